Source: an optimization exercise on an open RTL-to-GDS flow (aim: small area, a short achievable clock period and few clock cycles). Production flows keep margins and buffers that such runs may drop. RTL that was checked went through simulation tests only; none was proved equivalent to the original. Order is by start time. A run may have started before the one above it ended, and the first run may already hold edits. Not every run is shown, and edits may drop behaviour that the tests do not exercise. Only the layout flow was run in runs 3 to 7, 9 to 15, 18, 21, 24, 31 and 34; the RTL was not checked for function there. Power figures rest on the tool's default switching activity, not on a simulated workload.

==> design/flow/config.mk <==
export PLATFORM = sky130hd
export DESIGN_NAME = n_queens_backtrack_search
export DESIGN_NICKNAME = n_queens_backtrack_search
export VERILOG_FILES = /design/flow/design.v
export SDC_FILE = /design/flow/constraint.sdc
export NUM_CORES = 4
export LEC_CHECK = 0
export CAP_MARGIN = 20
export CORE_MARGIN = 2
export CORE_UTILIZATION = 40
export SLEW_MARGIN = 20
==> design/flow/constraint.sdc <==
create_clock -name core_clock -period 10.0 [get_ports {clk}]
set_input_delay 2.0000 -clock core_clock [delete_from_list [all_inputs] [get_ports {clk}]]
set_output_delay 2.0000 -clock core_clock [all_outputs]
set_load 0.01 [all_outputs]
==> design/flow/design.v <==
package nqbs_pkg;
  localparam int DEF_MAX_QUEENS = 16;
  localparam int CFG_IDX_W  = 1;
  localparam int CFG_DATA_W = 32;
  localparam int BOARD_W    = 5;
  localparam int BUDGET_W   = 32;
  localparam logic [CFG_IDX_W-1:0] REG_BOARD_SIZE  = 1'd0;
  localparam logic [CFG_IDX_W-1:0] REG_STEP_BUDGET = 1'd1;
  localparam logic [BOARD_W-1:0]  BOARD_RST  = 5'd8;
  localparam logic [BUDGET_W-1:0] BUDGET_RST = 32'd1000000;
  localparam int IN_TDATA_W  = 8;
  localparam int OUT_TDATA_W = 16;
  localparam int COL_OUT_W   = 4;
  localparam int ROW_OUT_W   = 4;
  localparam int DEPTH_OUT_W = 5;
  typedef struct packed {
    logic init;
    logic step;
    logic finish;
    logic emit_adv;
  } dp_cmd_t;
  typedef struct packed {
    logic at_full;
    logic budget_hit;
    logic exhaust;
    logic emit_last;
  } dp_sts_t;
endpackage
import nqbs_pkg::*;
module nqbs_ctrl
(
  input  logic    clk,
  input  logic    rst_n,
  input  logic    in_tvalid,
  input  logic    start_req,
  output logic    in_tready,
  output logic    out_tvalid,
  input  logic    out_tready,
  input  nqbs_pkg::dp_sts_t sts,
  output nqbs_pkg::dp_cmd_t cmd
);
  typedef enum logic [1:0] {
    S_IDLE,
    S_SEARCH,
    S_EMIT
  } state_t;
  state_t state_r;
  logic   in_tready_r;
  logic   out_tvalid_r;
  assign in_tready  = in_tready_r;
  assign out_tvalid = out_tvalid_r;
  always_comb begin
    cmd = '0;
    unique case (state_r)
      S_IDLE: begin
        cmd.init = in_tvalid & start_req;
      end
      S_SEARCH: begin
        if (sts.at_full || sts.budget_hit) begin
          cmd.finish = 1'b1;
        end else begin
          cmd.step = 1'b1;
        end
      end
      S_EMIT: begin
        cmd.emit_adv = out_tready;
      end
      default: begin
        cmd = '0;
      end
    endcase
  end
  always_ff @(posedge clk) begin
    if (!rst_n) begin
      state_r      <= S_IDLE;
      in_tready_r  <= 1'b1;
      out_tvalid_r <= 1'b0;
    end else begin
      unique case (state_r)
        S_IDLE: begin
          if (in_tvalid && start_req) begin
            state_r     <= S_SEARCH;
            in_tready_r <= 1'b0;
          end
        end
        S_SEARCH: begin
          if (sts.at_full || sts.budget_hit || sts.exhaust) begin
            state_r      <= S_EMIT;
            out_tvalid_r <= 1'b1;
          end
        end
        S_EMIT: begin
          if (out_tready && sts.emit_last) begin
            state_r      <= S_IDLE;
            out_tvalid_r <= 1'b0;
            in_tready_r  <= 1'b1;
          end
        end
        default: begin
          state_r <= S_IDLE;
        end
      endcase
    end
  end
endmodule
import nqbs_pkg::*;
module nqbs_dp
#(
  parameter int MAX_QUEENS = DEF_MAX_QUEENS
) (
  input  logic                   clk,
  input  logic                   rst_n,
  input  logic                   cfg_we,
  input  logic [CFG_IDX_W-1:0]   cfg_index,
  input  logic [CFG_DATA_W-1:0]  cfg_data,
  input  nqbs_pkg::dp_cmd_t                cmd,
  output nqbs_pkg::dp_sts_t                sts,
  output logic [OUT_TDATA_W-1:0] out_tdata,
  output logic                   out_tlast
);
  localparam int COL_W = $clog2(MAX_QUEENS);
  localparam int CNT_W = $clog2(MAX_QUEENS + 1);
  localparam int ROW_W = COL_W;
  logic [BOARD_W-1:0]  board_size_r;
  logic [BUDGET_W-1:0] step_budget_r;
  logic [ROW_W-1:0] rows_r      [MAX_QUEENS];
  logic [ROW_W-1:0] rows_upd    [MAX_QUEENS];
  logic [ROW_W-1:0] best_rows_r [MAX_QUEENS];
  logic [MAX_QUEENS-1:0] valid_r;
  logic [CNT_W-1:0]    active_r;
  logic [CNT_W-1:0]    best_depth_r;
  logic [BUDGET_W-1:0] steps_r;
  logic                solved_r;
  logic                ran_out_r;
  logic [COL_W-1:0]    k_r;
  logic [CNT_W-1:0] n;
  logic [COL_W-1:0] col;
  logic [CNT_W-1:0] r_try;
  logic [CNT_W-1:0] active_inc;
  logic             over;
  logic             fits;
  logic [MAX_QUEENS-1:0] clash;
  logic [CNT_W-1:0] lane_other [MAX_QUEENS];
  logic [CNT_W-1:0] lane_diff  [MAX_QUEENS];
  logic [CNT_W-1:0] lane_dist  [MAX_QUEENS];
  logic             placed;
  logic [ROW_OUT_W-1:0] row_out;
  always_comb begin
    if (board_size_r == '0) begin
      n = CNT_W'(1);
    end else if (32'(board_size_r) > MAX_QUEENS) begin
      n = CNT_W'(MAX_QUEENS);
    end else begin
      n = CNT_W'(board_size_r);
    end
  end
  assign col        = active_r[COL_W-1:0];
  assign r_try      = valid_r[col] ? CNT_W'(rows_r[col]) + CNT_W'(1) : '0;
  assign over       = (r_try >= n);
  assign active_inc = active_r + CNT_W'(1);
  always_comb begin
    for (int i = 0; i < MAX_QUEENS; i++) begin
      lane_other[i] = CNT_W'(rows_r[i]);
      lane_dist[i]  = active_r - CNT_W'(i);
      lane_diff[i]  = (lane_other[i] > r_try) ? lane_other[i] - r_try
                                              : r_try - lane_other[i];
      clash[i]      = (CNT_W'(i) < active_r) &&
                      ((lane_diff[i] == '0) || (lane_diff[i] == lane_dist[i]));
    end
  end
  assign fits = ~|clash;
  always_comb begin
    for (int i = 0; i < MAX_QUEENS; i++) begin
      rows_upd[i] = rows_r[i];
    end
    rows_upd[col] = r_try[ROW_W-1:0];
  end
  assign sts.at_full    = (active_r >= n);
  assign sts.budget_hit = (steps_r >= step_budget_r);
  assign sts.exhaust    = over && (active_r == '0);
  assign sts.emit_last  = ((CNT_W'(k_r) + CNT_W'(1)) == n);
  always_ff @(posedge clk) begin
    if (!rst_n) begin
      board_size_r  <= BOARD_RST;
      step_budget_r <= BUDGET_RST;
      valid_r       <= '0;
      active_r      <= '0;
      best_depth_r  <= '0;
      steps_r       <= '0;
      solved_r      <= 1'b0;
      ran_out_r     <= 1'b0;
      k_r           <= '0;
    end else begin
      if (cfg_we) begin
        unique case (cfg_index)
          REG_BOARD_SIZE:  board_size_r  <= cfg_data[BOARD_W-1:0];
          REG_STEP_BUDGET: step_budget_r <= cfg_data[BUDGET_W-1:0];
          default: ;
        endcase
      end
      if (cmd.init) begin
        valid_r      <= '0;
        active_r     <= '0;
        best_depth_r <= '0;
        steps_r      <= '0;
        solved_r     <= 1'b0;
        ran_out_r    <= 1'b0;
        k_r          <= '0;
      end
      if (cmd.step) begin
        steps_r <= steps_r + BUDGET_W'(1);
        if (over) begin
          valid_r[col] <= 1'b0;
          if (active_r != '0) begin
            active_r <= active_r - CNT_W'(1);
          end
        end else begin
          valid_r[col] <= 1'b1;
          if (fits) begin
            active_r <= active_inc;
            if (active_inc > best_depth_r) begin
              best_depth_r <= active_inc;
            end
          end
        end
      end
      if (cmd.finish) begin
        solved_r  <= sts.at_full;
        ran_out_r <= ~sts.at_full & sts.budget_hit;
      end
      if (cmd.emit_adv) begin
        k_r <= k_r + COL_W'(1);
      end
    end
  end
  always_ff @(posedge clk) begin
    if (cmd.step && !over) begin
      rows_r[col] <= r_try[ROW_W-1:0];
      if (fits && (active_inc > best_depth_r)) begin
        for (int i = 0; i < MAX_QUEENS; i++) begin
          best_rows_r[i] <= rows_upd[i];
        end
      end
    end
  end
  assign placed  = (CNT_W'(k_r) < best_depth_r);
  assign row_out = placed ? ROW_OUT_W'(best_rows_r[k_r]) : '0;
  assign out_tdata = {ran_out_r,
                      solved_r,
                      DEPTH_OUT_W'(best_depth_r),
                      placed,
                      row_out,
                      COL_OUT_W'(k_r)};
  assign out_tlast = sts.emit_last;
endmodule
import nqbs_pkg::*;
module n_queens_backtrack_search
#(
  parameter int MAX_QUEENS = DEF_MAX_QUEENS
) (
  input  logic                   clk,
  input  logic                   rst_n,
  input  logic                   cfg_valid,
  output logic                   cfg_ready,
  input  logic [CFG_IDX_W-1:0]   cfg_index,
  input  logic [CFG_DATA_W-1:0]  cfg_data,
  input  logic                   in_tvalid,
  output logic                   in_tready,
  input  logic [IN_TDATA_W-1:0]  in_tdata,    
  output logic                   out_tvalid,
  input  logic                   out_tready,
  output logic [OUT_TDATA_W-1:0] out_tdata,
  output logic                   out_tlast
);
  nqbs_pkg::dp_cmd_t cmd;
  nqbs_pkg::dp_sts_t sts;
  assign cfg_ready = 1'b1;
  nqbs_ctrl u_ctrl (
    .clk        (clk),
    .rst_n      (rst_n),
    .in_tvalid  (in_tvalid),
    .start_req  (in_tdata[0]),
    .in_tready  (in_tready),
    .out_tvalid (out_tvalid),
    .out_tready (out_tready),
    .sts        (sts),
    .cmd        (cmd)
  );
  nqbs_dp #(
    .MAX_QUEENS (MAX_QUEENS)
  ) u_dp (
    .clk       (clk),
    .rst_n     (rst_n),
    .cfg_we    (cfg_valid),
    .cfg_index (cfg_index),
    .cfg_data  (cfg_data),
    .cmd       (cmd),
    .sts       (sts),
    .out_tdata (out_tdata),
    .out_tlast (out_tlast)
  );
endmodule
==> design/flow/run.sh <==
#!/bin/bash
# synth_recipe.tcl (not shown) runs the flow's synth.tcl, then flattens the netlist and writes it again
# the make line also repeats each setting of config.mk as NAME=value (left out here)
make -C /OpenROAD-flow-scripts/flow DESIGN_CONFIG=/design/flow/config.mk WORK_HOME=/design/flow/orfs CLKGATE_MAP_FILE= SYNTH_SCRIPT=/design/flow/synth_recipe.tcl finish
==> results of run 1 <==
==> logic make-up (layout without fill, tap and decap cells) <==
| group | after synthesis | in the layout | synth area share [%] |
|---|---|---|---|
| xor gates and xnor gates | 126 | 126 | 5.70 |
| muxes | 92 | 92 | 5.82 |
| AOI/OAI and AO/OA | 698 | 698 | 21.3 |
| DFF | 233 | 233 | 28.2 |
| adders and majority gates | 239 | 239 | 15.3 |
| and+or+nand+nor | 753 | 753 | 17.6 |
| buffers and inverters | 326 | 339 | 6.09 |
| other | 1 | 2 | 0.0178 |
==> worst max-delay path by stage <==
| stage | startpoint | endpoint | cells after the start |
|---|---|---|---|
| 6_report | u_dp.active_r[0]$_SDFF_PN0_ | u_dp.best_rows_r[14][3]$_DFFE_PP_ | 20 |
| 2_1_floorplan | u_dp.active_r[0]$_SDFF_PN0_ | u_dp.best_rows_r[0][0]$_DFFE_PP_ | 22 |
| 5_1_grt | u_dp.active_r[0]$_SDFF_PN0_ | u_dp.best_rows_r[14][3]$_DFFE_PP_ | 20 |
| 3_5_place_dp | u_dp.active_r[0]$_SDFF_PN0_ | u_dp.best_rows_r[6][2]$_DFFE_PP_ | 20 |
| 3_3_place_gp | u_dp.active_r[0]$_SDFF_PN0_ | u_dp.best_rows_r[4][1]$_DFFE_PP_ | 20 |
| 4_1_cts | u_dp.active_r[0]$_SDFF_PN0_ | u_dp.best_rows_r[15][0]$_DFFE_PP_ | 20 |
==> worst reg2reg max path, cell delays in order (launching register included) <==
cell	delay, ps
dfxtp_2	890
buf_4	480
mux4_2	620
mux4_2	590
nor2b_4	170
inv_1	650
ha_1	290
inv_1	60
fa_1	440
a21o_1	190
a21o_1	200
or2_2	270
a31oi_1	360
mux2_2	390
a221oi_1	310
nor3_1	110
nor4_1	600
nand4_1	200
buf_4	260
nor2_4	110
buf_4	620
==> flip-flops by register name, summed over array words and instances (netlist names) <==
| signal | cells |
|---|---|
| u_dp.best_rows_r | 64 |
| u_dp.valid_r | 16 |
| u_dp.active_r | 5 |
| u_dp.ran_out_r | 1 |
| u_ctrl.in_tready_r | 1 |
| u_dp.best_depth_r | 5 |
| u_ctrl.out_tvalid_r | 1 |
| u_dp.step_budget_r | 32 |
| u_ctrl.state_r | 2 |
| u_dp.rows_r | 64 |
| u_dp.solved_r | 1 |
| u_dp.k_r | 4 |
| u_dp.steps_r | 32 |
| u_dp.board_size_r | 5 |
==> cell type report <==
cell class	instances	area share [%]
antenna	1	0.0108
clock buffer	36	3.19
clock inverter	10	0.432
inverter	196	3.19
multi-input combinational	1909	60.0
sequential	233	25.7
tap	688	3.72
timing repair buffer	97	3.76
==> routing by layer <==
| layer | GRT usage (%) | up-vias | wire, um |
|---|---|---|---|
| met1 | 33.5 | 9164 | 29600 |
| met2 | 42.0 | 845 | 32800 |
| met4 | 10.8 | 0 | 3560 |
| met5 | 0 | - | 0 |
| met3 | 3.78 | 176 | 5560 |
| li1 | - | 8909 | - |
==> power groups by stage <==
| stage | logic (mW) | registers, mW | clock network [mW] |
|---|---|---|---|
| after global placement | 0.610 | 1.09 | 0 |
| after floorplan | 0.443 | 1.08 | 0 |
| after detailed placement | 0.620 | 1.09 | 0 |
| after CTS | 0.623 | 1.07 | 0.978 |
| after global routing | 0.689 | 1.07 | 1.01 |
| final | 0.631 | 1.07 | 0.961 |
==> cell usage after synthesis (22+ instances only) <==
cell type  number
nand2b_1       23
mux4_2         23
edfxtp_1      128
a21oi_1       187
a21o_1         54
o21a_1         32
nand4_1        33
fa_1           32
ha_1          207
mux2i_1        55
clkbuf_1       93
a31oi_1        32
nand3_1        54
o211ai_1       32
and2_1         22
nor3_1         34
xnor2_1        81
dfxtp_1       105
o21ai_0       167
xor2_1         38
a211oi_1       31
nor2b_1        43
nand2_1       266
nor2_1        137
inv_1         193
and3_1         47
==> placed cells by master (no fill, tap or decap), drive strengths merged, types with 36 or more instances in the layout <==
master	Yosys	final
nand2	266	266
ha	207	207
inv	195	195
a21oi	187	187
o21ai	175	175
nor2	137	137
edfxtp	128	128
dfxtp	105	105
xnor2	81	81
clkdlybuf4s50	0	57
mux2i	55	55
nand3	54	54
a21o	54	54
and3	47	47
nor2b	43	43
buf	37	40
xor2	38	38
clkbuf	93	36
==> metrics by stage <==
step                power, mW  worst slack, ps  hold WS (ps)  cells  instance area, um^2
floorplan                1.52              578           435   2468                21100
global placement         1.70             2000           444   3123                22300
detailed placement       1.71             1870           448   3123                22300
CTS                      2.67             1870           455   3169                23200
global route             2.77             1490           473   3169                23200
finish                   2.66             1790           454   3170                23200
==> flow_metrics.env, run 1 <==
export IMPL_status="complete, no violations"
export IMPL_post_cts_buffers=0
export IMPL_cp_slowest_stage_delay_ps=890
export IMPL_syn_nets=2753
export IMPL_die_area_mm2=0.0546
export IMPL_fin_setup_tns_ps=0
export IMPL_postSynthCellCount=2468
export IMPL_p_int_mw=1.85
export IMPL_fin_util_pct=44.2
export IMPL_drive_above_1_share_pct=6.05
export IMPL_path_class="register to register"
export IMPL_synthToLayoutAreaGrowth_pct=9.84
export IMPL_cts_sinks=233
export IMPL_die_w_um=234
export IMPL_drc=0
export IMPL_worstRegToRegCells=20
export IMPL_hold_path_class="register to register"
export IMPL_multiInputGateArea_mm2=0.0139
export IMPL_rows=84
export IMPL_critical_path_buf_inv_count=5
export IMPL_place_gp_congestion=0.964
export IMPL_htreeDepth=1
export IMPL_core_area_mm2=0.0523
export IMPL_grt_max_degree=76
export IMPL_worst_pin_slew_ps=1130
export IMPL_cpMostUsedCell="buf_4"
export IMPL_final_setup_viol_count=0
export IMPL_fin_crit_ps=8210
export IMPL_p_sw_mw=0.811
export IMPL_path_max_fanout=65
export IMPL_antenna_found_initial=2
export IMPL_rr_endpoint="u_dp.best_rows_r[14][3]$_DFFE_PP_"
export IMPL_wl_mm=71.5
export IMPL_combPwrFrac_pct=23.7
export IMPL_clock_latency_ps=560
export IMPL_regArea_mm2=0.00595
export IMPL_rr_startpoint="u_dp.active_r[0]$_SDFF_PN0_"
export IMPL_grt_pass1_vias=17900
export IMPL_numPortBuffers=57
export IMPL_nets=2749
export IMPL_swShare_pct=30.5
export IMPL_min_path_cells=2
export IMPL_cts_tree="done"
export IMPL_antenna_left=0
export IMPL_ys_flop_type="edfxtp_1"
export IMPL_critPathTopFamily="buffers and inverters"
export IMPL_finClkSkew_ps=34.0
export IMPL_cts_resized=0
export IMPL_synthArstFlopShare_pct=0
export IMPL_arrival_ps=8400
export IMPL_yosys_area_top_type="edfxtp_1"
export IMPL_path_clk_slew_ps=60
export IMPL_critPathLaunchType="register"
export IMPL_finalMaxSlewViolations=0
export IMPL_dp_hpwl_mm=51.9
export IMPL_path_cells="buf_4, mux4_2, mux4_2, nor2b_4, inv_1, ha_1, inv_1, fa_1, a21o_1, a21o_1, or2_2, a31oi_1, mux2_2, a221oi_1, nor3_1, nor4_1, nand4_1, buf_4, nor2_4, buf_4"
export IMPL_n_fill_cell=5139
export IMPL_grt_usage_pct=25.6
export IMPL_grt_pass1_wl_mm=107
export IMPL_p_per_area_mw_per_mm2=115
export IMPL_vias=19100
export IMPL_yosys_top_cells_area="edfxtp_1, ha_1, dfxtp_1"
export IMPL_synth_top_area_share_pct=18.2
export IMPL_pin_count=66
export IMPL_leakagePower_nw=9.45
export IMPL_vdd_drop_max_uv=111
export IMPL_cp_slowest_cell="dfxtp_2"
export IMPL_slew_headroom_pct=23.6
export IMPL_fmaxAchievable_mhz=122
export IMPL_die_y_um=234
export IMPL_final_hold_violation_count=0
export IMPL_cap_violations=0
export IMPL_synth_area_mm2=0.0211
export IMPL_drt_initial_drc_count=1757
export IMPL_hold_end="u_dp.step_budget_r[23]$_SDFFE_PN0P_"
export IMPL_timing_hold_worst_start="u_dp.step_budget_r[23]$_SDFFE_PN0P_"
export IMPL_r2r_slack_ps=1790
export IMPL_synth_edf_count=128
export IMPL_clockPowerShare_pct=36.1
export IMPL_pwr_share_seq_pct=40.2
export IMPL_ys_warn_count=7
export IMPL_hold_buffers=0
export IMPL_synth_seq_cells=233
export IMPL_dr_pass1_iters=5
export IMPL_cts_buffer_depth=3
export IMPL_worstSetupEndpointType="register"
export IMPL_numCtsBuffers=27
export IMPL_cts_root_buf="clkbuf_16"
export IMPL_seq_area_frac_synth_pct=28.2
export IMPL_ys_types=88
export IMPL_grt_overflow=0
export IMPL_critical_path_required_ps=10180
export IMPL_rsz0062_at_grt="no"
export IMPL_final_period_utilization_pct=82.1
export IMPL_avgSynthCellArea_um2=8.54
export IMPL_via_per_inst=6.02
export IMPL_drt_wirelength_per_cell_um=22.6
export IMPL_start_util_pct=40.3
Testbench counts, summed over its fixed seeds: cycles 2,469,233.
==> inputs of run 2 (changes only) <==
==> design/flow/design.v (replaced) <==
package nqbs_pkg;
  localparam int DEF_MAX_QUEENS = 16;
  localparam int CFG_IDX_W  = 1;
  localparam int CFG_DATA_W = 32;
  localparam int BOARD_W    = 5;
  localparam int BUDGET_W   = 32;
  localparam logic [CFG_IDX_W-1:0] REG_BOARD_SIZE  = 1'd0;
  localparam logic [CFG_IDX_W-1:0] REG_STEP_BUDGET = 1'd1;
  localparam logic [BOARD_W-1:0]  BOARD_RST  = 5'd8;
  localparam logic [BUDGET_W-1:0] BUDGET_RST = 32'd1000000;
  localparam int IN_TDATA_W  = 8;
  localparam int OUT_TDATA_W = 16;
endpackage
import nqbs_pkg::*;
module n_queens_backtrack_search
#(
  parameter int MAX_QUEENS = DEF_MAX_QUEENS
) (
  input  logic                   clk,
  input  logic                   rst_n,
  input  logic                   cfg_valid,
  output logic                   cfg_ready,
  input  logic [CFG_IDX_W-1:0]   cfg_index,
  input  logic [CFG_DATA_W-1:0]  cfg_data,
  input  logic                   in_tvalid,
  output logic                   in_tready,
  input  logic [IN_TDATA_W-1:0]  in_tdata,    
  output logic                   out_tvalid,
  input  logic                   out_tready,
  output logic [OUT_TDATA_W-1:0] out_tdata,
  output logic                   out_tlast
);
  logic [4:0]  n_r;           
  logic [31:0] budget_r;
  logic        idle_r, search_r, emit_r;
  logic [31:0] rem_r;         
  logic [3:0]  col_r;         
  logic [4:0]  rs_r;          
  logic [3:0]  q_r;           
  logic [3:0]  rows_r [16];   
  logic [3:0]  best_r [16];
  logic [4:0]  depth_r;
  logic [15:0] cm_r;          
  logic [30:0] ld_r;          
  logic [30:0] rd_r;          
  logic        solved_r, ran_out_r;
  logic [3:0]  k_r;           
  assign cfg_ready  = 1'b1;
  assign in_tready  = idle_r;
  assign out_tvalid = emit_r;
  logic [5:0]  rem_s;
  logic [6:0]  lim_c;         
  logic [6:0]  lim_p;         
  logic [15:0] att_c, att_p, av_c, av_p, avb_c, avb_p;
  logic [15:0] oh_c, oh_p, oh_q, oh_q2;
  logic [15:0] pre_c, pre_p;
  logic [15:0] ge_rs, lt_n, gt_q, lt_limc, lt_limp, eq_limc, eq_limp;
  logic [3:0]  f_c, f_p;
  logic        any_c, any_p, adv, repl, fail_ok, dbl_ok;
  logic        mv_adv, mv_repl, mv_dbl, stop, stop_solved, stop_ranout;
  logic [3:0]  q2, q3;
  logic [5:0]  k_steps;
  logic [31:0] rem_nx;
  assign rem_s = (|rem_r[31:6]) ? 6'd63 : rem_r[5:0];
  assign lim_c = 7'(rs_r) + 7'(rem_s);
  assign lim_p = lim_c + 7'(q_r) + 7'd16 - 7'(n_r);
  always_comb begin
    for (int j = 0; j < 16; j++) begin
      ge_rs[j]   = (5'(j) >= rs_r);
      lt_n[j]    = (5'(j) <  n_r);
      gt_q[j]    = (4'(j) >  q_r);
      oh_q[j]    = (4'(j) == q_r);
      oh_q2[j]   = (4'(j) == q2);
      lt_limc[j] = (7'(j) <  lim_c);
      lt_limp[j] = (7'(j + 16) < lim_p);
      eq_limc[j] = (7'(j + 1) == lim_c);
      eq_limp[j] = (7'(j + 17) == lim_p);
      att_c[j]   = cm_r[j] | ld_r[j]     | rd_r[j + 15];
      att_p[j]   = cm_r[j] | ld_r[j + 1] | rd_r[j + 14];
    end
  end
  assign av_c  = ~att_c & ge_rs & lt_n;
  assign av_p  = ~att_p & gt_q & lt_n;
  assign avb_c = av_c & lt_limc;
  assign avb_p = av_p & lt_limp;
  assign any_c = |av_c;
  assign any_p = |av_p;
  assign adv   = |avb_c;
  assign repl  = |avb_p;
  always_comb begin
    pre_c[0] = 1'b0;
    pre_p[0] = 1'b0;
    for (int j = 1; j < 16; j++) begin
      pre_c[j] = pre_c[j-1] | avb_c[j-1];
      pre_p[j] = pre_p[j-1] | avb_p[j-1];
    end
  end
  assign oh_c = avb_c & ~pre_c;
  assign oh_p = avb_p & ~pre_p;
  always_comb begin
    f_c = '0;
    f_p = '0;
    for (int j = 0; j < 16; j++) begin
      if (oh_c[j]) f_c = f_c | 4'(j);
      if (oh_p[j]) f_p = f_p | 4'(j);
    end
  end
  assign fail_ok = (7'(n_r) < lim_c);
  assign dbl_ok  = (7'(n_r) + 7'd16 < lim_p);
  assign q2 = rows_r[col_r - 4'd2];
  assign q3 = rows_r[col_r - 4'd3];
  always_comb begin
    mv_adv = 1'b0; mv_repl = 1'b0; mv_dbl = 1'b0;
    stop_solved = 1'b0; stop_ranout = 1'b0; stop = 1'b0;
    if (adv) begin
      mv_adv = 1'b1;
      if (5'(col_r) + 5'd1 == n_r) begin
        stop = 1'b1; stop_solved = 1'b1;
      end else if (|(oh_c & eq_limc)) begin
        stop = 1'b1; stop_ranout = 1'b1;
      end
    end else if (any_c || !fail_ok) begin
      stop = 1'b1; stop_ranout = 1'b1;
    end else if (col_r == 4'd0) begin
      stop = 1'b1;
    end else if (repl) begin
      mv_repl = 1'b1;
      if (|(oh_p & eq_limp)) begin
        stop = 1'b1; stop_ranout = 1'b1;
      end
    end else if (any_p || !dbl_ok) begin
      stop = 1'b1; stop_ranout = 1'b1;
    end else if (col_r == 4'd1) begin
      stop = 1'b1;
    end else begin
      mv_dbl = 1'b1;
      if (7'(n_r) + 7'd17 == lim_p) begin
        stop = 1'b1; stop_ranout = 1'b1;
      end
    end
  end
  always_comb begin
    if (mv_adv) k_steps = 6'(f_c) + 6'd1 - 6'(rs_r);
    else if (mv_repl) k_steps = 6'(n_r) + 6'd1 - 6'(rs_r) + 6'(f_p) - 6'(q_r);
    else k_steps = 6'(n_r) + 6'd1 - 6'(rs_r) + 6'(n_r) - 6'(q_r);
  end
  assign rem_nx = rem_r - 32'(k_steps);
  logic [30:0] ld_dbl, rd_dbl;
  assign ld_dbl = ld_r & ~(31'(oh_q) << 1) & ~(31'(oh_q2) << 2);
  assign rd_dbl = rd_r & ~(31'(oh_q) << 14) & ~(31'(oh_q2) << 13);
  logic take;
  assign take = idle_r & in_tvalid & in_tdata[0];
  always_ff @(posedge clk) begin
    if (!rst_n) begin
      n_r      <= 5'(BOARD_RST);
      budget_r <= BUDGET_RST;
      idle_r   <= 1'b1;
      search_r <= 1'b0;
      emit_r   <= 1'b0;
    end else begin
      if (cfg_valid) begin
        if (cfg_index == REG_BOARD_SIZE) begin
          if (cfg_data[4:0] == 5'd0) n_r <= 5'd1;
          else if (cfg_data[4:0] > 5'd16) n_r <= 5'd16;
          else n_r <= cfg_data[4:0];
        end else begin
          budget_r <= cfg_data;
        end
      end
      if (idle_r) begin
        if (take) begin
          idle_r <= 1'b0;
          if (budget_r == 32'd0 || n_r == 5'd1) emit_r <= 1'b1;
          else search_r <= 1'b1;
        end
      end else if (search_r) begin
        if (stop) begin
          search_r <= 1'b0;
          emit_r   <= 1'b1;
        end
      end else if (emit_r) begin
        if (out_tready && (5'(k_r) + 5'd1 == n_r)) begin
          emit_r <= 1'b0;
          idle_r <= 1'b1;
        end
      end
    end
  end
  always_ff @(posedge clk) begin
    if (idle_r) begin
      rem_r     <= budget_r - 32'd1;
      col_r     <= 4'd1;
      rs_r      <= 5'd0;
      q_r       <= 4'd0;
      rows_r[0] <= 4'd0;
      best_r[0] <= 4'd0;
      depth_r   <= (budget_r == 32'd0) ? 5'd0 : 5'd1;
      cm_r      <= 16'h0001;
      ld_r      <= 31'h0000_0002;
      rd_r      <= 31'h0000_4000;
      solved_r  <= (budget_r != 32'd0) && (n_r == 5'd1);
      ran_out_r <= (budget_r == 32'd0);
      k_r       <= 4'd0;
    end else if (search_r) begin
      rem_r <= rem_nx;
      if (mv_adv) begin
        rows_r[col_r] <= f_c;
        q_r   <= f_c;
        rs_r  <= 5'd0;
        col_r <= col_r + 4'd1;
        cm_r  <= cm_r | oh_c;
        ld_r  <= {ld_r[29:0] | {14'd0, oh_c}, 1'b0};
        rd_r  <= {1'b0, rd_r[30:1] | {oh_c, 14'd0}};
        if (5'(col_r) == depth_r) begin
          depth_r <= depth_r + 5'd1;
          for (int i = 0; i < 16; i++) begin
            best_r[i] <= (4'(i) == col_r) ? f_c : rows_r[i];
          end
        end
      end else if (mv_repl) begin
        rows_r[col_r - 4'd1] <= f_p;
        q_r  <= f_p;
        rs_r <= 5'd0;
        cm_r <= (cm_r & ~oh_q) | oh_p;
        ld_r <= (ld_r & ~{14'd0, oh_q, 1'b0}) | {14'd0, oh_p, 1'b0};
        rd_r <= (rd_r & ~{1'b0, oh_q, 14'd0}) | {1'b0, oh_p, 14'd0};
      end else if (mv_dbl) begin
        q_r   <= q3;
        rs_r  <= 5'(q2) + 5'd1;
        col_r <= col_r - 4'd2;
        cm_r  <= cm_r & ~oh_q & ~oh_q2;
        ld_r  <= ld_dbl >> 2;
        rd_r  <= rd_dbl << 2;
      end
      if (stop) begin
        solved_r  <= stop_solved;
        ran_out_r <= stop_ranout;
      end
    end else if (emit_r) begin
      if (out_tready) k_r <= k_r + 4'd1;
    end
  end
  logic placed;
  assign placed    = (5'(k_r) < depth_r);
  assign out_tdata = {ran_out_r,
                      solved_r,
                      depth_r,
                      placed,
                      placed ? best_r[k_r] : 4'd0,
                      k_r};
  assign out_tlast = (5'(k_r) + 5'd1 == n_r);
endmodule
==> run 2 against run 1 <==
Effect of this change: die area about the same; highest routed layer unchanged; setup slack worse by 1400 ps; global-route usage rose by 2.3 points; clock skew fell by 13 ps; clock power up 44%; sequential power grew 31%; synthesized cell count shrank 5.1%; non-clock buffer count grew 169; power grew 37%; largest power group unchanged; clock-buffer cell count is 11 higher; still clean on timing, DRC and antenna; sequential cell count up 69.
==> flow_metrics.env, run 2 <==
export IMPL_final_period_utilization_pct=96.6
export IMPL_path_class="register to register"
export IMPL_cts_sinks=302
export IMPL_yosys_cell_count_top_type="nand2_1"
export IMPL_grt_pass1_wl_mm=117
export IMPL_antenna_cells=0
export IMPL_final_hold_violation_count=0
export IMPL_ys_warn_count=2
export IMPL_postSynthCellCount=2343
export IMPL_ys_flop_type="edfxtp_1"
export IMPL_final_setup_viol_count=0
export IMPL_total_power_mw=3.66
export IMPL_dp_hpwl_mm=56.1
export IMPL_worst_slack_ps=340
export IMPL_placedCellCount=3136
export IMPL_start_util_pct=40.3
export IMPL_yosys_area_top_type="edfxtp_1"
export IMPL_grt_usage_pct=27.9
export IMPL_fin_cells=3219
export IMPL_fin_crit_ps=9660
export IMPL_synthArstFlopShare_pct=0
export IMPL_finalMaxSlewViolations=0
export IMPL_drive_above_1_share_pct=18.6
export IMPL_leakagePower_nw=9.06
export IMPL_p_per_area_mw_per_mm2=146
export IMPL_mostFrequentLayoutCells="nand2_1, buf_4, nor2_1, edfxtp_1, o21ai_0"
export IMPL_cts_root_buf="clkbuf_16"
export IMPL_use_met1_pct=36.2
export IMPL_cp_slowest_stage_delay_ps=560
export IMPL_path_clk_slew_ps=60
export IMPL_place_gp_congestion=1.01
export IMPL_status="complete, no violations"
export IMPL_worst_pin_slew_ps=1090
export IMPL_rows=84
export IMPL_grt_max_degree=85
export IMPL_synth_top_area_share_pct=23.2
export IMPL_grtUsageMet3_pct=3.60
export IMPL_numCtsBuffers=36
export IMPL_cap_violations=0
export IMPL_critical_path_required_ps=10270
export IMPL_yosys_top_cells_area="edfxtp_1, dfxtp_1, nand2_1"
export IMPL_antenna_found_initial=1
export IMPL_die_w_um=234
export IMPL_seq_area_frac_synth_pct=36.4
export IMPL_via_per_inst=6.22
export IMPL_r2r_slack_ps=340
export IMPL_worstSetupEndpointType="register"
export IMPL_syn_nets=2485
export IMPL_cp_slowest_cell="fa_1"
export IMPL_cts_tree="done"
export IMPL_grt_overflow=0
export IMPL_ys_top_cells_by_count="nand2_1, nor2_1, edfxtp_1"
export IMPL_numPortBuffers=57
export IMPL_finClkSkew_ps=21.3
export IMPL_ys_types=114
export IMPL_nets=2645
export IMPL_drt_initial_drc_count=1750
export IMPL_fmaxAchievable_mhz=104
export IMPL_final_common_cell="nand2_1"
export IMPL_grt_pass1_vias=19600
export IMPL_fin_util_pct=47.9
export IMPL_vias=20000
export IMPL_core_area_mm2=0.0523
export IMPL_synth_seq_cells=302
export IMPL_die_area_mm2=0.0546
export IMPL_drt_wirelength_per_cell_um=24.0
export IMPL_critPathLaunchType="register"
export IMPL_arrival_ps=9930
export IMPL_hold_path_class="register to register"
export IMPL_path_max_fanout=7
export IMPL_die_y_um=234
export IMPL_synth_edf_count=163
export IMPL_met2_usage_pct=45.6
export IMPL_reg_top3="best_r (64), rows_r (64)"
export IMPL_synthToLayoutAreaGrowth_pct=18.8
export IMPL_clock_latency_ps=550
export IMPL_dr_pass1_iters=7
export IMPL_antenna_left=0
export IMPL_cts_buffer_depth=3
export IMPL_slew_headroom_pct=26.9
export IMPL_drc=0
export IMPL_wl_mm=77.2
export IMPL_top_usage_layer="met2"
export IMPL_synth_area_mm2=0.0211
export IMPL_pre_cts_ws_ps=-328
export IMPL_avgSynthCellArea_um2=9.00
export IMPL_htreeDepth=2
export IMPL_vdd_drop_max_uv=129
export IMPL_pin_count=66
run 2: changes by cell type after synthesis, sizes merged, moves of 41 or more:
cell,change
nor3,+51
a21boi,+43
inv,-119
nor2,+71
mux2,+51
ha,-127
mux2i,-41
a21oi,-55
run 2: area by class of cell:
| cell class | count | area (um^2) |
|---|---|---|
| clock buffers | 47 | 975 |
| fillers | 4959 | 27300 |
| inverters | 77 | 289 |
| well taps | 688 | 861 |
| clock inverters | 19 | 235 |
| multi-input cells | 1820 | 12900 |
| repair buffers | 266 | 2140 |
| flip-flops and latches | 302 | 7680 |
run 2: per-layer routing:
layer / wire length [um] / vias to the layer above
met3: 5460 / 236
li1: - / 9060
met2: 35500 / 946
met4: 4320 / 0
met1: 31900 / 9765
met5: 0 / -
run 2: metrics by stage:
| step | hold slack [ps] | TNS [ps] | cell area, um^2 |
|---|---|---|---|
| finish | 468 | 0 | 25100 |
| global route | 503 | -88.2 | 25100 |
| CTS | 463 | 0 | 24700 |
| detailed placement | 456 | -2910 | 23500 |
| global placement | 453 | -1940 | 23400 |
| floorplan | 442 | 0 | 21100 |
run 2: final timing paths:
path,endpoint,depth (start not counted),start
worst max-delay path,rem_r[24]$_DFFE_PP_,38,rem_r[24]$_DFFE_PP_
worst min-delay path,ld_r[0]$_SDFFE_PP0P_,2,ld_r[0]$_SDFFE_PP0P_
worst max register to register,rem_r[24]$_DFFE_PP_,38,rem_r[24]$_DFFE_PP_
worst min register to register,ld_r[0]$_SDFFE_PP0P_,2,ld_r[0]$_SDFFE_PP0P_
run 2: worst max-delay path: cells and delay by family (launching register included):
family / cells / cell delay, ps
buffers and inverters: 6 / 770
and+or+nand+nor: 13 / 3350
muxes: 1 / 100
DFF: 1 / 390
AOI/OAI and AO/OA: 11 / 2130
xor gates and xnor gates: 1 / 180
adders and majority gates: 6 / 2450
run 2: kinds of logic after synthesis:
kind of cell             synth area share, %
adder cells (fa/ha/maj)                 6.26
flip-flops                              36.4
buffers and inverters                   4.13
AND/OR/NAND/NOR                         20.3
AO/OA/AOI/OAI                           20.3
other                                 0.0178
XOR/XNOR                                4.44
multiplexers                            8.19
run 2: where the power goes:
part	internal (mW)	total, mW	switching (mW)
Combinational	0.399	0.882	0.483
Clock	0.822	1.38	0.554
Sequential	1.35	1.40	0.0510
run 2: what timing repair did:
item                                    CTS  global route
setup buffers                             4            13
pin swaps                                 4            31
resized for setup                        13            53
endpoints found under the hold margin     0             0
endpoints found under the setup margin   19            22
hold buffers                              0             0
Testbench counts for the RTL of run 2, summed over its fixed seeds: cycles 220,473.
==> inputs of run 3 (changes only) <==
==> design/flow/design.v (replaced) <==
package nqbs_pkg;
  localparam int DEF_MAX_QUEENS = 16;
  localparam int CFG_IDX_W  = 1;
  localparam int CFG_DATA_W = 32;
  localparam int BOARD_W    = 5;
  localparam int BUDGET_W   = 32;
  localparam logic [CFG_IDX_W-1:0] REG_BOARD_SIZE  = 1'd0;
  localparam logic [CFG_IDX_W-1:0] REG_STEP_BUDGET = 1'd1;
  localparam logic [BOARD_W-1:0]  BOARD_RST  = 5'd8;
  localparam logic [BUDGET_W-1:0] BUDGET_RST = 32'd1000000;
  localparam int IN_TDATA_W  = 8;
  localparam int OUT_TDATA_W = 16;
endpackage
import nqbs_pkg::*;
module n_queens_backtrack_search
#(
  parameter int MAX_QUEENS = DEF_MAX_QUEENS
) (
  input  logic                   clk,
  input  logic                   rst_n,
  input  logic                   cfg_valid,
  output logic                   cfg_ready,
  input  logic [CFG_IDX_W-1:0]   cfg_index,
  input  logic [CFG_DATA_W-1:0]  cfg_data,
  input  logic                   in_tvalid,
  output logic                   in_tready,
  input  logic [IN_TDATA_W-1:0]  in_tdata,    
  output logic                   out_tvalid,
  input  logic                   out_tready,
  output logic [OUT_TDATA_W-1:0] out_tdata,
  output logic                   out_tlast
);
  logic [4:0]  n_r;           
  logic [31:0] budget_r;
  logic        idle_r, search_r, emit_r;
  logic [3:0]  col_r;         
  logic [4:0]  rs_r;          
  logic [3:0]  stk_r [16];    
  logic [3:0]  best_r [16];   
  logic [4:0]  depth_r;
  logic [15:0] cm_r;          
  logic [30:0] ld_r;          
  logic [30:0] rd_r;          
  logic        solved_r, ran_out_r;
  logic [3:0]  k_r;           
  assign cfg_ready  = 1'b1;
  assign in_tready  = idle_r;
  assign out_tvalid = emit_r;
  logic [25:0] rem_hi_r;      
  logic [5:0]  rem_lo_r;
  logic        first_r;       
  logic        hi_nz;
  logic [25:0] hi_dec;
  logic [7:0]  base, base_a, base_r, base_d, base_x, v_a, v_r, v_sel;
  logic [15:0] att_c, att_p, av_c, av_p;
  logic [15:0] oh_c, oh_p, oh_q, oh_q2;
  logic [15:0] pre_c, pre_p;
  logic [15:0] ge_rs, lt_n, gt_q;
  logic [3:0]  f_c, f_p;
  logic        any_c, any_p;
  logic        mv_adv, mv_repl, mv_dbl, mv_exh, ok, exact, last_col;
  logic        stop, stop_solved, stop_ranout;
  logic [3:0]  q_r, q2;
  assign hi_nz  = |rem_hi_r;
  assign hi_dec = rem_hi_r - 26'd1;
  always_comb begin
    for (int j = 0; j < 16; j++) begin
      ge_rs[j] = (5'(j) >= rs_r);
      lt_n[j]  = (5'(j) <  n_r);
      gt_q[j]  = (4'(j) >  q_r);
      oh_q[j]  = (4'(j) == q_r);
      oh_q2[j] = (4'(j) == q2);
      att_c[j] = cm_r[j] | ld_r[j]     | rd_r[j + 15];
      att_p[j] = cm_r[j] | ld_r[j + 1] | rd_r[j + 14];
    end
  end
  assign av_c  = ~att_c & ge_rs & lt_n;
  assign av_p  = ~att_p & gt_q & lt_n;
  assign any_c = |av_c;
  assign any_p = |av_p;
  always_comb begin
    pre_c[0] = 1'b0;
    pre_p[0] = 1'b0;
    for (int j = 1; j < 16; j++) begin
      pre_c[j] = pre_c[j-1] | av_c[j-1];
      pre_p[j] = pre_p[j-1] | av_p[j-1];
    end
  end
  assign oh_c = av_c & ~pre_c;
  assign oh_p = av_p & ~pre_p;
  always_comb begin
    f_c = '0;
    f_p = '0;
    for (int j = 0; j < 16; j++) begin
      if (oh_c[j]) f_c = f_c | 4'(j);
      if (oh_p[j]) f_p = f_p | 4'(j);
    end
  end
  assign q_r = stk_r[0];
  assign q2  = stk_r[1];
  assign base   = 8'(rem_lo_r) + 8'(rs_r) - 8'(first_r);
  assign base_a = base - 8'd1;                                    
  assign base_r = base - 8'(n_r) - 8'd1 + 8'(q_r);                
  assign base_d = base - 8'(n_r) - 8'(n_r) - 8'd1 + 8'(q_r);
  assign base_x = base - 8'(n_r) - 8'd1;
  assign v_a    = base_a - 8'(f_c);
  assign v_r    = base_r - 8'(f_p);
  assign mv_adv  = any_c;
  assign mv_repl = !any_c && (col_r != 4'd0) && any_p;
  assign mv_dbl  = !any_c && (col_r > 4'd1) && !any_p;
  assign mv_exh  = !any_c && ((col_r == 4'd0) || (col_r == 4'd1 && !any_p));
  always_comb begin
    if (mv_adv) v_sel = v_a;
    else if (mv_repl) v_sel = v_r;
    else if (col_r == 4'd0) v_sel = base_x;
    else v_sel = base_d;
  end
  assign ok       = hi_nz | ~v_sel[7];
  assign exact    = !hi_nz && (v_sel == 8'd0);
  assign last_col = (5'(col_r) + 5'd1 == n_r);
  always_comb begin
    stop_solved = 1'b0; stop_ranout = 1'b0; stop = 1'b0;
    if (!ok) begin
      stop = 1'b1; stop_ranout = 1'b1;
    end else if (mv_adv && last_col) begin
      stop = 1'b1; stop_solved = 1'b1;
    end else if (mv_exh) begin
      stop = 1'b1;
    end else if (exact) begin
      stop = 1'b1; stop_ranout = 1'b1;
    end
  end
  logic [30:0] ld_dbl, rd_dbl;
  assign ld_dbl = ld_r & ~(31'(oh_q) << 1) & ~(31'(oh_q2) << 2);
  assign rd_dbl = rd_r & ~(31'(oh_q) << 14) & ~(31'(oh_q2) << 13);
  logic take;
  assign take = idle_r & in_tvalid & in_tdata[0];
  always_ff @(posedge clk) begin
    if (!rst_n) begin
      n_r      <= 5'(BOARD_RST);
      budget_r <= BUDGET_RST;
      idle_r   <= 1'b1;
      search_r <= 1'b0;
      emit_r   <= 1'b0;
    end else begin
      if (cfg_valid) begin
        if (cfg_index == REG_BOARD_SIZE) begin
          if (cfg_data[4:0] == 5'd0) n_r <= 5'd1;
          else if (cfg_data[4:0] > 5'd16) n_r <= 5'd16;
          else n_r <= cfg_data[4:0];
        end else begin
          budget_r <= cfg_data;
        end
      end
      if (idle_r) begin
        if (take) begin
          idle_r <= 1'b0;
          if (budget_r == 32'd0 || n_r == 5'd1) emit_r <= 1'b1;
          else search_r <= 1'b1;
        end
      end else if (search_r) begin
        if (stop) begin
          search_r <= 1'b0;
          emit_r   <= 1'b1;
        end
      end else if (emit_r) begin
        if (out_tready && (5'(k_r) + 5'd1 == n_r)) begin
          emit_r <= 1'b0;
          idle_r <= 1'b1;
        end
      end
    end
  end
  always_ff @(posedge clk) begin
    if (idle_r) begin
      rem_hi_r  <= budget_r[31:6];
      rem_lo_r  <= budget_r[5:0];
      first_r   <= 1'b1;
      col_r     <= 4'd1;
      rs_r      <= 5'd0;
      stk_r[0]  <= 4'd0;
      best_r[0] <= 4'd0;
      depth_r   <= (budget_r == 32'd0) ? 5'd0 : 5'd1;
      cm_r      <= 16'h0001;
      ld_r      <= 31'h0000_0002;
      rd_r      <= 31'h0000_4000;
      solved_r  <= (budget_r != 32'd0) && (n_r == 5'd1);
      ran_out_r <= (budget_r == 32'd0);
      k_r       <= 4'd0;
    end else if (search_r) begin
      first_r  <= 1'b0;
      rem_lo_r <= v_sel[5:0];
      if (v_sel[7]) rem_hi_r <= hi_dec;
      if (mv_adv) begin
        stk_r[0] <= f_c;
        for (int i = 1; i < 16; i++) stk_r[i] <= stk_r[i-1];
        rs_r  <= 5'd0;
        col_r <= col_r + 4'd1;
        cm_r  <= cm_r | oh_c;
        ld_r  <= {ld_r[29:0] | {14'd0, oh_c}, 1'b0};
        rd_r  <= {1'b0, rd_r[30:1] | {oh_c, 14'd0}};
        if (ok && 5'(col_r) == depth_r) begin
          depth_r <= depth_r + 5'd1;
          for (int i = 0; i < 16; i++) begin
            best_r[i] <= (i == 0) ? f_c : stk_r[(i + 15) % 16];
          end
        end
      end else if (mv_repl) begin
        stk_r[0] <= f_p;
        rs_r <= 5'd0;
        cm_r <= (cm_r & ~oh_q) | oh_p;
        ld_r <= (ld_r & ~{14'd0, oh_q, 1'b0}) | {14'd0, oh_p, 1'b0};
        rd_r <= (rd_r & ~{1'b0, oh_q, 14'd0}) | {1'b0, oh_p, 14'd0};
      end else if (mv_dbl) begin
        for (int i = 0; i < 14; i++) stk_r[i] <= stk_r[i+2];
        rs_r  <= 5'(q2) + 5'd1;
        col_r <= col_r - 4'd2;
        cm_r  <= cm_r & ~oh_q & ~oh_q2;
        ld_r  <= ld_dbl >> 2;
        rd_r  <= rd_dbl << 2;
      end
      if (stop) begin
        solved_r  <= stop_solved;
        ran_out_r <= stop_ranout;
      end
    end else if (emit_r) begin
      if (out_tready) k_r <= k_r + 4'd1;
    end
  end
  logic placed;
  assign placed    = (5'(k_r) < depth_r);
  assign out_tdata = {ran_out_r,
                      solved_r,
                      depth_r,
                      placed,
                      placed ? best_r[4'(depth_r) - 4'd1 - k_r] : 4'd0,
                      k_r};
  assign out_tlast = (5'(k_r) + 5'd1 == n_r);
endmodule
--- a/design/flow/config.mk
+++ b/design/flow/config.mk
@@ -5,6 +5,7 @@
 export SDC_FILE = /design/flow/constraint.sdc
 export NUM_CORES = 4
 export LEC_CHECK = 0
+export ABC_CLOCK_PERIOD_IN_PS = 4000
 export CAP_MARGIN = 20
 export CORE_MARGIN = 2
 export CORE_UTILIZATION = 40
==> run 3 against run 2 <==
Effect of this change: hold slack got worse by 3.5 ps; fmax rose by 40%; wire length down 29%; setup slack better by 2800 ps; synthesized cell count fell by 13%; power grew 35%; combinational power grew to 2.6 times the previous value; register-to-register slack gained 2800 ps; sequential cell count decreased by 3; critical path type unchanged; largest cell class unchanged; highest routed layer is now met5.
==> flow_metrics.env, run 3 <==
export IMPL_synth_area_mm2=0.0178
export IMPL_p_int_mw=3.09
export IMPL_htreeDepth=2
export IMPL_antenna_left=0
export IMPL_wl_mm=54.6
export IMPL_ys_flop_type="edfxtp_1"
export IMPL_synthToLayoutAreaGrowth_pct=12.4
export IMPL_pin_count=66
export IMPL_via_per_inst=5.90
export IMPL_slew_headroom_pct=24.1
export IMPL_rows=77
export IMPL_ys_types=99
export IMPL_postSynthCellCount=2043
export IMPL_start_util_pct=40.4
export IMPL_die_area_mm2=0.0461
export IMPL_final_hold_violation_count=0
export IMPL_arrival_ps=7050
export IMPL_path_cells="buf_4, nor4_1, and4_4, nor4_4, nand4_4, or2_1, nand3b_4, nand4_1, nor3_1, fa_1, ha_1, nand2_1, o21ai_0, nand3_1, nand2_1, xnor3_1, o211a_1, nor3_2, nor4_4, buf_4"
export IMPL_wirelength_met1_mm=24.0
export IMPL_vias=15700
export IMPL_seq_area_frac_synth_pct=42.6
export IMPL_worst_slack_ps=3110
export IMPL_fin_setup_tns_ps=0
export IMPL_critical_path_required_ps=10160
export IMPL_grt_overflow=0
export IMPL_post_cts_buffers=0
export IMPL_syn_nets=2159
export IMPL_pre_cts_ws_ps=3280
export IMPL_hold_buffers=0
export IMPL_synth_top_area_share_pct=26.9
export IMPL_wl_met2_mm=24.9
export IMPL_numCtsBuffers=35
export IMPL_die_w_um=215
export IMPL_combPwrFrac_pct=45.4
export IMPL_worstSetupEndpointType="register"
export IMPL_synth_edf_count=159
export IMPL_yosys_area_top_type="edfxtp_1"
export IMPL_cts_sinks=299
export IMPL_core_area_mm2=0.0440
export IMPL_worst_pin_slew_ps=1140
export IMPL_fin_crit_ps=6890
export IMPL_fin_util_pct=45.4
export IMPL_drive_above_1_share_pct=7.16
export IMPL_antenna_found_initial=1
export IMPL_antenna_cells=0
export IMPL_numPortBuffers=57
export IMPL_swShare_pct=37.6
export IMPL_critPathLaunchType="register"
export IMPL_yosys_cell_count_top_type="nand2_1"
export IMPL_ys_warn_count=3
export IMPL_status="complete, no violations"
export IMPL_hold_path_class="register to register"
export IMPL_path_clk_slew_ps=60
export IMPL_dr_pass1_iters=6
export IMPL_top_layer="met5"
export IMPL_cts_buffer_depth=3
export IMPL_cts_resized=0
export IMPL_vdd_drop_max_uv=266
export IMPL_rsz0062_at_grt="no"
export IMPL_cap_violations=0
export IMPL_ys_top_cells_by_count="nand2_1, nor2_1, edfxtp_1"
export IMPL_final_common_cell="nand2_1"
export IMPL_drt_initial_drc_count=1587
export IMPL_die_y_um=215
export IMPL_yosys_top_cells_area="edfxtp_1, dfxtp_1, nand2_1"
export IMPL_path_max_fanout=60
export IMPL_synthArstFlopShare_pct=0
export IMPL_reg_top3="best_r (64), stk_r (64), budget_r (32)"
export IMPL_place_gp_congestion=0.948
export IMPL_p_per_area_mw_per_mm2=248
export IMPL_cp_slowest_stage_delay_ps=750
export IMPL_dpl_instance_area_mm2=0.0188
export IMPL_grt_max_degree=87
export IMPL_leakagePower_nw=7.23
export IMPL_nets=2157
export IMPL_n_fill_cell=4266
export IMPL_final_period_utilization_pct=68.9
export IMPL_synth_seq_cells=299
export IMPL_pwr_share_seq_pct=28.1
export IMPL_total_power_mw=4.95
export IMPL_cts_root_buf="clkbuf_16"
export IMPL_grt_usage_pct=23.3
export IMPL_grt_pass1_vias=15200
export IMPL_grt_pass1_wl_mm=86.1
export IMPL_avgSynthCellArea_um2=8.70
export IMPL_fmaxAchievable_mhz=145
export IMPL_final_setup_viol_count=0
export IMPL_finalInstanceArea_mm2=0.0200
export IMPL_finClkSkew_ps=22.2
export IMPL_drc=0
export IMPL_path_class="register to register"
export IMPL_cp_slowest_cell="nor4_1"
export IMPL_mostFrequentLayoutCells="nand2_1, nor2_1, edfxtp_1, o21ai_0, dfxtp_1"
export IMPL_cts_tree="done"
export IMPL_drt_wirelength_per_cell_um=20.5
export IMPL_dp_hpwl_mm=37.9
export IMPL_clockPowerShare_pct=26.5
export IMPL_clock_latency_ps=550
export IMPL_p_sw_mw=1.86
export IMPL_dr_wl_met3_mm=3.98
export IMPL_finalMaxSlewViolations=0
## run 3: power by group through the flow
| stage | combinational (mW) | sequential (mW) | clock, mW |
|---|---|---|---|
| after floorplan | 1.70 | 1.40 | 0 |
| after global placement | 2.16 | 1.41 | 0 |
| after detailed placement | 2.21 | 1.41 | 0 |
| after CTS | 2.23 | 1.39 | 1.34 |
| after global routing | 2.46 | 1.40 | 1.38 |
| final | 2.25 | 1.39 | 1.31 |
## run 3: area by class of cell
| type | count | area [um^2] | share of cell area (%) |
|---|---|---|---|
| clock buffers | 48 | 1010 | 5.03 |
| clock inverters | 16 | 171 | 0.858 |
| inverters | 83 | 312 | 1.56 |
| multi-input cells | 1537 | 9390 | 47.0 |
| flip-flops and latches | 299 | 7580 | 37.9 |
| well taps | 592 | 741 | 3.71 |
| repair buffers | 85 | 776 | 3.88 |
## run 3: stage by stage
stage | cells | hold slack [ps]
final | 2660 | 465
after floorplan | 2043 | 403
after global placement | 2596 | 441
after global routing | 2660 | 479
after CTS | 2660 | 468
after detailed placement | 2596 | 454
## run 3: worst max-delay path, delay by kind of cell, from the launching register on
| family | cells | cell delay (ps) |
|---|---|---|
| AND/OR/NAND/NOR | 13 | 3410 |
| buffers and inverters | 2 | 930 |
| adder cells (fa/ha/maj) | 2 | 900 |
| AO/OA/AOI/OAI | 2 | 630 |
| flip-flops | 1 | 400 |
| XOR/XNOR | 1 | 130 |
## run 3: path summary, 6_finish.rpt
kind | from | end | slack (ps) | depth (start not counted)
worst max-delay path | stk_r[0][3]$_SDFFE_PP0P_ | best_r[1][0]$_DFFE_PP_ | 3110 | 20
worst min-delay path | first_r$_SDFFE_PP1P_ | first_r$_SDFFE_PP1P_ | 460 | 1
worst max register to register | stk_r[0][3]$_SDFFE_PP0P_ | best_r[1][0]$_DFFE_PP_ | 3110 | 20
worst min register to register | first_r$_SDFFE_PP1P_ | first_r$_SDFFE_PP1P_ | 460 | 1
## run 3: per-layer routing
metal  global-route usage [%]  vias to the layer above
li1                         -                     7393
met1                     31.2                     7504
met2                     38.0                      667
met3                     3.88                      126
met4                     8.75                        2
met5                        0                        -
## run 3: logic make-up (layout without fill, tap and decap cells)
family          Yosys count  after routing  share of synthesized area, %
fa+ha+maj                70             70                          5.43
other cells               1              1                        0.0211
compound gates          513            513                          18.8
flops                   299            299                          42.6
buf+inv                 207            232                          4.96
simple gates            857            857                          23.1
xor+xnor                 77             77                          3.91
mux                      19             19                          1.16
==> inputs of run 4 (changes only) <==
--- a/design/flow/config.mk
+++ b/design/flow/config.mk
@@ -9,4 +9,5 @@
 export CAP_MARGIN = 20
 export CORE_MARGIN = 2
 export CORE_UTILIZATION = 40
+export SETUP_SLACK_MARGIN = 5
 export SLEW_MARGIN = 20
==> run 4 against run 3 <==
Effect of this change: power is 17% higher; synthesized cell count stayed put; largest power group unchanged; first-iteration DRC count is 18% higher; synthesized area stayed put; wire length is 15% higher; clock skew is 9.4 ps higher; via count is 6.7% higher.
==> flow_metrics.env, run 4 <==
export IMPL_status="complete, no violations"
export IMPL_dpl_instance_area_mm2=0.0190
export IMPL_antenna_found_initial=0
export IMPL_fin_crit_ps=5520
export IMPL_cp_slowest_stage_delay_ps=570
export IMPL_synth_area_mm2=0.0178
export IMPL_via_per_inst=5.95
export IMPL_die_area_mm2=0.0461
export IMPL_p_per_area_mw_per_mm2=256
export IMPL_n_fill_cell=4026
export IMPL_final_hold_violation_count=0
export IMPL_finalMaxSlewViolations=0
export IMPL_cts_tree="done"
export IMPL_core_area_mm2=0.0440
export IMPL_drt_initial_drc_count=1865
export IMPL_path_class="register to register"
export IMPL_postSynthCellCount=2043
export IMPL_critical_path_buf_inv_count=10
export IMPL_cpMostUsedCell="buf_6"
export IMPL_pin_count=66
export IMPL_clock_latency_ps=560
export IMPL_dr_pass1_iters=6
export IMPL_ys_types=99
export IMPL_timing_hold_worst_start="first_r$_SDFFE_PP1P_"
export IMPL_drive_above_1_share_pct=19.8
export IMPL_ys_flop_type="edfxtp_1"
export IMPL_finClkSkew_ps=31.6
export IMPL_numCtsBuffers=35
export IMPL_finalInstanceArea_mm2=0.0226
export IMPL_grt_pass1_vias=16100
export IMPL_die_y_um=215
export IMPL_critPathLaunchType="register"
export IMPL_vias=16700
export IMPL_final_period_utilization_pct=55.2
export IMPL_rr_endpoint="best_r[1][3]$_DFFE_PP_"
export IMPL_grt_usage_pct=26.5
export IMPL_drc=0
export IMPL_arrival_ps=5780
export IMPL_wl_mm=62.7
export IMPL_ys_warn_count=3
export IMPL_drt_wirelength_per_cell_um=22.3
export IMPL_start_util_pct=40.4
export IMPL_r2r_slack_ps=4480
export IMPL_path_clk_slew_ps=50
export IMPL_grt_max_degree=87
export IMPL_dp_hpwl_mm=39.8
export IMPL_fin_cells=2812
export IMPL_synth_top_area_share_pct=26.9
export IMPL_slew_headroom_pct=28.2
export IMPL_total_power_mw=5.79
export IMPL_cts_sinks=299
export IMPL_hold_path_class="register to register"
export IMPL_numPortBuffers=57
export IMPL_placedCellCount=2594
export IMPL_rr_startpoint="stk_r[0][3]$_SDFFE_PP0P_"
export IMPL_syn_nets=2159
export IMPL_cap_violations=0
export IMPL_fin_setup_tns_ps=0
export IMPL_min_path_cells=1
export IMPL_worst_pin_slew_ps=1070
export IMPL_leakagePower_nw=8.35
export IMPL_pre_cts_ws_ps=3110
export IMPL_fin_util_pct=51.4
export IMPL_die_w_um=215
export IMPL_antenna_cells=0
export IMPL_grt_overflow=0
export IMPL_cts_buffer_depth=3
export IMPL_seq_area_frac_synth_pct=42.6
export IMPL_cts_root_buf="clkbuf_16"
export IMPL_holdWs_ps=465
export IMPL_reg_top3="best_r (64), stk_r (64), budget_r (32)"
export IMPL_hold_buffers=0
export IMPL_antenna_left=0
export IMPL_grt_pass1_wl_mm=95.6
export IMPL_yosys_area_top_type="edfxtp_1"
export IMPL_final_common_cell="nand2_1"
export IMPL_rsz0062_at_grt="yes"
export IMPL_path_max_fanout=7
export IMPL_vdd_drop_max_uv=306
export IMPL_worstRegToRegCells=26
export IMPL_rows=77
export IMPL_synthToLayoutAreaGrowth_pct=27.2
export IMPL_ys_top_cells_by_count="nand2_1, nor2_1, edfxtp_1"
export IMPL_worstSetupEndpointType="register"
export IMPL_fmaxAchievable_mhz=181
export IMPL_final_setup_viol_count=0
export IMPL_mostFrequentLayoutCells="nand2_1, edfxtp_1, nor2_1, o21ai_0, buf_4"
export IMPL_critPathTopFamily="simple AND/OR/NAND/NOR gates"
export IMPL_synth_edf_count=159
export IMPL_avgSynthCellArea_um2=8.70
export IMPL_critical_path_required_ps=10270
export IMPL_cp_slowest_cell="fa_1"
export IMPL_htreeDepth=2
export IMPL_hold_end="first_r$_SDFFE_PP1P_"
export IMPL_place_gp_congestion=0.920
export IMPL_nets=2310
export IMPL_yosys_cell_count_top_type="nand2_1"
export IMPL_synth_seq_cells=299
export IMPL_synthArstFlopShare_pct=0
export IMPL_worst_slack_ps=4480
export IMPL_yosys_top_cells_area="edfxtp_1, dfxtp_1, nand2_1"
[run 4: power by group]
group | switching (mW) | internal [mW]
Clock | 0.520 | 0.758
Combinational | 1.58 | 1.54
Sequential | 0.0481 | 1.34
Total | 2.15 | 3.64
[run 4: timing repair]
action | CTS | global route
pin swaps | 85 | 32
setup buffers | 111 | 30
gates resized for setup | 193 | 51
setup endpoints to repair | 182 | 125
cloned | 10 | 4
[run 4: layer usage]
layer  vias to the layer above  part of all wire, %  global-route usage, %
met5                         -                    0                      0
met4                         0                  4.5                   12.0
met3                       181                  7.8                   4.67
met2                       799                   45                   42.1
met1                      8051                   42                   35.2
li1                       7712                    -                      -
[run 4: cell families (layout without fill, tap and decap cells)]
kind of cell             after synthesis  in the layout  share of synthesized area (%)
AND/OR/NAND/NOR                      857            857                           23.1
AO/OA/AOI/OAI                        513            513                           18.8
flip-flops                           299            299                           42.6
buffers and inverters                207            384                           4.96
XOR/XNOR                              77             77                           3.91
adder cells (fa/ha/maj)               70             70                           5.43
multiplexers                          19             19                           1.16
other                                  1              1                         0.0211
[run 4: worst max-delay path by stage]
stage,start,to,cells after the start
detailed placement,n_r[4]$_SDFFE_PN0P_,best_r[13][2]$_DFFE_PP_,19
CTS,stk_r[0][2]$_SDFFE_PP0P_,ran_out_r$_DFFE_PP_,24
global placement,n_r[4]$_SDFFE_PN0P_,best_r[15][2]$_DFFE_PP_,19
finish,stk_r[0][3]$_SDFFE_PP0P_,best_r[1][3]$_DFFE_PP_,26
floorplan,n_r[3]$_SDFFE_PN1P_,best_r[10][0]$_DFFE_PP_,20
global route,stk_r[0][3]$_SDFFE_PP0P_,best_r[1][3]$_DFFE_PP_,26
[run 4: final cells by class]
class / count / area [um^2] / share of cell area (%)
Sequential cell: 299 / 7630 / 33.7
Tap cell: 592 / 741 / 3.28
Inverter: 83 / 318 / 1.41
Clock inverter: 15 / 166 / 0.736
Clock buffer: 48 / 966 / 4.27
Multi-Input combinational cell: 1537 / 10300 / 45.5
Timing Repair Buffer: 238 / 2510 / 11.1
==> inputs of run 5 (changes only) <==
--- a/design/flow/design.v
+++ b/design/flow/design.v
@@ -31,7 +31,8 @@
   output logic                   out_tlast
 );
   logic [4:0]  n_r;           
-  logic [31:0] budget_r;
+  localparam int BW = 18;
+  logic [BW-1:0] budget_r;
   logic        idle_r, search_r, emit_r;
   logic [3:0]  col_r;         
   logic [4:0]  rs_r;          
@@ -46,11 +47,11 @@
   assign cfg_ready  = 1'b1;
   assign in_tready  = idle_r;
   assign out_tvalid = emit_r;
-  logic [25:0] rem_hi_r;      
+  logic [BW-7:0] rem_hi_r;      
   logic [5:0]  rem_lo_r;
   logic        first_r;       
   logic        hi_nz;
-  logic [25:0] hi_dec;
+  logic [BW-7:0] hi_dec;
   logic [7:0]  base, base_a, base_r, base_d, base_x, v_a, v_r, v_sel;
   logic [15:0] att_c, att_p, av_c, av_p;
   logic [15:0] oh_c, oh_p, oh_q, oh_q2;
@@ -62,7 +63,7 @@
   logic        stop, stop_solved, stop_ranout;
   logic [3:0]  q_r, q2;
   assign hi_nz  = |rem_hi_r;
-  assign hi_dec = rem_hi_r - 26'd1;
+  assign hi_dec = rem_hi_r - 1'b1;
   always_comb begin
     for (int j = 0; j < 16; j++) begin
       ge_rs[j] = (5'(j) >= rs_r);
@@ -115,8 +116,35 @@
     else if (col_r == 4'd0) v_sel = base_x;
     else v_sel = base_d;
   end
-  assign ok       = hi_nz | ~v_sel[7];
-  assign exact    = !hi_nz && (v_sel == 8'd0);
+  logic [15:0] le_a, le_r, eq_a, eq_r;
+  logic        ok_c, ok_p, borrow, ex_sel;
+  always_comb begin
+    for (int j = 0; j < 16; j++) begin
+      le_a[j] = ($signed(base_a) >= $signed(8'(j)));
+      le_r[j] = ($signed(base_r) >= $signed(8'(j)));
+      eq_a[j] = (base_a == 8'(j));
+      eq_r[j] = (base_r == 8'(j));
+    end
+  end
+  assign ok_c = |(av_c & le_a);
+  assign ok_p = |(av_p & le_r);
+  always_comb begin
+    if (mv_adv) begin
+      borrow = ~ok_c;
+      ex_sel = |(oh_c & eq_a);
+    end else if (mv_repl) begin
+      borrow = ~ok_p;
+      ex_sel = |(oh_p & eq_r);
+    end else if (col_r == 4'd0) begin
+      borrow = base_x[7];
+      ex_sel = (base_x == 8'd0);
+    end else begin
+      borrow = base_d[7];
+      ex_sel = (base_d == 8'd0);
+    end
+  end
+  assign ok       = hi_nz | ~borrow;
+  assign exact    = !hi_nz && ex_sel;
   assign last_col = (5'(col_r) + 5'd1 == n_r);
   always_comb begin
     stop_solved = 1'b0; stop_ranout = 1'b0; stop = 1'b0;
@@ -138,7 +166,7 @@
   always_ff @(posedge clk) begin
     if (!rst_n) begin
       n_r      <= 5'(BOARD_RST);
-      budget_r <= BUDGET_RST;
+      budget_r <= (BUDGET_RST >= 32'(2**BW - 1)) ? '1 : BW'(BUDGET_RST);
       idle_r   <= 1'b1;
       search_r <= 1'b0;
       emit_r   <= 1'b0;
@@ -149,13 +177,13 @@
           else if (cfg_data[4:0] > 5'd16) n_r <= 5'd16;
           else n_r <= cfg_data[4:0];
         end else begin
-          budget_r <= cfg_data;
+          budget_r <= (|cfg_data[31:BW]) ? '1 : cfg_data[BW-1:0];
         end
       end
       if (idle_r) begin
         if (take) begin
           idle_r <= 1'b0;
-          if (budget_r == 32'd0 || n_r == 5'd1) emit_r <= 1'b1;
+          if (budget_r == '0 || n_r == 5'd1) emit_r <= 1'b1;
           else search_r <= 1'b1;
         end
       end else if (search_r) begin
@@ -173,24 +201,24 @@
   end
   always_ff @(posedge clk) begin
     if (idle_r) begin
-      rem_hi_r  <= budget_r[31:6];
+      rem_hi_r  <= budget_r[BW-1:6];
       rem_lo_r  <= budget_r[5:0];
       first_r   <= 1'b1;
       col_r     <= 4'd1;
       rs_r      <= 5'd0;
       stk_r[0]  <= 4'd0;
       best_r[0] <= 4'd0;
-      depth_r   <= (budget_r == 32'd0) ? 5'd0 : 5'd1;
+      depth_r   <= (budget_r == '0) ? 5'd0 : 5'd1;
       cm_r      <= 16'h0001;
       ld_r      <= 31'h0000_0002;
       rd_r      <= 31'h0000_4000;
-      solved_r  <= (budget_r != 32'd0) && (n_r == 5'd1);
-      ran_out_r <= (budget_r == 32'd0);
+      solved_r  <= (budget_r != '0) && (n_r == 5'd1);
+      ran_out_r <= (budget_r == '0);
       k_r       <= 4'd0;
     end else if (search_r) begin
       first_r  <= 1'b0;
       rem_lo_r <= v_sel[5:0];
-      if (v_sel[7]) rem_hi_r <= hi_dec;
+      if (borrow) rem_hi_r <= hi_dec;
       if (mv_adv) begin
         stk_r[0] <= f_c;
         for (int i = 1; i < 16; i++) stk_r[i] <= stk_r[i-1];
==> run 5 against run 4 <==
Effect of this change: still clean on timing, DRC and antenna; combinational power decreased by 26%; synthesized cell count is 4.1% higher; power decreased by 20%; via count rose by 5.3%; sequential cell count decreased by 28; synthesized area is 0.37% higher; clock power is 16% lower; final cell count up 1.2%; clock skew increased by 1.1 ps; die area grew 0.36%; critical path depth rose by 3; clock-buffer cell count grew 1; largest cell class unchanged.
==> flow_metrics.env, run 5 <==
export IMPL_yosys_top_cells_area="edfxtp_1, dfxtp_1, nand2_1"
export IMPL_finalMaxSlewViolations=0
export IMPL_pin_count=66
export IMPL_antenna_found_initial=0
export IMPL_drt_wirelength_per_cell_um=23.1
export IMPL_vias=17600
export IMPL_arrival_ps=6470
export IMPL_core_area_mm2=0.0441
export IMPL_synthToLayoutAreaGrowth_pct=22.3
export IMPL_cp_slowest_cell="a2111oi_4"
export IMPL_numPortBuffers=57
export IMPL_ys_top_cells_by_count="nand2_1, nor2_1, edfxtp_1"
export IMPL_syn_nets=2249
export IMPL_final_setup_viol_count=0
export IMPL_drive_above_1_share_pct=17.1
export IMPL_synth_area_mm2=0.0178
export IMPL_place_gp_congestion=0.958
export IMPL_antenna_cells=0
export IMPL_path_class="register to register"
export IMPL_synth_edf_count=145
export IMPL_fmaxAchievable_mhz=163
export IMPL_total_power_mw=4.61
export IMPL_ys_flop_type="edfxtp_1"
export IMPL_dpl_instance_area_mm2=0.0194
export IMPL_drc=0
export IMPL_ys_types=105
export IMPL_nets=2352
export IMPL_hold_buffers=0
export IMPL_via_per_inst=6.19
export IMPL_postSynthCellCount=2127
export IMPL_rsz0062_at_grt="yes"
export IMPL_antenna_left=0
export IMPL_cts_buffer_depth=3
export IMPL_drt_initial_drc_count=1909
export IMPL_synth_top_area_share_pct=24.4
export IMPL_status="complete, no violations"
export IMPL_avgSynthCellArea_um2=8.39
export IMPL_cts_tree="done"
export IMPL_synth_seq_cells=271
export IMPL_clock_latency_ps=610
export IMPL_fin_setup_tns_ps=0
export IMPL_critPathLaunchType="register"
export IMPL_mostFrequentLayoutCells="nand2_1, nor2_1, edfxtp_1, a21oi_1, dfxtp_1"
export IMPL_vdd_drop_max_uv=150
export IMPL_worst_pin_slew_ps=1070
export IMPL_cpMostUsedCell="ha_4"
export IMPL_die_w_um=215
export IMPL_slew_headroom_pct=28.5
export IMPL_dp_hpwl_mm=44.1
export IMPL_grt_pass1_vias=16600
export IMPL_grt_overflow=0
export IMPL_placedCellCount=2685
export IMPL_grt_max_degree=86
export IMPL_ys_warn_count=3
export IMPL_holdWs_ps=461
export IMPL_yosys_area_top_type="edfxtp_1"
export IMPL_finClkSkew_ps=32.6
export IMPL_fin_cells=2847
export IMPL_dr_pass1_iters=6
export IMPL_die_y_um=215
export IMPL_cap_violations=0
export IMPL_path_max_fanout=8
export IMPL_numCtsBuffers=31
export IMPL_path_clk_slew_ps=60
export IMPL_critical_path_required_ps=10330
export IMPL_start_util_pct=40.4
export IMPL_reg_top3="best_r (64), stk_r (64)"
export IMPL_worstSetupEndpointType="register"
export IMPL_rows=77
export IMPL_cts_root_buf="clkbuf_16"
export IMPL_finalInstanceArea_mm2=0.0218
export IMPL_grt_pass1_wl_mm=99.1
export IMPL_final_period_utilization_pct=61.3
export IMPL_synthArstFlopShare_pct=0
export IMPL_wl_mm=65.9
export IMPL_fin_crit_ps=6130
export IMPL_cp_slowest_stage_delay_ps=430
export IMPL_die_area_mm2=0.0463
export IMPL_p_per_area_mw_per_mm2=211
export IMPL_final_hold_violation_count=0
export IMPL_yosys_cell_count_top_type="nand2_1"
export IMPL_seq_area_frac_synth_pct=38.5
export IMPL_hold_path_class="register to register"
export IMPL_grt_usage_pct=27.1
export IMPL_leakagePower_nw=8.01
export IMPL_htreeDepth=1
export IMPL_cts_sinks=271
export IMPL_final_common_cell="nand2_1"
==> run 5: cell types whose count changed in the layout (fill, tap and decap cells not counted), sizes merged, moves of 10 or more <==
cell	change
buf	-32
nor2	+15
o211ai	+18
dfxtp	-14
a22oi	-11
o22ai	+14
o21ai	-60
a2111oi	+13
edfxtp	-14
a21oi	+34
a31oi	+14
and2	+14
a21boi	-21
o221ai	+10
==> run 5: cell families (layout without fill, tap and decap cells) <==
| kind of cell | after synthesis | in the layout | share of synthesized area [%] |
|---|---|---|---|
| and+or+nand+nor | 896 | 904 | 23.6 |
| AOI/OAI and AO/OA | 568 | 568 | 22.1 |
| DFF | 271 | 271 | 38.5 |
| buffers and inverters | 228 | 348 | 5.10 |
| adders and majority gates | 77 | 77 | 5.81 |
| xor gates and xnor gates | 67 | 67 | 3.44 |
| muxes | 19 | 19 | 1.35 |
| other | 1 | 1 | 0.0210 |
==> run 5: final timing paths <==
path | start | to | slack, ps | cells past startpoint
setup / recovery | rs_r[1]$_SDFFE_PP0P_ | best_r[15][0]$_DFFE_PP_ | 3870 | 29
hold / removal | ld_r[30]$_SDFFE_PP0P_ | ld_r[30]$_SDFFE_PP0P_ | 460 | 2
setup reg to reg | rs_r[1]$_SDFFE_PP0P_ | best_r[15][0]$_DFFE_PP_ | 3870 | 29
hold reg to reg | ld_r[30]$_SDFFE_PP0P_ | ld_r[30]$_SDFFE_PP0P_ | 460 | 2
==> run 5: timing repair <==
item,4_1_cts,5_1_grt
pin swaps,51,22
setup buffers,64,30
endpoints found under the setup margin,151,116
gates cloned,8,2
gates resized for setup,125,58
==> run 5: stage by stage <==
| step | setup slack, ps | util [%] |
|---|---|---|
| 2_1_floorplan | 4060 | - |
| 3_3_place_gp | 3020 | 43.9 |
| 3_5_place_dp | 2880 | 43.9 |
| 4_1_cts | 3900 | 48.3 |
| 5_1_grt | 3680 | 49.5 |
| 6_report | 3870 | 49.5 |
==> run 5: power breakdown <==
group          total [mW]  switching [mW]  internal (mW)
logic                2.31            1.29           1.02
registers            1.22          0.0263           1.19
clock network        1.08           0.470          0.611
total                4.61            1.78           2.83
==> run 5: worst max-delay path, delay by kind of cell, from the launching register on <==
kind	cells	cell delay, ps
multiplexers	1	60
AND/OR/NAND/NOR	5	730
XOR/XNOR	2	260
flip-flops	1	400
adder cells (fa/ha/maj)	4	960
buffers and inverters	6	750
AO/OA/AOI/OAI	11	2660
==> run 5: layout make-up <==
class / instances / area (um^2)
clock buffer: 49 / 853
timing repair buffer: 199 / 1780
inverter: 91 / 360
tap: 592 / 741
clock inverter: 9 / 86.3
multi-input combinational: 1636 / 11100
fill: 4265 / 22300
sequential: 271 / 6910
==> run 5: metal layers <==
layer | vias to the layer above | wire length (um) | global-route usage, %
met3 | 158 | 5880 | 5.38
li1 | 8059 | - | -
met4 | 0 | 2780 | 11.4
met1 | 8594 | 28400 | 37.3
met5 | - | 0 | 0
met2 | 822 | 28800 | 41.6
==> inputs of run 6 (changes only) <==
--- a/design/flow/config.mk
+++ b/design/flow/config.mk
@@ -5,7 +5,7 @@
 export SDC_FILE = /design/flow/constraint.sdc
 export NUM_CORES = 4
 export LEC_CHECK = 0
-export ABC_CLOCK_PERIOD_IN_PS = 4000
+export ABC_CLOCK_PERIOD_IN_PS = 3000
 export CAP_MARGIN = 20
 export CORE_MARGIN = 2
 export CORE_UTILIZATION = 40
==> run 6 against run 5 <==
Effect of this change: clock power barely moved; register-to-register slack about the same; die area unchanged; sequential power hardly changed; non-clock buffer count is the same; power is the same; utilization unchanged; sequential share of layout area stayed put; synthesized area unchanged; combinational power about the same; final cell count did not move; largest cell class unchanged.
==> flow_metrics.env, run 6 <==
export IMPL_vias=17600
export IMPL_htreeDepth=1
export IMPL_rows=77
export IMPL_path_class="register to register"
export IMPL_avgSynthCellArea_um2=8.39
export IMPL_seq_area_frac_synth_pct=38.5
export IMPL_drive_above_1_share_pct=17.1
export IMPL_dr_pass1_iters=6
export IMPL_antenna_cells=0
export IMPL_cts_buffer_depth=3
export IMPL_cts_sinks=271
export IMPL_cp_slowest_cell="a2111oi_4"
export IMPL_ys_types=105
export IMPL_via_per_inst=6.19
export IMPL_nets=2352
export IMPL_rsz0062_at_grt="yes"
export IMPL_cpMostUsedCell="ha_4"
export IMPL_vdd_drop_max_uv=150
export IMPL_worstSetupEndpointType="register"
export IMPL_dp_hpwl_mm=44.1
export IMPL_postSynthCellCount=2127
export IMPL_drc=0
export IMPL_arrival_ps=6470
export IMPL_ys_flop_type="edfxtp_1"
export IMPL_synth_top_area_share_pct=24.4
export IMPL_numPortBuffers=57
export IMPL_cp_slowest_stage_delay_ps=430
export IMPL_fin_crit_ps=6130
export IMPL_path_max_fanout=8
export IMPL_antenna_found_initial=0
export IMPL_numCtsBuffers=31
export IMPL_slew_headroom_pct=28.5
export IMPL_final_common_cell="nand2_1"
export IMPL_clock_latency_ps=610
export IMPL_p_per_area_mw_per_mm2=211
export IMPL_place_gp_congestion=0.958
export IMPL_yosys_area_top_type="edfxtp_1"
export IMPL_antenna_left=0
export IMPL_fin_setup_tns_ps=0
export IMPL_finClkSkew_ps=32.6
export IMPL_die_w_um=215
export IMPL_cap_violations=0
export IMPL_critPathLaunchType="register"
export IMPL_drt_initial_drc_count=1909
export IMPL_fin_util_pct=49.5
export IMPL_synthToLayoutAreaGrowth_pct=22.3
export IMPL_synth_area_mm2=0.0178
export IMPL_grt_pass1_vias=16600
export IMPL_reg_top3="best_r (64), stk_r (64)"
export IMPL_final_hold_violation_count=0
export IMPL_final_setup_viol_count=0
export IMPL_finalMaxSlewViolations=0
export IMPL_cts_tree="done"
export IMPL_critical_path_required_ps=10330
export IMPL_die_y_um=215
export IMPL_synth_seq_cells=271
export IMPL_die_area_mm2=0.0463
export IMPL_pin_count=66
export IMPL_fmaxAchievable_mhz=163
export IMPL_leakagePower_nw=8.01
export IMPL_grt_max_degree=86
export IMPL_synth_edf_count=145
export IMPL_worst_pin_slew_ps=1070
export IMPL_grt_usage_pct=27.1
export IMPL_final_period_utilization_pct=61.3
export IMPL_hold_path_class="register to register"
export IMPL_status="complete, no violations"
export IMPL_mostFrequentLayoutCells="nand2_1, nor2_1, edfxtp_1, a21oi_1, dfxtp_1"
export IMPL_path_clk_slew_ps=60
export IMPL_ys_top_cells_by_count="nand2_1, nor2_1, edfxtp_1"
export IMPL_cts_root_buf="clkbuf_16"
export IMPL_syn_nets=2249
export IMPL_wl_mm=65.9
export IMPL_ys_warn_count=3
export IMPL_yosys_cell_count_top_type="nand2_1"
export IMPL_yosys_top_cells_area="edfxtp_1, dfxtp_1, nand2_1"
export IMPL_drt_wirelength_per_cell_um=23.1
export IMPL_synthArstFlopShare_pct=0
export IMPL_grt_overflow=0
export IMPL_grt_pass1_wl_mm=99.1
export IMPL_core_area_mm2=0.0441
export IMPL_start_util_pct=40.4
run 6: cell counts in the layout (fill, tap and decap cells not counted):
Identical to the previous run, type by type.
run 6: kinds of logic (layout without fill, tap and decap cells):
kind of cell / count (synthesis) / in the layout / synth area share (%)
other cells: 1 / 1 / 0.0210
simple gates: 896 / 904 / 23.6
mux: 19 / 19 / 1.35
compound gates: 568 / 568 / 22.1
xor+xnor: 67 / 67 / 3.44
flops: 271 / 271 / 38.5
fa+ha+maj: 77 / 77 / 5.81
buf+inv: 228 / 348 / 5.10
run 6: area by class of cell:
type                            count  area [um^2]
Tap cell                          592          741
Sequential cell                   271         6910
Inverter                           91          360
Multi-Input combinational cell   1636        11100
Clock inverter                      9         86.3
Timing Repair Buffer              199         1780
Fill cell                        4265        22300
Clock buffer                       49          853
run 6: where the power goes:
group | total [mW] | internal [mW] | switching, mW
Combinational | 2.31 | 1.02 | 1.29
Clock | 1.08 | 0.611 | 0.470
Sequential | 1.22 | 1.19 | 0.0263
Total | 4.61 | 2.83 | 1.78
run 6: path summary, 6_finish.rpt:
check / slack, ps / to / cells after the start / start
worst max-delay path: 3870 / best_r[15][0]$_DFFE_PP_ / 29 / rs_r[1]$_SDFFE_PP0P_
worst min register to register: 460 / ld_r[30]$_SDFFE_PP0P_ / 2 / ld_r[30]$_SDFFE_PP0P_
worst max register to register: 3870 / best_r[15][0]$_DFFE_PP_ / 29 / rs_r[1]$_SDFFE_PP0P_
worst min-delay path: 460 / ld_r[30]$_SDFFE_PP0P_ / 2 / ld_r[30]$_SDFFE_PP0P_
run 6: stage by stage:
stage / hold WS (ps) / std cells / area [um^2] / setup WS [ps] / total power [mW]
floorplan: 424 / 2127 / 18200 / 4060 / 2.62
global placement: 442 / 2685 / 19400 / 3020 / 3.01
detailed placement: 453 / 2685 / 19400 / 2880 / 3.04
CTS: 461 / 2815 / 21300 / 3900 / 4.39
global route: 482 / 2847 / 21800 / 3680 / 4.83
finish: 461 / 2847 / 21800 / 3870 / 4.61
run 6: metal layers:
| metal | vias up | share of wire, % | GRT usage (%) |
|---|---|---|---|
| met3 | 158 | 8.9 | 5.38 |
| li1 | 8059 | - | - |
| met5 | - | 0 | 0 |
| met2 | 822 | 44 | 41.6 |
| met1 | 8594 | 43 | 37.3 |
| met4 | 0 | 4.2 | 11.4 |
run 6: critical path, delay by kind of cell (launching register included):
kind,cells,cell delay (ps)
buffers and inverters,6,750
AND/OR/NAND/NOR,5,730
XOR/XNOR,2,260
AO/OA/AOI/OAI,11,2660
adder cells (fa/ha/maj),4,960
flip-flops,1,400
multiplexers,1,60
run 6: repair_timing:
action | CTS | global route
setup buffers | 64 | 30
gates cloned | 8 | 2
pin swaps | 51 | 22
endpoints found under the setup margin | 151 | 116
hold buffers | 0 | 0
endpoints found under the hold margin | 0 | 0
resized for setup | 125 | 58
==> inputs of run 7 (changes only) <==
==> design/flow/design.v (replaced) <==
package nqbs_pkg;
  localparam int DEF_MAX_QUEENS = 16;
  localparam int CFG_IDX_W  = 1;
  localparam int CFG_DATA_W = 32;
  localparam int BOARD_W    = 5;
  localparam int BUDGET_W   = 32;
  localparam logic [CFG_IDX_W-1:0] REG_BOARD_SIZE  = 1'd0;
  localparam logic [CFG_IDX_W-1:0] REG_STEP_BUDGET = 1'd1;
  localparam logic [BOARD_W-1:0]  BOARD_RST  = 5'd8;
  localparam logic [BUDGET_W-1:0] BUDGET_RST = 32'd1000000;
  localparam int IN_TDATA_W  = 8;
  localparam int OUT_TDATA_W = 16;
endpackage
import nqbs_pkg::*;
module n_queens_backtrack_search
#(
  parameter int MAX_QUEENS = DEF_MAX_QUEENS
) (
  input  logic                   clk,
  input  logic                   rst_n,
  input  logic                   cfg_valid,
  output logic                   cfg_ready,
  input  logic [CFG_IDX_W-1:0]   cfg_index,
  input  logic [CFG_DATA_W-1:0]  cfg_data,
  input  logic                   in_tvalid,
  output logic                   in_tready,
  input  logic [IN_TDATA_W-1:0]  in_tdata,    
  output logic                   out_tvalid,
  input  logic                   out_tready,
  output logic [OUT_TDATA_W-1:0] out_tdata,
  output logic                   out_tlast
);
  localparam int BW = 18;
  logic [4:0]    n_r;           
  logic [BW-1:0] budget_r;
  logic          idle_r, search_r, emit_r;
  logic [BW-7:0] hi_r;
  logic [7:0]    b_r;
  logic [3:0]    col_r;         
  logic [4:0]    rs_r;          
  logic [3:0]    stk_r [16];    
  logic [3:0]    best_r [16];   
  logic [4:0]    depth_r;
  logic [15:0]   cm_r;          
  logic [30:0]   ld_r;          
  logic [30:0]   rd_r;          
  logic          solved_r, ran_out_r;
  logic [3:0]    k_r;           
  assign cfg_ready  = 1'b1;
  assign in_tready  = idle_r;
  assign out_tvalid = emit_r;
  logic [3:0]  q, q2;
  logic [15:0] att_c, att_p, av_c, av_p;
  logic [15:0] oh_c, oh_p, oh_q, oh_q2;
  logic [15:0] pre_c, pre_p;
  logic [15:0] ge_rs, lt_n, gt_q, le_a, le_r;
  logic [3:0]  f_c, f_p;
  logic        any_c, any_p, ok_c, ok_p;
  logic        mv_adv, mv_repl, mv_dbl, mv_exh, borrow, ok, last_col, hi_nz;
  logic [7:0]  base_x, base_r, base_d, w_a, w_r, w_d, b_nx;
  logic [BW-7:0] hi_dec;
  assign q  = stk_r[0];
  assign q2 = stk_r[1];
  always_comb begin
    for (int j = 0; j < 16; j++) begin
      ge_rs[j] = (5'(j) >= rs_r);
      lt_n[j]  = (5'(j) <  n_r);
      gt_q[j]  = (4'(j) >  q);
      oh_q[j]  = (4'(j) == q);
      oh_q2[j] = (4'(j) == q2);
      att_c[j] = cm_r[j] | ld_r[j]     | rd_r[j + 15];
      att_p[j] = cm_r[j] | ld_r[j + 1] | rd_r[j + 14];
    end
  end
  assign av_c  = ~att_c & ge_rs & lt_n;
  assign av_p  = ~att_p & gt_q & lt_n;
  assign any_c = |av_c;
  assign any_p = |av_p;
  always_comb begin
    pre_c[0] = 1'b0;
    pre_p[0] = 1'b0;
    for (int j = 1; j < 16; j++) begin
      pre_c[j] = pre_c[j-1] | av_c[j-1];
      pre_p[j] = pre_p[j-1] | av_p[j-1];
    end
  end
  assign oh_c = av_c & ~pre_c;
  assign oh_p = av_p & ~pre_p;
  always_comb begin
    f_c = '0;
    f_p = '0;
    for (int j = 0; j < 16; j++) begin
      if (oh_c[j]) f_c = f_c | 4'(j);
      if (oh_p[j]) f_p = f_p | 4'(j);
    end
  end
  logic [15:0] att_n, av_n, dead, oh_2, pre_2, oh_a;
  logic [3:0]  f_2, f_a;
  logic        any_2, dskip, ok_2;
  always_comb begin
    for (int j = 0; j < 16; j++) begin
      att_n[j] = cm_r[j] | ((j > 0) ? ld_r[(j + 30) % 31] : 1'b0)
                        | ((j < 15) ? rd_r[(j + 16) % 31] : 1'b0);
    end
  end
  assign av_n = ~att_n & lt_n;
  always_comb begin
    for (int j = 0; j < 16; j++) begin
      dead[j] = ~|(av_n & ~16'((18'h7 << j) >> 1));
    end
  end
  always_comb begin
    pre_2[0] = 1'b0;
    for (int j = 1; j < 16; j++) pre_2[j] = pre_2[j-1] | (pre_c[j-1] & av_c[j-1]);
  end
  assign oh_2  = av_c & pre_c & ~pre_2;
  assign any_2 = |oh_2;
  always_comb begin
    f_2 = '0;
    for (int j = 0; j < 16; j++) if (oh_2[j]) f_2 = f_2 | 4'(j);
  end
  assign last_col = (5'(col_r) + 5'd1 == n_r);
  assign dskip    = (|(oh_c & dead)) && !last_col && (5'(col_r) < depth_r);
  assign oh_a     = dskip ? oh_2 : oh_c;
  assign f_a      = dskip ? f_2  : f_c;
  logic [7:0] bx1, base_x0, base_x1, base_r0, base_r1, base_d0, base_d1, w_2;
  logic [15:0] le_2, le_r0, le_r1;
  logic ok_p0, ok_p1;
  assign base_x0 = b_r - 8'(n_r);
  assign bx1     = base_x0 - 8'd1;
  assign base_x1 = bx1 - 8'(n_r);
  assign base_r0 = base_x0 + 8'(q);
  assign base_r1 = base_x1 + 8'(q);
  assign base_d0 = base_r0 - 8'(n_r);
  assign base_d1 = base_r1 - 8'(n_r);
  assign base_x  = dskip ? base_x1 : base_x0;
  assign base_r  = dskip ? base_r1 : base_r0;
  assign base_d  = dskip ? base_d1 : base_d0;
  always_comb begin
    for (int j = 0; j < 16; j++) begin
      le_a[j]  = !b_r[7]     && ((|b_r[6:4])     || (b_r[3:0]     >= 4'(j)));
      le_2[j]  = !bx1[7]     && ((|bx1[6:4])     || (bx1[3:0]     >= 4'(j)));
      le_r0[j] = !base_r0[7] && ((|base_r0[6:4]) || (base_r0[3:0] >= 4'(j)));
      le_r1[j] = !base_r1[7] && ((|base_r1[6:4]) || (base_r1[3:0] >= 4'(j)));
    end
  end
  assign ok_c  = |(av_c & le_a);
  assign ok_2  = |(oh_2 & le_2);
  assign ok_p0 = |(av_p & le_r0);
  assign ok_p1 = |(av_p & le_r1);
  assign ok_p  = dskip ? ok_p1 : ok_p0;
  assign mv_adv  = any_c && (!dskip || any_2);
  assign mv_repl = !mv_adv && (col_r != 4'd0) && any_p;
  assign mv_dbl  = !mv_adv && (col_r > 4'd1) && !any_p;
  assign mv_exh  = !mv_adv && ((col_r == 4'd0) || (col_r == 4'd1 && !any_p));
  always_comb begin
    if (mv_adv) borrow = dskip ? !ok_2 : !ok_c;
    else if (mv_repl) borrow = !ok_p;
    else if (col_r == 4'd0) borrow = base_x[7];
    else borrow = base_d[7];
  end
  assign hi_nz    = |hi_r;
  assign hi_dec   = hi_r - 1'b1;
  assign ok       = hi_nz | !borrow;
  assign w_a = b_r + {4'hf, ~f_c};
  assign w_2 = bx1 + {4'hf, ~f_2};
  assign w_r = base_r + {4'hf, ~f_p};
  assign w_d = {2'b00, base_d[5:0]} + 8'(q2);
  always_comb begin
    if (mv_adv) b_nx = dskip ? w_2 : w_a;
    else if (mv_repl) b_nx = w_r;
    else b_nx = w_d;
    if (borrow && !mv_dbl) b_nx[7:6] = 2'b00;
  end
  logic [30:0] ld_dbl, rd_dbl;
  assign ld_dbl = ld_r & ~(31'(oh_q) << 1) & ~(31'(oh_q2) << 2);
  assign rd_dbl = rd_r & ~(31'(oh_q) << 14) & ~(31'(oh_q2) << 13);
  logic take, stop;
  assign take = idle_r & in_tvalid & in_tdata[0];
  assign stop = !ok || (mv_adv && last_col) || mv_exh;
  always_ff @(posedge clk) begin
    if (!rst_n) begin
      n_r      <= 5'(BOARD_RST);
      budget_r <= (BUDGET_RST >= 32'(2**BW - 1)) ? '1 : BW'(BUDGET_RST);
      idle_r   <= 1'b1;
      search_r <= 1'b0;
      emit_r   <= 1'b0;
    end else begin
      if (cfg_valid) begin
        if (cfg_index == REG_BOARD_SIZE) begin
          if (cfg_data[4:0] == 5'd0) n_r <= 5'd1;
          else if (cfg_data[4:0] > 5'd16) n_r <= 5'd16;
          else n_r <= cfg_data[4:0];
        end else begin
          budget_r <= (|cfg_data[31:BW]) ? '1 : cfg_data[BW-1:0];
        end
      end
      if (idle_r) begin
        if (take) begin
          idle_r <= 1'b0;
          if (budget_r == '0 || n_r == 5'd1) emit_r <= 1'b1;
          else search_r <= 1'b1;
        end
      end else if (search_r) begin
        if (stop) begin
          search_r <= 1'b0;
          emit_r   <= 1'b1;
        end
      end else if (emit_r) begin
        if (out_tready && (5'(k_r) + 5'd1 == n_r)) begin
          emit_r <= 1'b0;
          idle_r <= 1'b1;
        end
      end
    end
  end
  always_ff @(posedge clk) begin
    if (idle_r) begin
      hi_r      <= budget_r[BW-1:6];
      b_r       <= {2'b00, budget_r[5:0]} - 8'd2;
      col_r     <= 4'd1;
      rs_r      <= 5'd0;
      stk_r[0]  <= 4'd0;
      best_r[0] <= 4'd0;
      depth_r   <= (budget_r == '0) ? 5'd0 : 5'd1;
      cm_r      <= 16'h0001;
      ld_r      <= 31'h0000_0002;
      rd_r      <= 31'h0000_4000;
      solved_r  <= (budget_r != '0) && (n_r == 5'd1);
      ran_out_r <= (budget_r == '0);
      k_r       <= 4'd0;
    end else if (search_r) begin
      b_r <= b_nx;
      if (borrow) hi_r <= hi_dec;
      if (mv_adv) begin
        stk_r[0] <= f_a;
        for (int i = 1; i < 16; i++) stk_r[i] <= stk_r[i-1];
        rs_r  <= 5'd0;
        col_r <= col_r + 4'd1;
        cm_r  <= cm_r | oh_a;
        ld_r  <= {ld_r[29:0] | {14'd0, oh_a}, 1'b0};
        rd_r  <= {1'b0, rd_r[30:1] | {oh_a, 14'd0}};
        if ((hi_nz || ok_c) && 5'(col_r) == depth_r) begin
          depth_r <= depth_r + 5'd1;
          best_r[0] <= f_c;
          for (int i = 1; i < 16; i++) best_r[i] <= stk_r[i-1];
        end
      end else if (mv_repl) begin
        stk_r[0] <= f_p;
        rs_r <= 5'd0;
        cm_r <= (cm_r & ~oh_q) | oh_p;
        ld_r <= (ld_r & ~{14'd0, oh_q, 1'b0}) | {14'd0, oh_p, 1'b0};
        rd_r <= (rd_r & ~{1'b0, oh_q, 14'd0}) | {1'b0, oh_p, 14'd0};
      end else if (mv_dbl) begin
        for (int i = 0; i < 14; i++) stk_r[i] <= stk_r[i+2];
        rs_r  <= 5'(q2) + 5'd1;
        col_r <= col_r - 4'd2;
        cm_r  <= cm_r & ~oh_q & ~oh_q2;
        ld_r  <= ld_dbl >> 2;
        rd_r  <= rd_dbl << 2;
      end
      if (stop) begin
        solved_r  <= ok && mv_adv && last_col;
        ran_out_r <= !ok;
      end
    end else if (emit_r) begin
      if (out_tready) k_r <= k_r + 4'd1;
    end
  end
  logic placed;
  assign placed    = (5'(k_r) < depth_r);
  assign out_tdata = {ran_out_r,
                      solved_r,
                      depth_r,
                      placed,
                      placed ? best_r[4'(depth_r) - 4'd1 - k_r] : 4'd0,
                      k_r};
  assign out_tlast = (5'(k_r) + 5'd1 == n_r);
endmodule
--- a/design/flow/config.mk
+++ b/design/flow/config.mk
@@ -5,7 +5,7 @@
 export SDC_FILE = /design/flow/constraint.sdc
 export NUM_CORES = 4
 export LEC_CHECK = 0
-export ABC_CLOCK_PERIOD_IN_PS = 3000
+export ABC_CLOCK_PERIOD_IN_PS = 4000
 export CAP_MARGIN = 20
 export CORE_MARGIN = 2
 export CORE_UTILIZATION = 40
==> run 7 against run 6 <==
Effect of this change: first-iteration DRC count up 1.9%; synthesized cell count rose by 9.3%; clock skew decreased by 23 ps; sequential cell count rose by 1; still clean; sequential power is essentially flat; final cell count increased by 7.6%; non-clock buffer count is 24 higher; utilization rose by 1.1 points; power shrank 21%; global-route usage up 1.3 points; clock-buffer cell count is 8 lower; fmax up 11%.
==> flow_metrics.env, run 7 <==
export IMPL_dr_pass1_iters=6
export IMPL_dpl_instance_area_mm2=0.0204
export IMPL_avgSynthCellArea_um2=8.18
export IMPL_drt_initial_drc_count=1945
export IMPL_antenna_found_initial=0
export IMPL_via_per_inst=6.37
export IMPL_die_y_um=222
export IMPL_fin_crit_ps=5530
export IMPL_hold_end="best_r[0][0]$_SDFFE_PP0P_"
export IMPL_path_class="register to register"
export IMPL_numCtsBuffers=31
export IMPL_numPortBuffers=57
export IMPL_critical_path_required_ps=10480
export IMPL_vdd_drop_max_uv=141
export IMPL_yosys_top_cells_area="edfxtp_1, dfxtp_1, nand2_1"
export IMPL_syn_nets=2448
export IMPL_finClkSkew_ps=10.1
export IMPL_worstRegToRegCells=26
export IMPL_p_per_area_mw_per_mm2=155
export IMPL_finalInstanceArea_mm2=0.0236
export IMPL_core_area_mm2=0.0468
export IMPL_grt_max_degree=76
export IMPL_hold_buffers=0
export IMPL_cpMostUsedCell="ha_4"
export IMPL_drc=0
export IMPL_die_w_um=222
export IMPL_synth_seq_cells=272
export IMPL_drive_above_1_share_pct=18.5
export IMPL_critPathTopFamily="adder cells"
export IMPL_synth_area_mm2=0.0190
export IMPL_ys_warn_count=3
export IMPL_clock_latency_ps=590
export IMPL_critPathLaunchType="register"
export IMPL_timing_hold_worst_start="best_r[0][0]$_SDFFE_PP0P_"
export IMPL_nets=2555
export IMPL_ys_top_cells_by_count="nand2_1, nor2_1, a21oi_1"
export IMPL_grt_pass1_wl_mm=111
export IMPL_synth_edf_count=147
export IMPL_path_max_fanout=7
export IMPL_yosys_cell_count_top_type="nand2_1"
export IMPL_grt_overflow=0
export IMPL_cts_buffer_depth=3
export IMPL_cp_slowest_stage_delay_ps=600
export IMPL_worst_pin_slew_ps=1140
export IMPL_rows=79
export IMPL_dp_hpwl_mm=49.5
export IMPL_hold_path_class="register to register"
export IMPL_final_period_utilization_pct=55.3
export IMPL_grt_usage_pct=28.4
export IMPL_reg_top3="best_r (64), stk_r (64)"
export IMPL_finalMaxSlewViolations=0
export IMPL_synthToLayoutAreaGrowth_pct=24.1
export IMPL_final_hold_violation_count=0
export IMPL_synthArstFlopShare_pct=0
export IMPL_vias=19500
export IMPL_synth_top_area_share_pct=23.2
export IMPL_rr_endpoint="emit_r$_SDFFE_PN0P_"
export IMPL_cts_tree="done"
export IMPL_cts_root_buf="clkbuf_16"
export IMPL_leakagePower_nw=8.38
export IMPL_cts_sinks=272
export IMPL_drt_wirelength_per_cell_um=23.9
export IMPL_arrival_ps=6010
export IMPL_antenna_cells=0
export IMPL_r2r_slack_ps=4470
export IMPL_pin_count=66
export IMPL_antenna_left=0
export IMPL_status="complete, no violations"
export IMPL_mostFrequentLayoutCells="nand2_1, nor2_1, edfxtp_1, a21oi_1, buf_4"
export IMPL_place_gp_congestion=0.984
export IMPL_rr_startpoint="b_r[0]$_DFFE_PP_"
export IMPL_worstSetupEndpointType="register"
export IMPL_cp_slowest_cell="fa_2"
export IMPL_seq_area_frac_synth_pct=36.4
export IMPL_die_area_mm2=0.0493
export IMPL_yosys_area_top_type="edfxtp_1"
export IMPL_rsz0062_at_grt="yes"
export IMPL_fmaxAchievable_mhz=181
export IMPL_wl_mm=73.3
export IMPL_critical_path_buf_inv_count=5
export IMPL_min_path_cells=2
export IMPL_fin_setup_tns_ps=0
export IMPL_n_fill_cell=4349
export IMPL_slew_headroom_pct=23.9
export IMPL_cap_violations=0
export IMPL_ys_flop_type="edfxtp_1"
export IMPL_htreeDepth=1
export IMPL_ys_types=99
export IMPL_grt_pass1_vias=18300
export IMPL_postSynthCellCount=2325
export IMPL_path_clk_slew_ps=60
export IMPL_start_util_pct=40.7
export IMPL_final_setup_viol_count=0
export IMPL_final_common_cell="nand2_1"
[run 7: changes by cell type after synthesis, moves of 18 or more]
cell and delta:
o21ai_0 +43, nor3_1 -25, a221oi_1 -18, a311oi_1 +23, a21oi_1 +28, inv_1 -19, nand2_1 +49, nand3_1 +37
[run 7: kinds of logic after synthesis]
| kind of cell | synth area share [%] |
|---|---|
| XOR/XNOR | 4.27 |
| other | 0.0197 |
| adder cells (fa/ha/maj) | 5.62 |
| flip-flops | 36.4 |
| buffers and inverters | 4.72 |
| AO/OA/AOI/OAI | 23.8 |
| AND/OR/NAND/NOR | 23.9 |
| multiplexers | 1.35 |
[run 7: area by class of cell]
class,count,area (um^2),area share (%)
Inverter,70,288,1.22
Timing Repair Buffer,223,2040,8.65
Sequential cell,272,6950,29.4
Clock buffer,41,843,3.57
Multi-Input combinational cell,1834,12500,53.1
Clock inverter,17,200,0.848
Tap cell,607,759,3.22
[run 7: worst max-delay path by stage]
stage                        start                endpoint  slack (ps)  cells past startpoint
2_1_floorplan     b_r[0]$_DFFE_PP_     emit_r$_SDFFE_PN0P_        4580                     28
3_3_place_gp   n_r[0]$_SDFFE_PN0P_  best_r[5][1]$_DFFE_PP_        3380                     13
3_5_place_dp   n_r[0]$_SDFFE_PN0P_  best_r[5][1]$_DFFE_PP_        3320                     13
4_1_cts           b_r[0]$_DFFE_PP_        b_r[5]$_DFFE_PP_        4590                     24
5_1_grt           b_r[0]$_DFFE_PP_     emit_r$_SDFFE_PN0P_        4350                     26
6_report          b_r[0]$_DFFE_PP_     emit_r$_SDFFE_PN0P_        4470                     26
[run 7: what timing repair did]
action	CTS	global route
pin swaps	73	40
setup buffers	81	36
cloned	6	2
endpoints found under the setup margin	275	170
resized for setup	219	76
[run 7: worst register-to-register path, delay by kind of cell, from the launching register on]
kind	cells	cell delay, ps
muxes	1	310
xor gates and xnor gates	1	260
buffers and inverters	5	280
adders and majority gates	6	1790
DFF	1	450
and+or+nand+nor	5	650
AOI/OAI and AO/OA	8	1710
[run 7: through the flow]
stage	power (mW)	hold WS [ps]	instances	setup slack, ps	util (%)
4_1_cts	3.56	470	3026	4590	49.0
6_report	3.66	469	3064	4470	50.5
2_1_floorplan	1.89	432	2325	4580	-
3_3_place_gp	2.16	446	2881	3380	43.6
3_5_place_dp	2.17	452	2881	3320	43.6
5_1_grt	3.80	487	3064	4350	50.5
[run 7: routing by layer]
layer | vias to the layer above | GRT usage [%] | part of all wire (%)
met5 | - | 0 | 0
met1 | 9402 | 39.0 | 42
met4 | 0 | 14.5 | 5.6
met2 | 1029 | 43.6 | 44
met3 | 213 | 4.12 | 9.0
li1 | 8871 | - | -
[run 7: power by group]
group	switching [mW]	leakage [nW]	total (mW)	internal [mW]
combinational	0.713	5.50	1.26	0.547
clock	0.475	0.515	1.17	0.696
sequential	0.0329	2.36	1.23	1.20
total	1.22	8.38	3.66	2.44
==> inputs of run 8 (changes only) <==
--- a/design/flow/design.v
+++ b/design/flow/design.v
@@ -94,67 +94,23 @@
       if (oh_p[j]) f_p = f_p | 4'(j);
     end
   end
-  logic [15:0] att_n, av_n, dead, oh_2, pre_2, oh_a;
-  logic [3:0]  f_2, f_a;
-  logic        any_2, dskip, ok_2;
+  assign base_x = b_r - 8'(n_r);
+  assign base_r = base_x + 8'(q);
+  assign base_d = base_r - 8'(n_r);
   always_comb begin
     for (int j = 0; j < 16; j++) begin
-      att_n[j] = cm_r[j] | ((j > 0) ? ld_r[(j + 30) % 31] : 1'b0)
-                        | ((j < 15) ? rd_r[(j + 16) % 31] : 1'b0);
-    end
-  end
-  assign av_n = ~att_n & lt_n;
-  always_comb begin
-    for (int j = 0; j < 16; j++) begin
-      dead[j] = ~|(av_n & ~16'((18'h7 << j) >> 1));
-    end
-  end
-  always_comb begin
-    pre_2[0] = 1'b0;
-    for (int j = 1; j < 16; j++) pre_2[j] = pre_2[j-1] | (pre_c[j-1] & av_c[j-1]);
-  end
-  assign oh_2  = av_c & pre_c & ~pre_2;
-  assign any_2 = |oh_2;
-  always_comb begin
-    f_2 = '0;
-    for (int j = 0; j < 16; j++) if (oh_2[j]) f_2 = f_2 | 4'(j);
-  end
-  assign last_col = (5'(col_r) + 5'd1 == n_r);
-  assign dskip    = (|(oh_c & dead)) && !last_col && (5'(col_r) < depth_r);
-  assign oh_a     = dskip ? oh_2 : oh_c;
-  assign f_a      = dskip ? f_2  : f_c;
-  logic [7:0] bx1, base_x0, base_x1, base_r0, base_r1, base_d0, base_d1, w_2;
-  logic [15:0] le_2, le_r0, le_r1;
-  logic ok_p0, ok_p1;
-  assign base_x0 = b_r - 8'(n_r);
-  assign bx1     = base_x0 - 8'd1;
-  assign base_x1 = bx1 - 8'(n_r);
-  assign base_r0 = base_x0 + 8'(q);
-  assign base_r1 = base_x1 + 8'(q);
-  assign base_d0 = base_r0 - 8'(n_r);
-  assign base_d1 = base_r1 - 8'(n_r);
-  assign base_x  = dskip ? base_x1 : base_x0;
-  assign base_r  = dskip ? base_r1 : base_r0;
-  assign base_d  = dskip ? base_d1 : base_d0;
-  always_comb begin
-    for (int j = 0; j < 16; j++) begin
-      le_a[j]  = !b_r[7]     && ((|b_r[6:4])     || (b_r[3:0]     >= 4'(j)));
-      le_2[j]  = !bx1[7]     && ((|bx1[6:4])     || (bx1[3:0]     >= 4'(j)));
-      le_r0[j] = !base_r0[7] && ((|base_r0[6:4]) || (base_r0[3:0] >= 4'(j)));
-      le_r1[j] = !base_r1[7] && ((|base_r1[6:4]) || (base_r1[3:0] >= 4'(j)));
-    end
-  end
-  assign ok_c  = |(av_c & le_a);
-  assign ok_2  = |(oh_2 & le_2);
-  assign ok_p0 = |(av_p & le_r0);
-  assign ok_p1 = |(av_p & le_r1);
-  assign ok_p  = dskip ? ok_p1 : ok_p0;
-  assign mv_adv  = any_c && (!dskip || any_2);
-  assign mv_repl = !mv_adv && (col_r != 4'd0) && any_p;
-  assign mv_dbl  = !mv_adv && (col_r > 4'd1) && !any_p;
-  assign mv_exh  = !mv_adv && ((col_r == 4'd0) || (col_r == 4'd1 && !any_p));
-  always_comb begin
-    if (mv_adv) borrow = dskip ? !ok_2 : !ok_c;
+      le_a[j] = !b_r[7]    && ((|b_r[6:4])    || (b_r[3:0]    >= 4'(j)));
+      le_r[j] = !base_r[7] && ((|base_r[6:4]) || (base_r[3:0] >= 4'(j)));
+    end
+  end
+  assign ok_c = |(av_c & le_a);
+  assign ok_p = |(av_p & le_r);
+  assign mv_adv  = any_c;
+  assign mv_repl = !any_c && (col_r != 4'd0) && any_p;
+  assign mv_dbl  = !any_c && (col_r > 4'd1) && !any_p;
+  assign mv_exh  = !any_c && ((col_r == 4'd0) || (col_r == 4'd1 && !any_p));
+  always_comb begin
+    if (mv_adv) borrow = !ok_c;
     else if (mv_repl) borrow = !ok_p;
     else if (col_r == 4'd0) borrow = base_x[7];
     else borrow = base_d[7];
@@ -162,12 +118,12 @@
   assign hi_nz    = |hi_r;
   assign hi_dec   = hi_r - 1'b1;
   assign ok       = hi_nz | !borrow;
+  assign last_col = (5'(col_r) + 5'd1 == n_r);
   assign w_a = b_r + {4'hf, ~f_c};
-  assign w_2 = bx1 + {4'hf, ~f_2};
   assign w_r = base_r + {4'hf, ~f_p};
   assign w_d = {2'b00, base_d[5:0]} + 8'(q2);
   always_comb begin
-    if (mv_adv) b_nx = dskip ? w_2 : w_a;
+    if (mv_adv) b_nx = w_a;
     else if (mv_repl) b_nx = w_r;
     else b_nx = w_d;
     if (borrow && !mv_dbl) b_nx[7:6] = 2'b00;
@@ -233,13 +189,13 @@
       b_r <= b_nx;
       if (borrow) hi_r <= hi_dec;
       if (mv_adv) begin
-        stk_r[0] <= f_a;
+        stk_r[0] <= f_c;
         for (int i = 1; i < 16; i++) stk_r[i] <= stk_r[i-1];
         rs_r  <= 5'd0;
         col_r <= col_r + 4'd1;
-        cm_r  <= cm_r | oh_a;
-        ld_r  <= {ld_r[29:0] | {14'd0, oh_a}, 1'b0};
-        rd_r  <= {1'b0, rd_r[30:1] | {oh_a, 14'd0}};
+        cm_r  <= cm_r | oh_c;
+        ld_r  <= {ld_r[29:0] | {14'd0, oh_c}, 1'b0};
+        rd_r  <= {1'b0, rd_r[30:1] | {oh_c, 14'd0}};
         if ((hi_nz || ok_c) && 5'(col_r) == depth_r) begin
           depth_r <= depth_r + 5'd1;
           best_r[0] <= f_c;
==> run 8 against run 7 <==
Effect of this change: still clean on timing, DRC and antenna; global-route usage fell by 3.4 points; synthesized cell count fell by 19%; fmax rose by 8.2%; combinational power fell by 29%; wire length fell by 26%; synthesized area fell by 15%; hold slack got worse by 13 ps; die area fell by 14%; register-to-register slack improved by 530 ps; non-clock buffer count fell by 96; sequential cell count did not move; critical endpoint is now out_tdata[6]; largest cell class unchanged; highest routed layer unchanged.
==> flow_metrics.env, run 8 <==
export IMPL_dr_pass1_iters=7
export IMPL_multiInputGateArea_mm2=0.00918
export IMPL_worstSetupEndpointType="output pin"
export IMPL_synthArstFlopShare_pct=0
export IMPL_numCtsBuffers=31
export IMPL_final_period_utilization_pct=51.1
export IMPL_grt_pass1_wl_mm=82.9
export IMPL_antenna_left=0
export IMPL_finalMaxSlewViolations=0
export IMPL_synth_area_mm2=0.0163
export IMPL_synth_compound_area_share_pct=21.1
export IMPL_core_area_mm2=0.0399
export IMPL_cap_violations=0
export IMPL_postSynthCellCount=1879
export IMPL_die_area_mm2=0.0423
export IMPL_start_util_pct=40.7
export IMPL_clock_latency_ps=580
export IMPL_grt_usage_pct=25.0
export IMPL_avgSynthCellArea_um2=8.65
export IMPL_seq_area_frac_synth_pct=42.5
export IMPL_vdd_drop_max_uv=140
export IMPL_yosys_area_top_type="edfxtp_1"
export IMPL_synth_seq_cells=272
export IMPL_worstRegToRegCells=19
export IMPL_drt_initial_drc_count=1615
export IMPL_worst_pin_slew_ps=962
export IMPL_p_per_area_mw_per_mm2=173
export IMPL_ys_types=93
export IMPL_synth_xor_area_share_pct=3.39
export IMPL_fmaxAchievable_mhz=196
export IMPL_via_per_inst=6.13
export IMPL_vias=15200
export IMPL_yosys_cell_count_top_type="nand2_1"
export IMPL_cts_root_buf="clkbuf_16"
export IMPL_slew_headroom_pct=35.4
export IMPL_antenna_cells=0
export IMPL_grt_overflow=0
export IMPL_rsz0062_at_grt="yes"
export IMPL_pin_count=66
export IMPL_rows=73
export IMPL_muxShareOfSynthArea_pct=1.00
export IMPL_fin_setup_tns_ps=0
export IMPL_path_class="register to output pin"
export IMPL_synth_edf_count=147
export IMPL_placedCellCount=2371
export IMPL_mostFrequentLayoutCells="nand2_1, nor2_1, edfxtp_1, a21oi_1, dfxtp_1"
export IMPL_numPortBuffers=57
export IMPL_reg_top3="best_r (64), stk_r (64)"
export IMPL_path_cells="ha_4, inv_2, fa_2, buf_12, mux2_4, a22o_1, a21oi_2, o22ai_1, a31oi_1, a21oi_1, buf_2"
export IMPL_critPathLaunchType="register"
export IMPL_synth_comb_area_leader="simple AND/OR/NAND/NOR gates"
export IMPL_pre_cts_ws_ps=4390
export IMPL_drt_wirelength_per_cell_um=21.8
export IMPL_ys_flop_type="edfxtp_1"
export IMPL_rr_endpoint="b_r[6]$_DFFE_PP_"
export IMPL_path_max_fanout=3
export IMPL_cts_sinks=272
export IMPL_path_clk_slew_ps=60
export IMPL_die_y_um=206
export IMPL_fin_util_pct=47.9
export IMPL_r2r_slack_ps=5000
export IMPL_final_setup_viol_count=0
export IMPL_arrival_ps=3110
export IMPL_rr_startpoint="n_r[1]$_SDFFE_PN0P_"
export IMPL_final_common_cell="nand2_1"
export IMPL_synth_top_area_share_pct=27.2
export IMPL_die_w_um=206
export IMPL_synth_adder_area_share_pct=4.53
export IMPL_yosys_top_cells_area="edfxtp_1, dfxtp_1, nand2_1"
export IMPL_antenna_found_initial=0
export IMPL_htreeDepth=1
export IMPL_worst_slack_ps=4890
export IMPL_hold_end="ld_r[30]$_SDFFE_PP0P_"
export IMPL_regArea_mm2=0.00694
export IMPL_fin_crit_ps=5110
export IMPL_cts_buffer_depth=3
export IMPL_hold_buffers=0
export IMPL_finalInstanceArea_mm2=0.0191
export IMPL_cp_slowest_cell="fa_2"
export IMPL_dp_hpwl_mm=36.3
export IMPL_final_hold_violation_count=0
export IMPL_n_fill_cell=3818
export IMPL_status="complete, no violations"
export IMPL_fin_cells=2476
export IMPL_drive_above_1_share_pct=12.6
export IMPL_syn_nets=1978
export IMPL_leakagePower_nw=6.84
export IMPL_dpl_instance_area_mm2=0.0172
export IMPL_timing_hold_worst_start="ld_r[30]$_SDFFE_PP0P_"
export IMPL_grt_max_degree=95
export IMPL_finClkSkew_ps=10.5
export IMPL_min_path_cells=2
export IMPL_synthToLayoutAreaGrowth_pct=17.6
export IMPL_hold_path_class="register to register"
export IMPL_grt_pass1_vias=14300
export IMPL_drc=0
export IMPL_critical_path_required_ps=8000
export IMPL_cts_tree="done"
export IMPL_yosys_area_share_simple_pct=23.1
export IMPL_ys_warn_count=3
export IMPL_ys_top_cells_by_count="nand2_1, nor2_1, edfxtp_1"
export IMPL_wl_mm=54.0
export IMPL_place_gp_congestion=0.989
export IMPL_nets=2025
export IMPL_cp_slowest_stage_delay_ps=660
-- run 8: worst max-delay path: cells and delay by family, from the launching register on --
family	cells	cell delay, ps
buf+inv	3	330
mux	1	290
compound gates	5	690
fa+ha+maj	2	820
flops	1	410
-- run 8: logic make-up after synthesis --
kind of cell / after synthesis
muxes: 11
AOI/OAI and AO/OA: 514
buffers and inverters: 170
xor gates and xnor gates: 63
other: 1
adders and majority gates: 55
DFF: 272
and+or+nand+nor: 793
-- run 8: repair_timing --
action                                  CTS  global route
endpoints found under the hold margin     0             0
setup buffers                            23            18
endpoints found under the setup margin   62            66
resized for setup                        87            45
pin swaps                                15            26
gates cloned                              3             3
-- run 8: metrics by stage --
stage | power (mW) | hold slack (ps)
6_report | 3.31 | 456
3_3_place_gp | 2.04 | 441
5_1_grt | 3.45 | 485
3_5_place_dp | 2.05 | 454
2_1_floorplan | 1.81 | 427
4_1_cts | 3.26 | 462
-- run 8: final cells by class --
type / instances / area share (%)
Clock inverter: 12 / 0.753
Tap cell: 525 / 3.44
Inverter: 52 / 1.04
Timing Repair Buffer: 127 / 5.98
Sequential cell: 272 / 36.3
Multi-Input combinational cell: 1442 / 48.0
Clock buffer: 46 / 4.51
-- run 8: report_power, final --
part           switching (mW)  total, mW  internal [mW]
Clock                   0.469       1.14          0.672
Combinational           0.530      0.892          0.362
Sequential             0.0574       1.28           1.22
Total                    1.06       3.31           2.26
-- run 8: metal layers --
metal  vias to the layer above  routed length [um]  part of all wire, %  global-route usage [%]
li1                       7072                   -                    -                       -
met1                      7349               23300                   43                    34.5
met2                       638               24800                   46                    39.9
met3                       113                4250                  7.9                    4.37
met4                         0                1600                  3.0                    7.55
met5                         -                   0                    0                       0
-- run 8: worst max path at each step --
stage | from | endpoint | slack, ps | cells past startpoint
final | depth_r[0]$_DFFE_PP_ | out_tdata[6] | 4890 | 11
after global routing | stk_r[0][0]$_SDFFE_PP0P_ | b_r[6]$_DFFE_PP_ | 4800 | 21
after CTS | depth_r[0]$_DFFE_PP_ | out_tdata[6] | 4920 | 11
after detailed placement | n_r[2]$_SDFFE_PN0P_ | hi_r[4]$_DFFE_PP_ | 4390 | 15
after global placement | n_r[1]$_SDFFE_PN0P_ | b_r[6]$_DFFE_PP_ | 4420 | 20
after floorplan | n_r[2]$_SDFFE_PN0P_ | stk_r[10][0]$_DFFE_PP_ | 5100 | 9
Testbench counts for the RTL of run 8, summed over its fixed seeds: cycles 220,514.
==> inputs of run 9 (changes only) <==
--- a/design/flow/design.v
+++ b/design/flow/design.v
@@ -94,21 +94,54 @@
       if (oh_p[j]) f_p = f_p | 4'(j);
     end
   end
-  assign base_x = b_r - 8'(n_r);
-  assign base_r = base_x + 8'(q);
-  assign base_d = base_r - 8'(n_r);
-  always_comb begin
-    for (int j = 0; j < 16; j++) begin
-      le_a[j] = !b_r[7]    && ((|b_r[6:4])    || (b_r[3:0]    >= 4'(j)));
-      le_r[j] = !base_r[7] && ((|base_r[6:4]) || (base_r[3:0] >= 4'(j)));
-    end
-  end
-  assign ok_c = |(av_c & le_a);
-  assign ok_p = |(av_p & le_r);
-  assign mv_adv  = any_c;
-  assign mv_repl = !any_c && (col_r != 4'd0) && any_p;
-  assign mv_dbl  = !any_c && (col_r > 4'd1) && !any_p;
-  assign mv_exh  = !any_c && ((col_r == 4'd0) || (col_r == 4'd1 && !any_p));
+  logic [15:0] att_n, av_n, dead;
+  logic        two_c, dskip;
+  always_comb begin
+    for (int j = 0; j < 16; j++) begin
+      att_n[j] = cm_r[j] | ((j > 0) ? ld_r[(j + 30) % 31] : 1'b0)
+                        | ((j < 15) ? rd_r[(j + 16) % 31] : 1'b0);
+    end
+  end
+  assign av_n = ~att_n & lt_n;
+  always_comb begin
+    for (int j = 0; j < 16; j++) begin
+      dead[j] = ~|(av_n & ~16'((18'h7 << j) >> 1));
+    end
+  end
+  assign two_c    = |(av_c & pre_c);
+  assign last_col = (5'(col_r) + 5'd1 == n_r);
+  assign dskip    = !two_c && (|(av_c & dead)) && !last_col && (5'(col_r) < depth_r);
+  logic [7:0]  base_x0, base_x1, base_r0, base_r1, base_d0, base_d1;
+  logic [7:0]  w_d0, w_d1, n1, n2, n3;
+  logic [15:0] le_r0, le_r1;
+  logic        ok_p0, ok_p1;
+  assign n1 = 8'(n_r);
+  assign n2 = 8'({n_r, 1'b1});                  
+  assign n3 = 8'(n_r) + 8'({n_r, 1'b1});        
+  assign base_x0 = b_r - n1;
+  assign base_x1 = b_r - n2;
+  assign base_r0 = b_r + 8'(q) - n1;
+  assign base_r1 = b_r + 8'(q) - n2;
+  assign base_d0 = b_r + 8'(q) - 8'({n_r, 1'b0});
+  assign base_d1 = b_r + 8'(q) - n3;
+  assign base_x  = dskip ? base_x1 : base_x0;
+  assign base_r  = dskip ? base_r1 : base_r0;
+  assign base_d  = dskip ? base_d1 : base_d0;
+  always_comb begin
+    for (int j = 0; j < 16; j++) begin
+      le_a[j]  = !b_r[7]     && ((|b_r[6:4])     || (b_r[3:0]     >= 4'(j)));
+      le_r0[j] = !base_r0[7] && ((|base_r0[6:4]) || (base_r0[3:0] >= 4'(j)));
+      le_r1[j] = !base_r1[7] && ((|base_r1[6:4]) || (base_r1[3:0] >= 4'(j)));
+    end
+  end
+  assign ok_c  = |(av_c & le_a);
+  assign ok_p0 = |(av_p & le_r0);
+  assign ok_p1 = |(av_p & le_r1);
+  assign ok_p  = dskip ? ok_p1 : ok_p0;
+  assign mv_adv  = any_c && !dskip;
+  assign mv_repl = !mv_adv && (col_r != 4'd0) && any_p;
+  assign mv_dbl  = !mv_adv && (col_r > 4'd1) && !any_p;
+  assign mv_exh  = !mv_adv && ((col_r == 4'd0) || (col_r == 4'd1 && !any_p));
   always_comb begin
     if (mv_adv) borrow = !ok_c;
     else if (mv_repl) borrow = !ok_p;
@@ -118,10 +151,11 @@
   assign hi_nz    = |hi_r;
   assign hi_dec   = hi_r - 1'b1;
   assign ok       = hi_nz | !borrow;
-  assign last_col = (5'(col_r) + 5'd1 == n_r);
-  assign w_a = b_r + {4'hf, ~f_c};
-  assign w_r = base_r + {4'hf, ~f_p};
-  assign w_d = {2'b00, base_d[5:0]} + 8'(q2);
+  assign w_a  = b_r + {4'hf, ~f_c};
+  assign w_r  = base_r + {4'hf, ~f_p};
+  assign w_d0 = {2'b00, base_d0[5:0]} + 8'(q2);
+  assign w_d1 = {2'b00, base_d1[5:0]} + 8'(q2);
+  assign w_d  = dskip ? w_d1 : w_d0;
   always_comb begin
     if (mv_adv) b_nx = w_a;
     else if (mv_repl) b_nx = w_r;
@@ -177,15 +211,10 @@
       col_r     <= 4'd1;
       rs_r      <= 5'd0;
       stk_r[0]  <= 4'd0;
-      best_r[0] <= 4'd0;
-      depth_r   <= (budget_r == '0) ? 5'd0 : 5'd1;
       cm_r      <= 16'h0001;
       ld_r      <= 31'h0000_0002;
       rd_r      <= 31'h0000_4000;
-      solved_r  <= (budget_r != '0) && (n_r == 5'd1);
-      ran_out_r <= (budget_r == '0);
-      k_r       <= 4'd0;
-    end else if (search_r) begin
+    end else begin
       b_r <= b_nx;
       if (borrow) hi_r <= hi_dec;
       if (mv_adv) begin
@@ -196,24 +225,34 @@
         cm_r  <= cm_r | oh_c;
         ld_r  <= {ld_r[29:0] | {14'd0, oh_c}, 1'b0};
         rd_r  <= {1'b0, rd_r[30:1] | {oh_c, 14'd0}};
-        if ((hi_nz || ok_c) && 5'(col_r) == depth_r) begin
-          depth_r <= depth_r + 5'd1;
-          best_r[0] <= f_c;
-          for (int i = 1; i < 16; i++) best_r[i] <= stk_r[i-1];
-        end
       end else if (mv_repl) begin
         stk_r[0] <= f_p;
         rs_r <= 5'd0;
         cm_r <= (cm_r & ~oh_q) | oh_p;
         ld_r <= (ld_r & ~{14'd0, oh_q, 1'b0}) | {14'd0, oh_p, 1'b0};
         rd_r <= (rd_r & ~{1'b0, oh_q, 14'd0}) | {1'b0, oh_p, 14'd0};
-      end else if (mv_dbl) begin
+      end else begin
         for (int i = 0; i < 14; i++) stk_r[i] <= stk_r[i+2];
         rs_r  <= 5'(q2) + 5'd1;
         col_r <= col_r - 4'd2;
         cm_r  <= cm_r & ~oh_q & ~oh_q2;
         ld_r  <= ld_dbl >> 2;
         rd_r  <= rd_dbl << 2;
+      end
+    end
+  end
+  always_ff @(posedge clk) begin
+    if (idle_r) begin
+      best_r[0] <= 4'd0;
+      depth_r   <= (budget_r == '0) ? 5'd0 : 5'd1;
+      solved_r  <= (budget_r != '0) && (n_r == 5'd1);
+      ran_out_r <= (budget_r == '0);
+      k_r       <= 4'd0;
+    end else if (search_r) begin
+      if (mv_adv && (hi_nz || ok_c) && 5'(col_r) == depth_r) begin
+        depth_r <= depth_r + 5'd1;
+        best_r[0] <= f_c;
+        for (int i = 1; i < 16; i++) best_r[i] <= stk_r[i-1];
       end
       if (stop) begin
         solved_r  <= ok && mv_adv && last_col;
==> run 9 against run 8 <==
Effect of this change: critical path type unchanged; utilization rose by 0.60 points; final cell count up 13%; fmax decreased by 2.8%; critical path depth shrank 1.
==> flow_metrics.env, run 9 <==
export IMPL_critPathLaunchType="register"
export IMPL_rows=77
export IMPL_synth_edf_count=139
export IMPL_die_y_um=215
export IMPL_die_w_um=215
export IMPL_critical_path_buf_inv_count=3
export IMPL_cts_sinks=272
export IMPL_ys_types=99
export IMPL_drc=0
export IMPL_worstSetupEndpointType="output pin"
export IMPL_status="complete, no violations"
export IMPL_cp_slowest_stage_delay_ps=600
export IMPL_critPathTopFamily="adder cells"
export IMPL_vias=17300
export IMPL_combPwrFrac_pct=32.5
export IMPL_pin_count=66
export IMPL_numPortBuffers=57
export IMPL_synth_seq_cells=272
export IMPL_grt_pass1_vias=16200
export IMPL_rr_endpoint="solved_r$_DFFE_PP_"
export IMPL_grt_pass1_wl_mm=97.8
export IMPL_avgSynthCellArea_um2=8.41
export IMPL_postSynthCellCount=2113
export IMPL_crit_cells=10
export IMPL_use_met1_pct=37.4
export IMPL_swShare_pct=34.5
export IMPL_core_area_mm2=0.0440
export IMPL_path_cells="ha_4, inv_4, fa_2, buf_12, mux2_2, a31oi_2, o221ai_2, a311oi_2, nor3_2, buf_2"
export IMPL_critical_path_required_ps=8000
export IMPL_fin_crit_ps=5260
export IMPL_final_hold_violation_count=0
export IMPL_drt_initial_drc_count=1886
export IMPL_cts_root_buf="clkbuf_16"
export IMPL_worst_pin_slew_ps=1090
export IMPL_leakagePower_nw=7.93
export IMPL_rsz0062_at_grt="yes"
export IMPL_path_clk_slew_ps=60
export IMPL_start_util_pct=40.4
export IMPL_pwr_share_seq_pct=36.8
export IMPL_p_int_mw=2.25
export IMPL_hold_path_class="register to register"
export IMPL_via_per_inst=6.17
export IMPL_yosys_cell_count_top_type="nand2_1"
export IMPL_min_path_cells=0
export IMPL_cp_slowest_cell="fa_2"
export IMPL_die_area_mm2=0.0461
export IMPL_clockPowerShare_pct=30.8
export IMPL_arrival_ps=3260
export IMPL_antenna_left=0
export IMPL_hold_end="stk_r[14][1]$_DFFE_PP_"
export IMPL_timing_hold_worst_start="stk_r[13][1]$_DFFE_PP_"
export IMPL_synth_top_area_share_pct=23.5
export IMPL_ys_warn_count=3
export IMPL_drive_above_1_share_pct=14.8
export IMPL_p_per_area_mw_per_mm2=161
export IMPL_fmaxAchievable_mhz=190
export IMPL_final_common_cell="nand2_1"
export IMPL_yosys_area_top_type="edfxtp_1"
export IMPL_wl_mm=64.3
export IMPL_cts_buffer_depth=3
export IMPL_mostFrequentLayoutCells="nand2_1, nor2_1, edfxtp_1, dfxtp_1, a21oi_1"
export IMPL_grt_usage_pct=26.8
export IMPL_finClkSkew_ps=25.5
export IMPL_holdWs_ps=477
export IMPL_ys_flop_type="edfxtp_1"
export IMPL_dr_pass1_iters=6
export IMPL_path_class="register to output pin"
export IMPL_nets=2317
export IMPL_antenna_cells=0
export IMPL_p_sw_mw=1.19
export IMPL_place_gp_congestion=0.969
export IMPL_synthToLayoutAreaGrowth_pct=20.1
export IMPL_final_period_utilization_pct=52.6
export IMPL_synth_area_mm2=0.0178
export IMPL_path_max_fanout=9
export IMPL_numCtsBuffers=31
export IMPL_dp_hpwl_mm=43.4
export IMPL_grt_overflow=0
export IMPL_met2_usage_pct=42.2
export IMPL_fin_setup_tns_ps=0
export IMPL_r2r_slack_ps=4920
export IMPL_finalMaxSlewViolations=0
export IMPL_grtUsageMet3_pct=3.47
export IMPL_grt_max_degree=84
export IMPL_top_usage_layer="met2"
export IMPL_cts_tree="done"
export IMPL_clock_latency_ps=580
export IMPL_seq_area_frac_synth_pct=38.5
export IMPL_hold_buffers=0
export IMPL_cap_violations=0
export IMPL_antenna_found_initial=0
export IMPL_vdd_drop_max_uv=137
export IMPL_synthArstFlopShare_pct=0
export IMPL_yosys_top_cells_area="edfxtp_1, dfxtp_1, nand2_1"
export IMPL_drt_wirelength_per_cell_um=23.0
export IMPL_rr_startpoint="n_r[4]$_SDFFE_PN0P_"
export IMPL_ys_top_cells_by_count="nand2_1, nor2_1, edfxtp_1"
export IMPL_slew_headroom_pct=27.5
export IMPL_final_setup_viol_count=0
export IMPL_reg_top3="best_r (64), stk_r (64), rd_r (31)"
export IMPL_worstRegToRegCells=23
export IMPL_htreeDepth=1
export IMPL_syn_nets=2246
run 9: cell types whose count changed in the layout (fill, tap and decap cells not counted), moves of 23 or more:
cell      delta
a311oi_1    +35
ha_1        +23
a31oi_1     -26
a221oi_1    -24
nand4_1     +27
nand2_1     +90
o21ai_0     -27
run 9: how the worst max path moves through the flow:
| stage | slack (ps) | startpoint | endpoint |
|---|---|---|---|
| 6_report | 4740 | depth_r[0]$_DFFE_PP_ | out_tdata[6] |
| 5_1_grt | 4700 | depth_r[0]$_DFFE_PP_ | out_tdata[6] |
| 4_1_cts | 4790 | depth_r[0]$_DFFE_PP_ | out_tdata[6] |
| 3_5_place_dp | 3580 | n_r[4]$_SDFFE_PN0P_ | solved_r$_DFFE_PP_ |
| 3_3_place_gp | 3660 | n_r[4]$_SDFFE_PN0P_ | solved_r$_DFFE_PP_ |
| 2_1_floorplan | 5000 | n_r[4]$_SDFFE_PN0P_ | ran_out_r$_DFFE_PP_ |
run 9: cell families (layout without fill, tap and decap cells):
group           count (synthesis)  count (layout)  share of synthesized area [%]
other cells                     1               1                         0.0211
simple gates                  953             956                           25.5
flops                         272             272                           38.5
xor+xnor                       71              72                           3.50
compound gates                513             513                           20.1
fa+ha+maj                      88              88                           6.69
mux                            17              17                          0.971
buf+inv                       198             289                           4.72
run 9: worst reg2reg max path, stage by stage (launching register included):
cell and delay [ps]:
dfxtp_4 380, clkinv_8 70, ha_4 180, buf_12 150, and2b_2 250, nor4_1 500
nor3_1 100, a222oi_1 460, nand4_1 170, buf_6 170, a2bb2oi_4 160, nand3_4 160
nor2_2 50, a21oi_1 120, ha_1 280, a21oi_2 180, o22ai_2 100, a2111oi_4 260
o21ai_1 120, a211o_1 270, a211oi_4 170, buf_6 170, o31ai_4 80, a31oi_2 240
run 9: per-layer routing:
| layer | vias up | share of wire (%) |
|---|---|---|
| met5 | - | 0 |
| met2 | 804 | 45 |
| met3 | 166 | 7.6 |
| met4 | 0 | 3.9 |
| met1 | 8356 | 44 |
| li1 | 7945 | - |
run 9: layout make-up:
cell class	count	area, um^2
fill	4277	22700
multi-input combinational	1647	10900
sequential	272	6880
timing repair buffer	162	1590
clock buffer	39	806
tap	592	741
inverter	70	289
clock inverter	18	120
run 9: power groups by stage:
stage	Sequential (mW)	Clock, mW	Combinational [mW]
6_report	1.26	1.06	1.12
5_1_grt	1.27	1.12	1.19
4_1_cts	1.26	1.08	1.03
3_5_place_dp	1.29	0	0.884
3_3_place_gp	1.29	0	0.878
2_1_floorplan	1.26	0	0.627
run 9: timing repair:
| action | 4_1_cts | 5_1_grt |
|---|---|---|
| pin swaps | 42 | 28 |
| gates resized for setup | 136 | 75 |
| setup buffers | 48 | 28 |
| cloned | 7 | 2 |
| endpoints found under the setup margin | 272 | 166 |
run 9: per-stage QoR:
| step | cells | power, mW | worst slack, ps | area [um^2] | utilization (%) |
|---|---|---|---|---|---|
| floorplan | 2113 | 1.89 | 5000 | 17900 | - |
| global placement | 2658 | 2.17 | 3660 | 18800 | 42.8 |
| detailed placement | 2658 | 2.17 | 3580 | 18800 | 42.8 |
| CTS | 2770 | 3.36 | 4790 | 20800 | 47.3 |
| global route | 2800 | 3.58 | 4700 | 21400 | 48.5 |
| finish | 2800 | 3.44 | 4740 | 21400 | 48.5 |
==> inputs of run 10 (changes only) <==
--- a/design/flow/config.mk
+++ b/design/flow/config.mk
@@ -9,5 +9,5 @@
 export CAP_MARGIN = 20
 export CORE_MARGIN = 2
 export CORE_UTILIZATION = 40
-export SETUP_SLACK_MARGIN = 5
+export SETUP_SLACK_MARGIN = 4
 export SLEW_MARGIN = 20
==> run 10 against run 9 <==
Effect of this change: register-to-register slack got worse by 680 ps; utilization down 2.9 points; sequential share of layout area increased by 1.9 points; largest cell class unchanged; highest routed layer is now met5.
==> flow_metrics.env, run 10 <==
export IMPL_synth_edf_count=139
export IMPL_rows=77
export IMPL_ys_types=99
export IMPL_placedCellCount=2662
export IMPL_synthToLayoutAreaGrowth_pct=13.0
export IMPL_critPathTopFamily="compound AO/OA/AOI/OAI gates"
export IMPL_critical_path_required_ps=8000
export IMPL_seq_area_frac_synth_pct=38.5
export IMPL_rr_startpoint="n_r[2]$_SDFFE_PN0P_"
export IMPL_antenna_cells=0
export IMPL_path_max_fanout=29
export IMPL_htreeDepth=1
export IMPL_cp_slowest_cell="clkdlybuf4s50_1"
export IMPL_vdd_drop_max_uv=119
export IMPL_clock_latency_ps=610
export IMPL_timing_hold_worst_start="rd_r[0]$_SDFFE_PP0N_"
export IMPL_synthArstFlopShare_pct=0
export IMPL_die_w_um=215
export IMPL_cp_slowest_stage_delay_ps=510
export IMPL_grt_overflow=0
export IMPL_holdWs_ps=472
export IMPL_final_hold_violation_count=0
export IMPL_grt_max_degree=89
export IMPL_numCtsBuffers=30
export IMPL_worstSetupEndpointType="output pin"
export IMPL_yosys_top_cells_area="edfxtp_1, dfxtp_1, nand2_1"
export IMPL_cts_buffer_depth=3
export IMPL_rsz0062_at_grt="yes"
export IMPL_yosys_cell_count_top_type="nand2_1"
export IMPL_cap_violations=0
export IMPL_synth_area_mm2=0.0178
export IMPL_arrival_ps=3840
export IMPL_die_area_mm2=0.0461
export IMPL_worst_slack_ps=4160
export IMPL_fin_setup_tns_ps=0
export IMPL_cts_tree="done"
export IMPL_pin_count=66
export IMPL_fin_crit_ps=5840
export IMPL_drc=0
export IMPL_n_fill_cell=4386
export IMPL_reg_top3="best_r (64), stk_r (64), rd_r (31)"
export IMPL_critical_path_buf_inv_count=4
export IMPL_final_setup_viol_count=0
export IMPL_finalInstanceArea_mm2=0.0201
export IMPL_grt_usage_pct=25.1
export IMPL_numPortBuffers=57
export IMPL_hold_buffers=0
export IMPL_grt_pass1_vias=15500
export IMPL_p_per_area_mw_per_mm2=163
export IMPL_ys_flop_type="edfxtp_1"
export IMPL_dp_hpwl_mm=43.0
export IMPL_hold_path_class="register to register"
export IMPL_postSynthCellCount=2113
export IMPL_critPathLaunchType="register"
export IMPL_dpl_instance_area_mm2=0.0188
export IMPL_antenna_left=0
export IMPL_path_cells="inv_1, ha_2, inv_1, fa_1, buf_6, nor2_1, a22o_1, a221oi_1, o22ai_1, a221oi_1, nor3_1, clkdlybuf4s50_1"
export IMPL_mostFrequentLayoutCells="nand2_1, nor2_1, edfxtp_1, dfxtp_1, a21oi_1"
export IMPL_yosys_area_top_type="edfxtp_1"
export IMPL_dr_pass1_iters=8
export IMPL_ys_warn_count=3
export IMPL_pre_cts_ws_ps=1970
export IMPL_fmaxAchievable_mhz=171
export IMPL_syn_nets=2246
export IMPL_antenna_found_initial=1
export IMPL_start_util_pct=40.4
export IMPL_r2r_slack_ps=4240
export IMPL_finClkSkew_ps=55.1
export IMPL_place_gp_congestion=0.944
export IMPL_die_y_um=215
export IMPL_leakagePower_nw=7.45
export IMPL_status="complete, no violations"
export IMPL_worst_pin_slew_ps=1160
export IMPL_drive_above_1_share_pct=7.60
export IMPL_cts_sinks=272
export IMPL_fin_cells=2736
export IMPL_grt_pass1_wl_mm=92.3
export IMPL_slew_headroom_pct=22.0
export IMPL_final_period_utilization_pct=58.4
export IMPL_drt_initial_drc_count=1710
export IMPL_cts_root_buf="clkbuf_16"
export IMPL_finalMaxSlewViolations=0
export IMPL_critPathLaunch="k_r[0]$_SDFFE_PP0P_"
export IMPL_ys_top_cells_by_count="nand2_1, nor2_1, edfxtp_1"
export IMPL_vias=16500
export IMPL_path_class="register to output pin"
export IMPL_core_area_mm2=0.0440
export IMPL_avgSynthCellArea_um2=8.41
export IMPL_synth_top_area_share_pct=23.5
export IMPL_path_clk_slew_ps=60
export IMPL_nets=2253
export IMPL_via_per_inst=6.05
export IMPL_synth_seq_cells=272
export IMPL_final_common_cell="nand2_1"
export IMPL_drt_wirelength_per_cell_um=21.8
export IMPL_wl_mm=59.6
[run 10: cell counts after synthesis]
Identical to the previous run, type by type.
[run 10: metal layers]
layer	up-vias	track usage (%)	routed length, um
li1	7774	-	-
met1	8046	35.7	27200
met2	621	39.8	26800
met3	98	2.97	3790
met4	2	7.99	1750
met5	-	0	8
[run 10: area by class of cell]
cell class                      instances  area [um^2]  area share (%)
Clock buffer                           50          895            4.45
Clock inverter                          6         58.8           0.293
Inverter                               70          270            1.35
Multi-Input combinational cell       1644        10400            51.5
Sequential cell                       272         6850            34.1
Tap cell                              592          741            3.69
Timing Repair Buffer                  102          927            4.61
[run 10: power by group]
group / switching (mW) / internal, mW / leakage (nW)
Combinational: 0.593 / 0.352 / 4.63
Sequential: 0.0498 / 1.21 / 2.36
Clock: 0.457 / 0.610 / 0.466
[run 10: final timing paths]
path	end	depth (start not counted)
hold / removal	rd_r[2]$_SDFFE_PP0N_	2
setup reg to reg	b_r[5]$_DFF_P_	20
setup / recovery	out_tdata[5]	12
hold reg to reg	rd_r[2]$_SDFFE_PP0N_	2
[run 10: kinds of logic after synthesis]
group,Yosys count,synth area share (%)
mux,17,0.971
other cells,1,0.0211
fa+ha+maj,88,6.69
simple gates,953,25.5
buf+inv,198,4.72
flops,272,38.5
compound gates,513,20.1
xor+xnor,71,3.50
[run 10: timing repair]
action                                  CTS  global route
gates cloned                              0             1
hold endpoints to repair                  0             0
setup buffers                             6            11
endpoints found under the setup margin  262            83
resized for setup                        22            20
pin swaps                                 5             7
[run 10: per-stage QoR]
step,util [%],power [mW]
finish,45.6,3.27
floorplan,-,1.88
global route,45.6,3.43
detailed placement,42.7,2.17
global placement,42.7,2.16
CTS,45.2,3.26
[run 10: worst register-to-register path: stages, from the launching register on]
cell	delay [ps]
dfxtp_1	310
inv_1	310
ha_1	410
and3b_1	270
or3b_1	210
o21ai_0	120
o22ai_1	330
o2111ai_1	350
or4_4	650
nor3_4	210
buf_4	260
mux2i_1	570
ha_1	360
a21o_1	170
a21oi_1	210
inv_1	70
a21oi_1	200
a21oi_1	70
mux2i_1	140
a211oi_1	270
o22ai_1	130
==> inputs of run 11 (changes only) <==
--- a/design/flow/design.v
+++ b/design/flow/design.v
@@ -37,7 +37,9 @@
   logic [BW-7:0] hi_r;
   logic [7:0]    b_r;
   logic [3:0]    col_r;         
-  logic [4:0]    rs_r;          
+  logic [15:0]   ltn_r;         
+  logic [15:0]   win_r;         
+  logic [15:0]   pwin_r;        
   logic [3:0]    stk_r [16];    
   logic [3:0]    best_r [16];   
   logic [4:0]    depth_r;
@@ -53,7 +55,8 @@
   logic [15:0] att_c, att_p, av_c, av_p;
   logic [15:0] oh_c, oh_p, oh_q, oh_q2;
   logic [15:0] pre_c, pre_p;
-  logic [15:0] ge_rs, lt_n, gt_q, le_a, le_r;
+  logic [15:0] gt_q2, gt_q3, le_a, le_r;
+  logic [3:0]  q3;
   logic [3:0]  f_c, f_p;
   logic        any_c, any_p, ok_c, ok_p;
   logic        mv_adv, mv_repl, mv_dbl, mv_exh, borrow, ok, last_col, hi_nz;
@@ -61,19 +64,19 @@
   logic [BW-7:0] hi_dec;
   assign q  = stk_r[0];
   assign q2 = stk_r[1];
-  always_comb begin
-    for (int j = 0; j < 16; j++) begin
-      ge_rs[j] = (5'(j) >= rs_r);
-      lt_n[j]  = (5'(j) <  n_r);
-      gt_q[j]  = (4'(j) >  q);
+  assign q3 = stk_r[2];
+  always_comb begin
+    for (int j = 0; j < 16; j++) begin
+      gt_q2[j] = (4'(j) >  q2);
+      gt_q3[j] = (4'(j) >  q3);
       oh_q[j]  = (4'(j) == q);
       oh_q2[j] = (4'(j) == q2);
       att_c[j] = cm_r[j] | ld_r[j]     | rd_r[j + 15];
       att_p[j] = cm_r[j] | ld_r[j + 1] | rd_r[j + 14];
     end
   end
-  assign av_c  = ~att_c & ge_rs & lt_n;
-  assign av_p  = ~att_p & gt_q & lt_n;
+  assign av_c  = ~att_c & win_r;
+  assign av_p  = ~att_p & pwin_r;
   assign any_c = |av_c;
   assign any_p = |av_p;
   always_comb begin
@@ -102,7 +105,7 @@
                         | ((j < 15) ? rd_r[(j + 16) % 31] : 1'b0);
     end
   end
-  assign av_n = ~att_n & lt_n;
+  assign av_n = ~att_n & ltn_r;
   always_comb begin
     for (int j = 0; j < 16; j++) begin
       dead[j] = ~|(av_n & ~16'((18'h7 << j) >> 1));
@@ -171,6 +174,7 @@
   always_ff @(posedge clk) begin
     if (!rst_n) begin
       n_r      <= 5'(BOARD_RST);
+      ltn_r    <= 16'((32'd1 << BOARD_RST) - 32'd1);
       budget_r <= (BUDGET_RST >= 32'(2**BW - 1)) ? '1 : BW'(BUDGET_RST);
       idle_r   <= 1'b1;
       search_r <= 1'b0;
@@ -178,9 +182,16 @@
     end else begin
       if (cfg_valid) begin
         if (cfg_index == REG_BOARD_SIZE) begin
-          if (cfg_data[4:0] == 5'd0) n_r <= 5'd1;
-          else if (cfg_data[4:0] > 5'd16) n_r <= 5'd16;
-          else n_r <= cfg_data[4:0];
+          if (cfg_data[4:0] == 5'd0) begin
+            n_r <= 5'd1;
+            ltn_r <= 16'h0001;
+          end else if (cfg_data[4:0] > 5'd16) begin
+            n_r <= 5'd16;
+            ltn_r <= 16'hffff;
+          end else begin
+            n_r <= cfg_data[4:0];
+            ltn_r <= 16'((32'd1 << cfg_data[4:0]) - 32'd1);
+          end
         end else begin
           budget_r <= (|cfg_data[31:BW]) ? '1 : cfg_data[BW-1:0];
         end
@@ -209,7 +220,8 @@
       hi_r      <= budget_r[BW-1:6];
       b_r       <= {2'b00, budget_r[5:0]} - 8'd2;
       col_r     <= 4'd1;
-      rs_r      <= 5'd0;
+      win_r     <= ltn_r;
+      pwin_r    <= ltn_r & 16'hfffe;
       stk_r[0]  <= 4'd0;
       cm_r      <= 16'h0001;
       ld_r      <= 31'h0000_0002;
@@ -220,20 +232,23 @@
       if (mv_adv) begin
         stk_r[0] <= f_c;
         for (int i = 1; i < 16; i++) stk_r[i] <= stk_r[i-1];
-        rs_r  <= 5'd0;
+        win_r  <= ltn_r;
+        pwin_r <= ltn_r & pre_c;
         col_r <= col_r + 4'd1;
         cm_r  <= cm_r | oh_c;
         ld_r  <= {ld_r[29:0] | {14'd0, oh_c}, 1'b0};
         rd_r  <= {1'b0, rd_r[30:1] | {oh_c, 14'd0}};
       end else if (mv_repl) begin
         stk_r[0] <= f_p;
-        rs_r <= 5'd0;
+        win_r  <= ltn_r;
+        pwin_r <= ltn_r & pre_p;
         cm_r <= (cm_r & ~oh_q) | oh_p;
         ld_r <= (ld_r & ~{14'd0, oh_q, 1'b0}) | {14'd0, oh_p, 1'b0};
         rd_r <= (rd_r & ~{1'b0, oh_q, 14'd0}) | {1'b0, oh_p, 14'd0};
       end else begin
         for (int i = 0; i < 14; i++) stk_r[i] <= stk_r[i+2];
-        rs_r  <= 5'(q2) + 5'd1;
+        win_r  <= ltn_r & gt_q2;
+        pwin_r <= ltn_r & gt_q3;
         col_r <= col_r - 4'd2;
         cm_r  <= cm_r & ~oh_q & ~oh_q2;
         ld_r  <= ld_dbl >> 2;
--- a/design/flow/config.mk
+++ b/design/flow/config.mk
@@ -9,5 +9,5 @@
 export CAP_MARGIN = 20
 export CORE_MARGIN = 2
 export CORE_UTILIZATION = 40
-export SETUP_SLACK_MARGIN = 4
+export SETUP_SLACK_MARGIN = 5
 export SLEW_MARGIN = 20
==> run 11 against run 10 <==
Effect of this change: combinational power is 0.6% lower; synthesized area is 8.6% higher; non-clock buffer count is 27 higher; via count is 7.7% higher; clock power is 31% higher; utilization is 1.5 points higher; cell area is 12% higher; synthesized cell count is 5.9% higher; clock skew is 30 ps lower; register-to-register slack better by 790 ps; fmax is 14% higher; sequential power is 15% higher; critical endpoint is now out_tdata[6]; largest power group unchanged; highest routed layer is now met4.
==> flow_metrics.env, run 11 <==
export IMPL_grt_max_degree=151
export IMPL_synth_area_mm2=0.0193
export IMPL_drive_above_1_share_pct=13.1
export IMPL_grt_pass1_wl_mm=101
export IMPL_grt_pass1_vias=16900
export IMPL_fin_setup_tns_ps=0
export IMPL_drt_wirelength_per_cell_um=22.7
export IMPL_place_gp_congestion=0.972
export IMPL_yosys_top_cells_area="edfxtp_1, dfxtp_1, nand2_1"
export IMPL_fin_crit_ps=5130
export IMPL_clock_latency_ps=550
export IMPL_path_class="register to output pin"
export IMPL_pin_count=66
export IMPL_htreeDepth=2
export IMPL_status="complete, no violations"
export IMPL_critical_path_required_ps=8000
export IMPL_worst_pin_slew_ps=1080
export IMPL_rsz0062_at_grt="yes"
export IMPL_cp_slowest_stage_delay_ps=560
export IMPL_finClkSkew_ps=25.0
export IMPL_cts_root_buf="clkbuf_16"
export IMPL_mostFrequentLayoutCells="nand2_1, nor2_1, dfxtp_1, edfxtp_1, a21oi_1"
export IMPL_antenna_found_initial=0
export IMPL_ys_top_cells_by_count="nand2_1, nor2_1, dfxtp_1"
export IMPL_final_hold_violation_count=0
export IMPL_worstSetupEndpointType="output pin"
export IMPL_antenna_cells=0
export IMPL_rows=80
export IMPL_synth_seq_cells=314
export IMPL_yosys_cell_count_top_type="nand2_1"
export IMPL_critPathTopFamily="adder cells"
export IMPL_core_area_mm2=0.0476
export IMPL_nets=2382
export IMPL_synthToLayoutAreaGrowth_pct=16.2
export IMPL_vdd_drop_max_uv=98.9
export IMPL_cts_tree="done"
export IMPL_reg_top3="best_r (64), stk_r (64)"
export IMPL_dp_hpwl_mm=45.6
export IMPL_hold_buffers=0
export IMPL_synth_compound_area_share_pct=20.7
export IMPL_via_per_inst=6.14
export IMPL_synth_top_area_share_pct=21.6
export IMPL_yosys_area_share_simple_pct=23.5
export IMPL_drc=0
export IMPL_cts_sinks=314
export IMPL_synthArstFlopShare_pct=0
export IMPL_synth_xor_area_share_pct=3.49
export IMPL_wl_mm=65.8
export IMPL_path_cells="ha_2, inv_2, fa_2, buf_12, mux4_2, mux2i_1, a21oi_1, a311oi_2, nor3_1, buf_2"
export IMPL_seq_area_frac_synth_pct=39.8
export IMPL_synth_adder_area_share_pct=5.69
export IMPL_hold_path_class="register to register"
export IMPL_cap_violations=0
export IMPL_fin_cells=2901
export IMPL_cts_buffer_depth=3
export IMPL_fmaxAchievable_mhz=195
export IMPL_critical_path_buf_inv_count=3
export IMPL_path_max_fanout=5
export IMPL_numCtsBuffers=37
export IMPL_yosys_area_top_type="edfxtp_1"
export IMPL_ys_types=100
export IMPL_final_common_cell="nand2_1"
export IMPL_cp_slowest_cell="fa_2"
export IMPL_synth_comb_area_leader="simple AND/OR/NAND/NOR gates"
export IMPL_syn_nets=2363
export IMPL_antenna_left=0
export IMPL_arrival_ps=3130
export IMPL_die_w_um=224
export IMPL_final_setup_viol_count=0
export IMPL_muxShareOfSynthArea_pct=1.91
export IMPL_p_per_area_mw_per_mm2=169
export IMPL_leakagePower_nw=8.04
export IMPL_vias=17800
export IMPL_die_area_mm2=0.0500
export IMPL_start_util_pct=40.5
export IMPL_final_period_utilization_pct=51.3
export IMPL_ys_warn_count=3
export IMPL_finalMaxSlewViolations=0
export IMPL_postSynthCellCount=2238
export IMPL_die_y_um=224
export IMPL_drt_initial_drc_count=2021
export IMPL_slew_headroom_pct=27.2
export IMPL_critPathLaunchType="register"
export IMPL_ys_flop_type="dfxtp_1"
export IMPL_grt_usage_pct=25.9
export IMPL_grt_overflow=0
export IMPL_numPortBuffers=57
export IMPL_placedCellCount=2795
export IMPL_dr_pass1_iters=6
export IMPL_avgSynthCellArea_um2=8.63
export IMPL_synth_edf_count=139
export IMPL_path_clk_slew_ps=60
## run 11: worst paths after layout
kind / startpoint / to / cells after the start / slack (ps)
hold reg to reg: ld_r[30]$_SDFFE_PP0N_ / ld_r[30]$_SDFFE_PP0N_ / 2 / 470
setup reg to reg: rd_r[18]$_SDFF_PP0_ / b_r[5]$_DFF_P_ / 21 / 5030
hold / removal: ld_r[30]$_SDFFE_PP0N_ / ld_r[30]$_SDFFE_PP0N_ / 2 / 470
setup / recovery: depth_r[0]$_DFFE_PP_ / out_tdata[6] / 10 / 4870
## run 11: power by group
part | leakage, nW | internal, mW | switching, mW | total (mW)
registers | 2.71 | 1.39 | 0.0597 | 1.45
clock network | 0.605 | 0.843 | 0.557 | 1.40
logic | 4.73 | 0.386 | 0.552 | 0.938
## run 11: layer usage
metal,vias to the layer above,GRT usage [%],wire [um]
met5,-,0,0
met4,0,10.6,2490
met3,142,4.75,4800
met2,703,41.0,29700
met1,8677,34.9,28800
li1,8287,-,-
## run 11: cell type report
cell class,instances,area [um^2]
Fill cell,4563,25200
Multi-Input combinational cell,1712,11200
Sequential cell,314,7710
Timing Repair Buffer,129,1230
Clock buffer,49,1040
Tap cell,615,769
Inverter,63,236
Clock inverter,19,206
## run 11: through the flow
step                      power (mW)  hold WS (ps)  instance area [um^2]  utilization, %  setup slack, ps
after floorplan                 2.01           424                 19300               -             5020
after global placement          2.27           455                 20300            42.5             3980
after detailed placement        2.28           462                 20300            42.5             3860
after CTS                       3.76           475                 22100            46.4             4790
after global routing            3.94           481                 22400            47.1             4740
final                           3.78           467                 22400            47.1             4870
## run 11: kinds of logic (layout without fill, tap and decap cells)
kind of cell	after synthesis	after routing
AO/OA/AOI/OAI	587	587
XOR/XNOR	77	77
adder cells (fa/ha/maj)	81	81
buffers and inverters	212	260
flip-flops	314	314
multiplexers	32	32
other	1	1
AND/OR/NAND/NOR	934	934
## run 11: timing repair
action / 4_1_cts / 5_1_grt
gates resized for setup: 88 / 67
setup endpoints to repair: 53 / 33
gates cloned: 3 / 0
pin swaps: 20 / 23
setup buffers: 26 / 9
## run 11: worst min-delay path, stage by stage, from the launching register on
cell	delay (ps)
dfxtp_1	300
nand3_1	60
a21oi_1	60
==> inputs of run 12 (changes only) <==
==> design/flow/design.v (replaced) <==
package nqbs_pkg;
  localparam int DEF_MAX_QUEENS = 16;
  localparam int CFG_IDX_W  = 1;
  localparam int CFG_DATA_W = 32;
  localparam int BOARD_W    = 5;
  localparam int BUDGET_W   = 32;
  localparam logic [CFG_IDX_W-1:0] REG_BOARD_SIZE  = 1'd0;
  localparam logic [CFG_IDX_W-1:0] REG_STEP_BUDGET = 1'd1;
  localparam logic [BOARD_W-1:0]  BOARD_RST  = 5'd8;
  localparam logic [BUDGET_W-1:0] BUDGET_RST = 32'd1000000;
  localparam int IN_TDATA_W  = 8;
  localparam int OUT_TDATA_W = 16;
endpackage
import nqbs_pkg::*;
module n_queens_backtrack_search
#(
  parameter int MAX_QUEENS = DEF_MAX_QUEENS
) (
  input  logic                   clk,
  input  logic                   rst_n,
  input  logic                   cfg_valid,
  output logic                   cfg_ready,
  input  logic [CFG_IDX_W-1:0]   cfg_index,
  input  logic [CFG_DATA_W-1:0]  cfg_data,
  input  logic                   in_tvalid,
  output logic                   in_tready,
  input  logic [IN_TDATA_W-1:0]  in_tdata,    
  output logic                   out_tvalid,
  input  logic                   out_tready,
  output logic [OUT_TDATA_W-1:0] out_tdata,
  output logic                   out_tlast
);
  localparam int BW = 18;
  logic [4:0]    n_r;           
  logic [BW-1:0] budget_r;
  logic          idle_r, search_r, emit_r;
  logic [BW-7:0] hi_r;
  logic [7:0]    b_r;
  logic [3:0]    col_r;         
  logic [4:0]    rs_r;          
  logic [3:0]    stk_r [16];    
  logic [3:0]    best_r [16];   
  logic [4:0]    depth_r;
  logic [15:0]   cm_r;          
  logic [30:0]   ld_r;          
  logic [30:0]   rd_r;          
  logic          solved_r, ran_out_r;
  logic [3:0]    k_r;           
  assign cfg_ready  = 1'b1;
  assign in_tready  = idle_r;
  assign out_tvalid = emit_r;
  logic [3:0]  q, q2, q3;
  logic [15:0] att_c, att_p, av_c, av_p;
  logic [15:0] oh_c, oh_p, oh_q, oh_q2, oh_q3, oh_qv, near_q, far_q;
  logic        has_q;
  logic [15:0] pre_c, pre_p;
  logic [15:0] ge_rs, lt_n, gt_q, le_a, le_r;
  logic [3:0]  f_c, f_p;
  logic        any_c, any_p, ok_c;
  logic        mv_adv, mv_repl, mv_dbl, mv_exh, borrow, ok, last_col, hi_nz;
  logic [7:0]  base_x, base_r, base_d, w_a, w_r, w_d, b_nx;
  logic [BW-7:0] hi_dec;
  assign q     = stk_r[0];
  assign q2    = stk_r[1];
  assign q3    = stk_r[2];
  assign has_q = (col_r != 4'd0);
  always_comb begin
    for (int j = 0; j < 16; j++) begin
      ge_rs[j] = (5'(j) >= rs_r);
      lt_n[j]  = (5'(j) <  n_r);
      gt_q[j]  = (4'(j) >  q);
      oh_q[j]  = (4'(j) == q);
      oh_q2[j] = (4'(j) == q2);
      oh_q3[j] = (4'(j) == q3);
    end
  end
  assign oh_qv  = has_q ? oh_q : 16'd0;
  assign near_q = oh_qv | (oh_qv << 1) | (oh_qv >> 1);
  assign far_q  = oh_qv | (oh_qv << 2) | (oh_qv >> 2);
  always_comb begin
    for (int j = 0; j < 16; j++) begin
      att_c[j] = cm_r[j] | ((j > 0) ? ld_r[(j + 30) % 31] : 1'b0)
                        | ((j < 15) ? rd_r[(j + 16) % 31] : 1'b0) | near_q[j];
      att_p[j] = cm_r[j] | ld_r[j] | rd_r[j + 15];
    end
  end
  assign av_c  = ~att_c & ge_rs & lt_n;
  assign av_p  = ~att_p & gt_q & lt_n;
  assign any_c = |av_c;
  assign any_p = |av_p;
  always_comb begin
    pre_c[0] = 1'b0;
    pre_p[0] = 1'b0;
    for (int j = 1; j < 16; j++) begin
      pre_c[j] = pre_c[j-1] | av_c[j-1];
      pre_p[j] = pre_p[j-1] | av_p[j-1];
    end
  end
  assign oh_c = av_c & ~pre_c;
  assign oh_p = av_p & ~pre_p;
  always_comb begin
    f_c = '0;
    f_p = '0;
    for (int j = 0; j < 16; j++) begin
      if (oh_c[j]) f_c = f_c | 4'(j);
      if (oh_p[j]) f_p = f_p | 4'(j);
    end
  end
  logic [15:0] att_n, av_n, dead;
  logic        two_c, dskip;
  always_comb begin
    for (int j = 0; j < 16; j++) begin
      att_n[j] = cm_r[j] | ((j > 1) ? ld_r[(j + 29) % 31] : 1'b0)
                        | ((j < 14) ? rd_r[(j + 17) % 31] : 1'b0) | far_q[j];
    end
  end
  assign av_n = ~att_n & lt_n;
  always_comb begin
    for (int j = 0; j < 16; j++) begin
      dead[j] = ~|(av_n & ~16'((18'h7 << j) >> 1));
    end
  end
  assign two_c    = |(av_c & pre_c);
  assign last_col = (5'(col_r) + 5'd1 == n_r);
  assign dskip    = !two_c && (|(av_c & dead)) && !last_col && (5'(col_r) < depth_r);
  logic [7:0]  bq, base_x0, base_x1, base_r0, base_r1, base_d0, base_d1;
  assign bq      = b_r + 8'(q);
  assign base_x0 = b_r - 8'(n_r);
  assign base_x1 = b_r - 8'({n_r, 1'b1});              
  assign base_r0 = bq - 8'(n_r);
  assign base_r1 = bq - 8'({n_r, 1'b1});
  assign base_d0 = bq - 8'({n_r, 1'b0});               
  assign base_d1 = bq - 8'(n_r) - 8'({n_r, 1'b1});     
  assign base_x  = dskip ? base_x1 : base_x0;
  assign base_r  = dskip ? base_r1 : base_r0;
  assign base_d  = dskip ? base_d1 : base_d0;
  always_comb begin
    for (int j = 0; j < 16; j++) begin
      le_a[j] = !b_r[7] && ((|b_r[6:4]) || (b_r[3:0] >= 4'(j)));
    end
  end
  assign ok_c = |(av_c & le_a);
  assign mv_adv  = any_c && !dskip;
  assign mv_repl = !mv_adv && (col_r != 4'd0) && any_p;
  assign mv_dbl  = !mv_adv && (col_r > 4'd1) && !any_p;
  assign mv_exh  = !mv_adv && ((col_r == 4'd0) || (col_r == 4'd1 && !any_p));
  assign w_a = b_r + {4'hf, ~f_c};
  assign w_r = base_r + {4'hf, ~f_p};                 
  assign w_d = {2'b00, base_d[5:0]} + 8'(q2);
  always_comb begin
    if (mv_adv) borrow = !ok_c;
    else if (mv_repl) borrow = w_r[7] && (w_r != 8'hff);
    else if (col_r == 4'd0) borrow = base_x[7];
    else borrow = base_d[7];
  end
  assign hi_nz    = |hi_r;
  assign hi_dec   = hi_r - 1'b1;
  assign ok       = hi_nz | !borrow;
  always_comb begin
    if (mv_adv) b_nx = w_a;
    else if (mv_repl) b_nx = w_r;
    else b_nx = w_d;
    if (borrow && !mv_dbl) b_nx[7:6] = 2'b00;
  end
  logic [30:0] ld_dbl, rd_dbl;
  assign ld_dbl = ld_r & ~(31'(oh_q2) << 1) & ~(31'(oh_q3) << 2);
  assign rd_dbl = rd_r & ~(31'(oh_q2) << 14) & ~(31'(oh_q3) << 13);
  logic take, stop;
  assign take = idle_r & in_tvalid & in_tdata[0];
  assign stop = !ok || (mv_adv && last_col) || mv_exh;
  always_ff @(posedge clk) begin
    if (!rst_n) begin
      n_r      <= 5'(BOARD_RST);
      budget_r <= (BUDGET_RST >= 32'(2**BW - 1)) ? '1 : BW'(BUDGET_RST);
      idle_r   <= 1'b1;
      search_r <= 1'b0;
      emit_r   <= 1'b0;
    end else begin
      if (cfg_valid) begin
        if (cfg_index == REG_BOARD_SIZE) begin
          if (cfg_data[4:0] == 5'd0) n_r <= 5'd1;
          else if (cfg_data[4:0] > 5'd16) n_r <= 5'd16;
          else n_r <= cfg_data[4:0];
        end else begin
          budget_r <= (|cfg_data[31:BW]) ? '1 : cfg_data[BW-1:0];
        end
      end
      if (idle_r) begin
        if (take) begin
          idle_r <= 1'b0;
          if (budget_r == '0 || n_r == 5'd1) emit_r <= 1'b1;
          else search_r <= 1'b1;
        end
      end else if (search_r) begin
        if (stop) begin
          search_r <= 1'b0;
          emit_r   <= 1'b1;
        end
      end else if (emit_r) begin
        if (out_tready && (5'(k_r) + 5'd1 == n_r)) begin
          emit_r <= 1'b0;
          idle_r <= 1'b1;
        end
      end
    end
  end
  always_ff @(posedge clk) begin
    if (idle_r) begin
      hi_r      <= budget_r[BW-1:6];
      b_r       <= {2'b00, budget_r[5:0]} - 8'd2;
      col_r     <= 4'd1;
      rs_r      <= 5'd0;
      stk_r[0]  <= 4'd0;
      cm_r      <= 16'h0000;
      ld_r      <= 31'h0000_0000;
      rd_r      <= 31'h0000_0000;
    end else begin
      b_r <= b_nx;
      if (borrow) hi_r <= hi_dec;
      if (mv_adv) begin
        stk_r[0] <= f_c;
        for (int i = 1; i < 16; i++) stk_r[i] <= stk_r[i-1];
        rs_r  <= 5'd0;
        col_r <= col_r + 4'd1;
        cm_r  <= cm_r | oh_qv;
        ld_r  <= {ld_r[29:0] | {14'd0, oh_qv}, 1'b0};
        rd_r  <= {1'b0, rd_r[30:1] | {oh_qv, 14'd0}};
      end else if (mv_repl) begin
        stk_r[0] <= f_p;
        rs_r <= 5'd0;
      end else begin
        for (int i = 0; i < 14; i++) stk_r[i] <= stk_r[i+2];
        rs_r  <= 5'(q2) + 5'd1;
        col_r <= col_r - 4'd2;
        cm_r  <= cm_r & ~oh_q2 & ~oh_q3;
        ld_r  <= ld_dbl >> 2;
        rd_r  <= rd_dbl << 2;
      end
    end
  end
  always_ff @(posedge clk) begin
    if (idle_r) begin
      best_r[0] <= 4'd0;
      depth_r   <= (budget_r == '0) ? 5'd0 : 5'd1;
      solved_r  <= (budget_r != '0) && (n_r == 5'd1);
      ran_out_r <= (budget_r == '0);
      k_r       <= 4'd0;
    end else if (search_r) begin
      if (mv_adv && (hi_nz || ok_c) && 5'(col_r) == depth_r) begin
        depth_r <= depth_r + 5'd1;
        best_r[0] <= f_c;
        for (int i = 1; i < 16; i++) best_r[i] <= stk_r[i-1];
      end
      if (stop) begin
        solved_r  <= ok && mv_adv && last_col;
        ran_out_r <= !ok;
      end
    end else if (emit_r) begin
      if (out_tready) k_r <= k_r + 4'd1;
    end
  end
  logic placed;
  assign placed    = (5'(k_r) < depth_r);
  assign out_tdata = {ran_out_r,
                      solved_r,
                      depth_r,
                      placed,
                      placed ? best_r[4'(depth_r) - 4'd1 - k_r] : 4'd0,
                      k_r};
  assign out_tlast = (5'(k_r) + 5'd1 == n_r);
endmodule
==> run 12 against run 11 <==
Effect of this change: hold slack got worse by 6.6 ps; synthesized area decreased by 14%; global-route usage decreased by 1.7 points; register-to-register slack got worse by 820 ps; clock-buffer cell count decreased by 11; cell area decreased by 8.1%; non-clock buffer count increased by 73; first-iteration DRC count decreased by 30%; critical endpoint is now search_r$_SDFFE_PN0P_.
==> flow_metrics.env, run 12 <==
export IMPL_synth_edf_count=139
export IMPL_dr_pass1_iters=6
export IMPL_finalMaxSlewViolations=0
export IMPL_grt_pass1_vias=14700
export IMPL_cpMostUsedCell="buf_4"
export IMPL_synth_comb_area_leader="simple AND/OR/NAND/NOR gates"
export IMPL_yosys_cell_count_top_type="nand2_1"
export IMPL_status="complete, no violations"
export IMPL_drive_above_1_share_pct=18.0
export IMPL_avgSynthCellArea_um2=8.58
export IMPL_pin_count=66
export IMPL_fin_setup_tns_ps=0
export IMPL_ys_top_cells_by_count="nand2_1, edfxtp_1, nor2_1"
export IMPL_antenna_found_initial=0
export IMPL_synth_top_area_share_pct=25.2
export IMPL_cts_tree="done"
export IMPL_ys_warn_count=3
export IMPL_ys_types=93
export IMPL_critical_path_required_ps=10490
export IMPL_cts_sinks=272
export IMPL_synth_adder_area_share_pct=5.90
export IMPL_mostFrequentLayoutCells="nand2_1, edfxtp_1, nor2_1, dfxtp_1, buf_4"
export IMPL_drc=0
export IMPL_drt_wirelength_per_cell_um=21.2
export IMPL_p_sw_mw=1.03
export IMPL_seq_area_frac_synth_pct=41.2
export IMPL_numPortBuffers=57
export IMPL_vdd_drop_max_uv=118
export IMPL_finalInstanceArea_mm2=0.0206
export IMPL_grt_max_degree=94
export IMPL_dp_hpwl_mm=35.5
export IMPL_arrival_ps=6290
export IMPL_antenna_cells=0
export IMPL_antenna_left=0
export IMPL_hold_path_class="register to register"
export IMPL_muxShareOfSynthArea_pct=2.30
export IMPL_synthArstFlopShare_pct=0
export IMPL_fin_crit_ps=5790
export IMPL_reg_top3="best_r (64), stk_r (64)"
export IMPL_synthToLayoutAreaGrowth_pct=24.3
export IMPL_grt_pass1_wl_mm=84.3
export IMPL_path_clk_slew_ps=60
export IMPL_rows=74
export IMPL_die_w_um=208
export IMPL_start_util_pct=40.5
export IMPL_die_area_mm2=0.0431
export IMPL_swShare_pct=31.7
export IMPL_cp_slowest_stage_delay_ps=520
export IMPL_rsz0062_at_grt="yes"
export IMPL_place_gp_congestion=0.968
export IMPL_cts_root_buf="clkbuf_16"
export IMPL_postSynthCellCount=1935
export IMPL_worst_slack_ps=4210
export IMPL_synth_seq_cells=272
export IMPL_core_area_mm2=0.0409
export IMPL_final_common_cell="nand2_1"
export IMPL_final_period_utilization_pct=57.9
export IMPL_synth_area_mm2=0.0166
export IMPL_combPwrFrac_pct=29.1
export IMPL_nets=2151
export IMPL_yosys_top_cells_area="edfxtp_1, dfxtp_1, nand2_1"
export IMPL_critPathLaunchType="register"
export IMPL_die_y_um=208
export IMPL_via_per_inst=6.01
export IMPL_yosys_area_top_type="edfxtp_1"
export IMPL_synth_xor_area_share_pct=4.49
export IMPL_holdWs_ps=460
export IMPL_p_per_area_mw_per_mm2=157
export IMPL_numCtsBuffers=30
export IMPL_p_int_mw=2.22
export IMPL_cp_slowest_cell="or4b_4"
export IMPL_dpl_instance_area_mm2=0.0176
export IMPL_worst_pin_slew_ps=1030
export IMPL_htreeDepth=1
export IMPL_path_max_fanout=7
export IMPL_worstSetupEndpointType="register"
export IMPL_hold_buffers=0
export IMPL_grt_usage_pct=24.2
export IMPL_clockPowerShare_pct=32.4
export IMPL_pre_cts_ws_ps=2780
export IMPL_ys_flop_type="edfxtp_1"
export IMPL_slew_headroom_pct=31.0
export IMPL_drt_initial_drc_count=1414
export IMPL_total_power_mw=3.24
export IMPL_synth_compound_area_share_pct=18.1
export IMPL_wl_mm=55.0
export IMPL_cts_buffer_depth=3
export IMPL_path_class="register to register"
export IMPL_finClkSkew_ps=46.9
export IMPL_pwr_share_seq_pct=38.5
export IMPL_final_hold_violation_count=0
export IMPL_vias=15600
export IMPL_leakagePower_nw=7.45
export IMPL_grt_overflow=0
export IMPL_syn_nets=2048
export IMPL_fmaxAchievable_mhz=173
export IMPL_cap_violations=0
export IMPL_clock_latency_ps=610
export IMPL_yosys_area_share_simple_pct=23.3
export IMPL_final_setup_viol_count=0
-- run 12: final timing paths --
path / from / cells past startpoint / end / slack [ps]
max: col_r[1]$_SDFFE_PP0N_ / 30 / search_r$_SDFFE_PN0P_ / 4210
min: stk_r[3][2]$_DFFE_PP_ / 0 / best_r[4][2]$_DFFE_PP_ / 460
max reg2reg: col_r[1]$_SDFFE_PP0N_ / 30 / search_r$_SDFFE_PN0P_ / 4210
min reg2reg: stk_r[3][2]$_DFFE_PP_ / 0 / best_r[4][2]$_DFFE_PP_ / 460
-- run 12: metal layers --
layer	vias to the layer above	wire length [um]	global-route usage (%)
li1	7269	-	-
met1	7490	23500	33.5
met2	677	25400	39.2
met3	130	4200	3.18
met4	0	1860	8.22
met5	-	0	0
-- run 12: cells by family after synthesis --
family | after synthesis
multiplexers | 34
AO/OA/AOI/OAI | 453
XOR/XNOR | 85
buffers and inverters | 190
flip-flops | 272
other | 1
AND/OR/NAND/NOR | 825
adder cells (fa/ha/maj) | 75
-- run 12: area by class of cell --
class	instances	area, um^2
Multi-Input combinational cell	1477	9940
Inverter	55	215
Sequential cell	272	6860
Fill cell	3863	20300
Timing Repair Buffer	202	2030
Clock inverter	16	133
Clock buffer	38	791
Tap cell	532	666
-- run 12: critical path, delay by kind of cell (launching register included) --
family,cells,cell delay [ps]
and+or+nand+nor,11,2080
AOI/OAI and AO/OA,8,1530
buffers and inverters,8,970
adders and majority gates,3,720
DFF,1,350
-- run 12: metrics by stage --
| step | utilization [%] | cells |
|---|---|---|
| global route | 50.4 | 2592 |
| global placement | 43.1 | 2415 |
| floorplan | - | 1935 |
| detailed placement | 43.1 | 2415 |
| finish | 50.4 | 2592 |
| CTS | 48.5 | 2547 |
-- run 12: what timing repair did --
| action | CTS | global route |
|---|---|---|
| cloned | 11 | 6 |
| pin swaps | 51 | 42 |
| setup endpoints to repair | 225 | 234 |
| setup buffers | 67 | 39 |
| gates resized for setup | 148 | 76 |
-- run 12: power by group through the flow --
stage | sequential [mW] | clock [mW] | combinational [mW]
after floorplan | 1.25 | 0 | 0.528
after global placement | 1.27 | 0 | 0.710
after detailed placement | 1.27 | 0 | 0.718
after CTS | 1.25 | 1.07 | 0.867
after global routing | 1.25 | 1.11 | 1.02
final | 1.25 | 1.05 | 0.944
==> inputs of run 13 (changes only) <==
--- a/design/flow/config.mk
+++ b/design/flow/config.mk
@@ -5,7 +5,7 @@
 export SDC_FILE = /design/flow/constraint.sdc
 export NUM_CORES = 4
 export LEC_CHECK = 0
-export ABC_CLOCK_PERIOD_IN_PS = 4000
+export ABC_AREA = 1
 export CAP_MARGIN = 20
 export CORE_MARGIN = 2
 export CORE_UTILIZATION = 40
==> run 13 against run 12 <==
Effect of this change: via count rose by 3.1%; largest cell class unchanged; critical path type is now register to output pin; sequential power barely moved; die area rose by 0.90%; critical endpoint is now out_tdata[7]; critical path depth fell by 16; still clean on timing, DRC and antenna; final cell count rose by 12%; synthesized cell count rose by 17%.
==> flow_metrics.env, run 13 <==
export IMPL_status="complete, no violations"
export IMPL_reg_top3="best_r (64), stk_r (64)"
export IMPL_p_sw_mw=1.33
export IMPL_synth_edf_count=139
export IMPL_grt_max_degree=99
export IMPL_path_cells="ha_4, inv_4, fa_2, xor2_4, buf_6, nor2_4, clkinv_4, nor2_4, buf_6, nand2_2, nand4_1, a211oi_2, a41oi_2, buf_2"
export IMPL_path_max_fanout=4
export IMPL_ys_warn_count=3
export IMPL_drc=0
export IMPL_grt_pass1_vias=15000
export IMPL_p_per_area_mw_per_mm2=182
export IMPL_finalMaxSlewViolations=0
export IMPL_via_per_inst=5.52
export IMPL_synthToLayoutAreaGrowth_pct=20.9
export IMPL_vias=16100
export IMPL_mostFrequentLayoutCells="nand2_1, inv_1, nor2_1, o21ai_0, edfxtp_1"
export IMPL_critPathLaunchType="register"
export IMPL_vdd_drop_max_uv=136
export IMPL_leakagePower_nw=8.37
export IMPL_pwr_share_seq_pct=34.4
export IMPL_die_w_um=209
export IMPL_seq_area_frac_synth_pct=40.8
export IMPL_antenna_cells=0
export IMPL_fin_setup_tns_ps=0
export IMPL_start_util_pct=40.7
export IMPL_antenna_left=0
export IMPL_grt_pass1_wl_mm=84.2
export IMPL_cts_root_buf="clkbuf_16"
export IMPL_critPathTopFamily="adder cells"
export IMPL_final_hold_violation_count=0
export IMPL_ys_flop_type="edfxtp_1"
export IMPL_ys_types=66
export IMPL_finalInstanceArea_mm2=0.0203
export IMPL_cts_sinks=272
export IMPL_htreeDepth=1
export IMPL_pre_cts_ws_ps=3750
export IMPL_place_gp_congestion=0.972
export IMPL_nets=2462
export IMPL_yosys_area_top_type="edfxtp_1"
export IMPL_numPortBuffers=57
export IMPL_antenna_found_initial=0
export IMPL_avgSynthCellArea_um2=7.41
export IMPL_rows=74
export IMPL_n_fill_cell=4104
export IMPL_numCtsBuffers=31
export IMPL_core_area_mm2=0.0411
export IMPL_dpl_instance_area_mm2=0.0178
export IMPL_swShare_pct=36.2
export IMPL_fin_crit_ps=5020
export IMPL_die_y_um=209
export IMPL_ys_top_cells_by_count="nand2_1, inv_1, nor2_1"
export IMPL_cp_slowest_cell="fa_2"
export IMPL_cts_buffer_depth=3
export IMPL_final_common_cell="nand2_1"
export IMPL_grt_overflow=0
export IMPL_synth_top_area_share_pct=24.9
export IMPL_path_clk_slew_ps=70
export IMPL_hold_buffers=0
export IMPL_postSynthCellCount=2259
export IMPL_yosys_cell_count_top_type="nand2_1"
export IMPL_fmaxAchievable_mhz=199
export IMPL_critical_path_buf_inv_count=5
export IMPL_grt_usage_pct=24.3
export IMPL_clock_latency_ps=600
export IMPL_wl_mm=55.3
export IMPL_worst_slack_ps=4980
export IMPL_synthArstFlopShare_pct=0
export IMPL_drive_above_1_share_pct=14.7
export IMPL_synth_area_mm2=0.0167
export IMPL_dp_hpwl_mm=38.8
export IMPL_clockPowerShare_pct=32.2
export IMPL_arrival_ps=3020
export IMPL_critical_path_required_ps=8000
export IMPL_worst_pin_slew_ps=1000
export IMPL_synth_seq_cells=272
export IMPL_path_class="register to output pin"
export IMPL_rsz0062_at_grt="yes"
export IMPL_slew_headroom_pct=33.0
export IMPL_worstSetupEndpointType="output pin"
export IMPL_holdWs_ps=446
export IMPL_drt_wirelength_per_cell_um=19.0
export IMPL_cp_slowest_stage_delay_ps=420
export IMPL_dr_pass1_iters=6
export IMPL_pin_count=66
export IMPL_final_setup_viol_count=0
export IMPL_die_area_mm2=0.0435
export IMPL_combPwrFrac_pct=33.4
export IMPL_hold_path_class="register to register"
export IMPL_drt_initial_drc_count=1550
export IMPL_finClkSkew_ps=19.2
export IMPL_p_int_mw=2.35
export IMPL_syn_nets=2372
export IMPL_final_period_utilization_pct=50.2
export IMPL_cts_tree="done"
export IMPL_yosys_top_cells_area="edfxtp_1, dfxtp_1, nand2_1"
export IMPL_cap_violations=0
run 13: changes by cell type in the layout (fill, tap and decap cells not counted), moves of 44 or more:
cell	delta
inv_1	+215
nand2_1	+149
o21ai_0	+145
nor2_1	+105
nor3_1	-49
buf_4	-48
nand3_1	+44
run 13: layout make-up:
cell class / count / area, um^2 / area share [%]
Multi-Input combinational cell: 1617 / 9310 / 46.0
Sequential cell: 272 / 6890 / 34.0
Inverter: 302 / 1190 / 5.88
Timing Repair Buffer: 125 / 1140 / 5.64
Clock buffer: 40 / 851 / 4.20
Tap cell: 532 / 666 / 3.29
Clock inverter: 18 / 204 / 1.01
run 13: cell families after synthesis:
group | Yosys count | share of synthesized area, %
DFF | 272 | 40.8
and+or+nand+nor | 1050 | 27.3
other | 1 | 0.0224
adders and majority gates | 67 | 5.36
muxes | 3 | 0.179
buffers and inverters | 377 | 8.88
xor gates and xnor gates | 49 | 2.56
AOI/OAI and AO/OA | 440 | 14.9
run 13: worst paths after layout:
kind	start	end	slack, ps	cells past startpoint
worst min-delay path	stk_r[7][2]$_DFFE_PP_	best_r[8][2]$_DFFE_PP_	450	0
worst min register to register	stk_r[7][2]$_DFFE_PP_	best_r[8][2]$_DFFE_PP_	450	0
worst max register to register	stk_r[0][1]$_SDFF_PP0_	solved_r$_DFFE_PP_	5200	31
worst max-delay path	depth_r[0]$_DFFE_PP_	out_tdata[7]	4980	14
run 13: layer usage:
layer / global-route usage, % / part of all wire, %
met5: 0 / 0
met4: 7.34 / 3.2
met3: 3.50 / 6.5
met2: 39.6 / 45
met1: 33.6 / 45
run 13: power groups by stage:
stage	sequential [mW]	combinational [mW]	clock, mW
2_1_floorplan	1.27	0.703	0
3_3_place_gp	1.29	0.950	0
3_5_place_dp	1.29	0.968	0
4_1_cts	1.27	1.06	1.20
5_1_grt	1.27	1.34	1.25
6_report	1.27	1.23	1.19
run 13: worst reg2reg max path: cells and delay by family (launching register included):
family,cells,cell delay [ps]
compound gates,7,940
simple gates,18,2300
buf+inv,5,560
flops,1,400
fa+ha+maj,1,290
run 13: repair_timing:
| action | 4_1_cts | 5_1_grt |
|---|---|---|
| cloned | 3 | 4 |
| setup buffers | 18 | 36 |
| endpoints found under the setup margin | 270 | 176 |
| gates resized for setup | 124 | 143 |
| pin swaps | 19 | 59 |
run 13: per-stage QoR:
step / utilization, % / total power [mW] / instances
after detailed placement: 43.2 / 2.26 / 2787
after floorplan: - / 1.97 / 2259
after global placement: 43.2 / 2.24 / 2787
after CTS: 47.1 / 3.53 / 2866
final: 49.3 / 3.68 / 2906
after global routing: 49.3 / 3.86 / 2906
==> inputs of run 14 (changes only) <==
--- a/design/flow/design.v
+++ b/design/flow/design.v
@@ -37,6 +37,7 @@
   logic [BW-7:0] hi_r;
   logic [7:0]    b_r;
   logic [3:0]    col_r;         
+  logic          has_q;         
   logic [4:0]    rs_r;          
   logic [3:0]    stk_r [16];    
   logic [3:0]    best_r [16];   
@@ -52,7 +53,6 @@
   logic [3:0]  q, q2, q3;
   logic [15:0] att_c, att_p, av_c, av_p;
   logic [15:0] oh_c, oh_p, oh_q, oh_q2, oh_q3, oh_qv, near_q, far_q;
-  logic        has_q;
   logic [15:0] pre_c, pre_p;
   logic [15:0] ge_rs, lt_n, gt_q, le_a, le_r;
   logic [3:0]  f_c, f_p;
@@ -63,7 +63,6 @@
   assign q     = stk_r[0];
   assign q2    = stk_r[1];
   assign q3    = stk_r[2];
-  assign has_q = (col_r != 4'd0);
   always_comb begin
     for (int j = 0; j < 16; j++) begin
       ge_rs[j] = (5'(j) >= rs_r);
@@ -134,12 +133,17 @@
   assign base_x  = dskip ? base_x1 : base_x0;
   assign base_r  = dskip ? base_r1 : base_r0;
   assign base_d  = dskip ? base_d1 : base_d0;
-  always_comb begin
-    for (int j = 0; j < 16; j++) begin
-      le_a[j] = !b_r[7] && ((|b_r[6:4]) || (b_r[3:0] >= 4'(j)));
+  logic [15:0] le_r0, le_r1;
+  logic        ok_p;
+  always_comb begin
+    for (int j = 0; j < 16; j++) begin
+      le_a[j]  = !b_r[7]     && ((|b_r[6:4])     || (b_r[3:0]     >= 4'(j)));
+      le_r0[j] = !base_r0[7] && ((|base_r0[6:4]) || (base_r0[3:0] >= 4'(j)));
+      le_r1[j] = !base_r1[7] && ((|base_r1[6:4]) || (base_r1[3:0] >= 4'(j)));
     end
   end
   assign ok_c = |(av_c & le_a);
+  assign ok_p = dskip ? |(av_p & le_r1) : |(av_p & le_r0);
   assign mv_adv  = any_c && !dskip;
   assign mv_repl = !mv_adv && (col_r != 4'd0) && any_p;
   assign mv_dbl  = !mv_adv && (col_r > 4'd1) && !any_p;
@@ -149,7 +153,7 @@
   assign w_d = {2'b00, base_d[5:0]} + 8'(q2);
   always_comb begin
     if (mv_adv) borrow = !ok_c;
-    else if (mv_repl) borrow = w_r[7] && (w_r != 8'hff);
+    else if (mv_repl) borrow = !ok_p;
     else if (col_r == 4'd0) borrow = base_x[7];
     else borrow = base_d[7];
   end
@@ -209,6 +213,7 @@
       hi_r      <= budget_r[BW-1:6];
       b_r       <= {2'b00, budget_r[5:0]} - 8'd2;
       col_r     <= 4'd1;
+      has_q     <= 1'b1;
       rs_r      <= 5'd0;
       stk_r[0]  <= 4'd0;
       cm_r      <= 16'h0000;
@@ -222,6 +227,7 @@
         for (int i = 1; i < 16; i++) stk_r[i] <= stk_r[i-1];
         rs_r  <= 5'd0;
         col_r <= col_r + 4'd1;
+        has_q <= 1'b1;
         cm_r  <= cm_r | oh_qv;
         ld_r  <= {ld_r[29:0] | {14'd0, oh_qv}, 1'b0};
         rd_r  <= {1'b0, rd_r[30:1] | {oh_qv, 14'd0}};
@@ -232,6 +238,7 @@
         for (int i = 0; i < 14; i++) stk_r[i] <= stk_r[i+2];
         rs_r  <= 5'(q2) + 5'd1;
         col_r <= col_r - 4'd2;
+        has_q <= (col_r != 4'd2);
         cm_r  <= cm_r & ~oh_q2 & ~oh_q3;
         ld_r  <= ld_dbl >> 2;
         rd_r  <= rd_dbl << 2;
--- a/design/flow/config.mk
+++ b/design/flow/config.mk
@@ -5,7 +5,7 @@
 export SDC_FILE = /design/flow/constraint.sdc
 export NUM_CORES = 4
 export LEC_CHECK = 0
-export ABC_AREA = 1
+export ABC_CLOCK_PERIOD_IN_PS = 4000
 export CAP_MARGIN = 20
 export CORE_MARGIN = 2
 export CORE_UTILIZATION = 40
==> run 14 against run 13 <==
Effect of this change: critical path depth rose by 7; non-clock buffer count up 84; via count is 5.3% higher; hold slack better by 20 ps; wire length grew 11%; setup slack worse by 64 ps; clock-buffer cell count up 5; final cell count fell by 4.1%; cell area increased by 7.0%; register-to-register slack worse by 280 ps; global-route usage grew 1.9 points; sequential cell count is 1 higher; critical path type is now register to register; highest routed layer unchanged.
==> flow_metrics.env, run 14 <==
export IMPL_status="complete, no violations"
export IMPL_cts_tree="done"
export IMPL_drc=0
export IMPL_start_util_pct=40.6
export IMPL_cp_slowest_stage_delay_ps=390
export IMPL_path_class="register to register"
export IMPL_hold_path_class="register to register"
export IMPL_p_per_area_mw_per_mm2=175
export IMPL_grt_max_degree=107
export IMPL_worst_pin_slew_ps=1120
export IMPL_reg_top3="best_r (64), stk_r (64)"
export IMPL_leakagePower_nw=7.98
export IMPL_drt_wirelength_per_cell_um=22.1
export IMPL_pin_count=66
export IMPL_rsz0062_at_grt="yes"
export IMPL_numCtsBuffers=30
export IMPL_synthToLayoutAreaGrowth_pct=23.8
export IMPL_synth_top_area_share_pct=23.9
export IMPL_ys_warn_count=3
export IMPL_critPathLaunchType="register"
export IMPL_drive_above_1_share_pct=18.1
export IMPL_vias=16900
export IMPL_yosys_area_top_type="edfxtp_1"
export IMPL_antenna_found_initial=0
export IMPL_n_fill_cell=4020
export IMPL_syn_nets=2180
export IMPL_nets=2295
export IMPL_cts_buffer_depth=3
export IMPL_ys_types=107
export IMPL_yosys_top_cells_area="edfxtp_1, dfxtp_1, nand2_1"
export IMPL_clock_latency_ps=580
export IMPL_final_setup_viol_count=0
export IMPL_ys_flop_type="edfxtp_1"
export IMPL_path_clk_slew_ps=70
export IMPL_grt_pass1_wl_mm=92.3
export IMPL_fin_crit_ps=5080
export IMPL_ys_top_cells_by_count="nand2_1, nor2_1, edfxtp_1"
export IMPL_via_per_inst=6.06
export IMPL_htreeDepth=1
export IMPL_grt_overflow=0
export IMPL_final_hold_violation_count=0
export IMPL_worstSetupEndpointType="register"
export IMPL_grt_usage_pct=26.2
export IMPL_dr_pass1_iters=6
export IMPL_mostFrequentLayoutCells="nand2_1, nor2_1, edfxtp_1, buf_4, dfxtp_1"
export IMPL_place_gp_congestion=0.976
export IMPL_dp_hpwl_mm=40.7
export IMPL_antenna_left=0
export IMPL_path_max_fanout=7
export IMPL_pre_cts_ws_ps=3740
export IMPL_drt_initial_drc_count=1730
export IMPL_critical_path_required_ps=10290
export IMPL_vdd_drop_max_uv=134
export IMPL_cts_sinks=273
export IMPL_fin_setup_tns_ps=0
export IMPL_hold_buffers=0
export IMPL_antenna_cells=0
export IMPL_die_y_um=213
export IMPL_die_area_mm2=0.0454
export IMPL_slew_headroom_pct=25.1
export IMPL_numPortBuffers=57
export IMPL_synthArstFlopShare_pct=0
export IMPL_core_area_mm2=0.0431
export IMPL_final_common_cell="nand2_1"
export IMPL_postSynthCellCount=2062
export IMPL_seq_area_frac_synth_pct=39.2
export IMPL_fmaxAchievable_mhz=197
export IMPL_final_period_utilization_pct=50.8
export IMPL_critical_path_buf_inv_count=1
export IMPL_rows=76
export IMPL_avgSynthCellArea_um2=8.48
export IMPL_cp_slowest_cell="dfxtp_4"
export IMPL_cap_violations=0
export IMPL_finClkSkew_ps=21.1
export IMPL_worst_slack_ps=4920
export IMPL_yosys_cell_count_top_type="nand2_1"
export IMPL_cts_root_buf="clkbuf_16"
export IMPL_die_w_um=213
export IMPL_path_cells="buf_12, ha_4, fa_2, a21o_1, a21oi_2, xnor2_2, ha_2, or2_4, o22a_1, xnor2_2, ha_4, and3_4, a21oi_2, o21ai_1, a211oi_2, xor2_1, o211ai_1, a211oi_2, a211o_1, or2_4, nand2_4"
export IMPL_critPathTopFamily="compound AO/OA/AOI/OAI gates"
export IMPL_wl_mm=61.5
export IMPL_finalMaxSlewViolations=0
export IMPL_synth_edf_count=139
export IMPL_fin_util_pct=50.3
export IMPL_synth_seq_cells=273
export IMPL_arrival_ps=5380
export IMPL_grt_pass1_vias=15700
export IMPL_synth_area_mm2=0.0175
==> run 14: cell types whose count changed in the layout (fill, tap and decap cells not counted), sizes merged, moves of 18 or more <==
| cell | delta |
|---|---|
| a21oi | +37 |
| xnor2 | +34 |
| o22ai | -18 |
| inv | -242 |
| a21o | +22 |
| a311oi | +35 |
| nand2 | -149 |
| nand3 | -18 |
| buf | +78 |
| nor2b | +22 |
| nor2 | -106 |
| a211oi | +51 |
| o21ai | -153 |
| and3 | +23 |
==> run 14: layer usage <==
layer  up-vias  part of all wire (%)  GRT usage [%]
met5         -                     0              0
met4         0                   3.9           9.36
met3       171                   8.2           4.56
met2       735                    45           41.2
met1      8168                    43           36.1
li1       7823                     -              -
==> run 14: per-stage QoR <==
stage / std cells / hold slack, ps / power [mW] / area, um^2
final: 2786 / 467 / 3.79 / 21700
after global routing: 2786 / 484 / 3.96 / 21700
after CTS: 2742 / 468 / 3.69 / 20900
after detailed placement: 2603 / 461 / 2.34 / 18500
after global placement: 2603 / 457 / 2.32 / 18500
after floorplan: 2062 / 424 / 2.02 / 17600
==> run 14: what timing repair did <==
action,4_1_cts,5_1_grt
pin swaps,41,38
gates resized for setup,165,87
setup endpoints to repair,132,90
gates cloned,8,0
setup buffers,75,43
==> run 14: kinds of logic after synthesis <==
logic type | count (synthesis) | synth area share [%]
compound gates | 518 | 20.6
other cells | 1 | 0.0214
simple gates | 914 | 24.7
flops | 273 | 39.2
xor+xnor | 80 | 4.01
fa+ha+maj | 75 | 5.67
mux | 15 | 1.02
buf+inv | 186 | 4.71
==> run 14: final cells by class <==
type / instances / area, um^2 / area share [%]
multi-input cells: 1606 / 10700 / 49.6
flip-flops and latches: 273 / 6910 / 31.9
repair buffers: 209 / 1990 / 9.18
clock buffers: 45 / 983 / 4.54
well taps: 585 / 732 / 3.38
inverters: 57 / 228 / 1.05
clock inverters: 11 / 82.6 / 0.381
==> run 14: worst min-delay path: stages, from the launching register on <==
cell	delay, ps
dfxtp_1	320
nand2_1	60
a21oi_1	50
==> run 14: worst paths after layout <==
check | start | end | slack, ps | cells after the start
min reg2reg | rd_r[1]$_SDFFE_PP0N_ | rd_r[0]$_SDFFE_PP0N_ | 470 | 2
min | rd_r[1]$_SDFFE_PP0N_ | rd_r[0]$_SDFFE_PP0N_ | 470 | 2
max reg2reg | stk_r[0][0]$_SDFF_PP0_ | hi_r[10]$_DFFE_PP_ | 4920 | 21
max | stk_r[0][0]$_SDFF_PP0_ | hi_r[10]$_DFFE_PP_ | 4920 | 21
==> run 14: power by group <==
group          internal (mW)  switching, mW  leakage, nW
clock                  0.684          0.489        0.527
combinational          0.585          0.769         5.08
sequential              1.21         0.0525         2.37
==> inputs of run 15 (changes only) <==
--- a/design/flow/design.v
+++ b/design/flow/design.v
@@ -37,7 +37,6 @@
   logic [BW-7:0] hi_r;
   logic [7:0]    b_r;
   logic [3:0]    col_r;         
-  logic          has_q;         
   logic [4:0]    rs_r;          
   logic [3:0]    stk_r [16];    
   logic [3:0]    best_r [16];   
@@ -53,6 +52,7 @@
   logic [3:0]  q, q2, q3;
   logic [15:0] att_c, att_p, av_c, av_p;
   logic [15:0] oh_c, oh_p, oh_q, oh_q2, oh_q3, oh_qv, near_q, far_q;
+  logic        has_q;
   logic [15:0] pre_c, pre_p;
   logic [15:0] ge_rs, lt_n, gt_q, le_a, le_r;
   logic [3:0]  f_c, f_p;
@@ -63,6 +63,7 @@
   assign q     = stk_r[0];
   assign q2    = stk_r[1];
   assign q3    = stk_r[2];
+  assign has_q = (col_r != 4'd0);
   always_comb begin
     for (int j = 0; j < 16; j++) begin
       ge_rs[j] = (5'(j) >= rs_r);
@@ -114,15 +115,41 @@
     end
   end
   assign av_n = ~att_n & lt_n;
-  always_comb begin
-    for (int j = 0; j < 16; j++) begin
-      dead[j] = ~|(av_n & ~16'((18'h7 << j) >> 1));
+  logic [15:0] free_far [16];
+  always_comb begin
+    for (int j = 0; j < 16; j++) begin
+      free_far[j] = av_n;
+      free_far[j][j] = 1'b0;
+      if (j > 0)  free_far[j][j-1] = 1'b0;
+      if (j < 15) free_far[j][j+1] = 1'b0;
+      dead[j] = ~|free_far[j];
     end
   end
   assign two_c    = |(av_c & pre_c);
   assign last_col = (5'(col_r) + 5'd1 == n_r);
   assign dskip    = !two_c && (|(av_c & dead)) && !last_col && (5'(col_r) < depth_r);
-  logic [7:0]  bq, base_x0, base_x1, base_r0, base_r1, base_d0, base_d1;
+  logic [15:0] att_c0, av_c0, dead_p;
+  logic        two_p, rdead;
+  always_comb begin
+    for (int j = 0; j < 16; j++) begin
+      att_c0[j] = cm_r[j] | ((j > 0) ? ld_r[(j + 30) % 31] : 1'b0)
+                         | ((j < 15) ? rd_r[(j + 16) % 31] : 1'b0);
+    end
+  end
+  assign av_c0 = ~att_c0 & lt_n;
+  logic [15:0] free_far_p [16];
+  always_comb begin
+    for (int j = 0; j < 16; j++) begin
+      free_far_p[j] = av_c0;
+      free_far_p[j][j] = 1'b0;
+      if (j > 0)  free_far_p[j][j-1] = 1'b0;
+      if (j < 15) free_far_p[j][j+1] = 1'b0;
+      dead_p[j] = ~|free_far_p[j];
+    end
+  end
+  assign two_p = |(av_p & pre_p);
+  assign rdead = !two_p && (|(av_p & dead_p));
+  logic [7:0]  bq, base_x0, base_x1, base_r0, base_r1, base_d0, base_d1, base_d2;
   assign bq      = b_r + 8'(q);
   assign base_x0 = b_r - 8'(n_r);
   assign base_x1 = b_r - 8'({n_r, 1'b1});              
@@ -130,30 +157,26 @@
   assign base_r1 = bq - 8'({n_r, 1'b1});
   assign base_d0 = bq - 8'({n_r, 1'b0});               
   assign base_d1 = bq - 8'(n_r) - 8'({n_r, 1'b1});     
+  assign base_d2 = bq - 8'({n_r, 2'b10});              
   assign base_x  = dskip ? base_x1 : base_x0;
   assign base_r  = dskip ? base_r1 : base_r0;
-  assign base_d  = dskip ? base_d1 : base_d0;
-  logic [15:0] le_r0, le_r1;
-  logic        ok_p;
-  always_comb begin
-    for (int j = 0; j < 16; j++) begin
-      le_a[j]  = !b_r[7]     && ((|b_r[6:4])     || (b_r[3:0]     >= 4'(j)));
-      le_r0[j] = !base_r0[7] && ((|base_r0[6:4]) || (base_r0[3:0] >= 4'(j)));
-      le_r1[j] = !base_r1[7] && ((|base_r1[6:4]) || (base_r1[3:0] >= 4'(j)));
+  assign base_d  = (dskip && rdead) ? base_d2 : (dskip || rdead) ? base_d1 : base_d0;
+  always_comb begin
+    for (int j = 0; j < 16; j++) begin
+      le_a[j] = !b_r[7] && ((|b_r[6:4]) || (b_r[3:0] >= 4'(j)));
     end
   end
   assign ok_c = |(av_c & le_a);
-  assign ok_p = dskip ? |(av_p & le_r1) : |(av_p & le_r0);
   assign mv_adv  = any_c && !dskip;
-  assign mv_repl = !mv_adv && (col_r != 4'd0) && any_p;
-  assign mv_dbl  = !mv_adv && (col_r > 4'd1) && !any_p;
-  assign mv_exh  = !mv_adv && ((col_r == 4'd0) || (col_r == 4'd1 && !any_p));
+  assign mv_repl = !mv_adv && (col_r != 4'd0) && any_p && !rdead;
+  assign mv_dbl  = !mv_adv && (col_r > 4'd1) && !(any_p && !rdead);
+  assign mv_exh  = !mv_adv && ((col_r == 4'd0) || (col_r == 4'd1 && !(any_p && !rdead)));
   assign w_a = b_r + {4'hf, ~f_c};
   assign w_r = base_r + {4'hf, ~f_p};                 
   assign w_d = {2'b00, base_d[5:0]} + 8'(q2);
   always_comb begin
     if (mv_adv) borrow = !ok_c;
-    else if (mv_repl) borrow = !ok_p;
+    else if (mv_repl) borrow = w_r[7] && (w_r != 8'hff);
     else if (col_r == 4'd0) borrow = base_x[7];
     else borrow = base_d[7];
   end
@@ -213,7 +236,6 @@
       hi_r      <= budget_r[BW-1:6];
       b_r       <= {2'b00, budget_r[5:0]} - 8'd2;
       col_r     <= 4'd1;
-      has_q     <= 1'b1;
       rs_r      <= 5'd0;
       stk_r[0]  <= 4'd0;
       cm_r      <= 16'h0000;
@@ -227,7 +249,6 @@
         for (int i = 1; i < 16; i++) stk_r[i] <= stk_r[i-1];
         rs_r  <= 5'd0;
         col_r <= col_r + 4'd1;
-        has_q <= 1'b1;
         cm_r  <= cm_r | oh_qv;
         ld_r  <= {ld_r[29:0] | {14'd0, oh_qv}, 1'b0};
         rd_r  <= {1'b0, rd_r[30:1] | {oh_qv, 14'd0}};
@@ -238,7 +259,6 @@
         for (int i = 0; i < 14; i++) stk_r[i] <= stk_r[i+2];
         rs_r  <= 5'(q2) + 5'd1;
         col_r <= col_r - 4'd2;
-        has_q <= (col_r != 4'd2);
         cm_r  <= cm_r & ~oh_q2 & ~oh_q3;
         ld_r  <= ld_dbl >> 2;
         rd_r  <= rd_dbl << 2;
--- a/design/flow/config.mk
+++ b/design/flow/config.mk
@@ -5,7 +5,7 @@
 export SDC_FILE = /design/flow/constraint.sdc
 export NUM_CORES = 4
 export LEC_CHECK = 0
-export ABC_CLOCK_PERIOD_IN_PS = 4000
+export ABC_AREA = 1
 export CAP_MARGIN = 20
 export CORE_MARGIN = 2
 export CORE_UTILIZATION = 40
==> run 15 against run 14 <==
Effect of this change: still clean; power fell by 0.79%; wire length rose by 2.9%; synthesized cell count rose by 17%; fmax fell by 1.7%; sequential power barely moved; cell area fell by 1.8%; largest power group unchanged.
==> flow_metrics.env, run 15 <==
export IMPL_status="complete, no violations"
export IMPL_grt_pass1_vias=16800
export IMPL_antenna_found_initial=0
export IMPL_grt_usage_pct=26.3
export IMPL_dp_hpwl_mm=44.8
export IMPL_hold_buffers=0
export IMPL_grt_pass1_wl_mm=96.1
export IMPL_grt_overflow=0
export IMPL_cts_root_buf="clkbuf_16"
export IMPL_total_power_mw=3.76
export IMPL_dr_pass1_iters=7
export IMPL_synth_top_area_share_pct=23.5
export IMPL_fin_util_pct=48.3
export IMPL_arrival_ps=3170
export IMPL_core_area_mm2=0.0440
export IMPL_die_area_mm2=0.0461
export IMPL_wl_mm=63.3
export IMPL_final_hold_violation_count=0
export IMPL_numCtsBuffers=29
export IMPL_ys_warn_count=5
export IMPL_rows=77
export IMPL_antenna_left=0
export IMPL_yosys_top_cells_area="edfxtp_1, dfxtp_1, nand2_1"
export IMPL_yosys_area_top_type="edfxtp_1"
export IMPL_nets=2635
export IMPL_synth_edf_count=139
export IMPL_fin_crit_ps=5170
export IMPL_dpl_instance_area_mm2=0.0188
export IMPL_synthToLayoutAreaGrowth_pct=19.8
export IMPL_finalMaxSlewViolations=0
export IMPL_final_common_cell="nand2_1"
export IMPL_ys_top_cells_by_count="nand2_1, inv_1, nor2_1"
export IMPL_cts_sinks=272
export IMPL_synth_area_mm2=0.0178
export IMPL_path_max_fanout=4
export IMPL_drive_above_1_share_pct=16.3
export IMPL_htreeDepth=1
export IMPL_holdWs_ps=442
export IMPL_final_period_utilization_pct=51.7
export IMPL_worst_slack_ps=4830
export IMPL_die_y_um=215
export IMPL_cts_tree="done"
export IMPL_postSynthCellCount=2412
export IMPL_ys_flop_type="edfxtp_1"
export IMPL_rsz0062_at_grt="yes"
export IMPL_seq_area_frac_synth_pct=38.5
export IMPL_leakagePower_nw=8.63
export IMPL_grt_max_degree=90
export IMPL_critical_path_required_ps=8000
export IMPL_critPathLaunchType="register"
export IMPL_worstRegToRegCells=35
export IMPL_worstSetupEndpointType="output pin"
export IMPL_drc=0
export IMPL_final_setup_viol_count=0
export IMPL_via_per_inst=5.73
export IMPL_synth_seq_cells=272
export IMPL_syn_nets=2531
export IMPL_cts_buffer_depth=3
export IMPL_vias=17900
export IMPL_die_w_um=215
export IMPL_fin_setup_tns_ps=0
export IMPL_pre_cts_ws_ps=3480
export IMPL_clock_latency_ps=570
export IMPL_mostFrequentLayoutCells="nand2_1, inv_1, nor2_1, o21ai_0, nand3_1"
export IMPL_yosys_cell_count_top_type="nand2_1"
export IMPL_avgSynthCellArea_um2=7.36
export IMPL_drt_wirelength_per_cell_um=20.2
export IMPL_p_per_area_mw_per_mm2=177
export IMPL_drt_initial_drc_count=1838
export IMPL_ys_types=65
export IMPL_hold_path_class="register to register"
export IMPL_min_path_cells=0
export IMPL_path_class="register to output pin"
export IMPL_finClkSkew_ps=12.4
export IMPL_fin_cells=3130
export IMPL_pin_count=66
export IMPL_finalInstanceArea_mm2=0.0213
export IMPL_slew_headroom_pct=32.0
export IMPL_fmaxAchievable_mhz=193
export IMPL_placedCellCount=2997
export IMPL_reg_top3="best_r (64), stk_r (64)"
export IMPL_vdd_drop_max_uv=124
export IMPL_synthArstFlopShare_pct=0
export IMPL_path_clk_slew_ps=60
export IMPL_n_fill_cell=4349
export IMPL_cap_violations=0
export IMPL_worst_pin_slew_ps=1010
export IMPL_place_gp_congestion=0.982
export IMPL_start_util_pct=40.3
export IMPL_antenna_cells=0
export IMPL_numPortBuffers=57
[run 15: cell types whose count changed in the layout (fill, tap and decap cells not counted), sizes merged, moves of 27 or more]
cell,before,now
nand3,102,182
nand4,29,56
inv,57,299
xnor2,48,12
o21ai,79,183
buf,150,91
nor2,171,289
a211oi,60,9
a311oi,36,0
nand2,395,590
a21oi,122,88
[run 15: cells by family (layout without fill, tap and decap cells)]
logic type	after synthesis	count (layout)	synth area share, %
AO/OA/AOI/OAI	436	436	14.4
XOR/XNOR	48	48	2.37
adder cells (fa/ha/maj)	73	73	5.53
buffers and inverters	382	502	8.69
flip-flops	272	272	38.5
multiplexers	1	1	0.0564
other	1	1	0.0211
AND/OR/NAND/NOR	1199	1205	30.4
[run 15: final timing paths]
check                              start                       to  slack [ps]
setup / recovery    depth_r[0]$_DFFE_PP_             out_tdata[4]        4830
hold / removal    stk_r[12][1]$_DFFE_PP_  best_r[13][1]$_DFFE_PP_         440
setup reg to reg   col_r[1]$_SDFFE_PP0N_      ran_out_r$_DFFE_PP_        4990
hold reg to reg   stk_r[12][1]$_DFFE_PP_  best_r[13][1]$_DFFE_PP_         440
[run 15: critical path: stages (launching register included)]
cell and delay (ps):
edfxtp_1 430, ha_2 210, inv_2 70, fa_2 510, nand2_2 200, nor2_4 90
nand2_1 80, nand3_2 90, a221oi_2 170, nand4_1 160, a2111oi_2 270, a21oi_1 150
buf_2 170
[run 15: power by group]
part | switching (mW) | internal (mW) | total (mW)
clock network | 0.460 | 0.557 | 1.02
logic | 0.935 | 0.540 | 1.48
registers | 0.0556 | 1.22 | 1.27
[run 15: final cells by class]
class	instances	area [um^2]	area share [%]
inverters	305	1200	5.65
flip-flops and latches	272	6890	32.4
well taps	592	741	3.48
clock buffers	39	793	3.73
clock inverters	14	82.6	0.388
multi-input cells	1764	10200	48.1
repair buffers	144	1330	6.27
[run 15: repair_timing]
action / CTS / global route
pin swaps: 29 / 53
resized for setup: 162 / 132
setup buffers: 35 / 39
gates cloned: 4 / 2
setup endpoints to repair: 262 / 179
[run 15: per-layer routing]
layer / wire, um / vias up / GRT usage, %
met5: 0 / - / 0
li1: - / 8402 / -
met1: 26700 / 8557 / 35.9
met2: 29200 / 821 / 42.8
met4: 2430 / 0 / 9.44
met3: 4930 / 140 / 3.43
==> inputs of run 16 (changes only) <==
--- a/design/flow/design.v
+++ b/design/flow/design.v
@@ -128,28 +128,7 @@
   assign two_c    = |(av_c & pre_c);
   assign last_col = (5'(col_r) + 5'd1 == n_r);
   assign dskip    = !two_c && (|(av_c & dead)) && !last_col && (5'(col_r) < depth_r);
-  logic [15:0] att_c0, av_c0, dead_p;
-  logic        two_p, rdead;
-  always_comb begin
-    for (int j = 0; j < 16; j++) begin
-      att_c0[j] = cm_r[j] | ((j > 0) ? ld_r[(j + 30) % 31] : 1'b0)
-                         | ((j < 15) ? rd_r[(j + 16) % 31] : 1'b0);
-    end
-  end
-  assign av_c0 = ~att_c0 & lt_n;
-  logic [15:0] free_far_p [16];
-  always_comb begin
-    for (int j = 0; j < 16; j++) begin
-      free_far_p[j] = av_c0;
-      free_far_p[j][j] = 1'b0;
-      if (j > 0)  free_far_p[j][j-1] = 1'b0;
-      if (j < 15) free_far_p[j][j+1] = 1'b0;
-      dead_p[j] = ~|free_far_p[j];
-    end
-  end
-  assign two_p = |(av_p & pre_p);
-  assign rdead = !two_p && (|(av_p & dead_p));
-  logic [7:0]  bq, base_x0, base_x1, base_r0, base_r1, base_d0, base_d1, base_d2;
+  logic [7:0]  bq, base_x0, base_x1, base_r0, base_r1, base_d0, base_d1;
   assign bq      = b_r + 8'(q);
   assign base_x0 = b_r - 8'(n_r);
   assign base_x1 = b_r - 8'({n_r, 1'b1});              
@@ -157,10 +136,9 @@
   assign base_r1 = bq - 8'({n_r, 1'b1});
   assign base_d0 = bq - 8'({n_r, 1'b0});               
   assign base_d1 = bq - 8'(n_r) - 8'({n_r, 1'b1});     
-  assign base_d2 = bq - 8'({n_r, 2'b10});              
   assign base_x  = dskip ? base_x1 : base_x0;
   assign base_r  = dskip ? base_r1 : base_r0;
-  assign base_d  = (dskip && rdead) ? base_d2 : (dskip || rdead) ? base_d1 : base_d0;
+  assign base_d  = dskip ? base_d1 : base_d0;
   always_comb begin
     for (int j = 0; j < 16; j++) begin
       le_a[j] = !b_r[7] && ((|b_r[6:4]) || (b_r[3:0] >= 4'(j)));
@@ -168,9 +146,9 @@
   end
   assign ok_c = |(av_c & le_a);
   assign mv_adv  = any_c && !dskip;
-  assign mv_repl = !mv_adv && (col_r != 4'd0) && any_p && !rdead;
-  assign mv_dbl  = !mv_adv && (col_r > 4'd1) && !(any_p && !rdead);
-  assign mv_exh  = !mv_adv && ((col_r == 4'd0) || (col_r == 4'd1 && !(any_p && !rdead)));
+  assign mv_repl = !mv_adv && (col_r != 4'd0) && any_p;
+  assign mv_dbl  = !mv_adv && (col_r > 4'd1) && !any_p;
+  assign mv_exh  = !mv_adv && ((col_r == 4'd0) || (col_r == 4'd1 && !any_p));
   assign w_a = b_r + {4'hf, ~f_c};
   assign w_r = base_r + {4'hf, ~f_p};                 
   assign w_d = {2'b00, base_d[5:0]} + 8'(q2);
==> run 16 against run 15 <==
Effect of this change: first-iteration DRC count is 12% lower; clock power increased by 21%; non-clock buffer count fell by 10; synthesized cell count decreased by 4.9%; largest cell class unchanged; largest power group is now registers; highest routed layer unchanged.
==> flow_metrics.env, run 16 <==
export IMPL_status="complete, no violations"
export IMPL_slew_headroom_pct=33.2
export IMPL_htreeDepth=2
export IMPL_path_class="register to output pin"
export IMPL_p_per_area_mw_per_mm2=184
export IMPL_grt_pass1_wl_mm=87.3
export IMPL_fin_crit_ps=5050
export IMPL_antenna_found_initial=0
export IMPL_via_per_inst=5.60
export IMPL_die_y_um=210
export IMPL_final_common_cell="nand2_1"
export IMPL_fin_util_pct=48.6
export IMPL_postSynthCellCount=2293
export IMPL_pin_count=66
export IMPL_finalMaxSlewViolations=0
export IMPL_final_hold_violation_count=0
export IMPL_nets=2508
export IMPL_antenna_cells=0
export IMPL_mostFrequentLayoutCells="nand2_1, inv_1, o21ai_0, nor2_1, edfxtp_1"
export IMPL_numCtsBuffers=34
export IMPL_dp_hpwl_mm=39.5
export IMPL_leakagePower_nw=8.31
export IMPL_synthArstFlopShare_pct=0
export IMPL_finalInstanceArea_mm2=0.0203
export IMPL_die_area_mm2=0.0439
export IMPL_cts_buffer_depth=3
export IMPL_reg_top3="best_r (64), stk_r (64)"
export IMPL_vias=16600
export IMPL_path_clk_slew_ps=60
export IMPL_hold_path_class="register to register"
export IMPL_wl_mm=57.1
export IMPL_start_util_pct=40.4
export IMPL_synth_area_mm2=0.0169
export IMPL_antenna_left=0
export IMPL_fmaxAchievable_mhz=198
export IMPL_avgSynthCellArea_um2=7.37
export IMPL_rows=75
export IMPL_final_setup_viol_count=0
export IMPL_yosys_top_cells_area="edfxtp_1, dfxtp_1, nand2_1"
export IMPL_drt_wirelength_per_cell_um=19.3
export IMPL_grt_overflow=0
export IMPL_place_gp_congestion=0.994
export IMPL_worst_pin_slew_ps=993
export IMPL_synthToLayoutAreaGrowth_pct=20.4
export IMPL_cp_slowest_cell="edfxtp_1"
export IMPL_drive_above_1_share_pct=13.6
export IMPL_vdd_drop_max_uv=98.9
export IMPL_cts_root_buf="clkbuf_16"
export IMPL_path_max_fanout=4
export IMPL_rsz0062_at_grt="yes"
export IMPL_die_w_um=210
export IMPL_n_fill_cell=4123
export IMPL_cp_slowest_stage_delay_ps=450
export IMPL_yosys_cell_count_top_type="nand2_1"
export IMPL_fin_setup_tns_ps=0
export IMPL_dr_pass1_iters=7
export IMPL_critPathLaunchType="register"
export IMPL_critical_path_required_ps=8000
export IMPL_grt_max_degree=93
export IMPL_ys_warn_count=4
export IMPL_cts_tree="done"
export IMPL_syn_nets=2407
export IMPL_ys_flop_type="edfxtp_1"
export IMPL_arrival_ps=3050
export IMPL_final_period_utilization_pct=50.5
export IMPL_clock_latency_ps=550
export IMPL_core_area_mm2=0.0419
export IMPL_cts_sinks=272
export IMPL_drc=0
export IMPL_cap_violations=0
export IMPL_grt_pass1_vias=15600
export IMPL_drt_initial_drc_count=1624
export IMPL_synth_top_area_share_pct=24.7
export IMPL_dpl_instance_area_mm2=0.0180
export IMPL_synth_edf_count=139
export IMPL_finClkSkew_ps=19.1
export IMPL_holdWs_ps=444
export IMPL_path_cells="ha_1, nand2_4, o21ai_2, xor2_1, buf_4, nor2_4, inv_4, nor2_4, buf_4, a22o_1, a221oi_4, a41oi_2, buf_2"
export IMPL_grt_usage_pct=25.5
export IMPL_yosys_area_top_type="edfxtp_1"
export IMPL_ys_top_cells_by_count="nand2_1, inv_1, nor2_1"
export IMPL_ys_types=68
export IMPL_worstSetupEndpointType="output pin"
export IMPL_seq_area_frac_synth_pct=40.5
export IMPL_numPortBuffers=57
export IMPL_synth_seq_cells=272
-- run 16: cell types whose count changed after synthesis, moves of 6 or more --
| cell | delta |
|---|---|
| nor3_1 | -6 |
| a211oi_1 | -7 |
| o21ai_0 | +40 |
| a31oi_1 | -22 |
| nand3_1 | -35 |
| nor2_1 | -18 |
| a221oi_1 | -10 |
| nand4_1 | -11 |
| o21ai_1 | -8 |
| nand2_1 | -14 |
| nand3_2 | -7 |
| o221ai_1 | -7 |
| clkbuf_1 | +9 |
-- run 16: kinds of logic (layout without fill, tap and decap cells) --
| kind of cell | after synthesis | after routing | share of synthesized area (%) |
|---|---|---|---|
| mux | 2 | 2 | 0.118 |
| compound gates | 435 | 435 | 14.8 |
| simple gates | 1092 | 1098 | 28.1 |
| xor+xnor | 45 | 45 | 2.33 |
| flops | 272 | 272 | 40.5 |
| other cells | 1 | 1 | 0.0222 |
| buf+inv | 378 | 498 | 8.75 |
| fa+ha+maj | 68 | 68 | 5.39 |
-- run 16: critical path: cells and delay by family (launching register included) --
| kind | cells | cell delay [ps] |
|---|---|---|
| xor gates and xnor gates | 1 | 170 |
| adders and majority gates | 1 | 360 |
| buffers and inverters | 4 | 580 |
| AOI/OAI and AO/OA | 4 | 780 |
| DFF | 1 | 450 |
| and+or+nand+nor | 3 | 180 |
-- run 16: power breakdown --
group | internal, mW | switching, mW | total (mW) | leakage, nW
combinational | 0.460 | 0.788 | 1.25 | 5.42
sequential | 1.21 | 0.0555 | 1.27 | 2.35
clock | 0.734 | 0.500 | 1.23 | 0.537
total | 2.41 | 1.34 | 3.75 | 8.31
-- run 16: layout make-up --
type | instances | area [um^2] | area share [%]
clock inverter | 21 | 231 | 1.14
tap | 539 | 674 | 3.31
clock buffer | 40 | 873 | 4.29
inverter | 303 | 1200 | 5.92
multi-input combinational | 1649 | 9240 | 45.4
timing repair buffer | 134 | 1240 | 6.11
sequential | 272 | 6880 | 33.8
-- run 16: final timing paths --
path	from	end	slack, ps	cells past startpoint
setup / recovery	depth_r[1]$_SDFFCE_PP0P_	out_tdata[6]	4950	13
setup reg to reg	col_r[0]$_SDFFE_PP1P_	ran_out_r$_DFFE_PP_	5140	36
hold reg to reg	stk_r[5][1]$_DFFE_PP_	best_r[6][1]$_DFFE_PP_	440	0
hold / removal	stk_r[5][1]$_DFFE_PP_	best_r[6][1]$_DFFE_PP_	440	0
-- run 16: layer usage --
metal	global-route usage [%]	vias to the layer above	routed length (um)
met5	0	-	0
met3	4.00	148	4600
met4	10.3	0	2430
met2	40.1	679	25300
li1	-	7913	-
met1	35.1	7818	24800
-- run 16: metrics by stage --
step	power, mW	std cells	setup WS (ps)
after detailed placement	2.35	2833	2680
after floorplan	2.05	2293	5200
after global placement	2.34	2833	2790
final	3.75	2958	4950
after CTS	3.67	2924	4950
after global routing	3.94	2958	4840
-- run 16: repair_timing --
| item | in CTS | in global routing |
|---|---|---|
| hold buffers | 0 | 0 |
| endpoints found under the setup margin | 289 | 173 |
| gates cloned | 4 | 3 |
| setup buffers | 26 | 31 |
| pin swaps | 35 | 42 |
| resized for setup | 153 | 74 |
Testbench counts for the RTL of run 16, summed over its fixed seeds: cycles 172,077.
==> inputs of run 17 (changes only) <==
--- a/design/flow/config.mk
+++ b/design/flow/config.mk
@@ -11,3 +11,4 @@
 export CORE_UTILIZATION = 40
 export SETUP_SLACK_MARGIN = 5
 export SLEW_MARGIN = 20
+export TNS_END_PERCENT = 0
==> run 17 against run 16 <==
Effect of this change: wire length decreased by 0.95%; sequential share of layout area increased by 0.48 points; die area unchanged; register-to-register slack got worse by 40 ps; final cell count decreased by 0.44%; clock-buffer cell count unchanged; via count decreased by 0.82%; synthesized area unchanged; power decreased by 0.93%; non-clock buffer count decreased by 11.
==> flow_metrics.env, run 17 <==
export IMPL_start_util_pct=40.4
export IMPL_dpl_instance_area_mm2=0.0180
export IMPL_via_per_inst=5.58
export IMPL_cts_buffer_depth=3
export IMPL_fin_setup_tns_ps=0
export IMPL_leakagePower_nw=8.19
export IMPL_critical_path_buf_inv_count=4
export IMPL_final_period_utilization_pct=50.9
export IMPL_seq_area_frac_synth_pct=40.5
export IMPL_worstRegToRegCells=33
export IMPL_rr_endpoint="ran_out_r$_DFFE_PP_"
export IMPL_fmaxAchievable_mhz=196
export IMPL_synthArstFlopShare_pct=0
export IMPL_grt_max_degree=93
export IMPL_rsz0062_at_grt="yes"
export IMPL_rows=75
export IMPL_path_clk_slew_ps=60
export IMPL_slew_headroom_pct=29.3
export IMPL_antenna_cells=0
export IMPL_synth_area_mm2=0.0169
export IMPL_syn_nets=2407
export IMPL_grt_pass1_vias=15500
export IMPL_synthToLayoutAreaGrowth_pct=18.7
export IMPL_drt_wirelength_per_cell_um=19.2
export IMPL_path_max_fanout=4
export IMPL_ys_top_cells_by_count="nand2_1, inv_1, nor2_1"
export IMPL_drt_initial_drc_count=1486
export IMPL_antenna_left=0
export IMPL_cp_slowest_cell="edfxtp_1"
export IMPL_dr_pass1_iters=6
export IMPL_grt_usage_pct=25.3
export IMPL_die_w_um=210
export IMPL_cts_sinks=272
export IMPL_cts_root_buf="clkbuf_16"
export IMPL_p_per_area_mw_per_mm2=185
export IMPL_vias=16400
export IMPL_die_area_mm2=0.0439
export IMPL_ys_flop_type="edfxtp_1"
export IMPL_cts_tree="done"
export IMPL_numCtsBuffers=34
export IMPL_critPathTopFamily="compound AO/OA/AOI/OAI gates"
export IMPL_critPathLaunchType="register"
export IMPL_postSynthCellCount=2293
export IMPL_yosys_cell_count_top_type="nand2_1"
export IMPL_yosys_area_top_type="edfxtp_1"
export IMPL_hold_end="best_r[6][1]$_DFFE_PP_"
export IMPL_reg_top3="best_r (64), stk_r (64)"
export IMPL_synth_edf_count=139
export IMPL_yosys_top_cells_area="edfxtp_1, dfxtp_1, nand2_1"
export IMPL_fin_crit_ps=5090
export IMPL_avgSynthCellArea_um2=7.37
export IMPL_die_y_um=210
export IMPL_dp_hpwl_mm=39.5
export IMPL_path_class="register to output pin"
export IMPL_wl_mm=56.5
export IMPL_finalMaxSlewViolations=0
export IMPL_antenna_found_initial=0
export IMPL_hold_path_class="register to register"
export IMPL_rr_startpoint="stk_r[0][1]$_SDFF_PP0_"
export IMPL_cp_slowest_stage_delay_ps=500
export IMPL_drive_above_1_share_pct=12.3
export IMPL_path_cells="ha_4, nand2_1, o21ai_2, xor2_1, buf_4, nor2_4, inv_4, nor2_4, buf_4, a221oi_4, nand4_1, a21oi_1, nor2_1, buf_2"
export IMPL_regArea_mm2=0.00688
export IMPL_total_power_mw=3.71
export IMPL_hold_buffers=0
export IMPL_ys_warn_count=4
export IMPL_mostFrequentLayoutCells="nand2_1, inv_1, nor2_1, o21ai_0, edfxtp_1"
export IMPL_finalInstanceArea_mm2=0.0200
export IMPL_numPortBuffers=57
export IMPL_r2r_slack_ps=5100
export IMPL_drc=0
export IMPL_final_common_cell="nand2_1"
export IMPL_timing_hold_worst_start="stk_r[5][1]$_DFFE_PP_"
export IMPL_worst_pin_slew_ps=1050
export IMPL_core_area_mm2=0.0419
export IMPL_n_fill_cell=4162
export IMPL_min_path_cells=0
export IMPL_pin_count=66
export IMPL_status="complete, no violations"
export IMPL_synth_seq_cells=272
export IMPL_place_gp_congestion=0.994
export IMPL_cap_violations=0
export IMPL_worst_slack_ps=4910
export IMPL_final_setup_viol_count=0
export IMPL_synth_top_area_share_pct=24.7
export IMPL_ys_types=68
export IMPL_worstSetupEndpointType="output pin"
export IMPL_pre_cts_ws_ps=2680
export IMPL_arrival_ps=3090
export IMPL_multiInputGateArea_mm2=0.00907
export IMPL_clock_latency_ps=550
export IMPL_critical_path_required_ps=8000
export IMPL_htreeDepth=2
export IMPL_nets=2495
export IMPL_vdd_drop_max_uv=99.1
export IMPL_final_hold_violation_count=0
export IMPL_grt_overflow=0
export IMPL_finClkSkew_ps=19.4
export IMPL_grt_pass1_wl_mm=86.8
run 17: cell counts after synthesis:
Identical to the previous run, type by type.
run 17: cell families (layout without fill, tap and decap cells):
logic type | Yosys count | after routing | share of synthesized area, %
flops | 272 | 272 | 40.5
compound gates | 435 | 435 | 14.8
xor+xnor | 45 | 45 | 2.33
fa+ha+maj | 68 | 68 | 5.39
other cells | 1 | 1 | 0.0222
mux | 2 | 2 | 0.118
simple gates | 1092 | 1096 | 28.1
buf+inv | 378 | 487 | 8.75
run 17: repair_timing:
item	4_1_cts	5_1_grt
pin swaps	25	31
gates cloned	2	2
setup buffers	21	26
setup endpoints to repair	289	201
resized for setup	120	64
run 17: area by class of cell:
cell class	count	area share, %
sequential	272	34.3
multi-input combinational	1647	45.3
clock inverter	21	1.15
clock buffer	40	4.36
timing repair buffer	123	5.64
inverter	303	5.92
tap	539	3.36
run 17: worst register-to-register path, delay by kind of cell (launching register included):
kind | cells | cell delay, ps
adders and majority gates | 1 | 270
and+or+nand+nor | 22 | 2980
buffers and inverters | 5 | 400
AOI/OAI and AO/OA | 5 | 540
DFF | 1 | 410
run 17: per-stage QoR:
step	std cells	utilization, %	hold slack, ps
6_report	2945	47.9	444
5_1_grt	2945	47.9	459
4_1_cts	2917	46.8	445
3_5_place_dp	2833	42.9	432
3_3_place_gp	2833	42.9	430
2_1_floorplan	2293	-	426
run 17: how the worst max path moves through the flow:
stage	cells past startpoint	slack, ps	from	end
floorplan	26	5200	col_r[0]$_SDFFE_PP1P_	best_r[0][0]$_SDFFE_PP0P_
CTS	29	4920	n_r[0]$_SDFFE_PN0P_	ld_r[11]$_SDFFE_PP0N_
global route	14	4780	depth_r[1]$_SDFFCE_PP0P_	out_tdata[7]
detailed placement	26	2680	n_r[1]$_SDFFE_PN0P_	best_r[0][1]$_SDFFE_PP0P_
finish	14	4910	depth_r[1]$_SDFFCE_PP0P_	out_tdata[7]
global placement	26	2790	n_r[1]$_SDFFE_PN0P_	best_r[0][2]$_SDFFE_PP0P_
run 17: layer usage:
metal | track usage [%] | share of wire [%] | vias to the layer above
li1 | - | - | 7897
met1 | 34.9 | 44 | 7718
met2 | 39.8 | 44 | 658
met3 | 4.11 | 7.9 | 149
met4 | 10.0 | 4.0 | 0
met5 | 0 | 0 | -
run 17: power by group:
part	total, mW	switching (mW)	leakage [nW]	internal [mW]
sequential	1.27	0.0556	2.35	1.21
combinational	1.21	0.766	5.30	0.444
clock	1.24	0.502	0.537	0.734
==> inputs of run 18 (changes only) <==
--- a/design/flow/design.v
+++ b/design/flow/design.v
@@ -128,6 +128,20 @@
   assign two_c    = |(av_c & pre_c);
   assign last_col = (5'(col_r) + 5'd1 == n_r);
   assign dskip    = !two_c && (|(av_c & dead)) && !last_col && (5'(col_r) < depth_r);
+  logic [15:0] pre_2, oh_2;
+  logic [3:0]  f_2, f_a;
+  logic        adv2;
+  always_comb begin
+    pre_2[0] = 1'b0;
+    for (int j = 1; j < 16; j++) pre_2[j] = pre_2[j-1] | (pre_c[j-1] & av_c[j-1]);
+  end
+  assign oh_2 = av_c & pre_c & ~pre_2;
+  always_comb begin
+    f_2 = '0;
+    for (int j = 0; j < 16; j++) if (oh_2[j]) f_2 = f_2 | 4'(j);
+  end
+  assign adv2 = two_c && (|(oh_c & dead)) && !last_col && (5'(col_r) < depth_r);
+  assign f_a  = adv2 ? f_2 : f_c;
   logic [7:0]  bq, base_x0, base_x1, base_r0, base_r1, base_d0, base_d1;
   assign bq      = b_r + 8'(q);
   assign base_x0 = b_r - 8'(n_r);
@@ -139,21 +153,28 @@
   assign base_x  = dskip ? base_x1 : base_x0;
   assign base_r  = dskip ? base_r1 : base_r0;
   assign base_d  = dskip ? base_d1 : base_d0;
+  logic [7:0]  bx1, w_2;
+  logic [15:0] le_2;
+  logic        ok_2;
+  assign bx1 = b_r - 8'(n_r) - 8'd1;
   always_comb begin
     for (int j = 0; j < 16; j++) begin
       le_a[j] = !b_r[7] && ((|b_r[6:4]) || (b_r[3:0] >= 4'(j)));
+      le_2[j] = !bx1[7] && ((|bx1[6:4]) || (bx1[3:0] >= 4'(j)));
     end
   end
   assign ok_c = |(av_c & le_a);
+  assign ok_2 = |(oh_2 & le_2);
   assign mv_adv  = any_c && !dskip;
   assign mv_repl = !mv_adv && (col_r != 4'd0) && any_p;
   assign mv_dbl  = !mv_adv && (col_r > 4'd1) && !any_p;
   assign mv_exh  = !mv_adv && ((col_r == 4'd0) || (col_r == 4'd1 && !any_p));
   assign w_a = b_r + {4'hf, ~f_c};
+  assign w_2 = bx1 + {4'hf, ~f_2};
   assign w_r = base_r + {4'hf, ~f_p};                 
   assign w_d = {2'b00, base_d[5:0]} + 8'(q2);
   always_comb begin
-    if (mv_adv) borrow = !ok_c;
+    if (mv_adv) borrow = adv2 ? !ok_2 : !ok_c;
     else if (mv_repl) borrow = w_r[7] && (w_r != 8'hff);
     else if (col_r == 4'd0) borrow = base_x[7];
     else borrow = base_d[7];
@@ -162,7 +183,7 @@
   assign hi_dec   = hi_r - 1'b1;
   assign ok       = hi_nz | !borrow;
   always_comb begin
-    if (mv_adv) b_nx = w_a;
+    if (mv_adv) b_nx = adv2 ? w_2 : w_a;
     else if (mv_repl) b_nx = w_r;
     else b_nx = w_d;
     if (borrow && !mv_dbl) b_nx[7:6] = 2'b00;
@@ -223,7 +244,7 @@
       b_r <= b_nx;
       if (borrow) hi_r <= hi_dec;
       if (mv_adv) begin
-        stk_r[0] <= f_c;
+        stk_r[0] <= f_a;
         for (int i = 1; i < 16; i++) stk_r[i] <= stk_r[i-1];
         rs_r  <= 5'd0;
         col_r <= col_r + 4'd1;
--- a/design/flow/config.mk
+++ b/design/flow/config.mk
@@ -11,4 +11,3 @@
 export CORE_UTILIZATION = 40
 export SETUP_SLACK_MARGIN = 5
 export SLEW_MARGIN = 20
-export TNS_END_PERCENT = 0
==> run 18 against run 17 <==
Effect of this change: die area increased by 7.5%; sequential share of layout area is 3.2 points lower; non-clock buffer count up 49; combinational power grew 44%; hold slack gained 6.5 ps; critical endpoint is now out_tdata[6]; via count is 11% higher; final cell count increased by 11%; critical path type unchanged; register-to-register slack improved by 30 ps; critical path depth decreased by 4.
==> flow_metrics.env, run 18 <==
export IMPL_status="complete, no violations"
export IMPL_yosys_cell_count_top_type="nand2_1"
export IMPL_cts_buffer_depth=3
export IMPL_syn_nets=2646
export IMPL_fin_util_pct=49.1
export IMPL_fin_setup_tns_ps=0
export IMPL_p_per_area_mw_per_mm2=185
export IMPL_cp_slowest_stage_delay_ps=490
export IMPL_slew_headroom_pct=48.3
export IMPL_placedCellCount=3115
export IMPL_via_per_inst=5.55
export IMPL_synth_area_mm2=0.0182
export IMPL_ys_warn_count=4
export IMPL_cap_violations=0
export IMPL_min_path_cells=0
export IMPL_avgSynthCellArea_um2=7.23
export IMPL_rr_startpoint="col_r[0]$_SDFFE_PP1P_"
export IMPL_cts_tree="done"
export IMPL_path_clk_slew_ps=60
export IMPL_path_class="register to output pin"
export IMPL_ys_types=64
export IMPL_synth_compound_area_share_pct=14.1
export IMPL_critPathTopFamily="adder cells"
export IMPL_start_util_pct=40.3
export IMPL_grt_max_degree=74
export IMPL_place_gp_congestion=1.02
export IMPL_synthToLayoutAreaGrowth_pct=21.7
export IMPL_critPathLaunch="depth_r[0]$_DFFE_PP_"
export IMPL_rr_endpoint="solved_r$_DFFE_PP_"
export IMPL_numCtsBuffers=31
export IMPL_synth_top_area_share_pct=22.9
export IMPL_seq_area_frac_synth_pct=37.6
export IMPL_finClkSkew_ps=19.0
export IMPL_grt_overflow=0
export IMPL_die_w_um=217
export IMPL_synth_edf_count=139
export IMPL_holdWs_ps=451
export IMPL_drt_wirelength_per_cell_um=19.5
export IMPL_ys_top_cells_by_count="nand2_1, inv_1, nor2_1"
export IMPL_final_setup_viol_count=0
export IMPL_synth_adder_area_share_pct=6.12
export IMPL_drc=0
export IMPL_drt_initial_drc_count=1667
export IMPL_n_fill_cell=4489
export IMPL_timing_hold_worst_start="stk_r[9][2]$_DFFE_PP_"
export IMPL_reg_top3="best_r (64), stk_r (64)"
export IMPL_fin_cells=3273
export IMPL_die_area_mm2=0.0472
export IMPL_worstRegToRegCells=27
export IMPL_ys_flop_type="edfxtp_1"
export IMPL_grt_pass1_vias=17200
export IMPL_dr_pass1_iters=5
export IMPL_numPortBuffers=57
export IMPL_drive_above_1_share_pct=16.9
export IMPL_path_max_fanout=5
export IMPL_final_hold_violation_count=0
export IMPL_die_y_um=217
export IMPL_postSynthCellCount=2517
export IMPL_critPathLaunchType="register"
export IMPL_hold_path_class="register to register"
export IMPL_hold_end="best_r[10][2]$_DFFE_PP_"
export IMPL_yosys_area_top_type="edfxtp_1"
export IMPL_top_usage_layer="met2"
export IMPL_synth_xor_area_share_pct=2.89
export IMPL_fmaxAchievable_mhz=198
export IMPL_yosys_area_share_simple_pct=30.3
export IMPL_cp_slowest_cell="fa_2"
export IMPL_nets=2777
export IMPL_cts_root_buf="clkbuf_16"
export IMPL_core_area_mm2=0.0451
export IMPL_vdd_drop_max_uv=155
export IMPL_fin_crit_ps=5040
export IMPL_cts_sinks=272
export IMPL_worstSetupEndpointType="output pin"
export IMPL_leakagePower_nw=9.04
export IMPL_pin_count=66
export IMPL_met2_usage_pct=43.0
export IMPL_worst_pin_slew_ps=774
export IMPL_yosys_top_cells_area="edfxtp_1, dfxtp_1, nand2_1"
export IMPL_synthArstFlopShare_pct=0
export IMPL_antenna_found_initial=0
export IMPL_synth_comb_area_leader="simple AND/OR/NAND/NOR gates"
export IMPL_grtUsageMet3_pct=2.80
export IMPL_wl_mm=63.9
export IMPL_dp_hpwl_mm=45.8
export IMPL_path_cells="ha_4, inv_2, fa_2, nand2_2, nor3b_2, a21o_1, a221oi_2, nand4_1, o21a_1, buf_2"
export IMPL_antenna_cells=0
export IMPL_critical_path_buf_inv_count=2
export IMPL_htreeDepth=1
export IMPL_clock_latency_ps=600
export IMPL_arrival_ps=3040
export IMPL_rsz0062_at_grt="yes"
export IMPL_rows=78
export IMPL_final_common_cell="nand2_1"
export IMPL_synth_seq_cells=272
export IMPL_critical_path_required_ps=8000
export IMPL_final_period_utilization_pct=50.4
export IMPL_finalMaxSlewViolations=0
export IMPL_muxShareOfSynthArea_pct=0.110
export IMPL_antenna_left=0
export IMPL_mostFrequentLayoutCells="nand2_1, inv_1, nor2_1, o21ai_0, edfxtp_1"
export IMPL_grt_usage_pct=26.3
export IMPL_use_met1_pct=35.7
export IMPL_r2r_slack_ps=5130
export IMPL_grt_pass1_wl_mm=97.2
export IMPL_vias=18200
run 18: metal layers:
metal	part of all wire (%)	wire [um]	up-vias
met3	6.5	4150	156
met1	43	27600	8638
met5	0	0	-
met4	4.6	2970	0
met2	46	29200	659
li1	-	-	8699
run 18: power by group:
group / switching [mW] / internal, mW / leakage (nW)
Combinational: 1.05 / 0.686 / 6.22
Clock: 0.482 / 0.601 / 0.464
Sequential: 0.0576 / 1.21 / 2.35
run 18: how the worst max path moves through the flow:
stage,to,depth (start not counted)
6_report,out_tdata[6],10
5_1_grt,out_tdata[6],12
4_1_cts,out_tdata[4],14
3_5_place_dp,best_r[2][3]$_DFFE_PP_,27
3_3_place_gp,hi_r[4]$_DFFE_PP_,29
2_1_floorplan,best_r[0][0]$_SDFFE_PP0P_,27
run 18: final cells by class:
type | instances | area (um^2) | area share [%]
multi-input combinational | 1837 | 10700 | 48.5
sequential | 272 | 6880 | 31.1
timing repair buffer | 172 | 1510 | 6.81
inverter | 334 | 1310 | 5.90
clock buffer | 47 | 870 | 3.93
tap | 600 | 751 | 3.39
clock inverter | 11 | 78.8 | 0.356
run 18: cell families after synthesis:
group,Yosys count
AND/OR/NAND/NOR,1241
AO/OA/AOI/OAI,447
buffers and inverters,411
flip-flops,272
adder cells (fa/ha/maj),83
XOR/XNOR,60
multiplexers,2
other,1
run 18: stage by stage:
step | power, mW | worst slack (ps) | instance area (um^2)
6_report | 4.10 | 4960 | 22100
5_1_grt | 4.32 | 4880 | 22100
4_1_cts | 3.87 | 4960 | 21100
3_5_place_dp | 2.64 | 3860 | 19300
3_3_place_gp | 2.61 | 3890 | 19300
2_1_floorplan | 2.23 | 5020 | 18200
run 18: repair_timing:
item                                    in CTS  in global routing
hold buffers                                 0                  0
pin swaps                                   32                 80
setup buffers                               39                 58
gates resized for setup                    161                157
endpoints found under the setup margin     270                190
cloned                                       2                  1
==> inputs of run 19 (changes only) <==
==> design/flow/design.v: back to that of run 16 <==
--- a/design/flow/config.mk
+++ b/design/flow/config.mk
@@ -8,6 +8,6 @@
 export ABC_AREA = 1
 export CAP_MARGIN = 20
 export CORE_MARGIN = 2
-export CORE_UTILIZATION = 40
+export CORE_UTILIZATION = 60
 export SETUP_SLACK_MARGIN = 5
 export SLEW_MARGIN = 20
==> run 19 against run 18 <==
Effect of this change: first-iteration DRC count up 28%; sequential power about the same; non-clock buffer count down 48; die area down 37%; sequential share of layout area up 3.4 points; global-route usage up 11 points; critical endpoint is now out_tdata[7]; highest routed layer unchanged; largest cell class unchanged; synthesized area down 7.1%.
==> flow_metrics.env, run 19 <==
export IMPL_ys_flop_type="edfxtp_1"
export IMPL_rows=61
export IMPL_syn_nets=2407
export IMPL_yosys_cell_count_top_type="nand2_1"
export IMPL_worst_pin_slew_ps=1070
export IMPL_wirelength_met1_mm=22.5
export IMPL_cts_sinks=272
export IMPL_htreeDepth=1
export IMPL_synthArstFlopShare_pct=0
export IMPL_mostFrequentLayoutCells="nand2_1, inv_1, nor2_1, o21ai_0, edfxtp_1"
export IMPL_rr_endpoint="emit_r$_SDFFE_PN0P_"
export IMPL_finalInstanceArea_mm2=0.0199
export IMPL_seq_area_frac_synth_pct=40.5
export IMPL_drt_initial_drc_count=2130
export IMPL_worstSetupEndpointType="output pin"
export IMPL_ys_top_cells_by_count="nand2_1, inv_1, nor2_1"
export IMPL_ys_warn_count=4
export IMPL_ys_types=68
export IMPL_dp_hpwl_mm=39.3
export IMPL_fin_setup_tns_ps=0
export IMPL_path_max_fanout=4
export IMPL_cts_buffer_depth=3
export IMPL_pin_count=66
export IMPL_clock_latency_ps=590
export IMPL_vdd_drop_max_uv=133
export IMPL_dr_wl_met3_mm=4.98
export IMPL_leakagePower_nw=8.19
export IMPL_hold_buffers=0
export IMPL_final_period_utilization_pct=52.3
export IMPL_yosys_top_cells_area="edfxtp_1, dfxtp_1, nand2_1"
export IMPL_start_util_pct=60.8
export IMPL_arrival_ps=3230
export IMPL_fmaxAchievable_mhz=191
export IMPL_antenna_left=0
export IMPL_path_class="register to output pin"
export IMPL_status="complete, no violations"
export IMPL_die_y_um=172
export IMPL_grt_pass1_wl_mm=85.8
export IMPL_place_gp_congestion=1.04
export IMPL_pre_cts_ws_ps=2960
export IMPL_hold_end="best_r[6][2]$_DFFE_PP_"
export IMPL_grt_pass1_vias=15800
export IMPL_final_setup_viol_count=0
export IMPL_finalMaxSlewViolations=0
export IMPL_drc=0
export IMPL_grt_overflow=0
export IMPL_reg_top3="best_r (64), stk_r (64)"
export IMPL_cts_tree="done"
export IMPL_worstRegToRegCells=25
export IMPL_vias=16800
export IMPL_antenna_cells=0
export IMPL_slew_headroom_pct=26.7
export IMPL_nets=2493
export IMPL_synth_seq_cells=272
export IMPL_synth_top_area_share_pct=24.7
export IMPL_numPortBuffers=57
export IMPL_die_area_mm2=0.0295
export IMPL_grt_usage_pct=37.8
export IMPL_cap_violations=0
export IMPL_rsz0062_at_grt="yes"
export IMPL_worst_slack_ps=4770
export IMPL_numCtsBuffers=29
export IMPL_hold_path_class="register to register"
export IMPL_path_clk_slew_ps=70
export IMPL_postSynthCellCount=2293
export IMPL_min_path_cells=0
export IMPL_final_hold_violation_count=0
export IMPL_critPathLaunchType="register"
export IMPL_fin_crit_ps=5230
export IMPL_synth_area_mm2=0.0169
export IMPL_dpl_instance_area_mm2=0.0177
export IMPL_synth_edf_count=139
export IMPL_rr_startpoint="rs_r[4]$_SDFF_PP0_"
export IMPL_core_area_mm2=0.0278
export IMPL_timing_hold_worst_start="stk_r[5][2]$_DFFE_PP_"
export IMPL_antenna_found_initial=0
export IMPL_cts_root_buf="clkbuf_16"
export IMPL_finClkSkew_ps=29.6
export IMPL_synthToLayoutAreaGrowth_pct=17.8
export IMPL_via_per_inst=6.04
export IMPL_top_layer="met4"
export IMPL_grt_max_degree=93
export IMPL_drive_above_1_share_pct=13.6
export IMPL_r2r_slack_ps=5090
export IMPL_die_w_um=172
export IMPL_p_per_area_mw_per_mm2=185
export IMPL_dr_pass1_iters=6
export IMPL_drt_wirelength_per_cell_um=20.3
export IMPL_critical_path_required_ps=8000
export IMPL_total_power_mw=3.68
export IMPL_wl_met2_mm=25.7
export IMPL_wl_mm=56.4
export IMPL_yosys_area_top_type="edfxtp_1"
export IMPL_avgSynthCellArea_um2=7.37
export IMPL_final_common_cell="nand2_1"
## run 19: cell count changes after synthesis, moves of 7 or more
cell	change
a31oi_1	+12
nand2_1	-30
nand2_2	-13
nand4_1	-15
o21ai_1	-16
inv_1	-34
xnor2_1	-9
nor2_1	-56
nand3_2	-7
o21ai_0	-8
ha_1	-13
## run 19: where the power goes
part	total (mW)	switching, mW	internal, mW	leakage (nW)
Sequential	1.27	0.0552	1.21	2.35
Combinational	1.31	0.833	0.477	5.36
Clock	1.10	0.470	0.635	0.479
Total	3.68	1.36	2.32	8.19
## run 19: worst max path at each step
stage	from	to
floorplan	col_r[0]$_SDFFE_PP1P_	best_r[0][0]$_SDFFE_PP0P_
global placement	n_r[2]$_SDFFE_PN0P_	best_r[15][3]$_DFFE_PP_
detailed placement	n_r[2]$_SDFFE_PN0P_	best_r[15][3]$_DFFE_PP_
CTS	depth_r[0]$_DFFE_PP_	out_tdata[7]
global route	depth_r[2]$_SDFFCE_PP0P_	out_tdata[6]
finish	depth_r[2]$_SDFFCE_PP0P_	out_tdata[7]
## run 19: repair_timing
| action | in CTS | in global routing |
|---|---|---|
| cloned | 4 | 2 |
| gates resized for setup | 146 | 81 |
| setup buffers | 19 | 31 |
| setup endpoints to repair | 290 | 140 |
| pin swaps | 25 | 47 |
## run 19: cell families after synthesis
family          count (synthesis)  synth area share [%]
other cells                     1                0.0222
simple gates                 1092                  28.1
buf+inv                       378                  8.75
mux                             2                 0.118
compound gates                435                  14.8
fa+ha+maj                      68                  5.39
xor+xnor                       45                  2.33
flops                         272                  40.5
## run 19: worst max-delay path, stage by stage (launching register included)
cell	delay (ps)
edfxtp_1	400
buf_6	140
ha_4	290
nand2_4	60
o21ai_2	150
xor2_1	160
buf_4	200
nor2_4	50
inv_4	100
nor2_4	60
a22o_1	250
a221oi_2	200
nand4_1	170
a21oi_2	200
nor2_1	70
buf_2	170
## run 19: per-stage QoR
| stage | utilization [%] | cells | hold WS (ps) |
|---|---|---|---|
| after floorplan | - | 2293 | 426 |
| after global placement | 63.9 | 2670 | 432 |
| after detailed placement | 63.9 | 2670 | 436 |
| after CTS | 69.7 | 2747 | 426 |
| after global routing | 71.6 | 2780 | 436 |
| final | 71.6 | 2780 | 430 |
## run 19: layer usage
| layer | vias up | GRT usage [%] |
|---|---|---|
| met5 | - | 0 |
| met4 | 0 | 19.9 |
| met3 | 200 | 4.99 |
| met2 | 851 | 61.4 |
| met1 | 7864 | 49.2 |
| li1 | 7887 | - |
## run 19: area by class of cell
class | count | area, um^2
multi-input cells | 1649 | 9250
fillers | 2313 | 7880
flip-flops and latches | 272 | 6870
inverters | 303 | 1220
repair buffers | 124 | 1120
clock buffers | 39 | 825
well taps | 378 | 473
clock inverters | 15 | 156
Testbench counts for the RTL of run 19, summed over its fixed seeds: cycles 172,077.
==> inputs of run 20 (changes only) <==
==> design/flow/flow/run.sh (new file) <==
#!/bin/bash
set -euo pipefail
bash standard.sh SETUP_SLACK_MARGIN=5.5 finish > standard.log 2>&1
==> design/flow/standard.sh (new file) <==
#!/bin/bash
# synth_recipe.tcl (not shown) runs the flow's synth.tcl, then flattens the netlist and writes it again
# the make line also repeats each setting of config.mk as NAME=value (left out here)
make -C /OpenROAD-flow-scripts/flow DESIGN_CONFIG=/design/flow/config.mk WORK_HOME=/design/flow/orfs CLKGATE_MAP_FILE= SYNTH_SCRIPT=/design/flow/synth_recipe.tcl "${@:-finish}"
--- a/design/flow/config.mk
+++ b/design/flow/config.mk
@@ -8,6 +8,6 @@
 export ABC_AREA = 1
 export CAP_MARGIN = 20
 export CORE_MARGIN = 2
-export CORE_UTILIZATION = 60
+export CORE_UTILIZATION = 40
 export SETUP_SLACK_MARGIN = 5
 export SLEW_MARGIN = 20
removed: design/flow/run.sh
==> run 20 against run 19 <==
Effect of this change: cell area increased by 4.8%; clock skew fell by 11 ps; largest power group unchanged; clock-buffer cell count decreased by 4; sequential power about the same; via count down 0.29%; global-route usage down 12 points; largest cell class unchanged; still clean; clock power barely moved; first-iteration DRC count decreased by 23%; combinational power rose by 8%; power grew 2.0%; critical path type unchanged; highest routed layer unchanged; wire length grew 2.1%; utilization fell by 22 points.
==> flow_metrics.env, run 20 <==
export IMPL_finClkSkew_ps=18.3
export IMPL_rr_startpoint="depth_r[2]$_SDFFCE_PP0P_"
export IMPL_grt_overflow=0
export IMPL_cap_violations=0
export IMPL_pin_count=66
export IMPL_avgSynthCellArea_um2=7.37
export IMPL_final_period_utilization_pct=51.1
export IMPL_finalMaxSlewViolations=0
export IMPL_cts_buffer_depth=3
export IMPL_final_common_cell="nand2_1"
export IMPL_htreeDepth=1
export IMPL_total_power_mw=3.75
export IMPL_status="complete, no violations"
export IMPL_fin_cells=2982
export IMPL_vdd_drop_max_uv=118
export IMPL_drt_initial_drc_count=1643
export IMPL_mostFrequentLayoutCells="nand2_1, inv_1, o21ai_0, nor2_1, edfxtp_1"
export IMPL_via_per_inst=5.62
export IMPL_yosys_top_cells_area="edfxtp_1, dfxtp_1, nand2_1"
export IMPL_nets=2535
export IMPL_die_w_um=210
export IMPL_timing_hold_worst_start="stk_r[11][0]$_DFFE_PP_"
export IMPL_numPortBuffers=57
export IMPL_grt_pass1_vias=15700
export IMPL_fin_setup_tns_ps=0
export IMPL_hold_end="best_r[12][0]$_DFFE_PP_"
export IMPL_fin_util_pct=49.8
export IMPL_numCtsBuffers=31
export IMPL_die_y_um=210
export IMPL_yosys_area_top_type="edfxtp_1"
export IMPL_synth_top_area_share_pct=24.7
export IMPL_min_path_cells=0
export IMPL_p_per_area_mw_per_mm2=180
export IMPL_holdWs_ps=449
export IMPL_cts_sinks=272
export IMPL_seq_area_frac_synth_pct=40.5
export IMPL_pre_cts_ws_ps=2690
export IMPL_syn_nets=2407
export IMPL_synth_area_mm2=0.0169
export IMPL_final_hold_violation_count=0
export IMPL_wl_mm=57.6
export IMPL_ys_warn_count=4
export IMPL_path_clk_slew_ps=60
export IMPL_hold_buffers=0
export IMPL_core_area_mm2=0.0419
export IMPL_dr_pass1_iters=6
export IMPL_path_max_fanout=4
export IMPL_vias=16800
export IMPL_drt_wirelength_per_cell_um=19.3
export IMPL_die_area_mm2=0.0439
export IMPL_rsz0062_at_grt="yes"
export IMPL_synthArstFlopShare_pct=0
export IMPL_dpl_instance_area_mm2=0.0179
export IMPL_path_class="register to output pin"
export IMPL_cts_root_buf="clkbuf_16"
export IMPL_postSynthCellCount=2293
export IMPL_grt_max_degree=92
export IMPL_antenna_cells=0
export IMPL_critical_path_required_ps=8000
export IMPL_ys_flop_type="edfxtp_1"
export IMPL_worst_slack_ps=4890
export IMPL_grt_usage_pct=25.3
export IMPL_reg_top3="best_r (64), stk_r (64)"
export IMPL_synthToLayoutAreaGrowth_pct=23.5
export IMPL_fin_crit_ps=5110
export IMPL_cts_tree="done"
export IMPL_placedCellCount=2831
export IMPL_rr_endpoint="ran_out_r$_DFFE_PP_"
export IMPL_ys_types=68
export IMPL_antenna_found_initial=0
export IMPL_ys_top_cells_by_count="nand2_1, inv_1, nor2_1"
export IMPL_drive_above_1_share_pct=16.6
export IMPL_grt_pass1_wl_mm=87.2
export IMPL_clock_latency_ps=600
export IMPL_critPathLaunchType="register"
export IMPL_hold_path_class="register to register"
export IMPL_finalInstanceArea_mm2=0.0209
export IMPL_rows=75
export IMPL_slew_headroom_pct=33.2
export IMPL_synth_edf_count=139
export IMPL_place_gp_congestion=0.997
export IMPL_worstSetupEndpointType="output pin"
export IMPL_dp_hpwl_mm=39.6
export IMPL_fmaxAchievable_mhz=196
export IMPL_worstRegToRegCells=34
export IMPL_synth_seq_cells=272
export IMPL_antenna_left=0
export IMPL_r2r_slack_ps=5280
export IMPL_start_util_pct=40.4
export IMPL_worst_pin_slew_ps=993
export IMPL_leakagePower_nw=8.42
export IMPL_drc=0
export IMPL_yosys_cell_count_top_type="nand2_1"
export IMPL_arrival_ps=3110
export IMPL_final_setup_viol_count=0
run 20: kinds of logic after synthesis:
kind of cell / synth area share (%)
AOI/OAI and AO/OA: 14.8
xor gates and xnor gates: 2.33
adders and majority gates: 5.39
buffers and inverters: 8.75
DFF: 40.5
muxes: 0.118
other: 0.0222
and+or+nand+nor: 28.1
run 20: routing by layer:
metal / global-route usage (%) / part of all wire, %
met4: 10.1 / 4.1
met5: 0 / 0
met3: 3.26 / 7.7
met2: 40.6 / 45
met1: 34.7 / 43
run 20: cell type report:
cell class,count,area (um^2)
timing repair buffer,163,1520
clock inverter,20,141
fill,4064,21000
sequential,272,6890
clock buffer,35,791
inverter,303,1250
tap,539,674
multi-input combinational,1650,9600
run 20: critical path: stages, from the launching register on:
cell and delay (ps):
edfxtp_1 420, ha_4 160, inv_2 50, fa_2 710, nor2_4 60, and3_4 180, a21o_1 180, a221oi_4 260
nand4_1 150, a21oi_2 140, nor2_1 80, buf_2 140
run 20: where the power goes:
group          total (mW)  internal [mW]  switching (mW)
Combinational        1.41          0.554           0.860
Sequential           1.27           1.21          0.0587
Clock                1.07          0.592           0.477
Total                3.75           2.36            1.40
run 20: what timing repair did:
item / CTS / global route
setup buffers: 56 / 31
setup endpoints to repair: 304 / 166
cloned: 7 / 2
gates resized for setup: 242 / 92
pin swaps: 75 / 63
run 20: worst max-delay path by stage:
stage	from	slack (ps)	to	cells after the start
global route	depth_r[1]$_SDFFCE_PP0P_	4800	out_tdata[7]	14
finish	depth_r[0]$_DFFE_PP_	4890	out_tdata[7]	11
floorplan	col_r[0]$_SDFFE_PP1P_	5510	ran_out_r$_DFFE_PP_	36
CTS	depth_r[0]$_DFFE_PP_	4930	out_tdata[7]	12
global placement	n_r[1]$_SDFFE_PN0P_	2780	stk_r[13][1]$_DFFE_PP_	24
detailed placement	n_r[1]$_SDFFE_PN0P_	2690	stk_r[13][1]$_DFFE_PP_	24
==> inputs of run 21 (changes only) <==
--- a/design/flow/design.v
+++ b/design/flow/design.v
@@ -42,8 +42,8 @@
   logic [3:0]    best_r [16];   
   logic [4:0]    depth_r;
   logic [15:0]   cm_r;          
-  logic [30:0]   ld_r;          
-  logic [30:0]   rd_r;          
+  logic [15:0]   ld_r;          
+  logic [15:0]   rd_r;          
   logic          solved_r, ran_out_r;
   logic [3:0]    k_r;           
   assign cfg_ready  = 1'b1;
@@ -79,9 +79,9 @@
   assign far_q  = oh_qv | (oh_qv << 2) | (oh_qv >> 2);
   always_comb begin
     for (int j = 0; j < 16; j++) begin
-      att_c[j] = cm_r[j] | ((j > 0) ? ld_r[(j + 30) % 31] : 1'b0)
-                        | ((j < 15) ? rd_r[(j + 16) % 31] : 1'b0) | near_q[j];
-      att_p[j] = cm_r[j] | ld_r[j] | rd_r[j + 15];
+      att_c[j] = cm_r[j] | ((j > 0) ? ld_r[(j + 15) % 16] : 1'b0)
+                        | ((j < 15) ? rd_r[(j + 1) % 16] : 1'b0) | near_q[j];
+      att_p[j] = cm_r[j] | ld_r[j] | rd_r[j];
     end
   end
   assign av_c  = ~att_c & ge_rs & lt_n;
@@ -110,8 +110,8 @@
   logic        two_c, dskip;
   always_comb begin
     for (int j = 0; j < 16; j++) begin
-      att_n[j] = cm_r[j] | ((j > 1) ? ld_r[(j + 29) % 31] : 1'b0)
-                        | ((j < 14) ? rd_r[(j + 17) % 31] : 1'b0) | far_q[j];
+      att_n[j] = cm_r[j] | ((j > 1) ? ld_r[(j + 14) % 16] : 1'b0)
+                        | ((j < 14) ? rd_r[(j + 2) % 16] : 1'b0) | far_q[j];
     end
   end
   assign av_n = ~att_n & lt_n;
@@ -167,9 +167,21 @@
     else b_nx = w_d;
     if (borrow && !mv_dbl) b_nx[7:6] = 2'b00;
   end
-  logic [30:0] ld_dbl, rd_dbl;
-  assign ld_dbl = ld_r & ~(31'(oh_q2) << 1) & ~(31'(oh_q3) << 2);
-  assign rd_dbl = rd_r & ~(31'(oh_q2) << 14) & ~(31'(oh_q3) << 13);
+  logic [15:0] ld_dbl, rd_dbl;
+  assign ld_dbl = ld_r & ~(oh_q2 << 1) & ~(oh_q3 << 2);
+  assign rd_dbl = rd_r & ~(oh_q2 >> 1) & ~(oh_q3 >> 2);
+  logic [3:0] back;           
+  always_comb begin
+    back = 4'd0;
+    for (int i = 3; i < 15; i++) begin
+      if (4'(i) < col_r) begin
+        if (stk_r[i] == 4'(16 - i)) back[2] = 1'b1;
+        if (stk_r[i] == 4'(17 - i)) back[3] = 1'b1;
+        if (stk_r[i] == 4'(i - 2))  back[0] = 1'b1;
+        if (stk_r[i] == 4'(i - 1))  back[1] = 1'b1;
+      end
+    end
+  end
   logic take, stop;
   assign take = idle_r & in_tvalid & in_tdata[0];
   assign stop = !ok || (mv_adv && last_col) || mv_exh;
@@ -217,8 +229,8 @@
       rs_r      <= 5'd0;
       stk_r[0]  <= 4'd0;
       cm_r      <= 16'h0000;
-      ld_r      <= 31'h0000_0000;
-      rd_r      <= 31'h0000_0000;
+      ld_r      <= 16'h0000;
+      rd_r      <= 16'h0000;
     end else begin
       b_r <= b_nx;
       if (borrow) hi_r <= hi_dec;
@@ -228,8 +240,8 @@
         rs_r  <= 5'd0;
         col_r <= col_r + 4'd1;
         cm_r  <= cm_r | oh_qv;
-        ld_r  <= {ld_r[29:0] | {14'd0, oh_qv}, 1'b0};
-        rd_r  <= {1'b0, rd_r[30:1] | {oh_qv, 14'd0}};
+        ld_r  <= (ld_r | oh_qv) << 1;
+        rd_r  <= (rd_r | oh_qv) >> 1;
       end else if (mv_repl) begin
         stk_r[0] <= f_p;
         rs_r <= 5'd0;
@@ -238,8 +250,8 @@
         rs_r  <= 5'(q2) + 5'd1;
         col_r <= col_r - 4'd2;
         cm_r  <= cm_r & ~oh_q2 & ~oh_q3;
-        ld_r  <= ld_dbl >> 2;
-        rd_r  <= rd_dbl << 2;
+        ld_r  <= {back[3:2], ld_dbl[15:2]};
+        rd_r  <= {rd_dbl[13:0], back[1:0]};
       end
     end
   end
==> design/flow/run.sh (new file) <==
#!/bin/bash
# synth_recipe.tcl (not shown) runs the flow's synth.tcl, then flattens the netlist and writes it again
# the make line also repeats each setting of config.mk as NAME=value (left out here)
make -C /OpenROAD-flow-scripts/flow DESIGN_CONFIG=/design/flow/config.mk WORK_HOME=/design/flow/orfs CLKGATE_MAP_FILE= SYNTH_SCRIPT=/design/flow/synth_recipe.tcl finish
removed: design/flow/flow/run.sh
removed: design/flow/standard.sh
==> run 21 against run 20 <==
Effect of this change: still clean; hold slack better by 0.76 ps; combinational power down 6%; first-iteration DRC count up 3.0%; clock-buffer cell count up 2; via count down 1.9%; final cell count down 4.2%; critical path depth up 1; fmax down 2.4%; synthesized cell count down 4.0%; synthesized area down 4.0%; wire length up 3.3%; cell area down 5.8%.
==> flow_metrics.env, run 21 <==
export IMPL_synth_top_area_share_pct=25.7
export IMPL_final_setup_viol_count=0
export IMPL_place_gp_congestion=0.998
export IMPL_ys_types=66
export IMPL_yosys_cell_count_top_type="nand2_1"
export IMPL_drt_wirelength_per_cell_um=20.8
export IMPL_dp_hpwl_mm=43.3
export IMPL_grt_pass1_wl_mm=89.1
export IMPL_antenna_left=0
export IMPL_vdd_drop_max_uv=131
export IMPL_yosys_area_top_type="edfxtp_1"
export IMPL_via_per_inst=5.75
export IMPL_numCtsBuffers=27
export IMPL_wl_mm=59.5
export IMPL_grt_max_degree=94
export IMPL_dr_pass1_iters=6
export IMPL_ys_warn_count=4
export IMPL_cts_buffer_depth=3
export IMPL_finalMaxSlewViolations=0
export IMPL_grt_usage_pct=27.5
export IMPL_grt_pass1_vias=15500
export IMPL_worstSetupEndpointType="output pin"
export IMPL_synthArstFlopShare_pct=0
export IMPL_path_cells="buf_6, ha_4, nand3_2, nand2_2, xor2_4, buf_4, inv_4, nor2_4, nand2_1, o21ai_0, a41oi_1, buf_2"
export IMPL_finClkSkew_ps=48.4
export IMPL_cts_root_buf="clkbuf_16"
export IMPL_critPathTopFamily="compound AO/OA/AOI/OAI gates"
export IMPL_path_max_fanout=8
export IMPL_final_period_utilization_pct=52.4
export IMPL_finalInstanceArea_mm2=0.0196
export IMPL_core_area_mm2=0.0399
export IMPL_synthToLayoutAreaGrowth_pct=21.1
export IMPL_drc=0
export IMPL_avgSynthCellArea_um2=7.37
export IMPL_vias=16400
export IMPL_syn_nets=2316
export IMPL_r2r_slack_ps=5200
export IMPL_arrival_ps=3240
export IMPL_drive_above_1_share_pct=14.9
export IMPL_slew_headroom_pct=27.7
export IMPL_cap_violations=0
export IMPL_p_per_area_mw_per_mm2=179
export IMPL_seq_area_frac_synth_pct=38.5
export IMPL_final_common_cell="nand2_1"
export IMPL_cts_sinks=242
export IMPL_antenna_cells=0
export IMPL_rsz0062_at_grt="yes"
export IMPL_cp_slowest_cell="o21ai_0"
export IMPL_pin_count=66
export IMPL_critical_path_required_ps=8000
export IMPL_synth_seq_cells=242
export IMPL_nets=2428
export IMPL_mostFrequentLayoutCells="nand2_1, inv_1, nor2_1, o21ai_0, edfxtp_1"
export IMPL_fmaxAchievable_mhz=191
export IMPL_die_w_um=205
export IMPL_die_area_mm2=0.0422
export IMPL_drt_initial_drc_count=1693
export IMPL_cp_slowest_stage_delay_ps=560
export IMPL_ys_top_cells_by_count="nand2_1, inv_1, nor2_1"
export IMPL_path_clk_slew_ps=60
export IMPL_htreeDepth=1
export IMPL_yosys_top_cells_area="edfxtp_1, dfxtp_1, nand2_1"
export IMPL_path_class="register to output pin"
export IMPL_critical_path_buf_inv_count=4
export IMPL_fin_crit_ps=5240
export IMPL_ys_flop_type="edfxtp_1"
export IMPL_cts_tree="done"
export IMPL_start_util_pct=40.6
export IMPL_grt_overflow=0
export IMPL_numPortBuffers=57
export IMPL_antenna_found_initial=0
export IMPL_hold_path_class="register to register"
export IMPL_synth_edf_count=139
export IMPL_die_y_um=205
export IMPL_reg_top3="best_r (64), stk_r (64), budget_r (18)"
export IMPL_clock_latency_ps=600
export IMPL_worst_pin_slew_ps=1070
export IMPL_dpl_instance_area_mm2=0.0172
export IMPL_leakagePower_nw=8.06
export IMPL_hold_buffers=0
export IMPL_postSynthCellCount=2202
export IMPL_fin_setup_tns_ps=0
export IMPL_status="complete, no violations"
export IMPL_critPathLaunchType="register"
export IMPL_final_hold_violation_count=0
export IMPL_synth_area_mm2=0.0162
export IMPL_rows=73
==> run 21: changes by cell type in the layout (fill, tap and decap cells not counted), sizes merged, moves of 5 or more <==
cell	previous run	this run
nand3	135	152
buf	108	90
a31oi	32	23
o21ai	214	203
clkinv	24	6
nor3	43	56
o41ai	3	10
dfxtp	133	103
a21oi	84	79
a211oi	2	7
nor2	261	276
nand2	574	496
o221ai	2	9
==> run 21: metrics by stage <==
step | worst slack, ps | util, % | power [mW] | cells | hold WS [ps]
finish | 4760 | 49.2 | 3.51 | 2858 | 450
CTS | 4860 | 47.0 | 3.34 | 2811 | 453
floorplan | 5250 | - | 1.91 | 2202 | 426
global route | 4760 | 49.2 | 3.69 | 2858 | 477
global placement | 3470 | 43.2 | 2.21 | 2733 | 434
detailed placement | 3410 | 43.2 | 2.24 | 2733 | 434
==> run 21: worst paths after layout <==
| check | depth (start not counted) | end | start |
|---|---|---|---|
| hold reg to reg | 0 | best_r[13][2]$_DFFE_PP_ | stk_r[12][2]$_DFFE_PP_ |
| hold / removal | 0 | best_r[13][2]$_DFFE_PP_ | stk_r[12][2]$_DFFE_PP_ |
| setup / recovery | 12 | out_tdata[5] | depth_r[2]$_SDFFCE_PP0P_ |
| setup reg to reg | 28 | ld_r[10]$_SDFFE_PP0N_ | col_r[1]$_SDFFE_PP0N_ |
==> run 21: cells by family (layout without fill, tap and decap cells) <==
logic type               Yosys count  in the layout  synth area share, %
other                              1              1               0.0231
AND/OR/NAND/NOR                 1059           1063                 28.9
buffers and inverters            360            487                 8.87
XOR/XNOR                          48             48                 2.59
multiplexers                       3              3                0.185
adder cells (fa/ha/maj)           68             68                 5.62
AO/OA/AOI/OAI                    421            421                 15.3
flip-flops                       242            242                 38.5
==> run 21: area by class of cell <==
type	count	area, um^2
Sequential cell	242	6290
Clock inverter	11	173
Clock buffer	37	723
Tap cell	525	657
Timing Repair Buffer	146	1340
Fill cell	3854	20300
Inverter	293	1170
Multi-Input combinational cell	1604	9300
==> run 21: per-layer routing <==
| layer | GRT usage [%] | vias to the layer above | wire length (um) |
|---|---|---|---|
| met4 | 10.9 | 0 | 2530 |
| met5 | 0 | - | 0 |
| li1 | - | 7729 | - |
| met2 | 44.0 | 703 | 26800 |
| met1 | 37.5 | 7850 | 25400 |
| met3 | 3.77 | 146 | 4810 |
==> run 21: power breakdown <==
part,total [mW],internal [mW],switching [mW]
clock,1.04,0.610,0.426
sequential,1.16,1.09,0.0637
combinational,1.32,0.499,0.818
==> run 21: timing repair <==
action,CTS,global route
cloned,2,4
hold endpoints to repair,0,0
resized for setup,147,122
pin swaps,24,54
setup buffers,28,43
setup endpoints to repair,272,166
==> inputs of run 22 (changes only) <==
--- a/design/flow/design.v
+++ b/design/flow/design.v
@@ -37,6 +37,7 @@
   logic [BW-7:0] hi_r;
   logic [7:0]    b_r;
   logic [3:0]    col_r;         
+  logic          z0_r, z1_r, lc_r, bd_r, eqd_r;
   logic [4:0]    rs_r;          
   logic [3:0]    stk_r [16];    
   logic [3:0]    best_r [16];   
@@ -63,7 +64,7 @@
   assign q     = stk_r[0];
   assign q2    = stk_r[1];
   assign q3    = stk_r[2];
-  assign has_q = (col_r != 4'd0);
+  assign has_q = !z0_r;
   always_comb begin
     for (int j = 0; j < 16; j++) begin
       ge_rs[j] = (5'(j) >= rs_r);
@@ -126,8 +127,8 @@
     end
   end
   assign two_c    = |(av_c & pre_c);
-  assign last_col = (5'(col_r) + 5'd1 == n_r);
-  assign dskip    = !two_c && (|(av_c & dead)) && !last_col && (5'(col_r) < depth_r);
+  assign last_col = lc_r;
+  assign dskip    = !two_c && (|(av_c & dead)) && !last_col && bd_r;
   logic [7:0]  bq, base_x0, base_x1, base_r0, base_r1, base_d0, base_d1;
   assign bq      = b_r + 8'(q);
   assign base_x0 = b_r - 8'(n_r);
@@ -146,16 +147,16 @@
   end
   assign ok_c = |(av_c & le_a);
   assign mv_adv  = any_c && !dskip;
-  assign mv_repl = !mv_adv && (col_r != 4'd0) && any_p;
-  assign mv_dbl  = !mv_adv && (col_r > 4'd1) && !any_p;
-  assign mv_exh  = !mv_adv && ((col_r == 4'd0) || (col_r == 4'd1 && !any_p));
+  assign mv_repl = !mv_adv && !z0_r && any_p;
+  assign mv_dbl  = !mv_adv && !z0_r && !z1_r && !any_p;
+  assign mv_exh  = !mv_adv && (z0_r || (z1_r && !any_p));
   assign w_a = b_r + {4'hf, ~f_c};
   assign w_r = base_r + {4'hf, ~f_p};                 
   assign w_d = {2'b00, base_d[5:0]} + 8'(q2);
   always_comb begin
     if (mv_adv) borrow = !ok_c;
     else if (mv_repl) borrow = w_r[7] && (w_r != 8'hff);
-    else if (col_r == 4'd0) borrow = base_x[7];
+    else if (z0_r) borrow = base_x[7];
     else borrow = base_d[7];
   end
   assign hi_nz    = |hi_r;
@@ -226,6 +227,11 @@
       hi_r      <= budget_r[BW-1:6];
       b_r       <= {2'b00, budget_r[5:0]} - 8'd2;
       col_r     <= 4'd1;
+      z0_r      <= 1'b0;
+      z1_r      <= 1'b1;
+      lc_r      <= (n_r == 5'd2);
+      bd_r      <= 1'b0;
+      eqd_r     <= 1'b1;
       rs_r      <= 5'd0;
       stk_r[0]  <= 4'd0;
       cm_r      <= 16'h0000;
@@ -239,6 +245,11 @@
         for (int i = 1; i < 16; i++) stk_r[i] <= stk_r[i-1];
         rs_r  <= 5'd0;
         col_r <= col_r + 4'd1;
+        z0_r  <= 1'b0;
+        z1_r  <= z0_r;
+        lc_r  <= (5'(col_r) + 5'd2 == n_r);
+        bd_r  <= !eqd_r && (5'(col_r) + 5'd1 < depth_r);
+        eqd_r <= eqd_r || (5'(col_r) + 5'd1 == depth_r);
         cm_r  <= cm_r | oh_qv;
         ld_r  <= (ld_r | oh_qv) << 1;
         rd_r  <= (rd_r | oh_qv) >> 1;
@@ -249,6 +260,11 @@
         for (int i = 0; i < 14; i++) stk_r[i] <= stk_r[i+2];
         rs_r  <= 5'(q2) + 5'd1;
         col_r <= col_r - 4'd2;
+        z0_r  <= (col_r == 4'd2);
+        z1_r  <= (col_r == 4'd3);
+        lc_r  <= 1'b0;
+        bd_r  <= 1'b1;
+        eqd_r <= 1'b0;
         cm_r  <= cm_r & ~oh_q2 & ~oh_q3;
         ld_r  <= {back[3:2], ld_dbl[15:2]};
         rd_r  <= {rd_dbl[13:0], back[1:0]};
@@ -263,7 +279,7 @@
       ran_out_r <= (budget_r == '0);
       k_r       <= 4'd0;
     end else if (search_r) begin
-      if (mv_adv && (hi_nz || ok_c) && 5'(col_r) == depth_r) begin
+      if (mv_adv && (hi_nz || ok_c) && eqd_r) begin
         depth_r <= depth_r + 5'd1;
         best_r[0] <= f_c;
         for (int i = 1; i < 16; i++) best_r[i] <= stk_r[i-1];
==> design/flow/flow/run.sh (new file) <==
#!/bin/bash
set -euo pipefail
bash standard.sh SETUP_SLACK_MARGIN=5.5 finish > standard.log 2>&1
==> design/flow/standard.sh (new file) <==
#!/bin/bash
# synth_recipe.tcl (not shown) runs the flow's synth.tcl, then flattens the netlist and writes it again
# the make line also repeats each setting of config.mk as NAME=value (left out here)
make -C /OpenROAD-flow-scripts/flow DESIGN_CONFIG=/design/flow/config.mk WORK_HOME=/design/flow/orfs CLKGATE_MAP_FILE= SYNTH_SCRIPT=/design/flow/synth_recipe.tcl "${@:-finish}"
removed: design/flow/run.sh
==> run 22 against run 21 <==
Effect of this change: still clean; wire length is 2.7% higher; register-to-register slack worse by 110 ps; combinational power is 5% lower; synthesized area is 0.66% higher; fmax is 0.60% higher; via count is 2.0% higher; global-route usage is 0.64 points higher; non-clock buffer count is 38 higher; clock skew is 35 ps lower; critical path depth is 2 higher; largest power group unchanged.
==> flow_metrics.env, run 22 <==
export IMPL_status="complete, no violations"
export IMPL_core_area_mm2=0.0406
export IMPL_p_per_area_mw_per_mm2=166
export IMPL_antenna_left=0
export IMPL_synth_adder_area_share_pct=5.58
export IMPL_finalMaxSlewViolations=0
export IMPL_postSynthCellCount=2196
export IMPL_nets=2468
export IMPL_total_power_mw=3.44
export IMPL_cts_root_buf="clkbuf_16"
export IMPL_numPortBuffers=57
export IMPL_antenna_found_initial=0
export IMPL_dpl_instance_area_mm2=0.0174
export IMPL_synth_top_area_share_pct=25.8
export IMPL_numCtsBuffers=28
export IMPL_slew_headroom_pct=32.6
export IMPL_die_area_mm2=0.0424
export IMPL_avgSynthCellArea_um2=7.43
export IMPL_worstSetupEndpointType="output pin"
export IMPL_synthArstFlopShare_pct=0
export IMPL_finClkSkew_ps=13.6
export IMPL_synth_compound_area_share_pct=14.8
export IMPL_holdWs_ps=450
export IMPL_path_clk_slew_ps=60
export IMPL_clock_latency_ps=560
export IMPL_wl_mm=61.1
export IMPL_synthToLayoutAreaGrowth_pct=27.1
export IMPL_cts_buffer_depth=3
export IMPL_fin_setup_tns_ps=0
export IMPL_cap_violations=0
export IMPL_vias=16800
export IMPL_critical_path_required_ps=8000
export IMPL_yosys_area_top_type="edfxtp_1"
export IMPL_antenna_cells=0
export IMPL_seq_area_frac_synth_pct=38.9
export IMPL_worst_pin_slew_ps=1010
export IMPL_ys_top_cells_by_count="nand2_1, inv_1, nor2_1"
export IMPL_final_hold_violation_count=0
export IMPL_ys_types=64
export IMPL_worstRegToRegCells=32
export IMPL_ys_flop_type="edfxtp_1"
export IMPL_cts_tree="done"
export IMPL_hold_end="best_r[7][2]$_DFFE_PP_"
export IMPL_start_util_pct=40.3
export IMPL_rsz0062_at_grt="yes"
export IMPL_final_setup_viol_count=0
export IMPL_htreeDepth=1
export IMPL_yosys_top_cells_area="edfxtp_1, dfxtp_1, nand2_1"
export IMPL_synth_comb_area_leader="simple AND/OR/NAND/NOR gates"
export IMPL_path_class="register to output pin"
export IMPL_muxShareOfSynthArea_pct=0.184
export IMPL_leakagePower_nw=8.56
export IMPL_finalInstanceArea_mm2=0.0208
export IMPL_synth_area_mm2=0.0163
export IMPL_die_y_um=206
export IMPL_vdd_drop_max_uv=122
export IMPL_rr_startpoint="stk_r[0][0]$_SDFF_PP0_"
export IMPL_critPathLaunchType="register"
export IMPL_timing_hold_worst_start="stk_r[6][2]$_DFFE_PP_"
export IMPL_pin_count=66
export IMPL_place_gp_congestion=1.02
export IMPL_drt_wirelength_per_cell_um=21.0
export IMPL_grt_pass1_vias=15800
export IMPL_syn_nets=2310
export IMPL_fin_crit_ps=5210
export IMPL_rr_endpoint="b_r[6]$_DFF_P_"
export IMPL_dp_hpwl_mm=44.1
export IMPL_die_w_um=206
export IMPL_synth_seq_cells=247
export IMPL_yosys_cell_count_top_type="nand2_1"
export IMPL_grt_overflow=0
export IMPL_cts_sinks=247
export IMPL_final_period_utilization_pct=52.1
export IMPL_fmaxAchievable_mhz=192
export IMPL_arrival_ps=3210
export IMPL_reg_top3="best_r (64), stk_r (64), budget_r (18)"
export IMPL_yosys_area_share_simple_pct=28.4
export IMPL_rows=74
export IMPL_ys_warn_count=4
export IMPL_synth_xor_area_share_pct=2.95
export IMPL_mostFrequentLayoutCells="nand2_1, inv_1, nor2_1, edfxtp_1, o21ai_0"
export IMPL_drive_above_1_share_pct=20.1
export IMPL_drc=0
export IMPL_r2r_slack_ps=5090
export IMPL_grt_max_degree=92
export IMPL_synth_edf_count=140
export IMPL_grt_usage_pct=28.1
export IMPL_dr_pass1_iters=5
export IMPL_min_path_cells=0
export IMPL_via_per_inst=5.76
export IMPL_hold_path_class="register to register"
export IMPL_final_common_cell="nand2_1"
export IMPL_drt_initial_drc_count=1647
export IMPL_path_max_fanout=4
export IMPL_grt_pass1_wl_mm=91.8
==> run 22: cell count changes in the layout (fill, tap and decap cells not counted), sizes merged, moves of 7 or more <==
cell	change
clkbuf	-7
nor2	+30
nand4	-9
a221oi	+7
inv	+24
o21ai	-44
o22ai	+20
nor4	+27
buf	+39
a21oi	+14
a31oi	-7
clkinv	+12
nand2	-73
nand3	-10
==> run 22: final cells by class <==
class / instances / area [um^2]
timing repair buffer: 184 / 1670
fill: 3882 / 19800
clock inverter: 20 / 165
multi-input combinational: 1573 / 9850
sequential: 247 / 6390
tap: 532 / 666
clock buffer: 32 / 737
inverter: 320 / 1270
==> run 22: power breakdown <==
group | switching, mW | leakage, nW | internal [mW] | total (mW)
Clock | 0.436 | 0.437 | 0.582 | 1.02
Sequential | 0.0571 | 2.16 | 1.11 | 1.17
Combinational | 0.768 | 5.96 | 0.486 | 1.25
Total | 1.26 | 8.56 | 2.18 | 3.44
==> run 22: timing repair <==
item | CTS | global route
pin swaps | 44 | 63
setup buffers | 71 | 43
resized for setup | 244 | 155
endpoints found under the setup margin | 266 | 172
cloned | 6 | 0
hold buffers | 0 | 0
==> run 22: worst max-delay path, cell delays in order (launching register included) <==
cell and delay [ps]:
dfxtp_4 350, inv_4 70, ha_4 130, inv_2 40, fa_2 400, xor2_4 190
inv_2 90, nor2_1 60, inv_1 170, nor2_2 80, a22o_1 220, a21oi_2 180
nand4_1 230, o21a_1 280, buf_2 150
==> run 22: logic make-up after synthesis <==
group | after synthesis
and+or+nand+nor | 1035
AOI/OAI and AO/OA | 406
buffers and inverters | 381
DFF | 247
adders and majority gates | 68
xor gates and xnor gates | 55
muxes | 3
other | 1
==> run 22: how the worst max path moves through the flow <==
| stage | startpoint | end | slack [ps] | cells after the start |
|---|---|---|---|---|
| 3_3_place_gp | n_r[0]$_SDFFE_PN0P_ | ld_r[7]$_SDFFE_PP0N_ | 3060 | 20 |
| 5_1_grt | depth_r[0]$_DFFE_PP_ | out_tdata[6] | 4690 | 13 |
| 2_1_floorplan | n_r[1]$_SDFFE_PN0P_ | hi_r[0]$_DFFE_PP_ | 5530 | 34 |
| 3_5_place_dp | n_r[0]$_SDFFE_PN0P_ | ld_r[7]$_SDFFE_PP0N_ | 3050 | 20 |
| 4_1_cts | depth_r[2]$_SDFFCE_PP0P_ | out_tdata[6] | 4780 | 12 |
| 6_report | k_r[0]$_SDFFE_PP0P_ | out_tdata[6] | 4790 | 14 |
==> run 22: routing by layer <==
metal  wire [um]  up-vias  share of wire [%]  global-route usage [%]
li1            -     7815                  -                       -
met1       26200     8038                 43                    38.7
met2       27700      742                 45                    45.1
met3        4640      162                7.6                    3.26
met4        2670        0                4.4                    11.1
met5           0        -                  0                       0
==> run 22: through the flow <==
step / setup WS, ps / utilization, % / std cells
6_report: 4790 / 51.2 / 2908
5_1_grt: 4690 / 51.2 / 2908
4_1_cts: 4780 / 48.8 / 2865
3_5_place_dp: 3050 / 42.9 / 2736
3_3_place_gp: 3060 / 42.8 / 2735
2_1_floorplan: 5530 / - / 2196
Testbench counts for the RTL of run 22, summed over its fixed seeds: cycles 172,077.
==> inputs of run 23 (changes only) <==
==> design/flow/run.sh (new file) <==
#!/bin/bash
# synth_recipe.tcl (not shown) runs the flow's synth.tcl, then flattens the netlist and writes it again
# the make line also repeats each setting of config.mk as NAME=value (left out here)
make -C /OpenROAD-flow-scripts/flow DESIGN_CONFIG=/design/flow/config.mk WORK_HOME=/design/flow/orfs CLKGATE_MAP_FILE= SYNTH_SCRIPT=/design/flow/synth_recipe.tcl finish
removed: design/flow/flow/run.sh
removed: design/flow/standard.sh
==> run 23 against run 22 <==
Effect of this change: non-clock buffer count shrank 41; hold slack gained 0.85 ps; critical path type unchanged; largest power group unchanged; synthesized cell count is the same; still clean on timing, DRC and antenna; critical path depth shrank 1; register-to-register slack lost 90 ps; power grew 0.87%.
==> flow_metrics.env, run 23 <==
export IMPL_dr_pass1_iters=7
export IMPL_worstSetupEndpointType="output pin"
export IMPL_syn_nets=2310
export IMPL_final_period_utilization_pct=52.2
export IMPL_cp_slowest_stage_delay_ps=670
export IMPL_synth_edf_count=140
export IMPL_synth_top_area_share_pct=25.8
export IMPL_cts_tree="done"
export IMPL_combPwrFrac_pct=33.7
export IMPL_ys_warn_count=4
export IMPL_postSynthCellCount=2196
export IMPL_ys_top_cells_by_count="nand2_1, inv_1, nor2_1"
export IMPL_p_per_area_mw_per_mm2=173
export IMPL_p_int_mw=2.23
export IMPL_core_area_mm2=0.0406
export IMPL_cts_buffer_depth=3
export IMPL_cp_slowest_cell="fa_2"
export IMPL_finalMaxSlewViolations=0
export IMPL_slew_headroom_pct=40.7
export IMPL_rows=74
export IMPL_critical_path_buf_inv_count=4
export IMPL_vias=16300
export IMPL_grt_usage_pct=27.9
export IMPL_swShare_pct=35.6
export IMPL_die_y_um=206
export IMPL_antenna_cells=0
export IMPL_clock_latency_ps=570
export IMPL_path_cells="inv_4, ha_4, inv_4, fa_2, nor2_4, clkinv_4, nor2_4, a22o_1, a221oi_2, nand4_1, a21oi_2, a41oi_2, buf_2"
export IMPL_yosys_top_cells_area="edfxtp_1, dfxtp_1, nand2_1"
export IMPL_die_area_mm2=0.0424
export IMPL_drt_initial_drc_count=1586
export IMPL_reg_top3="best_r (64), stk_r (64), budget_r (18)"
export IMPL_hold_path_class="register to register"
export IMPL_die_w_um=206
export IMPL_critPathTopFamily="adder cells"
export IMPL_cts_root_buf="clkbuf_16"
export IMPL_ys_types=64
export IMPL_worst_pin_slew_ps=888
export IMPL_rsz0062_at_grt="yes"
export IMPL_grt_pass1_vias=15400
export IMPL_fin_util_pct=49.5
export IMPL_path_class="register to output pin"
export IMPL_numPortBuffers=57
export IMPL_ys_flop_type="edfxtp_1"
export IMPL_dp_hpwl_mm=44.1
export IMPL_antenna_found_initial=0
export IMPL_placedCellCount=2735
export IMPL_final_common_cell="nand2_1"
export IMPL_cts_sinks=247
export IMPL_yosys_cell_count_top_type="nand2_1"
export IMPL_wl_mm=60.1
export IMPL_numCtsBuffers=28
export IMPL_synth_seq_cells=247
export IMPL_synthToLayoutAreaGrowth_pct=23.0
export IMPL_seq_area_frac_synth_pct=38.9
export IMPL_nets=2427
export IMPL_pin_count=66
export IMPL_place_gp_congestion=1.01
export IMPL_critical_path_required_ps=8000
export IMPL_grt_max_degree=61
export IMPL_clockPowerShare_pct=32.7
export IMPL_p_sw_mw=1.23
export IMPL_grt_overflow=0
export IMPL_cap_violations=0
export IMPL_avgSynthCellArea_um2=7.43
export IMPL_finClkSkew_ps=13.1
export IMPL_htreeDepth=1
export IMPL_status="complete, no violations"
export IMPL_final_hold_violation_count=0
export IMPL_drc=0
export IMPL_drive_above_1_share_pct=15.6
export IMPL_drt_wirelength_per_cell_um=21.0
export IMPL_pwr_share_seq_pct=33.6
export IMPL_vdd_drop_max_uv=86.8
export IMPL_fin_setup_tns_ps=0
export IMPL_fin_cells=2867
export IMPL_path_max_fanout=4
export IMPL_final_setup_viol_count=0
export IMPL_antenna_left=0
export IMPL_leakagePower_nw=8.32
export IMPL_fmaxAchievable_mhz=191
export IMPL_path_clk_slew_ps=60
export IMPL_mostFrequentLayoutCells="nand2_1, inv_1, nor2_1, o21ai_0, edfxtp_1"
export IMPL_yosys_area_top_type="edfxtp_1"
export IMPL_start_util_pct=40.3
export IMPL_synthArstFlopShare_pct=0
export IMPL_fin_crit_ps=5220
export IMPL_via_per_inst=5.67
export IMPL_grt_pass1_wl_mm=90.2
export IMPL_synth_area_mm2=0.0163
export IMPL_critPathLaunchType="register"
export IMPL_arrival_ps=3220
export IMPL_hold_buffers=0
==> run 23: cell counts after synthesis <==
No cell type changed its count.
==> run 23: layer usage <==
metal | wire (um) | global-route usage (%)
met5 | 0 | 0
met4 | 2690 | 11.3
met3 | 4770 | 4.16
met2 | 26600 | 44.0
met1 | 26000 | 38.3
==> run 23: worst reg2reg max path: cells and delay by family, from the launching register on <==
kind                     cells  cell delay [ps]
buffers and inverters        4              530
AND/OR/NAND/NOR             22             2510
AO/OA/AOI/OAI                5             1010
adder cells (fa/ha/maj)      1              340
flip-flops                   1              320
==> run 23: area by class of cell <==
| class | count | area [um^2] |
|---|---|---|
| sequential | 247 | 6390 |
| clock buffer | 34 | 743 |
| timing repair buffer | 143 | 1250 |
| tap | 532 | 666 |
| fill | 3969 | 20500 |
| clock inverter | 18 | 269 |
| inverter | 320 | 1270 |
| multi-input combinational | 1573 | 9490 |
==> run 23: worst paths after layout <==
| kind | from | endpoint | slack [ps] | depth (start not counted) |
|---|---|---|---|---|
| setup / recovery | k_r[0]$_SDFFE_PP0P_ | out_tdata[7] | 4780 | 13 |
| hold / removal | stk_r[8][2]$_DFFE_PP_ | best_r[9][2]$_DFFE_PP_ | 450 | 0 |
| setup reg to reg | stk_r[0][1]$_SDFF_PP0_ | ran_out_r$_DFFE_PP_ | 5000 | 32 |
| hold reg to reg | stk_r[8][2]$_DFFE_PP_ | best_r[9][2]$_DFFE_PP_ | 450 | 0 |
==> run 23: through the flow <==
| step | area (um^2) | hold WS (ps) | worst slack, ps | power [mW] |
|---|---|---|---|---|
| 6_report | 20100 | 451 | 4780 | 3.47 |
| 3_5_place_dp | 17400 | 434 | 2900 | 2.12 |
| 3_3_place_gp | 17400 | 437 | 2880 | 2.10 |
| 4_1_cts | 19200 | 450 | 4760 | 3.33 |
| 2_1_floorplan | 16300 | 426 | 5300 | 1.81 |
| 5_1_grt | 20100 | 471 | 4670 | 3.63 |
==> run 23: kinds of logic after synthesis <==
kind of cell	count (synthesis)	synth area share, %
and+or+nand+nor	1035	28.4
AOI/OAI and AO/OA	406	14.8
buffers and inverters	381	9.11
DFF	247	38.9
adders and majority gates	68	5.58
xor gates and xnor gates	55	2.95
muxes	3	0.184
other	1	0.0230
==> run 23: timing repair <==
| item | 4_1_cts | 5_1_grt |
|---|---|---|
| resized for setup | 160 | 118 |
| setup endpoints to repair | 227 | 146 |
| gates cloned | 2 | 3 |
| pin swaps | 28 | 52 |
| setup buffers | 32 | 43 |
==> run 23: power by group through the flow <==
stage | combinational [mW] | sequential (mW) | clock [mW]
global placement | 0.919 | 1.19 | 0
floorplan | 0.646 | 1.16 | 0
finish | 1.17 | 1.16 | 1.13
detailed placement | 0.934 | 1.19 | 0
global route | 1.28 | 1.17 | 1.19
CTS | 1.02 | 1.16 | 1.14
==> inputs of run 24 (changes only) <==
--- a/design/flow/design.v
+++ b/design/flow/design.v
@@ -129,7 +129,28 @@
   assign two_c    = |(av_c & pre_c);
   assign last_col = lc_r;
   assign dskip    = !two_c && (|(av_c & dead)) && !last_col && bd_r;
-  logic [7:0]  bq, base_x0, base_x1, base_r0, base_r1, base_d0, base_d1;
+  logic [15:0] att_c0, av_c0, dead_p;
+  logic        two_p, rdead;
+  always_comb begin
+    for (int j = 0; j < 16; j++) begin
+      att_c0[j] = cm_r[j] | ((j > 0) ? ld_r[(j + 15) % 16] : 1'b0)
+                         | ((j < 15) ? rd_r[(j + 1) % 16] : 1'b0);
+    end
+  end
+  assign av_c0 = ~att_c0 & lt_n;
+  logic [15:0] free_far_p [16];
+  always_comb begin
+    for (int j = 0; j < 16; j++) begin
+      free_far_p[j] = av_c0;
+      free_far_p[j][j] = 1'b0;
+      if (j > 0)  free_far_p[j][j-1] = 1'b0;
+      if (j < 15) free_far_p[j][j+1] = 1'b0;
+      dead_p[j] = ~|free_far_p[j];
+    end
+  end
+  assign two_p = |(av_p & pre_p);
+  assign rdead = !two_p && (|(av_p & dead_p));
+  logic [7:0]  bq, base_x0, base_x1, base_r0, base_r1, base_d0, base_d1, base_d2;
   assign bq      = b_r + 8'(q);
   assign base_x0 = b_r - 8'(n_r);
   assign base_x1 = b_r - 8'({n_r, 1'b1});              
@@ -137,9 +158,10 @@
   assign base_r1 = bq - 8'({n_r, 1'b1});
   assign base_d0 = bq - 8'({n_r, 1'b0});               
   assign base_d1 = bq - 8'(n_r) - 8'({n_r, 1'b1});     
+  assign base_d2 = bq - 8'({n_r, 2'b10});              
   assign base_x  = dskip ? base_x1 : base_x0;
   assign base_r  = dskip ? base_r1 : base_r0;
-  assign base_d  = dskip ? base_d1 : base_d0;
+  assign base_d  = (dskip && rdead) ? base_d2 : (dskip || rdead) ? base_d1 : base_d0;
   always_comb begin
     for (int j = 0; j < 16; j++) begin
       le_a[j] = !b_r[7] && ((|b_r[6:4]) || (b_r[3:0] >= 4'(j)));
@@ -147,9 +169,9 @@
   end
   assign ok_c = |(av_c & le_a);
   assign mv_adv  = any_c && !dskip;
-  assign mv_repl = !mv_adv && !z0_r && any_p;
-  assign mv_dbl  = !mv_adv && !z0_r && !z1_r && !any_p;
-  assign mv_exh  = !mv_adv && (z0_r || (z1_r && !any_p));
+  assign mv_repl = !mv_adv && !z0_r && any_p && !rdead;
+  assign mv_dbl  = !mv_adv && !z0_r && !z1_r && !(any_p && !rdead);
+  assign mv_exh  = !mv_adv && (z0_r || (z1_r && !(any_p && !rdead)));
   assign w_a = b_r + {4'hf, ~f_c};
   assign w_r = base_r + {4'hf, ~f_p};                 
   assign w_d = {2'b00, base_d[5:0]} + 8'(q2);
==> run 24 against run 23 <==
Effect of this change: sequential power is essentially flat; setup slack lost 76 ps; synthesized cell count grew 7.0%; final cell count grew 6.7%; clock power shrank 4%; clock-buffer cell count grew 6; power grew 2.0%; critical path type unchanged; critical endpoint is now out_tdata[5].
==> flow_metrics.env, run 24 <==
export IMPL_grt_overflow=0
export IMPL_die_w_um=211
export IMPL_cts_sinks=247
export IMPL_dp_hpwl_mm=48.1
export IMPL_antenna_left=0
export IMPL_critPathLaunchType="register"
export IMPL_finClkSkew_ps=24.0
export IMPL_antenna_found_initial=0
export IMPL_dpl_instance_area_mm2=0.0181
export IMPL_final_setup_viol_count=0
export IMPL_synth_edf_count=140
export IMPL_cts_buffer_depth=3
export IMPL_ys_flop_type="edfxtp_1"
export IMPL_fin_setup_tns_ps=0
export IMPL_ys_types=68
export IMPL_clock_latency_ps=580
export IMPL_hold_path_class="register to register"
export IMPL_final_period_utilization_pct=53.0
export IMPL_slew_headroom_pct=44.3
export IMPL_antenna_cells=0
export IMPL_core_area_mm2=0.0420
export IMPL_die_area_mm2=0.0444
export IMPL_cap_violations=0
export IMPL_pin_count=66
export IMPL_finalMaxSlewViolations=0
export IMPL_ys_top_cells_by_count="nand2_1, inv_1, nor2_1"
export IMPL_hold_buffers=0
export IMPL_drive_above_1_share_pct=17.8
export IMPL_fmaxAchievable_mhz=189
export IMPL_via_per_inst=5.81
export IMPL_seq_area_frac_synth_pct=37.1
export IMPL_status="complete, no violations"
export IMPL_p_per_area_mw_per_mm2=167
export IMPL_ys_warn_count=5
export IMPL_numCtsBuffers=27
export IMPL_avgSynthCellArea_um2=7.28
export IMPL_start_util_pct=40.7
export IMPL_synthArstFlopShare_pct=0
export IMPL_rsz0062_at_grt="yes"
export IMPL_final_common_cell="nand2_1"
export IMPL_yosys_top_cells_area="edfxtp_1, dfxtp_1, nand2_1"
export IMPL_fin_crit_ps=5300
export IMPL_fin_util_pct=50.5
export IMPL_cts_tree="done"
export IMPL_wl_mm=65.1
export IMPL_grt_max_degree=68
export IMPL_grt_pass1_vias=16400
export IMPL_vias=17800
export IMPL_vdd_drop_max_uv=107
export IMPL_grt_pass1_wl_mm=97.2
export IMPL_drt_wirelength_per_cell_um=21.3
export IMPL_yosys_area_top_type="edfxtp_1"
export IMPL_worstSetupEndpointType="output pin"
export IMPL_reg_top3="best_r (64), stk_r (64), budget_r (18)"
export IMPL_postSynthCellCount=2349
export IMPL_numPortBuffers=57
export IMPL_rows=75
export IMPL_path_class="register to output pin"
export IMPL_place_gp_congestion=0.993
export IMPL_leakagePower_nw=8.84
export IMPL_synth_top_area_share_pct=24.6
export IMPL_die_y_um=211
export IMPL_syn_nets=2469
export IMPL_htreeDepth=1
export IMPL_path_clk_slew_ps=60
export IMPL_finalInstanceArea_mm2=0.0212
export IMPL_arrival_ps=3300
export IMPL_synth_seq_cells=247
export IMPL_grt_usage_pct=28.4
export IMPL_drc=0
export IMPL_final_hold_violation_count=0
export IMPL_critical_path_required_ps=8000
export IMPL_dr_pass1_iters=6
export IMPL_worst_pin_slew_ps=831
export IMPL_cts_root_buf="clkbuf_16"
export IMPL_synthToLayoutAreaGrowth_pct=24.2
export IMPL_path_max_fanout=4
export IMPL_nets=2618
export IMPL_drt_initial_drc_count=1923
export IMPL_mostFrequentLayoutCells="nand2_1, inv_1, nor2_1, o21ai_0, edfxtp_1"
export IMPL_yosys_cell_count_top_type="nand2_1"
export IMPL_synth_area_mm2=0.0171
[run 24: cell count changes after synthesis, moves of 14 or more]
| cell | change |
|---|---|
| nor2_1 | +23 |
| inv_1 | +26 |
| nor4_1 | -14 |
| nand3_1 | +15 |
| nand2_1 | +15 |
| o21ai_0 | +33 |
| nor3_1 | +18 |
[run 24: layer usage]
metal | vias to the layer above | wire length (um) | share of wire, % | global-route usage (%)
li1 | 8349 | - | - | -
met1 | 8510 | 28800 | 44 | 40.9
met2 | 805 | 29400 | 45 | 45.5
met3 | 112 | 4930 | 7.6 | 2.68
met4 | 0 | 1960 | 3.0 | 8.40
met5 | - | 0 | 0 | 0
[run 24: where the power goes]
group          switching, mW  total (mW)  internal (mW)  leakage [nW]
clock network          0.441        1.09          0.653         0.479
registers             0.0565        1.16           1.11          2.16
logic                  0.795        1.28          0.485          6.19
total                   1.29        3.54           2.25          8.84
[run 24: cells by family after synthesis]
logic type | share of synthesized area (%)
and+or+nand+nor | 28.8
muxes | 0.0586
xor gates and xnor gates | 2.72
other | 0.0219
buffers and inverters | 9.51
AOI/OAI and AO/OA | 16.0
adders and majority gates | 5.81
DFF | 37.1
[run 24: metrics by stage]
step | cells | total power [mW] | hold WS [ps] | setup slack, ps
2_1_floorplan | 2349 | 1.86 | 426 | 5380
4_1_cts | 2982 | 3.36 | 447 | 4560
6_report | 3058 | 3.54 | 448 | 4700
5_1_grt | 3058 | 3.70 | 475 | 4580
3_5_place_dp | 2894 | 2.19 | 433 | 3420
3_3_place_gp | 2894 | 2.18 | 437 | 3470
[run 24: worst paths after layout]
| check | startpoint | endpoint | slack [ps] | depth (start not counted) |
|---|---|---|---|---|
| worst max-delay path | depth_r[0]$_DFFE_PP_ | out_tdata[5] | 4700 | 12 |
| worst min-delay path | stk_r[6][3]$_DFFE_PP_ | best_r[7][3]$_DFFE_PP_ | 450 | 0 |
| worst max register to register | stk_r[0][1]$_SDFF_PP0_ | emit_r$_SDFFE_PN0P_ | 5110 | 36 |
| worst min register to register | stk_r[6][3]$_DFFE_PP_ | best_r[7][3]$_DFFE_PP_ | 450 | 0 |
[run 24: area by class of cell]
type | count | area [um^2]
clock buffers | 40 | 860
clock inverters | 10 | 126
fillers | 4054 | 20800
inverters | 353 | 1380
multi-input cells | 1689 | 10100
flip-flops and latches | 247 | 6390
well taps | 539 | 674
repair buffers | 180 | 1640
[run 24: worst max-delay path: stages (launching register included)]
cell and delay, ps:
edfxtp_1 450, ha_4 190, inv_2 60, fa_2 540, inv_1 150, nor2_4 50, inv_2 130, nor2_4 80
a22o_1 210, a221oi_2 240, nand4_1 230, o21a_1 260, buf_2 150
[run 24: timing repair]
item / CTS / global route
pin swaps: 27 / 67
setup endpoints to repair: 238 / 179
resized for setup: 180 / 162
cloned: 3 / 2
setup buffers: 35 / 74
==> inputs of run 25 (changes only) <==
--- a/design/flow/design.v
+++ b/design/flow/design.v
@@ -129,28 +129,7 @@
   assign two_c    = |(av_c & pre_c);
   assign last_col = lc_r;
   assign dskip    = !two_c && (|(av_c & dead)) && !last_col && bd_r;
-  logic [15:0] att_c0, av_c0, dead_p;
-  logic        two_p, rdead;
-  always_comb begin
-    for (int j = 0; j < 16; j++) begin
-      att_c0[j] = cm_r[j] | ((j > 0) ? ld_r[(j + 15) % 16] : 1'b0)
-                         | ((j < 15) ? rd_r[(j + 1) % 16] : 1'b0);
-    end
-  end
-  assign av_c0 = ~att_c0 & lt_n;
-  logic [15:0] free_far_p [16];
-  always_comb begin
-    for (int j = 0; j < 16; j++) begin
-      free_far_p[j] = av_c0;
-      free_far_p[j][j] = 1'b0;
-      if (j > 0)  free_far_p[j][j-1] = 1'b0;
-      if (j < 15) free_far_p[j][j+1] = 1'b0;
-      dead_p[j] = ~|free_far_p[j];
-    end
-  end
-  assign two_p = |(av_p & pre_p);
-  assign rdead = !two_p && (|(av_p & dead_p));
-  logic [7:0]  bq, base_x0, base_x1, base_r0, base_r1, base_d0, base_d1, base_d2;
+  logic [7:0]  bq, base_x0, base_x1, base_r0, base_r1, base_d0, base_d1;
   assign bq      = b_r + 8'(q);
   assign base_x0 = b_r - 8'(n_r);
   assign base_x1 = b_r - 8'({n_r, 1'b1});              
@@ -158,10 +137,9 @@
   assign base_r1 = bq - 8'({n_r, 1'b1});
   assign base_d0 = bq - 8'({n_r, 1'b0});               
   assign base_d1 = bq - 8'(n_r) - 8'({n_r, 1'b1});     
-  assign base_d2 = bq - 8'({n_r, 2'b10});              
   assign base_x  = dskip ? base_x1 : base_x0;
   assign base_r  = dskip ? base_r1 : base_r0;
-  assign base_d  = (dskip && rdead) ? base_d2 : (dskip || rdead) ? base_d1 : base_d0;
+  assign base_d  = dskip ? base_d1 : base_d0;
   always_comb begin
     for (int j = 0; j < 16; j++) begin
       le_a[j] = !b_r[7] && ((|b_r[6:4]) || (b_r[3:0] >= 4'(j)));
@@ -169,9 +147,9 @@
   end
   assign ok_c = |(av_c & le_a);
   assign mv_adv  = any_c && !dskip;
-  assign mv_repl = !mv_adv && !z0_r && any_p && !rdead;
-  assign mv_dbl  = !mv_adv && !z0_r && !z1_r && !(any_p && !rdead);
-  assign mv_exh  = !mv_adv && (z0_r || (z1_r && !(any_p && !rdead)));
+  assign mv_repl = !mv_adv && !z0_r && any_p;
+  assign mv_dbl  = !mv_adv && !z0_r && !z1_r && !any_p;
+  assign mv_exh  = !mv_adv && (z0_r || (z1_r && !any_p));
   assign w_a = b_r + {4'hf, ~f_c};
   assign w_r = base_r + {4'hf, ~f_p};                 
   assign w_d = {2'b00, base_d[5:0]} + 8'(q2);
--- a/design/flow/config.mk
+++ b/design/flow/config.mk
@@ -11,3 +11,4 @@
 export CORE_UTILIZATION = 40
 export SETUP_SLACK_MARGIN = 5
 export SLEW_MARGIN = 20
+export TNS_END_PERCENT = 0
==> run 25 against run 24 <==
Effect of this change: setup slack improved by 23 ps; largest power group is now registers; sequential cell count unchanged; register-to-register slack got worse by 210 ps; largest cell class unchanged; hold slack gained 0.89 ps; first-iteration DRC count down 13%; non-clock buffer count decreased by 71; critical path type unchanged; power down 4.3%; combinational power fell by 15%; fmax is 0.43% higher; wire length decreased by 9.0%.
==> flow_metrics.env, run 25 <==
export IMPL_status="complete, no violations"
export IMPL_path_class="register to output pin"
export IMPL_rows=74
export IMPL_dp_hpwl_mm=44.1
export IMPL_fin_setup_tns_ps=0
export IMPL_synth_edf_count=140
export IMPL_cts_tree="done"
export IMPL_drc=0
export IMPL_antenna_cells=0
export IMPL_cts_buffer_depth=3
export IMPL_reg_top3="best_r (64), stk_r (64), budget_r (18)"
export IMPL_r2r_slack_ps=4900
export IMPL_hold_path_class="register to register"
export IMPL_cp_slowest_cell="fa_2"
export IMPL_grt_pass1_wl_mm=89.6
export IMPL_start_util_pct=40.3
export IMPL_place_gp_congestion=1.01
export IMPL_numPortBuffers=57
export IMPL_grt_overflow=0
export IMPL_synth_area_mm2=0.0163
export IMPL_vias=16100
export IMPL_core_area_mm2=0.0406
export IMPL_rr_endpoint="hi_r[0]$_DFFE_PP_"
export IMPL_critical_path_required_ps=8000
export IMPL_fmaxAchievable_mhz=189
export IMPL_holdWs_ps=448
export IMPL_synth_compound_area_share_pct=14.8
export IMPL_synth_xor_area_share_pct=2.95
export IMPL_final_setup_viol_count=0
export IMPL_wl_mm=59.3
export IMPL_cts_sinks=247
export IMPL_finClkSkew_ps=9.69
export IMPL_dr_pass1_iters=6
export IMPL_seq_area_frac_synth_pct=38.9
export IMPL_n_fill_cell=4049
export IMPL_synth_seq_cells=247
export IMPL_ys_top_cells_by_count="nand2_1, inv_1, nor2_1"
export IMPL_worstSetupEndpointType="output pin"
export IMPL_final_hold_violation_count=0
export IMPL_yosys_area_share_simple_pct=28.4
export IMPL_mostFrequentLayoutCells="nand2_1, inv_1, nor2_1, o21ai_0, edfxtp_1"
export IMPL_worst_slack_ps=4720
export IMPL_synthArstFlopShare_pct=0
export IMPL_rr_startpoint="n_r[4]$_SDFFE_PN0P_"
export IMPL_crit_cells=11
export IMPL_hold_buffers=0
export IMPL_worstRegToRegCells=29
export IMPL_die_y_um=206
export IMPL_grt_max_degree=61
export IMPL_path_max_fanout=4
export IMPL_ys_flop_type="edfxtp_1"
export IMPL_drt_initial_drc_count=1673
export IMPL_htreeDepth=1
export IMPL_slew_headroom_pct=36.5
export IMPL_regArea_mm2=0.00638
export IMPL_via_per_inst=5.69
export IMPL_grt_usage_pct=27.7
export IMPL_synth_top_area_share_pct=25.8
export IMPL_grt_pass1_vias=15400
export IMPL_yosys_top_cells_area="edfxtp_1, dfxtp_1, nand2_1"
export IMPL_finalMaxSlewViolations=0
export IMPL_path_clk_slew_ps=60
export IMPL_final_period_utilization_pct=52.8
export IMPL_fin_crit_ps=5280
export IMPL_numCtsBuffers=28
export IMPL_synth_adder_area_share_pct=5.58
export IMPL_final_common_cell="nand2_1"
export IMPL_arrival_ps=3280
export IMPL_clock_latency_ps=570
export IMPL_leakagePower_nw=8.05
export IMPL_antenna_left=0
export IMPL_min_path_cells=0
export IMPL_die_w_um=206
export IMPL_ys_warn_count=4
export IMPL_p_per_area_mw_per_mm2=174
export IMPL_multiInputGateArea_mm2=0.00912
export IMPL_cap_violations=0
export IMPL_yosys_area_top_type="edfxtp_1"
export IMPL_postSynthCellCount=2196
export IMPL_path_cells="ha_4, inv_2, fa_2, buf_6, nand2_8, nor2_4, a22o_1, a221oi_4, nand4_1, o21a_1, buf_2"
export IMPL_cts_root_buf="clkbuf_16"
export IMPL_muxShareOfSynthArea_pct=0.184
export IMPL_synthToLayoutAreaGrowth_pct=18.9
export IMPL_drive_above_1_share_pct=12.4
export IMPL_syn_nets=2310
export IMPL_worst_pin_slew_ps=953
export IMPL_rsz0062_at_grt="yes"
export IMPL_vdd_drop_max_uv=86.0
export IMPL_critPathLaunchType="register"
export IMPL_nets=2391
export IMPL_timing_hold_worst_start="stk_r[8][2]$_DFFE_PP_"
export IMPL_pin_count=66
export IMPL_synth_comb_area_leader="simple AND/OR/NAND/NOR gates"
export IMPL_drt_wirelength_per_cell_um=20.9
export IMPL_ys_types=64
export IMPL_avgSynthCellArea_um2=7.43
export IMPL_critical_path_buf_inv_count=3
export IMPL_cp_slowest_stage_delay_ps=530
export IMPL_yosys_cell_count_top_type="nand2_1"
export IMPL_pre_cts_ws_ps=2900
export IMPL_die_area_mm2=0.0424
export IMPL_hold_end="best_r[9][2]$_DFFE_PP_"
export IMPL_critPathTopFamily="compound AO/OA/AOI/OAI gates"
export IMPL_antenna_found_initial=0
[run 25: cell types whose count changed in the layout (fill, tap and decap cells not counted), moves of 15 or more]
cell     delta
o21ai_0    -28
buf_4      -59
inv_1      -17
nor2_4     -15
nor2_2     -20
nor3_1     -15
[run 25: cells by family (layout without fill, tap and decap cells)]
group	Yosys count	after routing
multiplexers	3	3
AND/OR/NAND/NOR	1035	1038
XOR/XNOR	55	55
other	1	1
buffers and inverters	381	481
adder cells (fa/ha/maj)	68	68
flip-flops	247	247
AO/OA/AOI/OAI	406	406
[run 25: routing by layer]
layer / global-route usage (%) / vias to the layer above / share of wire [%]
met5: 0 / - / 0
met4: 11.4 / 0 / 4.4
met3: 3.80 / 145 / 7.7
met2: 43.6 / 723 / 44
met1: 38.2 / 7572 / 44
li1: - / 7678 / -
[run 25: per-stage QoR]
step / cell area [um^2] / util (%) / total power [mW] / std cells
6_report: 19400 / 47.9 / 3.39 / 2831
5_1_grt: 19400 / 47.9 / 3.55 / 2831
4_1_cts: 19000 / 46.8 / 3.31 / 2810
3_5_place_dp: 17400 / 42.8 / 2.12 / 2735
3_3_place_gp: 17400 / 42.8 / 2.10 / 2735
2_1_floorplan: 16300 / - / 1.81 / 2196
[run 25: layout make-up]
type | instances | share of cell area (%)
clock buffers | 34 | 3.83
clock inverters | 18 | 1.39
inverters | 320 | 6.43
multi-input cells | 1571 | 47.0
flip-flops and latches | 247 | 32.9
well taps | 532 | 3.43
repair buffers | 109 | 5.05
[run 25: worst register-to-register path, delay by kind of cell (launching register included)]
family / cells / cell delay, ps
simple gates: 19 / 2820
buf+inv: 5 / 540
compound gates: 3 / 520
flops: 1 / 390
fa+ha+maj: 1 / 370
xor+xnor: 1 / 150
[run 25: repair_timing]
action                                  in CTS  in global routing
gates resized for setup                    135                 57
pin swaps                                   24                 15
cloned                                       1                  2
endpoints found under the setup margin     227                198
setup buffers                               22                 19
[run 25: worst max-delay path by stage]
| stage | slack, ps | from | end |
|---|---|---|---|
| floorplan | 5300 | n_r[1]$_SDFFE_PN0P_ | best_r[0][1]$_SDFFE_PP0P_ |
| global placement | 2880 | n_r[3]$_SDFFE_PN1P_ | ld_r[5]$_SDFFE_PP0N_ |
| CTS | 4760 | depth_r[2]$_SDFFCE_PP0P_ | out_tdata[6] |
| global route | 4610 | depth_r[0]$_DFFE_PP_ | out_tdata[5] |
| detailed placement | 2900 | n_r[3]$_SDFFE_PN1P_ | ld_r[10]$_SDFFE_PP0N_ |
| finish | 4720 | depth_r[0]$_DFFE_PP_ | out_tdata[4] |
[run 25: report_power, final]
group / switching (mW) / leakage, nW / internal [mW] / total [mW]
sequential: 0.0564 / 2.16 / 1.11 / 1.17
clock: 0.444 / 0.482 / 0.688 / 1.13
combinational: 0.693 / 5.40 / 0.395 / 1.09
total: 1.19 / 8.05 / 2.19 / 3.39
Testbench counts for the RTL of run 25, summed over its fixed seeds: cycles 172,077.
==> inputs of run 26 (changes only) <==
--- a/design/flow/config.mk
+++ b/design/flow/config.mk
@@ -9,6 +9,7 @@
 export CAP_MARGIN = 20
 export CORE_MARGIN = 2
 export CORE_UTILIZATION = 40
+export CTS_BUF_LIST = sky130_fd_sc_hd__clkbuf_8
 export SETUP_SLACK_MARGIN = 5
 export SLEW_MARGIN = 20
 export TNS_END_PERCENT = 0
==> run 26 against run 25 <==
Effect of this change: still clean; first-iteration DRC count is 0.24% higher; setup slack worse by 31 ps; register-to-register slack worse by 100 ps; sequential cell count unchanged; sequential share of layout area grew 0.57 points; sequential power about the same; synthesized area unchanged; fmax is 0.58% lower; critical endpoint is now out_tdata[6]; largest power group unchanged.
==> flow_metrics.env, run 26 <==
export IMPL_final_hold_violation_count=0
export IMPL_ys_flop_type="edfxtp_1"
export IMPL_antenna_found_initial=0
export IMPL_dp_hpwl_mm=44.1
export IMPL_htreeDepth=2
export IMPL_fin_cells=2850
export IMPL_ys_top_cells_by_count="nand2_1, inv_1, nor2_1"
export IMPL_vias=16100
export IMPL_rsz0062_at_grt="yes"
export IMPL_via_per_inst=5.65
export IMPL_dpl_instance_area_mm2=0.0174
export IMPL_rows=74
export IMPL_die_w_um=206
export IMPL_place_gp_congestion=1.01
export IMPL_pre_cts_ws_ps=2900
export IMPL_die_area_mm2=0.0424
export IMPL_worstSetupEndpointType="output pin"
export IMPL_postSynthCellCount=2196
export IMPL_dr_pass1_iters=6
export IMPL_critical_path_buf_inv_count=3
export IMPL_holdWs_ps=447
export IMPL_fin_setup_tns_ps=0
export IMPL_grt_pass1_vias=15500
export IMPL_cts_sinks=247
export IMPL_finalInstanceArea_mm2=0.0191
export IMPL_yosys_cell_count_top_type="nand2_1"
export IMPL_total_power_mw=3.15
export IMPL_fmaxAchievable_mhz=188
export IMPL_synthArstFlopShare_pct=0
export IMPL_worst_slack_ps=4690
export IMPL_cp_slowest_stage_delay_ps=530
export IMPL_cts_root_buf="clkbuf_8"
export IMPL_synth_seq_cells=247
export IMPL_path_max_fanout=4
export IMPL_critPathTopFamily="compound AO/OA/AOI/OAI gates"
export IMPL_synth_edf_count=140
export IMPL_leakagePower_nw=7.98
export IMPL_critical_path_required_ps=8000
export IMPL_finClkSkew_ps=29.6
export IMPL_critPathLaunchType="register"
export IMPL_rr_startpoint="n_r[2]$_SDFFE_PN0P_"
export IMPL_syn_nets=2310
export IMPL_drc=0
export IMPL_grt_usage_pct=28.1
export IMPL_final_period_utilization_pct=53.1
export IMPL_ys_warn_count=4
export IMPL_die_y_um=206
export IMPL_cp_slowest_cell="fa_2"
export IMPL_seq_area_frac_synth_pct=38.9
export IMPL_pin_count=66
export IMPL_r2r_slack_ps=4800
export IMPL_worst_pin_slew_ps=938
export IMPL_yosys_top_cells_area="edfxtp_1, dfxtp_1, nand2_1"
export IMPL_wl_mm=59.3
export IMPL_vdd_drop_max_uv=82.4
export IMPL_arrival_ps=3310
export IMPL_clock_latency_ps=610
export IMPL_reg_top3="best_r (64), stk_r (64), budget_r (18)"
export IMPL_avgSynthCellArea_um2=7.43
export IMPL_path_cells="ha_4, inv_2, fa_2, buf_6, nand2_8, nor2_2, a22o_1, a221oi_2, nand4_1, o21a_1, buf_2"
export IMPL_synth_area_mm2=0.0163
export IMPL_fin_crit_ps=5310
export IMPL_grt_pass1_wl_mm=90.7
export IMPL_rr_endpoint="hi_r[0]$_DFFE_PP_"
export IMPL_grt_overflow=0
export IMPL_path_class="register to output pin"
export IMPL_final_setup_viol_count=0
export IMPL_min_path_cells=0
export IMPL_numCtsBuffers=45
export IMPL_grt_max_degree=61
export IMPL_start_util_pct=40.3
export IMPL_hold_end="best_r[9][2]$_DFFE_PP_"
export IMPL_nets=2396
export IMPL_synthToLayoutAreaGrowth_pct=16.8
export IMPL_path_clk_slew_ps=60
export IMPL_cap_violations=0
export IMPL_drive_above_1_share_pct=11.6
export IMPL_ys_types=64
export IMPL_final_common_cell="nand2_1"
export IMPL_finalMaxSlewViolations=0
export IMPL_mostFrequentLayoutCells="nand2_1, inv_1, nor2_1, o21ai_0, edfxtp_1"
export IMPL_placedCellCount=2735
export IMPL_slew_headroom_pct=37.4
export IMPL_core_area_mm2=0.0406
export IMPL_antenna_left=0
export IMPL_drt_initial_drc_count=1677
export IMPL_p_per_area_mw_per_mm2=165
export IMPL_fin_util_pct=47.0
export IMPL_drt_wirelength_per_cell_um=20.8
export IMPL_numPortBuffers=57
export IMPL_yosys_area_top_type="edfxtp_1"
export IMPL_hold_buffers=0
export IMPL_hold_path_class="register to register"
export IMPL_status="complete, no violations"
export IMPL_timing_hold_worst_start="stk_r[8][2]$_DFFE_PP_"
export IMPL_cts_tree="done"
export IMPL_synth_top_area_share_pct=25.8
export IMPL_cts_buffer_depth=3
export IMPL_worstRegToRegCells=29
-- run 26: cell types whose count changed in the layout (fill, tap and decap cells not counted), moves of 4 or more --
cell,previous run,this run
buf_4,47,34
bufinv_16,6,1
clkbuf_1,4,0
clkbuf_16,28,0
clkbuf_8,2,51
clkinv_1,3,11
clkinv_2,4,8
inv_1,290,302
nand2_1,392,398
nand2_2,21,15
nor2_1,258,264
nor2_2,23,16
-- run 26: logic make-up after synthesis --
group | after synthesis | share of synthesized area, %
DFF | 247 | 38.9
and+or+nand+nor | 1035 | 28.4
adders and majority gates | 68 | 5.58
other | 1 | 0.0230
muxes | 3 | 0.184
AOI/OAI and AO/OA | 406 | 14.8
buffers and inverters | 381 | 9.11
xor gates and xnor gates | 55 | 2.95
-- run 26: worst max-delay path by stage --
stage	cells after the start	from	end	slack [ps]
final	11	depth_r[0]$_DFFE_PP_	out_tdata[6]	4690
after global routing	29	n_r[1]$_SDFFE_PN0P_	solved_r$_DFFE_PP_	4540
after CTS	11	depth_r[0]$_DFFE_PP_	out_tdata[4]	4720
after detailed placement	21	n_r[3]$_SDFFE_PN1P_	ld_r[10]$_SDFFE_PP0N_	2900
after global placement	19	n_r[3]$_SDFFE_PN1P_	ld_r[5]$_SDFFE_PP0N_	2880
after floorplan	23	n_r[1]$_SDFFE_PN0P_	best_r[0][1]$_SDFFE_PP0P_	5300
-- run 26: worst reg2reg max path, delay by kind of cell (launching register included) --
family	cells	cell delay [ps]
compound gates	1	150
xor+xnor	1	210
fa+ha+maj	2	650
buf+inv	6	720
flops	1	530
simple gates	19	2640
-- run 26: layout make-up --
type / count / area, um^2
Antenna cell: 1 / 2.50
Clock buffer: 51 / 702
Clock inverter: 31 / 168
Fill cell: 4080 / 21500
Inverter: 320 / 1240
Multi-Input combinational cell: 1570 / 8990
Sequential cell: 247 / 6380
Tap cell: 532 / 666
Timing Repair Buffer: 98 / 918
-- run 26: what timing repair did --
item | CTS | global route
setup buffers | 19 | 11
resized for setup | 131 | 28
pin swaps | 26 | 8
gates cloned | 1 | 1
setup endpoints to repair | 229 | 198
-- run 26: power by group --
part	internal, mW	total [mW]	switching [mW]
clock	0.494	0.938	0.444
combinational	0.371	1.05	0.674
sequential	1.11	1.17	0.0564
total	1.97	3.15	1.18
-- run 26: metal layers --
| metal | vias to the layer above | routed length [um] | GRT usage, % |
|---|---|---|---|
| met1 | 7631 | 26200 | 38.9 |
| met5 | - | 0 | 0 |
| met2 | 702 | 26600 | 44.7 |
| met3 | 111 | 4650 | 3.99 |
| li1 | 7671 | - | - |
| met4 | 0 | 1880 | 9.64 |
==> inputs of run 27 (changes only) <==
--- a/design/flow/config.mk
+++ b/design/flow/config.mk
@@ -9,7 +9,8 @@
 export CAP_MARGIN = 20
 export CORE_MARGIN = 2
 export CORE_UTILIZATION = 40
-export CTS_BUF_LIST = sky130_fd_sc_hd__clkbuf_8
+export CTS_CLUSTER_DIAMETER = 100
+export CTS_CLUSTER_SIZE = 30
 export SETUP_SLACK_MARGIN = 5
 export SLEW_MARGIN = 20
 export TNS_END_PERCENT = 0
==> run 27 against run 26 <==
Effect of this change: non-clock buffer count is 17 higher; still clean; clock-buffer cell count shrank 33; largest power group unchanged; critical path type unchanged; global-route usage decreased by 0.61 points; sequential cell count did not move; fmax grew 1.6%.
==> flow_metrics.env, run 27 <==
export IMPL_yosys_cell_count_top_type="nand2_1"
export IMPL_numPortBuffers=57
export IMPL_hold_path_class="register to register"
export IMPL_numCtsBuffers=14
export IMPL_worst_pin_slew_ps=836
export IMPL_wl_mm=58.8
export IMPL_hold_buffers=0
export IMPL_pwr_share_seq_pct=39.7
export IMPL_dp_hpwl_mm=44.1
export IMPL_grt_max_degree=61
export IMPL_core_area_mm2=0.0406
export IMPL_synth_seq_cells=247
export IMPL_combPwrFrac_pct=37.0
export IMPL_dr_pass1_iters=6
export IMPL_yosys_top_cells_area="edfxtp_1, dfxtp_1, nand2_1"
export IMPL_p_int_mw=1.80
export IMPL_avgSynthCellArea_um2=7.43
export IMPL_vias=16000
export IMPL_final_hold_violation_count=0
export IMPL_grt_pass1_vias=15200
export IMPL_rr_startpoint="stk_r[0][1]$_SDFF_PP0_"
export IMPL_die_y_um=206
export IMPL_final_setup_viol_count=0
export IMPL_timing_hold_worst_start="stk_r[8][2]$_DFFE_PP_"
export IMPL_rsz0062_at_grt="yes"
export IMPL_cts_tree="done"
export IMPL_p_sw_mw=1.13
export IMPL_via_per_inst=5.70
export IMPL_place_gp_congestion=1.01
export IMPL_synth_top_area_share_pct=25.8
export IMPL_rows=74
export IMPL_cts_sinks=247
export IMPL_mostFrequentLayoutCells="nand2_1, inv_1, nor2_1, o21ai_0, edfxtp_1"
export IMPL_fmaxAchievable_mhz=191
export IMPL_finalMaxSlewViolations=0
export IMPL_ys_warn_count=4
export IMPL_cap_violations=0
export IMPL_drt_wirelength_per_cell_um=21.0
export IMPL_grt_pass1_wl_mm=89.3
export IMPL_start_util_pct=40.3
export IMPL_synth_edf_count=140
export IMPL_antenna_found_initial=0
export IMPL_critPathLaunchType="register"
export IMPL_yosys_area_top_type="edfxtp_1"
export IMPL_critPathLaunch="k_r[0]$_SDFFE_PP0P_"
export IMPL_cts_buffer_depth=3
export IMPL_p_per_area_mw_per_mm2=155
export IMPL_path_max_fanout=4
export IMPL_final_common_cell="nand2_1"
export IMPL_finClkSkew_ps=27.3
export IMPL_synthToLayoutAreaGrowth_pct=16.0
export IMPL_drc=0
export IMPL_total_power_mw=2.93
export IMPL_cts_root_buf="clkbuf_16"
export IMPL_critical_path_required_ps=8000
export IMPL_leakagePower_nw=7.84
export IMPL_antenna_cells=0
export IMPL_clockPowerShare_pct=23.3
export IMPL_path_class="register to output pin"
export IMPL_nets=2382
export IMPL_ys_types=64
export IMPL_fin_crit_ps=5220
export IMPL_worstSetupEndpointType="output pin"
export IMPL_slew_headroom_pct=44.2
export IMPL_clock_latency_ps=510
export IMPL_die_area_mm2=0.0424
export IMPL_swShare_pct=38.6
export IMPL_pin_count=66
export IMPL_path_clk_slew_ps=110
export IMPL_ys_flop_type="edfxtp_1"
export IMPL_arrival_ps=3220
export IMPL_synthArstFlopShare_pct=0
export IMPL_status="complete, no violations"
export IMPL_drive_above_1_share_pct=11.5
export IMPL_grt_usage_pct=27.4
export IMPL_die_w_um=206
export IMPL_grt_overflow=0
export IMPL_antenna_left=0
export IMPL_postSynthCellCount=2196
export IMPL_synth_area_mm2=0.0163
export IMPL_vdd_drop_max_uv=93.9
export IMPL_syn_nets=2310
export IMPL_fin_setup_tns_ps=0
export IMPL_htreeDepth=1
export IMPL_ys_top_cells_by_count="nand2_1, inv_1, nor2_1"
export IMPL_seq_area_frac_synth_pct=38.9
export IMPL_reg_top3="best_r (64), stk_r (64), budget_r (18)"
export IMPL_final_period_utilization_pct=52.2
export IMPL_drt_initial_drc_count=1522
run 27: cell counts after synthesis:
No cell type changed its count.
run 27: final cells by class:
class | instances | area [um^2]
Timing Repair Buffer | 115 | 1050
Tap cell | 532 | 666
Sequential cell | 247 | 6380
Fill cell | 4095 | 21600
Clock inverter | 6 | 100
Inverter | 320 | 1250
Multi-Input combinational cell | 1570 | 9090
Clock buffer | 18 | 387
run 27: critical path: stages, from the launching register on:
cell	delay [ps]
dfxtp_4	370
inv_4	60
ha_4	130
inv_2	40
fa_2	400
xor2_4	190
inv_2	90
nor2_4	50
inv_4	90
nor2_4	50
a22o_1	230
a221oi_2	200
nand4_1	170
a21oi_2	250
a41oi_2	190
buf_2	190
run 27: kinds of logic (layout without fill, tap and decap cells):
group                      Yosys count  count (layout)  share of synthesized area [%]
and+or+nand+nor                   1035            1037                           28.4
adders and majority gates           68              68                           5.58
muxes                                3               3                          0.184
xor gates and xnor gates            55              55                           2.95
AOI/OAI and AO/OA                  406             406                           14.8
other                                1               1                         0.0230
buffers and inverters              381             459                           9.11
DFF                                247             247                           38.9
run 27: worst paths after layout:
kind	end	slack [ps]	cells past startpoint
max	out_tdata[7]	4780	15
min	best_r[9][2]$_DFFE_PP_	460	0
max reg2reg	solved_r$_DFFE_PP_	4940	33
min reg2reg	best_r[9][2]$_DFFE_PP_	460	0
run 27: power by group through the flow:
| stage | sequential, mW | clock (mW) | combinational [mW] |
|---|---|---|---|
| 6_report | 1.16 | 0.684 | 1.08 |
| 3_5_place_dp | 1.19 | 0 | 0.934 |
| 5_1_grt | 1.17 | 0.728 | 1.19 |
| 2_1_floorplan | 1.16 | 0 | 0.646 |
| 3_3_place_gp | 1.19 | 0 | 0.919 |
| 4_1_cts | 1.16 | 0.695 | 1.01 |
run 27: through the flow:
step	cell area, um^2	util, %	setup slack (ps)	hold WS (ps)	cells
floorplan	16300	-	5300	426	2196
global placement	17400	42.8	2880	437	2735
finish	18900	46.7	4780	465	2808
global route	18900	46.7	4650	486	2808
CTS	18500	45.6	4810	462	2780
detailed placement	17400	42.8	2900	434	2735
run 27: routing by layer:
layer,up-vias,GRT usage [%],share of wire (%)
li1,7629,-,-
met1,7612,38.7,45
met2,672,44.5,46
met3,94,2.65,6.9
met4,0,8.29,3.0
met5,-,0,0
run 27: repair_timing:
item | CTS | global route
gates cloned | 1 | 1
pin swaps | 25 | 13
setup buffers | 20 | 27
endpoints found under the setup margin | 228 | 197
gates resized for setup | 140 | 48
==> inputs of run 28 (changes only) <==
--- a/design/flow/config.mk
+++ b/design/flow/config.mk
@@ -9,7 +9,7 @@
 export CAP_MARGIN = 20
 export CORE_MARGIN = 2
 export CORE_UTILIZATION = 40
-export CTS_CLUSTER_DIAMETER = 100
+export CTS_CLUSTER_DIAMETER = 60
 export CTS_CLUSTER_SIZE = 30
 export SETUP_SLACK_MARGIN = 5
 export SLEW_MARGIN = 20
==> run 28 against run 27 <==
Effect of this change: wire length up 0.71%; final cell count up 0.75%; clock-buffer cell count up 11; clock power up 62%; power up 15%; synthesized cell count unchanged; die area unchanged; setup slack worse by 97 ps; critical path depth down 4.
==> flow_metrics.env, run 28 <==
export IMPL_cts_tree="done"
export IMPL_numCtsBuffers=27
export IMPL_drc=0
export IMPL_cts_buffer_depth=3
export IMPL_place_gp_congestion=1.01
export IMPL_final_common_cell="nand2_1"
export IMPL_rr_endpoint="ran_out_r$_DFFE_PP_"
export IMPL_wl_mm=59.3
export IMPL_dr_pass1_iters=7
export IMPL_finalInstanceArea_mm2=0.0194
export IMPL_rsz0062_at_grt="yes"
export IMPL_worstRegToRegCells=33
export IMPL_synth_edf_count=140
export IMPL_hold_buffers=0
export IMPL_seq_area_frac_synth_pct=38.9
export IMPL_final_period_utilization_pct=53.2
export IMPL_final_hold_violation_count=0
export IMPL_worst_pin_slew_ps=813
export IMPL_final_setup_viol_count=0
export IMPL_dpl_instance_area_mm2=0.0174
export IMPL_synth_area_mm2=0.0163
export IMPL_total_power_mw=3.36
export IMPL_arrival_ps=3320
export IMPL_grt_pass1_wl_mm=89.5
export IMPL_grt_usage_pct=27.6
export IMPL_mostFrequentLayoutCells="nand2_1, inv_1, nor2_1, o21ai_0, edfxtp_1"
export IMPL_fin_setup_tns_ps=0
export IMPL_r2r_slack_ps=4840
export IMPL_start_util_pct=40.3
export IMPL_yosys_top_cells_area="edfxtp_1, dfxtp_1, nand2_1"
export IMPL_grt_overflow=0
export IMPL_grt_pass1_vias=15300
export IMPL_postSynthCellCount=2196
export IMPL_cts_sinks=247
export IMPL_n_fill_cell=4061
export IMPL_avgSynthCellArea_um2=7.43
export IMPL_synthArstFlopShare_pct=0
export IMPL_rr_startpoint="stk_r[0][1]$_SDFF_PP0_"
export IMPL_leakagePower_nw=8.06
export IMPL_syn_nets=2310
export IMPL_numPortBuffers=57
export IMPL_finClkSkew_ps=47.8
export IMPL_vias=16100
export IMPL_slew_headroom_pct=45.7
export IMPL_path_cells="ha_4, inv_2, fa_2, buf_4, nand2_4, nor2_1, a22o_1, a221oi_2, nand4_1, o21a_1, buf_2"
export IMPL_ys_top_cells_by_count="nand2_1, inv_1, nor2_1"
export IMPL_pin_count=66
export IMPL_rows=74
export IMPL_drive_above_1_share_pct=12.5
export IMPL_die_y_um=206
export IMPL_cap_violations=0
export IMPL_critPathLaunchType="register"
export IMPL_vdd_drop_max_uv=125
export IMPL_cts_root_buf="clkbuf_16"
export IMPL_timing_hold_worst_start="stk_r[8][2]$_DFFE_PP_"
export IMPL_synth_seq_cells=247
export IMPL_die_area_mm2=0.0424
export IMPL_reg_top3="best_r (64), stk_r (64), budget_r (18)"
export IMPL_yosys_cell_count_top_type="nand2_1"
export IMPL_yosys_area_top_type="edfxtp_1"
export IMPL_grt_max_degree=61
export IMPL_core_area_mm2=0.0406
export IMPL_worstSetupEndpointType="output pin"
export IMPL_endpoint="out_tdata[6]"
export IMPL_antenna_cells=0
export IMPL_antenna_left=0
export IMPL_path_clk_slew_ps=90
export IMPL_holdWs_ps=456
export IMPL_finalMaxSlewViolations=0
export IMPL_via_per_inst=5.68
export IMPL_ys_flop_type="edfxtp_1"
export IMPL_fin_crit_ps=5320
export IMPL_htreeDepth=1
export IMPL_cp_slowest_cell="fa_2"
export IMPL_drt_wirelength_per_cell_um=20.9
export IMPL_hold_path_class="register to register"
export IMPL_status="complete, no violations"
export IMPL_clock_latency_ps=590
export IMPL_critical_path_buf_inv_count=3
export IMPL_critPathLaunch="depth_r[0]$_DFFE_PP_"
export IMPL_synth_top_area_share_pct=25.8
export IMPL_fmaxAchievable_mhz=188
export IMPL_nets=2390
export IMPL_antenna_found_initial=0
export IMPL_dp_hpwl_mm=44.1
export IMPL_p_per_area_mw_per_mm2=173
export IMPL_critPathTopFamily="compound AO/OA/AOI/OAI gates"
export IMPL_crit_cells=11
export IMPL_path_class="register to output pin"
export IMPL_critical_path_required_ps=8000
export IMPL_cp_slowest_stage_delay_ps=510
export IMPL_synthToLayoutAreaGrowth_pct=19.0
export IMPL_ys_types=64
export IMPL_drt_initial_drc_count=1640
export IMPL_path_max_fanout=4
export IMPL_ys_warn_count=4
export IMPL_die_w_um=206
run 28: cell counts after synthesis:
No cell type changed its count.
run 28: cell type report:
type                       instances  area (um^2)  area share (%)
multi-input combinational       1571         9100            46.8
sequential                       247         6380            32.9
clock inverter                    21          309            1.59
tap                              532          666            3.43
clock buffer                      29          704            3.63
inverter                         320         1260            6.49
timing repair buffer             109         1010            5.18
run 28: through the flow:
| step | worst slack [ps] | std cells | utilization, % |
|---|---|---|---|
| after floorplan | 5300 | 2196 | - |
| after CTS | 4740 | 2810 | 46.9 |
| final | 4680 | 2829 | 47.9 |
| after global routing | 4580 | 2829 | 47.9 |
| after global placement | 2880 | 2735 | 42.8 |
| after detailed placement | 2900 | 2735 | 42.8 |
run 28: report_power, final:
| group | internal [mW] | switching, mW | total [mW] |
|---|---|---|---|
| Combinational | 0.393 | 0.692 | 1.09 |
| Clock | 0.570 | 0.542 | 1.11 |
| Sequential | 1.11 | 0.0563 | 1.16 |
| Total | 2.07 | 1.29 | 3.36 |
run 28: kinds of logic (layout without fill, tap and decap cells):
logic type      count (synthesis)  count (layout)  synth area share, %
compound gates                406             406                 14.8
xor+xnor                       55              55                 2.95
fa+ha+maj                      68              68                 5.58
buf+inv                       381             479                 9.11
flops                         247             247                 38.9
mux                             3               3                0.184
other cells                     1               1               0.0230
simple gates                 1035            1038                 28.4
run 28: routing by layer:
metal,up-vias,share of wire (%),track usage [%]
met5,-,0,0
met4,0,4.2,11.7
met3,130,7.4,3.77
met2,668,44,43.1
met1,7618,44,38.3
li1,7666,-,-
run 28: worst min path at each step:
| stage | end | slack, ps | depth (start not counted) |
|---|---|---|---|
| 2_1_floorplan | z1_r$_SDFFE_PP1N_ | 430 | 2 |
| 3_3_place_gp | best_r[9][2]$_DFFE_PP_ | 440 | 0 |
| 3_5_place_dp | best_r[9][2]$_DFFE_PP_ | 430 | 0 |
| 4_1_cts | best_r[9][2]$_DFFE_PP_ | 460 | 0 |
| 5_1_grt | best_r[9][2]$_DFFE_PP_ | 480 | 0 |
| 6_report | best_r[9][2]$_DFFE_PP_ | 460 | 0 |
run 28: what timing repair did:
| item | in CTS | in global routing |
|---|---|---|
| setup buffers | 24 | 17 |
| gates resized for setup | 138 | 58 |
| endpoints found under the setup margin | 233 | 198 |
| cloned | 1 | 2 |
| pin swaps | 26 | 16 |
==> inputs of run 29 (changes only) <==
--- a/design/flow/config.mk
+++ b/design/flow/config.mk
@@ -9,8 +9,9 @@
 export CAP_MARGIN = 20
 export CORE_MARGIN = 2
 export CORE_UTILIZATION = 40
-export CTS_CLUSTER_DIAMETER = 60
+export CTS_CLUSTER_DIAMETER = 100
 export CTS_CLUSTER_SIZE = 30
+export PLACE_DENSITY = 0.75
 export SETUP_SLACK_MARGIN = 5
 export SLEW_MARGIN = 20
 export TNS_END_PERCENT = 0
==> run 29 against run 28 <==
Effect of this change: utilization fell by 1.7 points; combinational power fell by 6%; sequential cell count did not move; clock-buffer cell count fell by 12; critical path type unchanged.
==> flow_metrics.env, run 29 <==
export IMPL_status="complete, no violations"
export IMPL_die_w_um=206
export IMPL_hold_buffers=0
export IMPL_wl_mm=56.8
export IMPL_min_path_cells=0
export IMPL_synth_area_mm2=0.0163
export IMPL_drive_above_1_share_pct=10.6
export IMPL_p_sw_mw=1.10
export IMPL_p_int_mw=1.79
export IMPL_top_usage_layer="met2"
export IMPL_synth_edf_count=140
export IMPL_grtUsageMet3_pct=3.45
export IMPL_vias=16100
export IMPL_grt_overflow=0
export IMPL_cts_tree="done"
export IMPL_pwr_share_seq_pct=40.3
export IMPL_grt_pass1_vias=15200
export IMPL_rsz0062_at_grt="yes"
export IMPL_p_per_area_mw_per_mm2=154
export IMPL_pre_cts_ws_ps=3910
export IMPL_avgSynthCellArea_um2=7.43
export IMPL_cp_slowest_cell="edfxtp_1"
export IMPL_yosys_top_cells_area="edfxtp_1, dfxtp_1, nand2_1"
export IMPL_ys_flop_type="edfxtp_1"
export IMPL_nets=2371
export IMPL_final_hold_violation_count=0
export IMPL_crit_cells=14
export IMPL_yosys_cell_count_top_type="nand2_1"
export IMPL_finalInstanceArea_mm2=0.0188
export IMPL_place_gp_congestion=1.01
export IMPL_numPortBuffers=57
export IMPL_ys_types=64
export IMPL_cap_violations=0
export IMPL_met2_usage_pct=42.5
export IMPL_cpMostUsedCell="inv_2"
export IMPL_fin_crit_ps=5160
export IMPL_cts_buffer_depth=3
export IMPL_critPathTopFamily="compound AO/OA/AOI/OAI gates"
export IMPL_dpl_instance_area_mm2=0.0174
export IMPL_grt_usage_pct=26.5
export IMPL_finClkSkew_ps=23.6
export IMPL_worst_pin_slew_ps=1020
export IMPL_total_power_mw=2.89
export IMPL_worst_slack_ps=4840
export IMPL_combPwrFrac_pct=35.3
export IMPL_synthToLayoutAreaGrowth_pct=14.9
export IMPL_seq_area_frac_synth_pct=38.9
export IMPL_rows=74
export IMPL_core_area_mm2=0.0406
export IMPL_finalMaxSlewViolations=0
export IMPL_n_fill_cell=3976
export IMPL_vdd_drop_max_uv=95.7
export IMPL_antenna_found_initial=0
export IMPL_worstRegToRegCells=23
export IMPL_drt_initial_drc_count=1629
export IMPL_swShare_pct=37.9
export IMPL_syn_nets=2310
export IMPL_holdWs_ps=466
export IMPL_antenna_left=0
export IMPL_slew_headroom_pct=31.4
export IMPL_critical_path_required_ps=8000
export IMPL_grt_max_degree=117
export IMPL_path_max_fanout=4
export IMPL_dr_pass1_iters=6
export IMPL_path_clk_slew_ps=110
export IMPL_antenna_cells=0
export IMPL_clock_latency_ps=520
export IMPL_cts_sinks=247
export IMPL_path_cells="ha_4, inv_2, fa_2, xor2_4, inv_2, nor2_2, inv_2, nor2_4, a22o_1, a221oi_2, nand4_1, a21oi_2, a41oi_2, buf_2"
export IMPL_drc=0
export IMPL_start_util_pct=40.3
export IMPL_cts_root_buf="clkbuf_16"
export IMPL_die_y_um=206
export IMPL_hold_path_class="register to register"
export IMPL_cp_slowest_stage_delay_ps=420
export IMPL_synth_seq_cells=247
export IMPL_multiInputGateArea_mm2=0.00899
export IMPL_use_met1_pct=36.2
export IMPL_die_area_mm2=0.0424
export IMPL_reg_top3="best_r (64), stk_r (64), budget_r (18)"
export IMPL_worstSetupEndpointType="output pin"
export IMPL_arrival_ps=3160
export IMPL_leakagePower_nw=7.75
export IMPL_drt_wirelength_per_cell_um=20.3
export IMPL_critPathLaunchType="register"
export IMPL_synth_top_area_share_pct=25.8
export IMPL_yosys_area_top_type="edfxtp_1"
export IMPL_fmaxAchievable_mhz=194
export IMPL_critical_path_buf_inv_count=4
export IMPL_ys_top_cells_by_count="nand2_1, inv_1, nor2_1"
export IMPL_clockPowerShare_pct=24.4
export IMPL_ys_warn_count=4
export IMPL_mostFrequentLayoutCells="nand2_1, inv_1, nor2_1, o21ai_0, edfxtp_1"
export IMPL_htreeDepth=1
export IMPL_final_setup_viol_count=0
export IMPL_postSynthCellCount=2196
export IMPL_final_common_cell="nand2_1"
export IMPL_regArea_mm2=0.00639
export IMPL_grt_pass1_wl_mm=86.8
export IMPL_synthArstFlopShare_pct=0
export IMPL_final_period_utilization_pct=51.6
export IMPL_via_per_inst=5.74
export IMPL_path_class="register to output pin"
export IMPL_dp_hpwl_mm=42.9
export IMPL_pin_count=66
export IMPL_fin_setup_tns_ps=0
export IMPL_numCtsBuffers=14
## run 29: per-layer routing
layer  up-vias  share of wire, %  wire length, um
li1       7602                 -                -
met1      7639                43            24300
met2       696                45            25500
met3       118               8.0             4560
met4         0               4.3             2470
met5         -                 0                0
## run 29: cell families (layout without fill, tap and decap cells)
| family | Yosys count | in the layout | share of synthesized area, % |
|---|---|---|---|
| other | 1 | 1 | 0.0230 |
| adders and majority gates | 68 | 68 | 5.58 |
| DFF | 247 | 247 | 38.9 |
| xor gates and xnor gates | 55 | 55 | 2.95 |
| buffers and inverters | 381 | 448 | 9.11 |
| and+or+nand+nor | 1035 | 1037 | 28.4 |
| muxes | 3 | 3 | 0.184 |
| AOI/OAI and AO/OA | 406 | 406 | 14.8 |
## run 29: through the flow
| step | cells | utilization [%] |
|---|---|---|
| final | 2797 | 46.2 |
| after global routing | 2797 | 46.2 |
| after CTS | 2776 | 45.3 |
| after detailed placement | 2735 | 42.8 |
| after global placement | 2735 | 42.8 |
| after floorplan | 2196 | - |
## run 29: timing repair
item,4_1_cts,5_1_grt
setup endpoints to repair,209,189
gates cloned,0,2
pin swaps,12,9
setup buffers,17,18
gates resized for setup,115,45
## run 29: worst reg2reg max path, stage by stage, from the launching register on
cell,delay [ps]
dfxtp_2,520
inv_2,220
nand2_1,240
nand3_1,140
nor2_1,180
nand3b_1,270
nand3_1,230
nor2_4,80
nand4_1,80
nand2_1,50
nor2_1,210
nand3_4,180
nand2_8,170
nand2_4,90
inv_2,60
clkbuf_8,460
nand3_1,300
o21a_1,200
nor2_1,100
nand2_1,150
nor2_4,120
buf_6,440
inv_1,200
o22ai_1,160
## run 29: worst paths after layout
| kind | startpoint | end | slack [ps] |
|---|---|---|---|
| worst max-delay path | depth_r[0]$_DFFE_PP_ | out_tdata[7] | 4840 |
| worst min register to register | stk_r[6][2]$_DFFE_PP_ | best_r[7][2]$_DFFE_PP_ | 470 |
| worst min-delay path | stk_r[6][2]$_DFFE_PP_ | best_r[7][2]$_DFFE_PP_ | 470 |
| worst max register to register | n_r[4]$_SDFFE_PN0P_ | best_r[0][2]$_SDFFE_PP0P_ | 5080 |
## run 29: power by group through the flow
stage / clock (mW) / sequential [mW] / combinational [mW]
after detailed placement: 0 / 1.19 / 0.907
after global routing: 0.744 / 1.17 / 1.13
after global placement: 0 / 1.19 / 0.885
after floorplan: 0 / 1.16 / 0.646
after CTS: 0.708 / 1.16 / 0.956
final: 0.705 / 1.17 / 1.02
## run 29: area by class of cell
| class | instances | area share (%) |
|---|---|---|
| clock buffers | 17 | 1.93 |
| clock inverters | 7 | 0.787 |
| inverters | 320 | 6.57 |
| multi-input cells | 1570 | 47.9 |
| flip-flops and latches | 247 | 34.1 |
| well taps | 532 | 3.55 |
| repair buffers | 104 | 5.18 |
==> inputs of run 30 (changes only) <==
--- a/design/flow/config.mk
+++ b/design/flow/config.mk
@@ -10,7 +10,7 @@
 export CORE_MARGIN = 2
 export CORE_UTILIZATION = 40
 export CTS_CLUSTER_DIAMETER = 100
-export CTS_CLUSTER_SIZE = 30
+export CTS_CLUSTER_SIZE = 24
 export PLACE_DENSITY = 0.75
 export SETUP_SLACK_MARGIN = 5
 export SLEW_MARGIN = 20
==> run 30 against run 29 <==
Effect of this change: clock skew increased by 9.2 ps; first-iteration DRC count is 0.37% lower; cell area hardly changed; utilization barely moved; fmax rose by 0.46%; global-route usage grew 0.10 points; largest power group unchanged.
==> flow_metrics.env, run 30 <==
export IMPL_place_gp_congestion=1.01
export IMPL_synth_edf_count=140
export IMPL_hold_buffers=0
export IMPL_critical_path_required_ps=8000
export IMPL_worstSetupEndpointType="output pin"
export IMPL_finalMaxSlewViolations=0
export IMPL_vias=16000
export IMPL_finClkSkew_ps=32.8
export IMPL_htreeDepth=1
export IMPL_grt_pass1_vias=15200
export IMPL_cap_violations=0
export IMPL_slew_headroom_pct=27.8
export IMPL_grt_pass1_wl_mm=86.9
export IMPL_synth_area_mm2=0.0163
export IMPL_cts_tree="done"
export IMPL_nets=2373
export IMPL_vdd_drop_max_uv=96.0
export IMPL_total_power_mw=2.86
export IMPL_numPortBuffers=57
export IMPL_synth_seq_cells=247
export IMPL_seq_area_frac_synth_pct=38.9
export IMPL_synth_top_area_share_pct=25.8
export IMPL_dp_hpwl_mm=42.9
export IMPL_postSynthCellCount=2196
export IMPL_path_max_fanout=4
export IMPL_antenna_cells=0
export IMPL_finalInstanceArea_mm2=0.0187
export IMPL_start_util_pct=40.3
export IMPL_final_period_utilization_pct=51.4
export IMPL_grt_overflow=0
export IMPL_ys_warn_count=4
export IMPL_avgSynthCellArea_um2=7.43
export IMPL_yosys_top_cells_area="edfxtp_1, dfxtp_1, nand2_1"
export IMPL_dr_pass1_iters=9
export IMPL_rows=74
export IMPL_drt_wirelength_per_cell_um=20.3
export IMPL_drt_initial_drc_count=1623
export IMPL_fin_util_pct=46.2
export IMPL_drc=0
export IMPL_antenna_left=0
export IMPL_pin_count=66
export IMPL_n_fill_cell=3993
export IMPL_antenna_found_initial=0
export IMPL_mostFrequentLayoutCells="nand2_1, inv_1, nor2_1, o21ai_0, edfxtp_1"
export IMPL_fin_crit_ps=5140
export IMPL_path_clk_slew_ps=100
export IMPL_final_common_cell="nand2_1"
export IMPL_arrival_ps=3140
export IMPL_die_y_um=206
export IMPL_grt_max_degree=117
export IMPL_final_hold_violation_count=0
export IMPL_cts_sinks=247
export IMPL_numCtsBuffers=15
export IMPL_yosys_area_top_type="edfxtp_1"
export IMPL_grt_usage_pct=26.6
export IMPL_ys_flop_type="edfxtp_1"
export IMPL_met2_usage_pct=42.5
export IMPL_die_area_mm2=0.0424
export IMPL_die_w_um=206
export IMPL_p_per_area_mw_per_mm2=152
export IMPL_dpl_instance_area_mm2=0.0174
export IMPL_fin_setup_tns_ps=0
export IMPL_top_usage_layer="met2"
export IMPL_worst_pin_slew_ps=1070
export IMPL_status="complete, no violations"
export IMPL_yosys_cell_count_top_type="nand2_1"
export IMPL_reg_top3="best_r (64), stk_r (64), budget_r (18)"
export IMPL_via_per_inst=5.73
export IMPL_path_class="register to output pin"
export IMPL_ys_top_cells_by_count="nand2_1, inv_1, nor2_1"
export IMPL_use_met1_pct=36.5
export IMPL_critPathLaunchType="register"
export IMPL_grtUsageMet3_pct=3.44
export IMPL_ys_types=64
export IMPL_clock_latency_ps=520
export IMPL_leakagePower_nw=7.75
export IMPL_synthToLayoutAreaGrowth_pct=14.8
export IMPL_final_setup_viol_count=0
export IMPL_core_area_mm2=0.0406
export IMPL_drive_above_1_share_pct=11.0
export IMPL_syn_nets=2310
export IMPL_hold_path_class="register to register"
export IMPL_rsz0062_at_grt="yes"
export IMPL_synthArstFlopShare_pct=0
export IMPL_fmaxAchievable_mhz=195
export IMPL_cts_buffer_depth=3
export IMPL_wl_mm=56.9
export IMPL_cts_root_buf="clkbuf_16"
-- run 30: kinds of logic (layout without fill, tap and decap cells) --
kind of cell / count (synthesis) / count (layout) / synth area share [%]
AO/OA/AOI/OAI: 406 / 406 / 14.8
XOR/XNOR: 55 / 55 / 2.95
adder cells (fa/ha/maj): 68 / 68 / 5.58
buffers and inverters: 381 / 451 / 9.11
flip-flops: 247 / 247 / 38.9
multiplexers: 3 / 3 / 0.184
other: 1 / 1 / 0.0230
AND/OR/NAND/NOR: 1035 / 1037 / 28.4
-- run 30: worst paths after layout --
path	startpoint	endpoint	slack, ps	cells after the start
max reg2reg	stk_r[0][3]$_SDFF_PP0_	hi_r[3]$_DFFE_PP_	5080	32
min	stk_r[6][2]$_DFFE_PP_	best_r[7][2]$_DFFE_PP_	460	0
max	k_r[0]$_SDFFE_PP0P_	out_tdata[7]	4860	13
min reg2reg	stk_r[6][2]$_DFFE_PP_	best_r[7][2]$_DFFE_PP_	460	0
-- run 30: worst max-delay path, cell delays in order, from the launching register on --
cell,delay (ps)
dfxtp_4,360
inv_4,70
ha_4,130
inv_2,40
fa_2,710
nor2_4,80
inv_4,130
nor2_4,50
a22o_1,190
a221oi_2,200
nand4_1,140
a21oi_2,200
a41oi_2,140
buf_2,170
-- run 30: cell type report --
class	count	area, um^2	area share (%)
Sequential cell	247	6390	34.1
Clock inverter	7	66.3	0.354
Multi-Input combinational cell	1570	9030	48.2
Timing Repair Buffer	105	976	5.21
Inverter	320	1230	6.57
Tap cell	532	666	3.55
Clock buffer	19	390	2.08
-- run 30: metal layers --
metal	part of all wire (%)	vias to the layer above
li1	-	7607
met1	42	7597
met2	45	714
met3	8.2	113
met4	4.3	0
met5	0	-
-- run 30: power by group --
group | total, mW | switching (mW) | internal (mW)
logic | 1.03 | 0.649 | 0.382
clock network | 0.659 | 0.368 | 0.291
registers | 1.17 | 0.0578 | 1.11
total | 2.86 | 1.08 | 1.78
-- run 30: repair_timing --
item | 4_1_cts | 5_1_grt
endpoints found under the setup margin | 210 | 195
pin swaps | 15 | 9
gates cloned | 0 | 2
setup buffers | 16 | 20
gates resized for setup | 130 | 41
-- run 30: through the flow --
step / hold slack, ps / setup WS (ps) / instances
5_1_grt: 484 / 4720 / 2800
4_1_cts: 462 / 4890 / 2777
2_1_floorplan: 426 / 5300 / 2196
3_3_place_gp: 436 / 3970 / 2735
3_5_place_dp: 439 / 3910 / 2735
6_report: 465 / 4860 / 2800
==> inputs of run 31 (changes only) <==
--- a/design/flow/design.v
+++ b/design/flow/design.v
@@ -129,7 +129,28 @@
   assign two_c    = |(av_c & pre_c);
   assign last_col = lc_r;
   assign dskip    = !two_c && (|(av_c & dead)) && !last_col && bd_r;
-  logic [7:0]  bq, base_x0, base_x1, base_r0, base_r1, base_d0, base_d1;
+  logic [15:0] att_c0, av_c0, dead_p;
+  logic        two_p, rdead;
+  always_comb begin
+    for (int j = 0; j < 16; j++) begin
+      att_c0[j] = cm_r[j] | ((j > 0) ? ld_r[(j + 15) % 16] : 1'b0)
+                         | ((j < 15) ? rd_r[(j + 1) % 16] : 1'b0);
+    end
+  end
+  assign av_c0 = ~att_c0 & lt_n;
+  logic [15:0] free_far_p [16];
+  always_comb begin
+    for (int j = 0; j < 16; j++) begin
+      free_far_p[j] = av_c0;
+      free_far_p[j][j] = 1'b0;
+      if (j > 0)  free_far_p[j][j-1] = 1'b0;
+      if (j < 15) free_far_p[j][j+1] = 1'b0;
+      dead_p[j] = ~|free_far_p[j];
+    end
+  end
+  assign two_p = |(av_p & pre_p);
+  assign rdead = !two_p && (|(av_p & dead_p));
+  logic [7:0]  bq, base_x0, base_x1, base_r0, base_r1, base_d0, base_d1, base_d2;
   assign bq      = b_r + 8'(q);
   assign base_x0 = b_r - 8'(n_r);
   assign base_x1 = b_r - 8'({n_r, 1'b1});              
@@ -137,9 +158,10 @@
   assign base_r1 = bq - 8'({n_r, 1'b1});
   assign base_d0 = bq - 8'({n_r, 1'b0});               
   assign base_d1 = bq - 8'(n_r) - 8'({n_r, 1'b1});     
+  assign base_d2 = bq - 8'({n_r, 2'b10});              
   assign base_x  = dskip ? base_x1 : base_x0;
   assign base_r  = dskip ? base_r1 : base_r0;
-  assign base_d  = dskip ? base_d1 : base_d0;
+  assign base_d  = (dskip && rdead) ? base_d2 : (dskip || rdead) ? base_d1 : base_d0;
   always_comb begin
     for (int j = 0; j < 16; j++) begin
       le_a[j] = !b_r[7] && ((|b_r[6:4]) || (b_r[3:0] >= 4'(j)));
@@ -147,9 +169,9 @@
   end
   assign ok_c = |(av_c & le_a);
   assign mv_adv  = any_c && !dskip;
-  assign mv_repl = !mv_adv && !z0_r && any_p;
-  assign mv_dbl  = !mv_adv && !z0_r && !z1_r && !any_p;
-  assign mv_exh  = !mv_adv && (z0_r || (z1_r && !any_p));
+  assign mv_repl = !mv_adv && !z0_r && any_p && !rdead;
+  assign mv_dbl  = !mv_adv && !z0_r && !z1_r && !(any_p && !rdead);
+  assign mv_exh  = !mv_adv && (z0_r || (z1_r && !(any_p && !rdead)));
   assign w_a = b_r + {4'hf, ~f_c};
   assign w_r = base_r + {4'hf, ~f_p};                 
   assign w_d = {2'b00, base_d[5:0]} + 8'(q2);
==> run 31 against run 30 <==
Effect of this change: largest power group unchanged; sequential cell count is the same; wire length up 7.5%; non-clock buffer count grew 10; critical path type unchanged; sequential power about the same; synthesized area rose by 4.7%; fmax is 1.6% lower; die area up 4.6%; critical path depth decreased by 1; via count up 11%.
==> flow_metrics.env, run 31 <==
export IMPL_worstSetupEndpointType="output pin"
export IMPL_synthToLayoutAreaGrowth_pct=15.3
export IMPL_dp_hpwl_mm=45.4
export IMPL_status="complete, no violations"
export IMPL_synth_top_area_share_pct=24.6
export IMPL_numCtsBuffers=15
export IMPL_core_area_mm2=0.0420
export IMPL_antenna_found_initial=1
export IMPL_rr_endpoint="ran_out_r$_DFFE_PP_"
export IMPL_die_w_um=211
export IMPL_final_common_cell="nand2_1"
export IMPL_seq_area_frac_synth_pct=37.1
export IMPL_multiInputGateArea_mm2=0.00978
export IMPL_fin_setup_tns_ps=0
export IMPL_rsz0062_at_grt="yes"
export IMPL_drt_wirelength_per_cell_um=20.6
export IMPL_timing_hold_worst_start="stk_r[10][2]$_DFFE_PP_"
export IMPL_place_gp_congestion=1.03
export IMPL_clock_latency_ps=530
export IMPL_clockPowerShare_pct=22.7
export IMPL_p_sw_mw=1.14
export IMPL_drt_initial_drc_count=2127
export IMPL_slew_headroom_pct=31.2
export IMPL_synth_area_mm2=0.0171
export IMPL_fmaxAchievable_mhz=192
export IMPL_die_area_mm2=0.0444
export IMPL_grt_overflow=0
export IMPL_avgSynthCellArea_um2=7.28
export IMPL_postSynthCellCount=2349
export IMPL_yosys_cell_count_top_type="nand2_1"
export IMPL_p_per_area_mw_per_mm2=150
export IMPL_final_hold_violation_count=0
export IMPL_synthArstFlopShare_pct=0
export IMPL_rows=75
export IMPL_cts_buffer_depth=3
export IMPL_worstRegToRegCells=28
export IMPL_ys_flop_type="edfxtp_1"
export IMPL_htreeDepth=1
export IMPL_drive_above_1_share_pct=11.8
export IMPL_finalMaxSlewViolations=0
export IMPL_finClkSkew_ps=53.9
export IMPL_pin_count=66
export IMPL_antenna_cells=0
export IMPL_rr_startpoint="n_r[0]$_SDFFE_PN0P_"
export IMPL_path_max_fanout=4
export IMPL_ys_warn_count=5
export IMPL_min_path_cells=0
export IMPL_regArea_mm2=0.00639
export IMPL_combPwrFrac_pct=37.9
export IMPL_grt_max_degree=77
export IMPL_vias=17700
export IMPL_path_clk_slew_ps=100
export IMPL_swShare_pct=38.5
export IMPL_antenna_left=0
export IMPL_cap_violations=0
export IMPL_cts_tree="done"
export IMPL_pwr_share_seq_pct=39.4
export IMPL_via_per_inst=5.97
export IMPL_yosys_area_top_type="edfxtp_1"
export IMPL_hold_path_class="register to register"
export IMPL_cts_root_buf="clkbuf_16"
export IMPL_dr_pass1_iters=5
export IMPL_arrival_ps=3220
export IMPL_total_power_mw=2.95
export IMPL_start_util_pct=40.7
export IMPL_worst_pin_slew_ps=1030
export IMPL_nets=2542
export IMPL_leakagePower_nw=8.11
export IMPL_hold_buffers=0
export IMPL_wl_mm=61.2
export IMPL_fin_crit_ps=5220
export IMPL_p_int_mw=1.81
export IMPL_path_class="register to output pin"
export IMPL_reg_top3="best_r (64), stk_r (64), budget_r (18)"
export IMPL_grt_pass1_vias=16800
export IMPL_mostFrequentLayoutCells="nand2_1, inv_1, nor2_1, o21ai_0, edfxtp_1"
export IMPL_critPathLaunchType="register"
export IMPL_grt_pass1_wl_mm=92.9
export IMPL_yosys_top_cells_area="edfxtp_1, dfxtp_1, nand2_1"
export IMPL_hold_end="best_r[11][2]$_DFFE_PP_"
export IMPL_synth_edf_count=140
export IMPL_cts_sinks=247
export IMPL_syn_nets=2469
export IMPL_numPortBuffers=57
export IMPL_drc=0
export IMPL_n_fill_cell=4136
export IMPL_ys_types=68
export IMPL_vdd_drop_max_uv=103
export IMPL_r2r_slack_ps=4960
export IMPL_final_period_utilization_pct=52.2
export IMPL_critical_path_required_ps=8000
export IMPL_die_y_um=211
export IMPL_grt_usage_pct=26.5
export IMPL_ys_top_cells_by_count="nand2_1, inv_1, nor2_1"
export IMPL_synth_seq_cells=247
export IMPL_final_setup_viol_count=0
run 31: layer usage:
metal | vias to the layer above | routed length, um | global-route usage, %
li1 | 8155 | - | -
met1 | 8306 | 24500 | 35.5
met2 | 1098 | 27800 | 42.8
met3 | 176 | 6250 | 3.66
met4 | 0 | 2660 | 11.8
met5 | - | 0 | 0
run 31: critical path, cell delays in order, from the launching register on:
cell and delay [ps]:
edfxtp_1 470, ha_4 200, inv_2 60, fa_2 540
inv_2 90, nor2_1 60, inv_2 160, nor2_4 90
a22o_1 210, a221oi_2 270, nand4_1 160, o21a_1 220
buf_2 140
run 31: what timing repair did:
action,CTS,global route
cloned,3,1
setup buffers,19,29
pin swaps,13,27
resized for setup,94,125
setup endpoints to repair,218,199
run 31: kinds of logic (layout without fill, tap and decap cells):
group           Yosys count  count (layout)  share of synthesized area [%]
fa+ha+maj                74              74                           5.81
simple gates           1099            1103                           28.8
other cells               1               1                         0.0219
xor+xnor                 53              53                           2.72
mux                       1               1                         0.0586
buf+inv                 416             494                           9.51
compound gates          458             458                           16.0
flops                   247             247                           37.1
run 31: cell type report:
class | count | share of cell area (%)
well taps | 539 | 3.42
clock buffers | 22 | 2.09
flip-flops and latches | 247 | 32.4
multi-input cells | 1690 | 49.6
clock inverters | 4 | 0.273
repair buffers | 115 | 5.33
inverters | 353 | 6.87
run 31: how the worst max path moves through the flow:
stage                             to            startpoint
2_1_floorplan      hi_r[0]$_DFFE_PP_   n_r[1]$_SDFFE_PN0P_
3_3_place_gp   ld_r[15]$_SDFFE_PP0N_   n_r[1]$_SDFFE_PN0P_
3_5_place_dp   ld_r[15]$_SDFFE_PP0N_   n_r[1]$_SDFFE_PN0P_
4_1_cts                 out_tdata[7]  depth_r[0]$_DFFE_PP_
5_1_grt          emit_r$_SDFFE_PN0P_   n_r[0]$_SDFFE_PN0P_
6_report                out_tdata[5]  depth_r[0]$_DFFE_PP_
run 31: power by group through the flow:
stage	registers, mW	logic, mW	clock network (mW)
floorplan	1.16	0.694	0
global placement	1.18	0.932	0
detailed placement	1.19	0.962	0
CTS	1.16	0.999	0.671
global route	1.17	1.22	0.702
finish	1.16	1.12	0.669
run 31: through the flow:
stage               util (%)  instance area (um^2)  worst slack, ps  cells  hold slack (ps)
detailed placement      43.1                 18100             3320   2892              445
global route            46.9                 19700             4660   2970              487
CTS                     45.2                 19000             4750   2940              467
global placement        43.1                 18100             3480   2892              435
finish                  46.9                 19700             4780   2970              471
floorplan                  -                 17100             5380   2349              426
==> inputs of run 32 (changes only) <==
--- a/design/flow/design.v
+++ b/design/flow/design.v
@@ -129,28 +129,7 @@
   assign two_c    = |(av_c & pre_c);
   assign last_col = lc_r;
   assign dskip    = !two_c && (|(av_c & dead)) && !last_col && bd_r;
-  logic [15:0] att_c0, av_c0, dead_p;
-  logic        two_p, rdead;
-  always_comb begin
-    for (int j = 0; j < 16; j++) begin
-      att_c0[j] = cm_r[j] | ((j > 0) ? ld_r[(j + 15) % 16] : 1'b0)
-                         | ((j < 15) ? rd_r[(j + 1) % 16] : 1'b0);
-    end
-  end
-  assign av_c0 = ~att_c0 & lt_n;
-  logic [15:0] free_far_p [16];
-  always_comb begin
-    for (int j = 0; j < 16; j++) begin
-      free_far_p[j] = av_c0;
-      free_far_p[j][j] = 1'b0;
-      if (j > 0)  free_far_p[j][j-1] = 1'b0;
-      if (j < 15) free_far_p[j][j+1] = 1'b0;
-      dead_p[j] = ~|free_far_p[j];
-    end
-  end
-  assign two_p = |(av_p & pre_p);
-  assign rdead = !two_p && (|(av_p & dead_p));
-  logic [7:0]  bq, base_x0, base_x1, base_r0, base_r1, base_d0, base_d1, base_d2;
+  logic [7:0]  bq, base_x0, base_x1, base_r0, base_r1, base_d0, base_d1;
   assign bq      = b_r + 8'(q);
   assign base_x0 = b_r - 8'(n_r);
   assign base_x1 = b_r - 8'({n_r, 1'b1});              
@@ -158,10 +137,9 @@
   assign base_r1 = bq - 8'({n_r, 1'b1});
   assign base_d0 = bq - 8'({n_r, 1'b0});               
   assign base_d1 = bq - 8'(n_r) - 8'({n_r, 1'b1});     
-  assign base_d2 = bq - 8'({n_r, 2'b10});              
   assign base_x  = dskip ? base_x1 : base_x0;
   assign base_r  = dskip ? base_r1 : base_r0;
-  assign base_d  = (dskip && rdead) ? base_d2 : (dskip || rdead) ? base_d1 : base_d0;
+  assign base_d  = dskip ? base_d1 : base_d0;
   always_comb begin
     for (int j = 0; j < 16; j++) begin
       le_a[j] = !b_r[7] && ((|b_r[6:4]) || (b_r[3:0] >= 4'(j)));
@@ -169,9 +147,9 @@
   end
   assign ok_c = |(av_c & le_a);
   assign mv_adv  = any_c && !dskip;
-  assign mv_repl = !mv_adv && !z0_r && any_p && !rdead;
-  assign mv_dbl  = !mv_adv && !z0_r && !z1_r && !(any_p && !rdead);
-  assign mv_exh  = !mv_adv && (z0_r || (z1_r && !(any_p && !rdead)));
+  assign mv_repl = !mv_adv && !z0_r && any_p;
+  assign mv_dbl  = !mv_adv && !z0_r && !z1_r && !any_p;
+  assign mv_exh  = !mv_adv && (z0_r || (z1_r && !any_p));
   assign w_a = b_r + {4'hf, ~f_c};
   assign w_r = base_r + {4'hf, ~f_p};                 
   assign w_d = {2'b00, base_d[5:0]} + 8'(q2);
--- a/design/flow/config.mk
+++ b/design/flow/config.mk
@@ -8,7 +8,7 @@
 export ABC_AREA = 1
 export CAP_MARGIN = 20
 export CORE_MARGIN = 2
-export CORE_UTILIZATION = 40
+export CORE_UTILIZATION = 50
 export CTS_CLUSTER_DIAMETER = 100
 export CTS_CLUSTER_SIZE = 24
 export PLACE_DENSITY = 0.75
==> run 32 against run 31 <==
Effect of this change: still clean; clock skew shrank 30 ps; critical path depth shrank 2; synthesized area shrank 4.5%; non-clock buffer count shrank 15; sequential power is essentially flat; largest power group unchanged.
==> flow_metrics.env, run 32 <==
export IMPL_critical_path_buf_inv_count=2
export IMPL_reg_top3="best_r (64), stk_r (64), budget_r (18)"
export IMPL_cts_sinks=247
export IMPL_total_power_mw=2.88
export IMPL_fin_cells=2705
export IMPL_grt_pass1_wl_mm=86.5
export IMPL_avgSynthCellArea_um2=7.43
export IMPL_critical_path_required_ps=8000
export IMPL_synth_top_area_share_pct=25.8
export IMPL_place_gp_congestion=1.01
export IMPL_vias=16200
export IMPL_n_fill_cell=3024
export IMPL_finClkSkew_ps=24.4
export IMPL_holdWs_ps=459
export IMPL_mostFrequentLayoutCells="nand2_1, inv_1, nor2_1, o21ai_0, edfxtp_1"
export IMPL_antenna_cells=0
export IMPL_ys_top_cells_by_count="nand2_1, inv_1, nor2_1"
export IMPL_synth_edf_count=140
export IMPL_seq_area_frac_synth_pct=38.9
export IMPL_ys_types=64
export IMPL_worstSetupEndpointType="output pin"
export IMPL_dpl_instance_area_mm2=0.0173
export IMPL_drive_above_1_share_pct=10.6
export IMPL_numPortBuffers=57
export IMPL_clock_latency_ps=520
export IMPL_critPathLaunch="depth_r[0]$_DFFE_PP_"
export IMPL_postSynthCellCount=2196
export IMPL_die_y_um=185
export IMPL_rsz0062_at_grt="yes"
export IMPL_fin_util_pct=57.4
export IMPL_nets=2368
export IMPL_antenna_found_initial=0
export IMPL_cts_tree="done"
export IMPL_fmaxAchievable_mhz=190
export IMPL_drt_wirelength_per_cell_um=21.4
export IMPL_swShare_pct=38.4
export IMPL_drc=0
export IMPL_status="complete, no violations"
export IMPL_htreeDepth=1
export IMPL_critPathLaunchType="register"
export IMPL_yosys_cell_count_top_type="nand2_1"
export IMPL_synthArstFlopShare_pct=0
export IMPL_grt_usage_pct=33.6
export IMPL_via_per_inst=5.98
export IMPL_syn_nets=2310
export IMPL_critPathTopFamily="compound AO/OA/AOI/OAI gates"
export IMPL_dp_hpwl_mm=43.4
export IMPL_yosys_area_top_type="edfxtp_1"
export IMPL_grt_pass1_vias=14900
export IMPL_wl_mm=57.9
export IMPL_cap_violations=0
export IMPL_cp_slowest_cell="fa_2"
export IMPL_clockPowerShare_pct=23.2
export IMPL_dr_pass1_iters=6
export IMPL_synth_seq_cells=247
export IMPL_placedCellCount=2645
export IMPL_die_w_um=185
export IMPL_p_per_area_mw_per_mm2=155
export IMPL_final_setup_viol_count=0
export IMPL_final_hold_violation_count=0
export IMPL_yosys_top_cells_area="edfxtp_1, dfxtp_1, nand2_1"
export IMPL_start_util_pct=50.4
export IMPL_fin_setup_tns_ps=0
export IMPL_arrival_ps=3270
export IMPL_rr_startpoint="n_r[3]$_SDFFE_PN1P_"
export IMPL_vdd_drop_max_uv=112
export IMPL_final_period_utilization_pct=52.7
export IMPL_cts_root_buf="clkbuf_16"
export IMPL_pwr_share_seq_pct=40.5
export IMPL_path_class="register to output pin"
export IMPL_antenna_left=0
export IMPL_die_area_mm2=0.0341
export IMPL_path_clk_slew_ps=100
export IMPL_p_sw_mw=1.10
export IMPL_core_area_mm2=0.0324
export IMPL_grt_overflow=0
export IMPL_combPwrFrac_pct=36.4
export IMPL_pin_count=66
export IMPL_worst_pin_slew_ps=1140
export IMPL_numCtsBuffers=15
export IMPL_finalInstanceArea_mm2=0.0186
export IMPL_final_common_cell="nand2_1"
export IMPL_ys_flop_type="edfxtp_1"
export IMPL_leakagePower_nw=7.73
export IMPL_grt_max_degree=68
export IMPL_p_int_mw=1.77
export IMPL_hold_buffers=0
export IMPL_finalMaxSlewViolations=0
export IMPL_worst_slack_ps=4730
export IMPL_timing_hold_worst_start="stk_r[8][2]$_DFFE_PP_"
export IMPL_synthToLayoutAreaGrowth_pct=13.8
export IMPL_cp_slowest_stage_delay_ps=530
export IMPL_cts_buffer_depth=3
export IMPL_hold_path_class="register to register"
export IMPL_ys_warn_count=4
export IMPL_pre_cts_ws_ps=3260
export IMPL_path_max_fanout=4
export IMPL_slew_headroom_pct=23.1
export IMPL_synth_area_mm2=0.0163
export IMPL_rows=66
export IMPL_fin_crit_ps=5270
export IMPL_path_cells="ha_4, inv_2, fa_2, nand2_4, nor2_2, a22o_1, a221oi_4, nand4_1, o21a_1, clkdlybuf4s15_1"
export IMPL_drt_initial_drc_count=2183
run 32: cell count changes after synthesis, sizes merged, moves of 14 or more:
cell / before / now
nor4: 37 / 51
nor3: 80 / 59
inv: 349 / 318
o21ai: 190 / 159
nand3: 157 / 142
nor2: 334 / 305
run 32: layout make-up:
class                           count  area [um^2]  area share (%)
Tap cell                          442          553            2.98
Timing Repair Buffer              100          931            5.01
Sequential cell                   247         6380            34.3
Multi-Input combinational cell   1570         9010            48.5
Clock buffer                       21          398            2.14
Clock inverter                      5         60.1           0.323
Inverter                          320         1250            6.71
run 32: path summary, 6_finish.rpt:
| kind | end | slack (ps) | cells past startpoint |
|---|---|---|---|
| hold reg to reg | best_r[9][2]$_DFFE_PP_ | 460 | 0 |
| setup / recovery | out_tdata[6] | 4730 | 10 |
| setup reg to reg | hi_r[2]$_DFFE_PP_ | 5010 | 27 |
| hold / removal | best_r[9][2]$_DFFE_PP_ | 460 | 0 |
run 32: what timing repair did:
| action | 4_1_cts | 5_1_grt |
|---|---|---|
| pin swaps | 15 | 20 |
| resized for setup | 104 | 59 |
| endpoints found under the setup margin | 246 | 184 |
| endpoints found under the hold margin | 0 | 0 |
| gates cloned | 1 | 1 |
| setup buffers | 13 | 19 |
run 32: cell families (layout without fill, tap and decap cells):
kind of cell,after synthesis,in the layout,synth area share [%]
DFF,247,247,38.9
and+or+nand+nor,1035,1037,28.4
AOI/OAI and AO/OA,406,406,14.8
xor gates and xnor gates,55,55,2.95
buffers and inverters,381,446,9.11
other,1,1,0.0230
muxes,3,3,0.184
adders and majority gates,68,68,5.58
run 32: layer usage:
metal | vias up | share of wire [%] | wire (um) | global-route usage (%)
met1 | 7584 | 42 | 24300 | 46.6
met2 | 857 | 44 | 25500 | 52.3
met3 | 122 | 10 | 5850 | 6.48
met5 | - | 0 | 0 | 0
met4 | 0 | 4.0 | 2330 | 11.8
li1 | 7605 | - | - | -
run 32: power groups by stage:
stage                     combinational (mW)  clock (mW)  sequential [mW]
final                                   1.05       0.668             1.16
after global routing                    1.15       0.703             1.17
after CTS                              0.977       0.669             1.16
after detailed placement               0.930           0             1.19
after global placement                 0.912           0             1.18
after floorplan                        0.646           0             1.16
Testbench counts for the RTL of run 32, summed over its fixed seeds: cycles 172,077.
==> inputs of run 33 (changes only) <==
--- a/design/flow/config.mk
+++ b/design/flow/config.mk
@@ -8,9 +8,10 @@
 export ABC_AREA = 1
 export CAP_MARGIN = 20
 export CORE_MARGIN = 2
-export CORE_UTILIZATION = 50
+export CORE_UTILIZATION = 40
 export CTS_CLUSTER_DIAMETER = 100
 export CTS_CLUSTER_SIZE = 24
+export GPL_ROUTABILITY_DRIVEN = 0
 export PLACE_DENSITY = 0.75
 export SETUP_SLACK_MARGIN = 5
 export SLEW_MARGIN = 20
==> run 33 against run 32 <==
Effect of this change: sequential share of layout area down 0.18 points; wire length down 7.8%; fmax up 2.4%; synthesized cell count unchanged; synthesized area unchanged; sequential power about the same; die area up 24%; non-clock buffer count up 8; largest cell class unchanged; clock-buffer cell count down 2; still clean.
==> flow_metrics.env, run 33 <==
export IMPL_synth_area_mm2=0.0163
export IMPL_pin_count=66
export IMPL_status="complete, no violations"
export IMPL_ys_flop_type="edfxtp_1"
export IMPL_antenna_left=0
export IMPL_numPortBuffers=57
export IMPL_wl_mm=53.4
export IMPL_r2r_slack_ps=4960
export IMPL_p_per_area_mw_per_mm2=152
export IMPL_mostFrequentLayoutCells="nand2_1, inv_1, nor2_1, o21ai_0, edfxtp_1"
export IMPL_pre_cts_ws_ps=3480
export IMPL_seq_area_frac_synth_pct=38.9
export IMPL_grt_max_degree=104
export IMPL_ys_top_cells_by_count="nand2_1, inv_1, nor2_1"
export IMPL_fin_crit_ps=5150
export IMPL_postSynthCellCount=2196
export IMPL_finalInstanceArea_mm2=0.0187
export IMPL_htreeDepth=1
export IMPL_final_period_utilization_pct=51.5
export IMPL_finalMaxSlewViolations=0
export IMPL_hold_path_class="register to register"
export IMPL_dr_pass1_iters=9
export IMPL_via_per_inst=5.93
export IMPL_final_setup_viol_count=0
export IMPL_grt_pass1_wl_mm=82.0
export IMPL_cts_sinks=247
export IMPL_core_area_mm2=0.0406
export IMPL_die_y_um=206
export IMPL_synth_seq_cells=247
export IMPL_grt_pass1_vias=15500
export IMPL_rsz0062_at_grt="yes"
export IMPL_rows=74
export IMPL_yosys_top_cells_area="edfxtp_1, dfxtp_1, nand2_1"
export IMPL_worst_slack_ps=4850
export IMPL_cts_tree="done"
export IMPL_synth_xor_area_share_pct=2.95
export IMPL_slew_headroom_pct=35.5
export IMPL_path_max_fanout=4
export IMPL_arrival_ps=3150
export IMPL_fmaxAchievable_mhz=194
export IMPL_cts_buffer_depth=3
export IMPL_critical_path_required_ps=8000
export IMPL_nets=2374
export IMPL_endpoint="out_tdata[6]"
export IMPL_antenna_cells=0
export IMPL_synth_compound_area_share_pct=14.8
export IMPL_drt_wirelength_per_cell_um=19.1
export IMPL_cts_root_buf="clkbuf_16"
export IMPL_dpl_instance_area_mm2=0.0174
export IMPL_die_area_mm2=0.0424
export IMPL_synth_edf_count=140
export IMPL_drive_above_1_share_pct=10.8
export IMPL_muxShareOfSynthArea_pct=0.184
export IMPL_vdd_drop_max_uv=95.7
export IMPL_leakagePower_nw=7.76
export IMPL_total_power_mw=2.83
export IMPL_yosys_area_top_type="edfxtp_1"
export IMPL_placedCellCount=2733
export IMPL_worst_pin_slew_ps=957
export IMPL_synthArstFlopShare_pct=0
export IMPL_final_common_cell="nand2_1"
export IMPL_final_hold_violation_count=0
export IMPL_numCtsBuffers=14
export IMPL_ys_warn_count=4
export IMPL_path_class="register to output pin"
export IMPL_die_w_um=206
export IMPL_drt_initial_drc_count=2312
export IMPL_finClkSkew_ps=21.1
export IMPL_vias=16600
export IMPL_rr_endpoint="solved_r$_DFFE_PP_"
export IMPL_synth_adder_area_share_pct=5.58
export IMPL_yosys_cell_count_top_type="nand2_1"
export IMPL_worstSetupEndpointType="output pin"
export IMPL_hold_buffers=0
export IMPL_worstRegToRegCells=30
export IMPL_rr_startpoint="stk_r[0][3]$_SDFF_PP0_"
export IMPL_synth_comb_area_leader="simple AND/OR/NAND/NOR gates"
export IMPL_avgSynthCellArea_um2=7.43
export IMPL_reg_top3="best_r (64), stk_r (64), budget_r (18)"
export IMPL_fin_setup_tns_ps=0
export IMPL_synth_top_area_share_pct=25.8
export IMPL_cap_violations=0
export IMPL_antenna_found_initial=0
export IMPL_critPathLaunch="k_r[0]$_SDFFE_PP0P_"
export IMPL_start_util_pct=40.3
export IMPL_dp_hpwl_mm=39.1
export IMPL_path_clk_slew_ps=110
export IMPL_critPathLaunchType="register"
export IMPL_synthToLayoutAreaGrowth_pct=14.5
export IMPL_yosys_area_share_simple_pct=28.4
export IMPL_grt_overflow=0
export IMPL_ys_types=64
export IMPL_clock_latency_ps=510
export IMPL_grt_usage_pct=24.4
export IMPL_syn_nets=2310
export IMPL_fin_cells=2800
export IMPL_drc=0
==> run 33: cell counts after synthesis <==
Identical to the previous run, type by type.
==> run 33: repair_timing <==
action / in CTS / in global routing
endpoints found under the setup margin: 214 / 205
cloned: 0 / 1
pin swaps: 16 / 11
gates resized for setup: 117 / 48
hold endpoints to repair: 0 / 0
setup buffers: 18 / 24
==> run 33: layout make-up <==
class	instances	area (um^2)
multi-input cells	1569	8960
inverters	320	1240
fillers	3888	21900
clock buffers	19	369
repair buffers	108	1000
well taps	532	666
flip-flops and latches	247	6380
clock inverters	5	63.8
==> run 33: worst min path at each step <==
stage	startpoint	endpoint	slack, ps	depth (start not counted)
3_3_place_gp	z1_r$_SDFFE_PP1N_	z1_r$_SDFFE_PP1N_	440	2
3_5_place_dp	z1_r$_SDFFE_PP1N_	z1_r$_SDFFE_PP1N_	440	2
2_1_floorplan	z1_r$_SDFFE_PP1N_	z1_r$_SDFFE_PP1N_	430	2
5_1_grt	stk_r[8][2]$_DFFE_PP_	best_r[9][2]$_DFFE_PP_	510	0
6_report	z1_r$_SDFFE_PP1N_	z1_r$_SDFFE_PP1N_	480	2
4_1_cts	z1_r$_SDFFE_PP1N_	z1_r$_SDFFE_PP1N_	460	2
==> run 33: through the flow <==
stage | util, % | hold WS (ps)
2_1_floorplan | - | 426
3_3_place_gp | 42.8 | 440
3_5_place_dp | 42.8 | 445
4_1_cts | 45.1 | 461
5_1_grt | 46.1 | 507
6_report | 46.1 | 478
==> run 33: critical path: stages, from the launching register on <==
cell and delay, ps:
dfxtp_4 360, inv_4 70, ha_4 130, inv_2 40, fa_2 420, xor2_4 210
nor2_1 120, inv_2 190, nor2_4 70, a22o_1 220, a221oi_2 230, nand4_1 130
o21a_1 200, clkdlybuf4s15_1 240
==> run 33: cell families after synthesis <==
| logic type | after synthesis |
|---|---|
| mux | 3 |
| flops | 247 |
| other cells | 1 |
| fa+ha+maj | 68 |
| compound gates | 406 |
| buf+inv | 381 |
| xor+xnor | 55 |
| simple gates | 1035 |
==> run 33: layer usage <==
metal,global-route usage (%),vias to the layer above,part of all wire [%]
met5,0,-,0
met4,12.0,0,5.9
met3,4.45,256,11
met2,39.2,1095,44
met1,31.7,7665,38
li1,-,7595,-
==> run 33: power by group <==
group          switching (mW)  total (mW)  internal [mW]  leakage, nW
logic                   0.647        1.03          0.378         5.39
registers              0.0581        1.17           1.11         2.16
clock network           0.348       0.642          0.293        0.209
==> inputs of run 34 (changes only) <==
--- a/design/flow/design.v
+++ b/design/flow/design.v
@@ -129,6 +129,20 @@
   assign two_c    = |(av_c & pre_c);
   assign last_col = lc_r;
   assign dskip    = !two_c && (|(av_c & dead)) && !last_col && bd_r;
+  logic [15:0] pre_2, oh_2;
+  logic [3:0]  f_2, f_a;
+  logic        adv2;
+  always_comb begin
+    pre_2[0] = 1'b0;
+    for (int j = 1; j < 16; j++) pre_2[j] = pre_2[j-1] | (pre_c[j-1] & av_c[j-1]);
+  end
+  assign oh_2 = av_c & pre_c & ~pre_2;
+  always_comb begin
+    f_2 = '0;
+    for (int j = 0; j < 16; j++) if (oh_2[j]) f_2 = f_2 | 4'(j);
+  end
+  assign adv2 = two_c && (|(oh_c & dead)) && !last_col && bd_r;
+  assign f_a  = adv2 ? f_2 : f_c;
   logic [7:0]  bq, base_x0, base_x1, base_r0, base_r1, base_d0, base_d1;
   assign bq      = b_r + 8'(q);
   assign base_x0 = b_r - 8'(n_r);
@@ -140,21 +154,28 @@
   assign base_x  = dskip ? base_x1 : base_x0;
   assign base_r  = dskip ? base_r1 : base_r0;
   assign base_d  = dskip ? base_d1 : base_d0;
+  logic [7:0]  bx1, w_2;
+  logic [15:0] le_2;
+  logic        ok_2;
+  assign bx1 = b_r - 8'(n_r) - 8'd1;
   always_comb begin
     for (int j = 0; j < 16; j++) begin
       le_a[j] = !b_r[7] && ((|b_r[6:4]) || (b_r[3:0] >= 4'(j)));
+      le_2[j] = !bx1[7] && ((|bx1[6:4]) || (bx1[3:0] >= 4'(j)));
     end
   end
   assign ok_c = |(av_c & le_a);
+  assign ok_2 = |(oh_2 & le_2);
   assign mv_adv  = any_c && !dskip;
   assign mv_repl = !mv_adv && !z0_r && any_p;
   assign mv_dbl  = !mv_adv && !z0_r && !z1_r && !any_p;
   assign mv_exh  = !mv_adv && (z0_r || (z1_r && !any_p));
   assign w_a = b_r + {4'hf, ~f_c};
+  assign w_2 = bx1 + {4'hf, ~f_2};
   assign w_r = base_r + {4'hf, ~f_p};                 
   assign w_d = {2'b00, base_d[5:0]} + 8'(q2);
   always_comb begin
-    if (mv_adv) borrow = !ok_c;
+    if (mv_adv) borrow = adv2 ? !ok_2 : !ok_c;
     else if (mv_repl) borrow = w_r[7] && (w_r != 8'hff);
     else if (z0_r) borrow = base_x[7];
     else borrow = base_d[7];
@@ -163,7 +184,7 @@
   assign hi_dec   = hi_r - 1'b1;
   assign ok       = hi_nz | !borrow;
   always_comb begin
-    if (mv_adv) b_nx = w_a;
+    if (mv_adv) b_nx = adv2 ? w_2 : w_a;
     else if (mv_repl) b_nx = w_r;
     else b_nx = w_d;
     if (borrow && !mv_dbl) b_nx[7:6] = 2'b00;
@@ -241,7 +262,7 @@
       b_r <= b_nx;
       if (borrow) hi_r <= hi_dec;
       if (mv_adv) begin
-        stk_r[0] <= f_c;
+        stk_r[0] <= f_a;
         for (int i = 1; i < 16; i++) stk_r[i] <= stk_r[i-1];
         rs_r  <= 5'd0;
         col_r <= col_r + 4'd1;
--- a/design/flow/config.mk
+++ b/design/flow/config.mk
@@ -11,7 +11,6 @@
 export CORE_UTILIZATION = 40
 export CTS_CLUSTER_DIAMETER = 100
 export CTS_CLUSTER_SIZE = 24
-export GPL_ROUTABILITY_DRIVEN = 0
 export PLACE_DENSITY = 0.75
 export SETUP_SLACK_MARGIN = 5
 export SLEW_MARGIN = 20
==> run 34 against run 33 <==
Effect of this change: first-iteration DRC count is 11% lower; clock power is 5.0% higher; sequential share of layout area decreased by 3.2 points; critical endpoint unchanged; largest power group is now combinational cells; highest routed layer unchanged.
==> flow_metrics.env, run 34 <==
export IMPL_status="complete, no violations"
export IMPL_syn_nets=2560
export IMPL_core_area_mm2=0.0439
export IMPL_slew_headroom_pct=22.4
export IMPL_ys_flop_type="edfxtp_1"
export IMPL_final_hold_violation_count=0
export IMPL_grt_max_degree=92
export IMPL_fin_crit_ps=5150
export IMPL_dr_pass1_iters=6
export IMPL_antenna_cells=0
export IMPL_critPathLaunch="depth_r[2]$_SDFFCE_PP0P_"
export IMPL_htreeDepth=1
export IMPL_synthArstFlopShare_pct=0
export IMPL_drt_initial_drc_count=2050
export IMPL_hold_path_class="register to register"
export IMPL_rr_startpoint="stk_r[0][1]$_SDFF_PP0_"
export IMPL_path_cells="ha_4, nand3_1, nand2_2, xor2_2, inv_2, nor2_4, inv_4, buf_4, nor2_2, nand2_1, nand4_1, a2111oi_2, a41oi_1, clkbuf_2"
export IMPL_cp_slowest_stage_delay_ps=460
export IMPL_grt_pass1_vias=17000
export IMPL_cp_slowest_cell="edfxtp_1"
export IMPL_multiInputGateArea_mm2=0.0105
export IMPL_synth_top_area_share_pct=23.8
export IMPL_cts_root_buf="clkbuf_16"
export IMPL_postSynthCellCount=2429
export IMPL_rsz0062_at_grt="yes"
export IMPL_reg_top3="best_r (64), stk_r (64), budget_r (18)"
export IMPL_final_period_utilization_pct=51.5
export IMPL_final_setup_viol_count=0
export IMPL_finClkSkew_ps=20.3
export IMPL_final_common_cell="nand2_1"
export IMPL_leakagePower_nw=8.47
export IMPL_critPathLaunchType="register"
export IMPL_finalMaxSlewViolations=0
export IMPL_worst_pin_slew_ps=1150
export IMPL_die_w_um=214
export IMPL_start_util_pct=40.2
export IMPL_vdd_drop_max_uv=92.0
export IMPL_nets=2655
export IMPL_grt_pass1_wl_mm=94.6
export IMPL_cap_violations=0
export IMPL_die_area_mm2=0.0459
export IMPL_antenna_found_initial=0
export IMPL_pin_count=66
export IMPL_grt_overflow=0
export IMPL_antenna_left=0
export IMPL_path_class="register to output pin"
export IMPL_worstSetupEndpointType="output pin"
export IMPL_ys_top_cells_by_count="nand2_1, inv_1, nor2_1"
export IMPL_fin_setup_tns_ps=0
export IMPL_place_gp_congestion=1.01
export IMPL_yosys_cell_count_top_type="nand2_1"
export IMPL_via_per_inst=5.76
export IMPL_ys_warn_count=4
export IMPL_fmaxAchievable_mhz=194
export IMPL_path_max_fanout=5
export IMPL_dp_hpwl_mm=45.9
export IMPL_finalInstanceArea_mm2=0.0206
export IMPL_synthToLayoutAreaGrowth_pct=16.8
export IMPL_rows=77
export IMPL_drc=0
export IMPL_cts_buffer_depth=3
export IMPL_critical_path_required_ps=8000
export IMPL_path_clk_slew_ps=110
export IMPL_regArea_mm2=0.00639
export IMPL_die_y_um=214
export IMPL_ys_types=65
export IMPL_clock_latency_ps=520
export IMPL_cts_sinks=247
export IMPL_seq_area_frac_synth_pct=35.9
export IMPL_vias=18000
export IMPL_n_fill_cell=4294
export IMPL_avgSynthCellArea_um2=7.27
export IMPL_synth_area_mm2=0.0177
export IMPL_dpl_instance_area_mm2=0.0188
export IMPL_synth_edf_count=140
export IMPL_arrival_ps=3150
export IMPL_drt_wirelength_per_cell_um=19.6
export IMPL_cts_tree="done"
export IMPL_mostFrequentLayoutCells="nand2_1, inv_1, nor2_1, o21ai_0, edfxtp_1"
export IMPL_p_per_area_mw_per_mm2=156
export IMPL_numCtsBuffers=15
export IMPL_synth_seq_cells=247
export IMPL_numPortBuffers=57
export IMPL_yosys_top_cells_area="edfxtp_1, dfxtp_1, nand2_1"
export IMPL_timing_hold_worst_start="stk_r[6][2]$_DFFE_PP_"
export IMPL_yosys_area_top_type="edfxtp_1"
export IMPL_drive_above_1_share_pct=14.2
export IMPL_grt_usage_pct=25.6
export IMPL_wl_mm=61.4
[run 34: cell types whose count changed after synthesis, sizes merged, moves of 6 or more]
| cell | previous run | this run |
|---|---|---|
| o2111ai | 1 | 11 |
| inv | 318 | 345 |
| nor2 | 305 | 320 |
| nand4 | 35 | 48 |
| o21ai | 159 | 182 |
| nor4 | 51 | 43 |
| a41oi | 3 | 9 |
| nand3 | 142 | 150 |
| ha | 60 | 75 |
| nor3 | 59 | 72 |
| buf | 23 | 29 |
| xnor2 | 15 | 23 |
| nand2 | 420 | 508 |
[run 34: power breakdown]
| part | internal, mW | total, mW | switching (mW) |
|---|---|---|---|
| Sequential | 1.11 | 1.17 | 0.0603 |
| Combinational | 0.506 | 1.38 | 0.878 |
| Clock | 0.295 | 0.674 | 0.379 |
[run 34: final timing paths]
path	endpoint	slack, ps	cells after the start
worst max-delay path	out_tdata[6]	4850	14
worst min register to register	best_r[7][2]$_DFFE_PP_	460	0
worst max register to register	ran_out_r$_DFFE_PP_	4880	33
worst min-delay path	best_r[7][2]$_DFFE_PP_	460	0
[run 34: per-stage QoR]
stage	power (mW)	std cells	hold slack [ps]	util (%)	worst slack, ps
3_5_place_dp	2.38	3026	439	42.7	3460
2_1_floorplan	2.04	2429	426	-	5140
4_1_cts	3.09	3080	459	44.9	4690
3_3_place_gp	2.35	3026	440	42.7	3430
5_1_grt	3.41	3125	470	47.0	4610
6_report	3.23	3125	461	47.0	4850
[run 34: metal layers]
| metal | wire (um) | up-vias | global-route usage [%] | part of all wire (%) |
|---|---|---|---|---|
| met5 | 0 | - | 0 | 0 |
| met4 | 2520 | 0 | 9.72 | 4.1 |
| met3 | 4820 | 145 | 3.29 | 7.8 |
| met2 | 28200 | 900 | 41.9 | 46 |
| met1 | 25800 | 8510 | 34.5 | 42 |
| li1 | - | 8454 | - | - |
[run 34: critical path, delay by kind of cell, from the launching register on]
kind	cells	cell delay, ps
fa+ha+maj	1	350
flops	1	460
buf+inv	4	460
compound gates	2	270
xor+xnor	1	290
simple gates	6	790
[run 34: area by class of cell]
| class | count | share of cell area [%] |
|---|---|---|
| clock buffers | 21 | 1.93 |
| clock inverters | 5 | 0.297 |
| inverters | 350 | 6.52 |
| multi-input cells | 1769 | 50.7 |
| flip-flops and latches | 247 | 31.0 |
| well taps | 592 | 3.59 |
| repair buffers | 140 | 6.00 |
| repair inverters | 1 | 0.0303 |
[run 34: repair_timing]
action / 4_1_cts / 5_1_grt
endpoints found under the setup margin: 269 / 202
resized for setup: 96 / 157
hold buffers: 0 / 0
pin swaps: 17 / 57
gates cloned: 0 / 2
setup buffers: 28 / 43
[run 34: kinds of logic after synthesis]
group | after synthesis | share of synthesized area (%)
AOI/OAI and AO/OA | 447 | 15.1
and+or+nand+nor | 1166 | 30.0
xor gates and xnor gates | 67 | 3.32
buffers and inverters | 414 | 9.14
other | 1 | 0.0212
adders and majority gates | 85 | 6.44
DFF | 247 | 35.9
muxes | 2 | 0.113

-- static timing again, ports no longer ideal --
Ports are ideal in the flow. The routed layouts listed here were re-timed in OpenROAD. Step 1 (the two cells are an assumption about what drives the block):
set clk [get_ports {clk}]
set_driving_cell -lib_cell sky130_fd_sc_hd__clkbuf_16 $clk
set_driving_cell -lib_cell sky130_fd_sc_hd__buf_2 [delete_from_list [all_inputs] $clk]
Step 2, shift: input delay + t, output delay - t, t = (earliest + latest rising clock arrival at the registers) / 2. This alone moves slack from input paths to output paths. Slacks: ideal / step 1 / step 2; pairs: ideal / step 1.
run	t, ns	setup slack, ns	worst setup path after step 2	worst register clock-pin slew, ns	worst data-port slew with drivers (ns)
run 1	0.600	1.787 / 1.787 / 1.787	register to register	0.07 / 0.07	0.05
run 2	0.589	0.340 / 0.340 / 0.340	register to register	0.07 / 0.07	0.07
run 3	0.594	3.109 / 3.109 / 3.109	register to register	0.07 / 0.07	0.05
run 4	0.601	4.481 / 4.481 / 4.481	register to register	0.06 / 0.06	0.05
run 5	0.648	3.867 / 3.867 / 3.867	register to register	0.07 / 0.07	0.05
run 6	0.648	3.867 / 3.867 / 3.867	register to register	0.07 / 0.07	0.05
run 7	0.642	4.467 / 4.467 / 4.467	register to register	0.06 / 0.06	0.05
run 8	0.625	4.889 / 4.836 / 5.001	register to register	0.07 / 0.07	0.07
run 9	0.619	4.742 / 4.690 / 4.924	register to register	0.06 / 0.06	0.05
run 10	0.637	4.164 / 4.108 / 4.243	register to register	0.07 / 0.07	0.05
run 11	0.597	4.868 / 4.813 / 4.960	input to register	0.07 / 0.07	0.05
run 12	0.635	4.205 / 4.205 / 4.205	register to register	0.06 / 0.06	0.04
run 13	0.641	4.980 / 4.926 / 5.200	register to register	0.07 / 0.07	0.04
run 14	0.631	4.915 / 4.901 / 4.915	register to register	0.07 / 0.07	0.06
run 15	0.627	4.825 / 4.765 / 4.988	register to register	0.07 / 0.07	0.05
run 16	0.600	4.946 / 4.890 / 5.145	register to register	0.06 / 0.06	0.04
run 17	0.595	4.906 / 4.854 / 5.102	register to register	0.06 / 0.06	0.04
run 18	0.651	4.959 / 4.902 / 5.127	register to register	0.06 / 0.06	0.05
run 19	0.624	4.771 / 4.717 / 5.089	register to register	0.07 / 0.07	0.05
run 20	0.638	4.886 / 4.834 / 5.275	register to register	0.07 / 0.07	0.04
run 21	0.627	4.762 / 4.707 / 5.199	register to register	0.07 / 0.07	0.05
run 22	0.603	4.793 / 4.740 / 5.085	register to register	0.07 / 0.07	0.05
run 23	0.619	4.777 / 4.722 / 4.999	register to register	0.07 / 0.07	0.05
run 24	0.624	4.700 / 4.641 / 5.111	register to register	0.07 / 0.07	0.03
run 25	0.622	4.723 / 4.662 / 4.902	register to register	0.06 / 0.06	0.05
run 26	0.649	4.692 / 4.636 / 4.799	register to register	0.07 / 0.07	0.05
run 27	0.549	4.776 / 4.721 / 4.944	register to register	0.12 / 0.12	0.05
run 28	0.614	4.679 / 4.628 / 4.835	register to register	0.09 / 0.09	0.05
run 29	0.566	4.841 / 4.785 / 5.080	register to register	0.12 / 0.12	0.04
run 30	0.556	4.865 / 4.810 / 5.076	register to register	0.10 / 0.10	0.05
run 31	0.551	4.779 / 4.728 / 4.964	register to register	0.10 / 0.10	0.04
run 32	0.561	4.728 / 4.672 / 5.013	register to register	0.11 / 0.11	0.05
run 33	0.550	4.854 / 4.805 / 4.963	register to register	0.11 / 0.11	0.05
run 34	0.562	4.847 / 4.799 / 4.882	register to register	0.11 / 0.11	0.07
After both steps setup and hold are still met in every run listed.
